From an optimization exercise on the open Yosys and OpenROAD flow, aimed at small area, a short achievable clock period and few clock cycles per item; shortcuts taken in it are not production practice. RTL that was checked went through simulation tests only; none was proved equivalent to the original. Order is by start time. A run may have started before the one above it ended, and the first run may already hold edits. Some runs may be left out. An edit can pass the tests and still lose a function that they never use. Only the layout flow was run in run 20; the RTL was not checked for function there.

===== flow/run.sh =====
#!/bin/bash
# synth_recipe.tcl (not shown) runs the flow's synth.tcl, then flattens the netlist and writes it again
# the make line also repeats each setting of config.mk as NAME=value (left out here)
make -C /OpenROAD-flow-scripts/flow DESIGN_CONFIG=/design/flow/config.mk WORK_HOME=/design/flow/orfs CLKGATE_MAP_FILE= SYNTH_SCRIPT=/design/flow/synth_recipe.tcl finish

===== flow/config.mk =====
export PLATFORM = sky130hd
export DESIGN_NAME = fp32_div_pipe
export DESIGN_NICKNAME = fp32_div_pipe
export VERILOG_FILES = /design/flow/design.v
export SDC_FILE = /design/flow/constraint.sdc
export NUM_CORES = 4
export LEC_CHECK = 0
export CAP_MARGIN = 20
export CORE_MARGIN = 2
export CORE_UTILIZATION = 40
export SLEW_MARGIN = 20

===== flow/constraint.sdc =====
create_clock -name core_clock -period 125.0 [get_ports {clk}]
set_input_delay 25.0000 -clock core_clock [delete_from_list [all_inputs] [get_ports {clk}]]
set_output_delay 25.0000 -clock core_clock [all_outputs]
set_load 0.01 [all_outputs]

===== flow/design.v =====
module fp32_recip #(
  parameter logic [31:0] QNAN = 32'h7FC00001
) (
  input  logic [30:0] mag_i,
  output logic [30:0] mag_o
);
  localparam logic [47:0] OneQ47 = 48'h8000_0000_0000;
  logic [7:0]  e;
  logic [22:0] m;
  logic [22:0] qm;
  logic [8:0]  re;
  always_comb begin
    e     = mag_i[30:23];
    m     = mag_i[22:0];
    qm    = 23'(OneQ47 / {24'd0, 1'b1, m});
    re    = ((m == 23'd0) ? 9'd254 : 9'd253) - {1'b0, e};
    mag_o = {re[7:0], qm};
    if (e == 8'hFF) begin
      mag_o = (m != 23'd0) ? QNAN[30:0] : 31'd0;
    end else if (e == 8'd0) begin
      mag_o = {8'hFF, 23'd0};
    end else if (re[8] || (re == 9'd0)) begin
      mag_o = 31'd0;
    end
  end
endmodule
module fp32_div_pipe #(
  parameter logic [31:0] QNAN         = 32'h7FC00001,
  parameter int unsigned FLUSH_DENORM = 1
) (
  input  logic        clk,
  input  logic        rst_n,
  input  logic        in_valid,
  output logic        in_ready,
  input  logic [31:0] in_a,
  input  logic [31:0] in_b,
  output logic        out_valid,
  input  logic        out_ready,
  output logic [31:0] out_q,
  output logic [3:0]  out_flags
);
  localparam int unsigned ProdW = 48;
  localparam int unsigned ExpW  = 10;
  function automatic logic [2:0] classify(input logic [30:0] x);
    logic nan, inf, zero;
    nan  = (x[30:23] == 8'hFF) && (x[22:0] != 23'd0);
    inf  = (x[30:23] == 8'hFF) && (x[22:0] == 23'd0);
    zero = (x[30:23] == 8'd0) && ((FLUSH_DENORM != 0) || (x[22:0] == 23'd0));
    classify = {nan, inf, zero};
  endfunction
  logic adv;
  logic        s0_valid_q, s1_valid_q, s2_valid_q, out_valid_q;
  logic [30:0] s0_a_q, s0_b_q, s1_a_q, s1_r_q;
  logic        s0_sign_q, s1_sign_q, s2_sign_q;
  logic [2:0]  s0_acls_q, s0_bcls_q, s1_acls_q, s1_bcls_q, s2_acls_q, s2_bcls_q;
  logic        s2_rinf_q, s2_rzero_q;
  logic [ProdW-1:0]       s2_p_q, s2_p_d;
  logic signed [ExpW-1:0] s2_e_q, s2_e_d;
  logic [31:0] out_q_q, q_d;
  logic [3:0]  out_flags_q, flags_d;
  logic [30:0] recip_in_c, recip_out_c;
  logic [23:0] ma_c, mr_c;
  assign adv       = !out_valid_q || out_ready;
  assign in_ready  = adv;
  assign out_valid = out_valid_q;
  assign out_q     = out_q_q;
  assign out_flags = out_flags_q;
  assign recip_in_c = {s0_b_q[30:23], (s0_b_q[30:23] == 8'd0) ? 23'd0 : s0_b_q[22:0]};
  fp32_recip #(.QNAN(QNAN)) u_recip (
    .mag_i (recip_in_c),
    .mag_o (recip_out_c)
  );
  always_comb begin
    ma_c   = {1'b1, s1_a_q[22:0]};
    mr_c   = {1'b1, s1_r_q[22:0]};
    s2_p_d = ProdW'(ma_c) * ProdW'(mr_c);
    s2_e_d = $signed(ExpW'(s1_a_q[30:23])) + $signed(ExpW'(s1_r_q[30:23])) - 10'sd127;
  end
  logic [22:0]            mant_c;
  logic                   guard_c, sticky_c, rnd_c;
  logic [23:0]            sum_c;
  logic signed [ExpW-1:0] exp_pre_c, exp_rnd_c;
  always_comb begin
    q_d     = 32'd0;
    flags_d = 4'd0;
    if (s2_p_q[47]) begin
      mant_c    = s2_p_q[46:24];
      guard_c   = s2_p_q[23];
      sticky_c  = |s2_p_q[22:0];
      exp_pre_c = s2_e_q + 10'sd1;
    end else begin
      mant_c    = s2_p_q[45:23];
      guard_c   = s2_p_q[22];
      sticky_c  = |s2_p_q[21:0];
      exp_pre_c = s2_e_q;
    end
    rnd_c     = guard_c && (sticky_c || mant_c[0]);
    sum_c     = {1'b0, mant_c} + 24'(rnd_c);
    exp_rnd_c = exp_pre_c + $signed(ExpW'(sum_c[23]));
    if (exp_rnd_c >= 10'sd255) begin
      q_d     = {s2_sign_q, 8'hFF, 23'd0};
      flags_d = 4'b0010;
    end else if (exp_rnd_c <= 10'sd0) begin
      q_d     = {s2_sign_q, 31'd0};
      flags_d = 4'b0001;
    end else begin
      q_d     = {s2_sign_q, exp_rnd_c[7:0], sum_c[22:0]};
    end
    if (s2_acls_q[2] || s2_bcls_q[2]) begin
      q_d     = QNAN;
      flags_d = 4'b0000;
    end else if (s2_acls_q[1] && s2_bcls_q[1]) begin
      q_d     = QNAN;
      flags_d = 4'b1000;
    end else if (s2_acls_q[0] && s2_bcls_q[0]) begin
      q_d     = QNAN;
      flags_d = 4'b1000;
    end else if (s2_acls_q[1]) begin
      q_d     = {s2_sign_q, 8'hFF, 23'd0};
      flags_d = 4'b0000;
    end else if (s2_bcls_q[0]) begin
      q_d     = {s2_sign_q, 8'hFF, 23'd0};
      flags_d = 4'b0100;
    end else if (s2_acls_q[0] || s2_bcls_q[1]) begin
      q_d     = {s2_sign_q, 31'd0};
      flags_d = 4'b0000;
    end else if (s2_rinf_q) begin
      q_d     = {s2_sign_q, 8'hFF, 23'd0};
      flags_d = 4'b0010;
    end else if (s2_rzero_q) begin
      q_d     = {s2_sign_q, 31'd0};
      flags_d = 4'b0001;
    end
  end
  always_ff @(posedge clk) begin
    if (!rst_n) begin
      s0_valid_q  <= 1'b0;
      s1_valid_q  <= 1'b0;
      s2_valid_q  <= 1'b0;
      out_valid_q <= 1'b0;
      out_q_q     <= 32'd0;
      out_flags_q <= 4'd0;
    end else if (adv) begin
      s0_valid_q  <= in_valid;
      s1_valid_q  <= s0_valid_q;
      s2_valid_q  <= s1_valid_q;
      out_valid_q <= s2_valid_q;
      if (s2_valid_q) begin
        out_q_q     <= q_d;
        out_flags_q <= flags_d;
      end
    end
  end
  always_ff @(posedge clk) begin
    if (adv) begin
      s0_a_q     <= in_a[30:0];
      s0_b_q     <= in_b[30:0];
      s0_sign_q  <= in_a[31] ^ in_b[31];
      s0_acls_q  <= classify(in_a[30:0]);
      s0_bcls_q  <= classify(in_b[30:0]);
      s1_a_q     <= s0_a_q;
      s1_r_q     <= recip_out_c;
      s1_sign_q  <= s0_sign_q;
      s1_acls_q  <= s0_acls_q;
      s1_bcls_q  <= s0_bcls_q;
      s2_p_q     <= s2_p_d;
      s2_e_q     <= s2_e_d;
      s2_sign_q  <= s1_sign_q;
      s2_acls_q  <= s1_acls_q;
      s2_bcls_q  <= s1_bcls_q;
      s2_rinf_q  <= (s1_r_q[30:23] == 8'hFF) && (s1_r_q[22:0] == 23'd0);
      s2_rzero_q <= (s1_r_q[30:23] == 8'd0);
    end
  end
endmodule

==> flow_metrics.tcl, run 1 <==
set metrics [dict create \
    cts_buffer_depth 3 \
    ys_async_sr_fraction_pct 0 \
    antenna_found_initial 3 \
    holdCritStartpoint "s1_acls_q[1]" \
    overflow 0 \
    drtIter0Drc 5640 \
    drv_slew 0 \
    yosys_warnings 2 \
    clock.fmax_mhz 8.65 \
    synth_xor_area_share_pct 7.44 \
    yosys_most_used_dff "edfxtp_1" \
    clk_latency_ns 0.66 \
    fin_crit_ns 115.57 \
    start_util_pct 40.2 \
    synth_edf_count 205 \
    ys_types 154 \
    syn2layout_area_growth_pct 7.35 \
    clock_sinks 245 \
    crit_start "s0_b_q[26]" \
    hpwl_um 185000 \
    num_rows 154 \
    cts_tree "built" \
    finalHoldViolations 0 \
    cts-hold-fix-buffers 0 \
    core_area_um2 176000 \
    layout_common_cells "nand2_1 (865), nor2_1 (722), ha_1 (719)" \
    die_y_um 425 \
    vias 68481 \
    crit_buf_inv 24 \
    grt_pass1_wl_um 371000 \
    final_common_cell "nand2_1" \
    cap_violations 0 \
    place.gp.congestion 0.962 \
    ys_seq_area_share_pct 9.82 \
    placed_cell_area_um2 74400 \
    numCtsBuffers 31 \
    htreeDepth 1 \
    ios 106 \
    startpoint_type "register" \
    yosys.area_share.simple_pct 23.6 \
    cp.arrival_ns 115.97 \
    multi_input_area_um2 60200 \
    cts.reportedPaths.clkPinSlew_ns 0.09 \
    fin_setup_tns_ns 0 \
    fin_hold_ws_ns 0.416 \
    ff_latch_area_um2 6960 \
    synth-compound-area-share_pct 23.8 \
    wl_per_cell_um 21.1 \
    num-nets-final 10300 \
    crit_required_ns 125.40 \
    finalCritPeriodShare_pct 92.5 \
    min_path_cells 0 \
    ant_nets 0 \
    maxSlewHeadroom_pct 24.8 \
    portBuffers 105 \
    die_x_um 425 \
    netlist_area_um2 70900 \
    hold_path_class "register to register" \
    max_slew.worst_pin.slew_ns 1.13 \
    rrSetupSlack_ns 9.43 \
    synth_comb_area_leader "adder cells" \
    layout-drive-gt1-share_pct 6.43 \
    r2r_end "s1_r_q[0]" \
    routed_wl_um 240000 \
    critPathCaptureType "register" \
    setup_viol 0 \
    worst-setup-path-type "register to register" \
    synthAdderAreaFrac_pct 26.4 \
    outcome "complete, no violations" \
    drt-pass1-iter-count 7 \
    drc 0 \
    fillers 17759 \
    cts_root_buf "clkbuf_16" \
    slowest_delay_ns 0.70 \
    hold_end "s2_acls_q[1]" \
    skew_ns 0.0381 \
    crit_cells 596 \
    ys_ff_latch 245 \
    slowest_stage "or4_4" \
    fp.dieArea_um2 181000 \
    path_delay_family "compound AO/OA/AOI/OAI gates" \
    first_global_vias 65962 \
    syn-instance-count 9041 \
    critPathMaxFanout 56 \
    endpoint "s1_r_q[0]" \
    via_per_inst 6.01 \
    reg2regPathDepth 596 \
    synth.area.mux_share_pct 3.09 \
    synth_area_per_cell_um2 7.84 \
    grt_usage_pct 25.5 \
    grt_max_degree 61 \
    r2r_start "s0_b_q[26]" \
    crit_path_frequent_cell "a21o_1" \
    stdcell_area_um2 76100 \
]
sequential cells by signal (all words and copies together) (netlist names), 3 cells and up:
signal / cells
s2_bcls_q: 3
out_q_q: 32
s2_acls_q: 3
s1_a_q: 31
s1_r_q: 31
s2_e_q: 10
s1_bcls_q: 3
s0_b_q: 31
s2_p_q: 48
s0_acls_q: 3
s0_a_q: 31
s1_acls_q: 3
s0_bcls_q: 3
out_flags_q: 4
cell families (layout without fill, tap and decap cells):
| family | Yosys count | after routing |
|---|---|---|
| flops | 245 | 245 |
| fa+ha+maj | 1205 | 1205 |
| other cells | 1 | 10 |
| buf+inv | 1023 | 1022 |
| simple gates | 3276 | 3278 |
| mux | 201 | 201 |
| xor+xnor | 594 | 594 |
| compound gates | 2496 | 2498 |
routing by layer:
| layer | wire (um) | share of wire, % | global-route usage (%) |
|---|---|---|---|
| met1 | 106000 | 44 | 34.2 |
| met2 | 110000 | 46 | 42.5 |
| met3 | 14800 | 6.2 | 2.44 |
| met4 | 10100 | 4.2 | 9.61 |
| met5 | 9 | 0.0037 | 0 |
layout make-up:
cell class,count,area share (%)
multi-input combinational,7785,79.1
clock inverter,12,0.178
clock buffer,45,1.17
tap,2340,3.85
antenna,1,0.00329
timing repair buffer,271,3.10
sequential,245,9.15
inverter,694,3.43
cells in the mapped netlist (all sizes together) (186+ instances only):
| master | n | area [um2] |
|---|---|---|
| nor3 | 251 | 1310 |
| nand4 | 186 | 1190 |
| nand2 | 875 | 3300 |
| nand3 | 222 | 1150 |
| o21ai | 410 | 2070 |
| edfxtp | 205 | 6160 |
| o21a | 198 | 1490 |
| a21oi | 666 | 3340 |
| fa | 484 | 9690 |
| ha | 720 | 9010 |
| inv | 692 | 2600 |
| a21o | 403 | 3030 |
| and2 | 313 | 1960 |
| clkbuf | 222 | 837 |
| xnor2 | 421 | 3720 |
| nor2 | 732 | 2770 |
timing repair:
| action | in CTS | in global routing |
|---|---|---|
| resized for setup | 0 | 66 |
| setup buffers | 0 | 43 |
| hold endpoints to repair | 0 | 0 |
| setup endpoints to repair | 0 | 2 |
through the flow:
stage / util, % / setup WS, ns / cells
after floorplan: - / 9.94 / 9049
after global placement: 42.2 / 7.29 / 11288
after detailed placement: 42.2 / 5.40 / 11288
after CTS: 42.8 / 4.65 / 11345
after global routing: 43.2 / -0.222 / 11392
final: 43.2 / 9.43 / 11393
Testbench counts, summed over its fixed seeds: cycles 16,032, items 16,000.
Power of run 1 is not shown: the default activity estimate is doubtful for this run.
==> run 2, diff against run 1 <==
==> flow/design.v (replaced) <==
module fp32_div_pipe (
  input  logic        clk,
  input  logic        rst_n,
  input  logic        in_valid,
  output logic        in_ready,
  input  logic [31:0] in_a,
  input  logic [31:0] in_b,
  output logic        out_valid,
  input  logic        out_ready,
  output logic [31:0] out_q,
  output logic [3:0]  out_flags
);
  logic adv;
  logic take;
  logic arrive;
  logic r0_v;
  logic r1_v;
  logic r2_v;
  logic out_v;
  logic sk_v;
  logic [30:0] r0_a;
  logic [30:0] r0_b;
  logic r0_s;
  logic [7:0] ea;
  logic [7:0] eb;
  logic [22:0] fa1;
  logic [22:0] fb1;
  logic a_emax;
  logic a_ez;
  logic a_fnz;
  logic b_emax;
  logic b_ez;
  logic b_fnz;
  logic anan;
  logic ainf;
  logic bnan;
  logic binf;
  logic runf;
  logic [1:0] kind1;
  logic kx1;
  logic [9:0] e1;
  logic [23:0] d1;
  logic [5:0] qt1;
  logic [26:0] s1_S;
  logic [26:0] s1_C;
  logic [13:0] s1_qp;
  logic [7:0] s1_qn;
  logic [26:0] r1_S;
  logic [26:0] r1_C;
  logic [13:0] r1_qp;
  logic [7:0] r1_qn;
  logic [22:0] r1_fa;
  logic [22:0] r1_fb;
  logic r1_fbz;
  logic [9:0] r1_e;
  logic [1:0] r1_kind;
  logic r1_kx;
  logic r1_s;
  logic [26:0] d2;
  logic [25:0] wg;
  logic [25:0] wp;
  logic negw;
  logic [22:0] cq;
  logic [22:0] cz;
  logic [22:0] cg;
  logic [22:0] cpp;
  logic [19:0] hG;
  logic [19:0] hP;
  logic [4:0] lG;
  logic [4:0] lP;
  logic ccin;
  logic cmid;
  logic [22:0] cc;
  logic [22:0] fr2;
  logic [22:0] r2_fr;
  logic [22:0] r2_fa;
  logic [9:0] r2_e;
  logic [1:0] r2_kind;
  logic r2_kx;
  logic r2_s;
  logic [23:0] ma;
  logic [47:0] pg;
  logic [47:0] ppr;
  logic [48:0] pc;
  logic [47:0] p;
  logic p47;
  logic [22:0] mant;
  logic guard;
  logic sticky;
  logic rnd;
  logic [23:0] ic;
  logic [22:0] mant_r;
  logic mcarry;
  logic [9:0] exp_r;
  logic n_ovf;
  logic n_unf;
  logic [9:0] ex0;
  logic [9:0] ex1;
  logic [9:0] ex2;
  logic ov0;
  logic ov1;
  logic ov2;
  logic un0;
  logic un1;
  logic un2;
  logic inc1;
  logic inc2;
  logic k_nan;
  logic k_inf;
  logic k_zero;
  logic [31:0] q3;
  logic [3:0] f3;
  logic [31:0] out_q_r;
  logic [3:0] out_f_r;
  logic [31:0] sk_q;
  logic [3:0] sk_f;
  logic [26:0] ir0;
  logic [26:0] ir1;
  logic [26:0] ir2;
  logic [26:0] ir3;
  logic [26:0] ir4;
  logic [26:0] ir5;
  logic [21:0] iwa0;
  logic [21:0] iwb0;
  logic [21:0] iwd0;
  logic [21:0] iws0;
  logic [21:0] iwc0;
  logic [24:0] iwha0;
  logic [24:0] iwhb0;
  logic [24:0] iwhs0;
  logic [24:0] iwhc0;
  logic [51:0] iwa1;
  logic [51:0] iwb1;
  logic [51:0] iwd1;
  logic [51:0] iws1;
  logic [51:0] iwc1;
  logic [0:0] iwha1;
  logic [0:0] iwhb1;
  logic [0:0] iwhs1;
  logic [0:0] iwhc1;
  logic [25:0] iwa2;
  logic [25:0] iwb2;
  logic [25:0] iwd2;
  logic [25:0] iws2;
  logic [25:0] iwc2;
  logic [0:0] iwha2;
  logic [0:0] iwhb2;
  logic [0:0] iwhs2;
  logic [0:0] iwhc2;
  logic [25:0] iwa3;
  logic [25:0] iwb3;
  logic [25:0] iwd3;
  logic [25:0] iws3;
  logic [25:0] iwc3;
  logic [0:0] iwha3;
  logic [0:0] iwhb3;
  logic [0:0] iwhs3;
  logic [0:0] iwhc3;
  logic [26:0] iwx;
  logic [26:0] iwy;
  logic [26:0] nd1;
  logic [3:0] ra0_y;
  logic ra0_pos;
  logic ra0_neg;
  logic [26:0] ra0_x;
  logic [26:0] ra0_S;
  logic [26:0] ra0_C;
  logic [26:0] ra0_m;
  logic [3:0] ra1_y;
  logic ra1_pos;
  logic ra1_neg;
  logic [26:0] ra1_x;
  logic [26:0] ra1_S;
  logic [26:0] ra1_C;
  logic [26:0] ra1_m;
  logic [3:0] ra2_y;
  logic ra2_pos;
  logic ra2_neg;
  logic [26:0] ra2_x;
  logic [26:0] ra2_S;
  logic [26:0] ra2_C;
  logic [26:0] ra2_m;
  logic [3:0] ra3_y;
  logic ra3_pos;
  logic ra3_neg;
  logic [26:0] ra3_x;
  logic [26:0] ra3_S;
  logic [26:0] ra3_C;
  logic [26:0] ra3_m;
  logic [3:0] ra4_y;
  logic ra4_pos;
  logic ra4_neg;
  logic [26:0] ra4_x;
  logic [26:0] ra4_S;
  logic [26:0] ra4_C;
  logic [26:0] ra4_m;
  logic [3:0] ra5_y;
  logic ra5_pos;
  logic ra5_neg;
  logic [26:0] ra5_x;
  logic [26:0] ra5_S;
  logic [26:0] ra5_C;
  logic [26:0] ra5_m;
  logic [3:0] ra6_y;
  logic ra6_pos;
  logic ra6_neg;
  logic [26:0] ra6_x;
  logic [26:0] ra6_S;
  logic [26:0] ra6_C;
  logic [26:0] ra6_m;
  logic [3:0] ra7_y;
  logic ra7_pos;
  logic ra7_neg;
  logic [26:0] ra7_x;
  logic [26:0] ra7_S;
  logic [26:0] ra7_C;
  logic [26:0] ra7_m;
  logic [26:0] nd2;
  logic [3:0] rb8_y;
  logic rb8_pos;
  logic rb8_neg;
  logic [26:0] rb8_x;
  logic [26:0] rb8_S;
  logic [26:0] rb8_C;
  logic [26:0] rb8_m;
  logic [3:0] rb9_y;
  logic rb9_pos;
  logic rb9_neg;
  logic [26:0] rb9_x;
  logic [26:0] rb9_S;
  logic [26:0] rb9_C;
  logic [26:0] rb9_m;
  logic [3:0] rb10_y;
  logic rb10_pos;
  logic rb10_neg;
  logic [26:0] rb10_x;
  logic [26:0] rb10_S;
  logic [26:0] rb10_C;
  logic [26:0] rb10_m;
  logic [3:0] rb11_y;
  logic rb11_pos;
  logic rb11_neg;
  logic [26:0] rb11_x;
  logic [26:0] rb11_S;
  logic [26:0] rb11_C;
  logic [26:0] rb11_m;
  logic [3:0] rb12_y;
  logic rb12_pos;
  logic rb12_neg;
  logic [26:0] rb12_x;
  logic [26:0] rb12_S;
  logic [26:0] rb12_C;
  logic [26:0] rb12_m;
  logic [3:0] rb13_y;
  logic rb13_pos;
  logic rb13_neg;
  logic [26:0] rb13_x;
  logic [26:0] rb13_S;
  logic [26:0] rb13_C;
  logic [26:0] rb13_m;
  logic [3:0] rb14_y;
  logic rb14_pos;
  logic rb14_neg;
  logic [26:0] rb14_x;
  logic [26:0] rb14_S;
  logic [26:0] rb14_C;
  logic [26:0] rb14_m;
  logic [3:0] rb15_y;
  logic rb15_pos;
  logic rb15_neg;
  logic [26:0] rb15_x;
  logic [26:0] rb15_S;
  logic [26:0] rb15_C;
  logic [26:0] rb15_m;
  logic [3:0] rb16_y;
  logic rb16_pos;
  logic rb16_neg;
  logic [26:0] rb16_x;
  logic [26:0] rb16_S;
  logic [26:0] rb16_C;
  logic [26:0] rb16_m;
  logic wtg0_0;
  logic wtp0_0;
  logic wtg0_2;
  logic wtp0_2;
  logic wtg0_4;
  logic wtp0_4;
  logic wtg0_6;
  logic wtp0_6;
  logic wtg0_8;
  logic wtp0_8;
  logic wtg0_10;
  logic wtp0_10;
  logic wtg0_12;
  logic wtp0_12;
  logic wtg0_14;
  logic wtp0_14;
  logic wtg0_16;
  logic wtp0_16;
  logic wtg0_18;
  logic wtp0_18;
  logic wtg0_20;
  logic wtp0_20;
  logic wtg0_22;
  logic wtp0_22;
  logic wtg0_24;
  logic wtp0_24;
  logic wtg1_0;
  logic wtp1_0;
  logic wtg1_2;
  logic wtp1_2;
  logic wtg1_4;
  logic wtp1_4;
  logic wtg1_6;
  logic wtp1_6;
  logic wtg1_8;
  logic wtp1_8;
  logic wtg1_10;
  logic wtp1_10;
  logic wtg2_0;
  logic wtp2_0;
  logic wtg2_2;
  logic wtp2_2;
  logic wtg2_4;
  logic wtp2_4;
  logic wtg3_0;
  logic wtp3_0;
  logic wtg3_2;
  logic wtp3_2;
  logic wtg4_0;
  logic wtp4_0;
  logic bo0;
  logic bt0;
  logic bn0;
  logic [25:0] pp0;
  logic bo1;
  logic bt1;
  logic bn1;
  logic [25:0] pp1;
  logic bo2;
  logic bt2;
  logic bn2;
  logic [25:0] pp2;
  logic bo3;
  logic bt3;
  logic bn3;
  logic [25:0] pp3;
  logic bo4;
  logic bt4;
  logic bn4;
  logic [25:0] pp4;
  logic bo5;
  logic bt5;
  logic bn5;
  logic [25:0] pp5;
  logic bo6;
  logic bt6;
  logic bn6;
  logic [25:0] pp6;
  logic bo7;
  logic bt7;
  logic bn7;
  logic [25:0] pp7;
  logic bo8;
  logic bt8;
  logic bn8;
  logic [25:0] pp8;
  logic bo9;
  logic bt9;
  logic bn9;
  logic [25:0] pp9;
  logic bo10;
  logic bt10;
  logic bn10;
  logic [25:0] pp10;
  logic bo11;
  logic bt11;
  logic bn11;
  logic [25:0] pp11;
  logic [1:0] mtha0;
  logic [1:0] mthb0;
  logic [1:0] mths0;
  logic [1:0] mthc0;
  logic [39:0] mta1;
  logic [39:0] mtb1;
  logic [39:0] mtd1;
  logic [39:0] mts1;
  logic [39:0] mtc1;
  logic [10:0] mtha1;
  logic [10:0] mthb1;
  logic [10:0] mths1;
  logic [10:0] mthc1;
  logic [71:0] mta2;
  logic [71:0] mtb2;
  logic [71:0] mtd2;
  logic [71:0] mts2;
  logic [71:0] mtc2;
  logic [8:0] mtha2;
  logic [8:0] mthb2;
  logic [8:0] mths2;
  logic [8:0] mthc2;
  logic [67:0] mta3;
  logic [67:0] mtb3;
  logic [67:0] mtd3;
  logic [67:0] mts3;
  logic [67:0] mtc3;
  logic [5:0] mtha3;
  logic [5:0] mthb3;
  logic [5:0] mths3;
  logic [5:0] mthc3;
  logic [39:0] mta4;
  logic [39:0] mtb4;
  logic [39:0] mtd4;
  logic [39:0] mts4;
  logic [39:0] mtc4;
  logic [1:0] mtha4;
  logic [1:0] mthb4;
  logic [1:0] mths4;
  logic [1:0] mthc4;
  logic [41:0] mta5;
  logic [41:0] mtb5;
  logic [41:0] mtd5;
  logic [41:0] mts5;
  logic [41:0] mtc5;
  logic [2:0] mtha5;
  logic [2:0] mthb5;
  logic [2:0] mths5;
  logic [2:0] mthc5;
  logic [47:0] mtx;
  logic [47:0] mty;
  logic [14:0] cs0_1;
  logic [14:0] cs1_1;
  logic [14:0] cs0_2;
  logic [14:0] cs1_2;
  assign adv       = ~sk_v;
  assign in_ready  = adv;
  assign out_valid = out_v;
  assign out_q     = out_q_r;
  assign out_flags = out_f_r;
  assign take      = out_v & out_ready;
  assign arrive    = r2_v & adv;
  always_ff @(posedge clk) begin
    if (!rst_n) begin
      r0_v  <= 1'b0;
      r1_v  <= 1'b0;
      r2_v  <= 1'b0;
      out_v <= 1'b0;
      sk_v  <= 1'b0;
    end else begin
      if (adv) begin
        r0_v <= in_valid;
        r1_v <= r0_v;
        r2_v <= r1_v;
      end
      if (sk_v) begin
        if (take) sk_v <= 1'b0;
      end else begin
        out_v <= arrive | (out_v & ~out_ready);
        sk_v  <= arrive & out_v & ~out_ready;
      end
    end
  end
  always_ff @(posedge clk) begin
    if (adv) begin
      r0_a    <= in_a[30:0];
      r0_b    <= in_b[30:0];
      r0_s    <= in_a[31] ^ in_b[31];
      r1_S    <= s1_S;
      r1_C    <= s1_C;
      r1_qp   <= s1_qp;
      r1_qn   <= s1_qn;
      r1_fa   <= fa1;
      r1_fb   <= fb1;
      r1_fbz  <= ~b_fnz;
      r1_e    <= e1;
      r1_kind <= kind1;
      r1_kx   <= kx1;
      r1_s    <= r0_s;
      r2_fr   <= fr2;
      r2_fa   <= r1_fa;
      r2_e    <= r1_e;
      r2_kind <= r1_kind;
      r2_kx   <= r1_kx;
      r2_s    <= r1_s;
    end
    if (~out_v | out_ready) begin
      out_q_r <= sk_v ? sk_q : q3;
      out_f_r <= sk_v ? sk_f : f3;
    end
    if (~sk_v) begin
      sk_q <= q3;
      sk_f <= f3;
    end
  end
  assign ea = r0_a[30:23]; assign fa1 = r0_a[22:0];
  assign eb = r0_b[30:23]; assign fb1 = r0_b[22:0];
  assign a_emax = &ea; assign a_ez = ~|ea; assign a_fnz = |fa1;
  assign b_emax = &eb; assign b_ez = ~|eb; assign b_fnz = |fb1;
  assign anan = a_emax & a_fnz; assign ainf = a_emax & ~a_fnz;
  assign bnan = b_emax & b_fnz; assign binf = b_emax & ~b_fnz;
  assign runf = (&eb[7:2]) & (eb[1] | (eb[0] & b_fnz));
  always_comb begin
    kind1 = 2'b00; kx1 = 1'b0;
    if (anan | bnan) begin kind1 = 2'b01; kx1 = 1'b0; end
    else if ((ainf & binf) | (a_ez & b_ez)) begin kind1 = 2'b01; kx1 = 1'b1; end
    else if (ainf) begin kind1 = 2'b10; kx1 = 1'b0; end
    else if (b_ez) begin kind1 = 2'b10; kx1 = 1'b1; end
    else if (a_ez | binf) begin kind1 = 2'b11; kx1 = 1'b0; end
    else if (runf) begin kind1 = 2'b11; kx1 = 1'b1; end
  end
  assign e1 = {2'b00, ea} - {2'b00, eb} + 10'd126 + {9'd0, ~b_fnz};
  localparam logic [127:0] QTAB0 = 128'h1e1e3871c718e73199999936db695aab;
  assign qt1[0] = QTAB0[fb1[22:16]];
  localparam logic [127:0] QTAB1 = 128'h01fe07f03f07e0f0787878f1c718c667;
  assign qt1[1] = QTAB1[fb1[22:16]];
  localparam logic [127:0] QTAB2 = 128'h0001fff000ffe00ff807f80fc0f83e1f;
  assign qt1[2] = QTAB2[fb1[22:16]];
  localparam logic [127:0] QTAB3 = 128'h0000000fffffe00007fff8003ff801ff;
  assign qt1[3] = QTAB3[fb1[22:16]];
  localparam logic [127:0] QTAB4 = 128'h0000000000001ffffffff8000007ffff;
  assign qt1[4] = QTAB4[fb1[22:16]];
  localparam logic [127:0] QTAB5 = 128'h0000000000000000000007ffffffffff;
  assign qt1[5] = QTAB5[fb1[22:16]];
  assign d1 = {4'b0001, fb1};
  assign ir0 = ~({27{qt1[0]}} & ({3'b000, d1} << 0));
  assign ir1 = ~({27{qt1[1]}} & ({3'b000, d1} << 1));
  assign ir2 = ~({27{qt1[2]}} & ({3'b000, d1} << 2));
  assign ir3 = ~({27{qt1[3]}} & ({3'b000, d1} << 3));
  assign ir4 = ~({27{qt1[4]}} & ({3'b000, d1} << 4));
  assign ir5 = ~({27{qt1[5]}} & ({3'b000, d1} << 5));
  assign iwa0 = {~fb1[20], ~fb1[19], ~fb1[18], ~fb1[17], ~fb1[16], ~fb1[15], ~fb1[14], ~fb1[13], ~fb1[12], ~fb1[11], ~fb1[10], ~fb1[9], ~fb1[8], ~fb1[7], ~fb1[6], ~fb1[5], ~fb1[4], ~fb1[3], ~fb1[2], ~fb1[1], ~fb1[0], ir0[2]};
  assign iwb0 = {ir0[26], ir0[25], ir0[24], ir0[23], ir0[22], ir0[21], ir0[20], ir0[19], ir0[18], ir0[17], ir0[16], ir0[15], ir0[14], ir0[13], ir0[12], ir0[11], ir0[10], ir0[9], ir0[8], ir0[7], ir0[6], ir1[2]};
  assign iwd0 = {ir1[26], ir1[25], ir1[24], ir1[23], ir1[22], ir1[21], ir1[20], ir1[19], ir1[18], ir1[17], ir1[16], ir1[15], ir1[14], ir1[13], ir1[12], ir1[11], ir1[10], ir1[9], ir1[8], ir1[7], ir1[6], ir2[2]};
  assign iws0 = iwa0 ^ iwb0 ^ iwd0;
  assign iwc0 = (iwa0 & iwb0) | (iwa0 & iwd0) | (iwb0 & iwd0);
  assign iwha0 = {ir2[26], ir2[25], ir2[24], ir2[23], ir2[22], ir2[21], ir2[20], ir2[19], ir2[18], ir2[17], ir2[16], ir2[15], ir2[14], ir2[13], ir2[12], ir2[11], ir2[10], ir2[9], ir2[8], ir2[7], ir2[6], ir0[5], ir0[4], ir0[3], ir0[1]};
  assign iwhb0 = {ir3[26], ir3[25], ir3[24], ir3[23], ir3[22], ir3[21], ir3[20], ir3[19], ir3[18], ir3[17], ir3[16], ir3[15], ir3[14], ir3[13], ir3[12], ir3[11], ir3[10], ir3[9], ir3[8], ir3[7], ir3[6], ir1[5], ir1[4], ir1[3], ir1[1]};
  assign iwhs0 = iwha0 ^ iwhb0;
  assign iwhc0 = iwha0 & iwhb0;
  assign iwa1 = {iwhs0[24], iwc0[20], iwhs0[23], iwc0[19], iwhs0[22], iwc0[18], iwhs0[21], iwc0[17], iwhs0[20], iwc0[16], iwhs0[19], iwc0[15], iwhs0[18], iwc0[14], iwhs0[17], iwc0[13], iwhs0[16], iwc0[12], iwhs0[15], iwc0[11], iwhs0[14], iwc0[10], iwhs0[13], iwc0[9], iwhs0[12], iwc0[8], iwhs0[11], iwc0[7], iwhs0[10], iwc0[6], iwhs0[9], iwc0[5], iwhs0[8], iwc0[4], iwhs0[7], iwc0[3], iwhs0[6], iwc0[2], iwhs0[5], iwc0[1], ir4[6], iwhc0[3], ir3[5], iwhc0[2], ir3[4], iwhc0[1], ir3[3], iwc0[0], ir4[2], iwhc0[0], iwhs0[0], ir0[0]};
  assign iwb1 = {ir4[26], iwhc0[23], ir4[25], iwhc0[22], ir4[24], iwhc0[21], ir4[23], iwhc0[20], ir4[22], iwhc0[19], ir4[21], iwhc0[18], ir4[20], iwhc0[17], ir4[19], iwhc0[16], ir4[18], iwhc0[15], ir4[17], iwhc0[14], ir4[16], iwhc0[13], ir4[15], iwhc0[12], ir4[14], iwhc0[11], ir4[13], iwhc0[10], ir4[12], iwhc0[9], ir4[11], iwhc0[8], ir4[10], iwhc0[7], ir4[9], iwhc0[6], ir4[8], iwhc0[5], ir4[7], iwhc0[4], ir5[6], iws0[1], ir4[5], iwhs0[3], ir4[4], iwhs0[2], ir4[3], iwhs0[1], ir5[2], iws0[0], ir2[1], ir1[0]};
  assign iwd1 = {ir5[26], iws0[21], ir5[25], iws0[20], ir5[24], iws0[19], ir5[23], iws0[18], ir5[22], iws0[17], ir5[21], iws0[16], ir5[20], iws0[15], ir5[19], iws0[14], ir5[18], iws0[13], ir5[17], iws0[12], ir5[16], iws0[11], ir5[15], iws0[10], ir5[14], iws0[9], ir5[13], iws0[8], ir5[12], iws0[7], ir5[11], iws0[6], ir5[10], iws0[5], ir5[9], iws0[4], ir5[8], iws0[3], ir5[7], iws0[2], 1'b1, iwhs0[4], ir5[5], ir2[5], ir5[4], ir2[4], ir5[3], ir2[3], 1'b1, ir3[2], ir3[1], ir2[0]};
  assign iws1 = iwa1 ^ iwb1 ^ iwd1;
  assign iwc1 = (iwa1 & iwb1) | (iwa1 & iwd1) | (iwb1 & iwd1);
  assign iwha1 = {ir4[1]};
  assign iwhb1 = {ir5[1]};
  assign iwhs1 = iwha1 ^ iwhb1;
  assign iwhc1 = iwha1 & iwhb1;
  assign iwa2 = {iwc1[48], iwc1[46], iwc1[44], iwc1[42], iwc1[40], iwc1[38], iwc1[36], iwc1[34], iwc1[32], iwc1[30], iwc1[28], iwc1[26], iwc1[24], iwc1[22], iwc1[20], iwc1[18], iwc1[16], iwc1[14], iwc1[12], iwc1[10], iwc1[8], iwc1[6], iwc1[4], iwc1[2], iwc1[1], iwc1[0]};
  assign iwb2 = {iwc1[49], iwc1[47], iwc1[45], iwc1[43], iwc1[41], iwc1[39], iwc1[37], iwc1[35], iwc1[33], iwc1[31], iwc1[29], iwc1[27], iwc1[25], iwc1[23], iwc1[21], iwc1[19], iwc1[17], iwc1[15], iwc1[13], iwc1[11], iwc1[9], iwc1[7], iwc1[5], iwc1[3], iwhc1[0], iws1[1]};
  assign iwd2 = {iws1[50], iws1[48], iws1[46], iws1[44], iws1[42], iws1[40], iws1[38], iws1[36], iws1[34], iws1[32], iws1[30], iws1[28], iws1[26], iws1[24], iws1[22], iws1[20], iws1[18], iws1[16], iws1[14], iws1[12], iws1[10], iws1[8], iws1[6], iws1[4], iws1[2], iwhs1[0]};
  assign iws2 = iwa2 ^ iwb2 ^ iwd2;
  assign iwc2 = (iwa2 & iwb2) | (iwa2 & iwd2) | (iwb2 & iwd2);
  assign iwha2 = {iws1[0]};
  assign iwhb2 = {ir3[0]};
  assign iwhs2 = iwha2 ^ iwhb2;
  assign iwhc2 = iwha2 & iwhb2;
  assign iwa3 = {iwc2[24], iwc2[23], iwc2[22], iwc2[21], iwc2[20], iwc2[19], iwc2[18], iwc2[17], iwc2[16], iwc2[15], iwc2[14], iwc2[13], iwc2[12], iwc2[11], iwc2[10], iwc2[9], iwc2[8], iwc2[7], iwc2[6], iwc2[5], iwc2[4], iwc2[3], iwc2[2], iwc2[1], iwc2[0], iwhc2[0]};
  assign iwb3 = {iws2[25], iws2[24], iws2[23], iws2[22], iws2[21], iws2[20], iws2[19], iws2[18], iws2[17], iws2[16], iws2[15], iws2[14], iws2[13], iws2[12], iws2[11], iws2[10], iws2[9], iws2[8], iws2[7], iws2[6], iws2[5], iws2[4], iws2[3], iws2[2], iws2[1], iws2[0]};
  assign iwd3 = {iws1[51], iws1[49], iws1[47], iws1[45], iws1[43], iws1[41], iws1[39], iws1[37], iws1[35], iws1[33], iws1[31], iws1[29], iws1[27], iws1[25], iws1[23], iws1[21], iws1[19], iws1[17], iws1[15], iws1[13], iws1[11], iws1[9], iws1[7], iws1[5], iws1[3], 1'b1};
  assign iws3 = iwa3 ^ iwb3 ^ iwd3;
  assign iwc3 = (iwa3 & iwb3) | (iwa3 & iwd3) | (iwb3 & iwd3);
  assign iwha3 = {iwhs2[0]};
  assign iwhb3 = {ir4[0]};
  assign iwhs3 = iwha3 ^ iwhb3;
  assign iwhc3 = iwha3 & iwhb3;
  assign iwx = {iwc3[24], iwc3[23], iwc3[22], iwc3[21], iwc3[20], iwc3[19], iwc3[18], iwc3[17], iwc3[16], iwc3[15], iwc3[14], iwc3[13], iwc3[12], iwc3[11], iwc3[10], iwc3[9], iwc3[8], iwc3[7], iwc3[6], iwc3[5], iwc3[4], iwc3[3], iwc3[2], iwc3[1], iwc3[0], iwhc3[0], iwhs3[0]};
  assign iwy = {iws3[25], iws3[24], iws3[23], iws3[22], iws3[21], iws3[20], iws3[19], iws3[18], iws3[17], iws3[16], iws3[15], iws3[14], iws3[13], iws3[12], iws3[11], iws3[10], iws3[9], iws3[8], iws3[7], iws3[6], iws3[5], iws3[4], iws3[3], iws3[2], iws3[1], iws3[0], ir5[0]};
  assign nd1 = ~{3'b000, d1};
  assign ra0_y = iwx[25:22] + iwy[25:22];
  assign ra0_pos = ~ra0_y[3];
  assign ra0_neg = ra0_y[3] & ~(&ra0_y[2:0]);
  assign ra0_x = ({27{ra0_pos}} & nd1) | ({27{ra0_neg}} & {3'b000, d1});
  assign ra0_S = {iwx[25:0], 1'b0} ^ {iwy[25:0], 1'b0} ^ ra0_x;
  assign ra0_m = ({iwx[25:0], 1'b0} & {iwy[25:0], 1'b0}) | ({iwx[25:0], 1'b0} & ra0_x) | ({iwy[25:0], 1'b0} & ra0_x);
  assign ra0_C = {ra0_m[25:0], ra0_pos};
  assign ra1_y = ra0_S[25:22] + ra0_C[25:22];
  assign ra1_pos = ~ra1_y[3];
  assign ra1_neg = ra1_y[3] & ~(&ra1_y[2:0]);
  assign ra1_x = ({27{ra1_pos}} & nd1) | ({27{ra1_neg}} & {3'b000, d1});
  assign ra1_S = {ra0_S[25:0], 1'b0} ^ {ra0_C[25:0], 1'b0} ^ ra1_x;
  assign ra1_m = ({ra0_S[25:0], 1'b0} & {ra0_C[25:0], 1'b0}) | ({ra0_S[25:0], 1'b0} & ra1_x) | ({ra0_C[25:0], 1'b0} & ra1_x);
  assign ra1_C = {ra1_m[25:0], ra1_pos};
  assign ra2_y = ra1_S[25:22] + ra1_C[25:22];
  assign ra2_pos = ~ra2_y[3];
  assign ra2_neg = ra2_y[3] & ~(&ra2_y[2:0]);
  assign ra2_x = ({27{ra2_pos}} & nd1) | ({27{ra2_neg}} & {3'b000, d1});
  assign ra2_S = {ra1_S[25:0], 1'b0} ^ {ra1_C[25:0], 1'b0} ^ ra2_x;
  assign ra2_m = ({ra1_S[25:0], 1'b0} & {ra1_C[25:0], 1'b0}) | ({ra1_S[25:0], 1'b0} & ra2_x) | ({ra1_C[25:0], 1'b0} & ra2_x);
  assign ra2_C = {ra2_m[25:0], ra2_pos};
  assign ra3_y = ra2_S[25:22] + ra2_C[25:22];
  assign ra3_pos = ~ra3_y[3];
  assign ra3_neg = ra3_y[3] & ~(&ra3_y[2:0]);
  assign ra3_x = ({27{ra3_pos}} & nd1) | ({27{ra3_neg}} & {3'b000, d1});
  assign ra3_S = {ra2_S[25:0], 1'b0} ^ {ra2_C[25:0], 1'b0} ^ ra3_x;
  assign ra3_m = ({ra2_S[25:0], 1'b0} & {ra2_C[25:0], 1'b0}) | ({ra2_S[25:0], 1'b0} & ra3_x) | ({ra2_C[25:0], 1'b0} & ra3_x);
  assign ra3_C = {ra3_m[25:0], ra3_pos};
  assign ra4_y = ra3_S[25:22] + ra3_C[25:22];
  assign ra4_pos = ~ra4_y[3];
  assign ra4_neg = ra4_y[3] & ~(&ra4_y[2:0]);
  assign ra4_x = ({27{ra4_pos}} & nd1) | ({27{ra4_neg}} & {3'b000, d1});
  assign ra4_S = {ra3_S[25:0], 1'b0} ^ {ra3_C[25:0], 1'b0} ^ ra4_x;
  assign ra4_m = ({ra3_S[25:0], 1'b0} & {ra3_C[25:0], 1'b0}) | ({ra3_S[25:0], 1'b0} & ra4_x) | ({ra3_C[25:0], 1'b0} & ra4_x);
  assign ra4_C = {ra4_m[25:0], ra4_pos};
  assign ra5_y = ra4_S[25:22] + ra4_C[25:22];
  assign ra5_pos = ~ra5_y[3];
  assign ra5_neg = ra5_y[3] & ~(&ra5_y[2:0]);
  assign ra5_x = ({27{ra5_pos}} & nd1) | ({27{ra5_neg}} & {3'b000, d1});
  assign ra5_S = {ra4_S[25:0], 1'b0} ^ {ra4_C[25:0], 1'b0} ^ ra5_x;
  assign ra5_m = ({ra4_S[25:0], 1'b0} & {ra4_C[25:0], 1'b0}) | ({ra4_S[25:0], 1'b0} & ra5_x) | ({ra4_C[25:0], 1'b0} & ra5_x);
  assign ra5_C = {ra5_m[25:0], ra5_pos};
  assign ra6_y = ra5_S[25:22] + ra5_C[25:22];
  assign ra6_pos = ~ra6_y[3];
  assign ra6_neg = ra6_y[3] & ~(&ra6_y[2:0]);
  assign ra6_x = ({27{ra6_pos}} & nd1) | ({27{ra6_neg}} & {3'b000, d1});
  assign ra6_S = {ra5_S[25:0], 1'b0} ^ {ra5_C[25:0], 1'b0} ^ ra6_x;
  assign ra6_m = ({ra5_S[25:0], 1'b0} & {ra5_C[25:0], 1'b0}) | ({ra5_S[25:0], 1'b0} & ra6_x) | ({ra5_C[25:0], 1'b0} & ra6_x);
  assign ra6_C = {ra6_m[25:0], ra6_pos};
  assign ra7_y = ra6_S[25:22] + ra6_C[25:22];
  assign ra7_pos = ~ra7_y[3];
  assign ra7_neg = ra7_y[3] & ~(&ra7_y[2:0]);
  assign ra7_x = ({27{ra7_pos}} & nd1) | ({27{ra7_neg}} & {3'b000, d1});
  assign ra7_S = {ra6_S[25:0], 1'b0} ^ {ra6_C[25:0], 1'b0} ^ ra7_x;
  assign ra7_m = ({ra6_S[25:0], 1'b0} & {ra6_C[25:0], 1'b0}) | ({ra6_S[25:0], 1'b0} & ra7_x) | ({ra6_C[25:0], 1'b0} & ra7_x);
  assign ra7_C = {ra7_m[25:0], ra7_pos};
  assign s1_S = ra7_S; assign s1_C = ra7_C;
  assign s1_qp = {qt1, ra0_pos, ra1_pos, ra2_pos, ra3_pos, ra4_pos, ra5_pos, ra6_pos, ra7_pos};
  assign s1_qn = {ra0_neg, ra1_neg, ra2_neg, ra3_neg, ra4_neg, ra5_neg, ra6_neg, ra7_neg};
  assign d2 = {4'b0001, r1_fb};
  assign nd2 = ~d2;
  assign rb8_y = r1_S[25:22] + r1_C[25:22];
  assign rb8_pos = ~rb8_y[3];
  assign rb8_neg = rb8_y[3] & ~(&rb8_y[2:0]);
  assign rb8_x = ({27{rb8_pos}} & nd2) | ({27{rb8_neg}} & d2);
  assign rb8_S = {r1_S[25:0], 1'b0} ^ {r1_C[25:0], 1'b0} ^ rb8_x;
  assign rb8_m = ({r1_S[25:0], 1'b0} & {r1_C[25:0], 1'b0}) | ({r1_S[25:0], 1'b0} & rb8_x) | ({r1_C[25:0], 1'b0} & rb8_x);
  assign rb8_C = {rb8_m[25:0], rb8_pos};
  assign rb9_y = rb8_S[25:22] + rb8_C[25:22];
  assign rb9_pos = ~rb9_y[3];
  assign rb9_neg = rb9_y[3] & ~(&rb9_y[2:0]);
  assign rb9_x = ({27{rb9_pos}} & nd2) | ({27{rb9_neg}} & d2);
  assign rb9_S = {rb8_S[25:0], 1'b0} ^ {rb8_C[25:0], 1'b0} ^ rb9_x;
  assign rb9_m = ({rb8_S[25:0], 1'b0} & {rb8_C[25:0], 1'b0}) | ({rb8_S[25:0], 1'b0} & rb9_x) | ({rb8_C[25:0], 1'b0} & rb9_x);
  assign rb9_C = {rb9_m[25:0], rb9_pos};
  assign rb10_y = rb9_S[25:22] + rb9_C[25:22];
  assign rb10_pos = ~rb10_y[3];
  assign rb10_neg = rb10_y[3] & ~(&rb10_y[2:0]);
  assign rb10_x = ({27{rb10_pos}} & nd2) | ({27{rb10_neg}} & d2);
  assign rb10_S = {rb9_S[25:0], 1'b0} ^ {rb9_C[25:0], 1'b0} ^ rb10_x;
  assign rb10_m = ({rb9_S[25:0], 1'b0} & {rb9_C[25:0], 1'b0}) | ({rb9_S[25:0], 1'b0} & rb10_x) | ({rb9_C[25:0], 1'b0} & rb10_x);
  assign rb10_C = {rb10_m[25:0], rb10_pos};
  assign rb11_y = rb10_S[25:22] + rb10_C[25:22];
  assign rb11_pos = ~rb11_y[3];
  assign rb11_neg = rb11_y[3] & ~(&rb11_y[2:0]);
  assign rb11_x = ({27{rb11_pos}} & nd2) | ({27{rb11_neg}} & d2);
  assign rb11_S = {rb10_S[25:0], 1'b0} ^ {rb10_C[25:0], 1'b0} ^ rb11_x;
  assign rb11_m = ({rb10_S[25:0], 1'b0} & {rb10_C[25:0], 1'b0}) | ({rb10_S[25:0], 1'b0} & rb11_x) | ({rb10_C[25:0], 1'b0} & rb11_x);
  assign rb11_C = {rb11_m[25:0], rb11_pos};
  assign rb12_y = rb11_S[25:22] + rb11_C[25:22];
  assign rb12_pos = ~rb12_y[3];
  assign rb12_neg = rb12_y[3] & ~(&rb12_y[2:0]);
  assign rb12_x = ({27{rb12_pos}} & nd2) | ({27{rb12_neg}} & d2);
  assign rb12_S = {rb11_S[25:0], 1'b0} ^ {rb11_C[25:0], 1'b0} ^ rb12_x;
  assign rb12_m = ({rb11_S[25:0], 1'b0} & {rb11_C[25:0], 1'b0}) | ({rb11_S[25:0], 1'b0} & rb12_x) | ({rb11_C[25:0], 1'b0} & rb12_x);
  assign rb12_C = {rb12_m[25:0], rb12_pos};
  assign rb13_y = rb12_S[25:22] + rb12_C[25:22];
  assign rb13_pos = ~rb13_y[3];
  assign rb13_neg = rb13_y[3] & ~(&rb13_y[2:0]);
  assign rb13_x = ({27{rb13_pos}} & nd2) | ({27{rb13_neg}} & d2);
  assign rb13_S = {rb12_S[25:0], 1'b0} ^ {rb12_C[25:0], 1'b0} ^ rb13_x;
  assign rb13_m = ({rb12_S[25:0], 1'b0} & {rb12_C[25:0], 1'b0}) | ({rb12_S[25:0], 1'b0} & rb13_x) | ({rb12_C[25:0], 1'b0} & rb13_x);
  assign rb13_C = {rb13_m[25:0], rb13_pos};
  assign rb14_y = rb13_S[25:22] + rb13_C[25:22];
  assign rb14_pos = ~rb14_y[3];
  assign rb14_neg = rb14_y[3] & ~(&rb14_y[2:0]);
  assign rb14_x = ({27{rb14_pos}} & nd2) | ({27{rb14_neg}} & d2);
  assign rb14_S = {rb13_S[25:0], 1'b0} ^ {rb13_C[25:0], 1'b0} ^ rb14_x;
  assign rb14_m = ({rb13_S[25:0], 1'b0} & {rb13_C[25:0], 1'b0}) | ({rb13_S[25:0], 1'b0} & rb14_x) | ({rb13_C[25:0], 1'b0} & rb14_x);
  assign rb14_C = {rb14_m[25:0], rb14_pos};
  assign rb15_y = rb14_S[25:22] + rb14_C[25:22];
  assign rb15_pos = ~rb15_y[3];
  assign rb15_neg = rb15_y[3] & ~(&rb15_y[2:0]);
  assign rb15_x = ({27{rb15_pos}} & nd2) | ({27{rb15_neg}} & d2);
  assign rb15_S = {rb14_S[25:0], 1'b0} ^ {rb14_C[25:0], 1'b0} ^ rb15_x;
  assign rb15_m = ({rb14_S[25:0], 1'b0} & {rb14_C[25:0], 1'b0}) | ({rb14_S[25:0], 1'b0} & rb15_x) | ({rb14_C[25:0], 1'b0} & rb15_x);
  assign rb15_C = {rb15_m[25:0], rb15_pos};
  assign rb16_y = rb15_S[25:22] + rb15_C[25:22];
  assign rb16_pos = ~rb16_y[3];
  assign rb16_neg = rb16_y[3] & ~(&rb16_y[2:0]);
  assign rb16_x = ({27{rb16_pos}} & nd2) | ({27{rb16_neg}} & d2);
  assign rb16_S = {rb15_S[25:0], 1'b0} ^ {rb15_C[25:0], 1'b0} ^ rb16_x;
  assign rb16_m = ({rb15_S[25:0], 1'b0} & {rb15_C[25:0], 1'b0}) | ({rb15_S[25:0], 1'b0} & rb16_x) | ({rb15_C[25:0], 1'b0} & rb16_x);
  assign rb16_C = {rb16_m[25:0], rb16_pos};
  assign wg = rb16_S[25:0] & rb16_C[25:0];
  assign wp = rb16_S[25:0] | rb16_C[25:0];
  assign wtg0_0 = wg[1] | (wp[1] & wg[0]);
  assign wtp0_0 = wp[1] & wp[0];
  assign wtg0_2 = wg[3] | (wp[3] & wg[2]);
  assign wtp0_2 = wp[3] & wp[2];
  assign wtg0_4 = wg[5] | (wp[5] & wg[4]);
  assign wtp0_4 = wp[5] & wp[4];
  assign wtg0_6 = wg[7] | (wp[7] & wg[6]);
  assign wtp0_6 = wp[7] & wp[6];
  assign wtg0_8 = wg[9] | (wp[9] & wg[8]);
  assign wtp0_8 = wp[9] & wp[8];
  assign wtg0_10 = wg[11] | (wp[11] & wg[10]);
  assign wtp0_10 = wp[11] & wp[10];
  assign wtg0_12 = wg[13] | (wp[13] & wg[12]);
  assign wtp0_12 = wp[13] & wp[12];
  assign wtg0_14 = wg[15] | (wp[15] & wg[14]);
  assign wtp0_14 = wp[15] & wp[14];
  assign wtg0_16 = wg[17] | (wp[17] & wg[16]);
  assign wtp0_16 = wp[17] & wp[16];
  assign wtg0_18 = wg[19] | (wp[19] & wg[18]);
  assign wtp0_18 = wp[19] & wp[18];
  assign wtg0_20 = wg[21] | (wp[21] & wg[20]);
  assign wtp0_20 = wp[21] & wp[20];
  assign wtg0_22 = wg[23] | (wp[23] & wg[22]);
  assign wtp0_22 = wp[23] & wp[22];
  assign wtg0_24 = wg[25] | (wp[25] & wg[24]);
  assign wtp0_24 = wp[25] & wp[24];
  assign wtg1_0 = wtg0_2 | (wtp0_2 & wtg0_0);
  assign wtp1_0 = wtp0_2 & wtp0_0;
  assign wtg1_2 = wtg0_6 | (wtp0_6 & wtg0_4);
  assign wtp1_2 = wtp0_6 & wtp0_4;
  assign wtg1_4 = wtg0_10 | (wtp0_10 & wtg0_8);
  assign wtp1_4 = wtp0_10 & wtp0_8;
  assign wtg1_6 = wtg0_14 | (wtp0_14 & wtg0_12);
  assign wtp1_6 = wtp0_14 & wtp0_12;
  assign wtg1_8 = wtg0_18 | (wtp0_18 & wtg0_16);
  assign wtp1_8 = wtp0_18 & wtp0_16;
  assign wtg1_10 = wtg0_22 | (wtp0_22 & wtg0_20);
  assign wtp1_10 = wtp0_22 & wtp0_20;
  assign wtg2_0 = wtg1_2 | (wtp1_2 & wtg1_0);
  assign wtp2_0 = wtp1_2 & wtp1_0;
  assign wtg2_2 = wtg1_6 | (wtp1_6 & wtg1_4);
  assign wtp2_2 = wtp1_6 & wtp1_4;
  assign wtg2_4 = wtg1_10 | (wtp1_10 & wtg1_8);
  assign wtp2_4 = wtp1_10 & wtp1_8;
  assign wtg3_0 = wtg2_2 | (wtp2_2 & wtg2_0);
  assign wtp3_0 = wtp2_2 & wtp2_0;
  assign wtg3_2 = wtg0_24 | (wtp0_24 & wtg2_4);
  assign wtp3_2 = wtp0_24 & wtp2_4;
  assign wtg4_0 = wtg3_2 | (wtp3_2 & wtg3_0);
  assign wtp4_0 = wtp3_2 & wtp3_0;
  assign negw = rb16_S[26] ^ rb16_C[26] ^ wtg4_0;
  assign cq = {r1_qp[13:8], r1_qp[7], r1_qp[6], r1_qp[5], r1_qp[4], r1_qp[3], r1_qp[2], r1_qp[1], r1_qp[0], rb8_pos, rb9_pos, rb10_pos, rb11_pos, rb12_pos, rb13_pos, rb14_pos, rb15_pos, rb16_pos};
  assign cz = {{6{1'b0}}, ~(r1_qp[7] | r1_qn[7]), ~(r1_qp[6] | r1_qn[6]), ~(r1_qp[5] | r1_qn[5]), ~(r1_qp[4] | r1_qn[4]), ~(r1_qp[3] | r1_qn[3]), ~(r1_qp[2] | r1_qn[2]), ~(r1_qp[1] | r1_qn[1]), ~(r1_qp[0] | r1_qn[0]), ~(rb8_pos | rb8_neg), ~(rb9_pos | rb9_neg), ~(rb10_pos | rb10_neg), ~(rb11_pos | rb11_neg), ~(rb12_pos | rb12_neg), ~(rb13_pos | rb13_neg), ~(rb14_pos | rb14_neg), ~(rb15_pos | rb15_neg), ~(rb16_pos | rb16_neg)};
  assign cg = cq;
  assign cpp = {~r1_qp[13:8], cz[16:0]};
  assign hG[0] = 1'b0; assign hP[0] = 1'b1;
  assign hG[1] = cg[4] | (cpp[4] & hG[0]);
  assign hP[1] = cpp[4] & hP[0];
  assign hG[2] = cg[5] | (cpp[5] & hG[1]);
  assign hP[2] = cpp[5] & hP[1];
  assign hG[3] = cg[6] | (cpp[6] & hG[2]);
  assign hP[3] = cpp[6] & hP[2];
  assign hG[4] = cg[7] | (cpp[7] & hG[3]);
  assign hP[4] = cpp[7] & hP[3];
  assign hG[5] = cg[8] | (cpp[8] & hG[4]);
  assign hP[5] = cpp[8] & hP[4];
  assign hG[6] = cg[9] | (cpp[9] & hG[5]);
  assign hP[6] = cpp[9] & hP[5];
  assign hG[7] = cg[10] | (cpp[10] & hG[6]);
  assign hP[7] = cpp[10] & hP[6];
  assign hG[8] = cg[11] | (cpp[11] & hG[7]);
  assign hP[8] = cpp[11] & hP[7];
  assign hG[9] = cg[12] | (cpp[12] & hG[8]);
  assign hP[9] = cpp[12] & hP[8];
  assign hG[10] = cg[13] | (cpp[13] & hG[9]);
  assign hP[10] = cpp[13] & hP[9];
  assign hG[11] = cg[14] | (cpp[14] & hG[10]);
  assign hP[11] = cpp[14] & hP[10];
  assign hG[12] = cg[15] | (cpp[15] & hG[11]);
  assign hP[12] = cpp[15] & hP[11];
  assign hG[13] = cg[16] | (cpp[16] & hG[12]);
  assign hP[13] = cpp[16] & hP[12];
  assign hG[14] = cg[17] | (cpp[17] & hG[13]);
  assign hP[14] = cpp[17] & hP[13];
  assign hG[15] = cg[18] | (cpp[18] & hG[14]);
  assign hP[15] = cpp[18] & hP[14];
  assign hG[16] = cg[19] | (cpp[19] & hG[15]);
  assign hP[16] = cpp[19] & hP[15];
  assign hG[17] = cg[20] | (cpp[20] & hG[16]);
  assign hP[17] = cpp[20] & hP[16];
  assign hG[18] = cg[21] | (cpp[21] & hG[17]);
  assign hP[18] = cpp[21] & hP[17];
  assign hG[19] = cg[22] | (cpp[22] & hG[18]);
  assign hP[19] = cpp[22] & hP[18];
  assign lG[0] = 1'b0; assign lP[0] = 1'b1;
  assign lG[1] = cg[0] | (cpp[0] & lG[0]);
  assign lP[1] = cpp[0] & lP[0];
  assign lG[2] = cg[1] | (cpp[1] & lG[1]);
  assign lP[2] = cpp[1] & lP[1];
  assign lG[3] = cg[2] | (cpp[2] & lG[2]);
  assign lP[3] = cpp[2] & lP[2];
  assign lG[4] = cg[3] | (cpp[3] & lG[3]);
  assign lP[4] = cpp[3] & lP[3];
  assign ccin = ~negw;
  assign cmid = lG[4] | (lP[4] & ccin);
  assign cc[0] = lG[0] | (lP[0] & ccin);
  assign cc[1] = lG[1] | (lP[1] & ccin);
  assign cc[2] = lG[2] | (lP[2] & ccin);
  assign cc[3] = lG[3] | (lP[3] & ccin);
  assign cc[4] = hG[0] | (hP[0] & cmid);
  assign cc[5] = hG[1] | (hP[1] & cmid);
  assign cc[6] = hG[2] | (hP[2] & cmid);
  assign cc[7] = hG[3] | (hP[3] & cmid);
  assign cc[8] = hG[4] | (hP[4] & cmid);
  assign cc[9] = hG[5] | (hP[5] & cmid);
  assign cc[10] = hG[6] | (hP[6] & cmid);
  assign cc[11] = hG[7] | (hP[7] & cmid);
  assign cc[12] = hG[8] | (hP[8] & cmid);
  assign cc[13] = hG[9] | (hP[9] & cmid);
  assign cc[14] = hG[10] | (hP[10] & cmid);
  assign cc[15] = hG[11] | (hP[11] & cmid);
  assign cc[16] = hG[12] | (hP[12] & cmid);
  assign cc[17] = hG[13] | (hP[13] & cmid);
  assign cc[18] = hG[14] | (hP[14] & cmid);
  assign cc[19] = hG[15] | (hP[15] & cmid);
  assign cc[20] = hG[16] | (hP[16] & cmid);
  assign cc[21] = hG[17] | (hP[17] & cmid);
  assign cc[22] = hG[18] | (hP[18] & cmid);
  assign fr2 = (cpp ^ cc) & {23{~r1_fbz}};
  assign ma = {1'b1, r2_fa};
  assign bo0 = 1'b0 ^ r2_fr[0];
  assign bt0 = (r2_fr[1] & ~r2_fr[0] & ~1'b0) | (~r2_fr[1] & r2_fr[0] & 1'b0);
  assign bn0 = r2_fr[1] & ~(r2_fr[0] & 1'b0);
  assign pp0 = {~bn0, (({25{bo0}} & {1'b0, ma}) | ({25{bt0}} & {ma, 1'b0})) ^ {25{bn0}}};
  assign bo1 = r2_fr[1] ^ r2_fr[2];
  assign bt1 = (r2_fr[3] & ~r2_fr[2] & ~r2_fr[1]) | (~r2_fr[3] & r2_fr[2] & r2_fr[1]);
  assign bn1 = r2_fr[3] & ~(r2_fr[2] & r2_fr[1]);
  assign pp1 = {~bn1, (({25{bo1}} & {1'b0, ma}) | ({25{bt1}} & {ma, 1'b0})) ^ {25{bn1}}};
  assign bo2 = r2_fr[3] ^ r2_fr[4];
  assign bt2 = (r2_fr[5] & ~r2_fr[4] & ~r2_fr[3]) | (~r2_fr[5] & r2_fr[4] & r2_fr[3]);
  assign bn2 = r2_fr[5] & ~(r2_fr[4] & r2_fr[3]);
  assign pp2 = {~bn2, (({25{bo2}} & {1'b0, ma}) | ({25{bt2}} & {ma, 1'b0})) ^ {25{bn2}}};
  assign bo3 = r2_fr[5] ^ r2_fr[6];
  assign bt3 = (r2_fr[7] & ~r2_fr[6] & ~r2_fr[5]) | (~r2_fr[7] & r2_fr[6] & r2_fr[5]);
  assign bn3 = r2_fr[7] & ~(r2_fr[6] & r2_fr[5]);
  assign pp3 = {~bn3, (({25{bo3}} & {1'b0, ma}) | ({25{bt3}} & {ma, 1'b0})) ^ {25{bn3}}};
  assign bo4 = r2_fr[7] ^ r2_fr[8];
  assign bt4 = (r2_fr[9] & ~r2_fr[8] & ~r2_fr[7]) | (~r2_fr[9] & r2_fr[8] & r2_fr[7]);
  assign bn4 = r2_fr[9] & ~(r2_fr[8] & r2_fr[7]);
  assign pp4 = {~bn4, (({25{bo4}} & {1'b0, ma}) | ({25{bt4}} & {ma, 1'b0})) ^ {25{bn4}}};
  assign bo5 = r2_fr[9] ^ r2_fr[10];
  assign bt5 = (r2_fr[11] & ~r2_fr[10] & ~r2_fr[9]) | (~r2_fr[11] & r2_fr[10] & r2_fr[9]);
  assign bn5 = r2_fr[11] & ~(r2_fr[10] & r2_fr[9]);
  assign pp5 = {~bn5, (({25{bo5}} & {1'b0, ma}) | ({25{bt5}} & {ma, 1'b0})) ^ {25{bn5}}};
  assign bo6 = r2_fr[11] ^ r2_fr[12];
  assign bt6 = (r2_fr[13] & ~r2_fr[12] & ~r2_fr[11]) | (~r2_fr[13] & r2_fr[12] & r2_fr[11]);
  assign bn6 = r2_fr[13] & ~(r2_fr[12] & r2_fr[11]);
  assign pp6 = {~bn6, (({25{bo6}} & {1'b0, ma}) | ({25{bt6}} & {ma, 1'b0})) ^ {25{bn6}}};
  assign bo7 = r2_fr[13] ^ r2_fr[14];
  assign bt7 = (r2_fr[15] & ~r2_fr[14] & ~r2_fr[13]) | (~r2_fr[15] & r2_fr[14] & r2_fr[13]);
  assign bn7 = r2_fr[15] & ~(r2_fr[14] & r2_fr[13]);
  assign pp7 = {~bn7, (({25{bo7}} & {1'b0, ma}) | ({25{bt7}} & {ma, 1'b0})) ^ {25{bn7}}};
  assign bo8 = r2_fr[15] ^ r2_fr[16];
  assign bt8 = (r2_fr[17] & ~r2_fr[16] & ~r2_fr[15]) | (~r2_fr[17] & r2_fr[16] & r2_fr[15]);
  assign bn8 = r2_fr[17] & ~(r2_fr[16] & r2_fr[15]);
  assign pp8 = {~bn8, (({25{bo8}} & {1'b0, ma}) | ({25{bt8}} & {ma, 1'b0})) ^ {25{bn8}}};
  assign bo9 = r2_fr[17] ^ r2_fr[18];
  assign bt9 = (r2_fr[19] & ~r2_fr[18] & ~r2_fr[17]) | (~r2_fr[19] & r2_fr[18] & r2_fr[17]);
  assign bn9 = r2_fr[19] & ~(r2_fr[18] & r2_fr[17]);
  assign pp9 = {~bn9, (({25{bo9}} & {1'b0, ma}) | ({25{bt9}} & {ma, 1'b0})) ^ {25{bn9}}};
  assign bo10 = r2_fr[19] ^ r2_fr[20];
  assign bt10 = (r2_fr[21] & ~r2_fr[20] & ~r2_fr[19]) | (~r2_fr[21] & r2_fr[20] & r2_fr[19]);
  assign bn10 = r2_fr[21] & ~(r2_fr[20] & r2_fr[19]);
  assign pp10 = {~bn10, (({25{bo10}} & {1'b0, ma}) | ({25{bt10}} & {ma, 1'b0})) ^ {25{bn10}}};
  assign bo11 = r2_fr[21] ^ r2_fr[22];
  assign bt11 = (1'b0 & ~r2_fr[22] & ~r2_fr[21]) | (~1'b0 & r2_fr[22] & r2_fr[21]);
  assign bn11 = 1'b0 & ~(r2_fr[22] & r2_fr[21]);
  assign pp11 = {~bn11, (({25{bo11}} & {1'b0, ma}) | ({25{bt11}} & {ma, 1'b0})) ^ {25{bn11}}};
  assign mtha0 = {pp1[24], pp0[25]};
  assign mthb0 = {pp2[22], pp1[23]};
  assign mths0 = mtha0 ^ mthb0;
  assign mthc0 = mtha0 & mthb0;
  assign mta1 = {pp4[25], pp4[24], pp6[19], pp3[25], pp6[18], pp3[24], pp8[13], pp5[19], pp2[25], pp8[12], pp5[18], pp2[24], pp9[9], pp6[15], pp3[21], mthc0[1], pp10[6], pp7[12], pp4[18], mthc0[0], pp10[5], pp7[11], pp4[17], mths0[0], pp9[6], pp6[12], pp3[18], pp0[24], pp6[11], pp3[17], pp0[23], pp6[10], pp3[16], pp0[22], pp3[15], pp0[21], pp3[14], pp0[20], pp0[19], pp0[18]};
  assign mtb1 = {pp5[23], pp5[22], pp7[17], pp4[23], pp7[16], pp4[22], pp9[11], pp6[17], pp3[23], pp9[10], pp6[16], pp3[22], pp10[7], pp7[13], pp4[19], pp1[25], pp11[4], pp8[10], pp5[16], mths0[1], pp11[3], pp8[9], pp5[15], pp2[21], pp10[4], pp7[10], pp4[16], pp1[22], pp7[9], pp4[15], pp1[21], pp7[8], pp4[14], pp1[20], pp4[13], pp1[19], pp4[12], pp1[18], pp1[17], pp1[16]};
  assign mtd1 = {pp6[21], pp6[20], pp8[15], pp5[21], pp8[14], pp5[20], pp10[9], pp7[15], pp4[21], pp10[8], pp7[14], pp4[20], pp11[5], pp8[11], pp5[17], pp2[23], r2_fa[3], pp9[8], pp6[14], pp3[20], r2_fa[2], pp9[7], pp6[13], pp3[19], pp11[2], pp8[8], pp5[14], pp2[20], pp8[7], pp5[13], pp2[19], pp8[6], pp5[12], pp2[18], pp5[11], pp2[17], pp5[10], pp2[16], pp2[15], pp2[14]};
  assign mts1 = mta1 ^ mtb1 ^ mtd1;
  assign mtc1 = (mta1 & mtb1) | (mta1 & mtd1) | (mtb1 & mtd1);
  assign mtha1 = {pp5[24], pp7[18], pp9[12], pp11[6], pp9[5], pp6[9], pp6[8], pp3[13], pp3[12], pp0[17], pp0[16]};
  assign mthb1 = {pp6[22], pp8[16], pp10[10], r2_fa[5], pp10[3], pp7[7], pp7[6], pp4[11], pp4[10], pp1[15], pp1[14]};
  assign mths1 = mtha1 ^ mthb1;
  assign mthc1 = mtha1 & mthb1;
  assign mta2 = {pp7[25], pp7[24], pp9[19], pp6[25], pp9[18], pp6[24], pp10[15], pp7[21], mthc1[10], pp11[12], pp8[18], mtc1[39], pp10[13], pp7[19], mtc1[38], pp11[10], mths1[9], mtc1[36], pp10[11], mts1[36], mtc1[34], pp11[8], mts1[34], mtc1[31], mts1[33], mthc1[7], mtc1[28], mts1[30], mtc1[27], mtc1[24], mts1[26], mtc1[23], mtc1[20], mts1[22], mtc1[19], mtc1[16], mts1[18], mtc1[15], mtc1[12], mts1[14], mthc1[6], mtc1[9], mths1[6], mts1[9], mtc1[6], pp9[4], mts1[6], mtc1[4], pp8[5], mts1[4], mtc1[2], pp9[2], mts1[3], mtc1[1], pp7[5], mths1[3], mtc1[0], pp8[2], pp5[8], mthc1[1], pp6[5], pp3[11], mthc1[0], pp7[2], pp4[8], mths1[0], pp3[9], pp0[15], pp3[8], pp0[14], pp0[13], pp0[12]};
  assign mtb2 = {pp8[23], pp8[22], pp10[17], pp7[23], pp10[16], pp7[22], pp11[13], pp8[19], pp5[25], r2_fa[11], pp9[16], mths1[10], pp11[11], pp8[17], mthc1[9], r2_fa[9], pp9[14], mtc1[37], pp11[9], mts1[37], mtc1[35], r2_fa[7], mts1[35], mtc1[32], pp11[7], mts1[31], mtc1[29], mths1[7], mts1[28], mtc1[25], mts1[27], mts1[24], mtc1[21], mts1[23], mts1[20], mtc1[17], mts1[19], mts1[16], mtc1[13], mts1[15], mts1[12], mtc1[10], pp11[1], mts1[10], mtc1[7], pp10[2], mts1[7], mtc1[5], pp9[3], mts1[5], mtc1[3], pp10[0], mths1[4], mthc1[3], pp8[3], pp5[9], mthc1[2], pp9[0], pp6[6], mts1[0], pp7[3], pp4[9], mths1[1], pp8[0], pp5[6], pp2[12], pp4[7], pp1[13], pp4[6], pp1[12], pp1[11], pp1[10]};
  assign mtd2 = {pp9[21], pp9[20], pp11[15], pp8[21], pp11[14], pp8[20], r2_fa[12], pp9[17], pp6[23], 1'b1, pp10[14], pp7[20], r2_fa[10], pp9[15], mts1[39], 1'b1, pp10[12], mts1[38], r2_fa[8], pp9[13], mthc1[8], 1'b1, mths1[8], mtc1[33], r2_fa[6], mts1[32], mtc1[30], 1'b1, mts1[29], mtc1[26], r2_fa[4], mts1[25], mtc1[22], 1'b1, mts1[21], mtc1[18], 1'b1, mts1[17], mtc1[14], r2_fa[1], mts1[13], mtc1[11], r2_fa[0], mts1[11], mtc1[8], pp11[0], mts1[8], mthc1[5], pp10[1], mths1[5], mthc1[4], bn10, pp8[4], mts1[2], pp9[1], pp6[7], mts1[1], bn9, pp7[4], mths1[2], pp8[1], pp5[7], pp2[13], bn8, pp6[4], pp3[10], pp5[5], pp2[11], pp5[4], pp2[10], pp2[9], pp2[8]};
  assign mts2 = mta2 ^ mtb2 ^ mtd2;
  assign mtc2 = (mta2 & mtb2) | (mta2 & mtd2) | (mtb2 & mtd2);
  assign mtha2 = {pp8[24], pp10[18], r2_fa[13], pp6[3], pp6[2], pp3[7], pp3[6], pp0[11], pp0[10]};
  assign mthb2 = {pp9[22], pp11[16], 1'b1, pp7[1], pp7[0], pp4[5], pp4[4], pp1[9], pp1[8]};
  assign mths2 = mtha2 ^ mthb2;
  assign mthc2 = mtha2 & mthb2;
  assign mta3 = {pp9[25], pp9[24], pp10[21], mthc2[8], pp11[18], mtc2[71], pp10[19], mtc2[70], mths2[7], mtc2[68], mts2[68], mtc2[66], mts2[66], mtc2[63], mts2[63], mtc2[60], mts2[60], mtc2[57], mts2[57], mtc2[54], mts2[54], mtc2[51], mts2[51], mtc2[48], mts2[48], mtc2[45], mts2[45], mtc2[42], mts2[42], mtc2[39], mts2[39], mtc2[36], mts2[36], mtc2[33], mts2[33], mtc2[30], mts2[30], mtc2[27], mts2[27], mtc2[24], mts2[24], mtc2[21], mts2[21], mtc2[18], mts2[18], mtc2[15], mts2[15], mtc2[12], mts2[12], mtc2[9], mts2[9], mtc2[6], mts2[6], mtc2[4], mts2[4], mtc2[2], mts2[3], mtc2[1], mths2[3], mtc2[0], pp5[2], mthc2[1], pp3[5], mthc2[0], pp4[2], mths2[0], pp0[9], pp0[8]};
  assign mtb3 = {pp10[23], pp10[22], pp11[19], pp8[25], r2_fa[17], mths2[8], pp11[17], mthc2[7], r2_fa[15], mtc2[69], mts2[69], mtc2[67], mts2[67], mtc2[64], mts2[64], mtc2[61], mts2[61], mtc2[58], mts2[58], mtc2[55], mts2[55], mtc2[52], mts2[52], mtc2[49], mts2[49], mtc2[46], mts2[46], mtc2[43], mts2[43], mtc2[40], mts2[40], mtc2[37], mts2[37], mtc2[34], mts2[34], mtc2[31], mts2[31], mtc2[28], mts2[28], mtc2[25], mts2[25], mtc2[22], mts2[22], mtc2[19], mts2[19], mtc2[16], mts2[16], mtc2[13], mts2[13], mtc2[10], mts2[10], mtc2[7], mts2[7], mtc2[5], mts2[5], mtc2[3], mths2[4], mthc2[3], pp5[3], mthc2[2], pp6[0], mts2[0], pp4[3], mths2[1], pp5[0], pp2[6], pp1[7], pp1[6]};
  assign mtd3 = {pp11[21], pp11[20], r2_fa[18], pp9[23], 1'b1, pp10[20], r2_fa[16], mts2[71], 1'b1, mts2[70], r2_fa[14], mthc2[6], mths2[6], mtc2[65], mts2[65], mtc2[62], mts2[62], mtc2[59], mts2[59], mtc2[56], mts2[56], mtc2[53], mts2[53], mtc2[50], mts2[50], mtc2[47], mts2[47], mtc2[44], mts2[44], mtc2[41], mts2[41], mtc2[38], mts2[38], mtc2[35], mts2[35], mtc2[32], mts2[32], mtc2[29], mts2[29], mtc2[26], mts2[26], mtc2[23], mts2[23], mtc2[20], mts2[20], mtc2[17], mts2[17], mtc2[14], mts2[14], mtc2[11], mts2[11], mtc2[8], mts2[8], mthc2[5], mths2[5], mthc2[4], bn7, mts2[2], pp6[1], mts2[1], bn6, mths2[2], pp5[1], pp2[7], bn5, pp3[4], pp2[5], pp2[4]};
  assign mts3 = mta3 ^ mtb3 ^ mtd3;
  assign mtc3 = (mta3 & mtb3) | (mta3 & mtd3) | (mtb3 & mtd3);
  assign mtha3 = {pp10[24], r2_fa[19], pp3[3], pp3[2], pp0[7], pp0[6]};
  assign mthb3 = {pp11[22], 1'b1, pp4[1], pp4[0], pp1[5], pp1[4]};
  assign mths3 = mtha3 ^ mthb3;
  assign mthc3 = mtha3 & mthb3;
  assign mta4 = {mthc3[5], mtc3[67], mtc3[66], mtc3[64], mtc3[62], mtc3[60], mtc3[58], mtc3[56], mtc3[54], mtc3[52], mtc3[50], mtc3[48], mtc3[46], mtc3[44], mtc3[42], mtc3[40], mtc3[38], mtc3[36], mtc3[34], mtc3[32], mtc3[30], mtc3[28], mtc3[26], mtc3[24], mtc3[22], mtc3[20], mtc3[18], mtc3[16], mtc3[14], mtc3[12], mtc3[10], mtc3[8], mtc3[6], mtc3[4], mtc3[2], mtc3[1], mtc3[0], mthc3[1], mthc3[0], mths3[0]};
  assign mtb4 = {pp10[25], mths3[5], mthc3[4], mtc3[65], mtc3[63], mtc3[61], mtc3[59], mtc3[57], mtc3[55], mtc3[53], mtc3[51], mtc3[49], mtc3[47], mtc3[45], mtc3[43], mtc3[41], mtc3[39], mtc3[37], mtc3[35], mtc3[33], mtc3[31], mtc3[29], mtc3[27], mtc3[25], mtc3[23], mtc3[21], mtc3[19], mtc3[17], mtc3[15], mtc3[13], mtc3[11], mtc3[9], mtc3[7], mtc3[5], mtc3[3], mthc3[3], mthc3[2], mts3[0], mths3[1], pp2[2]};
  assign mtd4 = {pp11[23], r2_fa[21], mts3[67], mts3[66], mts3[64], mts3[62], mts3[60], mts3[58], mts3[56], mts3[54], mts3[52], mts3[50], mts3[48], mts3[46], mts3[44], mts3[42], mts3[40], mts3[38], mts3[36], mts3[34], mts3[32], mts3[30], mts3[28], mts3[26], mts3[24], mts3[22], mts3[20], mts3[18], mts3[16], mts3[14], mts3[12], mts3[10], mts3[8], mts3[6], mts3[4], mts3[2], mts3[1], mths3[2], pp2[3], pp3[0]};
  assign mts4 = mta4 ^ mtb4 ^ mtd4;
  assign mtc4 = (mta4 & mtb4) | (mta4 & mtd4) | (mtb4 & mtd4);
  assign mtha4 = {pp0[5], pp0[4]};
  assign mthb4 = {pp1[3], pp1[2]};
  assign mths4 = mtha4 ^ mthb4;
  assign mthc4 = mtha4 & mthb4;
  assign mta5 = {mtc4[38], mtc4[37], mtc4[36], mtc4[35], mtc4[34], mtc4[33], mtc4[32], mtc4[31], mtc4[30], mtc4[29], mtc4[28], mtc4[27], mtc4[26], mtc4[25], mtc4[24], mtc4[23], mtc4[22], mtc4[21], mtc4[20], mtc4[19], mtc4[18], mtc4[17], mtc4[16], mtc4[15], mtc4[14], mtc4[13], mtc4[12], mtc4[11], mtc4[10], mtc4[9], mtc4[8], mtc4[7], mtc4[6], mtc4[5], mtc4[4], mtc4[3], mtc4[2], mtc4[1], mtc4[0], mthc4[1], mthc4[0], mths4[0]};
  assign mtb5 = {mts4[39], mts4[38], mts4[37], mts4[36], mts4[35], mts4[34], mts4[33], mts4[32], mts4[31], mts4[30], mts4[29], mts4[28], mts4[27], mts4[26], mts4[25], mts4[24], mts4[23], mts4[22], mts4[21], mts4[20], mts4[19], mts4[18], mts4[17], mts4[16], mts4[15], mts4[14], mts4[13], mts4[12], mts4[11], mts4[10], mts4[9], mts4[8], mts4[7], mts4[6], mts4[5], mts4[4], mts4[3], mts4[2], mts4[1], mts4[0], mths4[1], pp2[0]};
  assign mtd5 = {r2_fa[22], 1'b1, r2_fa[20], mths3[4], mts3[65], mts3[63], mts3[61], mts3[59], mts3[57], mts3[55], mts3[53], mts3[51], mts3[49], mts3[47], mts3[45], mts3[43], mts3[41], mts3[39], mts3[37], mts3[35], mts3[33], mts3[31], mts3[29], mts3[27], mts3[25], mts3[23], mts3[21], mts3[19], mts3[17], mts3[15], mts3[13], mts3[11], mts3[9], mts3[7], mts3[5], mts3[3], mths3[3], bn4, pp3[1], bn3, pp2[1], bn2};
  assign mts5 = mta5 ^ mtb5 ^ mtd5;
  assign mtc5 = (mta5 & mtb5) | (mta5 & mtd5) | (mtb5 & mtd5);
  assign mtha5 = {mtc4[39], pp0[3], pp0[2]};
  assign mthb5 = {pp11[24], pp1[1], pp1[0]};
  assign mths5 = mtha5 ^ mthb5;
  assign mthc5 = mtha5 & mthb5;
  assign mtx = {mthc5[2], mtc5[41], mtc5[40], mtc5[39], mtc5[38], mtc5[37], mtc5[36], mtc5[35], mtc5[34], mtc5[33], mtc5[32], mtc5[31], mtc5[30], mtc5[29], mtc5[28], mtc5[27], mtc5[26], mtc5[25], mtc5[24], mtc5[23], mtc5[22], mtc5[21], mtc5[20], mtc5[19], mtc5[18], mtc5[17], mtc5[16], mtc5[15], mtc5[14], mtc5[13], mtc5[12], mtc5[11], mtc5[10], mtc5[9], mtc5[8], mtc5[7], mtc5[6], mtc5[5], mtc5[4], mtc5[3], mtc5[2], mtc5[1], mtc5[0], mthc5[1], mthc5[0], mths5[0], pp0[1], pp0[0]};
  assign mty = {1'b0, mths5[2], mts5[41], mts5[40], mts5[39], mts5[38], mts5[37], mts5[36], mts5[35], mts5[34], mts5[33], mts5[32], mts5[31], mts5[30], mts5[29], mts5[28], mts5[27], mts5[26], mts5[25], mts5[24], mts5[23], mts5[22], mts5[21], mts5[20], mts5[19], mts5[18], mts5[17], mts5[16], mts5[15], mts5[14], mts5[13], mts5[12], mts5[11], mts5[10], mts5[9], mts5[8], mts5[7], mts5[6], mts5[5], mts5[4], mts5[3], mts5[2], mts5[1], mts5[0], mths5[1], bn1, 1'b0, bn0};
  assign pg = mtx & mty;
  assign ppr = mtx ^ mty;
  assign pc[0] = 1'b0;
  assign pc[1] = pg[0] | (ppr[0] & pc[0]);
  assign pc[2] = pg[1] | (ppr[1] & pc[1]);
  assign pc[3] = pg[2] | (ppr[2] & pc[2]);
  assign pc[4] = pg[3] | (ppr[3] & pc[3]);
  assign pc[5] = pg[4] | (ppr[4] & pc[4]);
  assign pc[6] = pg[5] | (ppr[5] & pc[5]);
  assign pc[7] = pg[6] | (ppr[6] & pc[6]);
  assign pc[8] = pg[7] | (ppr[7] & pc[7]);
  assign pc[9] = pg[8] | (ppr[8] & pc[8]);
  assign pc[10] = pg[9] | (ppr[9] & pc[9]);
  assign pc[11] = pg[10] | (ppr[10] & pc[10]);
  assign pc[12] = pg[11] | (ppr[11] & pc[11]);
  assign pc[13] = pg[12] | (ppr[12] & pc[12]);
  assign pc[14] = pg[13] | (ppr[13] & pc[13]);
  assign pc[15] = pg[14] | (ppr[14] & pc[14]);
  assign pc[16] = pg[15] | (ppr[15] & pc[15]);
  assign pc[17] = pg[16] | (ppr[16] & pc[16]);
  assign pc[18] = pg[17] | (ppr[17] & pc[17]);
  assign pc[19] = pg[18] | (ppr[18] & pc[18]);
  assign pc[20] = pg[19] | (ppr[19] & pc[19]);
  assign cs0_1[0] = 1'b0; assign cs1_1[0] = 1'b1;
  assign cs0_1[1] = pg[20] | (ppr[20] & cs0_1[0]);
  assign cs1_1[1] = pg[20] | (ppr[20] & cs1_1[0]);
  assign cs0_1[2] = pg[21] | (ppr[21] & cs0_1[1]);
  assign cs1_1[2] = pg[21] | (ppr[21] & cs1_1[1]);
  assign cs0_1[3] = pg[22] | (ppr[22] & cs0_1[2]);
  assign cs1_1[3] = pg[22] | (ppr[22] & cs1_1[2]);
  assign cs0_1[4] = pg[23] | (ppr[23] & cs0_1[3]);
  assign cs1_1[4] = pg[23] | (ppr[23] & cs1_1[3]);
  assign cs0_1[5] = pg[24] | (ppr[24] & cs0_1[4]);
  assign cs1_1[5] = pg[24] | (ppr[24] & cs1_1[4]);
  assign cs0_1[6] = pg[25] | (ppr[25] & cs0_1[5]);
  assign cs1_1[6] = pg[25] | (ppr[25] & cs1_1[5]);
  assign cs0_1[7] = pg[26] | (ppr[26] & cs0_1[6]);
  assign cs1_1[7] = pg[26] | (ppr[26] & cs1_1[6]);
  assign cs0_1[8] = pg[27] | (ppr[27] & cs0_1[7]);
  assign cs1_1[8] = pg[27] | (ppr[27] & cs1_1[7]);
  assign cs0_1[9] = pg[28] | (ppr[28] & cs0_1[8]);
  assign cs1_1[9] = pg[28] | (ppr[28] & cs1_1[8]);
  assign cs0_1[10] = pg[29] | (ppr[29] & cs0_1[9]);
  assign cs1_1[10] = pg[29] | (ppr[29] & cs1_1[9]);
  assign cs0_1[11] = pg[30] | (ppr[30] & cs0_1[10]);
  assign cs1_1[11] = pg[30] | (ppr[30] & cs1_1[10]);
  assign cs0_1[12] = pg[31] | (ppr[31] & cs0_1[11]);
  assign cs1_1[12] = pg[31] | (ppr[31] & cs1_1[11]);
  assign cs0_1[13] = pg[32] | (ppr[32] & cs0_1[12]);
  assign cs1_1[13] = pg[32] | (ppr[32] & cs1_1[12]);
  assign cs0_1[14] = pg[33] | (ppr[33] & cs0_1[13]);
  assign cs1_1[14] = pg[33] | (ppr[33] & cs1_1[13]);
  assign pc[34:21] = pc[20] ? cs1_1[14:1] : cs0_1[14:1];
  assign cs0_2[0] = 1'b0; assign cs1_2[0] = 1'b1;
  assign cs0_2[1] = pg[34] | (ppr[34] & cs0_2[0]);
  assign cs1_2[1] = pg[34] | (ppr[34] & cs1_2[0]);
  assign cs0_2[2] = pg[35] | (ppr[35] & cs0_2[1]);
  assign cs1_2[2] = pg[35] | (ppr[35] & cs1_2[1]);
  assign cs0_2[3] = pg[36] | (ppr[36] & cs0_2[2]);
  assign cs1_2[3] = pg[36] | (ppr[36] & cs1_2[2]);
  assign cs0_2[4] = pg[37] | (ppr[37] & cs0_2[3]);
  assign cs1_2[4] = pg[37] | (ppr[37] & cs1_2[3]);
  assign cs0_2[5] = pg[38] | (ppr[38] & cs0_2[4]);
  assign cs1_2[5] = pg[38] | (ppr[38] & cs1_2[4]);
  assign cs0_2[6] = pg[39] | (ppr[39] & cs0_2[5]);
  assign cs1_2[6] = pg[39] | (ppr[39] & cs1_2[5]);
  assign cs0_2[7] = pg[40] | (ppr[40] & cs0_2[6]);
  assign cs1_2[7] = pg[40] | (ppr[40] & cs1_2[6]);
  assign cs0_2[8] = pg[41] | (ppr[41] & cs0_2[7]);
  assign cs1_2[8] = pg[41] | (ppr[41] & cs1_2[7]);
  assign cs0_2[9] = pg[42] | (ppr[42] & cs0_2[8]);
  assign cs1_2[9] = pg[42] | (ppr[42] & cs1_2[8]);
  assign cs0_2[10] = pg[43] | (ppr[43] & cs0_2[9]);
  assign cs1_2[10] = pg[43] | (ppr[43] & cs1_2[9]);
  assign cs0_2[11] = pg[44] | (ppr[44] & cs0_2[10]);
  assign cs1_2[11] = pg[44] | (ppr[44] & cs1_2[10]);
  assign cs0_2[12] = pg[45] | (ppr[45] & cs0_2[11]);
  assign cs1_2[12] = pg[45] | (ppr[45] & cs1_2[11]);
  assign cs0_2[13] = pg[46] | (ppr[46] & cs0_2[12]);
  assign cs1_2[13] = pg[46] | (ppr[46] & cs1_2[12]);
  assign cs0_2[14] = pg[47] | (ppr[47] & cs0_2[13]);
  assign cs1_2[14] = pg[47] | (ppr[47] & cs1_2[13]);
  assign pc[48:35] = pc[34] ? cs1_2[14:1] : cs0_2[14:1];
  assign p = ppr ^ pc[47:0];
  assign p47 = p[47];
  assign mant = p47 ? p[46:24] : p[45:23];
  assign guard = p47 ? p[23] : p[22];
  assign sticky = (|p[21:0]) | (p47 & p[22]);
  assign rnd = guard & (sticky | mant[0]);
  assign ic[0] = rnd;
  assign ic[1] = ic[0] & (&mant[0:0]);
  assign ic[2] = ic[0] & (&mant[1:0]);
  assign ic[3] = ic[0] & (&mant[2:0]);
  assign ic[4] = ic[0] & (&mant[3:0]);
  assign ic[5] = ic[4] & (&mant[4:4]);
  assign ic[6] = ic[4] & (&mant[5:4]);
  assign ic[7] = ic[4] & (&mant[6:4]);
  assign ic[8] = ic[4] & (&mant[7:4]);
  assign ic[9] = ic[8] & (&mant[8:8]);
  assign ic[10] = ic[8] & (&mant[9:8]);
  assign ic[11] = ic[8] & (&mant[10:8]);
  assign ic[12] = ic[8] & (&mant[11:8]);
  assign ic[13] = ic[12] & (&mant[12:12]);
  assign ic[14] = ic[12] & (&mant[13:12]);
  assign ic[15] = ic[12] & (&mant[14:12]);
  assign ic[16] = ic[12] & (&mant[15:12]);
  assign ic[17] = ic[16] & (&mant[16:16]);
  assign ic[18] = ic[16] & (&mant[17:16]);
  assign ic[19] = ic[16] & (&mant[18:16]);
  assign ic[20] = ic[16] & (&mant[19:16]);
  assign ic[21] = ic[20] & (&mant[20:20]);
  assign ic[22] = ic[20] & (&mant[21:20]);
  assign ic[23] = ic[20] & (&mant[22:20]);
  assign mcarry = rnd & (&mant);
  assign mant_r = mant ^ ic[22:0];
  assign ex0 = r2_e;
  assign ex1 = r2_e + 10'd1;
  assign ex2 = r2_e + 10'd2;
  assign ov0 = ~ex0[9] & (ex0[8] | (&ex0[7:0]));
  assign ov1 = ~ex1[9] & (ex1[8] | (&ex1[7:0]));
  assign ov2 = ~ex2[9] & (ex2[8] | (&ex2[7:0]));
  assign un0 = ex0[9] | (ex0 == 10'd0);
  assign un1 = ex1[9] | (ex1 == 10'd0);
  assign un2 = ex2[9] | (ex2 == 10'd0);
  assign inc2 = p47 & mcarry;
  assign inc1 = p47 ^ mcarry;
  assign exp_r = inc2 ? ex2 : (inc1 ? ex1 : ex0);
  assign n_ovf = inc2 ? ov2 : (inc1 ? ov1 : ov0);
  assign n_unf = inc2 ? un2 : (inc1 ? un1 : un0);
  assign k_nan = (r2_kind == 2'b01);
  assign k_inf = (r2_kind == 2'b10) | ((r2_kind == 2'b00) & n_ovf);
  assign k_zero = (r2_kind == 2'b11) | ((r2_kind == 2'b00) & n_unf & ~n_ovf);
  assign q3 = {r2_s & ~k_nan,
               (k_nan | k_inf) ? 8'hFF : (k_zero ? 8'h00 : exp_r[7:0]),
               k_nan ? 23'h400001 : ((k_inf | k_zero) ? 23'd0 : mant_r)};
  assign f3 = {k_nan & r2_kx,
               (r2_kind == 2'b10) & r2_kx,
               (r2_kind == 2'b00) & n_ovf,
               ((r2_kind == 2'b11) & r2_kx) | ((r2_kind == 2'b00) & n_unf & ~n_ovf)};
endmodule
--- a/flow/config.mk
+++ b/flow/config.mk
@@ -5,6 +5,7 @@
 export SDC_FILE = /design/flow/constraint.sdc
 export NUM_CORES = 4
 export LEC_CHECK = 0
+export ABC_AREA = 1
 export CAP_MARGIN = 20
 export CORE_MARGIN = 2
 export CORE_UTILIZATION = 40
==> flow_metrics.tcl, run 2 <==
set metrics [dict create \
    rrSetupSlack_ns 99.34 \
    ctsResizeCount 0 \
    crit_buf_inv 3 \
    post_cts_buffers 0 \
    slowest_delay_ns 0.65 \
    slowest_stage "clkdlybuf4s50_1" \
    portBuffers 105 \
    ys_types 65 \
    fin_setup_tns_ns 0 \
    yosys.area_share.simple_pct 11.6 \
    cts_buffer_depth 3 \
    start_util_pct 40.3 \
    cap_violations 0 \
    critPathMaxFanout 73 \
    synth.area.mux_share_pct 0.139 \
    hold_path_class "register to register" \
    grt_usage_pct 21.2 \
    grt_max_degree 75 \
    syn-instance-count 5139 \
    wl_per_cell_um 18.7 \
    overflow 0 \
    drv_slew 0 \
    path_delay_family "buffers and inverters" \
    holdCritStartpoint "r1_fa[19]" \
    cts_tree "built" \
    ant_nets 0 \
    num_rows 124 \
    finalCritPeriodShare_pct 21.9 \
    grt_pass1_wl_um 199000 \
    synth_edf_count 292 \
    critical_path.cell_chain "buf_4, inv_8, clkdlybuf4s50_1" \
    synth_commonest_cells "inv_1 (866), fa_1 (749), nand2_1 (651), nor2_1 (395), o21ai_0 (370)" \
    die_y_um 343 \
    num-nets-final 6103 \
    hpwl_um 93400 \
    cts.reportedPaths.clkPinSlew_ns 0.06 \
    reg2regPathDepth 102 \
    drt-pass1-iter-count 6 \
    fin_hold_ws_ns 0.416 \
    startpoint_type "register" \
    r2r_end "r1_S[9]" \
    ys_async_sr_fraction_pct 0 \
    drc 0 \
    setup_viol 0 \
    vias 35150 \
    cts-hold-fix-buffers 0 \
    htreeDepth 2 \
    final_common_cell "inv_1" \
    clock_sinks 333 \
    synth_xor_area_share_pct 7.23 \
    fp.dieArea_um2 118000 \
    synth_comb_area_leader "adder cells" \
    yosys_warnings 1 \
    yosysTopAreaCellShare_pct 32.6 \
    via_per_inst 5.31 \
    die_x_um 343 \
    cts_root_buf "clkbuf_16" \
    critPathCaptureType "output pin" \
    layout-drive-gt1-share_pct 4.82 \
    synthAdderAreaFrac_pct 38.3 \
    post-route-util_pct 43.6 \
    r2r_start "r0_b[17]" \
    yosysMostFrequentCell "inv_1" \
    yosys_most_used_dff "edfxtp_1" \
    finalHoldViolations 0 \
    hold_end "r2_fa[19]" \
    outcome "complete, no violations" \
    clock.fmax_mhz 36.5 \
    place.gp.congestion 0.904 \
    skew_ns 0.0428 \
    top_regs "out_q_r: 32 flops, sk_q: 32 flops" \
    layout_common_cells "inv_1 (866), fa_1 (749), nand2_1 (651)" \
    numCtsBuffers 40 \
    maxSlewHeadroom_pct 30.9 \
    synth-compound-area-share_pct 11.9 \
    antenna_found_initial 2 \
    max_slew.worst_pin.slew_ns 1.04 \
    fin_crit_ns 27.41 \
    min_path_cells 0 \
    ys_top_cells_by_area "fa_1 (33%), edfxtp_1 (19%), inv_1 (7.1%), xor2_1 (6.7%), ha_1 (5.7%)" \
    worst-setup-path-type "register to output pin" \
    netlist_area_um2 46000 \
    ys_ff_latch 333 \
    crit_start "sk_v" \
    first_global_vias 35551 \
    clk_latency_ns 0.61 \
    core_area_um2 114000 \
    synth_area_leader_cell "fa_1" \
    crit_required_ns 100.00 \
    routed_wl_um 124000 \
    cp.arrival_ns 2.41 \
    ys_seq_area_share_pct 20.8 \
    ios 106 \
    rsz0062_at_grt "no" \
    drtIter0Drc 2837 \
    synth_area_per_cell_um2 8.95 \
    syn2layout_area_growth_pct 8.11 \
]
[run 2: logic make-up after synthesis]
logic type               after synthesis
AND/OR/NAND/NOR                     1284
XOR/XNOR                             380
buffers and inverters               1200
flip-flops                           333
multiplexers                           6
adder cells (fa/ha/maj)              961
AO/OA/AOI/OAI                        975
[run 2: routing by layer]
metal | part of all wire [%] | track usage (%) | vias up
li1 | - | - | 16249
met1 | 43 | 29.1 | 17432
met2 | 47 | 35.0 | 1230
met3 | 6.5 | 2.99 | 237
met4 | 3.1 | 6.21 | 2
met5 | 0.0097 | 0 | -
[run 2: worst max path at each step]
stage | to | depth (start not counted)
after detailed placement | in_ready | 3
after CTS | in_ready | 3
final | in_ready | 3
after global placement | in_ready | 3
after global routing | r1_S[21] | 104
after floorplan | in_ready | 3
[run 2: area by class of cell]
type | instances | area [um2]
inverters | 900 | 3390
clock buffers | 47 | 1030
flip-flops and latches | 333 | 9590
well taps | 1512 | 1890
clock inverters | 23 | 224
diodes | 3 | 7.51
multi-input cells | 3606 | 31900
repair buffers | 194 | 1720
fillers | 11156 | 64400
[run 2: metrics by stage]
step | instance area, um2 | cells | setup WS (ns)
after global placement | 48500 | 6545 | 98.22
final | 49700 | 6618 | 97.59
after detailed placement | 48500 | 6545 | 98.19
after floorplan | 46000 | 5139 | 92.27
after CTS | 49700 | 6615 | 97.54
after global routing | 49700 | 6615 | 97.12
Testbench counts for the RTL of run 2, summed over its fixed seeds: cycles 16,032, items 16,000.
Power of run 2 is not shown: default switching activity piles up to over one toggle a cycle in this logic, so the estimate is an artifact.
==> run 3, diff against run 2 <==
--- a/flow/design.v
+++ b/flow/design.v
@@ -11,6 +11,7 @@
   output logic [3:0]  out_flags
 );
   logic adv;
+  logic rdy_q;
   logic take;
   logic arrive;
   logic r0_v;
@@ -43,12 +44,12 @@
   logic [5:0] qt1;
   logic [26:0] s1_S;
   logic [26:0] s1_C;
-  logic [13:0] s1_qp;
-  logic [7:0] s1_qn;
+  logic [12:0] s1_qp;
+  logic [6:0] s1_qn;
   logic [26:0] r1_S;
   logic [26:0] r1_C;
-  logic [13:0] r1_qp;
-  logic [7:0] r1_qn;
+  logic [12:0] r1_qp;
+  logic [6:0] r1_qn;
   logic [22:0] r1_fa;
   logic [22:0] r1_fb;
   logic r1_fbz;
@@ -120,38 +121,42 @@
   logic [26:0] ir3;
   logic [26:0] ir4;
   logic [26:0] ir5;
-  logic [21:0] iwa0;
-  logic [21:0] iwb0;
-  logic [21:0] iwd0;
-  logic [21:0] iws0;
-  logic [21:0] iwc0;
-  logic [24:0] iwha0;
-  logic [24:0] iwhb0;
-  logic [24:0] iwhs0;
-  logic [24:0] iwhc0;
-  logic [51:0] iwa1;
-  logic [51:0] iwb1;
-  logic [51:0] iwd1;
-  logic [51:0] iws1;
-  logic [51:0] iwc1;
+  logic [6:0] iwis0;
+  logic [18:0] iwa0;
+  logic [18:0] iwb0;
+  logic [18:0] iwd0;
+  logic [18:0] iws0;
+  logic [18:0] iwc0;
+  logic [22:0] iwha0;
+  logic [22:0] iwhb0;
+  logic [22:0] iwhs0;
+  logic [22:0] iwhc0;
+  logic [1:0] iwis1;
+  logic [49:0] iwa1;
+  logic [49:0] iwb1;
+  logic [49:0] iwd1;
+  logic [49:0] iws1;
+  logic [49:0] iwc1;
   logic [0:0] iwha1;
   logic [0:0] iwhb1;
   logic [0:0] iwhs1;
   logic [0:0] iwhc1;
-  logic [25:0] iwa2;
-  logic [25:0] iwb2;
-  logic [25:0] iwd2;
-  logic [25:0] iws2;
-  logic [25:0] iwc2;
+  logic [0:0] iwis2;
+  logic [24:0] iwa2;
+  logic [24:0] iwb2;
+  logic [24:0] iwd2;
+  logic [24:0] iws2;
+  logic [24:0] iwc2;
   logic [0:0] iwha2;
   logic [0:0] iwhb2;
   logic [0:0] iwhs2;
   logic [0:0] iwhc2;
-  logic [25:0] iwa3;
-  logic [25:0] iwb3;
-  logic [25:0] iwd3;
-  logic [25:0] iws3;
-  logic [25:0] iwc3;
+  logic [0:0] iwis3;
+  logic [24:0] iwa3;
+  logic [24:0] iwb3;
+  logic [24:0] iwd3;
+  logic [24:0] iws3;
+  logic [24:0] iwc3;
   logic [0:0] iwha3;
   logic [0:0] iwhb3;
   logic [0:0] iwhs3;
@@ -208,14 +213,14 @@
   logic [26:0] ra6_S;
   logic [26:0] ra6_C;
   logic [26:0] ra6_m;
-  logic [3:0] ra7_y;
-  logic ra7_pos;
-  logic ra7_neg;
-  logic [26:0] ra7_x;
-  logic [26:0] ra7_S;
-  logic [26:0] ra7_C;
-  logic [26:0] ra7_m;
   logic [26:0] nd2;
+  logic [3:0] rb7_y;
+  logic rb7_pos;
+  logic rb7_neg;
+  logic [26:0] rb7_x;
+  logic [26:0] rb7_S;
+  logic [26:0] rb7_C;
+  logic [26:0] rb7_m;
   logic [3:0] rb8_y;
   logic rb8_pos;
   logic rb8_neg;
@@ -377,37 +382,37 @@
   logic bt11;
   logic bn11;
   logic [25:0] pp11;
-  logic [1:0] mtha0;
-  logic [1:0] mthb0;
-  logic [1:0] mths0;
-  logic [1:0] mthc0;
-  logic [39:0] mta1;
-  logic [39:0] mtb1;
-  logic [39:0] mtd1;
-  logic [39:0] mts1;
-  logic [39:0] mtc1;
-  logic [10:0] mtha1;
-  logic [10:0] mthb1;
-  logic [10:0] mths1;
-  logic [10:0] mthc1;
-  logic [71:0] mta2;
-  logic [71:0] mtb2;
-  logic [71:0] mtd2;
-  logic [71:0] mts2;
-  logic [71:0] mtc2;
-  logic [8:0] mtha2;
-  logic [8:0] mthb2;
-  logic [8:0] mths2;
-  logic [8:0] mthc2;
-  logic [67:0] mta3;
-  logic [67:0] mtb3;
-  logic [67:0] mtd3;
-  logic [67:0] mts3;
-  logic [67:0] mtc3;
-  logic [5:0] mtha3;
-  logic [5:0] mthb3;
-  logic [5:0] mths3;
-  logic [5:0] mthc3;
+  logic [1:0] mtis0;
+  logic [6:0] mtis1;
+  logic [36:0] mta1;
+  logic [36:0] mtb1;
+  logic [36:0] mtd1;
+  logic [36:0] mts1;
+  logic [36:0] mtc1;
+  logic [9:0] mtha1;
+  logic [9:0] mthb1;
+  logic [9:0] mths1;
+  logic [9:0] mthc1;
+  logic [4:0] mtis2;
+  logic [69:0] mta2;
+  logic [69:0] mtb2;
+  logic [69:0] mtd2;
+  logic [69:0] mts2;
+  logic [69:0] mtc2;
+  logic [7:0] mtha2;
+  logic [7:0] mthb2;
+  logic [7:0] mths2;
+  logic [7:0] mthc2;
+  logic [2:0] mtis3;
+  logic [66:0] mta3;
+  logic [66:0] mtb3;
+  logic [66:0] mtd3;
+  logic [66:0] mts3;
+  logic [66:0] mtc3;
+  logic [4:0] mtha3;
+  logic [4:0] mthb3;
+  logic [4:0] mths3;
+  logic [4:0] mthc3;
   logic [39:0] mta4;
   logic [39:0] mtb4;
   logic [39:0] mtd4;
@@ -433,7 +438,7 @@
   logic [14:0] cs0_2;
   logic [14:0] cs1_2;
   assign adv       = ~sk_v;
-  assign in_ready  = adv;
+  assign in_ready  = rdy_q;
   assign out_valid = out_v;
   assign out_q     = out_q_r;
   assign out_flags = out_f_r;
@@ -446,6 +451,7 @@
       r2_v  <= 1'b0;
       out_v <= 1'b0;
       sk_v  <= 1'b0;
+      rdy_q <= 1'b1;
     end else begin
       if (adv) begin
         r0_v <= in_valid;
@@ -454,7 +460,9 @@
       end
       if (sk_v) begin
         if (take) sk_v <= 1'b0;
+        rdy_q <= take;
       end else begin
+        rdy_q <= ~(arrive & out_v & ~out_ready);
         out_v <= arrive | (out_v & ~out_ready);
         sk_v  <= arrive & out_v & ~out_ready;
       end
@@ -528,168 +536,205 @@
   assign ir3 = ~({27{qt1[3]}} & ({3'b000, d1} << 3));
   assign ir4 = ~({27{qt1[4]}} & ({3'b000, d1} << 4));
   assign ir5 = ~({27{qt1[5]}} & ({3'b000, d1} << 5));
-  assign iwa0 = {~fb1[20], ~fb1[19], ~fb1[18], ~fb1[17], ~fb1[16], ~fb1[15], ~fb1[14], ~fb1[13], ~fb1[12], ~fb1[11], ~fb1[10], ~fb1[9], ~fb1[8], ~fb1[7], ~fb1[6], ~fb1[5], ~fb1[4], ~fb1[3], ~fb1[2], ~fb1[1], ~fb1[0], ir0[2]};
-  assign iwb0 = {ir0[26], ir0[25], ir0[24], ir0[23], ir0[22], ir0[21], ir0[20], ir0[19], ir0[18], ir0[17], ir0[16], ir0[15], ir0[14], ir0[13], ir0[12], ir0[11], ir0[10], ir0[9], ir0[8], ir0[7], ir0[6], ir1[2]};
-  assign iwd0 = {ir1[26], ir1[25], ir1[24], ir1[23], ir1[22], ir1[21], ir1[20], ir1[19], ir1[18], ir1[17], ir1[16], ir1[15], ir1[14], ir1[13], ir1[12], ir1[11], ir1[10], ir1[9], ir1[8], ir1[7], ir1[6], ir2[2]};
-  assign iws0 = iwa0 ^ iwb0 ^ iwd0;
-  assign iwc0 = (iwa0 & iwb0) | (iwa0 & iwd0) | (iwb0 & iwd0);
-  assign iwha0 = {ir2[26], ir2[25], ir2[24], ir2[23], ir2[22], ir2[21], ir2[20], ir2[19], ir2[18], ir2[17], ir2[16], ir2[15], ir2[14], ir2[13], ir2[12], ir2[11], ir2[10], ir2[9], ir2[8], ir2[7], ir2[6], ir0[5], ir0[4], ir0[3], ir0[1]};
-  assign iwhb0 = {ir3[26], ir3[25], ir3[24], ir3[23], ir3[22], ir3[21], ir3[20], ir3[19], ir3[18], ir3[17], ir3[16], ir3[15], ir3[14], ir3[13], ir3[12], ir3[11], ir3[10], ir3[9], ir3[8], ir3[7], ir3[6], ir1[5], ir1[4], ir1[3], ir1[1]};
-  assign iwhs0 = iwha0 ^ iwhb0;
-  assign iwhc0 = iwha0 & iwhb0;
-  assign iwa1 = {iwhs0[24], iwc0[20], iwhs0[23], iwc0[19], iwhs0[22], iwc0[18], iwhs0[21], iwc0[17], iwhs0[20], iwc0[16], iwhs0[19], iwc0[15], iwhs0[18], iwc0[14], iwhs0[17], iwc0[13], iwhs0[16], iwc0[12], iwhs0[15], iwc0[11], iwhs0[14], iwc0[10], iwhs0[13], iwc0[9], iwhs0[12], iwc0[8], iwhs0[11], iwc0[7], iwhs0[10], iwc0[6], iwhs0[9], iwc0[5], iwhs0[8], iwc0[4], iwhs0[7], iwc0[3], iwhs0[6], iwc0[2], iwhs0[5], iwc0[1], ir4[6], iwhc0[3], ir3[5], iwhc0[2], ir3[4], iwhc0[1], ir3[3], iwc0[0], ir4[2], iwhc0[0], iwhs0[0], ir0[0]};
-  assign iwb1 = {ir4[26], iwhc0[23], ir4[25], iwhc0[22], ir4[24], iwhc0[21], ir4[23], iwhc0[20], ir4[22], iwhc0[19], ir4[21], iwhc0[18], ir4[20], iwhc0[17], ir4[19], iwhc0[16], ir4[18], iwhc0[15], ir4[17], iwhc0[14], ir4[16], iwhc0[13], ir4[15], iwhc0[12], ir4[14], iwhc0[11], ir4[13], iwhc0[10], ir4[12], iwhc0[9], ir4[11], iwhc0[8], ir4[10], iwhc0[7], ir4[9], iwhc0[6], ir4[8], iwhc0[5], ir4[7], iwhc0[4], ir5[6], iws0[1], ir4[5], iwhs0[3], ir4[4], iwhs0[2], ir4[3], iwhs0[1], ir5[2], iws0[0], ir2[1], ir1[0]};
-  assign iwd1 = {ir5[26], iws0[21], ir5[25], iws0[20], ir5[24], iws0[19], ir5[23], iws0[18], ir5[22], iws0[17], ir5[21], iws0[16], ir5[20], iws0[15], ir5[19], iws0[14], ir5[18], iws0[13], ir5[17], iws0[12], ir5[16], iws0[11], ir5[15], iws0[10], ir5[14], iws0[9], ir5[13], iws0[8], ir5[12], iws0[7], ir5[11], iws0[6], ir5[10], iws0[5], ir5[9], iws0[4], ir5[8], iws0[3], ir5[7], iws0[2], 1'b1, iwhs0[4], ir5[5], ir2[5], ir5[4], ir2[4], ir5[3], ir2[3], 1'b1, ir3[2], ir3[1], ir2[0]};
-  assign iws1 = iwa1 ^ iwb1 ^ iwd1;
-  assign iwc1 = (iwa1 & iwb1) | (iwa1 & iwd1) | (iwb1 & iwd1);
-  assign iwha1 = {ir4[1]};
-  assign iwhb1 = {ir5[1]};
-  assign iwhs1 = iwha1 ^ iwhb1;
-  assign iwhc1 = iwha1 & iwhb1;
-  assign iwa2 = {iwc1[48], iwc1[46], iwc1[44], iwc1[42], iwc1[40], iwc1[38], iwc1[36], iwc1[34], iwc1[32], iwc1[30], iwc1[28], iwc1[26], iwc1[24], iwc1[22], iwc1[20], iwc1[18], iwc1[16], iwc1[14], iwc1[12], iwc1[10], iwc1[8], iwc1[6], iwc1[4], iwc1[2], iwc1[1], iwc1[0]};
-  assign iwb2 = {iwc1[49], iwc1[47], iwc1[45], iwc1[43], iwc1[41], iwc1[39], iwc1[37], iwc1[35], iwc1[33], iwc1[31], iwc1[29], iwc1[27], iwc1[25], iwc1[23], iwc1[21], iwc1[19], iwc1[17], iwc1[15], iwc1[13], iwc1[11], iwc1[9], iwc1[7], iwc1[5], iwc1[3], iwhc1[0], iws1[1]};
-  assign iwd2 = {iws1[50], iws1[48], iws1[46], iws1[44], iws1[42], iws1[40], iws1[38], iws1[36], iws1[34], iws1[32], iws1[30], iws1[28], iws1[26], iws1[24], iws1[22], iws1[20], iws1[18], iws1[16], iws1[14], iws1[12], iws1[10], iws1[8], iws1[6], iws1[4], iws1[2], iwhs1[0]};
-  assign iws2 = iwa2 ^ iwb2 ^ iwd2;
-  assign iwc2 = (iwa2 & iwb2) | (iwa2 & iwd2) | (iwb2 & iwd2);
+  assign iwis0[0] = ~ir0[1];
+  assign iwis0[1] = ~(ir0[2] ^ ir1[2]);
+  assign iwis0[2] = ir0[2] | ir1[2];
+  assign iwis0[3] = ~(~fb1[0] ^ ir0[6]);
+  assign iwis0[4] = ~fb1[0] | ir0[6];
+  assign iwis0[5] = ~fb1[20] ^ ir0[26] ^ ir1[26];
+  assign iwis0[6] = ir2[26] ^ ir3[26];
+  assign iwa0 = {~fb1[19], ~fb1[18], ~fb1[17], ~fb1[16], ~fb1[15], ~fb1[14], ~fb1[13], ~fb1[12], ~fb1[11], ~fb1[10], ~fb1[9], ~fb1[8], ~fb1[7], ~fb1[6], ~fb1[5], ~fb1[4], ~fb1[3], ~fb1[2], ~fb1[1]};
+  assign iwb0 = {ir0[25], ir0[24], ir0[23], ir0[22], ir0[21], ir0[20], ir0[19], ir0[18], ir0[17], ir0[16], ir0[15], ir0[14], ir0[13], ir0[12], ir0[11], ir0[10], ir0[9], ir0[8], ir0[7]};
+  assign iwd0 = {ir1[25], ir1[24], ir1[23], ir1[22], ir1[21], ir1[20], ir1[19], ir1[18], ir1[17], ir1[16], ir1[15], ir1[14], ir1[13], ir1[12], ir1[11], ir1[10], ir1[9], ir1[8], ir1[7]};
+  fp32_div_csa #(.N(19)) u_iwf0 (.a(iwa0), .b(iwb0), .c(iwd0), .s(iws0), .co(iwc0));
+  assign iwha0 = {ir2[25], ir2[24], ir2[23], ir2[22], ir2[21], ir2[20], ir2[19], ir2[18], ir2[17], ir2[16], ir2[15], ir2[14], ir2[13], ir2[12], ir2[11], ir2[10], ir2[9], ir2[8], ir2[7], ir1[6], ir0[5], ir0[4], ir0[3]};
+  assign iwhb0 = {ir3[25], ir3[24], ir3[23], ir3[22], ir3[21], ir3[20], ir3[19], ir3[18], ir3[17], ir3[16], ir3[15], ir3[14], ir3[13], ir3[12], ir3[11], ir3[10], ir3[9], ir3[8], ir3[7], ir2[6], ir1[5], ir1[4], ir1[3]};
+  fp32_div_hadd #(.N(23)) u_iwh0 (.a(iwha0), .b(iwhb0), .s(iwhs0), .co(iwhc0));
+  assign iwis1[0] = iwc0[18] ^ iwhc0[22] ^ iwis0[5];
+  assign iwis1[1] = iwis0[6] ^ ir4[26] ^ ir5[26];
+  assign iwa1 = {iwhs0[22], iwc0[17], iwhs0[21], iwc0[16], iwhs0[20], iwc0[15], iwhs0[19], iwc0[14], iwhs0[18], iwc0[13], iwhs0[17], iwc0[12], iwhs0[16], iwc0[11], iwhs0[15], iwc0[10], iwhs0[14], iwc0[9], iwhs0[13], iwc0[8], iwhs0[12], iwc0[7], iwhs0[11], iwc0[6], iwhs0[10], iwc0[5], iwhs0[9], iwc0[4], iwhs0[8], iwc0[3], iwhs0[7], iwc0[2], iwhs0[6], iwc0[1], iwhs0[5], iwc0[0], iwhs0[4], iwis0[4], ir3[6], iwhc0[2], ir3[5], iwhc0[1], ir3[4], iwhc0[0], ir3[3], iwis0[2], ir3[2], ir0[1], iwis0[0], ir0[0]};
+  assign iwb1 = {ir4[25], iwhc0[21], ir4[24], iwhc0[20], ir4[23], iwhc0[19], ir4[22], iwhc0[18], ir4[21], iwhc0[17], ir4[20], iwhc0[16], ir4[19], iwhc0[15], ir4[18], iwhc0[14], ir4[17], iwhc0[13], ir4[16], iwhc0[12], ir4[15], iwhc0[11], ir4[14], iwhc0[10], ir4[13], iwhc0[9], ir4[12], iwhc0[8], ir4[11], iwhc0[7], ir4[10], iwhc0[6], ir4[9], iwhc0[5], ir4[8], iwhc0[4], ir4[7], iwhc0[3], ir4[6], iwis0[3], ir4[5], iwhs0[2], ir4[4], iwhs0[1], ir4[3], iwhs0[0], ir4[2], iwis0[1], ir1[1], ir1[0]};
+  assign iwd1 = {ir5[25], iws0[18], ir5[24], iws0[17], ir5[23], iws0[16], ir5[22], iws0[15], ir5[21], iws0[14], ir5[20], iws0[13], ir5[19], iws0[12], ir5[18], iws0[11], ir5[17], iws0[10], ir5[16], iws0[9], ir5[15], iws0[8], ir5[14], iws0[7], ir5[13], iws0[6], ir5[12], iws0[5], ir5[11], iws0[4], ir5[10], iws0[3], ir5[9], iws0[2], ir5[8], iws0[1], ir5[7], iws0[0], ir5[6], iwhs0[3], ir5[5], ir2[5], ir5[4], ir2[4], ir5[3], ir2[3], ir5[2], ir2[2], ir2[1], ir2[0]};
+  fp32_div_csa #(.N(50)) u_iwf1 (.a(iwa1), .b(iwb1), .c(iwd1), .s(iws1), .co(iwc1));
+  assign iwha1 = {ir3[1]};
+  assign iwhb1 = {ir4[1]};
+  fp32_div_hadd #(.N(1)) u_iwh1 (.a(iwha1), .b(iwhb1), .s(iwhs1), .co(iwhc1));
+  assign iwis2[0] = iwc1[48] ^ iwc1[49] ^ iwis1[0];
+  assign iwa2 = {iwc1[46], iwc1[44], iwc1[42], iwc1[40], iwc1[38], iwc1[36], iwc1[34], iwc1[32], iwc1[30], iwc1[28], iwc1[26], iwc1[24], iwc1[22], iwc1[20], iwc1[18], iwc1[16], iwc1[14], iwc1[12], iwc1[10], iwc1[8], iwc1[6], iwc1[4], iwc1[2], iwc1[1], iwc1[0]};
+  assign iwb2 = {iwc1[47], iwc1[45], iwc1[43], iwc1[41], iwc1[39], iwc1[37], iwc1[35], iwc1[33], iwc1[31], iwc1[29], iwc1[27], iwc1[25], iwc1[23], iwc1[21], iwc1[19], iwc1[17], iwc1[15], iwc1[13], iwc1[11], iwc1[9], iwc1[7], iwc1[5], iwc1[3], iwhc1[0], iws1[1]};
+  assign iwd2 = {iws1[48], iws1[46], iws1[44], iws1[42], iws1[40], iws1[38], iws1[36], iws1[34], iws1[32], iws1[30], iws1[28], iws1[26], iws1[24], iws1[22], iws1[20], iws1[18], iws1[16], iws1[14], iws1[12], iws1[10], iws1[8], iws1[6], iws1[4], iws1[2], iwhs1[0]};
+  fp32_div_csa #(.N(25)) u_iwf2 (.a(iwa2), .b(iwb2), .c(iwd2), .s(iws2), .co(iwc2));
   assign iwha2 = {iws1[0]};
   assign iwhb2 = {ir3[0]};
-  assign iwhs2 = iwha2 ^ iwhb2;
-  assign iwhc2 = iwha2 & iwhb2;
-  assign iwa3 = {iwc2[24], iwc2[23], iwc2[22], iwc2[21], iwc2[20], iwc2[19], iwc2[18], iwc2[17], iwc2[16], iwc2[15], iwc2[14], iwc2[13], iwc2[12], iwc2[11], iwc2[10], iwc2[9], iwc2[8], iwc2[7], iwc2[6], iwc2[5], iwc2[4], iwc2[3], iwc2[2], iwc2[1], iwc2[0], iwhc2[0]};
-  assign iwb3 = {iws2[25], iws2[24], iws2[23], iws2[22], iws2[21], iws2[20], iws2[19], iws2[18], iws2[17], iws2[16], iws2[15], iws2[14], iws2[13], iws2[12], iws2[11], iws2[10], iws2[9], iws2[8], iws2[7], iws2[6], iws2[5], iws2[4], iws2[3], iws2[2], iws2[1], iws2[0]};
-  assign iwd3 = {iws1[51], iws1[49], iws1[47], iws1[45], iws1[43], iws1[41], iws1[39], iws1[37], iws1[35], iws1[33], iws1[31], iws1[29], iws1[27], iws1[25], iws1[23], iws1[21], iws1[19], iws1[17], iws1[15], iws1[13], iws1[11], iws1[9], iws1[7], iws1[5], iws1[3], 1'b1};
-  assign iws3 = iwa3 ^ iwb3 ^ iwd3;
-  assign iwc3 = (iwa3 & iwb3) | (iwa3 & iwd3) | (iwb3 & iwd3);
+  fp32_div_hadd #(.N(1)) u_iwh2 (.a(iwha2), .b(iwhb2), .s(iwhs2), .co(iwhc2));
+  assign iwis3[0] = iwc2[24] ^ iwis2[0] ^ iwis1[1];
+  assign iwa3 = {iwc2[23], iwc2[22], iwc2[21], iwc2[20], iwc2[19], iwc2[18], iwc2[17], iwc2[16], iwc2[15], iwc2[14], iwc2[13], iwc2[12], iwc2[11], iwc2[10], iwc2[9], iwc2[8], iwc2[7], iwc2[6], iwc2[5], iwc2[4], iwc2[3], iwc2[2], iwc2[1], iwc2[0], iwhc2[0]};
+  assign iwb3 = {iws2[24], iws2[23], iws2[22], iws2[21], iws2[20], iws2[19], iws2[18], iws2[17], iws2[16], iws2[15], iws2[14], iws2[13], iws2[12], iws2[11], iws2[10], iws2[9], iws2[8], iws2[7], iws2[6], iws2[5], iws2[4], iws2[3], iws2[2], iws2[1], iws2[0]};
+  assign iwd3 = {iws1[49], iws1[47], iws1[45], iws1[43], iws1[41], iws1[39], iws1[37], iws1[35], iws1[33], iws1[31], iws1[29], iws1[27], iws1[25], iws1[23], iws1[21], iws1[19], iws1[17], iws1[15], iws1[13], iws1[11], iws1[9], iws1[7], iws1[5], iws1[3], ir5[1]};
+  fp32_div_csa #(.N(25)) u_iwf3 (.a(iwa3), .b(iwb3), .c(iwd3), .s(iws3), .co(iwc3));
   assign iwha3 = {iwhs2[0]};
   assign iwhb3 = {ir4[0]};
-  assign iwhs3 = iwha3 ^ iwhb3;
-  assign iwhc3 = iwha3 & iwhb3;
+  fp32_div_hadd #(.N(1)) u_iwh3 (.a(iwha3), .b(iwhb3), .s(iwhs3), .co(iwhc3));
   assign iwx = {iwc3[24], iwc3[23], iwc3[22], iwc3[21], iwc3[20], iwc3[19], iwc3[18], iwc3[17], iwc3[16], iwc3[15], iwc3[14], iwc3[13], iwc3[12], iwc3[11], iwc3[10], iwc3[9], iwc3[8], iwc3[7], iwc3[6], iwc3[5], iwc3[4], iwc3[3], iwc3[2], iwc3[1], iwc3[0], iwhc3[0], iwhs3[0]};
-  assign iwy = {iws3[25], iws3[24], iws3[23], iws3[22], iws3[21], iws3[20], iws3[19], iws3[18], iws3[17], iws3[16], iws3[15], iws3[14], iws3[13], iws3[12], iws3[11], iws3[10], iws3[9], iws3[8], iws3[7], iws3[6], iws3[5], iws3[4], iws3[3], iws3[2], iws3[1], iws3[0], ir5[0]};
+  assign iwy = {iwis3[0], iws3[24], iws3[23], iws3[22], iws3[21], iws3[20], iws3[19], iws3[18], iws3[17], iws3[16], iws3[15], iws3[14], iws3[13], iws3[12], iws3[11], iws3[10], iws3[9], iws3[8], iws3[7], iws3[6], iws3[5], iws3[4], iws3[3], iws3[2], iws3[1], iws3[0], ir5[0]};
   assign nd1 = ~{3'b000, d1};
   assign ra0_y = iwx[25:22] + iwy[25:22];
   assign ra0_pos = ~ra0_y[3];
   assign ra0_neg = ra0_y[3] & ~(&ra0_y[2:0]);
   assign ra0_x = ({27{ra0_pos}} & nd1) | ({27{ra0_neg}} & {3'b000, d1});
-  assign ra0_S = {iwx[25:0], 1'b0} ^ {iwy[25:0], 1'b0} ^ ra0_x;
-  assign ra0_m = ({iwx[25:0], 1'b0} & {iwy[25:0], 1'b0}) | ({iwx[25:0], 1'b0} & ra0_x) | ({iwy[25:0], 1'b0} & ra0_x);
+  fp32_div_csa #(.N(25)) u_ra0 (.a(iwx[24:0]), .b(iwy[24:0]), .c(ra0_x[25:1]), .s(ra0_S[25:1]), .co(ra0_m[25:1]));
+  assign ra0_S[0] = ra0_x[0]; assign ra0_m[0] = 1'b0;
+  assign ra0_S[26] = iwx[25] ^ iwy[25] ^ ra0_x[26];
+  assign ra0_m[26] = 1'b0;
   assign ra0_C = {ra0_m[25:0], ra0_pos};
   assign ra1_y = ra0_S[25:22] + ra0_C[25:22];
   assign ra1_pos = ~ra1_y[3];
   assign ra1_neg = ra1_y[3] & ~(&ra1_y[2:0]);
   assign ra1_x = ({27{ra1_pos}} & nd1) | ({27{ra1_neg}} & {3'b000, d1});
-  assign ra1_S = {ra0_S[25:0], 1'b0} ^ {ra0_C[25:0], 1'b0} ^ ra1_x;
-  assign ra1_m = ({ra0_S[25:0], 1'b0} & {ra0_C[25:0], 1'b0}) | ({ra0_S[25:0], 1'b0} & ra1_x) | ({ra0_C[25:0], 1'b0} & ra1_x);
+  fp32_div_csa #(.N(25)) u_ra1 (.a(ra0_S[24:0]), .b(ra0_C[24:0]), .c(ra1_x[25:1]), .s(ra1_S[25:1]), .co(ra1_m[25:1]));
+  assign ra1_S[0] = ra1_x[0]; assign ra1_m[0] = 1'b0;
+  assign ra1_S[26] = ra0_S[25] ^ ra0_C[25] ^ ra1_x[26];
+  assign ra1_m[26] = 1'b0;
   assign ra1_C = {ra1_m[25:0], ra1_pos};
   assign ra2_y = ra1_S[25:22] + ra1_C[25:22];
   assign ra2_pos = ~ra2_y[3];
   assign ra2_neg = ra2_y[3] & ~(&ra2_y[2:0]);
   assign ra2_x = ({27{ra2_pos}} & nd1) | ({27{ra2_neg}} & {3'b000, d1});
-  assign ra2_S = {ra1_S[25:0], 1'b0} ^ {ra1_C[25:0], 1'b0} ^ ra2_x;
-  assign ra2_m = ({ra1_S[25:0], 1'b0} & {ra1_C[25:0], 1'b0}) | ({ra1_S[25:0], 1'b0} & ra2_x) | ({ra1_C[25:0], 1'b0} & ra2_x);
+  fp32_div_csa #(.N(25)) u_ra2 (.a(ra1_S[24:0]), .b(ra1_C[24:0]), .c(ra2_x[25:1]), .s(ra2_S[25:1]), .co(ra2_m[25:1]));
+  assign ra2_S[0] = ra2_x[0]; assign ra2_m[0] = 1'b0;
+  assign ra2_S[26] = ra1_S[25] ^ ra1_C[25] ^ ra2_x[26];
+  assign ra2_m[26] = 1'b0;
   assign ra2_C = {ra2_m[25:0], ra2_pos};
   assign ra3_y = ra2_S[25:22] + ra2_C[25:22];
   assign ra3_pos = ~ra3_y[3];
   assign ra3_neg = ra3_y[3] & ~(&ra3_y[2:0]);
   assign ra3_x = ({27{ra3_pos}} & nd1) | ({27{ra3_neg}} & {3'b000, d1});
-  assign ra3_S = {ra2_S[25:0], 1'b0} ^ {ra2_C[25:0], 1'b0} ^ ra3_x;
-  assign ra3_m = ({ra2_S[25:0], 1'b0} & {ra2_C[25:0], 1'b0}) | ({ra2_S[25:0], 1'b0} & ra3_x) | ({ra2_C[25:0], 1'b0} & ra3_x);
+  fp32_div_csa #(.N(25)) u_ra3 (.a(ra2_S[24:0]), .b(ra2_C[24:0]), .c(ra3_x[25:1]), .s(ra3_S[25:1]), .co(ra3_m[25:1]));
+  assign ra3_S[0] = ra3_x[0]; assign ra3_m[0] = 1'b0;
+  assign ra3_S[26] = ra2_S[25] ^ ra2_C[25] ^ ra3_x[26];
+  assign ra3_m[26] = 1'b0;
   assign ra3_C = {ra3_m[25:0], ra3_pos};
   assign ra4_y = ra3_S[25:22] + ra3_C[25:22];
   assign ra4_pos = ~ra4_y[3];
   assign ra4_neg = ra4_y[3] & ~(&ra4_y[2:0]);
   assign ra4_x = ({27{ra4_pos}} & nd1) | ({27{ra4_neg}} & {3'b000, d1});
-  assign ra4_S = {ra3_S[25:0], 1'b0} ^ {ra3_C[25:0], 1'b0} ^ ra4_x;
-  assign ra4_m = ({ra3_S[25:0], 1'b0} & {ra3_C[25:0], 1'b0}) | ({ra3_S[25:0], 1'b0} & ra4_x) | ({ra3_C[25:0], 1'b0} & ra4_x);
+  fp32_div_csa #(.N(25)) u_ra4 (.a(ra3_S[24:0]), .b(ra3_C[24:0]), .c(ra4_x[25:1]), .s(ra4_S[25:1]), .co(ra4_m[25:1]));
+  assign ra4_S[0] = ra4_x[0]; assign ra4_m[0] = 1'b0;
+  assign ra4_S[26] = ra3_S[25] ^ ra3_C[25] ^ ra4_x[26];
+  assign ra4_m[26] = 1'b0;
   assign ra4_C = {ra4_m[25:0], ra4_pos};
   assign ra5_y = ra4_S[25:22] + ra4_C[25:22];
   assign ra5_pos = ~ra5_y[3];
   assign ra5_neg = ra5_y[3] & ~(&ra5_y[2:0]);
   assign ra5_x = ({27{ra5_pos}} & nd1) | ({27{ra5_neg}} & {3'b000, d1});
-  assign ra5_S = {ra4_S[25:0], 1'b0} ^ {ra4_C[25:0], 1'b0} ^ ra5_x;
-  assign ra5_m = ({ra4_S[25:0], 1'b0} & {ra4_C[25:0], 1'b0}) | ({ra4_S[25:0], 1'b0} & ra5_x) | ({ra4_C[25:0], 1'b0} & ra5_x);
+  fp32_div_csa #(.N(25)) u_ra5 (.a(ra4_S[24:0]), .b(ra4_C[24:0]), .c(ra5_x[25:1]), .s(ra5_S[25:1]), .co(ra5_m[25:1]));
+  assign ra5_S[0] = ra5_x[0]; assign ra5_m[0] = 1'b0;
+  assign ra5_S[26] = ra4_S[25] ^ ra4_C[25] ^ ra5_x[26];
+  assign ra5_m[26] = 1'b0;
   assign ra5_C = {ra5_m[25:0], ra5_pos};
   assign ra6_y = ra5_S[25:22] + ra5_C[25:22];
   assign ra6_pos = ~ra6_y[3];
   assign ra6_neg = ra6_y[3] & ~(&ra6_y[2:0]);
   assign ra6_x = ({27{ra6_pos}} & nd1) | ({27{ra6_neg}} & {3'b000, d1});
-  assign ra6_S = {ra5_S[25:0], 1'b0} ^ {ra5_C[25:0], 1'b0} ^ ra6_x;
-  assign ra6_m = ({ra5_S[25:0], 1'b0} & {ra5_C[25:0], 1'b0}) | ({ra5_S[25:0], 1'b0} & ra6_x) | ({ra5_C[25:0], 1'b0} & ra6_x);
+  fp32_div_csa #(.N(25)) u_ra6 (.a(ra5_S[24:0]), .b(ra5_C[24:0]), .c(ra6_x[25:1]), .s(ra6_S[25:1]), .co(ra6_m[25:1]));
+  assign ra6_S[0] = ra6_x[0]; assign ra6_m[0] = 1'b0;
+  assign ra6_S[26] = ra5_S[25] ^ ra5_C[25] ^ ra6_x[26];
+  assign ra6_m[26] = 1'b0;
   assign ra6_C = {ra6_m[25:0], ra6_pos};
-  assign ra7_y = ra6_S[25:22] + ra6_C[25:22];
-  assign ra7_pos = ~ra7_y[3];
-  assign ra7_neg = ra7_y[3] & ~(&ra7_y[2:0]);
-  assign ra7_x = ({27{ra7_pos}} & nd1) | ({27{ra7_neg}} & {3'b000, d1});
-  assign ra7_S = {ra6_S[25:0], 1'b0} ^ {ra6_C[25:0], 1'b0} ^ ra7_x;
-  assign ra7_m = ({ra6_S[25:0], 1'b0} & {ra6_C[25:0], 1'b0}) | ({ra6_S[25:0], 1'b0} & ra7_x) | ({ra6_C[25:0], 1'b0} & ra7_x);
-  assign ra7_C = {ra7_m[25:0], ra7_pos};
-  assign s1_S = ra7_S; assign s1_C = ra7_C;
-  assign s1_qp = {qt1, ra0_pos, ra1_pos, ra2_pos, ra3_pos, ra4_pos, ra5_pos, ra6_pos, ra7_pos};
-  assign s1_qn = {ra0_neg, ra1_neg, ra2_neg, ra3_neg, ra4_neg, ra5_neg, ra6_neg, ra7_neg};
+  assign s1_S = ra6_S; assign s1_C = ra6_C;
+  assign s1_qp = {qt1, ra0_pos, ra1_pos, ra2_pos, ra3_pos, ra4_pos, ra5_pos, ra6_pos};
+  assign s1_qn = {ra0_neg, ra1_neg, ra2_neg, ra3_neg, ra4_neg, ra5_neg, ra6_neg};
   assign d2 = {4'b0001, r1_fb};
   assign nd2 = ~d2;
-  assign rb8_y = r1_S[25:22] + r1_C[25:22];
+  assign rb7_y = r1_S[25:22] + r1_C[25:22];
+  assign rb7_pos = ~rb7_y[3];
+  assign rb7_neg = rb7_y[3] & ~(&rb7_y[2:0]);
+  assign rb7_x = ({27{rb7_pos}} & nd2) | ({27{rb7_neg}} & d2);
+  fp32_div_csa #(.N(25)) u_rb7 (.a(r1_S[24:0]), .b(r1_C[24:0]), .c(rb7_x[25:1]), .s(rb7_S[25:1]), .co(rb7_m[25:1]));
+  assign rb7_S[0] = rb7_x[0]; assign rb7_m[0] = 1'b0;
+  assign rb7_S[26] = r1_S[25] ^ r1_C[25] ^ rb7_x[26];
+  assign rb7_m[26] = 1'b0;
+  assign rb7_C = {rb7_m[25:0], rb7_pos};
+  assign rb8_y = rb7_S[25:22] + rb7_C[25:22];
   assign rb8_pos = ~rb8_y[3];
   assign rb8_neg = rb8_y[3] & ~(&rb8_y[2:0]);
   assign rb8_x = ({27{rb8_pos}} & nd2) | ({27{rb8_neg}} & d2);
-  assign rb8_S = {r1_S[25:0], 1'b0} ^ {r1_C[25:0], 1'b0} ^ rb8_x;
-  assign rb8_m = ({r1_S[25:0], 1'b0} & {r1_C[25:0], 1'b0}) | ({r1_S[25:0], 1'b0} & rb8_x) | ({r1_C[25:0], 1'b0} & rb8_x);
+  fp32_div_csa #(.N(25)) u_rb8 (.a(rb7_S[24:0]), .b(rb7_C[24:0]), .c(rb8_x[25:1]), .s(rb8_S[25:1]), .co(rb8_m[25:1]));
+  assign rb8_S[0] = rb8_x[0]; assign rb8_m[0] = 1'b0;
+  assign rb8_S[26] = rb7_S[25] ^ rb7_C[25] ^ rb8_x[26];
+  assign rb8_m[26] = 1'b0;
   assign rb8_C = {rb8_m[25:0], rb8_pos};
   assign rb9_y = rb8_S[25:22] + rb8_C[25:22];
   assign rb9_pos = ~rb9_y[3];
   assign rb9_neg = rb9_y[3] & ~(&rb9_y[2:0]);
   assign rb9_x = ({27{rb9_pos}} & nd2) | ({27{rb9_neg}} & d2);
-  assign rb9_S = {rb8_S[25:0], 1'b0} ^ {rb8_C[25:0], 1'b0} ^ rb9_x;
-  assign rb9_m = ({rb8_S[25:0], 1'b0} & {rb8_C[25:0], 1'b0}) | ({rb8_S[25:0], 1'b0} & rb9_x) | ({rb8_C[25:0], 1'b0} & rb9_x);
+  fp32_div_csa #(.N(25)) u_rb9 (.a(rb8_S[24:0]), .b(rb8_C[24:0]), .c(rb9_x[25:1]), .s(rb9_S[25:1]), .co(rb9_m[25:1]));
+  assign rb9_S[0] = rb9_x[0]; assign rb9_m[0] = 1'b0;
+  assign rb9_S[26] = rb8_S[25] ^ rb8_C[25] ^ rb9_x[26];
+  assign rb9_m[26] = 1'b0;
   assign rb9_C = {rb9_m[25:0], rb9_pos};
   assign rb10_y = rb9_S[25:22] + rb9_C[25:22];
   assign rb10_pos = ~rb10_y[3];
   assign rb10_neg = rb10_y[3] & ~(&rb10_y[2:0]);
   assign rb10_x = ({27{rb10_pos}} & nd2) | ({27{rb10_neg}} & d2);
-  assign rb10_S = {rb9_S[25:0], 1'b0} ^ {rb9_C[25:0], 1'b0} ^ rb10_x;
-  assign rb10_m = ({rb9_S[25:0], 1'b0} & {rb9_C[25:0], 1'b0}) | ({rb9_S[25:0], 1'b0} & rb10_x) | ({rb9_C[25:0], 1'b0} & rb10_x);
+  fp32_div_csa #(.N(25)) u_rb10 (.a(rb9_S[24:0]), .b(rb9_C[24:0]), .c(rb10_x[25:1]), .s(rb10_S[25:1]), .co(rb10_m[25:1]));
+  assign rb10_S[0] = rb10_x[0]; assign rb10_m[0] = 1'b0;
+  assign rb10_S[26] = rb9_S[25] ^ rb9_C[25] ^ rb10_x[26];
+  assign rb10_m[26] = 1'b0;
   assign rb10_C = {rb10_m[25:0], rb10_pos};
   assign rb11_y = rb10_S[25:22] + rb10_C[25:22];
   assign rb11_pos = ~rb11_y[3];
   assign rb11_neg = rb11_y[3] & ~(&rb11_y[2:0]);
   assign rb11_x = ({27{rb11_pos}} & nd2) | ({27{rb11_neg}} & d2);
-  assign rb11_S = {rb10_S[25:0], 1'b0} ^ {rb10_C[25:0], 1'b0} ^ rb11_x;
-  assign rb11_m = ({rb10_S[25:0], 1'b0} & {rb10_C[25:0], 1'b0}) | ({rb10_S[25:0], 1'b0} & rb11_x) | ({rb10_C[25:0], 1'b0} & rb11_x);
+  fp32_div_csa #(.N(25)) u_rb11 (.a(rb10_S[24:0]), .b(rb10_C[24:0]), .c(rb11_x[25:1]), .s(rb11_S[25:1]), .co(rb11_m[25:1]));
+  assign rb11_S[0] = rb11_x[0]; assign rb11_m[0] = 1'b0;
+  assign rb11_S[26] = rb10_S[25] ^ rb10_C[25] ^ rb11_x[26];
+  assign rb11_m[26] = 1'b0;
   assign rb11_C = {rb11_m[25:0], rb11_pos};
   assign rb12_y = rb11_S[25:22] + rb11_C[25:22];
   assign rb12_pos = ~rb12_y[3];
   assign rb12_neg = rb12_y[3] & ~(&rb12_y[2:0]);
   assign rb12_x = ({27{rb12_pos}} & nd2) | ({27{rb12_neg}} & d2);
-  assign rb12_S = {rb11_S[25:0], 1'b0} ^ {rb11_C[25:0], 1'b0} ^ rb12_x;
-  assign rb12_m = ({rb11_S[25:0], 1'b0} & {rb11_C[25:0], 1'b0}) | ({rb11_S[25:0], 1'b0} & rb12_x) | ({rb11_C[25:0], 1'b0} & rb12_x);
+  fp32_div_csa #(.N(25)) u_rb12 (.a(rb11_S[24:0]), .b(rb11_C[24:0]), .c(rb12_x[25:1]), .s(rb12_S[25:1]), .co(rb12_m[25:1]));
+  assign rb12_S[0] = rb12_x[0]; assign rb12_m[0] = 1'b0;
+  assign rb12_S[26] = rb11_S[25] ^ rb11_C[25] ^ rb12_x[26];
+  assign rb12_m[26] = 1'b0;
   assign rb12_C = {rb12_m[25:0], rb12_pos};
   assign rb13_y = rb12_S[25:22] + rb12_C[25:22];
   assign rb13_pos = ~rb13_y[3];
   assign rb13_neg = rb13_y[3] & ~(&rb13_y[2:0]);
   assign rb13_x = ({27{rb13_pos}} & nd2) | ({27{rb13_neg}} & d2);
-  assign rb13_S = {rb12_S[25:0], 1'b0} ^ {rb12_C[25:0], 1'b0} ^ rb13_x;
-  assign rb13_m = ({rb12_S[25:0], 1'b0} & {rb12_C[25:0], 1'b0}) | ({rb12_S[25:0], 1'b0} & rb13_x) | ({rb12_C[25:0], 1'b0} & rb13_x);
+  fp32_div_csa #(.N(25)) u_rb13 (.a(rb12_S[24:0]), .b(rb12_C[24:0]), .c(rb13_x[25:1]), .s(rb13_S[25:1]), .co(rb13_m[25:1]));
+  assign rb13_S[0] = rb13_x[0]; assign rb13_m[0] = 1'b0;
+  assign rb13_S[26] = rb12_S[25] ^ rb12_C[25] ^ rb13_x[26];
+  assign rb13_m[26] = 1'b0;
   assign rb13_C = {rb13_m[25:0], rb13_pos};
   assign rb14_y = rb13_S[25:22] + rb13_C[25:22];
   assign rb14_pos = ~rb14_y[3];
   assign rb14_neg = rb14_y[3] & ~(&rb14_y[2:0]);
   assign rb14_x = ({27{rb14_pos}} & nd2) | ({27{rb14_neg}} & d2);
-  assign rb14_S = {rb13_S[25:0], 1'b0} ^ {rb13_C[25:0], 1'b0} ^ rb14_x;
-  assign rb14_m = ({rb13_S[25:0], 1'b0} & {rb13_C[25:0], 1'b0}) | ({rb13_S[25:0], 1'b0} & rb14_x) | ({rb13_C[25:0], 1'b0} & rb14_x);
+  fp32_div_csa #(.N(25)) u_rb14 (.a(rb13_S[24:0]), .b(rb13_C[24:0]), .c(rb14_x[25:1]), .s(rb14_S[25:1]), .co(rb14_m[25:1]));
+  assign rb14_S[0] = rb14_x[0]; assign rb14_m[0] = 1'b0;
+  assign rb14_S[26] = rb13_S[25] ^ rb13_C[25] ^ rb14_x[26];
+  assign rb14_m[26] = 1'b0;
   assign rb14_C = {rb14_m[25:0], rb14_pos};
   assign rb15_y = rb14_S[25:22] + rb14_C[25:22];
   assign rb15_pos = ~rb15_y[3];
   assign rb15_neg = rb15_y[3] & ~(&rb15_y[2:0]);
   assign rb15_x = ({27{rb15_pos}} & nd2) | ({27{rb15_neg}} & d2);
-  assign rb15_S = {rb14_S[25:0], 1'b0} ^ {rb14_C[25:0], 1'b0} ^ rb15_x;
-  assign rb15_m = ({rb14_S[25:0], 1'b0} & {rb14_C[25:0], 1'b0}) | ({rb14_S[25:0], 1'b0} & rb15_x) | ({rb14_C[25:0], 1'b0} & rb15_x);
+  fp32_div_csa #(.N(25)) u_rb15 (.a(rb14_S[24:0]), .b(rb14_C[24:0]), .c(rb15_x[25:1]), .s(rb15_S[25:1]), .co(rb15_m[25:1]));
+  assign rb15_S[0] = rb15_x[0]; assign rb15_m[0] = 1'b0;
+  assign rb15_S[26] = rb14_S[25] ^ rb14_C[25] ^ rb15_x[26];
+  assign rb15_m[26] = 1'b0;
   assign rb15_C = {rb15_m[25:0], rb15_pos};
   assign rb16_y = rb15_S[25:22] + rb15_C[25:22];
   assign rb16_pos = ~rb16_y[3];
   assign rb16_neg = rb16_y[3] & ~(&rb16_y[2:0]);
   assign rb16_x = ({27{rb16_pos}} & nd2) | ({27{rb16_neg}} & d2);
-  assign rb16_S = {rb15_S[25:0], 1'b0} ^ {rb15_C[25:0], 1'b0} ^ rb16_x;
-  assign rb16_m = ({rb15_S[25:0], 1'b0} & {rb15_C[25:0], 1'b0}) | ({rb15_S[25:0], 1'b0} & rb16_x) | ({rb15_C[25:0], 1'b0} & rb16_x);
+  fp32_div_csa #(.N(25)) u_rb16 (.a(rb15_S[24:0]), .b(rb15_C[24:0]), .c(rb16_x[25:1]), .s(rb16_S[25:1]), .co(rb16_m[25:1]));
+  assign rb16_S[0] = rb16_x[0]; assign rb16_m[0] = 1'b0;
+  assign rb16_S[26] = rb15_S[25] ^ rb15_C[25] ^ rb16_x[26];
+  assign rb16_m[26] = 1'b0;
   assign rb16_C = {rb16_m[25:0], rb16_pos};
   assign wg = rb16_S[25:0] & rb16_C[25:0];
   assign wp = rb16_S[25:0] | rb16_C[25:0];
@@ -744,10 +789,10 @@
   assign wtg4_0 = wtg3_2 | (wtp3_2 & wtg3_0);
   assign wtp4_0 = wtp3_2 & wtp3_0;
   assign negw = rb16_S[26] ^ rb16_C[26] ^ wtg4_0;
-  assign cq = {r1_qp[13:8], r1_qp[7], r1_qp[6], r1_qp[5], r1_qp[4], r1_qp[3], r1_qp[2], r1_qp[1], r1_qp[0], rb8_pos, rb9_pos, rb10_pos, rb11_pos, rb12_pos, rb13_pos, rb14_pos, rb15_pos, rb16_pos};
-  assign cz = {{6{1'b0}}, ~(r1_qp[7] | r1_qn[7]), ~(r1_qp[6] | r1_qn[6]), ~(r1_qp[5] | r1_qn[5]), ~(r1_qp[4] | r1_qn[4]), ~(r1_qp[3] | r1_qn[3]), ~(r1_qp[2] | r1_qn[2]), ~(r1_qp[1] | r1_qn[1]), ~(r1_qp[0] | r1_qn[0]), ~(rb8_pos | rb8_neg), ~(rb9_pos | rb9_neg), ~(rb10_pos | rb10_neg), ~(rb11_pos | rb11_neg), ~(rb12_pos | rb12_neg), ~(rb13_pos | rb13_neg), ~(rb14_pos | rb14_neg), ~(rb15_pos | rb15_neg), ~(rb16_pos | rb16_neg)};
+  assign cq = {r1_qp[12:7], r1_qp[6], r1_qp[5], r1_qp[4], r1_qp[3], r1_qp[2], r1_qp[1], r1_qp[0], rb7_pos, rb8_pos, rb9_pos, rb10_pos, rb11_pos, rb12_pos, rb13_pos, rb14_pos, rb15_pos, rb16_pos};
+  assign cz = {{6{1'b0}}, ~(r1_qp[6] | r1_qn[6]), ~(r1_qp[5] | r1_qn[5]), ~(r1_qp[4] | r1_qn[4]), ~(r1_qp[3] | r1_qn[3]), ~(r1_qp[2] | r1_qn[2]), ~(r1_qp[1] | r1_qn[1]), ~(r1_qp[0] | r1_qn[0]), ~(rb7_pos | rb7_neg), ~(rb8_pos | rb8_neg), ~(rb9_pos | rb9_neg), ~(rb10_pos | rb10_neg), ~(rb11_pos | rb11_neg), ~(rb12_pos | rb12_neg), ~(rb13_pos | rb13_neg), ~(rb14_pos | rb14_neg), ~(rb15_pos | rb15_neg), ~(rb16_pos | rb16_neg)};
   assign cg = cq;
-  assign cpp = {~r1_qp[13:8], cz[16:0]};
+  assign cpp = {~r1_qp[12:7], cz[16:0]};
   assign hG[0] = 1'b0; assign hP[0] = 1'b1;
   assign hG[1] = cg[4] | (cpp[4] & hG[0]);
   assign hP[1] = cpp[4] & hP[0];
@@ -871,55 +916,58 @@
   assign bt11 = (1'b0 & ~r2_fr[22] & ~r2_fr[21]) | (~1'b0 & r2_fr[22] & r2_fr[21]);
   assign bn11 = 1'b0 & ~(r2_fr[22] & r2_fr[21]);
   assign pp11 = {~bn11, (({25{bo11}} & {1'b0, ma}) | ({25{bt11}} & {ma, 1'b0})) ^ {25{bn11}}};
-  assign mtha0 = {pp1[24], pp0[25]};
-  assign mthb0 = {pp2[22], pp1[23]};
-  assign mths0 = mtha0 ^ mthb0;
-  assign mthc0 = mtha0 & mthb0;
-  assign mta1 = {pp4[25], pp4[24], pp6[19], pp3[25], pp6[18], pp3[24], pp8[13], pp5[19], pp2[25], pp8[12], pp5[18], pp2[24], pp9[9], pp6[15], pp3[21], mthc0[1], pp10[6], pp7[12], pp4[18], mthc0[0], pp10[5], pp7[11], pp4[17], mths0[0], pp9[6], pp6[12], pp3[18], pp0[24], pp6[11], pp3[17], pp0[23], pp6[10], pp3[16], pp0[22], pp3[15], pp0[21], pp3[14], pp0[20], pp0[19], pp0[18]};
-  assign mtb1 = {pp5[23], pp5[22], pp7[17], pp4[23], pp7[16], pp4[22], pp9[11], pp6[17], pp3[23], pp9[10], pp6[16], pp3[22], pp10[7], pp7[13], pp4[19], pp1[25], pp11[4], pp8[10], pp5[16], mths0[1], pp11[3], pp8[9], pp5[15], pp2[21], pp10[4], pp7[10], pp4[16], pp1[22], pp7[9], pp4[15], pp1[21], pp7[8], pp4[14], pp1[20], pp4[13], pp1[19], pp4[12], pp1[18], pp1[17], pp1[16]};
-  assign mtd1 = {pp6[21], pp6[20], pp8[15], pp5[21], pp8[14], pp5[20], pp10[9], pp7[15], pp4[21], pp10[8], pp7[14], pp4[20], pp11[5], pp8[11], pp5[17], pp2[23], r2_fa[3], pp9[8], pp6[14], pp3[20], r2_fa[2], pp9[7], pp6[13], pp3[19], pp11[2], pp8[8], pp5[14], pp2[20], pp8[7], pp5[13], pp2[19], pp8[6], pp5[12], pp2[18], pp5[11], pp2[17], pp5[10], pp2[16], pp2[15], pp2[14]};
-  assign mts1 = mta1 ^ mtb1 ^ mtd1;
-  assign mtc1 = (mta1 & mtb1) | (mta1 & mtd1) | (mtb1 & mtd1);
-  assign mtha1 = {pp5[24], pp7[18], pp9[12], pp11[6], pp9[5], pp6[9], pp6[8], pp3[13], pp3[12], pp0[17], pp0[16]};
-  assign mthb1 = {pp6[22], pp8[16], pp10[10], r2_fa[5], pp10[3], pp7[7], pp7[6], pp4[11], pp4[10], pp1[15], pp1[14]};
-  assign mths1 = mtha1 ^ mthb1;
-  assign mthc1 = mtha1 & mthb1;
-  assign mta2 = {pp7[25], pp7[24], pp9[19], pp6[25], pp9[18], pp6[24], pp10[15], pp7[21], mthc1[10], pp11[12], pp8[18], mtc1[39], pp10[13], pp7[19], mtc1[38], pp11[10], mths1[9], mtc1[36], pp10[11], mts1[36], mtc1[34], pp11[8], mts1[34], mtc1[31], mts1[33], mthc1[7], mtc1[28], mts1[30], mtc1[27], mtc1[24], mts1[26], mtc1[23], mtc1[20], mts1[22], mtc1[19], mtc1[16], mts1[18], mtc1[15], mtc1[12], mts1[14], mthc1[6], mtc1[9], mths1[6], mts1[9], mtc1[6], pp9[4], mts1[6], mtc1[4], pp8[5], mts1[4], mtc1[2], pp9[2], mts1[3], mtc1[1], pp7[5], mths1[3], mtc1[0], pp8[2], pp5[8], mthc1[1], pp6[5], pp3[11], mthc1[0], pp7[2], pp4[8], mths1[0], pp3[9], pp0[15], pp3[8], pp0[14], pp0[13], pp0[12]};
-  assign mtb2 = {pp8[23], pp8[22], pp10[17], pp7[23], pp10[16], pp7[22], pp11[13], pp8[19], pp5[25], r2_fa[11], pp9[16], mths1[10], pp11[11], pp8[17], mthc1[9], r2_fa[9], pp9[14], mtc1[37], pp11[9], mts1[37], mtc1[35], r2_fa[7], mts1[35], mtc1[32], pp11[7], mts1[31], mtc1[29], mths1[7], mts1[28], mtc1[25], mts1[27], mts1[24], mtc1[21], mts1[23], mts1[20], mtc1[17], mts1[19], mts1[16], mtc1[13], mts1[15], mts1[12], mtc1[10], pp11[1], mts1[10], mtc1[7], pp10[2], mts1[7], mtc1[5], pp9[3], mts1[5], mtc1[3], pp10[0], mths1[4], mthc1[3], pp8[3], pp5[9], mthc1[2], pp9[0], pp6[6], mts1[0], pp7[3], pp4[9], mths1[1], pp8[0], pp5[6], pp2[12], pp4[7], pp1[13], pp4[6], pp1[12], pp1[11], pp1[10]};
-  assign mtd2 = {pp9[21], pp9[20], pp11[15], pp8[21], pp11[14], pp8[20], r2_fa[12], pp9[17], pp6[23], 1'b1, pp10[14], pp7[20], r2_fa[10], pp9[15], mts1[39], 1'b1, pp10[12], mts1[38], r2_fa[8], pp9[13], mthc1[8], 1'b1, mths1[8], mtc1[33], r2_fa[6], mts1[32], mtc1[30], 1'b1, mts1[29], mtc1[26], r2_fa[4], mts1[25], mtc1[22], 1'b1, mts1[21], mtc1[18], 1'b1, mts1[17], mtc1[14], r2_fa[1], mts1[13], mtc1[11], r2_fa[0], mts1[11], mtc1[8], pp11[0], mts1[8], mthc1[5], pp10[1], mths1[5], mthc1[4], bn10, pp8[4], mts1[2], pp9[1], pp6[7], mts1[1], bn9, pp7[4], mths1[2], pp8[1], pp5[7], pp2[13], bn8, pp6[4], pp3[10], pp5[5], pp2[11], pp5[4], pp2[10], pp2[9], pp2[8]};
-  assign mts2 = mta2 ^ mtb2 ^ mtd2;
-  assign mtc2 = (mta2 & mtb2) | (mta2 & mtd2) | (mtb2 & mtd2);
-  assign mtha2 = {pp8[24], pp10[18], r2_fa[13], pp6[3], pp6[2], pp3[7], pp3[6], pp0[11], pp0[10]};
-  assign mthb2 = {pp9[22], pp11[16], 1'b1, pp7[1], pp7[0], pp4[5], pp4[4], pp1[9], pp1[8]};
-  assign mths2 = mtha2 ^ mthb2;
-  assign mthc2 = mtha2 & mthb2;
-  assign mta3 = {pp9[25], pp9[24], pp10[21], mthc2[8], pp11[18], mtc2[71], pp10[19], mtc2[70], mths2[7], mtc2[68], mts2[68], mtc2[66], mts2[66], mtc2[63], mts2[63], mtc2[60], mts2[60], mtc2[57], mts2[57], mtc2[54], mts2[54], mtc2[51], mts2[51], mtc2[48], mts2[48], mtc2[45], mts2[45], mtc2[42], mts2[42], mtc2[39], mts2[39], mtc2[36], mts2[36], mtc2[33], mts2[33], mtc2[30], mts2[30], mtc2[27], mts2[27], mtc2[24], mts2[24], mtc2[21], mts2[21], mtc2[18], mts2[18], mtc2[15], mts2[15], mtc2[12], mts2[12], mtc2[9], mts2[9], mtc2[6], mts2[6], mtc2[4], mts2[4], mtc2[2], mts2[3], mtc2[1], mths2[3], mtc2[0], pp5[2], mthc2[1], pp3[5], mthc2[0], pp4[2], mths2[0], pp0[9], pp0[8]};
-  assign mtb3 = {pp10[23], pp10[22], pp11[19], pp8[25], r2_fa[17], mths2[8], pp11[17], mthc2[7], r2_fa[15], mtc2[69], mts2[69], mtc2[67], mts2[67], mtc2[64], mts2[64], mtc2[61], mts2[61], mtc2[58], mts2[58], mtc2[55], mts2[55], mtc2[52], mts2[52], mtc2[49], mts2[49], mtc2[46], mts2[46], mtc2[43], mts2[43], mtc2[40], mts2[40], mtc2[37], mts2[37], mtc2[34], mts2[34], mtc2[31], mts2[31], mtc2[28], mts2[28], mtc2[25], mts2[25], mtc2[22], mts2[22], mtc2[19], mts2[19], mtc2[16], mts2[16], mtc2[13], mts2[13], mtc2[10], mts2[10], mtc2[7], mts2[7], mtc2[5], mts2[5], mtc2[3], mths2[4], mthc2[3], pp5[3], mthc2[2], pp6[0], mts2[0], pp4[3], mths2[1], pp5[0], pp2[6], pp1[7], pp1[6]};
-  assign mtd3 = {pp11[21], pp11[20], r2_fa[18], pp9[23], 1'b1, pp10[20], r2_fa[16], mts2[71], 1'b1, mts2[70], r2_fa[14], mthc2[6], mths2[6], mtc2[65], mts2[65], mtc2[62], mts2[62], mtc2[59], mts2[59], mtc2[56], mts2[56], mtc2[53], mts2[53], mtc2[50], mts2[50], mtc2[47], mts2[47], mtc2[44], mts2[44], mtc2[41], mts2[41], mtc2[38], mts2[38], mtc2[35], mts2[35], mtc2[32], mts2[32], mtc2[29], mts2[29], mtc2[26], mts2[26], mtc2[23], mts2[23], mtc2[20], mts2[20], mtc2[17], mts2[17], mtc2[14], mts2[14], mtc2[11], mts2[11], mtc2[8], mts2[8], mthc2[5], mths2[5], mthc2[4], bn7, mts2[2], pp6[1], mts2[1], bn6, mths2[2], pp5[1], pp2[7], bn5, pp3[4], pp2[5], pp2[4]};
-  assign mts3 = mta3 ^ mtb3 ^ mtd3;
-  assign mtc3 = (mta3 & mtb3) | (mta3 & mtd3) | (mtb3 & mtd3);
-  assign mtha3 = {pp10[24], r2_fa[19], pp3[3], pp3[2], pp0[7], pp0[6]};
-  assign mthb3 = {pp11[22], 1'b1, pp4[1], pp4[0], pp1[5], pp1[4]};
-  assign mths3 = mtha3 ^ mthb3;
-  assign mthc3 = mtha3 & mthb3;
-  assign mta4 = {mthc3[5], mtc3[67], mtc3[66], mtc3[64], mtc3[62], mtc3[60], mtc3[58], mtc3[56], mtc3[54], mtc3[52], mtc3[50], mtc3[48], mtc3[46], mtc3[44], mtc3[42], mtc3[40], mtc3[38], mtc3[36], mtc3[34], mtc3[32], mtc3[30], mtc3[28], mtc3[26], mtc3[24], mtc3[22], mtc3[20], mtc3[18], mtc3[16], mtc3[14], mtc3[12], mtc3[10], mtc3[8], mtc3[6], mtc3[4], mtc3[2], mtc3[1], mtc3[0], mthc3[1], mthc3[0], mths3[0]};
-  assign mtb4 = {pp10[25], mths3[5], mthc3[4], mtc3[65], mtc3[63], mtc3[61], mtc3[59], mtc3[57], mtc3[55], mtc3[53], mtc3[51], mtc3[49], mtc3[47], mtc3[45], mtc3[43], mtc3[41], mtc3[39], mtc3[37], mtc3[35], mtc3[33], mtc3[31], mtc3[29], mtc3[27], mtc3[25], mtc3[23], mtc3[21], mtc3[19], mtc3[17], mtc3[15], mtc3[13], mtc3[11], mtc3[9], mtc3[7], mtc3[5], mtc3[3], mthc3[3], mthc3[2], mts3[0], mths3[1], pp2[2]};
-  assign mtd4 = {pp11[23], r2_fa[21], mts3[67], mts3[66], mts3[64], mts3[62], mts3[60], mts3[58], mts3[56], mts3[54], mts3[52], mts3[50], mts3[48], mts3[46], mts3[44], mts3[42], mts3[40], mts3[38], mts3[36], mts3[34], mts3[32], mts3[30], mts3[28], mts3[26], mts3[24], mts3[22], mts3[20], mts3[18], mts3[16], mts3[14], mts3[12], mts3[10], mts3[8], mts3[6], mts3[4], mts3[2], mts3[1], mths3[2], pp2[3], pp3[0]};
-  assign mts4 = mta4 ^ mtb4 ^ mtd4;
-  assign mtc4 = (mta4 & mtb4) | (mta4 & mtd4) | (mtb4 & mtd4);
+  assign mtis0[0] = ~pp0[25];
+  assign mtis0[1] = ~pp1[24];
+  assign mtis1[0] = ~(pp2[24] ^ pp3[22]);
+  assign mtis1[1] = pp2[24] | pp3[22];
+  assign mtis1[2] = ~(pp3[24] ^ pp4[22]);
+  assign mtis1[3] = pp3[24] | pp4[22];
+  assign mtis1[4] = ~(pp4[24] ^ pp5[22]);
+  assign mtis1[5] = pp4[24] | pp5[22];
+  assign mtis1[6] = ~pp5[24];
+  assign mta1 = {pp4[25], pp6[19], pp3[25], pp5[20], pp8[13], pp5[19], pp2[25], pp7[14], pp4[20], pp9[9], pp6[15], pp3[21], pp1[24], pp9[8], pp6[14], pp3[20], pp0[25], pp9[7], pp6[13], pp3[19], mtis0[0], pp9[6], pp6[12], pp3[18], pp0[24], pp6[11], pp3[17], pp0[23], pp6[10], pp3[16], pp0[22], pp3[15], pp0[21], pp3[14], pp0[20], pp0[19], pp0[18]};
+  assign mtb1 = {pp5[23], pp7[17], pp4[23], pp6[18], pp9[11], pp6[17], pp3[23], pp8[12], pp5[18], pp10[7], pp7[13], pp4[19], pp1[25], pp10[6], pp7[12], pp4[18], mtis0[1], pp10[5], pp7[11], pp4[17], pp1[23], pp10[4], pp7[10], pp4[16], pp1[22], pp7[9], pp4[15], pp1[21], pp7[8], pp4[14], pp1[20], pp4[13], pp1[19], pp4[12], pp1[18], pp1[17], pp1[16]};
+  assign mtd1 = {pp6[21], pp8[15], pp5[21], pp7[16], pp10[9], pp7[15], pp4[21], pp9[10], pp6[16], pp11[5], pp8[11], pp5[17], pp2[23], pp11[4], pp8[10], pp5[16], pp2[22], pp11[3], pp8[9], pp5[15], pp2[21], pp11[2], pp8[8], pp5[14], pp2[20], pp8[7], pp5[13], pp2[19], pp8[6], pp5[12], pp2[18], pp5[11], pp2[17], pp5[10], pp2[16], pp2[15], pp2[14]};
+  fp32_div_csa #(.N(37)) u_mtf1 (.a(mta1), .b(mtb1), .c(mtd1), .s(mts1), .co(mtc1));
+  assign mtha1 = {pp6[20], pp8[14], pp10[8], pp9[5], pp6[9], pp6[8], pp3[13], pp3[12], pp0[17], pp0[16]};
+  assign mthb1 = {pp7[18], pp9[12], pp11[6], pp10[3], pp7[7], pp7[6], pp4[11], pp4[10], pp1[15], pp1[14]};
+  fp32_div_hadd #(.N(10)) u_mth1 (.a(mtha1), .b(mthb1), .s(mths1), .co(mthc1));
+  assign mtis2[0] = ~(pp6[24] ^ pp7[22]);
+  assign mtis2[1] = pp6[24] | pp7[22];
+  assign mtis2[2] = ~(pp7[24] ^ pp8[22]);
+  assign mtis2[3] = pp7[24] | pp8[22];
+  assign mtis2[4] = ~pp8[24];
+  assign mta2 = {pp7[25], pp9[19], pp6[25], pp8[20], pp10[15], pp7[21], pp5[24], pp10[14], pp7[20], mtc1[36], pp10[13], pp7[19], mtis1[5], pp10[12], mths1[9], mtc1[34], pp10[11], mts1[34], mtis1[3], pp10[10], mtis1[2], mtc1[30], mts1[32], mthc1[7], mtis1[1], mts1[29], mtc1[27], mtc1[24], mts1[26], mtc1[23], mtc1[20], mts1[22], mtc1[19], mtc1[16], mts1[18], mtc1[15], mtc1[12], mts1[14], mthc1[6], mtc1[9], mths1[6], mts1[9], mtc1[6], pp9[4], mts1[6], mtc1[4], pp8[5], mts1[4], mtc1[2], pp9[2], mts1[3], mtc1[1], pp7[5], mths1[3], mtc1[0], pp8[2], pp5[8], mthc1[1], pp6[5], pp3[11], mthc1[0], pp7[2], pp4[8], mths1[0], pp3[9], pp0[15], pp3[8], pp0[14], pp0[13], pp0[12]};
+  assign mtb2 = {pp8[23], pp10[17], pp7[23], pp9[18], pp11[13], pp8[19], pp5[25], pp11[12], pp8[18], mtis1[6], pp11[11], pp8[17], mthc1[9], pp11[10], pp8[16], mtc1[35], pp11[9], mts1[35], mtc1[33], pp11[8], mts1[33], mtc1[31], pp11[7], mts1[30], mtc1[28], mths1[7], mtis1[0], mtc1[25], mts1[27], mts1[24], mtc1[21], mts1[23], mts1[20], mtc1[17], mts1[19], mts1[16], mtc1[13], mts1[15], mts1[12], mtc1[10], pp11[1], mts1[10], mtc1[7], pp10[2], mts1[7], mtc1[5], pp9[3], mts1[5], mtc1[3], pp10[0], mths1[4], mthc1[3], pp8[3], pp5[9], mthc1[2], pp9[0], pp6[6], mts1[0], pp7[3], pp4[9], mths1[1], pp8[0], pp5[6], pp2[12], pp4[7], pp1[13], pp4[6], pp1[12], pp1[11], pp1[10]};
+  assign mtd2 = {pp9[21], pp11[15], pp8[21], pp10[16], r2_fa[12], pp9[17], pp6[23], r2_fa[11], pp9[16], pp6[22], r2_fa[10], pp9[15], mts1[36], r2_fa[9], pp9[14], mtis1[4], r2_fa[8], pp9[13], mthc1[8], r2_fa[7], mths1[8], mtc1[32], r2_fa[6], mts1[31], mtc1[29], r2_fa[5], mts1[28], mtc1[26], r2_fa[4], mts1[25], mtc1[22], r2_fa[3], mts1[21], mtc1[18], r2_fa[2], mts1[17], mtc1[14], r2_fa[1], mts1[13], mtc1[11], r2_fa[0], mts1[11], mtc1[8], pp11[0], mts1[8], mthc1[5], pp10[1], mths1[5], mthc1[4], bn10, pp8[4], mts1[2], pp9[1], pp6[7], mts1[1], bn9, pp7[4], mths1[2], pp8[1], pp5[7], pp2[13], bn8, pp6[4], pp3[10], pp5[5], pp2[11], pp5[4], pp2[10], pp2[9], pp2[8]};
+  fp32_div_csa #(.N(70)) u_mtf2 (.a(mta2), .b(mtb2), .c(mtd2), .s(mts2), .co(mtc2));
+  assign mtha2 = {pp9[20], pp11[14], pp6[3], pp6[2], pp3[7], pp3[6], pp0[11], pp0[10]};
+  assign mthb2 = {pp10[18], r2_fa[13], pp7[1], pp7[0], pp4[5], pp4[4], pp1[9], pp1[8]};
+  fp32_div_hadd #(.N(8)) u_mth2 (.a(mtha2), .b(mthb2), .s(mths2), .co(mthc2));
+  assign mtis3[0] = ~(pp9[24] ^ pp10[22]);
+  assign mtis3[1] = pp9[24] | pp10[22];
+  assign mtis3[2] = ~pp10[24];
+  assign mta3 = {pp9[25], pp10[21], pp8[24], pp10[20], mtc2[69], pp10[19], mtis2[3], mths2[7], mtc2[67], mts2[67], mtis2[1], mtis2[0], mtc2[63], mts2[63], mtc2[60], mts2[60], mtc2[57], mts2[57], mtc2[54], mts2[54], mtc2[51], mts2[51], mtc2[48], mts2[48], mtc2[45], mts2[45], mtc2[42], mts2[42], mtc2[39], mts2[39], mtc2[36], mts2[36], mtc2[33], mts2[33], mtc2[30], mts2[30], mtc2[27], mts2[27], mtc2[24], mts2[24], mtc2[21], mts2[21], mtc2[18], mts2[18], mtc2[15], mts2[15], mtc2[12], mts2[12], mtc2[9], mts2[9], mtc2[6], mts2[6], mtc2[4], mts2[4], mtc2[2], mts2[3], mtc2[1], mths2[3], mtc2[0], pp5[2], mthc2[1], pp3[5], mthc2[0], pp4[2], mths2[0], pp0[9], pp0[8]};
+  assign mtb3 = {pp10[23], pp11[19], pp8[25], pp11[18], mtis2[4], pp11[17], mthc2[7], pp11[16], mtc2[68], mts2[68], mtc2[66], mts2[66], mtc2[64], mts2[64], mtc2[61], mts2[61], mtc2[58], mts2[58], mtc2[55], mts2[55], mtc2[52], mts2[52], mtc2[49], mts2[49], mtc2[46], mts2[46], mtc2[43], mts2[43], mtc2[40], mts2[40], mtc2[37], mts2[37], mtc2[34], mts2[34], mtc2[31], mts2[31], mtc2[28], mts2[28], mtc2[25], mts2[25], mtc2[22], mts2[22], mtc2[19], mts2[19], mtc2[16], mts2[16], mtc2[13], mts2[13], mtc2[10], mts2[10], mtc2[7], mts2[7], mtc2[5], mts2[5], mtc2[3], mths2[4], mthc2[3], pp5[3], mthc2[2], pp6[0], mts2[0], pp4[3], mths2[1], pp5[0], pp2[6], pp1[7], pp1[6]};
+  assign mtd3 = {pp11[21], r2_fa[18], pp9[23], r2_fa[17], pp9[22], r2_fa[16], mts2[69], r2_fa[15], mtis2[2], r2_fa[14], mthc2[6], mths2[6], mtc2[65], mts2[65], mtc2[62], mts2[62], mtc2[59], mts2[59], mtc2[56], mts2[56], mtc2[53], mts2[53], mtc2[50], mts2[50], mtc2[47], mts2[47], mtc2[44], mts2[44], mtc2[41], mts2[41], mtc2[38], mts2[38], mtc2[35], mts2[35], mtc2[32], mts2[32], mtc2[29], mts2[29], mtc2[26], mts2[26], mtc2[23], mts2[23], mtc2[20], mts2[20], mtc2[17], mts2[17], mtc2[14], mts2[14], mtc2[11], mts2[11], mtc2[8], mts2[8], mthc2[5], mths2[5], mthc2[4], bn7, mts2[2], pp6[1], mts2[1], bn6, mths2[2], pp5[1], pp2[7], bn5, pp3[4], pp2[5], pp2[4]};
+  fp32_div_csa #(.N(67)) u_mtf3 (.a(mta3), .b(mtb3), .c(mtd3), .s(mts3), .co(mtc3));
+  assign mtha3 = {pp11[20], pp3[3], pp3[2], pp0[7], pp0[6]};
+  assign mthb3 = {r2_fa[19], pp4[1], pp4[0], pp1[5], pp1[4]};
+  fp32_div_hadd #(.N(5)) u_mth3 (.a(mtha3), .b(mthb3), .s(mths3), .co(mthc3));
+  assign mta4 = {pp10[24], mtc3[66], mtis3[1], mtc3[64], mtc3[62], mtc3[60], mtc3[58], mtc3[56], mtc3[54], mtc3[52], mtc3[50], mtc3[48], mtc3[46], mtc3[44], mtc3[42], mtc3[40], mtc3[38], mtc3[36], mtc3[34], mtc3[32], mtc3[30], mtc3[28], mtc3[26], mtc3[24], mtc3[22], mtc3[20], mtc3[18], mtc3[16], mtc3[14], mtc3[12], mtc3[10], mtc3[8], mtc3[6], mtc3[4], mtc3[2], mtc3[1], mtc3[0], mthc3[1], mthc3[0], mths3[0]};
+  assign mtb4 = {pp10[25], mtis3[2], mthc3[4], mtc3[65], mtc3[63], mtc3[61], mtc3[59], mtc3[57], mtc3[55], mtc3[53], mtc3[51], mtc3[49], mtc3[47], mtc3[45], mtc3[43], mtc3[41], mtc3[39], mtc3[37], mtc3[35], mtc3[33], mtc3[31], mtc3[29], mtc3[27], mtc3[25], mtc3[23], mtc3[21], mtc3[19], mtc3[17], mtc3[15], mtc3[13], mtc3[11], mtc3[9], mtc3[7], mtc3[5], mtc3[3], mthc3[3], mthc3[2], mts3[0], mths3[1], pp2[2]};
+  assign mtd4 = {pp11[23], pp11[22], mts3[66], mtis3[0], mts3[64], mts3[62], mts3[60], mts3[58], mts3[56], mts3[54], mts3[52], mts3[50], mts3[48], mts3[46], mts3[44], mts3[42], mts3[40], mts3[38], mts3[36], mts3[34], mts3[32], mts3[30], mts3[28], mts3[26], mts3[24], mts3[22], mts3[20], mts3[18], mts3[16], mts3[14], mts3[12], mts3[10], mts3[8], mts3[6], mts3[4], mts3[2], mts3[1], mths3[2], pp2[3], pp3[0]};
+  fp32_div_csa #(.N(40)) u_mtf4 (.a(mta4), .b(mtb4), .c(mtd4), .s(mts4), .co(mtc4));
   assign mtha4 = {pp0[5], pp0[4]};
   assign mthb4 = {pp1[3], pp1[2]};
-  assign mths4 = mtha4 ^ mthb4;
-  assign mthc4 = mtha4 & mthb4;
+  fp32_div_hadd #(.N(2)) u_mth4 (.a(mtha4), .b(mthb4), .s(mths4), .co(mthc4));
   assign mta5 = {mtc4[38], mtc4[37], mtc4[36], mtc4[35], mtc4[34], mtc4[33], mtc4[32], mtc4[31], mtc4[30], mtc4[29], mtc4[28], mtc4[27], mtc4[26], mtc4[25], mtc4[24], mtc4[23], mtc4[22], mtc4[21], mtc4[20], mtc4[19], mtc4[18], mtc4[17], mtc4[16], mtc4[15], mtc4[14], mtc4[13], mtc4[12], mtc4[11], mtc4[10], mtc4[9], mtc4[8], mtc4[7], mtc4[6], mtc4[5], mtc4[4], mtc4[3], mtc4[2], mtc4[1], mtc4[0], mthc4[1], mthc4[0], mths4[0]};
   assign mtb5 = {mts4[39], mts4[38], mts4[37], mts4[36], mts4[35], mts4[34], mts4[33], mts4[32], mts4[31], mts4[30], mts4[29], mts4[28], mts4[27], mts4[26], mts4[25], mts4[24], mts4[23], mts4[22], mts4[21], mts4[20], mts4[19], mts4[18], mts4[17], mts4[16], mts4[15], mts4[14], mts4[13], mts4[12], mts4[11], mts4[10], mts4[9], mts4[8], mts4[7], mts4[6], mts4[5], mts4[4], mts4[3], mts4[2], mts4[1], mts4[0], mths4[1], pp2[0]};
-  assign mtd5 = {r2_fa[22], 1'b1, r2_fa[20], mths3[4], mts3[65], mts3[63], mts3[61], mts3[59], mts3[57], mts3[55], mts3[53], mts3[51], mts3[49], mts3[47], mts3[45], mts3[43], mts3[41], mts3[39], mts3[37], mts3[35], mts3[33], mts3[31], mts3[29], mts3[27], mts3[25], mts3[23], mts3[21], mts3[19], mts3[17], mts3[15], mts3[13], mts3[11], mts3[9], mts3[7], mts3[5], mts3[3], mths3[3], bn4, pp3[1], bn3, pp2[1], bn2};
-  assign mts5 = mta5 ^ mtb5 ^ mtd5;
-  assign mtc5 = (mta5 & mtb5) | (mta5 & mtd5) | (mtb5 & mtd5);
+  assign mtd5 = {r2_fa[22], r2_fa[21], r2_fa[20], mths3[4], mts3[65], mts3[63], mts3[61], mts3[59], mts3[57], mts3[55], mts3[53], mts3[51], mts3[49], mts3[47], mts3[45], mts3[43], mts3[41], mts3[39], mts3[37], mts3[35], mts3[33], mts3[31], mts3[29], mts3[27], mts3[25], mts3[23], mts3[21], mts3[19], mts3[17], mts3[15], mts3[13], mts3[11], mts3[9], mts3[7], mts3[5], mts3[3], mths3[3], bn4, pp3[1], bn3, pp2[1], bn2};
+  fp32_div_csa #(.N(42)) u_mtf5 (.a(mta5), .b(mtb5), .c(mtd5), .s(mts5), .co(mtc5));
   assign mtha5 = {mtc4[39], pp0[3], pp0[2]};
   assign mthb5 = {pp11[24], pp1[1], pp1[0]};
-  assign mths5 = mtha5 ^ mthb5;
-  assign mthc5 = mtha5 & mthb5;
+  fp32_div_hadd #(.N(3)) u_mth5 (.a(mtha5), .b(mthb5), .s(mths5), .co(mthc5));
   assign mtx = {mthc5[2], mtc5[41], mtc5[40], mtc5[39], mtc5[38], mtc5[37], mtc5[36], mtc5[35], mtc5[34], mtc5[33], mtc5[32], mtc5[31], mtc5[30], mtc5[29], mtc5[28], mtc5[27], mtc5[26], mtc5[25], mtc5[24], mtc5[23], mtc5[22], mtc5[21], mtc5[20], mtc5[19], mtc5[18], mtc5[17], mtc5[16], mtc5[15], mtc5[14], mtc5[13], mtc5[12], mtc5[11], mtc5[10], mtc5[9], mtc5[8], mtc5[7], mtc5[6], mtc5[5], mtc5[4], mtc5[3], mtc5[2], mtc5[1], mtc5[0], mthc5[1], mthc5[0], mths5[0], pp0[1], pp0[0]};
   assign mty = {1'b0, mths5[2], mts5[41], mts5[40], mts5[39], mts5[38], mts5[37], mts5[36], mts5[35], mts5[34], mts5[33], mts5[32], mts5[31], mts5[30], mts5[29], mts5[28], mts5[27], mts5[26], mts5[25], mts5[24], mts5[23], mts5[22], mts5[21], mts5[20], mts5[19], mts5[18], mts5[17], mts5[16], mts5[15], mts5[14], mts5[13], mts5[12], mts5[11], mts5[10], mts5[9], mts5[8], mts5[7], mts5[6], mts5[5], mts5[4], mts5[3], mts5[2], mts5[1], mts5[0], mths5[1], bn1, 1'b0, bn0};
   assign pg = mtx & mty;
@@ -1062,3 +1110,26 @@
                (r2_kind == 2'b00) & n_ovf,
                ((r2_kind == 2'b11) & r2_kx) | ((r2_kind == 2'b00) & n_unf & ~n_ovf)};
 endmodule
+module fp32_div_csa #(
+  parameter int N = 1
+) (
+  input  logic [N-1:0] a,
+  input  logic [N-1:0] b,
+  input  logic [N-1:0] c,
+  output logic [N-1:0] s,
+  output logic [N-1:0] co
+);
+  assign s  = a ^ b ^ c;
+  assign co = (a & b) | (a & c) | (b & c);
+endmodule
+module fp32_div_hadd #(
+  parameter int N = 1
+) (
+  input  logic [N-1:0] a,
+  input  logic [N-1:0] b,
+  output logic [N-1:0] s,
+  output logic [N-1:0] co
+);
+  assign s  = a ^ b;
+  assign co = a & b;
+endmodule
--- a/flow/config.mk
+++ b/flow/config.mk
@@ -10,3 +10,5 @@
 export CORE_MARGIN = 2
 export CORE_UTILIZATION = 40
 export SLEW_MARGIN = 20
+export SYNTH_HIERARCHICAL = 1
+export SYNTH_MINIMUM_KEEP_SIZE = 0
==> flow_metrics.tcl, run 3 <==
set metrics [dict create \
    placed_cell_area_um2 47000 \
    startpoint_type "register" \
    critPathMaxFanout 28 \
    cts_buffer_depth 3 \
    numCtsBuffers 43 \
    ant_nets 0 \
    post-route-util_pct 44.0 \
    antenna_found_initial 1 \
    multi_input_area_um2 32700 \
    hpwl_um 92400 \
    synth_commonest_cells "nand2_1 (864), fa_1 (838), o21ai_0 (473), xor2_1 (309), edfxtp_1 (290)" \
    fin_crit_ns 27.22 \
    cp.arrival_ns 27.56 \
    layout-drive-gt1-share_pct 5.47 \
    critPathCaptureType "register" \
    cts_tree "built" \
    finalCritPeriodShare_pct 21.8 \
    fin_hold_ws_ns 0.385 \
    fin_setup_tns_ns 0 \
    drt-pass1-iter-count 6 \
    cts_root_buf "clkbuf_16" \
    ys_types 68 \
    crit_start "r0_b[16]" \
    yosysTopAreaCellShare_pct 37.9 \
    post_cts_buffers 0 \
    ys_top_cells_by_area "fa_1 (38%), edfxtp_1 (20%), nand2_1 (7.3%), xor2_1 (6.1%), o21ai_0 (5.3%)" \
    via_per_inst 5.42 \
    worst-setup-path-type "register to register" \
    crit_required_ns 125.34 \
    core_area_um2 110000 \
    rrSetupSlack_ns 97.78 \
    htreeDepth 2 \
    fillers 10569 \
    final_common_cell "nand2_1" \
    r2r_end "r1_S[7]" \
    finalHoldViolations 0 \
    drtIter0Drc 2532 \
    min_path_cells 0 \
    clock.fmax_mhz 36.7 \
    setup_viol 0 \
    num_rows 122 \
    cap_violations 0 \
    routed_wl_um 122000 \
    grt_pass1_wl_um 194000 \
    overflow 0 \
    wl_per_cell_um 20.5 \
    netlist_area_um2 44300 \
    r2r_start "r0_b[16]" \
    portBuffers 105 \
    crit_path_frequent_cell "nand2_1" \
    layout_common_cells "nand2_1 (863), fa_1 (838), o21ai_0 (473)" \
    outcome "complete, no violations" \
    hold_path_class "register to register" \
    drv_slew 0 \
    ff_latch_area_um2 9550 \
    slowest_stage "a31oi_4" \
    vias 32221 \
    syn-instance-count 4447 \
    drc 0 \
    ios 106 \
    num-nets-final 5518 \
    place.gp.congestion 0.872 \
    die_x_um 337 \
    max_slew.worst_pin.slew_ns 1.07 \
    rsz0062_at_grt "no" \
    top_regs "out_q_r: 32 flops, sk_q: 32 flops" \
    grt_usage_pct 21.9 \
    synth_edf_count 290 \
    skew_ns 0.0479 \
    diodes 0 \
    maxSlewHeadroom_pct 28.8 \
    synth_area_per_cell_um2 9.95 \
    die_y_um 337 \
    ys_seq_area_share_pct 21.6 \
    fp.dieArea_um2 113000 \
    yosys_warnings 7 \
    synth_area_leader_cell "fa_1" \
    first_global_vias 33681 \
    yosys_most_used_dff "edfxtp_1" \
    stdcell_area_um2 48500 \
    ys_async_sr_fraction_pct 0 \
    clock_sinks 332 \
    clk_latency_ns 0.64 \
    reg2regPathDepth 86 \
    ys_ff_latch 332 \
    ctsResizeCount 0 \
    grt_max_degree 156 \
    cts-hold-fix-buffers 0 \
    endpoint "r1_S[7]" \
    start_util_pct 40.2 \
    yosysMostFrequentCell "nand2_1" \
    slowest_delay_ns 0.81 \
    cts.reportedPaths.clkPinSlew_ns 0.06 \
    syn2layout_area_growth_pct 9.47 \
]
run 3: cell count changes in the layout (fill, tap and decap cells not counted), moves of 17 or more:
| cell | before | now |
|---|---|---|
| ha_1 | 211 | 184 |
| nand3_1 | 92 | 61 |
| nor2_1 | 394 | 143 |
| nand2_1 | 651 | 863 |
| nand2_2 | 26 | 8 |
| inv_2 | 26 | 9 |
| conb_1 | 0 | 34 |
| a21oi_1 | 207 | 82 |
| inv_1 | 866 | 269 |
| o21ai_0 | 370 | 473 |
| fa_1 | 749 | 838 |
| xor2_1 | 351 | 309 |
run 3: layer usage:
layer	global-route usage, %	wire (um)
met5	0.596	91
met2	35.3	56100
met4	5.37	2760
met1	30.8	54900
met3	3.69	8180
run 3: how the worst min path moves through the flow:
stage	startpoint	end
finish	r1_fa[3]	r2_fa[3]
global route	r1_fa[3]	r2_fa[3]
CTS	r1_fa[3]	r2_fa[3]
detailed placement	r1_fa[17]	r2_fa[17]
global placement	r1_kx	r2_kx
floorplan	r0_s	r1_s
run 3: metrics by stage:
stage	std cells	setup WS [ns]
CTS	5948	97.52
finish	5948	97.78
floorplan	4479	99.12
detailed placement	5871	97.51
global route	5948	95.48
global placement	5871	96.72
run 3: worst max-delay path: cells and delay by family, from the launching register on:
family | cells | cell delay [ns]
DFF | 1 | 0.32
and+or+nand+nor | 24 | 7.94
adders and majority gates | 19 | 8.32
buffers and inverters | 19 | 4.87
AOI/OAI and AO/OA | 24 | 5.37
run 3: cell families (layout without fill, tap and decap cells):
group                    count (synthesis)  in the layout  share of synthesized area [%]
adder cells (fa/ha/maj)               1022           1022                           43.1
AND/OR/NAND/NOR                       1200           1200                           11.2
flip-flops                             332            332                           21.6
XOR/XNOR                               341            341                           6.75
AO/OA/AOI/OAI                          959            959                           12.3
other                                    2             34                         0.0170
multiplexers                             3              3                         0.0678
buffers and inverters                  588            569                           5.03
run 3: layout make-up:
type	instances	area share, %
clock inverters	25	0.609
well taps	1488	3.84
inverters	292	2.28
clock buffers	52	2.38
repair buffers	200	3.67
multi-input cells	3559	67.5
flip-flops and latches	332	19.7
Testbench counts for the RTL of run 3, summed over its fixed seeds: cycles 16,032, items 16,000.
Power of run 3 is left out for the same reason.
==> run 4, diff against run 3 <==
--- a/flow/config.mk
+++ b/flow/config.mk
@@ -9,6 +9,6 @@
 export CAP_MARGIN = 20
 export CORE_MARGIN = 2
 export CORE_UTILIZATION = 40
-export SLEW_MARGIN = 20
+export SLEW_MARGIN = 80
 export SYNTH_HIERARCHICAL = 1
 export SYNTH_MINIMUM_KEEP_SIZE = 0
==> flow_metrics.tcl, run 4 <==
set metrics [dict create \
    outcome "complete, no violations" \
    crit_required_ns 100.00 \
    grt_max_degree 42 \
    worst-setup-path-type "register to output pin" \
    yosys_most_used_dff "edfxtp_1" \
    first_global_vias 34292 \
    ys_ff_latch 332 \
    ios 106 \
    drtIter0Drc 2448 \
    top_regs "out_q_r: 32 flops, sk_q: 32 flops" \
    core_area_um2 110000 \
    clock.fmax_mhz 37.6 \
    routed_wl_um 123000 \
    diodes 0 \
    ys_top_cells_by_area "fa_1 (38%), edfxtp_1 (20%), nand2_1 (7.3%), xor2_1 (6.1%), o21ai_0 (5.3%)" \
    fin_setup_tns_ns 0 \
    setup_viol 0 \
    cts-hold-fix-buffers 0 \
    fin_crit_ns 26.57 \
    cap_violations 0 \
    ctsResizeCount 0 \
    syn2layout_area_growth_pct 14.4 \
    fp.dieArea_um2 113000 \
    die_x_um 337 \
    finalCritPeriodShare_pct 21.3 \
    htreeDepth 2 \
    clock_sinks 332 \
    place.gp.congestion 0.872 \
    post_cts_buffers 0 \
    skew_ns 0.0454 \
    cts_buffer_depth 3 \
    slowest_stage "clkdlybuf4s50_1" \
    die_y_um 337 \
    hpwl_um 95000 \
    syn-instance-count 4447 \
    antenna_found_initial 5 \
    ant_nets 0 \
    grt_pass1_wl_um 196000 \
    rsz0062_at_grt "no" \
    critical_path.cell_chain "clkdlybuf4s50_1" \
    path_delay_family "buffers and inverters" \
    layout-drive-gt1-share_pct 10.7 \
    critPathMaxFanout 1 \
    vias 32807 \
    synth_area_leader_cell "fa_1" \
    numCtsBuffers 40 \
    startpoint_type "register" \
    synth_area_per_cell_um2 9.95 \
    num_rows 122 \
    synth_edf_count 290 \
    cp.arrival_ns 1.57 \
    cts_root_buf "clkbuf_16" \
    yosys_warnings 7 \
    ys_seq_area_share_pct 21.6 \
    yosysTopAreaCellShare_pct 37.9 \
    clk_latency_ns 0.62 \
    final_common_cell "nand2_1" \
    drv_slew 0 \
    yosysMostFrequentCell "nand2_1" \
    portBuffers 105 \
    synth_commonest_cells "nand2_1 (864), fa_1 (838), o21ai_0 (473), xor2_1 (309), edfxtp_1 (290)" \
    via_per_inst 5.39 \
    num-nets-final 5662 \
    hold_path_class "register to register" \
    cts.reportedPaths.clkPinSlew_ns 0.06 \
    netlist_area_um2 44300 \
    wl_per_cell_um 20.2 \
    grt_usage_pct 22.1 \
    ys_types 68 \
    critPathCaptureType "output pin" \
    slowest_delay_ns 0.57 \
    overflow 0 \
    finalHoldViolations 0 \
    layout_common_cells "nand2_1 (847), fa_1 (837), o21ai_0 (408)" \
    drt-pass1-iter-count 6 \
    ys_async_sr_fraction_pct 0 \
    drc 0 \
    crit_buf_inv 1 \
    start_util_pct 40.2 \
    cts_tree "built" \
]
[run 4: cell count changes in the layout (fill, tap and decap cells not counted), sizes merged, moves of 4 or more]
| cell | before | now |
|---|---|---|
| clkinv | 22 | 28 |
| clkdlybuf4s50 | 105 | 110 |
| buf | 95 | 186 |
| bufinv | 5 | 1 |
| inv | 289 | 280 |
| clkdlybuf4s18 | 0 | 38 |
| clkdlybuf4s15 | 0 | 13 |
[run 4: cells by family after synthesis]
group           count (synthesis)  synth area share (%)
compound gates                959                  12.3
xor+xnor                      341                  6.75
fa+ha+maj                    1022                  43.1
buf+inv                       588                  5.03
flops                         332                  21.6
mux                             3                0.0678
other cells                     2                0.0170
simple gates                 1200                  11.2
[run 4: cell type report]
type                            count  area [um2]
Sequential cell                   332        9550
Timing Repair Buffer              347        3470
Clock buffer                       52        1100
Inverter                          292        1200
Fill cell                       10340       59600
Tap cell                         1488        1860
Clock inverter                     19         153
Multi-Input combinational cell   3559       33300
[run 4: worst paths after layout]
path,endpoint,slack (ns),start,depth (start not counted)
worst max-delay path,out_q[10],98.43,out_q_r[10],1
worst min-delay path,r2_fa[18],0.40,r1_fa[18],0
worst max register to register,r2_fr[22],100.75,r1_S[23],122
worst min register to register,r2_fa[18],0.40,r1_fa[18],0
[run 4: routing by layer]
metal | wire length [um] | vias to the layer above | GRT usage [%]
met5 | 0 | - | 0
met2 | 57000 | 1106 | 35.2
met4 | 2580 | 0 | 5.47
met3 | 8640 | 165 | 4.54
li1 | - | 15003 | -
met1 | 55000 | 16533 | 30.9
[run 4: stage by stage]
stage	hold slack, ns	worst slack [ns]	utilization (%)	area (um2)	cells
2_1_floorplan	0.400	99.12	-	44400	4479
3_3_place_gp	0.403	96.72	42.6	47000	5871
3_5_place_dp	0.405	98.70	44.4	48900	6009
4_1_cts	0.393	98.40	45.5	50200	6080
5_1_grt	0.418	98.38	45.9	50600	6089
6_report	0.396	98.43	45.9	50600	6089
Power of run 4 is left out for the same reason.
==> run 5, diff against run 4 <==
--- a/flow/config.mk
+++ b/flow/config.mk
@@ -9,6 +9,6 @@
 export CAP_MARGIN = 20
 export CORE_MARGIN = 2
 export CORE_UTILIZATION = 40
-export SLEW_MARGIN = 80
+export SLEW_MARGIN = 60
 export SYNTH_HIERARCHICAL = 1
 export SYNTH_MINIMUM_KEEP_SIZE = 0
==> flow_metrics.tcl, run 5 <==
set metrics [dict create \
    ys_ff_latch 332 \
    setup_viol 0 \
    cts.reportedPaths.clkPinSlew_ns 0.07 \
    drt-pass1-iter-count 6 \
    hold_end "r2_fa[12]" \
    yosys_most_used_dff "edfxtp_1" \
    place.gp.congestion 0.872 \
    crit_cells 1 \
    num-nets-final 5554 \
    die_y_um 337 \
    yosysTopAreaCellShare_pct 37.9 \
    vias 32375 \
    critPathCaptureType "output pin" \
    routed.top_layer "met5" \
    ys_top_cells_by_area "fa_1 (38%), edfxtp_1 (20%), nand2_1 (7.3%), xor2_1 (6.1%), o21ai_0 (5.3%)" \
    cp.arrival_ns 1.54 \
    yosysMostFrequentCell "nand2_1" \
    ys_types 68 \
    grt_max_degree 117 \
    hpwl_um 93100 \
    grt_usage_pct 22.0 \
    cap_violations 0 \
    ctsResizeCount 0 \
    skew_ns 0.0633 \
    num_rows 122 \
    hold_path_class "register to register" \
    antenna_found_initial 7 \
    route.met3.wl_um 9700 \
    routed_wl_um 122000 \
    overflow 0 \
    max_slew.worst_pin.slew_ns 0.564 \
    fin_setup_tns_ns 0 \
    portBuffers 105 \
    drc 0 \
    drtIter0Drc 2357 \
    clock.fmax_mhz 37.7 \
    worst-setup-path-type "register to output pin" \
    numCtsBuffers 42 \
    via_per_inst 5.41 \
    htreeDepth 2 \
    min_path_cells 0 \
    cts_tree "built" \
    cts_root_buf "clkbuf_16" \
    layout_common_cells "nand2_1 (850), fa_1 (838), o21ai_0 (473)" \
    ant_nets 0 \
    fillers 10581 \
    crit_buf_inv 1 \
    cts_buffer_depth 3 \
    ys_async_sr_fraction_pct 0 \
    rsz0062_at_grt "no" \
    synth_xor_area_share_pct 6.75 \
    maxSlewHeadroom_pct 62.4 \
    layout-drive-gt1-share_pct 6.76 \
    synth_comb_area_leader "adder cells" \
    wl_per_cell_um 20.5 \
    finalHoldViolations 0 \
    core_area_um2 110000 \
    final_common_cell "nand2_1" \
    synth_commonest_cells "nand2_1 (864), fa_1 (838), o21ai_0 (473), xor2_1 (309), edfxtp_1 (290)" \
    ios 106 \
    clk_latency_ns 0.65 \
    drv_slew 0 \
    slowest_stage "clkdlybuf4s50_1" \
    crit_required_ns 100.00 \
    synth-compound-area-share_pct 12.3 \
    grt_pass1_wl_um 195000 \
    finalCritPeriodShare_pct 21.2 \
    synth_area_leader_cell "fa_1" \
    start_util_pct 40.2 \
    reg2regPathDepth 121 \
    met1_length_um 54000 \
    first_global_vias 33680 \
    outcome "complete, no violations" \
    fin_crit_ns 26.54 \
    syn2layout_area_growth_pct 10.2 \
    r2r_end "r2_fr[22]" \
    diodes 0 \
    cts-hold-fix-buffers 0 \
    critical_path.cell_chain "clkdlybuf4s50_1" \
    synth.area.mux_share_pct 0.0678 \
    slowest_delay_ns 0.56 \
    yosys_warnings 7 \
    clock_sinks 332 \
    startpoint_type "register" \
    netlist_area_um2 44300 \
    path_delay_family "buffers and inverters" \
    synth_area_per_cell_um2 9.95 \
    ys_seq_area_share_pct 21.6 \
    synth_edf_count 290 \
    syn-instance-count 4447 \
    synthAdderAreaFrac_pct 43.1 \
    critPathMaxFanout 4 \
    top_regs "out_q_r: 32 flops, sk_q: 32 flops" \
    rrSetupSlack_ns 100.04 \
    fp.dieArea_um2 113000 \
    route.met2.wl_um 56200 \
    r2r_start "r1_S[23]" \
    holdCritStartpoint "r1_fa[12]" \
    post_cts_buffers 0 \
    yosys.area_share.simple_pct 11.2 \
    die_x_um 337 \
]
[run 5: cell count changes in the layout (fill, tap and decap cells not counted), sizes merged]
cell           delta
clkdlybuf4s15    -13
inv               +2
buf              -54
clkinvlp          -1
clkdlybuf4s18    -38
clkinv            -1
clkdlybuf4s50     -5
clkbuf            +4
[run 5: worst max path at each step]
stage                     start         end
floorplan             out_ready  out_f_r[0]
global placement       r0_b[16]    r1_S[21]
detailed placement    out_ready  out_q_r[1]
CTS                 out_q_r[10]   out_q[10]
global route           r1_S[23]   r2_fr[22]
finish                    out_v   out_valid
[run 5: cells by family (layout without fill, tap and decap cells)]
group / Yosys count / in the layout
buf+inv: 588 / 604
other cells: 2 / 34
mux: 3 / 3
xor+xnor: 341 / 341
compound gates: 959 / 959
fa+ha+maj: 1022 / 1022
flops: 332 / 332
simple gates: 1200 / 1200
[run 5: area by class of cell]
class	instances	area, um2	share of cell area (%)
multi-input combinational	3559	32800	67.3
sequential	332	9550	19.6
timing repair buffer	237	2140	4.39
tap	1488	1860	3.82
clock buffer	56	1130	2.33
inverter	292	1110	2.28
clock inverter	19	154	0.316
[run 5: layer usage]
layer,up-vias,GRT usage (%)
li1,14789,-
met1,16167,30.6
met2,1241,35.1
met3,176,4.79
met4,2,5.44
met5,-,0
[run 5: stage by stage]
step           std cells  area [um2]  hold WS (ns)  util [%]  setup slack (ns)
2_1_floorplan       4479       44400         0.400         -             99.12
3_3_place_gp        5871       47000         0.403      42.6             96.72
3_5_place_dp        5905       47400         0.405      43.0             98.65
4_1_cts             5980       48700         0.383      44.2             98.41
5_1_grt             5983       48800         0.404      44.2             97.65
6_report            5983       48800         0.370      44.2             98.46
[run 5: worst reg2reg max path, delay by kind of cell, from the launching register on]
family / cells / cell delay, ns
AO/OA/AOI/OAI: 23 / 2.92
adder cells (fa/ha/maj): 23 / 9.01
buffers and inverters: 20 / 4.56
flip-flops: 1 / 0.47
AND/OR/NAND/NOR: 55 / 7.75
Power of run 5 is left out for the same reason.
==> run 6, diff against run 5 <==
--- a/flow/design.v
+++ b/flow/design.v
@@ -433,10 +433,6 @@
   logic [2:0] mthc5;
   logic [47:0] mtx;
   logic [47:0] mty;
-  logic [14:0] cs0_1;
-  logic [14:0] cs1_1;
-  logic [14:0] cs0_2;
-  logic [14:0] cs1_2;
   assign adv       = ~sk_v;
   assign in_ready  = rdy_q;
   assign out_valid = out_v;
@@ -993,66 +989,34 @@
   assign pc[18] = pg[17] | (ppr[17] & pc[17]);
   assign pc[19] = pg[18] | (ppr[18] & pc[18]);
   assign pc[20] = pg[19] | (ppr[19] & pc[19]);
-  assign cs0_1[0] = 1'b0; assign cs1_1[0] = 1'b1;
-  assign cs0_1[1] = pg[20] | (ppr[20] & cs0_1[0]);
-  assign cs1_1[1] = pg[20] | (ppr[20] & cs1_1[0]);
-  assign cs0_1[2] = pg[21] | (ppr[21] & cs0_1[1]);
-  assign cs1_1[2] = pg[21] | (ppr[21] & cs1_1[1]);
-  assign cs0_1[3] = pg[22] | (ppr[22] & cs0_1[2]);
-  assign cs1_1[3] = pg[22] | (ppr[22] & cs1_1[2]);
-  assign cs0_1[4] = pg[23] | (ppr[23] & cs0_1[3]);
-  assign cs1_1[4] = pg[23] | (ppr[23] & cs1_1[3]);
-  assign cs0_1[5] = pg[24] | (ppr[24] & cs0_1[4]);
-  assign cs1_1[5] = pg[24] | (ppr[24] & cs1_1[4]);
-  assign cs0_1[6] = pg[25] | (ppr[25] & cs0_1[5]);
-  assign cs1_1[6] = pg[25] | (ppr[25] & cs1_1[5]);
-  assign cs0_1[7] = pg[26] | (ppr[26] & cs0_1[6]);
-  assign cs1_1[7] = pg[26] | (ppr[26] & cs1_1[6]);
-  assign cs0_1[8] = pg[27] | (ppr[27] & cs0_1[7]);
-  assign cs1_1[8] = pg[27] | (ppr[27] & cs1_1[7]);
-  assign cs0_1[9] = pg[28] | (ppr[28] & cs0_1[8]);
-  assign cs1_1[9] = pg[28] | (ppr[28] & cs1_1[8]);
-  assign cs0_1[10] = pg[29] | (ppr[29] & cs0_1[9]);
-  assign cs1_1[10] = pg[29] | (ppr[29] & cs1_1[9]);
-  assign cs0_1[11] = pg[30] | (ppr[30] & cs0_1[10]);
-  assign cs1_1[11] = pg[30] | (ppr[30] & cs1_1[10]);
-  assign cs0_1[12] = pg[31] | (ppr[31] & cs0_1[11]);
-  assign cs1_1[12] = pg[31] | (ppr[31] & cs1_1[11]);
-  assign cs0_1[13] = pg[32] | (ppr[32] & cs0_1[12]);
-  assign cs1_1[13] = pg[32] | (ppr[32] & cs1_1[12]);
-  assign cs0_1[14] = pg[33] | (ppr[33] & cs0_1[13]);
-  assign cs1_1[14] = pg[33] | (ppr[33] & cs1_1[13]);
-  assign pc[34:21] = pc[20] ? cs1_1[14:1] : cs0_1[14:1];
-  assign cs0_2[0] = 1'b0; assign cs1_2[0] = 1'b1;
-  assign cs0_2[1] = pg[34] | (ppr[34] & cs0_2[0]);
-  assign cs1_2[1] = pg[34] | (ppr[34] & cs1_2[0]);
-  assign cs0_2[2] = pg[35] | (ppr[35] & cs0_2[1]);
-  assign cs1_2[2] = pg[35] | (ppr[35] & cs1_2[1]);
-  assign cs0_2[3] = pg[36] | (ppr[36] & cs0_2[2]);
-  assign cs1_2[3] = pg[36] | (ppr[36] & cs1_2[2]);
-  assign cs0_2[4] = pg[37] | (ppr[37] & cs0_2[3]);
-  assign cs1_2[4] = pg[37] | (ppr[37] & cs1_2[3]);
-  assign cs0_2[5] = pg[38] | (ppr[38] & cs0_2[4]);
-  assign cs1_2[5] = pg[38] | (ppr[38] & cs1_2[4]);
-  assign cs0_2[6] = pg[39] | (ppr[39] & cs0_2[5]);
-  assign cs1_2[6] = pg[39] | (ppr[39] & cs1_2[5]);
-  assign cs0_2[7] = pg[40] | (ppr[40] & cs0_2[6]);
-  assign cs1_2[7] = pg[40] | (ppr[40] & cs1_2[6]);
-  assign cs0_2[8] = pg[41] | (ppr[41] & cs0_2[7]);
-  assign cs1_2[8] = pg[41] | (ppr[41] & cs1_2[7]);
-  assign cs0_2[9] = pg[42] | (ppr[42] & cs0_2[8]);
-  assign cs1_2[9] = pg[42] | (ppr[42] & cs1_2[8]);
-  assign cs0_2[10] = pg[43] | (ppr[43] & cs0_2[9]);
-  assign cs1_2[10] = pg[43] | (ppr[43] & cs1_2[9]);
-  assign cs0_2[11] = pg[44] | (ppr[44] & cs0_2[10]);
-  assign cs1_2[11] = pg[44] | (ppr[44] & cs1_2[10]);
-  assign cs0_2[12] = pg[45] | (ppr[45] & cs0_2[11]);
-  assign cs1_2[12] = pg[45] | (ppr[45] & cs1_2[11]);
-  assign cs0_2[13] = pg[46] | (ppr[46] & cs0_2[12]);
-  assign cs1_2[13] = pg[46] | (ppr[46] & cs1_2[12]);
-  assign cs0_2[14] = pg[47] | (ppr[47] & cs0_2[13]);
-  assign cs1_2[14] = pg[47] | (ppr[47] & cs1_2[13]);
-  assign pc[48:35] = pc[34] ? cs1_2[14:1] : cs0_2[14:1];
+  assign pc[21] = pg[20] | (ppr[20] & pc[20]);
+  assign pc[22] = pg[21] | (ppr[21] & pc[21]);
+  assign pc[23] = pg[22] | (ppr[22] & pc[22]);
+  assign pc[24] = pg[23] | (ppr[23] & pc[23]);
+  assign pc[25] = pg[24] | (ppr[24] & pc[24]);
+  assign pc[26] = pg[25] | (ppr[25] & pc[25]);
+  assign pc[27] = pg[26] | (ppr[26] & pc[26]);
+  assign pc[28] = pg[27] | (ppr[27] & pc[27]);
+  assign pc[29] = pg[28] | (ppr[28] & pc[28]);
+  assign pc[30] = pg[29] | (ppr[29] & pc[29]);
+  assign pc[31] = pg[30] | (ppr[30] & pc[30]);
+  assign pc[32] = pg[31] | (ppr[31] & pc[31]);
+  assign pc[33] = pg[32] | (ppr[32] & pc[32]);
+  assign pc[34] = pg[33] | (ppr[33] & pc[33]);
+  assign pc[35] = pg[34] | (ppr[34] & pc[34]);
+  assign pc[36] = pg[35] | (ppr[35] & pc[35]);
+  assign pc[37] = pg[36] | (ppr[36] & pc[36]);
+  assign pc[38] = pg[37] | (ppr[37] & pc[37]);
+  assign pc[39] = pg[38] | (ppr[38] & pc[38]);
+  assign pc[40] = pg[39] | (ppr[39] & pc[39]);
+  assign pc[41] = pg[40] | (ppr[40] & pc[40]);
+  assign pc[42] = pg[41] | (ppr[41] & pc[41]);
+  assign pc[43] = pg[42] | (ppr[42] & pc[42]);
+  assign pc[44] = pg[43] | (ppr[43] & pc[43]);
+  assign pc[45] = pg[44] | (ppr[44] & pc[44]);
+  assign pc[46] = pg[45] | (ppr[45] & pc[45]);
+  assign pc[47] = pg[46] | (ppr[46] & pc[46]);
+  assign pc[48] = pg[47] | (ppr[47] & pc[47]);
   assign p = ppr ^ pc[47:0];
   assign p47 = p[47];
   assign mant = p47 ? p[46:24] : p[45:23];
==> flow_metrics.tcl, run 6 <==
set metrics [dict create \
    ys_top_cells_by_area "fa_1 (39%), edfxtp_1 (20%), nand2_1 (6.1%), xor2_1 (5.8%), o21ai_0 (5.0%)" \
    synth_area_leader_cell "fa_1" \
    htreeDepth 2 \
    finalHoldViolations 0 \
    fin_hold_ws_ns 0.407 \
    setup_viol 0 \
    ys_types 68 \
    synth_edf_count 290 \
    drc 0 \
    place.gp.congestion 0.861 \
    layout-drive-gt1-share_pct 7.31 \
    grt_usage_pct 21.8 \
    ios 106 \
    syn-instance-count 4329 \
    fillers 10319 \
    vias 31792 \
    cp.arrival_ns 1.56 \
    ant_nets 0 \
    placed_cell_area_um2 47000 \
    fin_crit_ns 26.56 \
    rsz0062_at_grt "no" \
    finalCritPeriodShare_pct 21.3 \
    fin_setup_tns_ns 0 \
    netlist_area_um2 44000 \
    max_slew.worst_pin.slew_ns 0.627 \
    crit_buf_inv 1 \
    yosys_warnings 7 \
    cap_violations 0 \
    critical_path.cell_chain "clkdlybuf4s50_1" \
    via_per_inst 5.49 \
    diodes 0 \
    yosysMostFrequentCell "fa_1" \
    drt-pass1-iter-count 6 \
    ys_async_sr_fraction_pct 0 \
    drtIter0Drc 2679 \
    ys_seq_area_share_pct 21.7 \
    outcome "complete, no violations" \
    cts_tree "built" \
    layout_common_cells "fa_1 (863), nand2_1 (699), o21ai_0 (438)" \
    overflow 0 \
    yosysTopAreaCellShare_pct 39.3 \
    cts_root_buf "clkbuf_16" \
    grt_max_degree 95 \
    maxSlewHeadroom_pct 58.2 \
    syn2layout_area_growth_pct 10.1 \
    core_area_um2 109000 \
    yosys_most_used_dff "edfxtp_1" \
    antenna_found_initial 2 \
    stdcell_area_um2 48400 \
    hold_path_class "register to register" \
    die_x_um 336 \
    routed_wl_um 121000 \
    startpoint_type "register" \
    clk_latency_ns 0.62 \
    slowest_delay_ns 0.56 \
    start_util_pct 40.3 \
    top_regs "out_q_r: 32 flops, sk_q: 32 flops" \
    worst-setup-path-type "register to output pin" \
    post_cts_buffers 0 \
    final_common_cell "fa_1" \
    clock.fmax_mhz 37.6 \
    critPathCaptureType "output pin" \
    numCtsBuffers 42 \
    path_delay_family "buffers and inverters" \
    critPathMaxFanout 4 \
    die_y_um 336 \
    grt_pass1_wl_um 192000 \
    slowest_stage "clkdlybuf4s50_1" \
    cts-hold-fix-buffers 0 \
    wl_per_cell_um 20.8 \
    num_rows 121 \
    ys_ff_latch 332 \
    hpwl_um 89700 \
    synth_area_per_cell_um2 10.2 \
    cts.reportedPaths.clkPinSlew_ns 0.07 \
    ctsResizeCount 0 \
    skew_ns 0.0371 \
    synth_commonest_cells "fa_1 (863), nand2_1 (709), o21ai_0 (438), inv_1 (293), xor2_1 (291)" \
    crit_required_ns 100.00 \
    clock_sinks 332 \
    fp.dieArea_um2 113000 \
    first_global_vias 32915 \
    cts_buffer_depth 3 \
    drv_slew 0 \
    portBuffers 105 \
    num-nets-final 5433 \
]
[run 6: changes by cell type after synthesis, sizes merged, moves of 26 or more]
| cell | delta |
|---|---|
| ha | -27 |
| o21ai | -43 |
| inv | +26 |
| nand2 | -149 |
| nor2 | +53 |
| a21oi | +44 |
[run 6: path summary, 6_finish.rpt]
path	cells past startpoint	slack (ns)	start	to
max	1	98.44	out_v	out_valid
min	0	0.41	r1_fa[21]	r2_fa[21]
max reg2reg	113	100.16	r1_S[23]	r2_fr[22]
min reg2reg	0	0.41	r1_fa[21]	r2_fa[21]
[run 6: final cells by class]
type                    instances  area [um2]  share of cell area, %
inverters                     318        1210                   2.51
flip-flops and latches        332        9550                   19.7
multi-input cells            3417       32400                   67.0
well taps                    1414        1770                   3.66
clock inverters                23         250                  0.517
clock buffers                  51        1120                   2.31
repair buffers                234        2100                   4.33
[run 6: kinds of logic (layout without fill, tap and decap cells)]
group / after synthesis / after routing / synth area share, %
buffers and inverters: 612 / 626 / 5.32
AO/OA/AOI/OAI: 953 / 953 / 12.3
flip-flops: 332 / 332 / 21.7
XOR/XNOR: 326 / 326 / 6.49
adder cells (fa/ha/maj): 1020 / 1020 / 43.8
AND/OR/NAND/NOR: 1081 / 1081 / 10.3
multiplexers: 3 / 3 / 0.0683
other: 2 / 34 / 0.0171
[run 6: per-stage QoR]
stage / worst slack [ns] / std cells / util [%]
after detailed placement: 98.65 / 5713 / 43.1
final: 98.44 / 5789 / 44.4
after global placement: 98.43 / 5685 / 42.8
after floorplan: 99.12 / 4361 / -
after global routing: 97.90 / 5789 / 44.4
after CTS: 98.38 / 5787 / 44.3
[run 6: per-layer routing]
| metal | global-route usage (%) | share of wire (%) |
|---|---|---|
| met4 | 5.53 | 2.4 |
| met3 | 5.23 | 8.8 |
| met5 | 0 | 0 |
| met2 | 34.6 | 45 |
| met1 | 30.0 | 43 |
Testbench counts for the RTL of run 6, summed over its fixed seeds: cycles 16,032, items 16,000.
Power of run 6 is left out for the same reason.
==> run 7, diff against run 6 <==
==> flow/flow/run.sh (new file) <==
#!/bin/bash
# Own layout flow: the standard flow (standard synthesis, floorplan, place,
# CTS, route) unchanged, except that the input and output port buffers that
# buffer_ports inserts are sky130_fd_sc_hd__buf_2 cells instead of the default
# choice. Every port is still buffered.
set -euo pipefail
export BUFFER_PORTS_ARGS="-buffer_cell sky130_fd_sc_hd__buf_2"
bash standard.sh finish > standard_flow.log 2>&1
==> flow/standard.sh (new file) <==
#!/bin/bash
# synth_recipe.tcl (not shown) runs the flow's synth.tcl, then flattens the netlist and writes it again
# the make line also repeats each setting of config.mk as NAME=value (left out here)
make -C /OpenROAD-flow-scripts/flow DESIGN_CONFIG=/design/flow/config.mk WORK_HOME=/design/flow/orfs CLKGATE_MAP_FILE= SYNTH_SCRIPT=/design/flow/synth_recipe.tcl "${@:-finish}"
removed: flow/run.sh
==> flow_metrics.tcl, run 7 <==
set metrics [dict create \
    setup_viol 0 \
    ctsResizeCount 0 \
    ys_types 68 \
    synth_area_per_cell_um2 10.2 \
    synth_commonest_cells "fa_1 (863), nand2_1 (709), o21ai_0 (438), inv_1 (293), xor2_1 (291)" \
    cts.reportedPaths.clkPinSlew_ns 0.06 \
    critPathCaptureType "output pin" \
    ys_top_cells_by_area "fa_1 (39%), edfxtp_1 (20%), nand2_1 (6.1%), xor2_1 (5.8%), o21ai_0 (5.0%)" \
    clock.fmax_mhz 38.3 \
    via_per_inst 5.52 \
    cts-hold-fix-buffers 0 \
    yosysTopAreaCellShare_pct 39.3 \
    ys_ff_latch 332 \
    critical_path.cell_chain "buf_2" \
    outcome "complete, no violations" \
    overflow 0 \
    fillers 10316 \
    ys_seq_area_share_pct 21.7 \
    core_area_um2 109000 \
    fin_setup_tns_ns 0 \
    startpoint_type "register" \
    skew_ns 0.0223 \
    worst-setup-path-type "register to output pin" \
    drv_slew 0 \
    yosys_most_used_dff "edfxtp_1" \
    cts_tree "built" \
    diodes 0 \
    crit_buf_inv 1 \
    grt_pass1_wl_um 193000 \
    synth_edf_count 290 \
    finalCritPeriodShare_pct 20.9 \
    max_slew.worst_pin.slew_ns 0.651 \
    clk_latency_ns 0.60 \
    ys_async_sr_fraction_pct 0 \
    hpwl_um 89800 \
    yosysMostFrequentCell "fa_1" \
    place.gp.congestion 0.869 \
    numCtsBuffers 42 \
    drc 0 \
    path_delay_family "flip-flops" \
    fp.dieArea_um2 113000 \
    grt_max_degree 79 \
    num_rows 121 \
    syn2layout_area_growth_pct 8.66 \
    fin_crit_ns 26.12 \
    htreeDepth 2 \
    cap_violations 0 \
    post_cts_buffers 0 \
    start_util_pct 40.3 \
    die_x_um 336 \
    vias 31953 \
    drtIter0Drc 2795 \
    ios 106 \
    maxSlewHeadroom_pct 56.3 \
    cts_buffer_depth 3 \
    layout_common_cells "fa_1 (863), nand2_1 (697), o21ai_0 (438)" \
    slowest_stage "edfxtp_1" \
    routed_wl_um 121000 \
    cp.arrival_ns 1.12 \
    grt_usage_pct 22.0 \
    yosys_warnings 7 \
    ant_nets 0 \
    antenna_found_initial 0 \
    hold_path_class "register to register" \
    final_common_cell "fa_1" \
    die_y_um 336 \
    syn-instance-count 4329 \
    portBuffers 105 \
    top_regs "out_q_r: 32 flops, sk_q: 32 flops" \
    rsz0062_at_grt "no" \
    slowest_delay_ns 0.38 \
    critPathMaxFanout 1 \
    synth_area_leader_cell "fa_1" \
    layout-drive-gt1-share_pct 9.75 \
    cts_root_buf "clkbuf_16" \
    finalHoldViolations 0 \
    crit_required_ns 100.00 \
    wl_per_cell_um 20.9 \
    clock_sinks 332 \
    drt-pass1-iter-count 5 \
    first_global_vias 33455 \
    num-nets-final 5426 \
    netlist_area_um2 44000 \
]
run 7: final timing paths:
check / end / slack (ns) / from / cells past startpoint
max reg2reg: r2_fr[22] / 100.23 / r1_S[23] / 115
max: out_flags[2] / 98.88 / out_f_r[2] / 1
min: r2_fa[0] / 0.42 / r1_fa[0] / 0
min reg2reg: r2_fa[0] / 0.42 / r1_fa[0] / 0
run 7: kinds of logic after synthesis:
| family | Yosys count | synth area share [%] |
|---|---|---|
| AND/OR/NAND/NOR | 1081 | 10.3 |
| adder cells (fa/ha/maj) | 1020 | 43.8 |
| AO/OA/AOI/OAI | 953 | 12.3 |
| buffers and inverters | 612 | 5.32 |
| flip-flops | 332 | 21.7 |
| XOR/XNOR | 326 | 6.49 |
| multiplexers | 3 | 0.0683 |
| other | 2 | 0.0171 |
run 7: through the flow:
step                      instances  setup WS (ns)  util, %  hold WS (ns)  instance area, um2
after floorplan                4361          99.12        -         0.400               44100
after global placement         5680          98.70     42.3         0.400               46100
after detailed placement       5704          99.07     42.5         0.406               46400
after CTS                      5780          98.83     43.8         0.420               47700
after global routing           5784          97.93     43.8         0.424               47800
final                          5784          98.88     43.8         0.419               47800
run 7: cell type report:
type | count | area [um2] | area share [%]
clock buffers | 52 | 1140 | 2.38
multi-input cells | 3417 | 32400 | 67.8
clock inverters | 24 | 205 | 0.429
well taps | 1414 | 1770 | 3.70
repair buffers | 227 | 1500 | 3.13
flip-flops and latches | 332 | 9550 | 20.0
inverters | 318 | 1220 | 2.55
run 7: routing by layer:
layer | track usage, % | part of all wire (%)
met1 | 30.2 | 44
met2 | 34.7 | 45
met3 | 4.90 | 8.1
met4 | 6.61 | 3.1
met5 | 0 | 0
Power of run 7 is left out for the same reason.
==> run 8, diff against run 7 <==
--- a/flow/config.mk
+++ b/flow/config.mk
@@ -9,6 +9,7 @@
 export CAP_MARGIN = 20
 export CORE_MARGIN = 2
 export CORE_UTILIZATION = 40
+export CTS_BUF_LIST = sky130_fd_sc_hd__clkbuf_8
 export SLEW_MARGIN = 60
 export SYNTH_HIERARCHICAL = 1
 export SYNTH_MINIMUM_KEEP_SIZE = 0
==> flow_metrics.tcl, run 8 <==
set metrics [dict create \
    num_rows 121 \
    top_regs "out_q_r: 32 flops, sk_q: 32 flops" \
    fp.dieArea_um2 113000 \
    cp.arrival_ns 1.24 \
    path_delay_family "flip-flops" \
    synth_commonest_cells "fa_1 (863), nand2_1 (709), o21ai_0 (438), inv_1 (293), xor2_1 (291)" \
    via_per_inst 5.51 \
    yosys_most_used_dff "edfxtp_1" \
    finalCritPeriodShare_pct 21.0 \
    slowest_delay_ns 0.38 \
    multi_input_area_um2 32400 \
    critPathMaxFanout 1 \
    fin_hold_ws_ns 0.418 \
    synth_area_per_cell_um2 10.2 \
    drt-pass1-iter-count 6 \
    crit_required_ns 100.00 \
    rrSetupSlack_ns 100.22 \
    ys_types 68 \
    finalWorstSetupSlack_ns 98.76 \
    use_met3_pct 4.67 \
    die_y_um 336 \
    clk_latency_ns 0.71 \
    placed_cell_area_um2 46400 \
    ys_ff_latch 332 \
    slowest_stage "edfxtp_1" \
    fin_crit_ns 26.24 \
    routed_wl_um 121000 \
    crit_cells 1 \
    stdcell_area_um2 47800 \
    cts_tree "built" \
    layout_common_cells "fa_1 (863), nand2_1 (697), o21ai_0 (438)" \
    ys_async_sr_fraction_pct 0 \
    htreeDepth 2 \
    grt_pass1_wl_um 193000 \
    setup_viol 0 \
    numCtsBuffers 60 \
    reg2regPathDepth 115 \
    final_common_cell "fa_1" \
    first_global_vias 33658 \
    clock_sinks 332 \
    ys_top_cells_by_area "fa_1 (39%), edfxtp_1 (20%), nand2_1 (6.1%), xor2_1 (5.8%), o21ai_0 (5.0%)" \
    finalHoldViolations 0 \
    ctsResizeCount 0 \
    grt_max_degree 79 \
    min_path_cells 0 \
    outcome "complete, no violations" \
    fillers 10367 \
    syn-instance-count 4329 \
    fin_setup_tns_ns 0 \
    place.gp.congestion 0.869 \
    drtIter0Drc 2739 \
    yosysTopAreaCellShare_pct 39.3 \
    use_met1_pct 30.3 \
    synth_edf_count 290 \
    start_util_pct 40.3 \
    ant_nets 0 \
    antenna_found_initial 1 \
    skew_ns 0.0248 \
    vias 32065 \
    post_cts_buffers 0 \
    cts_buffer_depth 3 \
    met2_usage_pct 34.6 \
    hpwl_um 89800 \
    ios 106 \
    overflow 0 \
    cts-hold-fix-buffers 0 \
    worst-setup-path-type "register to output pin" \
    drv_slew 0 \
    ff_latch_area_um2 9550 \
    synth_area_leader_cell "fa_1" \
    hold_path_class "register to register" \
    wl_per_cell_um 20.8 \
    maxSlewHeadroom_pct 58.4 \
    cap_violations 0 \
    cts_root_buf "clkbuf_8" \
    die_x_um 336 \
    crit_buf_inv 1 \
    grt_usage_pct 22.0 \
    ys_seq_area_share_pct 21.7 \
    clock.fmax_mhz 38.1 \
    cts.reportedPaths.clkPinSlew_ns 0.06 \
    critPathCaptureType "output pin" \
    core_area_um2 109000 \
    portBuffers 105 \
    busiest_layer "met2" \
    syn2layout_area_growth_pct 8.76 \
    yosysMostFrequentCell "fa_1" \
    startpoint_type "register" \
    pre_cts_ws_ns 99.07 \
    num-nets-final 5444 \
    netlist_area_um2 44000 \
    rsz0062_at_grt "no" \
    max_slew.worst_pin.slew_ns 0.619 \
    drc 0 \
    critical_path.cell_chain "buf_2" \
    layout-drive-gt1-share_pct 10.3 \
    yosys_warnings 7 \
]
[run 8: cell counts after synthesis]
No cell type changed its count.
[run 8: layout make-up]
class,instances,area share (%)
inverters,318,2.54
clock inverters,42,0.822
flip-flops and latches,332,20.0
multi-input cells,3417,67.8
repair buffers,227,3.13
well taps,1414,3.70
clock buffers,72,2.07
diodes,1,0.00523
[run 8: final timing paths]
kind                            startpoint           end
worst min register to register  r1_kind[1]    r2_kind[1]
worst max-delay path            out_f_r[2]  out_flags[2]
worst min-delay path            r1_kind[1]    r2_kind[1]
worst max register to register    r1_S[23]     r2_fr[22]
[run 8: cell families (layout without fill, tap and decap cells)]
family / after synthesis / in the layout / share of synthesized area (%)
flip-flops: 332 / 332 / 21.7
adder cells (fa/ha/maj): 1020 / 1020 / 43.8
AO/OA/AOI/OAI: 953 / 953 / 12.3
XOR/XNOR: 326 / 326 / 6.49
buffers and inverters: 612 / 659 / 5.32
AND/OR/NAND/NOR: 1081 / 1081 / 10.3
other: 2 / 35 / 0.0171
multiplexers: 3 / 3 / 0.0683
[run 8: through the flow]
| stage | std cells | utilization, % |
|---|---|---|
| global placement | 5680 | 42.3 |
| detailed placement | 5704 | 42.5 |
| floorplan | 4361 | - |
| global route | 5823 | 43.9 |
| CTS | 5818 | 43.8 |
| finish | 5823 | 43.9 |
[run 8: routing by layer]
metal | up-vias | wire, um
li1 | 14417 | -
met1 | 16094 | 52300
met4 | 0 | 3850
met2 | 1332 | 54500
met3 | 222 | 10300
met5 | - | 0
Power of run 8 is left out for the same reason.
==> run 9, diff against run 8 <==
--- a/flow/design.v
+++ b/flow/design.v
@@ -40,6 +40,9 @@
   logic [1:0] kind1;
   logic kx1;
   logic [9:0] e1;
+  logic [9:0] e1n;
+  logic [1:0] r2_kind;
+  logic r2_kx;
   logic [23:0] d1;
   logic [5:0] qt1;
   logic [26:0] s1_S;
@@ -54,8 +57,6 @@
   logic [22:0] r1_fb;
   logic r1_fbz;
   logic [9:0] r1_e;
-  logic [1:0] r1_kind;
-  logic r1_kx;
   logic r1_s;
   logic [26:0] d2;
   logic [25:0] wg;
@@ -76,8 +77,6 @@
   logic [22:0] r2_fr;
   logic [22:0] r2_fa;
   logic [9:0] r2_e;
-  logic [1:0] r2_kind;
-  logic r2_kx;
   logic r2_s;
   logic [23:0] ma;
   logic [47:0] pg;
@@ -95,17 +94,6 @@
   logic [9:0] exp_r;
   logic n_ovf;
   logic n_unf;
-  logic [9:0] ex0;
-  logic [9:0] ex1;
-  logic [9:0] ex2;
-  logic ov0;
-  logic ov1;
-  logic ov2;
-  logic un0;
-  logic un1;
-  logic un2;
-  logic inc1;
-  logic inc2;
   logic k_nan;
   logic k_inf;
   logic k_zero;
@@ -477,14 +465,10 @@
       r1_fb   <= fb1;
       r1_fbz  <= ~b_fnz;
       r1_e    <= e1;
-      r1_kind <= kind1;
-      r1_kx   <= kx1;
       r1_s    <= r0_s;
       r2_fr   <= fr2;
       r2_fa   <= r1_fa;
       r2_e    <= r1_e;
-      r2_kind <= r1_kind;
-      r2_kx   <= r1_kx;
       r2_s    <= r1_s;
     end
     if (~out_v | out_ready) begin
@@ -512,7 +496,8 @@
     else if (a_ez | binf) begin kind1 = 2'b11; kx1 = 1'b0; end
     else if (runf) begin kind1 = 2'b11; kx1 = 1'b1; end
   end
-  assign e1 = {2'b00, ea} - {2'b00, eb} + 10'd126 + {9'd0, ~b_fnz};
+  assign e1n = {2'b00, ea} - {2'b00, eb} + 10'd126 + {9'd0, ~b_fnz};
+  assign e1 = (kind1 == 2'b00) ? e1n : {3'b100, 4'b0000, kind1, kx1};
   localparam logic [127:0] QTAB0 = 128'h1e1e3871c718e73199999936db695aab;
   assign qt1[0] = QTAB0[fb1[22:16]];
   localparam logic [127:0] QTAB1 = 128'h01fe07f03f07e0f0787878f1c718c667;
@@ -1028,41 +1013,32 @@
   assign ic[2] = ic[0] & (&mant[1:0]);
   assign ic[3] = ic[0] & (&mant[2:0]);
   assign ic[4] = ic[0] & (&mant[3:0]);
-  assign ic[5] = ic[4] & (&mant[4:4]);
-  assign ic[6] = ic[4] & (&mant[5:4]);
-  assign ic[7] = ic[4] & (&mant[6:4]);
-  assign ic[8] = ic[4] & (&mant[7:4]);
+  assign ic[5] = ic[0] & (&mant[4:0]);
+  assign ic[6] = ic[0] & (&mant[5:0]);
+  assign ic[7] = ic[0] & (&mant[6:0]);
+  assign ic[8] = ic[0] & (&mant[7:0]);
   assign ic[9] = ic[8] & (&mant[8:8]);
   assign ic[10] = ic[8] & (&mant[9:8]);
   assign ic[11] = ic[8] & (&mant[10:8]);
   assign ic[12] = ic[8] & (&mant[11:8]);
-  assign ic[13] = ic[12] & (&mant[12:12]);
-  assign ic[14] = ic[12] & (&mant[13:12]);
-  assign ic[15] = ic[12] & (&mant[14:12]);
-  assign ic[16] = ic[12] & (&mant[15:12]);
+  assign ic[13] = ic[8] & (&mant[12:8]);
+  assign ic[14] = ic[8] & (&mant[13:8]);
+  assign ic[15] = ic[8] & (&mant[14:8]);
+  assign ic[16] = ic[8] & (&mant[15:8]);
   assign ic[17] = ic[16] & (&mant[16:16]);
   assign ic[18] = ic[16] & (&mant[17:16]);
   assign ic[19] = ic[16] & (&mant[18:16]);
   assign ic[20] = ic[16] & (&mant[19:16]);
-  assign ic[21] = ic[20] & (&mant[20:20]);
-  assign ic[22] = ic[20] & (&mant[21:20]);
-  assign ic[23] = ic[20] & (&mant[22:20]);
-  assign mcarry = rnd & (&mant);
+  assign ic[21] = ic[16] & (&mant[20:16]);
+  assign ic[22] = ic[16] & (&mant[21:16]);
+  assign ic[23] = ic[16] & (&mant[22:16]);
+  assign mcarry = ic[23];
   assign mant_r = mant ^ ic[22:0];
-  assign ex0 = r2_e;
-  assign ex1 = r2_e + 10'd1;
-  assign ex2 = r2_e + 10'd2;
-  assign ov0 = ~ex0[9] & (ex0[8] | (&ex0[7:0]));
-  assign ov1 = ~ex1[9] & (ex1[8] | (&ex1[7:0]));
-  assign ov2 = ~ex2[9] & (ex2[8] | (&ex2[7:0]));
-  assign un0 = ex0[9] | (ex0 == 10'd0);
-  assign un1 = ex1[9] | (ex1 == 10'd0);
-  assign un2 = ex2[9] | (ex2 == 10'd0);
-  assign inc2 = p47 & mcarry;
-  assign inc1 = p47 ^ mcarry;
-  assign exp_r = inc2 ? ex2 : (inc1 ? ex1 : ex0);
-  assign n_ovf = inc2 ? ov2 : (inc1 ? ov1 : ov0);
-  assign n_unf = inc2 ? un2 : (inc1 ? un1 : un0);
+  assign exp_r = r2_e + {8'd0, p47 & mcarry, p47 ^ mcarry};
+  assign n_ovf = ~exp_r[9] & (exp_r[8] | (&exp_r[7:0]));
+  assign n_unf = exp_r[9] | (exp_r == 10'd0);
+  assign r2_kind = (r2_e[9:7] == 3'b100) ? r2_e[2:1] : 2'b00;
+  assign r2_kx = r2_e[0];
   assign k_nan = (r2_kind == 2'b01);
   assign k_inf = (r2_kind == 2'b10) | ((r2_kind == 2'b00) & n_ovf);
   assign k_zero = (r2_kind == 2'b11) | ((r2_kind == 2'b00) & n_unf & ~n_ovf);
--- a/flow/config.mk
+++ b/flow/config.mk
@@ -8,8 +8,7 @@
 export ABC_AREA = 1
 export CAP_MARGIN = 20
 export CORE_MARGIN = 2
-export CORE_UTILIZATION = 40
-export CTS_BUF_LIST = sky130_fd_sc_hd__clkbuf_8
+export CORE_UTILIZATION = 60
 export SLEW_MARGIN = 60
 export SYNTH_HIERARCHICAL = 1
 export SYNTH_MINIMUM_KEEP_SIZE = 0
==> flow_metrics.tcl, run 9 <==
set metrics [dict create \
    ys_seq_area_share_pct 21.6 \
    post_cts_buffers 0 \
    max_slew.worst_pin.slew_ns 0.646 \
    hpwl_um 85900 \
    via_per_inst 5.94 \
    ys_top_cells_by_area "fa_1 (40%), edfxtp_1 (20%), nand2_1 (6.5%), xor2_1 (5.9%), o21ai_0 (5.2%)" \
    clock.fmax_mhz 38.3 \
    overflow 0 \
    vias 31330 \
    min_path_cells 0 \
    cp.arrival_ns 1.12 \
    hold_path_class "register to register" \
    synth_area_leader_cell "fa_1" \
    die_x_um 273 \
    yosysTopAreaCellShare_pct 39.9 \
    syn2layout_area_growth_pct 7.21 \
    num-nets-final 5381 \
    slowest_delay_ns 0.39 \
    final_cells 5277 \
    fin_setup_tns_ns 0 \
    critPathCaptureType "output pin" \
    hold_end "r2_s" \
    r2r_start "r1_S[24]" \
    reg2regPathDepth 117 \
    rrSetupSlack_ns 100.40 \
    place.gp.congestion 0.913 \
    path_delay_family "flip-flops" \
    drv_slew 0 \
    grt_pass1_wl_um 183000 \
    top_regs "out_q_r: 32 flops, sk_q: 32 flops" \
    slowest_stage "edfxtp_1" \
    yosys_warnings 7 \
    cts.reportedPaths.clkPinSlew_ns 0.06 \
    core_area_um2 71500 \
    critPathMaxFanout 1 \
    diodes 0 \
    synth_area_per_cell_um2 10.1 \
    start_util_pct 60.7 \
    r2r_end "r2_fr[10]" \
    ys_ff_latch 326 \
    dpl.cell_count 5205 \
    die_y_um 273 \
    synth_commonest_cells "fa_1 (864), nand2_1 (754), o21ai_0 (450), inv_1 (314), xor2_1 (290)" \
    fp.dieArea_um2 74400 \
    num_rows 98 \
    holdCritStartpoint "r1_s" \
    finalCritPeriodShare_pct 20.9 \
    netlist_area_um2 43400 \
    portBuffers 105 \
    ios 106 \
    yosys.area_share.simple_pct 10.4 \
    skew_ns 0.0297 \
    fin_crit_ns 26.12 \
    final_common_cell "fa_1" \
    setup_viol 0 \
    fin_hold_ws_ns 0.414 \
    cap_violations 0 \
    synthAdderAreaFrac_pct 44.2 \
    grt_usage_pct 31.5 \
    worst-setup-path-type "register to output pin" \
    startpoint_type "register" \
    numCtsBuffers 37 \
    synth_edf_count 284 \
    htreeDepth 2 \
    crit_buf_inv 1 \
    antenna_found_initial 0 \
    syn-instance-count 4292 \
    finalHoldViolations 0 \
    drtIter0Drc 2539 \
    cts-hold-fix-buffers 0 \
    routed_wl_um 113000 \
    clk_latency_ns 0.57 \
    drt-pass1-iter-count 6 \
    cts_buffer_depth 3 \
    first_global_vias 32656 \
    synth-compound-area-share_pct 11.7 \
    cts_tree "built" \
    yosysMostFrequentCell "fa_1" \
    synth_xor_area_share_pct 6.38 \
    ys_types 60 \
    grt_max_degree 133 \
    critical_path.cell_chain "buf_2" \
    synth_comb_area_leader "adder cells" \
    layout_common_cells "fa_1 (864), nand2_1 (743), o21ai_0 (450)" \
    ys_async_sr_fraction_pct 0 \
    maxSlewHeadroom_pct 56.5 \
    outcome "complete, no violations" \
    wl_per_cell_um 21.4 \
    ctsResizeCount 0 \
    layout-drive-gt1-share_pct 8.85 \
    yosys_most_used_dff "edfxtp_1" \
    drc 0 \
    synth.area.mux_share_pct 0.162 \
    crit_required_ns 100.00 \
    clock_sinks 326 \
    ant_nets 0 \
    rsz0062_at_grt "no" \
    cts_root_buf "clkbuf_16" \
]
[run 9: logic make-up (layout without fill, tap and decap cells)]
| group | after synthesis | count (layout) |
|---|---|---|
| flip-flops | 326 | 326 |
| multiplexers | 7 | 7 |
| adder cells (fa/ha/maj) | 1014 | 1014 |
| other | 2 | 34 |
| buffers and inverters | 627 | 630 |
| AND/OR/NAND/NOR | 1091 | 1091 |
| XOR/XNOR | 316 | 316 |
| AO/OA/AOI/OAI | 909 | 909 |
[run 9: per-layer routing]
metal	wire length, um	track usage (%)
met1	47600	44.2
met2	54800	51.8
met3	7410	4.40
met4	3270	8.65
met5	0	0
[run 9: layout make-up]
type / instances / area (um2)
Clock buffer: 53 / 1040
Clock inverter: 14 / 133
Fill cell: 5755 / 25000
Inverter: 323 / 1240
Multi-Input combinational cell: 3371 / 31900
Sequential cell: 326 / 9370
Tap cell: 950 / 1190
Timing Repair Buffer: 240 / 1590
[run 9: worst max path at each step]
stage | startpoint | to | slack (ns) | cells past startpoint
final | out_f_r[2] | out_flags[2] | 98.88 | 1
after global routing | r1_S[22] | r2_fr[10] | 98.21 | 115
after CTS | out_f_r[2] | out_flags[2] | 98.83 | 1
after detailed placement | out_ready | out_q_r[1] | 99.07 | 2
after global placement | r0_b[16] | r1_S[20] | 98.27 | 92
after floorplan | out_ready | out_f_r[0] | 99.12 | 1
[run 9: metrics by stage]
| stage | util, % | worst slack [ns] | cell area, um2 |
|---|---|---|---|
| finish | 65.0 | 98.88 | 46500 |
| global route | 65.0 | 98.21 | 46500 |
| CTS | 64.9 | 98.83 | 46400 |
| detailed placement | 63.3 | 99.07 | 45200 |
| global placement | 62.8 | 98.27 | 44900 |
| floorplan | - | 99.12 | 43500 |
Testbench counts for the RTL of run 9, summed over its fixed seeds: cycles 16,032, items 16,000.
Power of run 9 is left out for the same reason.
==> run 10, diff against run 9 <==
--- a/flow/config.mk
+++ b/flow/config.mk
@@ -8,7 +8,7 @@
 export ABC_AREA = 1
 export CAP_MARGIN = 20
 export CORE_MARGIN = 2
-export CORE_UTILIZATION = 60
+export CORE_UTILIZATION = 40
 export SLEW_MARGIN = 60
 export SYNTH_HIERARCHICAL = 1
 export SYNTH_MINIMUM_KEEP_SIZE = 0
==> flow_metrics.tcl, run 10 <==
set metrics [dict create \
    outcome "complete, no violations" \
    yosys_warnings 7 \
    critPathCaptureType "output pin" \
    overflow 0 \
    finalHoldViolations 0 \
    yosys_most_used_dff "edfxtp_1" \
    cts.reportedPaths.clkPinSlew_ns 0.07 \
    slowest_delay_ns 0.41 \
    worst-setup-path-type "register to output pin" \
    hold_path_class "register to register" \
    antenna_found_initial 7 \
    clock_sinks 326 \
    startpoint_type "register" \
    cts_buffer_depth 3 \
    hpwl_um 89600 \
    grt_usage_pct 21.6 \
    critPathMaxFanout 1 \
    layout-drive-gt1-share_pct 9.23 \
    grt_max_degree 72 \
    numCtsBuffers 40 \
    netlist_area_um2 43400 \
    crit_buf_inv 1 \
    cts_tree "built" \
    wl_per_cell_um 20.5 \
    setup_viol 0 \
    reg2regPathDepth 108 \
    ys_ff_latch 326 \
    diodes 0 \
    htreeDepth 2 \
    ys_types 60 \
    multi_input_area_um2 31900 \
    first_global_vias 32948 \
    ys_seq_area_share_pct 21.6 \
    routed_wl_um 118000 \
    synth_area_leader_cell "fa_1" \
    cap_violations 0 \
    ff_latch_area_um2 9370 \
    ys_async_sr_fraction_pct 0 \
    cts-hold-fix-buffers 0 \
    via_per_inst 5.44 \
    fillers 10061 \
    clock.fmax_mhz 38.2 \
    die_x_um 333 \
    cts_root_buf "clkbuf_16" \
    syn-instance-count 4292 \
    r2r_end "r2_fr[22]" \
    synth_commonest_cells "fa_1 (864), nand2_1 (754), o21ai_0 (450), inv_1 (314), xor2_1 (290)" \
    post_cts_buffers 0 \
    max_slew.worst_pin.slew_ns 0.582 \
    start_util_pct 40.4 \
    portBuffers 105 \
    path_delay_family "flip-flops" \
    grt_pass1_wl_um 189000 \
    clk_latency_ns 0.63 \
    drt-pass1-iter-count 6 \
    rrSetupSlack_ns 100.61 \
    finalCritPeriodShare_pct 21.0 \
    core_area_um2 107000 \
    slowest_stage "edfxtp_1" \
    r2r_start "r1_S[22]" \
    fp.dieArea_um2 111000 \
    drtIter0Drc 2437 \
    hold_end "r2_fa[15]" \
    yosysTopAreaCellShare_pct 39.9 \
    final_cells 5738 \
    fin_crit_ns 26.21 \
    cp.arrival_ns 1.21 \
    critical_path.cell_chain "buf_2" \
    maxSlewHeadroom_pct 60.8 \
    synth_edf_count 284 \
    crit_required_ns 100.00 \
    drv_slew 0 \
    synth_area_per_cell_um2 10.1 \
    num_rows 120 \
    num-nets-final 5388 \
    skew_ns 0.0514 \
    place.gp.congestion 0.884 \
    die_y_um 333 \
    drc 0 \
    dpl.cell_count 5665 \
    top_regs "out_q_r: 32 flops, sk_q: 32 flops" \
    ant_nets 0 \
    yosysMostFrequentCell "fa_1" \
    holdCritStartpoint "r1_fa[15]" \
    ios 106 \
    layout_common_cells "fa_1 (864), nand2_1 (744), o21ai_0 (450)" \
    min_path_cells 0 \
    final_common_cell "fa_1" \
    fin_setup_tns_ns 0 \
    ctsResizeCount 0 \
    vias 31207 \
    syn2layout_area_growth_pct 8.96 \
    rsz0062_at_grt "no" \
    ys_top_cells_by_area "fa_1 (40%), edfxtp_1 (20%), nand2_1 (6.5%), xor2_1 (5.9%), o21ai_0 (5.2%)" \
]
-- run 10: cell counts after synthesis --
No cell type changed its count.
-- run 10: metrics by stage --
stage	util (%)	hold slack, ns	area (um2)	setup WS, ns
after global placement	42.3	0.402	45400	96.09
after detailed placement	42.7	0.405	45900	99.02
after floorplan	-	0.400	43500	99.12
final	44.0	0.416	47300	98.79
after CTS	44.0	0.417	47200	98.73
after global routing	44.0	0.423	47300	98.50
-- run 10: worst max-delay path by stage --
stage,from,end,slack [ns],depth (start not counted)
after floorplan,out_ready,out_f_r[0],99.12,1
after global placement,r0_b[17],r1_S[9],96.09,90
after detailed placement,out_ready,out_q_r[1],99.02,2
after CTS,out_f_r[2],out_flags[2],98.73,1
after global routing,r1_S[24],r2_fr[22],98.50,116
final,out_f_r[2],out_flags[2],98.79,1
-- run 10: cells by family (layout without fill, tap and decap cells) --
| group | Yosys count | count (layout) | synth area share, % |
|---|---|---|---|
| mux | 7 | 7 | 0.162 |
| fa+ha+maj | 1014 | 1014 | 44.2 |
| compound gates | 909 | 909 | 11.7 |
| xor+xnor | 316 | 316 | 6.38 |
| simple gates | 1091 | 1091 | 10.4 |
| buf+inv | 627 | 638 | 5.44 |
| other cells | 2 | 34 | 0.0173 |
| flops | 326 | 326 | 21.6 |
-- run 10: final cells by class --
class                      instances  area share (%)
clock buffer                      49            2.23
multi-input combinational       3371            67.6
sequential                       326            19.8
tap                             1403            3.71
timing repair buffer             244            3.52
inverter                         323            2.59
clock inverter                    22           0.514
-- run 10: per-layer routing --
layer | part of all wire (%) | track usage (%) | vias up
met5 | 0 | 0 | -
met4 | 2.1 | 5.17 | 0
met3 | 7.7 | 4.34 | 155
met2 | 46 | 34.5 | 1096
met1 | 44 | 30.3 | 15773
li1 | - | - | 14183
Power of run 10 is left out for the same reason.
==> run 11, diff against run 10 <==
--- a/flow/config.mk
+++ b/flow/config.mk
@@ -8,7 +8,7 @@
 export ABC_AREA = 1
 export CAP_MARGIN = 20
 export CORE_MARGIN = 2
-export CORE_UTILIZATION = 40
+export CORE_UTILIZATION = 72
 export SLEW_MARGIN = 60
 export SYNTH_HIERARCHICAL = 1
 export SYNTH_MINIMUM_KEEP_SIZE = 0
==> flow_metrics.tcl, run 11 <==
set metrics [dict create \
    yosys_warnings 7 \
    ys_ff_latch 326 \
    drt-pass1-iter-count 6 \
    synth_commonest_cells "fa_1 (864), nand2_1 (754), o21ai_0 (450), inv_1 (314), xor2_1 (290)" \
    synth_area_leader_cell "fa_1" \
    cap_violations 0 \
    critical_path.cell_chain "buf_2" \
    wl_per_cell_um 22.4 \
    first_global_vias 34162 \
    crit_buf_inv 1 \
    clock_sinks 326 \
    finalCritPeriodShare_pct 20.9 \
    grt_usage_pct 38.1 \
    vias 32419 \
    yosysTopAreaCellShare_pct 39.9 \
    ctsResizeCount 0 \
    hpwl_um 84100 \
    portBuffers 105 \
    routed.top_layer "met4" \
    drv_slew 0 \
    final_cells 5096 \
    core_area_um2 59200 \
    maxSlewHeadroom_pct 62.1 \
    hold_path_class "register to register" \
    routed_wl_um 114000 \
    finalWorstSetupSlack_ns 98.88 \
    outcome "complete, no violations" \
    dpl.cell_count 5024 \
    top_regs "out_q_r: 32 flops, sk_q: 32 flops" \
    cts-hold-fix-buffers 0 \
    critPathCaptureType "output pin" \
    layout_common_cells "fa_1 (864), nand2_1 (744), o21ai_0 (449)" \
    worst-setup-path-type "register to output pin" \
    fin_setup_tns_ns 0 \
    cp.arrival_ns 1.12 \
    clk_latency_ns 0.59 \
    setup_viol 0 \
    syn2layout_area_growth_pct 6.75 \
    num-nets-final 5377 \
    route.met2.wl_um 56000 \
    ys_types 60 \
    cts_root_buf "clkbuf_16" \
    via_per_inst 6.36 \
    startpoint_type "register" \
    die_x_um 249 \
    min_path_cells 0 \
    ios 106 \
    synth_edf_count 284 \
    netlist_area_um2 43400 \
    crit_required_ns 100.00 \
    path_delay_family "flip-flops" \
    slowest_delay_ns 0.39 \
    synth_area_per_cell_um2 10.1 \
    fp.dieArea_um2 62200 \
    max_slew.worst_pin.slew_ns 0.569 \
    r2r_start "r1_S[22]" \
    numCtsBuffers 37 \
    cts_buffer_depth 3 \
    ant_nets 0 \
    overflow 0 \
    reg2regPathDepth 120 \
    htreeDepth 2 \
    r2r_end "r2_fr[22]" \
    grt_max_degree 132 \
    clock.fmax_mhz 38.3 \
    num_rows 89 \
    hold_end "r2_e[9]" \
    diodes 0 \
    layout-drive-gt1-share_pct 8.84 \
    rrSetupSlack_ns 100.13 \
    drtIter0Drc 3021 \
    crit_start "out_f_r[2]" \
    start_util_pct 73.2 \
    ys_seq_area_share_pct 21.6 \
    slowest_stage "edfxtp_1" \
    holdCritStartpoint "r1_e[9]" \
    rsz0062_at_grt "no" \
    met1_length_um 42900 \
    die_y_um 249 \
    drc 0 \
    ys_top_cells_by_area "fa_1 (40%), edfxtp_1 (20%), nand2_1 (6.5%), xor2_1 (5.9%), o21ai_0 (5.2%)" \
    post_cts_buffers 0 \
    route.met3.wl_um 10900 \
    yosys_most_used_dff "edfxtp_1" \
    cts_tree "built" \
    ys_async_sr_fraction_pct 0 \
    syn-instance-count 4292 \
    fin_crit_ns 26.12 \
    antenna_found_initial 1 \
    yosysMostFrequentCell "fa_1" \
    pre_cts_ws_ns 99.08 \
    cts.reportedPaths.clkPinSlew_ns 0.06 \
    skew_ns 0.0373 \
    grt_pass1_wl_um 185000 \
    place.gp.congestion 0.949 \
    finalHoldViolations 0 \
    final_common_cell "fa_1" \
    critPathMaxFanout 1 \
]
==> run 11: logic make-up (layout without fill, tap and decap cells) <==
group / Yosys count / count (layout) / share of synthesized area [%]
flip-flops: 326 / 326 / 21.6
XOR/XNOR: 316 / 316 / 6.38
other: 2 / 34 / 0.0173
AO/OA/AOI/OAI: 909 / 909 / 11.7
multiplexers: 7 / 7 / 0.162
adder cells (fa/ha/maj): 1014 / 1014 / 44.2
buffers and inverters: 627 / 626 / 5.44
AND/OR/NAND/NOR: 1091 / 1091 / 10.4
==> run 11: metrics by stage <==
step | hold WS (ns) | instance area [um2] | util [%]
finish | 0.415 | 46300 | 78.1
global route | 0.421 | 46300 | 78.1
CTS | 0.417 | 46200 | 78.0
detailed placement | 0.405 | 45000 | 75.9
global placement | 0.401 | 44700 | 75.4
floorplan | 0.400 | 43500 | -
==> run 11: layout make-up <==
| cell class | count | area (um2) |
|---|---|---|
| clock buffers | 44 | 982 |
| repair buffers | 236 | 1560 |
| fillers | 3946 | 12900 |
| multi-input cells | 3371 | 31900 |
| clock inverters | 23 | 263 |
| well taps | 773 | 967 |
| flip-flops and latches | 326 | 9370 |
| inverters | 323 | 1230 |
==> run 11: worst max path at each step <==
stage | to | slack (ns) | depth (start not counted)
global route | r2_fr[10] | 98.03 | 121
CTS | out_flags[2] | 98.85 | 1
detailed placement | out_q_r[1] | 99.08 | 2
finish | out_flags[2] | 98.88 | 1
floorplan | out_f_r[0] | 99.12 | 1
global placement | r1_S[8] | 98.20 | 90
==> run 11: layer usage <==
metal	vias up	track usage, %
li1	14137	-
met1	16059	50.8
met2	1853	63.1
met3	370	7.96
met4	0	12.9
met5	-	0.232
Power of run 11 is left out for the same reason.
==> run 12, diff against run 11 <==
--- a/flow/config.mk
+++ b/flow/config.mk
@@ -8,7 +8,9 @@
 export ABC_AREA = 1
 export CAP_MARGIN = 20
 export CORE_MARGIN = 2
-export CORE_UTILIZATION = 72
+export CORE_UTILIZATION = 60
+export CTS_CLUSTER_DIAMETER = 80
+export CTS_CLUSTER_SIZE = 24
 export SLEW_MARGIN = 60
 export SYNTH_HIERARCHICAL = 1
 export SYNTH_MINIMUM_KEEP_SIZE = 0
==> flow_metrics.tcl, run 12 <==
set metrics [dict create \
    maxSlewHeadroom_pct 59.2 \
    cts-hold-fix-buffers 0 \
    ff_latch_area_um2 9370 \
    final_cells 5247 \
    cts_buffer_depth 3 \
    overflow 0 \
    place.gp.congestion 0.913 \
    clock.fmax_mhz 38.3 \
    synth_area_per_cell_um2 10.1 \
    fin_crit_ns 26.11 \
    ys_ff_latch 326 \
    dpl.cell_count 5205 \
    busiest_layer "met2" \
    layout-drive-gt1-share_pct 8.40 \
    drv_slew 0 \
    portBuffers 105 \
    met2_usage_pct 51.8 \
    yosys_warnings 7 \
    fp.dieArea_um2 74400 \
    vias 31162 \
    clk_latency_ns 0.56 \
    die_x_um 273 \
    startpoint_type "register" \
    finalWorstSetupSlack_ns 98.89 \
    fin_setup_tns_ns 0 \
    clock_sinks 326 \
    diodes 0 \
    finalCritPeriodShare_pct 20.9 \
    ant_nets 0 \
    slowest_stage "edfxtp_1" \
    ys_async_sr_fraction_pct 0 \
    first_global_vias 32433 \
    yosysMostFrequentCell "fa_1" \
    crit_buf_inv 1 \
    num_rows 98 \
    core_area_um2 71500 \
    synth_edf_count 284 \
    setup_viol 0 \
    max_slew.worst_pin.slew_ns 0.606 \
    crit_required_ns 100.00 \
    placed_cell_area_um2 45200 \
    hold_path_class "register to register" \
    yosysTopAreaCellShare_pct 39.9 \
    drtIter0Drc 2466 \
    critical_path.cell_chain "buf_2" \
    synth_commonest_cells "fa_1 (864), nand2_1 (754), o21ai_0 (450), inv_1 (314), xor2_1 (290)" \
    wl_per_cell_um 21.4 \
    antenna_found_initial 0 \
    path_delay_family "flip-flops" \
    skew_ns 0.0449 \
    numCtsBuffers 21 \
    synth_area_leader_cell "fa_1" \
    ctsResizeCount 0 \
    hpwl_um 85900 \
    netlist_area_um2 43400 \
    outcome "complete, no violations" \
    ios 106 \
    cts.reportedPaths.clkPinSlew_ns 0.10 \
    syn2layout_area_growth_pct 6.11 \
    htreeDepth 1 \
    routed_wl_um 112000 \
    cp.arrival_ns 1.11 \
    cts_root_buf "clkbuf_16" \
    ys_types 60 \
    cap_violations 0 \
    via_per_inst 5.94 \
    cts_tree "built" \
    stdcell_area_um2 46000 \
    worst-setup-path-type "register to output pin" \
    slowest_delay_ns 0.40 \
    grt_usage_pct 31.2 \
    critPathMaxFanout 1 \
    layout_common_cells "fa_1 (864), nand2_1 (743), o21ai_0 (450)" \
    yosys_most_used_dff "edfxtp_1" \
    pre_cts_ws_ns 99.07 \
    rsz0062_at_grt "no" \
    die_y_um 273 \
    grt_pass1_wl_um 182000 \
    num-nets-final 5365 \
    drc 0 \
    critPathCaptureType "output pin" \
    top_regs "out_q_r: 32 flops, sk_q: 32 flops" \
    syn-instance-count 4292 \
    fillers 5802 \
    finalHoldViolations 0 \
    use_met1_pct 44.1 \
    start_util_pct 60.7 \
    multi_input_area_um2 31900 \
    ys_top_cells_by_area "fa_1 (40%), edfxtp_1 (20%), nand2_1 (6.5%), xor2_1 (5.9%), o21ai_0 (5.2%)" \
    final_common_cell "fa_1" \
    use_met3_pct 3.85 \
    drt-pass1-iter-count 6 \
    post_cts_buffers 0 \
    ys_seq_area_share_pct 21.6 \
    grt_max_degree 133 \
]
[run 12: logic make-up (layout without fill, tap and decap cells)]
family	Yosys count	in the layout	synth area share, %
AOI/OAI and AO/OA	909	909	11.7
buffers and inverters	627	600	5.44
DFF	326	326	21.6
adders and majority gates	1014	1014	44.2
and+or+nand+nor	1091	1091	10.4
other	2	34	0.0173
muxes	7	7	0.162
xor gates and xnor gates	316	316	6.38
[run 12: per-stage QoR]
stage	utilization (%)	hold WS, ns
2_1_floorplan	-	0.400
3_3_place_gp	62.8	0.401
3_5_place_dp	63.3	0.405
4_1_cts	64.3	0.408
5_1_grt	64.4	0.415
6_report	64.4	0.403
[run 12: area by class of cell]
class                           instances  area share, %
Clock buffer                           29           1.24
Clock inverter                          8          0.266
Inverter                              323           2.70
Multi-Input combinational cell       3371           69.4
Sequential cell                       326           20.4
Tap cell                              950           2.58
Timing Repair Buffer                  240           3.45
[run 12: worst paths after layout]
path / from / end / slack [ns] / cells past startpoint
hold reg to reg: r1_fa[4] / r2_fa[4] / 0.40 / 0
setup / recovery: out_f_r[0] / out_flags[0] / 98.89 / 1
hold / removal: r1_fa[4] / r2_fa[4] / 0.40 / 0
setup reg to reg: r1_S[24] / r2_fr[10] / 100.34 / 117
[run 12: metal layers]
| metal | part of all wire [%] | up-vias | wire length, um |
|---|---|---|---|
| met5 | 0 | - | 0 |
| met4 | 2.6 | 0 | 2880 |
| met3 | 6.3 | 218 | 7050 |
| met2 | 49 | 1154 | 54700 |
| met1 | 42 | 15707 | 47600 |
| li1 | - | 14083 | - |
Power of run 12 is left out for the same reason.
==> run 13, diff against run 12 <==
--- a/flow/design.v
+++ b/flow/design.v
@@ -109,46 +109,38 @@
   logic [26:0] ir3;
   logic [26:0] ir4;
   logic [26:0] ir5;
-  logic [6:0] iwis0;
-  logic [18:0] iwa0;
-  logic [18:0] iwb0;
-  logic [18:0] iwd0;
-  logic [18:0] iws0;
-  logic [18:0] iwc0;
-  logic [22:0] iwha0;
-  logic [22:0] iwhb0;
-  logic [22:0] iwhs0;
-  logic [22:0] iwhc0;
-  logic [1:0] iwis1;
-  logic [49:0] iwa1;
-  logic [49:0] iwb1;
-  logic [49:0] iwd1;
-  logic [49:0] iws1;
-  logic [49:0] iwc1;
+  logic [4:0] iwis0;
+  logic [16:0] iwa0;
+  logic [16:0] iwb0;
+  logic [16:0] iwd0;
+  logic [16:0] iws0;
+  logic [16:0] iwc0;
+  logic [19:0] iwha0;
+  logic [19:0] iwhb0;
+  logic [19:0] iwhs0;
+  logic [19:0] iwhc0;
+  logic [4:0] iwis1;
+  logic [41:0] iwa1;
+  logic [41:0] iwb1;
+  logic [41:0] iwd1;
+  logic [41:0] iws1;
+  logic [41:0] iwc1;
   logic [0:0] iwha1;
   logic [0:0] iwhb1;
   logic [0:0] iwhs1;
   logic [0:0] iwhc1;
-  logic [0:0] iwis2;
-  logic [24:0] iwa2;
-  logic [24:0] iwb2;
-  logic [24:0] iwd2;
-  logic [24:0] iws2;
-  logic [24:0] iwc2;
-  logic [0:0] iwha2;
-  logic [0:0] iwhb2;
-  logic [0:0] iwhs2;
-  logic [0:0] iwhc2;
-  logic [0:0] iwis3;
-  logic [24:0] iwa3;
-  logic [24:0] iwb3;
-  logic [24:0] iwd3;
-  logic [24:0] iws3;
-  logic [24:0] iwc3;
-  logic [0:0] iwha3;
-  logic [0:0] iwhb3;
-  logic [0:0] iwhs3;
-  logic [0:0] iwhc3;
+  logic [1:0] iwis2;
+  logic [22:0] iwa2;
+  logic [22:0] iwb2;
+  logic [22:0] iwd2;
+  logic [22:0] iws2;
+  logic [22:0] iwc2;
+  logic [1:0] iwis3;
+  logic [23:0] iwa3;
+  logic [23:0] iwb3;
+  logic [23:0] iwd3;
+  logic [23:0] iws3;
+  logic [23:0] iwc3;
   logic [26:0] iwx;
   logic [26:0] iwy;
   logic [26:0] nd1;
@@ -517,53 +509,51 @@
   assign ir3 = ~({27{qt1[3]}} & ({3'b000, d1} << 3));
   assign ir4 = ~({27{qt1[4]}} & ({3'b000, d1} << 4));
   assign ir5 = ~({27{qt1[5]}} & ({3'b000, d1} << 5));
-  assign iwis0[0] = ~ir0[1];
-  assign iwis0[1] = ~(ir0[2] ^ ir1[2]);
-  assign iwis0[2] = ir0[2] | ir1[2];
-  assign iwis0[3] = ~(~fb1[0] ^ ir0[6]);
-  assign iwis0[4] = ~fb1[0] | ir0[6];
-  assign iwis0[5] = ~fb1[20] ^ ir0[26] ^ ir1[26];
-  assign iwis0[6] = ir2[26] ^ ir3[26];
-  assign iwa0 = {~fb1[19], ~fb1[18], ~fb1[17], ~fb1[16], ~fb1[15], ~fb1[14], ~fb1[13], ~fb1[12], ~fb1[11], ~fb1[10], ~fb1[9], ~fb1[8], ~fb1[7], ~fb1[6], ~fb1[5], ~fb1[4], ~fb1[3], ~fb1[2], ~fb1[1]};
-  assign iwb0 = {ir0[25], ir0[24], ir0[23], ir0[22], ir0[21], ir0[20], ir0[19], ir0[18], ir0[17], ir0[16], ir0[15], ir0[14], ir0[13], ir0[12], ir0[11], ir0[10], ir0[9], ir0[8], ir0[7]};
-  assign iwd0 = {ir1[25], ir1[24], ir1[23], ir1[22], ir1[21], ir1[20], ir1[19], ir1[18], ir1[17], ir1[16], ir1[15], ir1[14], ir1[13], ir1[12], ir1[11], ir1[10], ir1[9], ir1[8], ir1[7]};
-  fp32_div_csa #(.N(19)) u_iwf0 (.a(iwa0), .b(iwb0), .c(iwd0), .s(iws0), .co(iwc0));
-  assign iwha0 = {ir2[25], ir2[24], ir2[23], ir2[22], ir2[21], ir2[20], ir2[19], ir2[18], ir2[17], ir2[16], ir2[15], ir2[14], ir2[13], ir2[12], ir2[11], ir2[10], ir2[9], ir2[8], ir2[7], ir1[6], ir0[5], ir0[4], ir0[3]};
-  assign iwhb0 = {ir3[25], ir3[24], ir3[23], ir3[22], ir3[21], ir3[20], ir3[19], ir3[18], ir3[17], ir3[16], ir3[15], ir3[14], ir3[13], ir3[12], ir3[11], ir3[10], ir3[9], ir3[8], ir3[7], ir2[6], ir1[5], ir1[4], ir1[3]};
-  fp32_div_hadd #(.N(23)) u_iwh0 (.a(iwha0), .b(iwhb0), .s(iwhs0), .co(iwhc0));
-  assign iwis1[0] = iwc0[18] ^ iwhc0[22] ^ iwis0[5];
-  assign iwis1[1] = iwis0[6] ^ ir4[26] ^ ir5[26];
-  assign iwa1 = {iwhs0[22], iwc0[17], iwhs0[21], iwc0[16], iwhs0[20], iwc0[15], iwhs0[19], iwc0[14], iwhs0[18], iwc0[13], iwhs0[17], iwc0[12], iwhs0[16], iwc0[11], iwhs0[15], iwc0[10], iwhs0[14], iwc0[9], iwhs0[13], iwc0[8], iwhs0[12], iwc0[7], iwhs0[11], iwc0[6], iwhs0[10], iwc0[5], iwhs0[9], iwc0[4], iwhs0[8], iwc0[3], iwhs0[7], iwc0[2], iwhs0[6], iwc0[1], iwhs0[5], iwc0[0], iwhs0[4], iwis0[4], ir3[6], iwhc0[2], ir3[5], iwhc0[1], ir3[4], iwhc0[0], ir3[3], iwis0[2], ir3[2], ir0[1], iwis0[0], ir0[0]};
-  assign iwb1 = {ir4[25], iwhc0[21], ir4[24], iwhc0[20], ir4[23], iwhc0[19], ir4[22], iwhc0[18], ir4[21], iwhc0[17], ir4[20], iwhc0[16], ir4[19], iwhc0[15], ir4[18], iwhc0[14], ir4[17], iwhc0[13], ir4[16], iwhc0[12], ir4[15], iwhc0[11], ir4[14], iwhc0[10], ir4[13], iwhc0[9], ir4[12], iwhc0[8], ir4[11], iwhc0[7], ir4[10], iwhc0[6], ir4[9], iwhc0[5], ir4[8], iwhc0[4], ir4[7], iwhc0[3], ir4[6], iwis0[3], ir4[5], iwhs0[2], ir4[4], iwhs0[1], ir4[3], iwhs0[0], ir4[2], iwis0[1], ir1[1], ir1[0]};
-  assign iwd1 = {ir5[25], iws0[18], ir5[24], iws0[17], ir5[23], iws0[16], ir5[22], iws0[15], ir5[21], iws0[14], ir5[20], iws0[13], ir5[19], iws0[12], ir5[18], iws0[11], ir5[17], iws0[10], ir5[16], iws0[9], ir5[15], iws0[8], ir5[14], iws0[7], ir5[13], iws0[6], ir5[12], iws0[5], ir5[11], iws0[4], ir5[10], iws0[3], ir5[9], iws0[2], ir5[8], iws0[1], ir5[7], iws0[0], ir5[6], iwhs0[3], ir5[5], ir2[5], ir5[4], ir2[4], ir5[3], ir2[3], ir5[2], ir2[2], ir2[1], ir2[0]};
-  fp32_div_csa #(.N(50)) u_iwf1 (.a(iwa1), .b(iwb1), .c(iwd1), .s(iws1), .co(iwc1));
-  assign iwha1 = {ir3[1]};
-  assign iwhb1 = {ir4[1]};
+  assign iwis0[0] = ~ir0[5];
+  assign iwis0[1] = ~(~fb1[0] ^ ir0[6]);
+  assign iwis0[2] = ~fb1[0] | ir0[6];
+  assign iwis0[3] = ~(~fb1[18] ^ ir1[24]);
+  assign iwis0[4] = ~fb1[18] | ir1[24];
+  assign iwa0 = {~fb1[17], ~fb1[16], ~fb1[15], ~fb1[14], ~fb1[13], ~fb1[12], ~fb1[11], ~fb1[10], ~fb1[9], ~fb1[8], ~fb1[7], ~fb1[6], ~fb1[5], ~fb1[4], ~fb1[3], ~fb1[2], ~fb1[1]};
+  assign iwb0 = {ir0[23], ir0[22], ir0[21], ir0[20], ir0[19], ir0[18], ir0[17], ir0[16], ir0[15], ir0[14], ir0[13], ir0[12], ir0[11], ir0[10], ir0[9], ir0[8], ir0[7]};
+  assign iwd0 = {ir1[23], ir1[22], ir1[21], ir1[20], ir1[19], ir1[18], ir1[17], ir1[16], ir1[15], ir1[14], ir1[13], ir1[12], ir1[11], ir1[10], ir1[9], ir1[8], ir1[7]};
+  fp32_div_csa #(.N(17)) u_iwf0 (.a(iwa0), .b(iwb0), .c(iwd0), .s(iws0), .co(iwc0));
+  assign iwha0 = {~fb1[19], ir2[24], ir2[23], ir2[22], ir2[21], ir2[20], ir2[19], ir2[18], ir2[17], ir2[16], ir2[15], ir2[14], ir2[13], ir2[12], ir2[11], ir2[10], ir2[9], ir2[8], ir2[7], ir1[6]};
+  assign iwhb0 = {ir2[25], ir3[24], ir3[23], ir3[22], ir3[21], ir3[20], ir3[19], ir3[18], ir3[17], ir3[16], ir3[15], ir3[14], ir3[13], ir3[12], ir3[11], ir3[10], ir3[9], ir3[8], ir3[7], ir2[6]};
+  fp32_div_hadd #(.N(20)) u_iwh0 (.a(iwha0), .b(iwhb0), .s(iwhs0), .co(iwhc0));
+  assign iwis1[0] = ~ir0[3];
+  assign iwis1[1] = ~(ir0[4] ^ ir1[4]);
+  assign iwis1[2] = ir0[4] | ir1[4];
+  assign iwis1[3] = iwhc0[19] ^ ~fb1[20] ^ ir3[26];
+  assign iwis1[4] = ir4[26] ^ ir5[26];
+  assign iwa1 = {ir3[25], iwis0[4], iwhs0[18], iwc0[16], iwhs0[17], iwc0[15], iwhs0[16], iwc0[14], iwhs0[15], iwc0[13], iwhs0[14], iwc0[12], iwhs0[13], iwc0[11], iwhs0[12], iwc0[10], iwhs0[11], iwc0[9], iwhs0[10], iwc0[8], iwhs0[9], iwc0[7], iwhs0[8], iwc0[6], iwhs0[7], iwc0[5], iwhs0[6], iwc0[4], iwhs0[5], iwc0[3], iwhs0[4], iwc0[2], iwhs0[3], iwc0[1], iwhs0[2], iwc0[0], iwhs0[1], iwis0[2], ir3[6], ir0[5], ir3[5], iwis0[0]};
+  assign iwb1 = {ir4[25], iwhc0[18], ir4[24], iwhc0[17], ir4[23], iwhc0[16], ir4[22], iwhc0[15], ir4[21], iwhc0[14], ir4[20], iwhc0[13], ir4[19], iwhc0[12], ir4[18], iwhc0[11], ir4[17], iwhc0[10], ir4[16], iwhc0[9], ir4[15], iwhc0[8], ir4[14], iwhc0[7], ir4[13], iwhc0[6], ir4[12], iwhc0[5], ir4[11], iwhc0[4], ir4[10], iwhc0[3], ir4[9], iwhc0[2], ir4[8], iwhc0[1], ir4[7], iwhc0[0], ir4[6], iwis0[1], ir4[5], ir1[5]};
+  assign iwd1 = {ir5[25], iwhs0[19], ir5[24], iwis0[3], ir5[23], iws0[16], ir5[22], iws0[15], ir5[21], iws0[14], ir5[20], iws0[13], ir5[19], iws0[12], ir5[18], iws0[11], ir5[17], iws0[10], ir5[16], iws0[9], ir5[15], iws0[8], ir5[14], iws0[7], ir5[13], iws0[6], ir5[12], iws0[5], ir5[11], iws0[4], ir5[10], iws0[3], ir5[9], iws0[2], ir5[8], iws0[1], ir5[7], iws0[0], ir5[6], iwhs0[0], ir5[5], ir2[5]};
+  fp32_div_csa #(.N(42)) u_iwf1 (.a(iwa1), .b(iwb1), .c(iwd1), .s(iws1), .co(iwc1));
+  assign iwha1 = {ir2[4]};
+  assign iwhb1 = {ir3[4]};
   fp32_div_hadd #(.N(1)) u_iwh1 (.a(iwha1), .b(iwhb1), .s(iwhs1), .co(iwhc1));
-  assign iwis2[0] = iwc1[48] ^ iwc1[49] ^ iwis1[0];
-  assign iwa2 = {iwc1[46], iwc1[44], iwc1[42], iwc1[40], iwc1[38], iwc1[36], iwc1[34], iwc1[32], iwc1[30], iwc1[28], iwc1[26], iwc1[24], iwc1[22], iwc1[20], iwc1[18], iwc1[16], iwc1[14], iwc1[12], iwc1[10], iwc1[8], iwc1[6], iwc1[4], iwc1[2], iwc1[1], iwc1[0]};
-  assign iwb2 = {iwc1[47], iwc1[45], iwc1[43], iwc1[41], iwc1[39], iwc1[37], iwc1[35], iwc1[33], iwc1[31], iwc1[29], iwc1[27], iwc1[25], iwc1[23], iwc1[21], iwc1[19], iwc1[17], iwc1[15], iwc1[13], iwc1[11], iwc1[9], iwc1[7], iwc1[5], iwc1[3], iwhc1[0], iws1[1]};
-  assign iwd2 = {iws1[48], iws1[46], iws1[44], iws1[42], iws1[40], iws1[38], iws1[36], iws1[34], iws1[32], iws1[30], iws1[28], iws1[26], iws1[24], iws1[22], iws1[20], iws1[18], iws1[16], iws1[14], iws1[12], iws1[10], iws1[8], iws1[6], iws1[4], iws1[2], iwhs1[0]};
-  fp32_div_csa #(.N(25)) u_iwf2 (.a(iwa2), .b(iwb2), .c(iwd2), .s(iws2), .co(iwc2));
-  assign iwha2 = {iws1[0]};
-  assign iwhb2 = {ir3[0]};
-  fp32_div_hadd #(.N(1)) u_iwh2 (.a(iwha2), .b(iwhb2), .s(iwhs2), .co(iwhc2));
-  assign iwis3[0] = iwc2[24] ^ iwis2[0] ^ iwis1[1];
-  assign iwa3 = {iwc2[23], iwc2[22], iwc2[21], iwc2[20], iwc2[19], iwc2[18], iwc2[17], iwc2[16], iwc2[15], iwc2[14], iwc2[13], iwc2[12], iwc2[11], iwc2[10], iwc2[9], iwc2[8], iwc2[7], iwc2[6], iwc2[5], iwc2[4], iwc2[3], iwc2[2], iwc2[1], iwc2[0], iwhc2[0]};
-  assign iwb3 = {iws2[24], iws2[23], iws2[22], iws2[21], iws2[20], iws2[19], iws2[18], iws2[17], iws2[16], iws2[15], iws2[14], iws2[13], iws2[12], iws2[11], iws2[10], iws2[9], iws2[8], iws2[7], iws2[6], iws2[5], iws2[4], iws2[3], iws2[2], iws2[1], iws2[0]};
-  assign iwd3 = {iws1[49], iws1[47], iws1[45], iws1[43], iws1[41], iws1[39], iws1[37], iws1[35], iws1[33], iws1[31], iws1[29], iws1[27], iws1[25], iws1[23], iws1[21], iws1[19], iws1[17], iws1[15], iws1[13], iws1[11], iws1[9], iws1[7], iws1[5], iws1[3], ir5[1]};
-  fp32_div_csa #(.N(25)) u_iwf3 (.a(iwa3), .b(iwb3), .c(iwd3), .s(iws3), .co(iwc3));
-  assign iwha3 = {iwhs2[0]};
-  assign iwhb3 = {ir4[0]};
-  fp32_div_hadd #(.N(1)) u_iwh3 (.a(iwha3), .b(iwhb3), .s(iwhs3), .co(iwhc3));
-  assign iwx = {iwc3[24], iwc3[23], iwc3[22], iwc3[21], iwc3[20], iwc3[19], iwc3[18], iwc3[17], iwc3[16], iwc3[15], iwc3[14], iwc3[13], iwc3[12], iwc3[11], iwc3[10], iwc3[9], iwc3[8], iwc3[7], iwc3[6], iwc3[5], iwc3[4], iwc3[3], iwc3[2], iwc3[1], iwc3[0], iwhc3[0], iwhs3[0]};
-  assign iwy = {iwis3[0], iws3[24], iws3[23], iws3[22], iws3[21], iws3[20], iws3[19], iws3[18], iws3[17], iws3[16], iws3[15], iws3[14], iws3[13], iws3[12], iws3[11], iws3[10], iws3[9], iws3[8], iws3[7], iws3[6], iws3[5], iws3[4], iws3[3], iws3[2], iws3[1], iws3[0], ir5[0]};
+  assign iwis2[0] = ~ir0[2];
+  assign iwis2[1] = iwc1[40] ^ iwc1[41] ^ iwis1[3];
+  assign iwa2 = {iwc1[38], iwc1[36], iwc1[34], iwc1[32], iwc1[30], iwc1[28], iwc1[26], iwc1[24], iwc1[22], iwc1[20], iwc1[18], iwc1[16], iwc1[14], iwc1[12], iwc1[10], iwc1[8], iwc1[6], iwc1[4], iwc1[2], iwc1[0], iwis1[2], ir0[3], iwis1[0]};
+  assign iwb2 = {iwc1[39], iwc1[37], iwc1[35], iwc1[33], iwc1[31], iwc1[29], iwc1[27], iwc1[25], iwc1[23], iwc1[21], iwc1[19], iwc1[17], iwc1[15], iwc1[13], iwc1[11], iwc1[9], iwc1[7], iwc1[5], iwc1[3], iwc1[1], iwhc1[0], iwis1[1], ir1[3]};
+  assign iwd2 = {iws1[40], iws1[38], iws1[36], iws1[34], iws1[32], iws1[30], iws1[28], iws1[26], iws1[24], iws1[22], iws1[20], iws1[18], iws1[16], iws1[14], iws1[12], iws1[10], iws1[8], iws1[6], iws1[4], iws1[2], iws1[0], iwhs1[0], ir2[3]};
+  fp32_div_csa #(.N(23)) u_iwf2 (.a(iwa2), .b(iwb2), .c(iwd2), .s(iws2), .co(iwc2));
+  assign iwis3[0] = ~ir0[1];
+  assign iwis3[1] = iwc2[22] ^ iwis2[1] ^ iwis1[4];
+  assign iwa3 = {iwc2[21], iwc2[20], iwc2[19], iwc2[18], iwc2[17], iwc2[16], iwc2[15], iwc2[14], iwc2[13], iwc2[12], iwc2[11], iwc2[10], iwc2[9], iwc2[8], iwc2[7], iwc2[6], iwc2[5], iwc2[4], iwc2[3], iwc2[2], iwc2[1], iwc2[0], ir0[2], iwis2[0]};
+  assign iwb3 = {iws2[22], iws2[21], iws2[20], iws2[19], iws2[18], iws2[17], iws2[16], iws2[15], iws2[14], iws2[13], iws2[12], iws2[11], iws2[10], iws2[9], iws2[8], iws2[7], iws2[6], iws2[5], iws2[4], iws2[3], iws2[2], iws2[1], iws2[0], ir1[2]};
+  assign iwd3 = {iws1[41], iws1[39], iws1[37], iws1[35], iws1[33], iws1[31], iws1[29], iws1[27], iws1[25], iws1[23], iws1[21], iws1[19], iws1[17], iws1[15], iws1[13], iws1[11], iws1[9], iws1[7], iws1[5], iws1[3], iws1[1], ir4[4], ir3[3], ir2[2]};
+  fp32_div_csa #(.N(24)) u_iwf3 (.a(iwa3), .b(iwb3), .c(iwd3), .s(iws3), .co(iwc3));
+  assign iwx = {iwc3[23], iwc3[22], iwc3[21], iwc3[20], iwc3[19], iwc3[18], iwc3[17], iwc3[16], iwc3[15], iwc3[14], iwc3[13], iwc3[12], iwc3[11], iwc3[10], iwc3[9], iwc3[8], iwc3[7], iwc3[6], iwc3[5], iwc3[4], iwc3[3], iwc3[2], iwc3[1], iwc3[0], ir0[1], iwis3[0], ir0[0]};
+  assign iwy = {iwis3[1], iws3[23], iws3[22], iws3[21], iws3[20], iws3[19], iws3[18], iws3[17], iws3[16], iws3[15], iws3[14], iws3[13], iws3[12], iws3[11], iws3[10], iws3[9], iws3[8], iws3[7], iws3[6], iws3[5], iws3[4], iws3[3], iws3[2], iws3[1], iws3[0], ir1[1], 1'b1};
   assign nd1 = ~{3'b000, d1};
   assign ra0_y = iwx[25:22] + iwy[25:22];
   assign ra0_pos = ~ra0_y[3];
   assign ra0_neg = ra0_y[3] & ~(&ra0_y[2:0]);
   assign ra0_x = ({27{ra0_pos}} & nd1) | ({27{ra0_neg}} & {3'b000, d1});
-  fp32_div_csa #(.N(25)) u_ra0 (.a(iwx[24:0]), .b(iwy[24:0]), .c(ra0_x[25:1]), .s(ra0_S[25:1]), .co(ra0_m[25:1]));
+  assign ra0_S[1] = ~(iwx[0] ^ ra0_x[1]); assign ra0_m[1] = iwx[0] | ra0_x[1];
+  fp32_div_csa #(.N(24)) u_ra0 (.a({iwx[24], iwx[23], iwx[22], iwx[21], iwx[20], iwx[19], iwx[18], iwx[17], iwx[16], iwx[15], iwx[14], iwx[13], iwx[12], iwx[11], iwx[10], iwx[9], iwx[8], iwx[7], iwx[6], iwx[5], iwx[4], iwx[3], iwx[2], iwx[1]}), .b({iwy[24], iwy[23], iwy[22], iwy[21], iwy[20], iwy[19], iwy[18], iwy[17], iwy[16], iwy[15], iwy[14], iwy[13], iwy[12], iwy[11], iwy[10], iwy[9], iwy[8], iwy[7], iwy[6], iwy[5], iwy[4], iwy[3], iwy[2], iwy[1]}), .c({ra0_x[25], ra0_x[24], ra0_x[23], ra0_x[22], ra0_x[21], ra0_x[20], ra0_x[19], ra0_x[18], ra0_x[17], ra0_x[16], ra0_x[15], ra0_x[14], ra0_x[13], ra0_x[12], ra0_x[11], ra0_x[10], ra0_x[9], ra0_x[8], ra0_x[7], ra0_x[6], ra0_x[5], ra0_x[4], ra0_x[3], ra0_x[2]}), .s({ra0_S[25], ra0_S[24], ra0_S[23], ra0_S[22], ra0_S[21], ra0_S[20], ra0_S[19], ra0_S[18], ra0_S[17], ra0_S[16], ra0_S[15], ra0_S[14], ra0_S[13], ra0_S[12], ra0_S[11], ra0_S[10], ra0_S[9], ra0_S[8], ra0_S[7], ra0_S[6], ra0_S[5], ra0_S[4], ra0_S[3], ra0_S[2]}), .co({ra0_m[25], ra0_m[24], ra0_m[23], ra0_m[22], ra0_m[21], ra0_m[20], ra0_m[19], ra0_m[18], ra0_m[17], ra0_m[16], ra0_m[15], ra0_m[14], ra0_m[13], ra0_m[12], ra0_m[11], ra0_m[10], ra0_m[9], ra0_m[8], ra0_m[7], ra0_m[6], ra0_m[5], ra0_m[4], ra0_m[3], ra0_m[2]}));
   assign ra0_S[0] = ra0_x[0]; assign ra0_m[0] = 1'b0;
   assign ra0_S[26] = iwx[25] ^ iwy[25] ^ ra0_x[26];
   assign ra0_m[26] = 1'b0;
@@ -572,7 +562,8 @@
   assign ra1_pos = ~ra1_y[3];
   assign ra1_neg = ra1_y[3] & ~(&ra1_y[2:0]);
   assign ra1_x = ({27{ra1_pos}} & nd1) | ({27{ra1_neg}} & {3'b000, d1});
-  fp32_div_csa #(.N(25)) u_ra1 (.a(ra0_S[24:0]), .b(ra0_C[24:0]), .c(ra1_x[25:1]), .s(ra1_S[25:1]), .co(ra1_m[25:1]));
+  fp32_div_csa #(.N(24)) u_ra1 (.a({ra0_S[24], ra0_S[23], ra0_S[22], ra0_S[21], ra0_S[20], ra0_S[19], ra0_S[18], ra0_S[17], ra0_S[16], ra0_S[15], ra0_S[14], ra0_S[13], ra0_S[12], ra0_S[11], ra0_S[10], ra0_S[9], ra0_S[8], ra0_S[7], ra0_S[6], ra0_S[5], ra0_S[4], ra0_S[3], ra0_S[2], ra0_S[0]}), .b({ra0_C[24], ra0_C[23], ra0_C[22], ra0_C[21], ra0_C[20], ra0_C[19], ra0_C[18], ra0_C[17], ra0_C[16], ra0_C[15], ra0_C[14], ra0_C[13], ra0_C[12], ra0_C[11], ra0_C[10], ra0_C[9], ra0_C[8], ra0_C[7], ra0_C[6], ra0_C[5], ra0_C[4], ra0_C[3], ra0_C[2], ra0_C[0]}), .c({ra1_x[25], ra1_x[24], ra1_x[23], ra1_x[22], ra1_x[21], ra1_x[20], ra1_x[19], ra1_x[18], ra1_x[17], ra1_x[16], ra1_x[15], ra1_x[14], ra1_x[13], ra1_x[12], ra1_x[11], ra1_x[10], ra1_x[9], ra1_x[8], ra1_x[7], ra1_x[6], ra1_x[5], ra1_x[4], ra1_x[3], ra1_x[1]}), .s({ra1_S[25], ra1_S[24], ra1_S[23], ra1_S[22], ra1_S[21], ra1_S[20], ra1_S[19], ra1_S[18], ra1_S[17], ra1_S[16], ra1_S[15], ra1_S[14], ra1_S[13], ra1_S[12], ra1_S[11], ra1_S[10], ra1_S[9], ra1_S[8], ra1_S[7], ra1_S[6], ra1_S[5], ra1_S[4], ra1_S[3], ra1_S[1]}), .co({ra1_m[25], ra1_m[24], ra1_m[23], ra1_m[22], ra1_m[21], ra1_m[20], ra1_m[19], ra1_m[18], ra1_m[17], ra1_m[16], ra1_m[15], ra1_m[14], ra1_m[13], ra1_m[12], ra1_m[11], ra1_m[10], ra1_m[9], ra1_m[8], ra1_m[7], ra1_m[6], ra1_m[5], ra1_m[4], ra1_m[3], ra1_m[1]}));
+  assign ra1_S[2] = ra0_S[1] ^ ra1_x[2]; assign ra1_m[2] = ra0_S[1] & ra1_x[2];
   assign ra1_S[0] = ra1_x[0]; assign ra1_m[0] = 1'b0;
   assign ra1_S[26] = ra0_S[25] ^ ra0_C[25] ^ ra1_x[26];
   assign ra1_m[26] = 1'b0;
@@ -581,7 +572,8 @@
   assign ra2_pos = ~ra2_y[3];
   assign ra2_neg = ra2_y[3] & ~(&ra2_y[2:0]);
   assign ra2_x = ({27{ra2_pos}} & nd1) | ({27{ra2_neg}} & {3'b000, d1});
-  fp32_div_csa #(.N(25)) u_ra2 (.a(ra1_S[24:0]), .b(ra1_C[24:0]), .c(ra2_x[25:1]), .s(ra2_S[25:1]), .co(ra2_m[25:1]));
+  fp32_div_csa #(.N(24)) u_ra2 (.a({ra1_S[24], ra1_S[23], ra1_S[22], ra1_S[21], ra1_S[20], ra1_S[19], ra1_S[18], ra1_S[17], ra1_S[16], ra1_S[15], ra1_S[14], ra1_S[13], ra1_S[12], ra1_S[11], ra1_S[10], ra1_S[9], ra1_S[8], ra1_S[7], ra1_S[6], ra1_S[5], ra1_S[4], ra1_S[3], ra1_S[2], ra1_S[0]}), .b({ra1_C[24], ra1_C[23], ra1_C[22], ra1_C[21], ra1_C[20], ra1_C[19], ra1_C[18], ra1_C[17], ra1_C[16], ra1_C[15], ra1_C[14], ra1_C[13], ra1_C[12], ra1_C[11], ra1_C[10], ra1_C[9], ra1_C[8], ra1_C[7], ra1_C[6], ra1_C[5], ra1_C[4], ra1_C[3], ra1_C[2], ra1_C[0]}), .c({ra2_x[25], ra2_x[24], ra2_x[23], ra2_x[22], ra2_x[21], ra2_x[20], ra2_x[19], ra2_x[18], ra2_x[17], ra2_x[16], ra2_x[15], ra2_x[14], ra2_x[13], ra2_x[12], ra2_x[11], ra2_x[10], ra2_x[9], ra2_x[8], ra2_x[7], ra2_x[6], ra2_x[5], ra2_x[4], ra2_x[3], ra2_x[1]}), .s({ra2_S[25], ra2_S[24], ra2_S[23], ra2_S[22], ra2_S[21], ra2_S[20], ra2_S[19], ra2_S[18], ra2_S[17], ra2_S[16], ra2_S[15], ra2_S[14], ra2_S[13], ra2_S[12], ra2_S[11], ra2_S[10], ra2_S[9], ra2_S[8], ra2_S[7], ra2_S[6], ra2_S[5], ra2_S[4], ra2_S[3], ra2_S[1]}), .co({ra2_m[25], ra2_m[24], ra2_m[23], ra2_m[22], ra2_m[21], ra2_m[20], ra2_m[19], ra2_m[18], ra2_m[17], ra2_m[16], ra2_m[15], ra2_m[14], ra2_m[13], ra2_m[12], ra2_m[11], ra2_m[10], ra2_m[9], ra2_m[8], ra2_m[7], ra2_m[6], ra2_m[5], ra2_m[4], ra2_m[3], ra2_m[1]}));
+  assign ra2_S[2] = ra1_S[1] ^ ra2_x[2]; assign ra2_m[2] = ra1_S[1] & ra2_x[2];
   assign ra2_S[0] = ra2_x[0]; assign ra2_m[0] = 1'b0;
   assign ra2_S[26] = ra1_S[25] ^ ra1_C[25] ^ ra2_x[26];
   assign ra2_m[26] = 1'b0;
@@ -590,7 +582,8 @@
   assign ra3_pos = ~ra3_y[3];
   assign ra3_neg = ra3_y[3] & ~(&ra3_y[2:0]);
   assign ra3_x = ({27{ra3_pos}} & nd1) | ({27{ra3_neg}} & {3'b000, d1});
-  fp32_div_csa #(.N(25)) u_ra3 (.a(ra2_S[24:0]), .b(ra2_C[24:0]), .c(ra3_x[25:1]), .s(ra3_S[25:1]), .co(ra3_m[25:1]));
+  fp32_div_csa #(.N(24)) u_ra3 (.a({ra2_S[24], ra2_S[23], ra2_S[22], ra2_S[21], ra2_S[20], ra2_S[19], ra2_S[18], ra2_S[17], ra2_S[16], ra2_S[15], ra2_S[14], ra2_S[13], ra2_S[12], ra2_S[11], ra2_S[10], ra2_S[9], ra2_S[8], ra2_S[7], ra2_S[6], ra2_S[5], ra2_S[4], ra2_S[3], ra2_S[2], ra2_S[0]}), .b({ra2_C[24], ra2_C[23], ra2_C[22], ra2_C[21], ra2_C[20], ra2_C[19], ra2_C[18], ra2_C[17], ra2_C[16], ra2_C[15], ra2_C[14], ra2_C[13], ra2_C[12], ra2_C[11], ra2_C[10], ra2_C[9], ra2_C[8], ra2_C[7], ra2_C[6], ra2_C[5], ra2_C[4], ra2_C[3], ra2_C[2], ra2_C[0]}), .c({ra3_x[25], ra3_x[24], ra3_x[23], ra3_x[22], ra3_x[21], ra3_x[20], ra3_x[19], ra3_x[18], ra3_x[17], ra3_x[16], ra3_x[15], ra3_x[14], ra3_x[13], ra3_x[12], ra3_x[11], ra3_x[10], ra3_x[9], ra3_x[8], ra3_x[7], ra3_x[6], ra3_x[5], ra3_x[4], ra3_x[3], ra3_x[1]}), .s({ra3_S[25], ra3_S[24], ra3_S[23], ra3_S[22], ra3_S[21], ra3_S[20], ra3_S[19], ra3_S[18], ra3_S[17], ra3_S[16], ra3_S[15], ra3_S[14], ra3_S[13], ra3_S[12], ra3_S[11], ra3_S[10], ra3_S[9], ra3_S[8], ra3_S[7], ra3_S[6], ra3_S[5], ra3_S[4], ra3_S[3], ra3_S[1]}), .co({ra3_m[25], ra3_m[24], ra3_m[23], ra3_m[22], ra3_m[21], ra3_m[20], ra3_m[19], ra3_m[18], ra3_m[17], ra3_m[16], ra3_m[15], ra3_m[14], ra3_m[13], ra3_m[12], ra3_m[11], ra3_m[10], ra3_m[9], ra3_m[8], ra3_m[7], ra3_m[6], ra3_m[5], ra3_m[4], ra3_m[3], ra3_m[1]}));
+  assign ra3_S[2] = ra2_S[1] ^ ra3_x[2]; assign ra3_m[2] = ra2_S[1] & ra3_x[2];
   assign ra3_S[0] = ra3_x[0]; assign ra3_m[0] = 1'b0;
   assign ra3_S[26] = ra2_S[25] ^ ra2_C[25] ^ ra3_x[26];
   assign ra3_m[26] = 1'b0;
@@ -599,7 +592,8 @@
   assign ra4_pos = ~ra4_y[3];
   assign ra4_neg = ra4_y[3] & ~(&ra4_y[2:0]);
   assign ra4_x = ({27{ra4_pos}} & nd1) | ({27{ra4_neg}} & {3'b000, d1});
-  fp32_div_csa #(.N(25)) u_ra4 (.a(ra3_S[24:0]), .b(ra3_C[24:0]), .c(ra4_x[25:1]), .s(ra4_S[25:1]), .co(ra4_m[25:1]));
+  fp32_div_csa #(.N(24)) u_ra4 (.a({ra3_S[24], ra3_S[23], ra3_S[22], ra3_S[21], ra3_S[20], ra3_S[19], ra3_S[18], ra3_S[17], ra3_S[16], ra3_S[15], ra3_S[14], ra3_S[13], ra3_S[12], ra3_S[11], ra3_S[10], ra3_S[9], ra3_S[8], ra3_S[7], ra3_S[6], ra3_S[5], ra3_S[4], ra3_S[3], ra3_S[2], ra3_S[0]}), .b({ra3_C[24], ra3_C[23], ra3_C[22], ra3_C[21], ra3_C[20], ra3_C[19], ra3_C[18], ra3_C[17], ra3_C[16], ra3_C[15], ra3_C[14], ra3_C[13], ra3_C[12], ra3_C[11], ra3_C[10], ra3_C[9], ra3_C[8], ra3_C[7], ra3_C[6], ra3_C[5], ra3_C[4], ra3_C[3], ra3_C[2], ra3_C[0]}), .c({ra4_x[25], ra4_x[24], ra4_x[23], ra4_x[22], ra4_x[21], ra4_x[20], ra4_x[19], ra4_x[18], ra4_x[17], ra4_x[16], ra4_x[15], ra4_x[14], ra4_x[13], ra4_x[12], ra4_x[11], ra4_x[10], ra4_x[9], ra4_x[8], ra4_x[7], ra4_x[6], ra4_x[5], ra4_x[4], ra4_x[3], ra4_x[1]}), .s({ra4_S[25], ra4_S[24], ra4_S[23], ra4_S[22], ra4_S[21], ra4_S[20], ra4_S[19], ra4_S[18], ra4_S[17], ra4_S[16], ra4_S[15], ra4_S[14], ra4_S[13], ra4_S[12], ra4_S[11], ra4_S[10], ra4_S[9], ra4_S[8], ra4_S[7], ra4_S[6], ra4_S[5], ra4_S[4], ra4_S[3], ra4_S[1]}), .co({ra4_m[25], ra4_m[24], ra4_m[23], ra4_m[22], ra4_m[21], ra4_m[20], ra4_m[19], ra4_m[18], ra4_m[17], ra4_m[16], ra4_m[15], ra4_m[14], ra4_m[13], ra4_m[12], ra4_m[11], ra4_m[10], ra4_m[9], ra4_m[8], ra4_m[7], ra4_m[6], ra4_m[5], ra4_m[4], ra4_m[3], ra4_m[1]}));
+  assign ra4_S[2] = ra3_S[1] ^ ra4_x[2]; assign ra4_m[2] = ra3_S[1] & ra4_x[2];
   assign ra4_S[0] = ra4_x[0]; assign ra4_m[0] = 1'b0;
   assign ra4_S[26] = ra3_S[25] ^ ra3_C[25] ^ ra4_x[26];
   assign ra4_m[26] = 1'b0;
@@ -608,7 +602,8 @@
   assign ra5_pos = ~ra5_y[3];
   assign ra5_neg = ra5_y[3] & ~(&ra5_y[2:0]);
   assign ra5_x = ({27{ra5_pos}} & nd1) | ({27{ra5_neg}} & {3'b000, d1});
-  fp32_div_csa #(.N(25)) u_ra5 (.a(ra4_S[24:0]), .b(ra4_C[24:0]), .c(ra5_x[25:1]), .s(ra5_S[25:1]), .co(ra5_m[25:1]));
+  fp32_div_csa #(.N(24)) u_ra5 (.a({ra4_S[24], ra4_S[23], ra4_S[22], ra4_S[21], ra4_S[20], ra4_S[19], ra4_S[18], ra4_S[17], ra4_S[16], ra4_S[15], ra4_S[14], ra4_S[13], ra4_S[12], ra4_S[11], ra4_S[10], ra4_S[9], ra4_S[8], ra4_S[7], ra4_S[6], ra4_S[5], ra4_S[4], ra4_S[3], ra4_S[2], ra4_S[0]}), .b({ra4_C[24], ra4_C[23], ra4_C[22], ra4_C[21], ra4_C[20], ra4_C[19], ra4_C[18], ra4_C[17], ra4_C[16], ra4_C[15], ra4_C[14], ra4_C[13], ra4_C[12], ra4_C[11], ra4_C[10], ra4_C[9], ra4_C[8], ra4_C[7], ra4_C[6], ra4_C[5], ra4_C[4], ra4_C[3], ra4_C[2], ra4_C[0]}), .c({ra5_x[25], ra5_x[24], ra5_x[23], ra5_x[22], ra5_x[21], ra5_x[20], ra5_x[19], ra5_x[18], ra5_x[17], ra5_x[16], ra5_x[15], ra5_x[14], ra5_x[13], ra5_x[12], ra5_x[11], ra5_x[10], ra5_x[9], ra5_x[8], ra5_x[7], ra5_x[6], ra5_x[5], ra5_x[4], ra5_x[3], ra5_x[1]}), .s({ra5_S[25], ra5_S[24], ra5_S[23], ra5_S[22], ra5_S[21], ra5_S[20], ra5_S[19], ra5_S[18], ra5_S[17], ra5_S[16], ra5_S[15], ra5_S[14], ra5_S[13], ra5_S[12], ra5_S[11], ra5_S[10], ra5_S[9], ra5_S[8], ra5_S[7], ra5_S[6], ra5_S[5], ra5_S[4], ra5_S[3], ra5_S[1]}), .co({ra5_m[25], ra5_m[24], ra5_m[23], ra5_m[22], ra5_m[21], ra5_m[20], ra5_m[19], ra5_m[18], ra5_m[17], ra5_m[16], ra5_m[15], ra5_m[14], ra5_m[13], ra5_m[12], ra5_m[11], ra5_m[10], ra5_m[9], ra5_m[8], ra5_m[7], ra5_m[6], ra5_m[5], ra5_m[4], ra5_m[3], ra5_m[1]}));
+  assign ra5_S[2] = ra4_S[1] ^ ra5_x[2]; assign ra5_m[2] = ra4_S[1] & ra5_x[2];
   assign ra5_S[0] = ra5_x[0]; assign ra5_m[0] = 1'b0;
   assign ra5_S[26] = ra4_S[25] ^ ra4_C[25] ^ ra5_x[26];
   assign ra5_m[26] = 1'b0;
@@ -617,7 +612,8 @@
   assign ra6_pos = ~ra6_y[3];
   assign ra6_neg = ra6_y[3] & ~(&ra6_y[2:0]);
   assign ra6_x = ({27{ra6_pos}} & nd1) | ({27{ra6_neg}} & {3'b000, d1});
-  fp32_div_csa #(.N(25)) u_ra6 (.a(ra5_S[24:0]), .b(ra5_C[24:0]), .c(ra6_x[25:1]), .s(ra6_S[25:1]), .co(ra6_m[25:1]));
+  fp32_div_csa #(.N(24)) u_ra6 (.a({ra5_S[24], ra5_S[23], ra5_S[22], ra5_S[21], ra5_S[20], ra5_S[19], ra5_S[18], ra5_S[17], ra5_S[16], ra5_S[15], ra5_S[14], ra5_S[13], ra5_S[12], ra5_S[11], ra5_S[10], ra5_S[9], ra5_S[8], ra5_S[7], ra5_S[6], ra5_S[5], ra5_S[4], ra5_S[3], ra5_S[2], ra5_S[0]}), .b({ra5_C[24], ra5_C[23], ra5_C[22], ra5_C[21], ra5_C[20], ra5_C[19], ra5_C[18], ra5_C[17], ra5_C[16], ra5_C[15], ra5_C[14], ra5_C[13], ra5_C[12], ra5_C[11], ra5_C[10], ra5_C[9], ra5_C[8], ra5_C[7], ra5_C[6], ra5_C[5], ra5_C[4], ra5_C[3], ra5_C[2], ra5_C[0]}), .c({ra6_x[25], ra6_x[24], ra6_x[23], ra6_x[22], ra6_x[21], ra6_x[20], ra6_x[19], ra6_x[18], ra6_x[17], ra6_x[16], ra6_x[15], ra6_x[14], ra6_x[13], ra6_x[12], ra6_x[11], ra6_x[10], ra6_x[9], ra6_x[8], ra6_x[7], ra6_x[6], ra6_x[5], ra6_x[4], ra6_x[3], ra6_x[1]}), .s({ra6_S[25], ra6_S[24], ra6_S[23], ra6_S[22], ra6_S[21], ra6_S[20], ra6_S[19], ra6_S[18], ra6_S[17], ra6_S[16], ra6_S[15], ra6_S[14], ra6_S[13], ra6_S[12], ra6_S[11], ra6_S[10], ra6_S[9], ra6_S[8], ra6_S[7], ra6_S[6], ra6_S[5], ra6_S[4], ra6_S[3], ra6_S[1]}), .co({ra6_m[25], ra6_m[24], ra6_m[23], ra6_m[22], ra6_m[21], ra6_m[20], ra6_m[19], ra6_m[18], ra6_m[17], ra6_m[16], ra6_m[15], ra6_m[14], ra6_m[13], ra6_m[12], ra6_m[11], ra6_m[10], ra6_m[9], ra6_m[8], ra6_m[7], ra6_m[6], ra6_m[5], ra6_m[4], ra6_m[3], ra6_m[1]}));
+  assign ra6_S[2] = ra5_S[1] ^ ra6_x[2]; assign ra6_m[2] = ra5_S[1] & ra6_x[2];
   assign ra6_S[0] = ra6_x[0]; assign ra6_m[0] = 1'b0;
   assign ra6_S[26] = ra5_S[25] ^ ra5_C[25] ^ ra6_x[26];
   assign ra6_m[26] = 1'b0;
@@ -631,7 +627,8 @@
   assign rb7_pos = ~rb7_y[3];
   assign rb7_neg = rb7_y[3] & ~(&rb7_y[2:0]);
   assign rb7_x = ({27{rb7_pos}} & nd2) | ({27{rb7_neg}} & d2);
-  fp32_div_csa #(.N(25)) u_rb7 (.a(r1_S[24:0]), .b(r1_C[24:0]), .c(rb7_x[25:1]), .s(rb7_S[25:1]), .co(rb7_m[25:1]));
+  fp32_div_csa #(.N(24)) u_rb7 (.a({r1_S[24], r1_S[23], r1_S[22], r1_S[21], r1_S[20], r1_S[19], r1_S[18], r1_S[17], r1_S[16], r1_S[15], r1_S[14], r1_S[13], r1_S[12], r1_S[11], r1_S[10], r1_S[9], r1_S[8], r1_S[7], r1_S[6], r1_S[5], r1_S[4], r1_S[3], r1_S[2], r1_S[0]}), .b({r1_C[24], r1_C[23], r1_C[22], r1_C[21], r1_C[20], r1_C[19], r1_C[18], r1_C[17], r1_C[16], r1_C[15], r1_C[14], r1_C[13], r1_C[12], r1_C[11], r1_C[10], r1_C[9], r1_C[8], r1_C[7], r1_C[6], r1_C[5], r1_C[4], r1_C[3], r1_C[2], r1_C[0]}), .c({rb7_x[25], rb7_x[24], rb7_x[23], rb7_x[22], rb7_x[21], rb7_x[20], rb7_x[19], rb7_x[18], rb7_x[17], rb7_x[16], rb7_x[15], rb7_x[14], rb7_x[13], rb7_x[12], rb7_x[11], rb7_x[10], rb7_x[9], rb7_x[8], rb7_x[7], rb7_x[6], rb7_x[5], rb7_x[4], rb7_x[3], rb7_x[1]}), .s({rb7_S[25], rb7_S[24], rb7_S[23], rb7_S[22], rb7_S[21], rb7_S[20], rb7_S[19], rb7_S[18], rb7_S[17], rb7_S[16], rb7_S[15], rb7_S[14], rb7_S[13], rb7_S[12], rb7_S[11], rb7_S[10], rb7_S[9], rb7_S[8], rb7_S[7], rb7_S[6], rb7_S[5], rb7_S[4], rb7_S[3], rb7_S[1]}), .co({rb7_m[25], rb7_m[24], rb7_m[23], rb7_m[22], rb7_m[21], rb7_m[20], rb7_m[19], rb7_m[18], rb7_m[17], rb7_m[16], rb7_m[15], rb7_m[14], rb7_m[13], rb7_m[12], rb7_m[11], rb7_m[10], rb7_m[9], rb7_m[8], rb7_m[7], rb7_m[6], rb7_m[5], rb7_m[4], rb7_m[3], rb7_m[1]}));
+  assign rb7_S[2] = r1_S[1] ^ rb7_x[2]; assign rb7_m[2] = r1_S[1] & rb7_x[2];
   assign rb7_S[0] = rb7_x[0]; assign rb7_m[0] = 1'b0;
   assign rb7_S[26] = r1_S[25] ^ r1_C[25] ^ rb7_x[26];
   assign rb7_m[26] = 1'b0;
@@ -640,7 +637,8 @@
   assign rb8_pos = ~rb8_y[3];
   assign rb8_neg = rb8_y[3] & ~(&rb8_y[2:0]);
   assign rb8_x = ({27{rb8_pos}} & nd2) | ({27{rb8_neg}} & d2);
-  fp32_div_csa #(.N(25)) u_rb8 (.a(rb7_S[24:0]), .b(rb7_C[24:0]), .c(rb8_x[25:1]), .s(rb8_S[25:1]), .co(rb8_m[25:1]));
+  fp32_div_csa #(.N(24)) u_rb8 (.a({rb7_S[24], rb7_S[23], rb7_S[22], rb7_S[21], rb7_S[20], rb7_S[19], rb7_S[18], rb7_S[17], rb7_S[16], rb7_S[15], rb7_S[14], rb7_S[13], rb7_S[12], rb7_S[11], rb7_S[10], rb7_S[9], rb7_S[8], rb7_S[7], rb7_S[6], rb7_S[5], rb7_S[4], rb7_S[3], rb7_S[2], rb7_S[0]}), .b({rb7_C[24], rb7_C[23], rb7_C[22], rb7_C[21], rb7_C[20], rb7_C[19], rb7_C[18], rb7_C[17], rb7_C[16], rb7_C[15], rb7_C[14], rb7_C[13], rb7_C[12], rb7_C[11], rb7_C[10], rb7_C[9], rb7_C[8], rb7_C[7], rb7_C[6], rb7_C[5], rb7_C[4], rb7_C[3], rb7_C[2], rb7_C[0]}), .c({rb8_x[25], rb8_x[24], rb8_x[23], rb8_x[22], rb8_x[21], rb8_x[20], rb8_x[19], rb8_x[18], rb8_x[17], rb8_x[16], rb8_x[15], rb8_x[14], rb8_x[13], rb8_x[12], rb8_x[11], rb8_x[10], rb8_x[9], rb8_x[8], rb8_x[7], rb8_x[6], rb8_x[5], rb8_x[4], rb8_x[3], rb8_x[1]}), .s({rb8_S[25], rb8_S[24], rb8_S[23], rb8_S[22], rb8_S[21], rb8_S[20], rb8_S[19], rb8_S[18], rb8_S[17], rb8_S[16], rb8_S[15], rb8_S[14], rb8_S[13], rb8_S[12], rb8_S[11], rb8_S[10], rb8_S[9], rb8_S[8], rb8_S[7], rb8_S[6], rb8_S[5], rb8_S[4], rb8_S[3], rb8_S[1]}), .co({rb8_m[25], rb8_m[24], rb8_m[23], rb8_m[22], rb8_m[21], rb8_m[20], rb8_m[19], rb8_m[18], rb8_m[17], rb8_m[16], rb8_m[15], rb8_m[14], rb8_m[13], rb8_m[12], rb8_m[11], rb8_m[10], rb8_m[9], rb8_m[8], rb8_m[7], rb8_m[6], rb8_m[5], rb8_m[4], rb8_m[3], rb8_m[1]}));
+  assign rb8_S[2] = rb7_S[1] ^ rb8_x[2]; assign rb8_m[2] = rb7_S[1] & rb8_x[2];
   assign rb8_S[0] = rb8_x[0]; assign rb8_m[0] = 1'b0;
   assign rb8_S[26] = rb7_S[25] ^ rb7_C[25] ^ rb8_x[26];
   assign rb8_m[26] = 1'b0;
@@ -649,7 +647,8 @@
   assign rb9_pos = ~rb9_y[3];
   assign rb9_neg = rb9_y[3] & ~(&rb9_y[2:0]);
   assign rb9_x = ({27{rb9_pos}} & nd2) | ({27{rb9_neg}} & d2);
-  fp32_div_csa #(.N(25)) u_rb9 (.a(rb8_S[24:0]), .b(rb8_C[24:0]), .c(rb9_x[25:1]), .s(rb9_S[25:1]), .co(rb9_m[25:1]));
+  fp32_div_csa #(.N(24)) u_rb9 (.a({rb8_S[24], rb8_S[23], rb8_S[22], rb8_S[21], rb8_S[20], rb8_S[19], rb8_S[18], rb8_S[17], rb8_S[16], rb8_S[15], rb8_S[14], rb8_S[13], rb8_S[12], rb8_S[11], rb8_S[10], rb8_S[9], rb8_S[8], rb8_S[7], rb8_S[6], rb8_S[5], rb8_S[4], rb8_S[3], rb8_S[2], rb8_S[0]}), .b({rb8_C[24], rb8_C[23], rb8_C[22], rb8_C[21], rb8_C[20], rb8_C[19], rb8_C[18], rb8_C[17], rb8_C[16], rb8_C[15], rb8_C[14], rb8_C[13], rb8_C[12], rb8_C[11], rb8_C[10], rb8_C[9], rb8_C[8], rb8_C[7], rb8_C[6], rb8_C[5], rb8_C[4], rb8_C[3], rb8_C[2], rb8_C[0]}), .c({rb9_x[25], rb9_x[24], rb9_x[23], rb9_x[22], rb9_x[21], rb9_x[20], rb9_x[19], rb9_x[18], rb9_x[17], rb9_x[16], rb9_x[15], rb9_x[14], rb9_x[13], rb9_x[12], rb9_x[11], rb9_x[10], rb9_x[9], rb9_x[8], rb9_x[7], rb9_x[6], rb9_x[5], rb9_x[4], rb9_x[3], rb9_x[1]}), .s({rb9_S[25], rb9_S[24], rb9_S[23], rb9_S[22], rb9_S[21], rb9_S[20], rb9_S[19], rb9_S[18], rb9_S[17], rb9_S[16], rb9_S[15], rb9_S[14], rb9_S[13], rb9_S[12], rb9_S[11], rb9_S[10], rb9_S[9], rb9_S[8], rb9_S[7], rb9_S[6], rb9_S[5], rb9_S[4], rb9_S[3], rb9_S[1]}), .co({rb9_m[25], rb9_m[24], rb9_m[23], rb9_m[22], rb9_m[21], rb9_m[20], rb9_m[19], rb9_m[18], rb9_m[17], rb9_m[16], rb9_m[15], rb9_m[14], rb9_m[13], rb9_m[12], rb9_m[11], rb9_m[10], rb9_m[9], rb9_m[8], rb9_m[7], rb9_m[6], rb9_m[5], rb9_m[4], rb9_m[3], rb9_m[1]}));
+  assign rb9_S[2] = rb8_S[1] ^ rb9_x[2]; assign rb9_m[2] = rb8_S[1] & rb9_x[2];
   assign rb9_S[0] = rb9_x[0]; assign rb9_m[0] = 1'b0;
   assign rb9_S[26] = rb8_S[25] ^ rb8_C[25] ^ rb9_x[26];
   assign rb9_m[26] = 1'b0;
@@ -658,7 +657,8 @@
   assign rb10_pos = ~rb10_y[3];
   assign rb10_neg = rb10_y[3] & ~(&rb10_y[2:0]);
   assign rb10_x = ({27{rb10_pos}} & nd2) | ({27{rb10_neg}} & d2);
-  fp32_div_csa #(.N(25)) u_rb10 (.a(rb9_S[24:0]), .b(rb9_C[24:0]), .c(rb10_x[25:1]), .s(rb10_S[25:1]), .co(rb10_m[25:1]));
+  fp32_div_csa #(.N(24)) u_rb10 (.a({rb9_S[24], rb9_S[23], rb9_S[22], rb9_S[21], rb9_S[20], rb9_S[19], rb9_S[18], rb9_S[17], rb9_S[16], rb9_S[15], rb9_S[14], rb9_S[13], rb9_S[12], rb9_S[11], rb9_S[10], rb9_S[9], rb9_S[8], rb9_S[7], rb9_S[6], rb9_S[5], rb9_S[4], rb9_S[3], rb9_S[2], rb9_S[0]}), .b({rb9_C[24], rb9_C[23], rb9_C[22], rb9_C[21], rb9_C[20], rb9_C[19], rb9_C[18], rb9_C[17], rb9_C[16], rb9_C[15], rb9_C[14], rb9_C[13], rb9_C[12], rb9_C[11], rb9_C[10], rb9_C[9], rb9_C[8], rb9_C[7], rb9_C[6], rb9_C[5], rb9_C[4], rb9_C[3], rb9_C[2], rb9_C[0]}), .c({rb10_x[25], rb10_x[24], rb10_x[23], rb10_x[22], rb10_x[21], rb10_x[20], rb10_x[19], rb10_x[18], rb10_x[17], rb10_x[16], rb10_x[15], rb10_x[14], rb10_x[13], rb10_x[12], rb10_x[11], rb10_x[10], rb10_x[9], rb10_x[8], rb10_x[7], rb10_x[6], rb10_x[5], rb10_x[4], rb10_x[3], rb10_x[1]}), .s({rb10_S[25], rb10_S[24], rb10_S[23], rb10_S[22], rb10_S[21], rb10_S[20], rb10_S[19], rb10_S[18], rb10_S[17], rb10_S[16], rb10_S[15], rb10_S[14], rb10_S[13], rb10_S[12], rb10_S[11], rb10_S[10], rb10_S[9], rb10_S[8], rb10_S[7], rb10_S[6], rb10_S[5], rb10_S[4], rb10_S[3], rb10_S[1]}), .co({rb10_m[25], rb10_m[24], rb10_m[23], rb10_m[22], rb10_m[21], rb10_m[20], rb10_m[19], rb10_m[18], rb10_m[17], rb10_m[16], rb10_m[15], rb10_m[14], rb10_m[13], rb10_m[12], rb10_m[11], rb10_m[10], rb10_m[9], rb10_m[8], rb10_m[7], rb10_m[6], rb10_m[5], rb10_m[4], rb10_m[3], rb10_m[1]}));
+  assign rb10_S[2] = rb9_S[1] ^ rb10_x[2]; assign rb10_m[2] = rb9_S[1] & rb10_x[2];
   assign rb10_S[0] = rb10_x[0]; assign rb10_m[0] = 1'b0;
   assign rb10_S[26] = rb9_S[25] ^ rb9_C[25] ^ rb10_x[26];
   assign rb10_m[26] = 1'b0;
@@ -667,7 +667,8 @@
   assign rb11_pos = ~rb11_y[3];
   assign rb11_neg = rb11_y[3] & ~(&rb11_y[2:0]);
   assign rb11_x = ({27{rb11_pos}} & nd2) | ({27{rb11_neg}} & d2);
-  fp32_div_csa #(.N(25)) u_rb11 (.a(rb10_S[24:0]), .b(rb10_C[24:0]), .c(rb11_x[25:1]), .s(rb11_S[25:1]), .co(rb11_m[25:1]));
+  fp32_div_csa #(.N(24)) u_rb11 (.a({rb10_S[24], rb10_S[23], rb10_S[22], rb10_S[21], rb10_S[20], rb10_S[19], rb10_S[18], rb10_S[17], rb10_S[16], rb10_S[15], rb10_S[14], rb10_S[13], rb10_S[12], rb10_S[11], rb10_S[10], rb10_S[9], rb10_S[8], rb10_S[7], rb10_S[6], rb10_S[5], rb10_S[4], rb10_S[3], rb10_S[2], rb10_S[0]}), .b({rb10_C[24], rb10_C[23], rb10_C[22], rb10_C[21], rb10_C[20], rb10_C[19], rb10_C[18], rb10_C[17], rb10_C[16], rb10_C[15], rb10_C[14], rb10_C[13], rb10_C[12], rb10_C[11], rb10_C[10], rb10_C[9], rb10_C[8], rb10_C[7], rb10_C[6], rb10_C[5], rb10_C[4], rb10_C[3], rb10_C[2], rb10_C[0]}), .c({rb11_x[25], rb11_x[24], rb11_x[23], rb11_x[22], rb11_x[21], rb11_x[20], rb11_x[19], rb11_x[18], rb11_x[17], rb11_x[16], rb11_x[15], rb11_x[14], rb11_x[13], rb11_x[12], rb11_x[11], rb11_x[10], rb11_x[9], rb11_x[8], rb11_x[7], rb11_x[6], rb11_x[5], rb11_x[4], rb11_x[3], rb11_x[1]}), .s({rb11_S[25], rb11_S[24], rb11_S[23], rb11_S[22], rb11_S[21], rb11_S[20], rb11_S[19], rb11_S[18], rb11_S[17], rb11_S[16], rb11_S[15], rb11_S[14], rb11_S[13], rb11_S[12], rb11_S[11], rb11_S[10], rb11_S[9], rb11_S[8], rb11_S[7], rb11_S[6], rb11_S[5], rb11_S[4], rb11_S[3], rb11_S[1]}), .co({rb11_m[25], rb11_m[24], rb11_m[23], rb11_m[22], rb11_m[21], rb11_m[20], rb11_m[19], rb11_m[18], rb11_m[17], rb11_m[16], rb11_m[15], rb11_m[14], rb11_m[13], rb11_m[12], rb11_m[11], rb11_m[10], rb11_m[9], rb11_m[8], rb11_m[7], rb11_m[6], rb11_m[5], rb11_m[4], rb11_m[3], rb11_m[1]}));
+  assign rb11_S[2] = rb10_S[1] ^ rb11_x[2]; assign rb11_m[2] = rb10_S[1] & rb11_x[2];
   assign rb11_S[0] = rb11_x[0]; assign rb11_m[0] = 1'b0;
   assign rb11_S[26] = rb10_S[25] ^ rb10_C[25] ^ rb11_x[26];
   assign rb11_m[26] = 1'b0;
@@ -676,7 +677,8 @@
   assign rb12_pos = ~rb12_y[3];
   assign rb12_neg = rb12_y[3] & ~(&rb12_y[2:0]);
   assign rb12_x = ({27{rb12_pos}} & nd2) | ({27{rb12_neg}} & d2);
-  fp32_div_csa #(.N(25)) u_rb12 (.a(rb11_S[24:0]), .b(rb11_C[24:0]), .c(rb12_x[25:1]), .s(rb12_S[25:1]), .co(rb12_m[25:1]));
+  fp32_div_csa #(.N(24)) u_rb12 (.a({rb11_S[24], rb11_S[23], rb11_S[22], rb11_S[21], rb11_S[20], rb11_S[19], rb11_S[18], rb11_S[17], rb11_S[16], rb11_S[15], rb11_S[14], rb11_S[13], rb11_S[12], rb11_S[11], rb11_S[10], rb11_S[9], rb11_S[8], rb11_S[7], rb11_S[6], rb11_S[5], rb11_S[4], rb11_S[3], rb11_S[2], rb11_S[0]}), .b({rb11_C[24], rb11_C[23], rb11_C[22], rb11_C[21], rb11_C[20], rb11_C[19], rb11_C[18], rb11_C[17], rb11_C[16], rb11_C[15], rb11_C[14], rb11_C[13], rb11_C[12], rb11_C[11], rb11_C[10], rb11_C[9], rb11_C[8], rb11_C[7], rb11_C[6], rb11_C[5], rb11_C[4], rb11_C[3], rb11_C[2], rb11_C[0]}), .c({rb12_x[25], rb12_x[24], rb12_x[23], rb12_x[22], rb12_x[21], rb12_x[20], rb12_x[19], rb12_x[18], rb12_x[17], rb12_x[16], rb12_x[15], rb12_x[14], rb12_x[13], rb12_x[12], rb12_x[11], rb12_x[10], rb12_x[9], rb12_x[8], rb12_x[7], rb12_x[6], rb12_x[5], rb12_x[4], rb12_x[3], rb12_x[1]}), .s({rb12_S[25], rb12_S[24], rb12_S[23], rb12_S[22], rb12_S[21], rb12_S[20], rb12_S[19], rb12_S[18], rb12_S[17], rb12_S[16], rb12_S[15], rb12_S[14], rb12_S[13], rb12_S[12], rb12_S[11], rb12_S[10], rb12_S[9], rb12_S[8], rb12_S[7], rb12_S[6], rb12_S[5], rb12_S[4], rb12_S[3], rb12_S[1]}), .co({rb12_m[25], rb12_m[24], rb12_m[23], rb12_m[22], rb12_m[21], rb12_m[20], rb12_m[19], rb12_m[18], rb12_m[17], rb12_m[16], rb12_m[15], rb12_m[14], rb12_m[13], rb12_m[12], rb12_m[11], rb12_m[10], rb12_m[9], rb12_m[8], rb12_m[7], rb12_m[6], rb12_m[5], rb12_m[4], rb12_m[3], rb12_m[1]}));
+  assign rb12_S[2] = rb11_S[1] ^ rb12_x[2]; assign rb12_m[2] = rb11_S[1] & rb12_x[2];
   assign rb12_S[0] = rb12_x[0]; assign rb12_m[0] = 1'b0;
   assign rb12_S[26] = rb11_S[25] ^ rb11_C[25] ^ rb12_x[26];
   assign rb12_m[26] = 1'b0;
@@ -685,7 +687,8 @@
   assign rb13_pos = ~rb13_y[3];
   assign rb13_neg = rb13_y[3] & ~(&rb13_y[2:0]);
   assign rb13_x = ({27{rb13_pos}} & nd2) | ({27{rb13_neg}} & d2);
-  fp32_div_csa #(.N(25)) u_rb13 (.a(rb12_S[24:0]), .b(rb12_C[24:0]), .c(rb13_x[25:1]), .s(rb13_S[25:1]), .co(rb13_m[25:1]));
+  fp32_div_csa #(.N(24)) u_rb13 (.a({rb12_S[24], rb12_S[23], rb12_S[22], rb12_S[21], rb12_S[20], rb12_S[19], rb12_S[18], rb12_S[17], rb12_S[16], rb12_S[15], rb12_S[14], rb12_S[13], rb12_S[12], rb12_S[11], rb12_S[10], rb12_S[9], rb12_S[8], rb12_S[7], rb12_S[6], rb12_S[5], rb12_S[4], rb12_S[3], rb12_S[2], rb12_S[0]}), .b({rb12_C[24], rb12_C[23], rb12_C[22], rb12_C[21], rb12_C[20], rb12_C[19], rb12_C[18], rb12_C[17], rb12_C[16], rb12_C[15], rb12_C[14], rb12_C[13], rb12_C[12], rb12_C[11], rb12_C[10], rb12_C[9], rb12_C[8], rb12_C[7], rb12_C[6], rb12_C[5], rb12_C[4], rb12_C[3], rb12_C[2], rb12_C[0]}), .c({rb13_x[25], rb13_x[24], rb13_x[23], rb13_x[22], rb13_x[21], rb13_x[20], rb13_x[19], rb13_x[18], rb13_x[17], rb13_x[16], rb13_x[15], rb13_x[14], rb13_x[13], rb13_x[12], rb13_x[11], rb13_x[10], rb13_x[9], rb13_x[8], rb13_x[7], rb13_x[6], rb13_x[5], rb13_x[4], rb13_x[3], rb13_x[1]}), .s({rb13_S[25], rb13_S[24], rb13_S[23], rb13_S[22], rb13_S[21], rb13_S[20], rb13_S[19], rb13_S[18], rb13_S[17], rb13_S[16], rb13_S[15], rb13_S[14], rb13_S[13], rb13_S[12], rb13_S[11], rb13_S[10], rb13_S[9], rb13_S[8], rb13_S[7], rb13_S[6], rb13_S[5], rb13_S[4], rb13_S[3], rb13_S[1]}), .co({rb13_m[25], rb13_m[24], rb13_m[23], rb13_m[22], rb13_m[21], rb13_m[20], rb13_m[19], rb13_m[18], rb13_m[17], rb13_m[16], rb13_m[15], rb13_m[14], rb13_m[13], rb13_m[12], rb13_m[11], rb13_m[10], rb13_m[9], rb13_m[8], rb13_m[7], rb13_m[6], rb13_m[5], rb13_m[4], rb13_m[3], rb13_m[1]}));
+  assign rb13_S[2] = rb12_S[1] ^ rb13_x[2]; assign rb13_m[2] = rb12_S[1] & rb13_x[2];
   assign rb13_S[0] = rb13_x[0]; assign rb13_m[0] = 1'b0;
   assign rb13_S[26] = rb12_S[25] ^ rb12_C[25] ^ rb13_x[26];
   assign rb13_m[26] = 1'b0;
@@ -694,7 +697,8 @@
   assign rb14_pos = ~rb14_y[3];
   assign rb14_neg = rb14_y[3] & ~(&rb14_y[2:0]);
   assign rb14_x = ({27{rb14_pos}} & nd2) | ({27{rb14_neg}} & d2);
-  fp32_div_csa #(.N(25)) u_rb14 (.a(rb13_S[24:0]), .b(rb13_C[24:0]), .c(rb14_x[25:1]), .s(rb14_S[25:1]), .co(rb14_m[25:1]));
+  fp32_div_csa #(.N(24)) u_rb14 (.a({rb13_S[24], rb13_S[23], rb13_S[22], rb13_S[21], rb13_S[20], rb13_S[19], rb13_S[18], rb13_S[17], rb13_S[16], rb13_S[15], rb13_S[14], rb13_S[13], rb13_S[12], rb13_S[11], rb13_S[10], rb13_S[9], rb13_S[8], rb13_S[7], rb13_S[6], rb13_S[5], rb13_S[4], rb13_S[3], rb13_S[2], rb13_S[0]}), .b({rb13_C[24], rb13_C[23], rb13_C[22], rb13_C[21], rb13_C[20], rb13_C[19], rb13_C[18], rb13_C[17], rb13_C[16], rb13_C[15], rb13_C[14], rb13_C[13], rb13_C[12], rb13_C[11], rb13_C[10], rb13_C[9], rb13_C[8], rb13_C[7], rb13_C[6], rb13_C[5], rb13_C[4], rb13_C[3], rb13_C[2], rb13_C[0]}), .c({rb14_x[25], rb14_x[24], rb14_x[23], rb14_x[22], rb14_x[21], rb14_x[20], rb14_x[19], rb14_x[18], rb14_x[17], rb14_x[16], rb14_x[15], rb14_x[14], rb14_x[13], rb14_x[12], rb14_x[11], rb14_x[10], rb14_x[9], rb14_x[8], rb14_x[7], rb14_x[6], rb14_x[5], rb14_x[4], rb14_x[3], rb14_x[1]}), .s({rb14_S[25], rb14_S[24], rb14_S[23], rb14_S[22], rb14_S[21], rb14_S[20], rb14_S[19], rb14_S[18], rb14_S[17], rb14_S[16], rb14_S[15], rb14_S[14], rb14_S[13], rb14_S[12], rb14_S[11], rb14_S[10], rb14_S[9], rb14_S[8], rb14_S[7], rb14_S[6], rb14_S[5], rb14_S[4], rb14_S[3], rb14_S[1]}), .co({rb14_m[25], rb14_m[24], rb14_m[23], rb14_m[22], rb14_m[21], rb14_m[20], rb14_m[19], rb14_m[18], rb14_m[17], rb14_m[16], rb14_m[15], rb14_m[14], rb14_m[13], rb14_m[12], rb14_m[11], rb14_m[10], rb14_m[9], rb14_m[8], rb14_m[7], rb14_m[6], rb14_m[5], rb14_m[4], rb14_m[3], rb14_m[1]}));
+  assign rb14_S[2] = rb13_S[1] ^ rb14_x[2]; assign rb14_m[2] = rb13_S[1] & rb14_x[2];
   assign rb14_S[0] = rb14_x[0]; assign rb14_m[0] = 1'b0;
   assign rb14_S[26] = rb13_S[25] ^ rb13_C[25] ^ rb14_x[26];
   assign rb14_m[26] = 1'b0;
@@ -703,7 +707,8 @@
   assign rb15_pos = ~rb15_y[3];
   assign rb15_neg = rb15_y[3] & ~(&rb15_y[2:0]);
   assign rb15_x = ({27{rb15_pos}} & nd2) | ({27{rb15_neg}} & d2);
-  fp32_div_csa #(.N(25)) u_rb15 (.a(rb14_S[24:0]), .b(rb14_C[24:0]), .c(rb15_x[25:1]), .s(rb15_S[25:1]), .co(rb15_m[25:1]));
+  fp32_div_csa #(.N(24)) u_rb15 (.a({rb14_S[24], rb14_S[23], rb14_S[22], rb14_S[21], rb14_S[20], rb14_S[19], rb14_S[18], rb14_S[17], rb14_S[16], rb14_S[15], rb14_S[14], rb14_S[13], rb14_S[12], rb14_S[11], rb14_S[10], rb14_S[9], rb14_S[8], rb14_S[7], rb14_S[6], rb14_S[5], rb14_S[4], rb14_S[3], rb14_S[2], rb14_S[0]}), .b({rb14_C[24], rb14_C[23], rb14_C[22], rb14_C[21], rb14_C[20], rb14_C[19], rb14_C[18], rb14_C[17], rb14_C[16], rb14_C[15], rb14_C[14], rb14_C[13], rb14_C[12], rb14_C[11], rb14_C[10], rb14_C[9], rb14_C[8], rb14_C[7], rb14_C[6], rb14_C[5], rb14_C[4], rb14_C[3], rb14_C[2], rb14_C[0]}), .c({rb15_x[25], rb15_x[24], rb15_x[23], rb15_x[22], rb15_x[21], rb15_x[20], rb15_x[19], rb15_x[18], rb15_x[17], rb15_x[16], rb15_x[15], rb15_x[14], rb15_x[13], rb15_x[12], rb15_x[11], rb15_x[10], rb15_x[9], rb15_x[8], rb15_x[7], rb15_x[6], rb15_x[5], rb15_x[4], rb15_x[3], rb15_x[1]}), .s({rb15_S[25], rb15_S[24], rb15_S[23], rb15_S[22], rb15_S[21], rb15_S[20], rb15_S[19], rb15_S[18], rb15_S[17], rb15_S[16], rb15_S[15], rb15_S[14], rb15_S[13], rb15_S[12], rb15_S[11], rb15_S[10], rb15_S[9], rb15_S[8], rb15_S[7], rb15_S[6], rb15_S[5], rb15_S[4], rb15_S[3], rb15_S[1]}), .co({rb15_m[25], rb15_m[24], rb15_m[23], rb15_m[22], rb15_m[21], rb15_m[20], rb15_m[19], rb15_m[18], rb15_m[17], rb15_m[16], rb15_m[15], rb15_m[14], rb15_m[13], rb15_m[12], rb15_m[11], rb15_m[10], rb15_m[9], rb15_m[8], rb15_m[7], rb15_m[6], rb15_m[5], rb15_m[4], rb15_m[3], rb15_m[1]}));
+  assign rb15_S[2] = rb14_S[1] ^ rb15_x[2]; assign rb15_m[2] = rb14_S[1] & rb15_x[2];
   assign rb15_S[0] = rb15_x[0]; assign rb15_m[0] = 1'b0;
   assign rb15_S[26] = rb14_S[25] ^ rb14_C[25] ^ rb15_x[26];
   assign rb15_m[26] = 1'b0;
@@ -712,7 +717,8 @@
   assign rb16_pos = ~rb16_y[3];
   assign rb16_neg = rb16_y[3] & ~(&rb16_y[2:0]);
   assign rb16_x = ({27{rb16_pos}} & nd2) | ({27{rb16_neg}} & d2);
-  fp32_div_csa #(.N(25)) u_rb16 (.a(rb15_S[24:0]), .b(rb15_C[24:0]), .c(rb16_x[25:1]), .s(rb16_S[25:1]), .co(rb16_m[25:1]));
+  fp32_div_csa #(.N(24)) u_rb16 (.a({rb15_S[24], rb15_S[23], rb15_S[22], rb15_S[21], rb15_S[20], rb15_S[19], rb15_S[18], rb15_S[17], rb15_S[16], rb15_S[15], rb15_S[14], rb15_S[13], rb15_S[12], rb15_S[11], rb15_S[10], rb15_S[9], rb15_S[8], rb15_S[7], rb15_S[6], rb15_S[5], rb15_S[4], rb15_S[3], rb15_S[2], rb15_S[0]}), .b({rb15_C[24], rb15_C[23], rb15_C[22], rb15_C[21], rb15_C[20], rb15_C[19], rb15_C[18], rb15_C[17], rb15_C[16], rb15_C[15], rb15_C[14], rb15_C[13], rb15_C[12], rb15_C[11], rb15_C[10], rb15_C[9], rb15_C[8], rb15_C[7], rb15_C[6], rb15_C[5], rb15_C[4], rb15_C[3], rb15_C[2], rb15_C[0]}), .c({rb16_x[25], rb16_x[24], rb16_x[23], rb16_x[22], rb16_x[21], rb16_x[20], rb16_x[19], rb16_x[18], rb16_x[17], rb16_x[16], rb16_x[15], rb16_x[14], rb16_x[13], rb16_x[12], rb16_x[11], rb16_x[10], rb16_x[9], rb16_x[8], rb16_x[7], rb16_x[6], rb16_x[5], rb16_x[4], rb16_x[3], rb16_x[1]}), .s({rb16_S[25], rb16_S[24], rb16_S[23], rb16_S[22], rb16_S[21], rb16_S[20], rb16_S[19], rb16_S[18], rb16_S[17], rb16_S[16], rb16_S[15], rb16_S[14], rb16_S[13], rb16_S[12], rb16_S[11], rb16_S[10], rb16_S[9], rb16_S[8], rb16_S[7], rb16_S[6], rb16_S[5], rb16_S[4], rb16_S[3], rb16_S[1]}), .co({rb16_m[25], rb16_m[24], rb16_m[23], rb16_m[22], rb16_m[21], rb16_m[20], rb16_m[19], rb16_m[18], rb16_m[17], rb16_m[16], rb16_m[15], rb16_m[14], rb16_m[13], rb16_m[12], rb16_m[11], rb16_m[10], rb16_m[9], rb16_m[8], rb16_m[7], rb16_m[6], rb16_m[5], rb16_m[4], rb16_m[3], rb16_m[1]}));
+  assign rb16_S[2] = rb15_S[1] ^ rb16_x[2]; assign rb16_m[2] = rb15_S[1] & rb16_x[2];
   assign rb16_S[0] = rb16_x[0]; assign rb16_m[0] = 1'b0;
   assign rb16_S[26] = rb15_S[25] ^ rb15_C[25] ^ rb16_x[26];
   assign rb16_m[26] = 1'b0;
--- a/flow/config.mk
+++ b/flow/config.mk
@@ -9,8 +9,8 @@
 export CAP_MARGIN = 20
 export CORE_MARGIN = 2
 export CORE_UTILIZATION = 60
-export CTS_CLUSTER_DIAMETER = 80
-export CTS_CLUSTER_SIZE = 24
+export CTS_CLUSTER_DIAMETER = 100
+export CTS_CLUSTER_SIZE = 30
 export SLEW_MARGIN = 60
 export SYNTH_HIERARCHICAL = 1
 export SYNTH_MINIMUM_KEEP_SIZE = 0
==> flow_metrics.tcl, run 13 <==
set metrics [dict create \
    crit_buf_inv 1 \
    synth_area_per_cell_um2 10.1 \
    setup_viol 0 \
    syn2layout_area_growth_pct 6.03 \
    first_global_vias 33013 \
    endpoint "out_flags[2]" \
    post_cts_buffers 0 \
    slowest_delay_ns 0.40 \
    r2r_end "r2_fr[22]" \
    yosys_warnings 7 \
    fp.dieArea_um2 73500 \
    synth_area_leader_cell "fa_1" \
    yosysMostFrequentCell "fa_1" \
    met2_usage_pct 55.8 \
    numCtsBuffers 19 \
    vias 31795 \
    drt-pass1-iter-count 6 \
    cts-hold-fix-buffers 0 \
    skew_ns 0.0397 \
    multi_input_area_um2 31400 \
    cts_root_buf "clkbuf_16" \
    outcome "complete, no violations" \
    worst-setup-path-type "register to output pin" \
    ys_async_sr_fraction_pct 0 \
    grt_max_degree 137 \
    cap_violations 0 \
    r2r_start "r1_S[22]" \
    synth_edf_count 284 \
    yosysTopAreaCellShare_pct 39.0 \
    netlist_area_um2 42800 \
    grt_usage_pct 34.4 \
    crit_required_ns 100.00 \
    place.gp.congestion 0.939 \
    critPathCaptureType "output pin" \
    cp.arrival_ns 1.14 \
    die_y_um 271 \
    clock_sinks 326 \
    wl_per_cell_um 23.8 \
    core_area_um2 70400 \
    hpwl_um 93200 \
    rrSetupSlack_ns 100.38 \
    drtIter0Drc 2947 \
    routed_wl_um 124000 \
    maxSlewHeadroom_pct 61.0 \
    startpoint_type "register" \
    ios 106 \
    critPathMaxFanout 1 \
    use_met3_pct 4.56 \
    cts_buffer_depth 3 \
    clk_latency_ns 0.58 \
    slowest_stage "edfxtp_1" \
    syn-instance-count 4245 \
    reg2regPathDepth 109 \
    ys_top_cells_by_area "fa_1 (39%), edfxtp_1 (20%), nand2_1 (6.6%), xor2_1 (5.8%), o21ai_0 (5.6%)" \
    ys_seq_area_share_pct 21.9 \
    htreeDepth 1 \
    rsz0062_at_grt "no" \
    yosys_most_used_dff "edfxtp_1" \
    hold_path_class "register to register" \
    fin_setup_tns_ns 0 \
    layout-drive-gt1-share_pct 8.56 \
    fin_hold_ws_ns 0.430 \
    ant_nets 0 \
    finalHoldViolations 0 \
    cts.reportedPaths.clkPinSlew_ns 0.11 \
    path_delay_family "flip-flops" \
    antenna_found_initial 2 \
    final_cells 5182 \
    dpl.cell_count 5138 \
    ff_latch_area_um2 9370 \
    ys_ff_latch 326 \
    ctsResizeCount 0 \
    cts_tree "built" \
    fin_crit_ns 26.14 \
    die_x_um 271 \
    overflow 0 \
    drv_slew 0 \
    busiest_layer "met2" \
    crit_start "out_f_r[2]" \
    critical_path.cell_chain "buf_2" \
    clock.fmax_mhz 38.3 \
    crit_cells 1 \
    top_regs "out_q_r: 32 flops, sk_q: 32 flops" \
    num-nets-final 5293 \
    portBuffers 105 \
    final_common_cell "fa_1" \
    ys_types 60 \
    grt_pass1_wl_um 196000 \
    fillers 5779 \
    drc 0 \
    layout_common_cells "fa_1 (834), nand2_1 (741), o21ai_0 (477)" \
    use_met1_pct 48.6 \
    finalCritPeriodShare_pct 20.9 \
    start_util_pct 60.9 \
    max_slew.worst_pin.slew_ns 0.585 \
    via_per_inst 6.14 \
    synth_commonest_cells "fa_1 (834), nand2_1 (753), o21ai_0 (477), inv_1 (335)" \
    num_rows 97 \
]
[run 13: changes by cell type in the layout (fill, tap and decap cells not counted), sizes merged, moves of 6 or more]
cell and delta:
nor2 -6, xor2 -6, o21ai +24, inv +23, a21oi -23, conb -34, clkbuf -6, ha +13
buf -13, fa -30
[run 13: per-layer routing]
layer | vias to the layer above | wire length (um)
li1 | 14019 | -
met1 | 15969 | 50300
met4 | 2 | 4500
met5 | - | 14
met2 | 1516 | 59300
met3 | 289 | 9390
[run 13: cell type report]
class | instances | share of cell area [%]
diodes | 1 | 0.00551
clock buffers | 23 | 1.08
clock inverters | 11 | 0.410
inverters | 346 | 2.92
multi-input cells | 3308 | 69.1
flip-flops and latches | 326 | 20.6
well taps | 940 | 2.59
repair buffers | 227 | 3.30
[run 13: stage by stage]
stage	util [%]	setup slack, ns	cell area, um2
floorplan	-	99.12	42800
global placement	63.1	96.41	44400
detailed placement	63.4	99.05	44600
CTS	64.4	98.82	45300
global route	64.5	98.29	45400
finish	64.5	98.86	45400
[run 13: worst min-delay path by stage]
stage,start,to,slack [ns],cells past startpoint
finish,r1_fa[18],r2_fa[18],0.43,0
global route,r1_fa[17],r2_fa[17],0.44,0
CTS,r1_e[6],r2_e[6],0.43,0
detailed placement,r1_fa[13],r2_fa[13],0.40,0
global placement,r1_fa[17],r2_fa[17],0.40,0
floorplan,r0_s,r1_s,0.40,0
[run 13: cell families after synthesis]
kind of cell	count (synthesis)	synth area share (%)
AND/OR/NAND/NOR	1071	10.3
adder cells (fa/ha/maj)	997	43.7
AO/OA/AOI/OAI	915	12.0
buffers and inverters	611	5.39
flip-flops	326	21.9
XOR/XNOR	313	6.40
multiplexers	12	0.280
Testbench counts for the RTL of run 13, summed over its fixed seeds: cycles 16,032, items 16,000.
Power of run 13 is left out for the same reason.
==> run 14, diff against run 13 <==
--- a/flow/config.mk
+++ b/flow/config.mk
@@ -9,8 +9,8 @@
 export CAP_MARGIN = 20
 export CORE_MARGIN = 2
 export CORE_UTILIZATION = 60
-export CTS_CLUSTER_DIAMETER = 100
-export CTS_CLUSTER_SIZE = 30
+export CTS_CLUSTER_DIAMETER = 80
+export CTS_CLUSTER_SIZE = 24
 export SLEW_MARGIN = 60
 export SYNTH_HIERARCHICAL = 1
 export SYNTH_MINIMUM_KEEP_SIZE = 0
==> flow_metrics.tcl, run 14 <==
set metrics [dict create \
    finalWorstSetupSlack_ns 98.84 \
    ys_async_sr_fraction_pct 0 \
    pre_cts_ws_ns 99.05 \
    overflow 0 \
    worst-setup-path-type "register to output pin" \
    die_x_um 271 \
    fillers 5779 \
    maxSlewHeadroom_pct 60.6 \
    netlist_area_um2 42800 \
    syn2layout_area_growth_pct 6.53 \
    antenna_found_initial 2 \
    place.gp.congestion 0.939 \
    finalCritPeriodShare_pct 20.9 \
    grt_usage_pct 34.5 \
    cp.arrival_ns 1.16 \
    crit_required_ns 100.00 \
    portBuffers 105 \
    yosysMostFrequentCell "fa_1" \
    num_rows 97 \
    ios 106 \
    cts_root_buf "clkbuf_16" \
    drc 0 \
    cts_tree "built" \
    first_global_vias 33038 \
    setup_viol 0 \
    cts.reportedPaths.clkPinSlew_ns 0.09 \
    wl_per_cell_um 23.8 \
    drt-pass1-iter-count 6 \
    ant_nets 0 \
    ys_types 60 \
    ys_seq_area_share_pct 21.9 \
    cap_violations 0 \
    yosys_warnings 7 \
    ys_top_cells_by_area "fa_1 (39%), edfxtp_1 (20%), nand2_1 (6.6%), xor2_1 (5.8%), o21ai_0 (5.6%)" \
    slowest_delay_ns 0.40 \
    hold_path_class "register to register" \
    finalHoldViolations 0 \
    ctsResizeCount 0 \
    synth_commonest_cells "fa_1 (834), nand2_1 (753), o21ai_0 (477), inv_1 (335)" \
    via_per_inst 6.17 \
    die_y_um 271 \
    rsz0062_at_grt "no" \
    synth_area_leader_cell "fa_1" \
    numCtsBuffers 24 \
    crit_buf_inv 1 \
    max_slew.worst_pin.slew_ns 0.590 \
    outcome "complete, no violations" \
    startpoint_type "register" \
    htreeDepth 1 \
    cts_buffer_depth 3 \
    drtIter0Drc 3085 \
    core_area_um2 70400 \
    layout-drive-gt1-share_pct 8.75 \
    final_common_cell "fa_1" \
    ys_ff_latch 326 \
    critPathCaptureType "output pin" \
    clock_sinks 326 \
    grt_pass1_wl_um 196000 \
    critical_path.cell_chain "buf_2" \
    slowest_stage "edfxtp_1" \
    drv_slew 0 \
    hpwl_um 93200 \
    grt_max_degree 137 \
    yosysTopAreaCellShare_pct 39.0 \
    yosys_most_used_dff "edfxtp_1" \
    synth_area_per_cell_um2 10.1 \
    fin_crit_ns 26.16 \
    syn-instance-count 4245 \
    fin_setup_tns_ns 0 \
    cts-hold-fix-buffers 0 \
    path_delay_family "flip-flops" \
    post_cts_buffers 0 \
    clock.fmax_mhz 38.2 \
    num-nets-final 5298 \
    fp.dieArea_um2 73500 \
    routed_wl_um 124000 \
    clk_latency_ns 0.61 \
    top_regs "out_q_r: 32 flops, sk_q: 32 flops" \
    skew_ns 0.0394 \
    critPathMaxFanout 1 \
    vias 32026 \
    synth_edf_count 284 \
    start_util_pct 60.9 \
    layout_common_cells "fa_1 (834), nand2_1 (741), o21ai_0 (477)" \
]
[run 14: final cells by class]
class | instances | area, um2 | area share (%)
Multi-Input combinational cell | 3308 | 31400 | 68.7
Sequential cell | 326 | 9370 | 20.5
Timing Repair Buffer | 227 | 1500 | 3.29
Inverter | 346 | 1330 | 2.91
Tap cell | 940 | 1180 | 2.58
Clock buffer | 30 | 644 | 1.41
Clock inverter | 14 | 241 | 0.529
Antenna cell | 3 | 7.51 | 0.0165
[run 14: worst reg2reg max path, delay by kind of cell (launching register included)]
| family | cells | cell delay (ns) |
|---|---|---|
| AO/OA/AOI/OAI | 22 | 3.79 |
| XOR/XNOR | 1 | 0.18 |
| buffers and inverters | 13 | 2.99 |
| adder cells (fa/ha/maj) | 26 | 10.07 |
| flip-flops | 1 | 0.44 |
| AND/OR/NAND/NOR | 47 | 6.98 |
[run 14: cells by family after synthesis]
kind of cell | count (synthesis) | share of synthesized area, %
mux | 12 | 0.280
compound gates | 915 | 12.0
fa+ha+maj | 997 | 43.7
simple gates | 1071 | 10.3
flops | 326 | 21.9
buf+inv | 611 | 5.39
xor+xnor | 313 | 6.40
[run 14: stage by stage]
step	cells	area, um2	hold WS (ns)	utilization [%]
final	5194	45600	0.425	64.8
after CTS	5182	45500	0.422	64.7
after floorplan	4245	42800	0.400	-
after global placement	5124	44400	0.402	63.1
after global routing	5192	45600	0.430	64.8
after detailed placement	5138	44600	0.405	63.4
[run 14: final timing paths]
kind,start,endpoint,slack (ns),cells after the start
max,out_f_r[2],out_flags[2],98.84,1
min,r1_fa[17],r2_fa[17],0.43,0
max reg2reg,r1_S[22],r2_fr[22],100.33,109
min reg2reg,r1_fa[17],r2_fa[17],0.43,0
[run 14: metal layers]
metal / up-vias / routed length (um) / GRT usage (%)
met4: 2 / 4520 / 11.2
met3: 289 / 9370 / 4.60
met5: - / 13 / 0
li1: 14050 / - / -
met2: 1522 / 59500 / 55.9
met1: 16163 / 50400 / 48.6
Power of run 14 is left out for the same reason.
==> run 15, diff against run 14 <==
==> flow/flow/run.sh (replaced) <==
#!/bin/bash
# Own layout flow: the standard flow (standard synthesis, floorplan, place,
# CTS, route) unchanged, except that the input and output port buffers that
# buffer_ports inserts are sky130_fd_sc_hd__buf_1 cells instead of the default
# choice. Every port is still buffered.
set -euo pipefail
export BUFFER_PORTS_ARGS="-buffer_cell sky130_fd_sc_hd__buf_1"
bash standard.sh finish > standard_flow.log 2>&1
--- a/flow/config.mk
+++ b/flow/config.mk
@@ -9,8 +9,8 @@
 export CAP_MARGIN = 20
 export CORE_MARGIN = 2
 export CORE_UTILIZATION = 60
-export CTS_CLUSTER_DIAMETER = 80
-export CTS_CLUSTER_SIZE = 24
+export CTS_CLUSTER_DIAMETER = 100
+export CTS_CLUSTER_SIZE = 30
 export SLEW_MARGIN = 60
 export SYNTH_HIERARCHICAL = 1
 export SYNTH_MINIMUM_KEEP_SIZE = 0
==> flow_metrics.tcl, run 15 <==
set metrics [dict create \
    critPathCaptureType "output pin" \
    drc 0 \
    layout-drive-gt1-share_pct 6.19 \
    hold_path_class "register to register" \
    drt-pass1-iter-count 6 \
    yosys_most_used_dff "edfxtp_1" \
    yosysMostFrequentCell "fa_1" \
    finalHoldViolations 0 \
    fillers 5877 \
    cts_root_buf "clkbuf_16" \
    num-nets-final 5301 \
    syn2layout_area_growth_pct 6.00 \
    path_delay_family "flip-flops" \
    clk_latency_ns 0.59 \
    drtIter0Drc 3107 \
    skew_ns 0.0362 \
    maxSlewHeadroom_pct 60.7 \
    synth-compound-area-share_pct 12.0 \
    cts_buffer_depth 3 \
    place.gp.congestion 0.952 \
    syn-instance-count 4245 \
    drv_slew 0 \
    synth_xor_area_share_pct 6.40 \
    cp.arrival_ns 1.17 \
    crit_buf_inv 1 \
    max_slew.worst_pin.slew_ns 0.589 \
    fin_setup_tns_ns 0 \
    ys_ff_latch 326 \
    fp.dieArea_um2 73500 \
    finalCritPeriodShare_pct 20.9 \
    vias 31832 \
    outcome "complete, no violations" \
    grt_pass1_wl_um 195000 \
    worst-setup-path-type "register to output pin" \
    start_util_pct 60.9 \
    final_common_cell "fa_1" \
    via_per_inst 6.13 \
    antenna_found_initial 1 \
    numCtsBuffers 21 \
    cts_tree "built" \
    fin_crit_ns 26.17 \
    ys_seq_area_share_pct 21.9 \
    wl_per_cell_um 23.7 \
    num_rows 97 \
    startpoint_type "register" \
    synthAdderAreaFrac_pct 43.7 \
    hpwl_um 92300 \
    top_regs "out_q_r: 32 flops, sk_q: 32 flops" \
    overflow 0 \
    die_x_um 271 \
    layout_common_cells "fa_1 (834), nand2_1 (743), o21ai_0 (477)" \
    htreeDepth 1 \
    ys_types 60 \
    synth_edf_count 284 \
    portBuffers 105 \
    synth_commonest_cells "fa_1 (834), nand2_1 (753), o21ai_0 (477), inv_1 (335)" \
    ff_latch_area_um2 9370 \
    critical_path.cell_chain "buf_1" \
    synth_area_leader_cell "fa_1" \
    core_area_um2 70400 \
    crit_required_ns 100.00 \
    yosys_warnings 7 \
    grt_usage_pct 34.4 \
    rsz0062_at_grt "no" \
    routed_wl_um 123000 \
    ctsResizeCount 0 \
    yosysTopAreaCellShare_pct 39.0 \
    slowest_delay_ns 0.43 \
    synth_comb_area_leader "adder cells" \
    first_global_vias 32842 \
    slowest_stage "edfxtp_1" \
    clock_sinks 326 \
    critPathMaxFanout 1 \
    post_cts_buffers 0 \
    netlist_area_um2 42800 \
    grt_max_degree 120 \
    cts.reportedPaths.clkPinSlew_ns 0.11 \
    cts-hold-fix-buffers 0 \
    setup_viol 0 \
    ios 106 \
    synth.area.mux_share_pct 0.280 \
    multi_input_area_um2 31300 \
    ys_async_sr_fraction_pct 0 \
    ant_nets 0 \
    yosys.area_share.simple_pct 10.3 \
    clock.fmax_mhz 38.2 \
    synth_area_per_cell_um2 10.1 \
    ys_top_cells_by_area "fa_1 (39%), edfxtp_1 (20%), nand2_1 (6.6%), xor2_1 (5.8%), o21ai_0 (5.6%)" \
    cap_violations 0 \
    die_y_um 271 \
]
==> run 15: cell types whose count changed in the layout (fill, tap and decap cells not counted), sizes merged <==
cell    change
bufinv      -1
diode       -2
buf         +6
clkbuf      -6
inv         -4
clkinv      +2
==> run 15: cells by family after synthesis <==
kind of cell,Yosys count
buffers and inverters,611
and+or+nand+nor,1071
AOI/OAI and AO/OA,915
DFF,326
muxes,12
adders and majority gates,997
xor gates and xnor gates,313
==> run 15: worst paths after layout <==
check | cells past startpoint | start | end | slack (ns)
max | 1 | out_f_r[2] | out_flags[2] | 98.83
min | 0 | r1_fa[21] | r2_fa[21] | 0.43
max reg2reg | 114 | r1_S[22] | r2_fr[22] | 100.05
min reg2reg | 0 | r1_fa[21] | r2_fa[21] | 0.43
==> run 15: metrics by stage <==
stage | setup slack (ns) | area, um2 | std cells | utilization [%] | hold WS (ns)
2_1_floorplan | 99.12 | 42800 | 4245 | - | 0.400
3_3_place_gp | 98.80 | 44300 | 5125 | 62.9 | 0.401
3_5_place_dp | 99.04 | 44500 | 5142 | 63.2 | 0.405
4_1_cts | 98.80 | 45300 | 5177 | 64.4 | 0.429
5_1_grt | 97.98 | 45400 | 5188 | 64.5 | 0.435
6_report | 98.83 | 45400 | 5189 | 64.5 | 0.426
==> run 15: metal layers <==
metal  GRT usage (%)  share of wire [%]  vias to the layer above
met3            5.77                8.3                      309
met1            48.6                 41                    15966
met4            10.6                3.7                        0
met5               0                  0                        -
met2            55.3                 47                     1539
li1                -                  -                    14018
==> run 15: area by class of cell <==
| class | count | area share, % |
|---|---|---|
| Multi-Input combinational cell | 3308 | 69.0 |
| Tap cell | 940 | 2.59 |
| Clock inverter | 11 | 0.573 |
| Timing Repair Buffer | 233 | 3.05 |
| Sequential cell | 326 | 20.6 |
| Antenna cell | 1 | 0.00551 |
| Inverter | 346 | 2.90 |
| Clock buffer | 24 | 1.20 |
Power of run 15 is left out for the same reason.
==> run 16, diff against run 15 <==
==> flow/flow/run.sh (replaced) <==
#!/bin/bash
# Own layout flow: the standard flow (standard synthesis, floorplan, place,
# CTS, route) unchanged, except that the input and output port buffers that
# buffer_ports inserts are sky130_fd_sc_hd__buf_2 cells instead of the default
# choice. Every port is still buffered.
set -euo pipefail
export BUFFER_PORTS_ARGS="-buffer_cell sky130_fd_sc_hd__buf_2"
bash standard.sh finish > standard_flow.log 2>&1
--- a/flow/config.mk
+++ b/flow/config.mk
@@ -11,6 +11,6 @@
 export CORE_UTILIZATION = 60
 export CTS_CLUSTER_DIAMETER = 100
 export CTS_CLUSTER_SIZE = 30
-export SLEW_MARGIN = 60
+export SLEW_MARGIN = 40
 export SYNTH_HIERARCHICAL = 1
 export SYNTH_MINIMUM_KEEP_SIZE = 0
==> flow_metrics.tcl, run 16 <==
set metrics [dict create \
    critPathCaptureType "output pin" \
    yosysMostFrequentCell "fa_1" \
    hold_path_class "register to register" \
    ant_nets 0 \
    yosys.area_share.simple_pct 10.3 \
    fillers 5780 \
    critical_path.cell_chain "buf_2" \
    core_area_um2 70400 \
    via_per_inst 6.15 \
    ys_types 60 \
    cp.arrival_ns 1.14 \
    synth_commonest_cells "fa_1 (834), nand2_1 (753), o21ai_0 (477), inv_1 (335)" \
    start_util_pct 60.9 \
    die_y_um 271 \
    crit_buf_inv 1 \
    cts_buffer_depth 3 \
    hpwl_um 92700 \
    use_met1_pct 48.6 \
    crit_required_ns 100.00 \
    layout-drive-gt1-share_pct 7.94 \
    fin_setup_tns_ns 0 \
    drtIter0Drc 2989 \
    outcome "complete, no violations" \
    maxSlewHeadroom_pct 42.9 \
    synth-compound-area-share_pct 12.0 \
    max_slew.worst_pin.slew_ns 0.857 \
    rsz0062_at_grt "no" \
    yosys_most_used_dff "edfxtp_1" \
    grt_usage_pct 34.4 \
    syn2layout_area_growth_pct 5.49 \
    critPathMaxFanout 1 \
    final_common_cell "fa_1" \
    skew_ns 0.0380 \
    cts.reportedPaths.clkPinSlew_ns 0.11 \
    synth_comb_area_leader "adder cells" \
    ys_async_sr_fraction_pct 0 \
    slowest_stage "edfxtp_1" \
    first_global_vias 32855 \
    finalHoldViolations 0 \
    num-nets-final 5273 \
    synthAdderAreaFrac_pct 43.7 \
    ff_latch_area_um2 9370 \
    clk_latency_ns 0.57 \
    drv_slew 0 \
    worst-setup-path-type "register to output pin" \
    cts_root_buf "clkbuf_16" \
    path_delay_family "flip-flops" \
    top_regs "out_q_r: 32 flops, sk_q: 32 flops" \
    wl_per_cell_um 24.0 \
    clock.fmax_mhz 38.3 \
    synth_area_leader_cell "fa_1" \
    finalCritPeriodShare_pct 20.9 \
    cts_tree "built" \
    grt_max_degree 137 \
    ys_ff_latch 326 \
    synth.area.mux_share_pct 0.280 \
    routed_wl_um 124000 \
    antenna_found_initial 4 \
    multi_input_area_um2 31300 \
    ios 106 \
    htreeDepth 1 \
    synth_edf_count 284 \
    overflow 0 \
    synth_xor_area_share_pct 6.40 \
    drt-pass1-iter-count 6 \
    grt_pass1_wl_um 196000 \
    yosys_warnings 7 \
    fp.dieArea_um2 73500 \
    netlist_area_um2 42800 \
    syn-instance-count 4245 \
    drc 0 \
    cap_violations 0 \
    cts-hold-fix-buffers 0 \
    met2_usage_pct 56.4 \
    ys_top_cells_by_area "fa_1 (39%), edfxtp_1 (20%), nand2_1 (6.6%), xor2_1 (5.8%), o21ai_0 (5.6%)" \
    ys_seq_area_share_pct 21.9 \
    use_met3_pct 4.35 \
    ctsResizeCount 0 \
    post_cts_buffers 0 \
    place.gp.congestion 0.939 \
    clock_sinks 326 \
    portBuffers 105 \
    startpoint_type "register" \
    setup_viol 0 \
    busiest_layer "met2" \
    synth_area_per_cell_um2 10.1 \
    yosysTopAreaCellShare_pct 39.0 \
    layout_common_cells "fa_1 (834), nand2_1 (744), o21ai_0 (477)" \
    fin_crit_ns 26.14 \
    num_rows 97 \
    slowest_delay_ns 0.41 \
    vias 31747 \
    die_x_um 271 \
    numCtsBuffers 19 \
]
-- run 16: cell counts after synthesis --
Identical to the previous run, type by type.
-- run 16: final timing paths --
| check | depth (start not counted) | slack (ns) | to | startpoint |
|---|---|---|---|---|
| max | 1 | 98.86 | out_flags[2] | out_f_r[2] |
| min | 0 | 0.43 | r2_fa[18] | r1_fa[18] |
| max reg2reg | 96 | 99.37 | r1_S[20] | r0_b[17] |
| min reg2reg | 0 | 0.43 | r2_fa[18] | r1_fa[18] |
-- run 16: per-layer routing --
layer / routed length (um) / vias up
met2: 59700 / 1426
met3: 9300 / 257
met1: 50600 / 16077
li1: - / 13983
met4: 4190 / 4
met5: 28 / -
-- run 16: kinds of logic (layout without fill, tap and decap cells) --
kind of cell	Yosys count	count (layout)
compound gates	915	915
xor+xnor	313	313
fa+ha+maj	997	997
buf+inv	611	587
flops	326	326
mux	12	12
other cells	0	2
simple gates	1071	1071
-- run 16: final cells by class --
class                   instances  area share [%]
multi-input cells            3308            69.3
flip-flops and latches        326            20.7
inverters                     346            2.91
repair buffers                207            2.90
well taps                     940            2.60
clock buffers                  23            1.13
clock inverters                11           0.410
diodes                          2          0.0111
-- run 16: metrics by stage --
step	util, %	setup slack, ns	instance area, um2	hold slack [ns]	instances
3_5_place_dp	63.2	97.55	44500	0.405	5126
5_1_grt	64.2	97.21	45200	0.438	5163
3_3_place_gp	63.1	96.41	44400	0.402	5124
6_report	64.2	98.86	45200	0.431	5163
4_1_cts	64.1	97.51	45100	0.432	5160
2_1_floorplan	-	99.12	42800	0.400	4245
Power of run 16 is left out for the same reason.
==> run 17, diff against run 16 <==
--- a/flow/config.mk
+++ b/flow/config.mk
@@ -6,11 +6,11 @@
 export NUM_CORES = 4
 export LEC_CHECK = 0
 export ABC_AREA = 1
-export CAP_MARGIN = 20
+export CAP_MARGIN = 0
 export CORE_MARGIN = 2
 export CORE_UTILIZATION = 60
 export CTS_CLUSTER_DIAMETER = 100
 export CTS_CLUSTER_SIZE = 30
-export SLEW_MARGIN = 40
+export SLEW_MARGIN = 50
 export SYNTH_HIERARCHICAL = 1
 export SYNTH_MINIMUM_KEEP_SIZE = 0
==> flow_metrics.tcl, run 17 <==
set metrics [dict create \
    ios 106 \
    wl_per_cell_um 24.1 \
    fin_setup_tns_ns 0 \
    core_area_um2 70400 \
    ant_nets 0 \
    final_common_cell "fa_1" \
    ctsResizeCount 0 \
    htreeDepth 1 \
    ys_top_cells_by_area "fa_1 (39%), edfxtp_1 (20%), nand2_1 (6.6%), xor2_1 (5.8%), o21ai_0 (5.6%)" \
    cts_root_buf "clkbuf_16" \
    synth_commonest_cells "fa_1 (834), nand2_1 (753), o21ai_0 (477), inv_1 (335)" \
    fillers 5834 \
    fin_crit_ns 26.13 \
    antenna_found_initial 1 \
    cts_tree "built" \
    finalHoldViolations 0 \
    yosys_most_used_dff "edfxtp_1" \
    cts_buffer_depth 3 \
    grt_usage_pct 34.5 \
    num-nets-final 5277 \
    ys_ff_latch 326 \
    grt_max_degree 137 \
    synth_edf_count 284 \
    rsz0062_at_grt "no" \
    clk_latency_ns 0.58 \
    cts-hold-fix-buffers 0 \
    ys_async_sr_fraction_pct 0 \
    yosys_warnings 7 \
    vias 31742 \
    syn2layout_area_growth_pct 5.67 \
    cap_violations 0 \
    fp.dieArea_um2 73500 \
    setup_viol 0 \
    startpoint_type "register" \
    finalCritPeriodShare_pct 20.9 \
    worst-setup-path-type "register to output pin" \
    clock.fmax_mhz 38.3 \
    drtIter0Drc 3189 \
    numCtsBuffers 19 \
    placed_cell_area_um2 44500 \
    start_util_pct 60.9 \
    critPathMaxFanout 1 \
    maxSlewHeadroom_pct 54.1 \
    grt_pass1_wl_um 196000 \
    hpwl_um 93100 \
    skew_ns 0.0401 \
    top_regs "out_q_r: 32 flops, sk_q: 32 flops" \
    drt-pass1-iter-count 6 \
    num_rows 97 \
    layout-drive-gt1-share_pct 8.17 \
    die_x_um 271 \
    synth_area_per_cell_um2 10.1 \
    post_cts_buffers 0 \
    ys_types 60 \
    pre_cts_ws_ns 99.05 \
    slowest_stage "edfxtp_1" \
    yosysMostFrequentCell "fa_1" \
    overflow 0 \
    via_per_inst 6.14 \
    drc 0 \
    ys_seq_area_share_pct 21.9 \
    portBuffers 105 \
    cts.reportedPaths.clkPinSlew_ns 0.11 \
    crit_required_ns 100.00 \
    netlist_area_um2 42800 \
    first_global_vias 32741 \
    place.gp.congestion 0.939 \
    finalWorstSetupSlack_ns 98.87 \
    ff_latch_area_um2 9370 \
    cp.arrival_ns 1.13 \
    routed_wl_um 124000 \
    post-route-util_pct 64.3 \
    yosysTopAreaCellShare_pct 39.0 \
    slowest_delay_ns 0.40 \
    stdcell_area_um2 45300 \
    synth_area_leader_cell "fa_1" \
    outcome "complete, no violations" \
    crit_buf_inv 1 \
    die_y_um 271 \
    hold_path_class "register to register" \
    max_slew.worst_pin.slew_ns 0.686 \
    path_delay_family "flip-flops" \
    critical_path.cell_chain "buf_2" \
    drv_slew 0 \
    syn-instance-count 4245 \
    multi_input_area_um2 31400 \
    critPathCaptureType "output pin" \
    clock_sinks 326 \
    layout_common_cells "fa_1 (834), nand2_1 (741), o21ai_0 (477)" \
]
-- run 17: cell count changes in the layout (fill, tap and decap cells not counted), moves of 2 or more --
cell	change
inv_1	-4
nand2_1	-3
nand2_2	+2
inv_2	+3
clkbuf_8	-2
buf_4	+2
buf_6	+2
-- run 17: final timing paths --
path,startpoint,end,slack [ns],depth (start not counted)
setup reg to reg,r0_b[17],r1_S[14],100.05,98
hold reg to reg,r1_fa[14],r2_fa[14],0.43,0
setup / recovery,out_q_r[18],out_q[18],98.87,1
hold / removal,r1_fa[14],r2_fa[14],0.43,0
-- run 17: layer usage --
layer / global-route usage (%) / share of wire (%) / up-vias
met4: 10.5 / 3.6 / 2
li1: - / - / 13975
met3: 4.59 / 7.4 / 287
met1: 48.6 / 41 / 15973
met5: 0 / 0.0089 / -
met2: 56.3 / 48 / 1505
-- run 17: stage by stage --
step,instances,hold WS [ns]
6_report,5166,0.428
3_5_place_dp,5131,0.405
4_1_cts,5165,0.430
3_3_place_gp,5124,0.402
2_1_floorplan,4245,0.400
5_1_grt,5165,0.432
-- run 17: area by class of cell --
type	count	area share, %
multi-input cells	3308	69.3
flip-flops and latches	326	20.7
repair buffers	211	2.98
inverters	346	2.91
well taps	940	2.60
clock buffers	22	1.08
clock inverters	12	0.464
diodes	1	0.00553
-- run 17: kinds of logic after synthesis --
group           Yosys count  share of synthesized area, %
compound gates          915                          12.0
xor+xnor                313                          6.40
simple gates           1071                          10.3
mux                      12                         0.280
fa+ha+maj               997                          43.7
flops                   326                          21.9
buf+inv                 611                          5.39
-- run 17: worst register-to-register path, delay by kind of cell (launching register included) --
kind                       cells  cell delay, ns
and+or+nand+nor               25            6.45
adders and majority gates     19            8.04
buffers and inverters         26            5.11
AOI/OAI and AO/OA             28            4.57
DFF                            1            0.52
Power of run 17 is left out for the same reason.
==> run 18, diff against run 17 <==
--- a/flow/config.mk
+++ b/flow/config.mk
@@ -6,7 +6,7 @@
 export NUM_CORES = 4
 export LEC_CHECK = 0
 export ABC_AREA = 1
-export CAP_MARGIN = 0
+export CAP_MARGIN = 20
 export CORE_MARGIN = 2
 export CORE_UTILIZATION = 60
 export CTS_CLUSTER_DIAMETER = 100
==> flow_metrics.tcl, run 18 <==
set metrics [dict create \
    cap_violations 0 \
    syn-instance-count 4245 \
    max_slew.worst_pin.slew_ns 0.686 \
    drt-pass1-iter-count 6 \
    final_cells 5166 \
    via_per_inst 6.14 \
    cts-hold-fix-buffers 0 \
    min_path_cells 0 \
    fin_setup_tns_ns 0 \
    die_y_um 271 \
    num-nets-final 5277 \
    setup_viol 0 \
    rrSetupSlack_ns 100.05 \
    placed_cell_area_um2 44500 \
    place.gp.congestion 0.939 \
    synth_commonest_cells "fa_1 (834), nand2_1 (753), o21ai_0 (477), inv_1 (335)" \
    ys_ff_latch 326 \
    syn2layout_area_growth_pct 5.67 \
    final_common_cell "fa_1" \
    synth_xor_area_share_pct 6.40 \
    clk_latency_ns 0.58 \
    rsz0062_at_grt "no" \
    overflow 0 \
    first_global_vias 32741 \
    wl_per_cell_um 24.1 \
    num_rows 97 \
    hold_path_class "register to register" \
    die_x_um 271 \
    hpwl_um 93100 \
    yosysMostFrequentCell "fa_1" \
    skew_ns 0.0401 \
    layout-drive-gt1-share_pct 8.17 \
    yosysTopAreaCellShare_pct 39.0 \
    portBuffers 105 \
    ant_nets 0 \
    ys_types 60 \
    slowest_stage "edfxtp_1" \
    netlist_area_um2 42800 \
    cts.reportedPaths.clkPinSlew_ns 0.11 \
    grt_usage_pct 34.5 \
    start_util_pct 60.9 \
    ys_seq_area_share_pct 21.9 \
    ctsResizeCount 0 \
    antenna_found_initial 1 \
    cts_tree "built" \
    post_cts_buffers 0 \
    crit_required_ns 100.00 \
    synth_area_per_cell_um2 10.1 \
    synth_area_leader_cell "fa_1" \
    grt_max_degree 137 \
    fin_hold_ws_ns 0.428 \
    hold_end "r2_fa[14]" \
    startpoint_type "register" \
    vias 31742 \
    grt_pass1_wl_um 196000 \
    slowest_delay_ns 0.40 \
    cts_buffer_depth 3 \
    top_regs "out_q_r: 32 flops, sk_q: 32 flops" \
    critPathCaptureType "output pin" \
    drtIter0Drc 3189 \
    clock_sinks 326 \
    path_delay_family "flip-flops" \
    routed_wl_um 124000 \
    synth-compound-area-share_pct 12.0 \
    layout_common_cells "fa_1 (834), nand2_1 (741), o21ai_0 (477)" \
    holdCritStartpoint "r1_fa[14]" \
    worst-setup-path-type "register to output pin" \
    synthAdderAreaFrac_pct 43.7 \
    ys_top_cells_by_area "fa_1 (39%), edfxtp_1 (20%), nand2_1 (6.6%), xor2_1 (5.8%), o21ai_0 (5.6%)" \
    r2r_start "r0_b[17]" \
    finalHoldViolations 0 \
    finalCritPeriodShare_pct 20.9 \
    critical_path.cell_chain "buf_2" \
    dpl.cell_count 5131 \
    yosys.area_share.simple_pct 10.3 \
    synth.area.mux_share_pct 0.280 \
    crit_buf_inv 1 \
    reg2regPathDepth 98 \
    fillers 5834 \
    numCtsBuffers 19 \
    htreeDepth 1 \
    cp.arrival_ns 1.13 \
    maxSlewHeadroom_pct 54.1 \
    outcome "complete, no violations" \
    fin_crit_ns 26.13 \
    fp.dieArea_um2 73500 \
    r2r_end "r1_S[14]" \
    clock.fmax_mhz 38.3 \
    ios 106 \
    cts_root_buf "clkbuf_16" \
    synth_edf_count 284 \
    core_area_um2 70400 \
    synth_comb_area_leader "adder cells" \
    yosys_warnings 7 \
    stdcell_area_um2 45300 \
    drv_slew 0 \
    critPathMaxFanout 1 \
    ys_async_sr_fraction_pct 0 \
    drc 0 \
    yosys_most_used_dff "edfxtp_1" \
]
## run 18: cell counts after synthesis
Identical to the previous run, type by type.
## run 18: area by class of cell
cell class / count / area (um2) / share of cell area, %
Antenna cell: 1 / 2.50 / 0.00553
Clock buffer: 22 / 487 / 1.08
Clock inverter: 12 / 210 / 0.464
Inverter: 346 / 1320 / 2.91
Multi-Input combinational cell: 3308 / 31400 / 69.3
Sequential cell: 326 / 9370 / 20.7
Tap cell: 940 / 1180 / 2.60
Timing Repair Buffer: 211 / 1350 / 2.98
## run 18: worst max path at each step
| stage | to | slack [ns] | startpoint | cells past startpoint |
|---|---|---|---|---|
| after global routing | r2_fr[15] | 98.04 | r1_S[22] | 110 |
| after detailed placement | out_q_r[29] | 99.05 | out_ready | 2 |
| after floorplan | out_f_r[0] | 99.12 | out_ready | 1 |
| after CTS | out_q[18] | 98.84 | out_q_r[18] | 1 |
| final | out_q[18] | 98.87 | out_q_r[18] | 1 |
| after global placement | r1_S[14] | 96.41 | r0_b[17] | 95 |
## run 18: routing by layer
metal / global-route usage, % / wire (um) / up-vias
met2: 56.3 / 59900 / 1505
met5: 0 / 11 / -
li1: - / - / 13975
met4: 10.5 / 4460 / 2
met1: 48.6 / 50800 / 15973
met3: 4.59 / 9180 / 287
## run 18: cells by family (layout without fill, tap and decap cells)
family                     after synthesis  in the layout
and+or+nand+nor                       1071           1071
buffers and inverters                  611            591
DFF                                    326            326
adders and majority gates              997            997
xor gates and xnor gates               313            313
other                                    0              1
AOI/OAI and AO/OA                      915            915
muxes                                   12             12
## run 18: through the flow
step	utilization, %	setup WS [ns]
floorplan	-	99.12
global placement	63.1	96.41
detailed placement	63.3	99.05
CTS	64.3	98.84
global route	64.3	98.04
finish	64.3	98.87
Power of run 18 is left out for the same reason.
==> run 19, diff against run 18 <==
==> flow/flow/run.sh (replaced) <==
#!/bin/bash
# Own layout flow: the standard flow (standard synthesis, floorplan, place,
# CTS, route) unchanged, except that
#  - the input and output port buffers that buffer_ports inserts are
#    sky130_fd_sc_hd__buf_2 cells instead of the default choice (every port is
#    still buffered), and
#  - clock tree synthesis balances levels with one level of sink clustering.
set -euo pipefail
export BUFFER_PORTS_ARGS="-buffer_cell sky130_fd_sc_hd__buf_2"
export CTS_ARGS="-sink_clustering_enable -repair_clock_nets -sink_clustering_size 30 -sink_clustering_max_diameter 100 -sink_clustering_levels 1 -balance_levels"
bash standard.sh finish > standard_flow.log 2>&1
==> flow_metrics.tcl, run 19 <==
set metrics [dict create \
    layout_common_cells "fa_1 (834), nand2_1 (741), o21ai_0 (477)" \
    worst-setup-path-type "register to output pin" \
    hold_path_class "register to register" \
    num_rows 97 \
    cap_violations 0 \
    yosys_most_used_dff "edfxtp_1" \
    routed_wl_um 124000 \
    ys_types 60 \
    ff_latch_area_um2 9370 \
    skew_ns 0.0401 \
    layout-drive-gt1-share_pct 8.17 \
    maxSlewHeadroom_pct 54.1 \
    vias 31742 \
    fillers 5834 \
    drt-pass1-iter-count 6 \
    fin_setup_tns_ns 0 \
    ant_nets 0 \
    crit_cells 1 \
    crit_start "out_q_r[18]" \
    met2_usage_pct 56.3 \
    grt_usage_pct 34.5 \
    top_regs "out_q_r: 32 flops, sk_q: 32 flops" \
    setup_viol 0 \
    drc 0 \
    critPathCaptureType "output pin" \
    critical_path.cell_chain "buf_2" \
    grt_pass1_wl_um 196000 \
    hpwl_um 93100 \
    r2r_start "r0_b[17]" \
    reg2regPathDepth 98 \
    synth_edf_count 284 \
    critPathMaxFanout 1 \
    antenna_found_initial 1 \
    yosysMostFrequentCell "fa_1" \
    use_met1_pct 48.6 \
    yosys_warnings 7 \
    place.gp.congestion 0.939 \
    die_y_um 271 \
    ys_ff_latch 326 \
    synth_area_leader_cell "fa_1" \
    yosysTopAreaCellShare_pct 39.0 \
    fp.dieArea_um2 73500 \
    first_global_vias 32741 \
    drv_slew 0 \
    multi_input_area_um2 31400 \
    clk_latency_ns 0.58 \
    ys_seq_area_share_pct 21.9 \
    syn-instance-count 4245 \
    r2r_end "r1_S[14]" \
    cts_root_buf "clkbuf_16" \
    endpoint "out_q[18]" \
    crit_required_ns 100.00 \
    htreeDepth 1 \
    portBuffers 105 \
    synth_commonest_cells "fa_1 (834), nand2_1 (753), o21ai_0 (477), inv_1 (335)" \
    syn2layout_area_growth_pct 5.67 \
    num-nets-final 5277 \
    slowest_delay_ns 0.40 \
    cts-hold-fix-buffers 0 \
    netlist_area_um2 42800 \
    grt_max_degree 137 \
    synth_area_per_cell_um2 10.1 \
    fin_crit_ns 26.13 \
    clock.fmax_mhz 38.3 \
    finalCritPeriodShare_pct 20.9 \
    cts_tree "built" \
    drtIter0Drc 3189 \
    busiest_layer "met2" \
    core_area_um2 70400 \
    die_x_um 271 \
    finalHoldViolations 0 \
    startpoint_type "register" \
    wl_per_cell_um 24.1 \
    final_common_cell "fa_1" \
    numCtsBuffers 19 \
    cts.reportedPaths.clkPinSlew_ns 0.11 \
    crit_buf_inv 1 \
    overflow 0 \
    outcome "complete, no violations" \
    rsz0062_at_grt "no" \
    ys_top_cells_by_area "fa_1 (39%), edfxtp_1 (20%), nand2_1 (6.6%), xor2_1 (5.8%), o21ai_0 (5.6%)" \
    ctsResizeCount 0 \
    start_util_pct 60.9 \
    clock_sinks 326 \
    path_delay_family "flip-flops" \
    ys_async_sr_fraction_pct 0 \
    via_per_inst 6.14 \
    max_slew.worst_pin.slew_ns 0.686 \
    cp.arrival_ns 1.13 \
    ios 106 \
    rrSetupSlack_ns 100.05 \
    slowest_stage "edfxtp_1" \
    post_cts_buffers 0 \
    cts_buffer_depth 3 \
    use_met3_pct 4.59 \
]
## run 19: stage by stage
| stage | worst slack (ns) | hold WS [ns] | util (%) | area (um2) | cells |
|---|---|---|---|---|---|
| floorplan | 99.12 | 0.400 | - | 42800 | 4245 |
| global placement | 96.41 | 0.402 | 63.1 | 44400 | 5124 |
| detailed placement | 99.05 | 0.405 | 63.3 | 44500 | 5131 |
| CTS | 98.84 | 0.430 | 64.3 | 45200 | 5165 |
| global route | 98.04 | 0.432 | 64.3 | 45300 | 5165 |
| finish | 98.87 | 0.428 | 64.3 | 45300 | 5166 |
## run 19: layout make-up
cell class | instances | share of cell area, %
multi-input cells | 3308 | 69.3
flip-flops and latches | 326 | 20.7
repair buffers | 211 | 2.98
inverters | 346 | 2.91
well taps | 940 | 2.60
clock buffers | 22 | 1.08
clock inverters | 12 | 0.464
diodes | 1 | 0.00553
## run 19: logic make-up (layout without fill, tap and decap cells)
group                      count (synthesis)  in the layout  synth area share, %
AOI/OAI and AO/OA                        915            915                 12.0
xor gates and xnor gates                 313            313                 6.40
adders and majority gates                997            997                 43.7
buffers and inverters                    611            591                 5.39
DFF                                      326            326                 21.9
muxes                                     12             12                0.280
other                                      0              1                    0
and+or+nand+nor                         1071           1071                 10.3
## run 19: worst min-delay path by stage
stage,endpoint,cells past startpoint,from,slack (ns)
after CTS,r2_fa[14],0,r1_fa[14],0.43
after floorplan,r1_s,0,r0_s,0.40
after detailed placement,r2_fa[13],0,r1_fa[13],0.40
final,r2_fa[14],0,r1_fa[14],0.43
after global routing,r2_fa[14],0,r1_fa[14],0.43
after global placement,r2_fa[17],0,r1_fa[17],0.40
## run 19: layer usage
metal / vias to the layer above / wire (um)
met5: - / 11
met4: 2 / 4460
met3: 287 / 9180
met2: 1505 / 59900
met1: 15973 / 50800
li1: 13975 / -
Power of run 19 is left out for the same reason.
==> run 20, diff against run 19 <==
--- a/flow/design.v
+++ b/flow/design.v
@@ -1023,21 +1023,21 @@
   assign ic[6] = ic[0] & (&mant[5:0]);
   assign ic[7] = ic[0] & (&mant[6:0]);
   assign ic[8] = ic[0] & (&mant[7:0]);
-  assign ic[9] = ic[8] & (&mant[8:8]);
-  assign ic[10] = ic[8] & (&mant[9:8]);
-  assign ic[11] = ic[8] & (&mant[10:8]);
-  assign ic[12] = ic[8] & (&mant[11:8]);
-  assign ic[13] = ic[8] & (&mant[12:8]);
-  assign ic[14] = ic[8] & (&mant[13:8]);
-  assign ic[15] = ic[8] & (&mant[14:8]);
-  assign ic[16] = ic[8] & (&mant[15:8]);
-  assign ic[17] = ic[16] & (&mant[16:16]);
-  assign ic[18] = ic[16] & (&mant[17:16]);
-  assign ic[19] = ic[16] & (&mant[18:16]);
-  assign ic[20] = ic[16] & (&mant[19:16]);
-  assign ic[21] = ic[16] & (&mant[20:16]);
-  assign ic[22] = ic[16] & (&mant[21:16]);
-  assign ic[23] = ic[16] & (&mant[22:16]);
+  assign ic[9] = ic[0] & (&mant[8:0]);
+  assign ic[10] = ic[0] & (&mant[9:0]);
+  assign ic[11] = ic[0] & (&mant[10:0]);
+  assign ic[12] = ic[0] & (&mant[11:0]);
+  assign ic[13] = ic[0] & (&mant[12:0]);
+  assign ic[14] = ic[0] & (&mant[13:0]);
+  assign ic[15] = ic[0] & (&mant[14:0]);
+  assign ic[16] = ic[0] & (&mant[15:0]);
+  assign ic[17] = ic[0] & (&mant[16:0]);
+  assign ic[18] = ic[0] & (&mant[17:0]);
+  assign ic[19] = ic[0] & (&mant[18:0]);
+  assign ic[20] = ic[0] & (&mant[19:0]);
+  assign ic[21] = ic[0] & (&mant[20:0]);
+  assign ic[22] = ic[0] & (&mant[21:0]);
+  assign ic[23] = ic[0] & (&mant[22:0]);
   assign mcarry = ic[23];
   assign mant_r = mant ^ ic[22:0];
   assign exp_r = r2_e + {8'd0, p47 & mcarry, p47 ^ mcarry};
==> flow/flow/run.sh (replaced) <==
#!/bin/bash
# Own layout flow: the standard flow (standard synthesis, floorplan, place,
# CTS, route) unchanged, except that the input and output port buffers that
# buffer_ports inserts are sky130_fd_sc_hd__buf_2 cells instead of the default
# choice. Every port is still buffered.
set -euo pipefail
export BUFFER_PORTS_ARGS="-buffer_cell sky130_fd_sc_hd__buf_2"
bash standard.sh finish > standard_flow.log 2>&1
==> flow_metrics.tcl, run 20 <==
set metrics [dict create \
    outcome "complete, no violations" \
    portBuffers 105 \
    yosys_most_used_dff "edfxtp_1" \
    drt-pass1-iter-count 5 \
    drtIter0Drc 2390 \
    synth_area_leader_cell "fa_1" \
    num-nets-final 5289 \
    clock.fmax_mhz 38.3 \
    synth_edf_count 284 \
    clk_latency_ns 0.58 \
    start_util_pct 60.3 \
    post_cts_buffers 0 \
    ys_async_sr_fraction_pct 0 \
    diodes 0 \
    maxSlewHeadroom_pct 48.9 \
    rsz0062_at_grt "no" \
    slowest_stage "edfxtp_1" \
    slowest_delay_ns 0.40 \
    drv_slew 0 \
    synth_area_per_cell_um2 10.0 \
    ios 106 \
    netlist_area_um2 43000 \
    syn-instance-count 4295 \
    cts_root_buf "clkbuf_16" \
    die_x_um 272 \
    cts-hold-fix-buffers 0 \
    yosysTopAreaCellShare_pct 38.9 \
    via_per_inst 5.97 \
    fin_crit_ns 26.13 \
    overflow 0 \
    ys_seq_area_share_pct 21.8 \
    syn2layout_area_growth_pct 5.26 \
    finalHoldViolations 0 \
    pre_cts_ws_ns 99.07 \
    num_rows 98 \
    final_common_cell "fa_1" \
    routed_wl_um 118000 \
    placed_cell_area_um2 44300 \
    ys_ff_latch 326 \
    hold_path_class "register to register" \
    fp.dieArea_um2 73700 \
    place.gp.congestion 0.922 \
    hpwl_um 87200 \
    fin_setup_tns_ns 0 \
    critical_path.cell_chain "buf_2" \
    core_area_um2 71200 \
    path_delay_family "flip-flops" \
    layout_common_cells "fa_1 (834), nand2_1 (772), o21ai_0 (466)" \
    top_regs "out_q_r: 32 flops, sk_q: 32 flops" \
    post-route-util_pct 63.5 \
    layout-drive-gt1-share_pct 7.43 \
    ys_types 57 \
    wl_per_cell_um 22.6 \
    worst-setup-path-type "register to output pin" \
    skew_ns 0.0346 \
    ctsResizeCount 0 \
    setup_viol 0 \
    grt_max_degree 134 \
    grt_pass1_wl_um 187000 \
    numCtsBuffers 21 \
    yosysMostFrequentCell "fa_1" \
    ys_top_cells_by_area "fa_1 (39%), edfxtp_1 (20%), nand2_1 (6.9%), xor2_1 (5.8%), o21ai_0 (5.4%)" \
    ant_nets 0 \
    cap_violations 0 \
    die_y_um 272 \
    clock_sinks 326 \
    antenna_found_initial 0 \
    max_slew.worst_pin.slew_ns 0.766 \
    finalCritPeriodShare_pct 20.9 \
    fillers 5917 \
    drc 0 \
    crit_buf_inv 1 \
    critPathMaxFanout 1 \
    htreeDepth 1 \
    cts_tree "built" \
    cts.reportedPaths.clkPinSlew_ns 0.11 \
    cp.arrival_ns 1.13 \
    cts_buffer_depth 3 \
    first_global_vias 32594 \
    startpoint_type "register" \
    crit_required_ns 100.00 \
    critPathCaptureType "output pin" \
    yosys_warnings 7 \
    vias 30994 \
    grt_usage_pct 32.7 \
    synth_commonest_cells "fa_1 (834), nand2_1 (787), o21ai_0 (466), inv_1 (332), xor2_1 (285)" \
    finalWorstSetupSlack_ns 98.87 \
    stdcell_area_um2 45200 \
]
==> run 20: final cells by class <==
type,count,area [um2],area share [%]
Multi-Input combinational cell,3342,31300,69.3
Sequential cell,326,9370,20.7
Inverter,345,1310,2.90
Timing Repair Buffer,190,1190,2.63
Tap cell,950,1190,2.63
Clock buffer,24,537,1.19
Clock inverter,14,280,0.620
==> run 20: logic make-up (layout without fill, tap and decap cells) <==
family          count (synthesis)  count (layout)  share of synthesized area [%]
fa+ha+maj                     995             995                           43.6
buf+inv                       627             573                           5.54
simple gates                 1113            1113                           10.6
compound gates                901             901                           11.7
mux                            11              11                          0.256
flops                         326             326                           21.8
xor+xnor                      322             322                           6.57
==> run 20: metal layers <==
layer | GRT usage (%) | share of wire (%)
met5 | 0 | 0
met3 | 5.06 | 6.5
met4 | 9.12 | 3.2
met2 | 56.3 | 50
met1 | 43.5 | 40
==> run 20: final timing paths <==
check,end,cells after the start,slack [ns],start
worst max-delay path,out_q[0],1,98.87,out_q_r[0]
worst min-delay path,r2_fa[13],0,0.43,r1_fa[13]
worst max register to register,r2_fr[22],116,99.26,r1_S[23]
worst min register to register,r2_fa[13],0,0.43,r1_fa[13]
==> run 20: per-stage QoR <==
stage | instances | hold slack, ns
after floorplan | 4295 | 0.400
after global placement | 5149 | 0.401
after detailed placement | 5150 | 0.405
after CTS | 5188 | 0.431
after global routing | 5191 | 0.436
final | 5191 | 0.429
Power of run 20 is left out for the same reason.
==> run 21, diff against run 20 <==
--- a/flow/design.v
+++ b/flow/design.v
@@ -1023,21 +1023,21 @@
   assign ic[6] = ic[0] & (&mant[5:0]);
   assign ic[7] = ic[0] & (&mant[6:0]);
   assign ic[8] = ic[0] & (&mant[7:0]);
-  assign ic[9] = ic[0] & (&mant[8:0]);
-  assign ic[10] = ic[0] & (&mant[9:0]);
-  assign ic[11] = ic[0] & (&mant[10:0]);
-  assign ic[12] = ic[0] & (&mant[11:0]);
-  assign ic[13] = ic[0] & (&mant[12:0]);
-  assign ic[14] = ic[0] & (&mant[13:0]);
-  assign ic[15] = ic[0] & (&mant[14:0]);
-  assign ic[16] = ic[0] & (&mant[15:0]);
-  assign ic[17] = ic[0] & (&mant[16:0]);
-  assign ic[18] = ic[0] & (&mant[17:0]);
-  assign ic[19] = ic[0] & (&mant[18:0]);
-  assign ic[20] = ic[0] & (&mant[19:0]);
-  assign ic[21] = ic[0] & (&mant[20:0]);
-  assign ic[22] = ic[0] & (&mant[21:0]);
-  assign ic[23] = ic[0] & (&mant[22:0]);
+  assign ic[9] = ic[8] & (&mant[8:8]);
+  assign ic[10] = ic[8] & (&mant[9:8]);
+  assign ic[11] = ic[8] & (&mant[10:8]);
+  assign ic[12] = ic[8] & (&mant[11:8]);
+  assign ic[13] = ic[8] & (&mant[12:8]);
+  assign ic[14] = ic[8] & (&mant[13:8]);
+  assign ic[15] = ic[8] & (&mant[14:8]);
+  assign ic[16] = ic[8] & (&mant[15:8]);
+  assign ic[17] = ic[16] & (&mant[16:16]);
+  assign ic[18] = ic[16] & (&mant[17:16]);
+  assign ic[19] = ic[16] & (&mant[18:16]);
+  assign ic[20] = ic[16] & (&mant[19:16]);
+  assign ic[21] = ic[16] & (&mant[20:16]);
+  assign ic[22] = ic[16] & (&mant[21:16]);
+  assign ic[23] = ic[16] & (&mant[22:16]);
   assign mcarry = ic[23];
   assign mant_r = mant ^ ic[22:0];
   assign exp_r = r2_e + {8'd0, p47 & mcarry, p47 ^ mcarry};
--- a/flow/config.mk
+++ b/flow/config.mk
@@ -11,6 +11,8 @@
 export CORE_UTILIZATION = 60
 export CTS_CLUSTER_DIAMETER = 100
 export CTS_CLUSTER_SIZE = 30
-export SLEW_MARGIN = 50
+export GPL_ROUTABILITY_DRIVEN = 0
+export GPL_TIMING_DRIVEN = 0
+export SLEW_MARGIN = 45
 export SYNTH_HIERARCHICAL = 1
 export SYNTH_MINIMUM_KEEP_SIZE = 0
==> flow_metrics.tcl, run 21 <==
set metrics [dict create \
    holdCritStartpoint "r1_fa[14]" \
    outcome "complete, no violations" \
    routed_wl_um 127000 \
    via_per_inst 6.09 \
    drv_slew 0 \
    top_regs "out_q_r: 32 flops, sk_q: 32 flops" \
    cts_root_buf "clkbuf_16" \
    grt_max_degree 39 \
    post-route-util_pct 64.7 \
    die_y_um 271 \
    ctsResizeCount 0 \
    worst-setup-path-type "register to register" \
    ios 106 \
    yosys_most_used_dff "edfxtp_1" \
    wl_per_cell_um 23.7 \
    fp.dieArea_um2 73500 \
    crit_path_frequent_cell "nand2_1" \
    rrSetupSlack_ns 96.65 \
    layout_common_cells "fa_1 (834), nand2_1 (753), o21ai_0 (477)" \
    ys_types 60 \
    skew_ns 0.0660 \
    startpoint_type "register" \
    critPathMaxFanout 12 \
    num_rows 97 \
    synth_commonest_cells "fa_1 (834), nand2_1 (753), o21ai_0 (477), inv_1 (335)" \
    r2r_end "r2_fr[15]" \
    cts.reportedPaths.clkPinSlew_ns 0.11 \
    final_common_cell "fa_1" \
    finalCritPeriodShare_pct 22.7 \
    vias 32489 \
    num-nets-final 5446 \
    synth_edf_count 284 \
    clk_latency_ns 0.61 \
    fin_setup_tns_ns 0 \
    cts_buffer_depth 3 \
    ys_top_cells_by_area "fa_1 (39%), edfxtp_1 (20%), nand2_1 (6.6%), xor2_1 (5.8%), o21ai_0 (5.6%)" \
    reg2regPathDepth 103 \
    hold_end "r2_fa[14]" \
    start_util_pct 60.9 \
    drtIter0Drc 3073 \
    setup_viol 0 \
    synth_area_leader_cell "fa_1" \
    rsz0062_at_grt "no" \
    core_area_um2 70400 \
    ys_async_sr_fraction_pct 0 \
    maxSlewHeadroom_pct 41.2 \
    fin_crit_ns 28.35 \
    first_global_vias 33431 \
    yosysTopAreaCellShare_pct 39.0 \
    yosys_warnings 7 \
    finalHoldViolations 0 \
    drc 0 \
    portBuffers 105 \
    stdcell_area_um2 45600 \
    antenna_found_initial 3 \
    ys_seq_area_share_pct 21.9 \
    route.met2.wl_um 60600 \
    max_slew.worst_pin.slew_ns 0.883 \
    overflow 0 \
    cp.arrival_ns 28.77 \
    layout-drive-gt1-share_pct 5.42 \
    grt_usage_pct 35.2 \
    hpwl_um 105000 \
    numCtsBuffers 20 \
    placed_cell_area_um2 44800 \
    yosysMostFrequentCell "fa_1" \
    slowest_stage "fa_1" \
    ys_ff_latch 326 \
    route.met3.wl_um 10400 \
    htreeDepth 1 \
    met1_length_um 49600 \
    grt_pass1_wl_um 197000 \
    die_x_um 271 \
    syn2layout_area_growth_pct 6.40 \
    ant_nets 0 \
    cts-hold-fix-buffers 0 \
    syn-instance-count 4245 \
    clock.fmax_mhz 35.3 \
    crit_required_ns 125.42 \
    clock_sinks 326 \
    drt-pass1-iter-count 6 \
    cap_violations 0 \
    post_cts_buffers 0 \
    netlist_area_um2 42800 \
    routed.top_layer "met5" \
    r2r_start "r1_S[24]" \
    hold_path_class "register to register" \
    cts_tree "built" \
    synth_area_per_cell_um2 10.1 \
    slowest_delay_ns 0.62 \
    critPathCaptureType "register" \
    min_path_cells 0 \
]
## run 21: cell count changes in the layout (fill, tap and decap cells not counted), sizes merged, moves of 5 or more
cell    previous run  this run
a32o               0         9
buf              190       143
clkbuf            24       259
nand2            793       760
nor2             174       161
nor3              24        19
o21a               8        13
o31ai              9         2
xnor2             37        29
## run 21: worst max path at each step
stage               cells past startpoint       from          to
global placement                       89   r0_b[17]    r1_S[16]
floorplan                               1  out_ready  out_f_r[0]
global route                          102   r1_S[24]   r2_fr[15]
CTS                                   100   r1_S[24]   r2_fr[15]
detailed placement                    100   r1_S[24]   r2_fr[15]
finish                                103   r1_S[24]   r2_fr[15]
## run 21: kinds of logic after synthesis
group | after synthesis | share of synthesized area, %
AND/OR/NAND/NOR | 1071 | 10.3
AO/OA/AOI/OAI | 915 | 12.0
XOR/XNOR | 313 | 6.40
adder cells (fa/ha/maj) | 997 | 43.7
flip-flops | 326 | 21.9
buffers and inverters | 611 | 5.39
multiplexers | 12 | 0.280
## run 21: stage by stage
step | cells | worst slack (ns) | hold slack (ns)
5_1_grt | 5334 | 94.48 | 0.438
2_1_floorplan | 4245 | 99.12 | 0.400
3_5_place_dp | 5299 | 97.22 | 0.405
3_3_place_gp | 5290 | 96.65 | 0.401
4_1_cts | 5334 | 97.11 | 0.431
6_report | 5335 | 96.65 | 0.429
## run 21: per-layer routing
layer,GRT usage [%],vias up
met5,0,-
li1,-,14329
met1,47.4,16178
met3,6.18,326
met2,57.5,1654
met4,13.6,2
## run 21: worst max-delay path, delay by kind of cell, from the launching register on
kind | cells | cell delay [ns]
AO/OA/AOI/OAI | 22 | 3.60
XOR/XNOR | 1 | 0.16
adder cells (fa/ha/maj) | 22 | 9.80
buffers and inverters | 19 | 6.00
flip-flops | 1 | 0.45
AND/OR/NAND/NOR | 39 | 8.10
## run 21: area by class of cell
cell class	count	area, um2
plain buffers	265	1030
clock inverters	12	263
multi-input cells	3308	31200
inverters	346	1300
flip-flops and latches	326	9370
well taps	940	1180
repair buffers	114	698
fillers	5815	24800
clock buffers	23	512
diodes	1	2.50
Testbench counts for the RTL of run 21, summed over its fixed seeds: cycles 16,032, items 16,000.
Power of run 21 is left out for the same reason.
==> run 22, diff against run 21 <==
--- a/flow/config.mk
+++ b/flow/config.mk
@@ -11,8 +11,7 @@
 export CORE_UTILIZATION = 60
 export CTS_CLUSTER_DIAMETER = 100
 export CTS_CLUSTER_SIZE = 30
-export GPL_ROUTABILITY_DRIVEN = 0
-export GPL_TIMING_DRIVEN = 0
+export PLACE_DENSITY = 0.75
 export SLEW_MARGIN = 45
 export SYNTH_HIERARCHICAL = 1
 export SYNTH_MINIMUM_KEEP_SIZE = 0
==> flow_metrics.tcl, run 22 <==
set metrics [dict create \
    synth_edf_count 284 \
    via_per_inst 6.26 \
    post-route-util_pct 64.3 \
    ys_types 60 \
    yosys_most_used_dff "edfxtp_1" \
    setup_viol 0 \
    ys_async_sr_fraction_pct 0 \
    crit_buf_inv 1 \
    ant_nets 0 \
    place.gp.congestion 0.981 \
    critical_path.cell_chain "buf_2" \
    crit_required_ns 100.00 \
    cts.reportedPaths.clkPinSlew_ns 0.11 \
    rsz0062_at_grt "no" \
    syn2layout_area_growth_pct 5.64 \
    num_rows 97 \
    clock.fmax_mhz 38.3 \
    htreeDepth 1 \
    top_regs "out_q_r: 32 flops, sk_q: 32 flops" \
    layout_common_cells "fa_1 (834), nand2_1 (741), o21ai_0 (477)" \
    busiest_layer "met2" \
    cp.arrival_ns 1.14 \
    startpoint_type "register" \
    finalCritPeriodShare_pct 20.9 \
    critPathMaxFanout 1 \
    portBuffers 105 \
    routed_wl_um 119000 \
    num-nets-final 5271 \
    die_x_um 271 \
    max_slew.worst_pin.slew_ns 0.777 \
    antenna_found_initial 2 \
    use_met1_pct 45.1 \
    numCtsBuffers 21 \
    ios 106 \
    hold_path_class "register to register" \
    maxSlewHeadroom_pct 48.2 \
    hpwl_um 89000 \
    cts_tree "built" \
    grt_usage_pct 32.8 \
    yosysTopAreaCellShare_pct 39.0 \
    drtIter0Drc 3836 \
    vias 32323 \
    drt-pass1-iter-count 8 \
    overflow 0 \
    path_delay_family "flip-flops" \
    clock_sinks 326 \
    critPathCaptureType "output pin" \
    slowest_delay_ns 0.41 \
    drc 0 \
    ys_top_cells_by_area "fa_1 (39%), edfxtp_1 (20%), nand2_1 (6.6%), xor2_1 (5.8%), o21ai_0 (5.6%)" \
    skew_ns 0.0582 \
    syn-instance-count 4245 \
    ys_ff_latch 326 \
    fin_hold_ws_ns 0.422 \
    die_y_um 271 \
    fp.dieArea_um2 73500 \
    synth_area_leader_cell "fa_1" \
    cts_root_buf "clkbuf_16" \
    met2_usage_pct 50.8 \
    grt_pass1_wl_um 188000 \
    ctsResizeCount 0 \
    worst-setup-path-type "register to output pin" \
    cts_buffer_depth 3 \
    post_cts_buffers 0 \
    start_util_pct 60.9 \
    fin_setup_tns_ns 0 \
    cts-hold-fix-buffers 0 \
    core_area_um2 70400 \
    synth_area_per_cell_um2 10.1 \
    fin_crit_ns 26.14 \
    yosys_warnings 7 \
    drv_slew 0 \
    netlist_area_um2 42800 \
    cap_violations 0 \
    layout-drive-gt1-share_pct 7.91 \
    outcome "complete, no violations" \
    clk_latency_ns 0.60 \
    ys_seq_area_share_pct 21.9 \
    final_common_cell "fa_1" \
    yosysMostFrequentCell "fa_1" \
    grt_max_degree 134 \
    slowest_stage "edfxtp_1" \
    use_met3_pct 7.70 \
    synth_commonest_cells "fa_1 (834), nand2_1 (753), o21ai_0 (477), inv_1 (335)" \
    first_global_vias 33535 \
    wl_per_cell_um 23.0 \
    finalHoldViolations 0 \
]
## run 22: cell families after synthesis
family	Yosys count	synth area share, %
compound gates	915	12.0
xor+xnor	313	6.40
fa+ha+maj	997	43.7
buf+inv	611	5.39
flops	326	21.9
mux	12	0.280
simple gates	1071	10.3
## run 22: worst paths after layout
kind,startpoint,endpoint,slack [ns],cells after the start
worst max-delay path,out_q_r[26],out_q[26],98.86,1
worst min register to register,r1_fa[3],r2_fa[3],0.42,0
worst max register to register,r1_S[22],r2_fr[22],99.19,109
worst min-delay path,r1_fa[3],r2_fa[3],0.42,0
## run 22: final cells by class
class	count	area [um2]
flip-flops and latches	326	9370
clock buffers	25	541
well taps	940	1180
clock inverters	12	254
diodes	1	2.50
inverters	346	1310
repair buffers	203	1300
multi-input cells	3308	31300
fillers	5630	25100
## run 22: stage by stage
step                instances  cell area (um2)  setup WS [ns]
detailed placement       5122            44400          98.40
floorplan                4245            42800          99.12
CTS                      5159            45200          98.32
global placement         5117            44300          96.80
global route             5160            45200          97.15
finish                   5161            45300          98.86
## run 22: layer usage
metal  share of wire, %  vias to the layer above  wire length (um)
met5              0.011                        -                13
met4                4.6                        2              5460
met3                 11                      378             13300
met2                 45                     1941             53700
met1                 39                    16027             46300
li1                   -                    13975                 -
Power of run 22 is left out for the same reason.
==> run 23, diff against run 22 <==
--- a/flow/config.mk
+++ b/flow/config.mk
@@ -11,7 +11,6 @@
 export CORE_UTILIZATION = 60
 export CTS_CLUSTER_DIAMETER = 100
 export CTS_CLUSTER_SIZE = 30
-export PLACE_DENSITY = 0.75
 export SLEW_MARGIN = 45
 export SYNTH_HIERARCHICAL = 1
 export SYNTH_MINIMUM_KEEP_SIZE = 0
==> flow_metrics.tcl, run 23 <==
set metrics [dict create \
    outcome "complete, no violations" \
    r2r_end "r2_fr[22]" \
    finalWorstSetupSlack_ns 98.86 \
    start_util_pct 60.9 \
    maxSlewHeadroom_pct 45.5 \
    ys_async_sr_fraction_pct 0 \
    ctsResizeCount 0 \
    die_x_um 271 \
    layout-drive-gt1-share_pct 8.03 \
    skew_ns 0.0407 \
    wl_per_cell_um 23.9 \
    via_per_inst 6.14 \
    syn2layout_area_growth_pct 5.52 \
    max_slew.worst_pin.slew_ns 0.815 \
    cts_buffer_depth 3 \
    vias 31729 \
    core_area_um2 70400 \
    setup_viol 0 \
    fillers 5782 \
    fin_setup_tns_ns 0 \
    ys_ff_latch 326 \
    antenna_found_initial 3 \
    fp.dieArea_um2 73500 \
    path_delay_family "flip-flops" \
    pre_cts_ws_ns 99.06 \
    place.gp.congestion 0.939 \
    crit_required_ns 100.00 \
    first_global_vias 32781 \
    num-nets-final 5275 \
    drtIter0Drc 3051 \
    cap_violations 0 \
    cts.reportedPaths.clkPinSlew_ns 0.12 \
    crit_buf_inv 1 \
    top_regs "out_q_r: 32 flops, sk_q: 32 flops" \
    yosys_warnings 7 \
    ys_seq_area_share_pct 21.9 \
    finalCritPeriodShare_pct 20.9 \
    syn-instance-count 4245 \
    r2r_start "r1_S[22]" \
    cts_tree "built" \
    post_cts_buffers 0 \
    ant_nets 0 \
    min_path_cells 0 \
    routed_wl_um 124000 \
    synth_edf_count 284 \
    num_rows 97 \
    multi_input_area_um2 31300 \
    hold_path_class "register to register" \
    grt_pass1_wl_um 196000 \
    ios 106 \
    drv_slew 0 \
    ys_types 60 \
    portBuffers 105 \
    layout_common_cells "fa_1 (834), nand2_1 (742), o21ai_0 (477)" \
    hpwl_um 92800 \
    clock.fmax_mhz 38.3 \
    critPathCaptureType "output pin" \
    grt_max_degree 137 \
    htreeDepth 1 \
    overflow 0 \
    cts-hold-fix-buffers 0 \
    cp.arrival_ns 1.14 \
    worst-setup-path-type "register to output pin" \
    holdCritStartpoint "r1_fa[14]" \
    ff_latch_area_um2 9370 \
    die_y_um 271 \
    ys_top_cells_by_area "fa_1 (39%), edfxtp_1 (20%), nand2_1 (6.6%), xor2_1 (5.8%), o21ai_0 (5.6%)" \
    synth_area_per_cell_um2 10.1 \
    grt_usage_pct 34.4 \
    fin_crit_ns 26.14 \
    reg2regPathDepth 110 \
    hold_end "r2_fa[14]" \
    finalHoldViolations 0 \
    synth_commonest_cells "fa_1 (834), nand2_1 (753), o21ai_0 (477), inv_1 (335)" \
    critPathMaxFanout 1 \
    drc 0 \
    yosysTopAreaCellShare_pct 39.0 \
    rrSetupSlack_ns 99.83 \
    rsz0062_at_grt "no" \
    synth_area_leader_cell "fa_1" \
    clock_sinks 326 \
    numCtsBuffers 19 \
    startpoint_type "register" \
    post-route-util_pct 64.2 \
    netlist_area_um2 42800 \
    slowest_delay_ns 0.41 \
    yosys_most_used_dff "edfxtp_1" \
    final_common_cell "fa_1" \
    critical_path.cell_chain "buf_2" \
    cts_root_buf "clkbuf_16" \
    clk_latency_ns 0.58 \
    yosysMostFrequentCell "fa_1" \
    slowest_stage "edfxtp_1" \
    drt-pass1-iter-count 5 \
]
## run 23: worst register-to-register path, delay by kind of cell (launching register included)
kind | cells | cell delay [ns]
compound gates | 23 | 4.26
buf+inv | 16 | 4.31
xor+xnor | 1 | 0.17
flops | 1 | 0.44
simple gates | 47 | 6.70
fa+ha+maj | 23 | 9.07
## run 23: layer usage
metal  global-route usage (%)  vias to the layer above  part of all wire (%)
li1                         -                    13976                     -
met1                     48.4                    16039                    41
met2                     56.3                     1422                    48
met3                     4.41                      290                   7.0
met4                     10.8                        2                   3.8
met5                        0                        -                 0.012
## run 23: through the flow
stage / hold WS [ns] / cells / area (um2)
floorplan: 0.400 / 4245 / 42800
global placement: 0.402 / 5124 / 44400
detailed placement: 0.405 / 5128 / 44500
CTS: 0.424 / 5162 / 45200
global route: 0.425 / 5165 / 45200
finish: 0.419 / 5165 / 45200
## run 23: cell families (layout without fill, tap and decap cells)
kind of cell               after synthesis  count (layout)  synth area share (%)
AOI/OAI and AO/OA                      915             915                  12.0
xor gates and xnor gates               313             313                  6.40
adders and majority gates              997             997                  43.7
buffers and inverters                  611             589                  5.39
DFF                                    326             326                  21.9
muxes                                   12              12                 0.280
other                                    0               2                     0
and+or+nand+nor                       1071            1071                  10.3
## run 23: how the worst max path moves through the flow
stage	startpoint	endpoint	slack (ns)	cells past startpoint
floorplan	out_ready	out_f_r[0]	99.12	1
global placement	r0_b[17]	r1_S[14]	96.41	95
detailed placement	out_ready	out_q_r[29]	99.06	2
CTS	out_f_r[2]	out_flags[2]	98.83	1
global route	r1_S[22]	r2_fr[15]	97.66	109
finish	out_f_r[2]	out_flags[2]	98.86	1
## run 23: final cells by class
class,count,area share (%)
clock inverter,12,0.421
inverter,346,2.91
tap,940,2.60
multi-input combinational,3308,69.3
sequential,326,20.7
antenna,2,0.0111
clock buffer,22,1.08
timing repair buffer,209,2.95
Power of run 23 is left out for the same reason.
==> run 24, diff against run 23 <==
--- a/flow/config.mk
+++ b/flow/config.mk
@@ -8,7 +8,7 @@
 export ABC_AREA = 1
 export CAP_MARGIN = 20
 export CORE_MARGIN = 2
-export CORE_UTILIZATION = 60
+export CORE_UTILIZATION = 55
 export CTS_CLUSTER_DIAMETER = 100
 export CTS_CLUSTER_SIZE = 30
 export SLEW_MARGIN = 45
==> flow_metrics.tcl, run 24 <==
set metrics [dict create \
    ys_async_sr_fraction_pct 0 \
    clock_sinks 326 \
    slowest_delay_ns 0.44 \
    ctsResizeCount 0 \
    setup_viol 0 \
    critical_path.cell_chain "buf_2" \
    layout_common_cells "fa_1 (834), nand2_1 (742), o21ai_0 (477)" \
    layout-drive-gt1-share_pct 8.19 \
    yosys_warnings 7 \
    wl_per_cell_um 23.8 \
    critPathCaptureType "output pin" \
    grt_max_degree 135 \
    route.met2.wl_um 62900 \
    grt_pass1_wl_um 198000 \
    fin_crit_ns 26.23 \
    max_slew.worst_pin.slew_ns 0.774 \
    ant_nets 0 \
    multi_input_area_um2 31300 \
    syn2layout_area_growth_pct 6.44 \
    ys_top_cells_by_area "fa_1 (39%), edfxtp_1 (20%), nand2_1 (6.6%), xor2_1 (5.8%), o21ai_0 (5.6%)" \
    path_delay_family "flip-flops" \
    placed_cell_area_um2 44700 \
    fin_setup_tns_ns 0 \
    via_per_inst 5.93 \
    grt_usage_pct 32.0 \
    place.gp.congestion 0.895 \
    die_x_um 283 \
    die_y_um 283 \
    hold_path_class "register to register" \
    clk_latency_ns 0.62 \
    ys_seq_area_share_pct 21.9 \
    endpoint "out_flags[2]" \
    portBuffers 105 \
    synth_commonest_cells "fa_1 (834), nand2_1 (753), o21ai_0 (477), inv_1 (335)" \
    yosys_most_used_dff "edfxtp_1" \
    start_util_pct 55.4 \
    met1_length_um 51300 \
    cap_violations 0 \
    crit_buf_inv 1 \
    diodes 0 \
    yosysTopAreaCellShare_pct 39.0 \
    cts_buffer_depth 3 \
    ys_types 60 \
    synth_edf_count 284 \
    worst-setup-path-type "register to output pin" \
    ios 106 \
    startpoint_type "register" \
    first_global_vias 32915 \
    finalWorstSetupSlack_ns 98.77 \
    num_rows 102 \
    r2r_end "r2_fr[22]" \
    num-nets-final 5276 \
    htreeDepth 1 \
    clock.fmax_mhz 38.1 \
    crit_start "out_f_r[2]" \
    yosysMostFrequentCell "fa_1" \
    numCtsBuffers 22 \
    hpwl_um 93500 \
    cts_root_buf "clkbuf_16" \
    finalCritPeriodShare_pct 21.0 \
    final_common_cell "fa_1" \
    outcome "complete, no violations" \
    routed.top_layer "met4" \
    vias 31254 \
    ys_ff_latch 326 \
    syn-instance-count 4245 \
    skew_ns 0.0568 \
    post_cts_buffers 0 \
    cts.reportedPaths.clkPinSlew_ns 0.11 \
    drc 0 \
    ff_latch_area_um2 9370 \
    synth_area_per_cell_um2 10.1 \
    cp.arrival_ns 1.23 \
    r2r_start "r1_S[24]" \
    slowest_stage "edfxtp_1" \
    dpl.cell_count 5226 \
    antenna_found_initial 0 \
    fp.dieArea_um2 80100 \
    overflow 0 \
    rsz0062_at_grt "no" \
    drtIter0Drc 2448 \
    netlist_area_um2 42800 \
    routed_wl_um 126000 \
    maxSlewHeadroom_pct 48.4 \
    final_cells 5267 \
    crit_required_ns 100.00 \
    finalHoldViolations 0 \
    crit_cells 1 \
    drt-pass1-iter-count 6 \
    top_regs "out_q_r: 32 flops, sk_q: 32 flops" \
    synth_area_leader_cell "fa_1" \
    route.met3.wl_um 7340 \
    critPathMaxFanout 1 \
    core_area_um2 77300 \
    cts_tree "built" \
    pre_cts_ws_ns 98.62 \
    rrSetupSlack_ns 99.47 \
    reg2regPathDepth 113 \
    cts-hold-fix-buffers 0 \
    stdcell_area_um2 45600 \
    drv_slew 0 \
    fillers 6721 \
]
run 24: cell counts after synthesis:
Identical to the previous run, type by type.
run 24: final cells by class:
| cell class | instances | area share [%] |
|---|---|---|
| clock inverter | 14 | 0.681 |
| sequential | 326 | 20.5 |
| tap | 1040 | 2.85 |
| multi-input combinational | 3308 | 68.7 |
| timing repair buffer | 207 | 3.00 |
| clock buffer | 26 | 1.29 |
| inverter | 346 | 2.88 |
run 24: cells by family (layout without fill, tap and decap cells):
family                     Yosys count  after routing  synth area share, %
xor gates and xnor gates           313            313                 6.40
DFF                                326            326                 21.9
AOI/OAI and AO/OA                  915            915                 12.0
buffers and inverters              611            593                 5.39
adders and majority gates          997            997                 43.7
muxes                               12             12                0.280
and+or+nand+nor                   1071           1071                 10.3
run 24: metal layers:
layer	track usage (%)	up-vias
li1	-	13969
met1	43.3	15869
met2	54.8	1168
met3	4.13	248
met4	8.96	0
met5	0	-
run 24: per-stage QoR:
step / hold slack (ns) / util, %
global route: 0.431 / 59.0
finish: 0.422 / 59.0
CTS: 0.426 / 58.9
global placement: 0.401 / 57.5
detailed placement: 0.405 / 57.8
floorplan: 0.400 / -
run 24: worst min path at each step:
stage | start | to | slack, ns | cells past startpoint
final | r1_e[0] | r2_e[0] | 0.42 | 0
after global routing | r1_fa[3] | r2_fa[3] | 0.43 | 0
after CTS | r1_e[4] | r2_e[4] | 0.43 | 0
after detailed placement | r1_fa[12] | r2_fa[12] | 0.40 | 0
after global placement | r1_fa[14] | r2_fa[14] | 0.40 | 0
after floorplan | r0_s | r1_s | 0.40 | 0
Power of run 24 is left out for the same reason.
==> run 25, diff against run 24 <==
--- a/flow/config.mk
+++ b/flow/config.mk
@@ -8,7 +8,7 @@
 export ABC_AREA = 1
 export CAP_MARGIN = 20
 export CORE_MARGIN = 2
-export CORE_UTILIZATION = 55
+export CORE_UTILIZATION = 66
 export CTS_CLUSTER_DIAMETER = 100
 export CTS_CLUSTER_SIZE = 30
 export SLEW_MARGIN = 45
==> flow_metrics.tcl, run 25 <==
set metrics [dict create \
    yosys_most_used_dff "edfxtp_1" \
    slowest_delay_ns 0.42 \
    cts_buffer_depth 3 \
    ios 106 \
    synth_area_per_cell_um2 10.1 \
    layout_common_cells "fa_1 (834), nand2_1 (743), o21ai_0 (477)" \
    synth_xor_area_share_pct 6.40 \
    hpwl_um 92200 \
    syn2layout_area_growth_pct 5.65 \
    core_area_um2 64300 \
    vias 32051 \
    slowest_stage "edfxtp_1" \
    yosys.area_share.simple_pct 10.3 \
    yosys_warnings 7 \
    drt-pass1-iter-count 5 \
    max_slew.worst_pin.slew_ns 0.801 \
    num_rows 93 \
    critical_path.cell_chain "buf_2" \
    critPathCaptureType "output pin" \
    skew_ns 0.0469 \
    fp.dieArea_um2 67000 \
    fillers 4956 \
    yosysMostFrequentCell "fa_1" \
    finalHoldViolations 0 \
    first_global_vias 33207 \
    grt_max_degree 128 \
    antenna_found_initial 3 \
    path_delay_family "flip-flops" \
    ctsResizeCount 0 \
    clk_latency_ns 0.61 \
    cts-hold-fix-buffers 0 \
    clock.fmax_mhz 38.2 \
    htreeDepth 1 \
    top_regs "out_q_r: 32 flops, sk_q: 32 flops" \
    post-route-util_pct 70.3 \
    maxSlewHeadroom_pct 46.6 \
    synth-compound-area-share_pct 12.0 \
    fin_crit_ns 26.20 \
    layout-drive-gt1-share_pct 7.97 \
    cts_tree "built" \
    place.gp.congestion 0.955 \
    netlist_area_um2 42800 \
    cts.reportedPaths.clkPinSlew_ns 0.11 \
    grt_usage_pct 37.3 \
    crit_required_ns 100.00 \
    numCtsBuffers 23 \
    hold_path_class "register to register" \
    ant_nets 0 \
    synthAdderAreaFrac_pct 43.7 \
    clock_sinks 326 \
    cp.arrival_ns 1.20 \
    rsz0062_at_grt "no" \
    die_x_um 259 \
    num-nets-final 5275 \
    setup_viol 0 \
    die_y_um 259 \
    final_common_cell "fa_1" \
    routed_wl_um 121000 \
    worst-setup-path-type "register to output pin" \
    drtIter0Drc 3246 \
    outcome "complete, no violations" \
    drc 0 \
    start_util_pct 66.6 \
    ys_ff_latch 326 \
    ys_async_sr_fraction_pct 0 \
    final_cells 5084 \
    cap_violations 0 \
    synth_commonest_cells "fa_1 (834), nand2_1 (753), o21ai_0 (477), inv_1 (335)" \
    pre_cts_ws_ns 98.42 \
    post_cts_buffers 0 \
    ys_top_cells_by_area "fa_1 (39%), edfxtp_1 (20%), nand2_1 (6.6%), xor2_1 (5.8%), o21ai_0 (5.6%)" \
    dpl.cell_count 5038 \
    synth.area.mux_share_pct 0.280 \
    yosysTopAreaCellShare_pct 39.0 \
    finalWorstSetupSlack_ns 98.80 \
    wl_per_cell_um 23.8 \
    portBuffers 105 \
    ys_seq_area_share_pct 21.9 \
    critPathMaxFanout 1 \
    synth_area_leader_cell "fa_1" \
    syn-instance-count 4245 \
    synth_comb_area_leader "adder cells" \
    drv_slew 0 \
    startpoint_type "register" \
    grt_pass1_wl_um 192000 \
    crit_buf_inv 1 \
    finalCritPeriodShare_pct 21.0 \
    ys_types 60 \
    cts_root_buf "clkbuf_16" \
    synth_edf_count 284 \
    via_per_inst 6.30 \
    overflow 0 \
    fin_setup_tns_ns 0 \
]
run 25: kinds of logic (layout without fill, tap and decap cells):
group | Yosys count | count (layout)
AOI/OAI and AO/OA | 915 | 915
xor gates and xnor gates | 313 | 313
adders and majority gates | 997 | 997
buffers and inverters | 611 | 593
DFF | 326 | 326
muxes | 12 | 12
other | 0 | 2
and+or+nand+nor | 1071 | 1071
run 25: final cells by class:
type	count	area (um2)	share of cell area, %
Sequential cell	326	9370	20.7
Clock inverter	16	328	0.724
Inverter	346	1310	2.90
Antenna cell	2	5.00	0.0111
Clock buffer	26	587	1.30
Multi-Input combinational cell	3308	31300	69.1
Tap cell	855	1070	2.36
Timing Repair Buffer	205	1300	2.88
run 25: per-stage QoR:
stage | hold WS [ns] | cell area [um2]
2_1_floorplan | 0.400 | 42800
3_3_place_gp | 0.400 | 44200
3_5_place_dp | 0.405 | 44300
4_1_cts | 0.427 | 45200
5_1_grt | 0.440 | 45300
6_report | 0.426 | 45300
run 25: path summary, 6_finish.rpt:
| path | startpoint | endpoint | slack [ns] | depth (start not counted) |
|---|---|---|---|---|
| setup / recovery | out_f_r[0] | out_flags[0] | 98.80 | 1 |
| hold / removal | r1_fa[18] | r2_fa[18] | 0.43 | 0 |
| setup reg to reg | r0_b[17] | r1_S[5] | 99.42 | 94 |
| hold reg to reg | r1_fa[18] | r2_fa[18] | 0.43 | 0 |
run 25: routing by layer:
metal  global-route usage [%]  vias to the layer above  share of wire, %
met2                     59.6                     1748                48
met3                     7.37                      350               9.5
met5                        0                        -            0.0099
met1                     51.6                    15969                39
met4                     13.4                        2               4.0
li1                         -                    13982                 -
Power of run 25 is left out for the same reason.

-- re-timing with driven ports --
No port has a modelled driver above. Below, the same layouts with a new extraction and two added sets of constraints. Step 1: set_driving_cell puts a clkbuf_16 on clk and a buf_2 on each other input, an assumption about the parent block. Step 2, shift: input delay + t, output delay - t, t = (earliest + latest rising clock arrival at the registers) / 2. This alone moves slack from input paths to output paths. a / b / c = ideal / step 1 / step 2; a / b = the first two.
run | shift t [ns] | setup slack, ns | hold WS [ns] | worst register clock-pin slew, ns | worst slew at a driven data input, ns
run 1 | 0.732 | 9.433 / 9.433 / 9.433 | 0.416 / 0.416 / 0.416 | 0.09 / 0.09 | 0.06
run 2 | 0.665 | 97.595 / 97.521 / 98.185 | 0.416 / 0.415 / 0.415 | 0.08 / 0.08 | 0.05
run 3 | 0.680 | 97.778 / 97.778 / 97.778 | 0.385 / 0.385 / 0.385 | 0.07 / 0.07 | 0.06
run 4 | 0.665 | 98.429 / 98.361 / 98.670 | 0.396 / 0.396 / 0.396 | 0.07 / 0.07 | 0.06
run 5 | 0.679 | 98.464 / 98.398 / 98.651 | 0.370 / 0.370 / 0.370 | 0.07 / 0.07 | 0.05
run 6 | 0.675 | 98.436 / 98.361 / 98.702 | 0.407 / 0.407 / 0.407 | 0.08 / 0.08 | 0.05
run 7 | 0.663 | 98.881 / 98.806 / 99.060 | 0.419 / 0.419 / 0.419 | 0.07 / 0.07 | 0.05
run 8 | 0.775 | 98.763 / 98.689 / 99.075 | 0.418 / 0.418 / 0.418 | 0.08 / 0.08 | 0.05
run 9 | 0.624 | 98.883 / 98.816 / 99.072 | 0.414 / 0.414 / 0.414 | 0.07 / 0.07 | 0.06
run 10 | 0.681 | 98.791 / 98.714 / 99.030 | 0.416 / 0.416 / 0.416 | 0.07 / 0.07 | 0.05
run 11 | 0.635 | 98.882 / 98.815 / 99.077 | 0.415 / 0.415 / 0.415 | 0.07 / 0.07 | 0.06
run 12 | 0.605 | 98.888 / 98.823 / 99.103 | 0.403 / 0.403 / 0.403 | 0.10 / 0.10 | 0.06
run 13 | 0.630 | 98.859 / 98.792 / 99.098 | 0.430 / 0.430 / 0.430 | 0.12 / 0.12 | 0.07
run 14 | 0.655 | 98.844 / 98.775 / 99.091 | 0.425 / 0.425 / 0.425 | 0.10 / 0.10 | 0.07
run 15 | 0.639 | 98.835 / 98.767 / 99.061 | 0.426 / 0.426 / 0.426 | 0.12 / 0.12 | 0.08
run 16 | 0.621 | 98.860 / 98.794 / 99.078 | 0.431 / 0.431 / 0.431 | 0.11 / 0.11 | 0.07
run 17 | 0.627 | 98.866 / 98.798 / 99.079 | 0.428 / 0.428 / 0.428 | 0.11 / 0.11 | 0.08
run 18 | 0.627 | 98.866 / 98.798 / 99.079 | 0.428 / 0.428 / 0.428 | 0.11 / 0.11 | 0.08
run 19 | 0.627 | 98.866 / 98.798 / 99.079 | 0.428 / 0.428 / 0.428 | 0.11 / 0.11 | 0.08
run 20 | 0.628 | 98.868 / 98.802 / 99.098 | 0.429 / 0.429 / 0.429 | 0.11 / 0.11 | 0.06
run 21 | 0.644 | 96.648 / 96.648 / 96.648 | 0.429 / 0.429 / 0.429 | 0.11 / 0.11 | 0.07
run 22 | 0.634 | 98.861 / 98.792 / 99.061 | 0.422 / 0.422 / 0.422 | 0.12 / 0.12 | 0.07
run 23 | 0.629 | 98.861 / 98.792 / 99.052 | 0.419 / 0.419 / 0.419 | 0.12 / 0.12 | 0.07
run 24 | 0.658 | 98.772 / 98.702 / 99.079 | 0.422 / 0.422 / 0.422 | 0.12 / 0.12 | 0.06
run 25 | 0.657 | 98.804 / 98.736 / 99.091 | 0.426 / 0.426 / 0.426 | 0.11 / 0.11 | 0.10
After both steps setup and hold are still met in every run listed.
